Background: an optimization exercise with open tools, aiming at small area, a short achievable clock period and few clock cycles per item. Do not read the settings as production practice.
Where RTL was checked, it was by simulation tests only, not by an equivalence proof against the original.
Order is by start time. A run may have started before the one above it ended, and the first run may already hold edits.
The series may have gaps, and a smaller design here may also do less where the tests do not look.
Function not checked in runs 12 to 14, 19, 20, 24 and 26: the RTL went through the layout flow alone.

<file path="flow/run.sh">
#!/bin/bash
# synth_recipe.tcl (not shown) runs the flow's synth.tcl, then flattens the netlist and writes it again
# the make line also repeats each setting of config.mk as NAME=value (left out here)
make -C /OpenROAD-flow-scripts/flow DESIGN_CONFIG=/design/flow/config.mk WORK_HOME=/design/flow/orfs CLKGATE_MAP_FILE= SYNTH_SCRIPT=/design/flow/synth_recipe.tcl finish
</file>
<file path="flow/config.mk">
export PLATFORM = sky130hd
export DESIGN_NAME = assembly_source_tokenizer_top
export DESIGN_NICKNAME = assembly_source_tokenizer_top
export VERILOG_FILES = /design/flow/design.v
export SDC_FILE = /design/flow/constraint.sdc
export NUM_CORES = 4
export LEC_CHECK = 0
export CAP_MARGIN = 20
export CORE_MARGIN = 2
export CORE_UTILIZATION = 25
export PLACE_DENSITY = 0.5
export SLEW_MARGIN = 20
</file>
<file path="flow/constraint.sdc">
create_clock -name core_clock -period 8.0 [get_ports {clk_i}]
set_input_delay 1.6000 -clock core_clock [delete_from_list [all_inputs] [get_ports {clk_i}]]
set_output_delay 1.6000 -clock core_clock [all_outputs]
set_load 0.01 [all_outputs]
</file>
<file path="flow/design.v">
package ast_pkg;
  localparam int unsigned OFFSET_BITS_DEF = 16;
  localparam int unsigned RES_PER_ITEM    = 3;
  localparam int unsigned FIFO_DEPTH      = 4;
  localparam int unsigned NUM_KW          = 9;
  typedef logic [3:0] mode_e;
  localparam logic [3:0] M_IDLE    = 4'd0;
  localparam logic [3:0] M_SECT    = 4'd1;
  localparam logic [3:0] M_REG     = 4'd2;
  localparam logic [3:0] M_LABEL   = 4'd3;
  localparam logic [3:0] M_WORD    = 4'd4;
  localparam logic [3:0] M_NUM     = 4'd5;
  localparam logic [3:0] M_EQW     = 4'd6;
  localparam logic [3:0] M_DASHW   = 4'd7;
  localparam logic [3:0] M_COMMENT = 4'd8;
  localparam logic [4:0] K_CODE  = 5'd0;
  localparam logic [4:0] K_DATA  = 5'd1;
  localparam logic [4:0] K_REG   = 5'd2;
  localparam logic [4:0] K_LABEL = 5'd3;
  localparam logic [4:0] K_EQ    = 5'd4;
  localparam logic [4:0] K_QMARK = 5'd5;
  localparam logic [4:0] K_VAR   = 5'd6;
  localparam logic [4:0] K_KW0   = 5'd7;
  localparam logic [4:0] K_NAME  = 5'd16;
  localparam logic [4:0] K_INT   = 5'd17;
  localparam logic [4:0] K_NONE  = 5'd18;
  localparam logic [1:0] F_NONE    = 2'd0;
  localparam logic [1:0] F_SECTION = 2'd1;
  localparam logic [1:0] F_EQUALS  = 2'd2;
  localparam logic [1:0] F_DASH    = 2'd3;
  localparam logic [7:0] CH_SPACE = 8'h20;
  localparam logic [7:0] CH_NL    = 8'h0a;
  localparam logic [39:0] TXT_CODE = {"e", "d", "o", "c", "#"};
  localparam logic [39:0] TXT_DATA = {"a", "t", "a", "d", "#"};
  function automatic logic [39:0] kw_text(input int i);
    case (i)
      0:       kw_text = {8'd0, "t", "i", "x", "e"};
      1:       kw_text = {16'd0, "d", "d", "a"};
      2:       kw_text = {16'd0, "b", "u", "s"};
      3:       kw_text = {16'd0, "v", "o", "m"};
      4:       kw_text = {8'd0, "m", "u", "n", "e"};
      5:       kw_text = {24'd0, "f", "i"};
      6:       kw_text = {24'd0, "n", "i"};
      7:       kw_text = {8'd0, "e", "s", "l", "e"};
      default: kw_text = {16'd0, "d", "n", "e"};
    endcase
  endfunction
  function automatic logic [15:0] kw_len(input int i);
    case (i)
      0, 4, 7: kw_len = 16'd4;
      5, 6:    kw_len = 16'd2;
      default: kw_len = 16'd3;
    endcase
  endfunction
  typedef struct packed {
    logic [7:0] ch;
    logic       last;
  } in_item_t;
  typedef struct packed {
    logic [4:0]  kind;
    logic [1:0]  fault;
    logic [15:0] start_offset;
    logic [15:0] text_length;
    logic [15:0] line_number;
    logic [15:0] column_number;
    logic        final_res;
  } res_item_t;
  function automatic logic [15:0] sat_inc16(input logic [15:0] v);
    sat_inc16 = (v == 16'hffff) ? v : v + 16'd1;
  endfunction
  function automatic logic is_alpha(input logic [7:0] c);
    is_alpha = ((c >= "a") && (c <= "z")) || ((c >= "A") && (c <= "Z"));
  endfunction
  function automatic logic is_digit(input logic [7:0] c);
    is_digit = (c >= "0") && (c <= "9");
  endfunction
  function automatic logic text_is(input logic [39:0] prefix, input logic [15:0] len,
                                   input logic [39:0] txt, input logic [15:0] tlen);
    text_is = (prefix == txt) && (len == tlen);
  endfunction
  function automatic logic [73:0] close_tok(input mode_e m, input logic [39:0] prefix,
                                            input logic [15:0] len, input logic [15:0] st,
                                            input logic [15:0] st1, input logic [15:0] line,
                                            input logic [15:0] col);
    logic [73:0] r;
    r        = '0;
    r[71:67] = K_NONE;
    r[66:65] = F_NONE;
    r[64:49] = st;
    r[48:33] = len;
    r[32:17] = line;
    r[16:1]  = col;
    case (m)
      M_SECT: begin
        r[73] = 1'b1;
        if (text_is(prefix, len, TXT_CODE, 16'd5)) begin
          r[71:67] = K_CODE;
        end else if (text_is(prefix, len, TXT_DATA, 16'd5)) begin
          r[71:67] = K_DATA;
        end else begin
          r[66:65] = F_SECTION;
          r[72]    = 1'b1;
        end
      end
      M_REG, M_LABEL: begin
        r[73]    = 1'b1;
        r[71:67] = (m == M_REG) ? K_REG : K_LABEL;
        r[64:49] = st1;
        r[48:33] = len - 16'd1;
      end
      M_WORD: begin
        r[73] = 1'b1;
        if (prefix[7:0] == ".") r[71:67] = K_VAR;
        else if (text_is(prefix, len, kw_text(8), kw_len(8))) r[71:67] = 5'd15;
        else if (text_is(prefix, len, kw_text(7), kw_len(7))) r[71:67] = 5'd14;
        else if (text_is(prefix, len, kw_text(6), kw_len(6))) r[71:67] = 5'd13;
        else if (text_is(prefix, len, kw_text(5), kw_len(5))) r[71:67] = 5'd12;
        else if (text_is(prefix, len, kw_text(4), kw_len(4))) r[71:67] = 5'd11;
        else if (text_is(prefix, len, kw_text(3), kw_len(3))) r[71:67] = 5'd10;
        else if (text_is(prefix, len, kw_text(2), kw_len(2))) r[71:67] = 5'd9;
        else if (text_is(prefix, len, kw_text(1), kw_len(1))) r[71:67] = 5'd8;
        else if (text_is(prefix, len, kw_text(0), kw_len(0))) r[71:67] = 5'd7;
        else r[71:67] = K_NAME;
      end
      M_NUM: begin
        r[73]    = 1'b1;
        r[71:67] = K_INT;
      end
      M_EQW, M_DASHW: begin
        r[73]    = 1'b1;
        r[72]    = 1'b1;
        r[66:65] = (m == M_EQW) ? F_EQUALS : F_DASH;
        r[48:33] = 16'd1;
      end
      default: begin
        r[73] = 1'b0;
      end
    endcase
    close_tok = r;
  endfunction
endpackage
module ast_res_fifo (
  input  logic              clk_i,
  input  logic              rst_ni,
  input  logic [1:0]        push_cnt_i,
  input  logic [3*72-1:0]   push_items_i,
  output logic              room_o,
  output logic              out_valid_o,
  input  logic              out_ready_i,
  output logic [71:0]       out_data_o
);
  localparam int unsigned PtrW = $clog2(ast_pkg::FIFO_DEPTH);
  localparam int unsigned CntW = $clog2(ast_pkg::FIFO_DEPTH + 1);
  logic [ast_pkg::FIFO_DEPTH-1:0][71:0] mem_q;
  logic [ast_pkg::RES_PER_ITEM*72-1:0] items;
  logic [PtrW-1:0]     wr_ptr_q, wr_ptr_d, rd_ptr_q, rd_ptr_d;
  logic [CntW-1:0]     cnt_q, cnt_d;
  logic                pop;
  assign out_valid_o = (cnt_q != '0);
  assign pop         = out_valid_o && out_ready_i;
  assign out_data_o  = mem_q[rd_ptr_q];
  assign room_o      = (cnt_q - CntW'(pop)) <= CntW'(ast_pkg::FIFO_DEPTH - ast_pkg::RES_PER_ITEM);
  always_comb begin
    wr_ptr_d = wr_ptr_q + PtrW'(push_cnt_i);
    rd_ptr_d = rd_ptr_q + PtrW'(pop);
    cnt_d    = cnt_q + CntW'(push_cnt_i) - CntW'(pop);
  end
  always_ff @(posedge clk_i or negedge rst_ni) begin
    if (!rst_ni) begin
      wr_ptr_q <= '0;
      rd_ptr_q <= '0;
      cnt_q    <= '0;
    end else begin
      wr_ptr_q <= wr_ptr_d;
      rd_ptr_q <= rd_ptr_d;
      cnt_q    <= cnt_d;
    end
  end
  assign items = push_items_i;
  always_ff @(posedge clk_i) begin
    for (int e = 0; e < ast_pkg::FIFO_DEPTH; e++) begin
      for (int i = 0; i < ast_pkg::RES_PER_ITEM; i++) begin
        if ((2'(i) < push_cnt_i) && (PtrW'(wr_ptr_q + PtrW'(i)) == PtrW'(e))) begin
          mem_q[e] <= items[i*72 +: 72];
        end
      end
    end
  end
endmodule
module ast_lexer #(
  parameter int unsigned OffsetBits = ast_pkg::OFFSET_BITS_DEF
) (
  input  logic              clk_i,
  input  logic              rst_ni,
  input  logic              go_i,
  input  logic [8:0]        item_i,      
  output logic [1:0]        push_cnt_o,
  output logic [3*72-1:0]   push_items_o
);
  ast_pkg::mode_e                 mode_q, mode_d;
  logic [39:0]           prefix_q, prefix_d;
  logic [15:0]           len_q, len_d;
  logic [OffsetBits-1:0] start_q, start_d;
  logic [OffsetBits-1:0] offset_q, offset_d;
  logic [15:0]           line_q, line_d, col_q, col_d;
  logic [15:0]           oline_q, oline_d, ocol_q, ocol_d;
  logic                  halted_q, halted_d;
  logic [7:0]            c;
  logic                  last;
  logic                  used, halt, body_ok;
  logic [39:0]           app_prefix;
  logic [15:0]           app_len;
  logic [OffsetBits+15:0] st_ext_q, st1_ext_q, st_ext_d, st1_ext_d, off_ext;
  logic [73:0]                    cl0, cl2;
  logic [2:0]            r_v;
  logic [71:0]                    r0, r1, r2;
  logic [3*72-1:0] r_flat, p_flat;
  logic [1:0]            idx;
  assign c    = item_i[8:1];
  assign last = item_i[0];
  assign st_ext_q  = {16'd0, start_q};
  assign st1_ext_q = {16'd0, start_q + OffsetBits'(1)};
  assign off_ext   = {16'd0, offset_q};
  assign app_prefix = (len_q < 16'd5) ? (prefix_q | (40'(c) << {len_q[2:0], 3'b000}))
                                      : prefix_q;
  assign app_len    = ast_pkg::sat_inc16(len_q);
  assign cl0 = ast_pkg::close_tok(mode_q, prefix_q, len_q, st_ext_q[15:0], st1_ext_q[15:0],
                         oline_q, ocol_q);
  always_comb begin
    mode_d    = mode_q;
    prefix_d  = prefix_q;
    len_d     = len_q;
    start_d   = start_q;
    offset_d  = offset_q;
    line_d    = line_q;
    col_d     = col_q;
    oline_d   = oline_q;
    ocol_d    = ocol_q;
    halted_d  = halted_q;
    used      = 1'b0;
    halt      = 1'b0;
    body_ok   = 1'b0;
    r_v       = '0;
    r0      = '0;
    r1      = '0;
    r2      = '0;
    st_ext_d  = '0;
    st1_ext_d = '0;
    cl2       = '0;
    if (go_i && !halted_q) begin
      case (mode_q)
        ast_pkg::M_SECT, ast_pkg::M_REG, ast_pkg::M_LABEL: body_ok = (c != ast_pkg::CH_SPACE) && (c != ast_pkg::CH_NL);
        ast_pkg::M_WORD:                 body_ok = ast_pkg::is_alpha(c) || (c == "_") || (c == ".");
        ast_pkg::M_NUM:                  body_ok = ast_pkg::is_digit(c) || (c == ".");
        default:                body_ok = 1'b0;
      endcase
      case (mode_q)
        ast_pkg::M_SECT, ast_pkg::M_REG, ast_pkg::M_LABEL, ast_pkg::M_WORD, ast_pkg::M_NUM: begin
          if (body_ok) begin
            prefix_d = app_prefix;
            len_d    = app_len;
            used     = 1'b1;
          end else begin
            r_v[0] = cl0[73];
            r0   = cl0[71:0];
            halt   = cl0[72];
            mode_d = ast_pkg::M_IDLE;
          end
        end
        ast_pkg::M_EQW: begin
          if (c == "=") begin
            r_v[0]              = 1'b1;
            r0[71:67]           = ast_pkg::K_EQ;
            r0[66:65]          = ast_pkg::F_NONE;
            r0[64:49]   = st_ext_q[15:0];
            r0[48:33]    = 16'd2;
            r0[32:17]    = oline_q;
            r0[16:1]  = ocol_q;
            mode_d              = ast_pkg::M_IDLE;
            used                = 1'b1;
          end else begin
            r_v[0] = cl0[73];
            r0   = cl0[71:0];
            halt   = cl0[72];
            mode_d = ast_pkg::M_IDLE;
          end
        end
        ast_pkg::M_DASHW: begin
          if (c == "-") begin
            mode_d = ast_pkg::M_COMMENT;
            used   = 1'b1;
          end else begin
            r_v[0] = cl0[73];
            r0   = cl0[71:0];
            halt   = cl0[72];
            mode_d = ast_pkg::M_IDLE;
          end
        end
        ast_pkg::M_COMMENT: begin
          if (c != ast_pkg::CH_NL) used = 1'b1;
          else mode_d = ast_pkg::M_IDLE;
        end
        default: begin
          mode_d = ast_pkg::M_IDLE;
        end
      endcase
      if (!halt) begin
        if (!used) begin
          if ((c == "#") || (c == "$") || (c == ":") || (c == "=") || (c == "-") ||
              ast_pkg::is_alpha(c) || (c == ".") || ast_pkg::is_digit(c)) begin
            start_d  = offset_q;
            len_d    = 16'd1;
            prefix_d = 40'(c);
            oline_d  = line_q;
            ocol_d   = col_q;
            if (c == "#") mode_d = ast_pkg::M_SECT;
            else if (c == "$") mode_d = ast_pkg::M_REG;
            else if (c == ":") mode_d = ast_pkg::M_LABEL;
            else if (c == "=") mode_d = ast_pkg::M_EQW;
            else if (c == "-") mode_d = ast_pkg::M_DASHW;
            else if (ast_pkg::is_digit(c)) mode_d = ast_pkg::M_NUM;
            else mode_d = ast_pkg::M_WORD;
          end else if (c == "?") begin
            r_v[1]             = 1'b1;
            r1[71:67]          = ast_pkg::K_QMARK;
            r1[66:65]         = ast_pkg::F_NONE;
            r1[64:49]  = off_ext[15:0];
            r1[48:33]   = 16'd1;
            r1[32:17]   = line_q;
            r1[16:1] = col_q;
          end
        end
        if (last) begin
          st_ext_d  = {16'd0, start_d};
          st1_ext_d = {16'd0, start_d + OffsetBits'(1)};
          cl2 = ast_pkg::close_tok(mode_d, prefix_d, len_d, st_ext_d[15:0], st1_ext_d[15:0],
                          oline_d, ocol_d);
          if (mode_d != ast_pkg::M_COMMENT) begin
            r_v[2] = cl2[73];
            r2   = cl2[71:0];
            halt   = cl2[72];
          end
          mode_d = ast_pkg::M_IDLE;
          if (r_v == 3'b000) begin
            r_v[2]             = 1'b1;
            r2[71:67]          = ast_pkg::K_NONE;
            r2[66:65]         = ast_pkg::F_NONE;
            r2[64:49]  = off_ext[15:0];
            r2[48:33]   = 16'd0;
            r2[32:17]   = line_q;
            r2[16:1] = col_q;
          end
        end
        offset_d = offset_q + OffsetBits'(1);
        if (c == ast_pkg::CH_NL) begin
          line_d = ast_pkg::sat_inc16(line_q);
          col_d  = 16'd1;
        end else begin
          col_d  = ast_pkg::sat_inc16(col_q);
        end
      end
      halted_d = halt;
      if (last) begin
        if (r_v[2]) r2[0] = 1'b1;
        else if (r_v[1]) r1[0] = 1'b1;
        else if (r_v[0]) r0[0] = 1'b1;
      end
      if (last && !halt) begin
        mode_d   = ast_pkg::M_IDLE;
        prefix_d = '0;
        len_d    = '0;
        start_d  = '0;
        offset_d = '0;
        line_d   = 16'd1;
        col_d    = 16'd1;
        oline_d  = 16'd1;
        ocol_d   = 16'd1;
      end
    end
  end
  localparam int unsigned ResW = 72;
  assign r_flat = {r2, r1, r0};
  always_comb begin
    p_flat = '0;
    idx    = '0;
    for (int i = 0; i < ast_pkg::RES_PER_ITEM; i++) begin
      if (r_v[i]) begin
        p_flat[idx*ResW +: ResW] = r_flat[i*ResW +: ResW];
        idx                      = idx + 2'd1;
      end
    end
    push_items_o = p_flat;
    push_cnt_o   = idx;
  end
  always_ff @(posedge clk_i or negedge rst_ni) begin
    if (!rst_ni) begin
      mode_q   <= ast_pkg::M_IDLE;
      prefix_q <= '0;
      len_q    <= '0;
      start_q  <= '0;
      offset_q <= '0;
      line_q   <= 16'd1;
      col_q    <= 16'd1;
      oline_q  <= 16'd1;
      ocol_q   <= 16'd1;
      halted_q <= 1'b0;
    end else begin
      mode_q   <= mode_d;
      prefix_q <= prefix_d;
      len_q    <= len_d;
      start_q  <= start_d;
      offset_q <= offset_d;
      line_q   <= line_d;
      col_q    <= col_d;
      oline_q  <= oline_d;
      ocol_q   <= ocol_d;
      halted_q <= halted_d;
    end
  end
endmodule
module assembly_source_tokenizer_top #(
  parameter int unsigned OffsetBits = ast_pkg::OFFSET_BITS_DEF
) (
  input  logic               clk_i,
  input  logic               rst_ni,
  input  logic               in_valid_i,
  output logic               in_ready_o,
  input  logic [8:0]         in_data_i,    
  output logic               out_valid_o,
  input  logic               out_ready_i,
  output logic [71:0]        out_data_o    
);
  logic [8:0] in_q;
  logic     in_vld_q;
  logic     room;
  logic     proc;
  logic [1:0] push_cnt;
  logic [3*72-1:0] push_items;
  assign proc       = in_vld_q && room;
  assign in_ready_o = !in_vld_q || proc;
  always_ff @(posedge clk_i or negedge rst_ni) begin
    if (!rst_ni) begin
      in_vld_q <= 1'b0;
    end else if (in_valid_i && in_ready_o) begin
      in_vld_q <= 1'b1;
    end else if (proc) begin
      in_vld_q <= 1'b0;
    end
  end
  always_ff @(posedge clk_i) begin
    if (in_valid_i && in_ready_o) in_q <= in_data_i;
  end
  ast_lexer #(
    .OffsetBits(OffsetBits)
  ) u_lexer (
    .clk_i  (clk_i),
    .rst_ni (rst_ni),
    .go_i   (proc),
    .item_i (in_q),
    .push_cnt_o   (push_cnt),
    .push_items_o (push_items)
  );
  ast_res_fifo u_fifo (
    .clk_i       (clk_i),
    .rst_ni      (rst_ni),
    .push_cnt_i   (push_cnt),
    .push_items_i (push_items),
    .room_o      (room),
    .out_valid_o (out_valid_o),
    .out_ready_i (out_ready_i),
    .out_data_o  (out_data_o)
  );
endmodule
</file>
==> reports/metrics.yaml, run 1 <==
synthMuxAreaShare: 0.06600
fmax_mhz: 140.4
synthCells: 3475
synthAdderAreaFrac: 0.01043
ys_types: 112
crit_path_end_kind: "flip-flop"
fin_skew_ps: 72.33
overflow: 0
antenna_left: 0
avgSynthCellArea_um2: 9.187
worstSetupStartpoint: "in_q[3]"
core_um2: 127200
synth-edff-count: 297
regToRegStartpoint: "in_q[3]"
dp_hpwl_mm: 107.3
worstMarginPinSlew_ps: 1206
setup_ws_ps: 876.9
grt_pass1_wl_mm: 218.2
synth_compound_area_frac: 0.2657
path_cells: "and4_1, nand4b_1, o32ai_2, buf_4, nor4_4, buf_4, nand2_2, buf_4, nand4_1, nor4_1, o2111ai_2, and4_4, nor3_4, nand2_2, a222oi_1, o221ai_1"
cpMostUsedCell: "buf_4"
hp-class: "flip-flop to flip-flop"
slew_headroom: 0.1727
required_ps: 8400
area_delta_synth_final_pct: 15.62
grt_pass1_vias: 29382
port_buffers: 86
cts_buffers: 54
synth_comb_area_leader: "compound AO/OA/AOI/OAI gates"
yosysTopAreaCell: "edfxtp_1"
critPathSlowestCell: "edfxtp_1"
insertion_delay_ps: 690
worst-endpoint-arrival_ps: 7520
hold_violations: 0
clockBufferDepth: 3
drt_wl_total_mm: 151.0
die_area_um2: 130600
clock_sinks: 462
nNetsFinal: 3482
antenna_found_initial: 1
firstDrtPassIters: 6
synth_xor_area_frac: 0.01646
fill_cells: 13359
path_max_fanout: 56
critPathMaxStageDelay_ps: 1060
drc_errors: 0
ys_ff_latch: 462
drtIter0Drc: 5035
rr_worst_depth: 16
ctsResizeCount: 0
diodes: 0
yosysWarnings: 3
synth_top_area_share: 0.2794
cts-root-buf: "clkbuf_16"
clk_pin_slew_ps: 60
syn-cell-area_um2: 31920
synthSimpleGateAreaFrac: 0.1860
track_usage: 0.2234
die_x_um: 361.3
std_cell_rows: 131
setup_viol: 0
synth-main-ff-cell: "edfxtp_1"
status: "no timing/DRC/antenna violations"
num_vias: 31376
seq_area_frac_synth: 0.4089
gp_congestion: 1.007
die_height_um: 361.3
grt_max_degree: 86
synth_area_leaders: "edfxtp_1 (28%), dfrtp_1 (13%), mux4_2 (5.1%)"
wl_per_cell_um: 29.33
cts_setup_buffers: 0
async_flop_share: 0.3571
start_kind: "flip-flop"
floorplan.initialDensity: 0.2510
synthTopCellsByCount: "nand2_1 (432), nor2_1 (301), edfxtp_1 (297)"
crit_end: "u_fifo.mem_q[4]"
io_pins: 87
period_share: 0.8904
period_minus_slack_ps: 7123
pre_cts_slack_ps: 831.2
critPathKind: "flip-flop to flip-flop"
rsz0062_at_grt: "no"
cts_tree: "built"
yosysMostFrequentCell: "nand2_1"
viasPerCell: 6.095
whs_ps: 492.2
max_cap_violations: 0
reg2reg_to: "u_fifo.mem_q[4]"
ctsHoldBuffers: 0
worst-r2r-setup-slack_ps: 880
drv_slew: 0
htree_levels: 2
final.setup.tns_ps: 0
drive_above_1_share: 0.1202
## layout by cell type (no fill, tap or decap), types with 72 or more instances in the layout
master,count
nor3_1,79
a21oi_1,167
nand3_1,94
a22o_1,75
dfrtp_1,159
clkdlybuf4s50_1,85
o21ai_0,262
nor2_1,282
nand2_1,431
a22oi_1,123
buf_4,131
o221ai_1,94
edfxtp_1,297
mux4_2,72
## flip-flops by register name, indices dropped and copies added (netlist names)
signal            count
u_lexer.start_q      16
u_lexer.line_q       16
in_vld_q              1
u_lexer.halted_q      1
u_lexer.prefix_q     40
u_fifo.cnt_q          3
in_q                  9
u_lexer.oline_q      16
u_lexer.col_q        16
u_fifo.mem_q        288
u_lexer.ocol_q       16
u_lexer.offset_q     16
u_lexer.len_q        16
u_fifo.wr_ptr_q       2
u_lexer.mode_q        4
u_fifo.rd_ptr_q       2
## cell type report
class | count | area [um^2] | area share
repair buffers | 225 | 1993 | 0.05400
clock buffers | 69 | 1468 | 0.03976
multi-input cells | 2641 | 17650 | 0.4781
flip-flops and latches | 462 | 13060 | 0.3538
clock inverters | 30 | 442.9 | 0.01200
inverters | 59 | 221.5 | 0.006000
well taps | 1662 | 2079 | 0.05634
## critical path: cells and delay by family, from the launching register on
family	cells	cell delay, ps
AOI/OAI and AO/OA	4	1740
buffers and inverters	3	1240
DFF	1	1060
and+or+nand+nor	9	2760
## stage by stage
stage                     area (um^2)  instances    util
after global routing            36910       5148  0.2902
after CTS                       36910       5147  0.2902
after floorplan                 31930       3475       -
after detailed placement        34990       5048  0.2751
final                           36910       5148  0.2902
after global placement          34990       5048  0.2751
## logic make-up after synthesis
| kind of cell | after synthesis |
|---|---|
| multiplexers | 119 |
| XOR/XNOR | 60 |
| adder cells (fa/ha/maj) | 26 |
| buffers and inverters | 372 |
| AND/OR/NAND/NOR | 1234 |
| flip-flops | 462 |
| AO/OA/AOI/OAI | 1202 |
## layer usage
metal,GRT usage,part of all wire,vias to the layer above
met5,0,0,-
met4,0.1002,0.051,0
met3,0.03848,0.098,336
met2,0.3307,0.42,2003
met1,0.3165,0.43,15595
li1,-,-,13442
## how the worst min path moves through the flow
stage / from / endpoint / slack, ps / cells after the start
floorplan: u_lexer.prefix_q[39] / u_lexer.prefix_q[39] / 450 / 2
CTS: u_lexer.halted_q / u_lexer.halted_q / 500 / 1
global route: u_lexer.prefix_q[35] / u_lexer.prefix_q[35] / 530 / 2
global placement: u_lexer.prefix_q[36] / u_lexer.prefix_q[36] / 470 / 2
finish: u_lexer.prefix_q[39] / u_lexer.prefix_q[39] / 490 / 2
detailed placement: u_lexer.halted_q / u_lexer.halted_q / 480 / 1
Testbench counts, summed over its fixed seeds: cycles 43,776, bytes 43,768.
Power of run 1 is not shown: the default activity estimate is doubtful for this run.
==> run 2: changes to the inputs <==
==> flow/design.v (replaced) <==
package ast_pkg;
  localparam logic [3:0] C_IDLE    = 4'd0;
  localparam logic [3:0] C_SECT    = 4'd1;
  localparam logic [3:0] C_REG     = 4'd2;
  localparam logic [3:0] C_LABEL   = 4'd3;
  localparam logic [3:0] C_WORD    = 4'd4;
  localparam logic [3:0] C_NUM     = 4'd5;
  localparam logic [3:0] C_EQW     = 4'd6;
  localparam logic [3:0] C_DASHW   = 4'd7;
  localparam logic [3:0] C_COMMENT = 4'd8;
  localparam logic [4:0] K_CODE  = 5'd0;
  localparam logic [4:0] K_DATA  = 5'd1;
  localparam logic [4:0] K_REG   = 5'd2;
  localparam logic [4:0] K_LABEL = 5'd3;
  localparam logic [4:0] K_EQ    = 5'd4;
  localparam logic [4:0] K_QMARK = 5'd5;
  localparam logic [4:0] K_VAR   = 5'd6;
  localparam logic [4:0] K_NAME  = 5'd16;
  localparam logic [4:0] K_INT   = 5'd17;
  localparam logic [4:0] K_NONE  = 5'd18;
  localparam logic [1:0] F_NONE    = 2'd0;
  localparam logic [1:0] F_SECTION = 2'd1;
  localparam logic [1:0] F_EQUALS  = 2'd2;
  localparam logic [1:0] F_DASH    = 2'd3;
  localparam logic [7:0] CH_SPACE = 8'h20;
  localparam logic [7:0] CH_NL    = 8'h0a;
  localparam logic [4:0] W_NAME = 5'd0;    
  localparam logic [4:0] W_VAR  = 5'd1;    
  localparam logic [4:0] W_E    = 5'd2;
  localparam logic [4:0] W_EX   = 5'd3;
  localparam logic [4:0] W_EXI  = 5'd4;
  localparam logic [4:0] W_EXIT = 5'd5;
  localparam logic [4:0] W_A    = 5'd6;
  localparam logic [4:0] W_AD   = 5'd7;
  localparam logic [4:0] W_ADD  = 5'd8;
  localparam logic [4:0] W_S    = 5'd9;
  localparam logic [4:0] W_SU   = 5'd10;
  localparam logic [4:0] W_SUB  = 5'd11;
  localparam logic [4:0] W_M    = 5'd12;
  localparam logic [4:0] W_MO   = 5'd13;
  localparam logic [4:0] W_MOV  = 5'd14;
  localparam logic [4:0] W_EN   = 5'd15;
  localparam logic [4:0] W_ENU  = 5'd16;
  localparam logic [4:0] W_ENUM = 5'd17;
  localparam logic [4:0] W_END  = 5'd18;
  localparam logic [4:0] W_I    = 5'd19;
  localparam logic [4:0] W_IF   = 5'd20;
  localparam logic [4:0] W_IN   = 5'd21;
  localparam logic [4:0] W_EL   = 5'd22;
  localparam logic [4:0] W_ELS  = 5'd23;
  localparam logic [4:0] W_ELSE = 5'd24;
  localparam logic [4:0] S_BAD  = 5'd0;
  localparam logic [4:0] S_H    = 5'd1;    
  localparam logic [4:0] S_C    = 5'd2;
  localparam logic [4:0] S_CO   = 5'd3;
  localparam logic [4:0] S_COD  = 5'd4;
  localparam logic [4:0] S_CODE = 5'd5;
  localparam logic [4:0] S_D    = 5'd6;
  localparam logic [4:0] S_DA   = 5'd7;
  localparam logic [4:0] S_DAT  = 5'd8;
  localparam logic [4:0] S_DATA = 5'd9;
  function automatic logic is_alpha(input logic [7:0] c);
    is_alpha = ((c >= "a") && (c <= "z")) || ((c >= "A") && (c <= "Z"));
  endfunction
  function automatic logic is_digit(input logic [7:0] c);
    is_digit = (c >= "0") && (c <= "9");
  endfunction
  function automatic logic [4:0] word_first(input logic [7:0] c);
    case (c)
      ".":     word_first = W_VAR;
      "e":     word_first = W_E;
      "a":     word_first = W_A;
      "s":     word_first = W_S;
      "m":     word_first = W_M;
      "i":     word_first = W_I;
      default: word_first = W_NAME;
    endcase
  endfunction
  function automatic logic [4:0] word_next(input logic [4:0] n, input logic [7:0] c);
    word_next = W_NAME;
    case (n)
      W_VAR:  word_next = W_VAR;
      W_E:    if (c == "x") word_next = W_EX; else if (c == "n") word_next = W_EN;
              else if (c == "l") word_next = W_EL;
      W_EX:   if (c == "i") word_next = W_EXI;
      W_EXI:  if (c == "t") word_next = W_EXIT;
      W_A:    if (c == "d") word_next = W_AD;
      W_AD:   if (c == "d") word_next = W_ADD;
      W_S:    if (c == "u") word_next = W_SU;
      W_SU:   if (c == "b") word_next = W_SUB;
      W_M:    if (c == "o") word_next = W_MO;
      W_MO:   if (c == "v") word_next = W_MOV;
      W_EN:   if (c == "u") word_next = W_ENU; else if (c == "d") word_next = W_END;
      W_ENU:  if (c == "m") word_next = W_ENUM;
      W_I:    if (c == "f") word_next = W_IF; else if (c == "n") word_next = W_IN;
      W_EL:   if (c == "s") word_next = W_ELS;
      W_ELS:  if (c == "e") word_next = W_ELSE;
      default: word_next = W_NAME;
    endcase
  endfunction
  function automatic logic [4:0] sect_next(input logic [4:0] n, input logic [7:0] c);
    sect_next = S_BAD;
    case (n)
      S_H:   if (c == "c") sect_next = S_C; else if (c == "d") sect_next = S_D;
      S_C:   if (c == "o") sect_next = S_CO;
      S_CO:  if (c == "d") sect_next = S_COD;
      S_COD: if (c == "e") sect_next = S_CODE;
      S_D:   if (c == "a") sect_next = S_DA;
      S_DA:  if (c == "t") sect_next = S_DAT;
      S_DAT: if (c == "a") sect_next = S_DATA;
      default: sect_next = S_BAD;
    endcase
  endfunction
  function automatic logic [4:0] word_kind(input logic [4:0] n);
    case (n)
      W_VAR:   word_kind = K_VAR;
      W_EXIT:  word_kind = 5'd7;
      W_ADD:   word_kind = 5'd8;
      W_SUB:   word_kind = 5'd9;
      W_MOV:   word_kind = 5'd10;
      W_ENUM:  word_kind = 5'd11;
      W_IF:    word_kind = 5'd12;
      W_IN:    word_kind = 5'd13;
      W_ELSE:  word_kind = 5'd14;
      W_END:   word_kind = 5'd15;
      default: word_kind = K_NAME;
    endcase
  endfunction
  function automatic logic [6:0] tok_kind(input logic [3:0] m, input logic [4:0] n);
    case (m)
      C_SECT:  tok_kind = (n == S_CODE) ? {K_CODE, F_NONE} :
                          (n == S_DATA) ? {K_DATA, F_NONE} : {K_NONE, F_SECTION};
      C_REG:   tok_kind = {K_REG, F_NONE};
      C_LABEL: tok_kind = {K_LABEL, F_NONE};
      C_WORD:  tok_kind = {word_kind(n), F_NONE};
      C_NUM:   tok_kind = {K_INT, F_NONE};
      C_EQW:   tok_kind = {K_NONE, F_EQUALS};
      default: tok_kind = {K_NONE, F_DASH};
    endcase
  endfunction
  function automatic logic [15:0] sat_inc16(input logic [15:0] v);
    sat_inc16 = (v == 16'hffff) ? v : v + 16'd1;
  endfunction
endpackage
module ast_in_buf (
  input  logic       clk_i,
  input  logic       rst_ni,
  input  logic       in_valid_i,
  output logic       in_ready_o,
  input  logic [8:0] in_data_i,
  output logic       hv_o,
  output logic [8:0] item_o,
  input  logic       cons_i
);
  logic [8:0] d0_q, d1_q;
  logic       v0_q, v1_q;
  logic       take;
  assign in_ready_o = !v1_q;
  assign take       = in_valid_i && !v1_q;
  assign hv_o       = v0_q;
  assign item_o     = d0_q;
  always_ff @(posedge clk_i or negedge rst_ni) begin
    if (!rst_ni) begin
      v0_q <= 1'b0;
      v1_q <= 1'b0;
    end else begin
      if (cons_i || !v0_q) v0_q <= v1_q || take;
      v1_q <= v1_q ? !cons_i : (take && v0_q && !cons_i);
    end
  end
  always_ff @(posedge clk_i) begin
    if (cons_i || !v0_q) d0_q <= v1_q ? d1_q : in_data_i;
    if (!v1_q) d1_q <= in_data_i;
  end
endmodule
module ast_lexer (
  input  logic        clk_i,
  input  logic        rst_ni,
  input  logic        hv_i,        
  input  logic [8:0]  item_i,      
  output logic        cons_o,      
  output logic        out_valid_o,
  input  logic        out_ready_i,
  output logic [71:0] out_data_o
);
  logic [3:0]  cls_q, cls_d;
  logic [4:0]  node_q, node_d;
  logic        halted_q, halted_d;
  logic        pend_q, pend_d;
  logic [15:0] offset_q, offset_d, line_q, line_d, col_q, col_d;
  logic [15:0] start_q, start_d, len_q, len_d, oline_q, oline_d, ocol_q, ocol_d;
  logic [4:0]  kind_q, kind_d;
  logic [1:0]  fault_q, fault_d;
  logic        final_q, final_d;
  logic [7:0]  c;
  logic        last;
  logic        sp_nl, alpha, digit, wbody, nbody, tstart, qm, sigil;
  logic        is_tok, body_ok, tfree, cons, newres;
  logic [15:0] offset_inc, len_inc;
  logic [3:0]  ocls;
  logic [4:0]  onode, gnode;
  logic [6:0]  kf;
  assign c    = item_i[8:1];
  assign last = item_i[0];
  assign sp_nl  = (c == ast_pkg::CH_SPACE) || (c == ast_pkg::CH_NL);
  assign alpha  = ast_pkg::is_alpha(c);
  assign digit  = ast_pkg::is_digit(c);
  assign wbody  = alpha || (c == "_") || (c == ".");
  assign nbody  = digit || (c == ".");
  assign qm     = (c == "?");
  assign sigil  = (c == "$") || (c == ":");
  assign tstart = (c == "#") || sigil || (c == "=") || (c == "-") || alpha || digit ||
                  (c == ".");
  assign is_tok = (cls_q == ast_pkg::C_SECT) || (cls_q == ast_pkg::C_REG) ||
                  (cls_q == ast_pkg::C_LABEL) || (cls_q == ast_pkg::C_WORD) ||
                  (cls_q == ast_pkg::C_NUM);
  always_comb begin
    case (cls_q)
      ast_pkg::C_SECT, ast_pkg::C_REG, ast_pkg::C_LABEL: body_ok = !sp_nl;
      ast_pkg::C_WORD: body_ok = wbody;
      ast_pkg::C_NUM:  body_ok = nbody;
      default:         body_ok = 1'b0;
    endcase
  end
  assign tfree      = !pend_q || out_ready_i;
  assign offset_inc = offset_q + 16'd1;
  assign len_inc    = ((&len_q[15:1]) && (len_q[0] ||
                       (cls_q == ast_pkg::C_REG) || (cls_q == ast_pkg::C_LABEL))) ?
                      len_q : len_q + 16'd1;
  always_comb begin
    onode = ast_pkg::word_first(c);
    if (c == "#") begin
      ocls  = ast_pkg::C_SECT;
      onode = ast_pkg::S_H;
    end else if (c == "$") ocls = ast_pkg::C_REG;
    else if (c == ":") ocls = ast_pkg::C_LABEL;
    else if (c == "=") ocls = ast_pkg::C_EQW;
    else if (c == "-") ocls = ast_pkg::C_DASHW;
    else if (digit) ocls = ast_pkg::C_NUM;
    else ocls = ast_pkg::C_WORD;
  end
  assign gnode = (cls_q == ast_pkg::C_SECT) ? ast_pkg::sect_next(node_q, c)
                                            : ast_pkg::word_next(node_q, c);
  always_comb begin
    cls_d    = cls_q;
    node_d   = node_q;
    halted_d = halted_q;
    offset_d = offset_q;
    line_d   = line_q;
    col_d    = col_q;
    start_d  = start_q;
    len_d    = len_q;
    oline_d  = oline_q;
    ocol_d   = ocol_q;
    kind_d   = kind_q;
    fault_d  = fault_q;
    final_d  = final_q;
    cons     = 1'b0;
    newres   = 1'b0;
    kf       = '0;
    if (hv_i) begin
      if (halted_q) begin
        cons = 1'b1;
      end else if (is_tok) begin
        if (body_ok) begin
          cons   = 1'b1;
          len_d  = len_inc;
          node_d = gnode;
          if (last) begin
            kf       = ast_pkg::tok_kind(cls_q, gnode);
            newres   = 1'b1;
            kind_d   = kf[6:2];
            fault_d  = kf[1:0];
            final_d  = 1'b1;
            halted_d = (kf[1:0] != ast_pkg::F_NONE);
          end
        end else begin
          kf       = ast_pkg::tok_kind(cls_q, node_q);
          newres   = 1'b1;
          kind_d   = kf[6:2];
          fault_d  = kf[1:0];
          halted_d = (kf[1:0] != ast_pkg::F_NONE);
          cls_d    = ast_pkg::C_IDLE;
          cons     = halted_d || !(tstart || qm);
          final_d  = last && cons;
        end
      end else if (cls_q == ast_pkg::C_EQW) begin
        cons    = 1'b1;
        newres  = 1'b1;
        cls_d   = ast_pkg::C_IDLE;
        final_d = last;
        if (c == "=") begin
          kind_d  = ast_pkg::K_EQ;
          fault_d = ast_pkg::F_NONE;
          len_d   = 16'd2;
        end else begin
          kind_d   = ast_pkg::K_NONE;
          fault_d  = ast_pkg::F_EQUALS;
          halted_d = 1'b1;
        end
      end else if ((cls_q == ast_pkg::C_DASHW) && (c != "-")) begin
        cons     = 1'b1;
        newres   = 1'b1;
        cls_d    = ast_pkg::C_IDLE;
        final_d  = last;
        kind_d   = ast_pkg::K_NONE;
        fault_d  = ast_pkg::F_DASH;
        halted_d = 1'b1;
      end else begin
        if (cls_q == ast_pkg::C_DASHW) begin
          cons  = 1'b1;
          cls_d = ast_pkg::C_COMMENT;
        end else if (cls_q == ast_pkg::C_COMMENT) begin
          cons = 1'b1;
          if (c == ast_pkg::CH_NL) cls_d = ast_pkg::C_IDLE;
        end else begin
          cons = 1'b1;
          if (tstart) begin
            cls_d   = ocls;
            node_d  = onode;
            start_d = sigil ? offset_inc : offset_q;
            len_d   = sigil ? 16'd0 : 16'd1;
            oline_d = line_q;
            ocol_d  = col_q;
            if (last) begin
              kf       = ast_pkg::tok_kind(ocls, onode);
              newres   = 1'b1;
              kind_d   = kf[6:2];
              fault_d  = kf[1:0];
              final_d  = 1'b1;
              halted_d = (kf[1:0] != ast_pkg::F_NONE);
            end
          end else if (qm) begin
            newres  = 1'b1;
            kind_d  = ast_pkg::K_QMARK;
            fault_d = ast_pkg::F_NONE;
            start_d = offset_q;
            len_d   = 16'd1;
            oline_d = line_q;
            ocol_d  = col_q;
            final_d = last;
          end
        end
        if (last && !newres) begin
          newres  = 1'b1;
          kind_d  = ast_pkg::K_NONE;
          fault_d = ast_pkg::F_NONE;
          start_d = offset_q;
          len_d   = 16'd0;
          oline_d = line_q;
          ocol_d  = col_q;
          final_d = 1'b1;
        end
      end
      if (cons && !halted_q) begin
        offset_d = offset_inc;
        if (c == ast_pkg::CH_NL) begin
          line_d = ast_pkg::sat_inc16(line_q);
          col_d  = 16'd1;
        end else begin
          col_d  = ast_pkg::sat_inc16(col_q);
        end
        if (last) begin
          cls_d    = ast_pkg::C_IDLE;
          offset_d = '0;
          line_d   = 16'd1;
          col_d    = 16'd1;
        end
      end
    end
  end
  logic wait_slot, upd;
  assign wait_slot = !halted_q && !tfree &&
                     (((cls_q == ast_pkg::C_COMMENT) && last) ||
                      ((cls_q == ast_pkg::C_IDLE) && (last || tstart || qm)));
  assign upd    = hv_i && !wait_slot;
  assign cons_o = upd && cons;
  assign pend_d = (upd && newres) || (pend_q && !out_ready_i);
  always_ff @(posedge clk_i or negedge rst_ni) begin
    if (!rst_ni) begin
      cls_q    <= ast_pkg::C_IDLE;
      node_q   <= '0;
      halted_q <= 1'b0;
      pend_q   <= 1'b0;
      offset_q <= '0;
      line_q   <= 16'd1;
      col_q    <= 16'd1;
    end else begin
      pend_q <= pend_d;
      if (upd) begin
        cls_q    <= cls_d;
        node_q   <= node_d;
        halted_q <= halted_d;
        offset_q <= offset_d;
        line_q   <= line_d;
        col_q    <= col_d;
      end
    end
  end
  always_ff @(posedge clk_i) begin
    if (upd) begin
      start_q <= start_d;
      len_q   <= len_d;
      oline_q <= oline_d;
      ocol_q  <= ocol_d;
      kind_q  <= kind_d;
      fault_q <= fault_d;
      final_q <= final_d;
    end
  end
  assign out_valid_o = pend_q;
  assign out_data_o  = {kind_q, fault_q, start_q, len_q, oline_q, ocol_q, final_q};
endmodule
module assembly_source_tokenizer_top (
  input  logic               clk_i,
  input  logic               rst_ni,
  input  logic               in_valid_i,
  output logic               in_ready_o,
  input  logic [8:0]         in_data_i,    
  output logic               out_valid_o,
  input  logic               out_ready_i,
  output logic [71:0]        out_data_o    
);
  logic       hv, cons;
  logic [8:0] item;
  ast_in_buf u_buf (
    .clk_i      (clk_i),
    .rst_ni     (rst_ni),
    .in_valid_i (in_valid_i),
    .in_ready_o (in_ready_o),
    .in_data_i  (in_data_i),
    .hv_o       (hv),
    .item_o     (item),
    .cons_i     (cons)
  );
  ast_lexer u_lexer (
    .clk_i       (clk_i),
    .rst_ni      (rst_ni),
    .hv_i        (hv),
    .item_i      (item),
    .cons_o      (cons),
    .out_valid_o (out_valid_o),
    .out_ready_i (out_ready_i),
    .out_data_o  (out_data_o)
  );
endmodule
==> reports/metrics.yaml, run 2 <==
viasPerCell: 5.234
area_delta_synth_final_pct: 18.50
synth_compound_area_frac: 0.1796
synth_comb_area_leader: "simple AND/OR/NAND/NOR gates"
drtIter0Drc: 833
mostFrequentLayoutCells: "nand2_1 (92), nor2_1 (89), clkdlybuf4s50_1 (85), edfxtp_1 (81), dfrtp_1 (59)"
clk_pin_slew_ps: 70
worst-r2r-setup-slack_ps: 3620
syn-cell-area_um2: 9383
htree_levels: 4
track_usage: 0.1375
drv_slew: 0
ys_types: 85
worstMarginPinSlew_ps: 928.5
async_flop_share: 0.4040
io_pins: 87
rsz0062_at_grt: "no"
diodes: 0
seq_area_frac_synth: 0.4414
synth-main-ff-cell: "edfxtp_1"
nNetsFinal: 1094
core_um2: 36790
synth_xor_area_frac: 0.02707
critPathSlowestCell: "o21ai_1"
die_height_um: 197.7
fill_cells: 3879
path_cells: "nand4bb_1, nor3_1, nand4_1, and4_1, o21ai_1, mux2i_1, a211oi_1, o311ai_1, a211o_1"
gp_congestion: 0.9114
synthTopCellsByCount: "nand2_1 (92), nor2_1 (90), edfxtp_1 (81)"
ctsResizeCount: 0
drt_wl_total_mm: 26.49
yosysMostFrequentCell: "nand2_1"
setup_viol: 0
die_area_um2: 39100
critPathKind: "flip-flop to flip-flop"
yosysTopAreaCell: "edfxtp_1"
dp_hpwl_mm: 18.70
synth-edff-count: 81
path_max_fanout: 25
slew_headroom: 0.3723
clockBufferDepth: 2
avgSynthCellArea_um2: 9.235
cts_setup_buffers: 0
insertion_delay_ps: 440
status: "no timing/DRC/antenna violations"
fmax_mhz: 228.3
synthMuxAreaShare: 0.02854
grt_max_degree: 83
critPathMaxStageDelay_ps: 730
std_cell_rows: 70
period_minus_slack_ps: 4380
die_x_um: 197.7
synthCells: 1016
grt_pass1_vias: 7535
layout_commonest_cell: "nand2_1"
synthSimpleGateAreaFrac: 0.2483
worst-endpoint-arrival_ps: 4550
synth_area_leaders: "edfxtp_1 (26%), dfrtp_1 (16%), nand2_1 (3.7%)"
cts-root-buf: "clkbuf_16"
period_share: 0.5475
num_vias: 8060
grt_pass1_wl_mm: 42.55
cts_buffers: 17
antenna_left: 0
drive_above_1_share: 0.07276
synth_top_area_share: 0.2592
ys_ff_latch: 151
hp-class: "flip-flop to flip-flop"
wl_per_cell_um: 17.20
yosysWarnings: 2
fin_skew_ps: 14.94
drc_errors: 0
overflow: 0
cts_tree: "built"
port_buffers: 86
clock_sinks: 151
final.setup.tns_ps: 0
ctsHoldBuffers: 0
max_cap_violations: 0
antenna_found_initial: 0
start_kind: "flip-flop"
synthAdderAreaFrac: 0.02934
firstDrtPassIters: 6
required_ps: 8170
hold_violations: 0
crit_path_end_kind: "flip-flop"
floorplan.initialDensity: 0.2551
-- run 2: cell families after synthesis --
kind of cell,Yosys count
DFF,151
and+or+nand+nor,440
AOI/OAI and AO/OA,248
adders and majority gates,22
buffers and inverters,101
muxes,25
xor gates and xnor gates,29
-- run 2: path summary, 6_finish.rpt --
kind | startpoint | endpoint | cells past startpoint
min | u_buf.d1_q[0] | u_buf.d1_q[0] | 1
max | u_buf.d0_q[5] | u_lexer.kind_q[4] | 9
max reg2reg | u_buf.d0_q[5] | u_lexer.kind_q[4] | 9
min reg2reg | u_buf.d1_q[0] | u_buf.d1_q[0] | 1
max in group asynchronous | rst_ni | u_buf.v1_q | 2
min in group asynchronous | rst_ni | u_lexer.node_q[2] | 2
-- run 2: cell type report --
type / count / area (um^2) / area share
clock buffer: 17 / 425.4 / 0.03826
clock inverter: 15 / 102.6 / 0.009228
inverter: 28 / 105.1 / 0.009453
multi-input combinational: 764 / 4820 / 0.4335
sequential: 151 / 4141 / 0.3725
tap: 468 / 585.6 / 0.05267
timing repair buffer: 97 / 938.4 / 0.08440
-- run 2: stage by stage --
| step | setup slack (ps) | hold WS, ps | instances | area, um^2 | utilization |
|---|---|---|---|---|---|
| floorplan | 3985 | 446.0 | 1016 | 9383 | - |
| global placement | 3375 | 457.5 | 1508 | 10590 | 0.2878 |
| detailed placement | 3293 | 461.4 | 1508 | 10590 | 0.2879 |
| CTS | 3696 | 475.6 | 1540 | 11120 | 0.3022 |
| global route | 3436 | 485.7 | 1540 | 11120 | 0.3022 |
| finish | 3620 | 473.3 | 1540 | 11120 | 0.3022 |
-- run 2: layer usage --
layer,track usage,routed length (um),part of all wire
met1,0.1981,12740,0.48
met2,0.2098,11840,0.45
met3,0.02862,1526,0.058
met4,0.03286,389,0.015
met5,0,0,0
-- run 2: worst max-delay path: cells and delay by family, from the launching register on --
| kind | cells | cell delay [ps] |
|---|---|---|
| AOI/OAI and AO/OA | 4 | 1600 |
| DFF | 1 | 690 |
| muxes | 1 | 160 |
| and+or+nand+nor | 4 | 1660 |
Testbench counts for the RTL of run 2, summed over its fixed seeds: cycles 45,137, bytes 43,768.
Power of run 2 is not shown: the default activity estimate is doubtful for this run.
==> run 3: changes to the inputs <==
--- a/flow/config.mk
+++ b/flow/config.mk
@@ -10,3 +10,4 @@
 export CORE_UTILIZATION = 25
 export PLACE_DENSITY = 0.5
+export SETUP_SLACK_MARGIN = 4.5
 export SLEW_MARGIN = 20
==> reports/metrics.yaml, run 3 <==
diodes: 0
viasPerCell: 5.268
max_cap_violations: 0
track_usage: 0.1414
layout_commonest_cell: "nand2_1"
cp_num_cells: 13
die_x_um: 197.7
synth_top_area_share: 0.2592
clockBufferDepth: 2
die_height_um: 197.7
grtUsageMet3: 0.03338
critPathKind: "flip-flop to flip-flop"
met1_usage: 0.1956
syn-cell-area_um2: 9383
setup_viol: 0
area_delta_synth_final_pct: 25.16
synth_area_leaders: "edfxtp_1 (26%), dfrtp_1 (16%), nand2_1 (3.7%)"
busiest_layer: "met2"
status: "no timing/DRC/antenna violations"
ys_types: 85
port_buffers: 86
drc_errors: 0
synth_compound_area_frac: 0.1796
cts_tree: "built"
antenna_left: 0
grt_pass1_vias: 7871
drv_slew: 0
grt_pass1_wl_mm: 43.75
rsz0062_at_grt: "yes"
reg2reg_to: "u_lexer.kind_q[4]"
gp_congestion: 0.9120
ys_ff_latch: 151
io_pins: 87
worstMarginPinSlew_ps: 910.7
final.setup.tns_ps: 0
synth_xor_area_frac: 0.02707
core_um2: 36790
cpMostUsedCell: "nor2_1"
hp-class: "flip-flop to flip-flop"
async_flop_share: 0.4040
slew_headroom: 0.3929
seq_area_frac_synth: 0.4414
path_buf_inv: 2
clk_pin_slew_ps: 70
synth-main-ff-cell: "edfxtp_1"
use_met2: 0.2208
synth_comb_area_leader: "simple AND/OR/NAND/NOR gates"
critPathMaxStageDelay_ps: 580
antenna_found_initial: 0
nNetsFinal: 1137
rr_worst_depth: 13
die_area_um2: 39100
cts-root-buf: "clkbuf_16"
period_share: 0.4249
path_max_fanout: 9
fmax_mhz: 294.2
period_minus_slack_ps: 3399
critPathSlowestCell: "edfxtp_1"
yosysMostFrequentCell: "nand2_1"
htree_levels: 4
overflow: 0
clock_sinks: 151
worst-r2r-setup-slack_ps: 4600
avgSynthCellArea_um2: 9.235
path_cells: "buf_4, and4bb_2, nand3_1, or3_1, o31ai_1, nor2_1, nor2_1, nor2_2, inv_1, ha_1, o21a_1, o311ai_1, a211o_1"
drtIter0Drc: 801
wl_per_cell_um: 17.37
worst-endpoint-arrival_ps: 3580
synthMuxAreaShare: 0.02854
hold_violations: 0
required_ps: 8180
worstSetupStartpoint: "u_buf.d0_q[6]"
crit_end: "u_lexer.kind_q[4]"
start_kind: "flip-flop"
regToRegStartpoint: "u_buf.d0_q[6]"
num_vias: 8340
synthCells: 1016
crit_path_end_kind: "flip-flop"
cp_top_family: "simple AND/OR/NAND/NOR gates"
fill_cells: 3827
synthTopCellsByCount: "nand2_1 (92), nor2_1 (90), edfxtp_1 (81)"
drt_wl_total_mm: 27.49
floorplan.initialDensity: 0.2551
synthSimpleGateAreaFrac: 0.2483
fin_skew_ps: 9.364
synth-edff-count: 81
mostFrequentLayoutCells: "nand2_1 (92), nor2_1 (88), clkdlybuf4s50_1 (85), edfxtp_1 (81), dfrtp_1 (57)"
yosysWarnings: 2
yosysTopAreaCell: "edfxtp_1"
std_cell_rows: 70
drive_above_1_share: 0.1426
grt_max_degree: 83
synthAdderAreaFrac: 0.02934
firstDrtPassIters: 6
dp_hpwl_mm: 18.52
insertion_delay_ps: 440
cts_buffers: 17
[run 3: changes by cell type in the layout (fill, tap and decap cells not counted), sizes merged]
cell	previous run	this run
clkinv	10	5
buf	12	55
bufinv	0	2
inv	32	35
[run 3: how the worst min path moves through the flow]
stage | slack (ps) | from | depth (start not counted) | endpoint
4_1_cts | 480 | u_buf.d1_q[6] | 1 | u_buf.d1_q[6]
2_1_floorplan | 450 | u_buf.d1_q[8] | 1 | u_buf.d1_q[8]
5_1_grt | 490 | u_buf.d1_q[7] | 1 | u_buf.d1_q[7]
6_report | 470 | u_buf.d1_q[8] | 1 | u_buf.d1_q[8]
3_3_place_gp | 460 | u_buf.d1_q[6] | 1 | u_buf.d1_q[6]
3_5_place_dp | 460 | u_buf.d1_q[6] | 1 | u_buf.d1_q[6]
[run 3: stage by stage]
stage | setup slack [ps] | instance area [um^2] | utilization | hold WS (ps) | instances
floorplan | 4557 | 9394 | - | 446.0 | 1016
global placement | 3538 | 10600 | 0.2882 | 457.3 | 1509
detailed placement | 3413 | 10600 | 0.2882 | 462.0 | 1509
CTS | 4501 | 11500 | 0.3127 | 477.0 | 1567
global route | 4451 | 11740 | 0.3193 | 486.6 | 1583
finish | 4601 | 11740 | 0.3193 | 472.6 | 1583
[run 3: kinds of logic after synthesis]
group,Yosys count
multiplexers,25
AO/OA/AOI/OAI,248
XOR/XNOR,29
flip-flops,151
buffers and inverters,101
AND/OR/NAND/NOR,440
adder cells (fa/ha/maj),22
[run 3: metal layers]
layer | share of wire | wire (um)
met5 | 0 | 0
met2 | 0.45 | 12400
met4 | 0.020 | 542
met3 | 0.067 | 1854
met1 | 0.46 | 12690
[run 3: worst register-to-register path, cell delays in order (launching register included)]
cell and delay (ps):
edfxtp_1 580, buf_4 200, and4bb_2 360, nand3_1 160, or3_1 370, o31ai_1 90
nor2_1 70, nor2_1 130, nor2_2 110, inv_1 120, ha_1 250, o21a_1 250
o311ai_1 130, a211o_1 340
[run 3: what timing repair did]
item	in CTS	in global routing
hold buffers	0	0
setup buffers	26	16
pin swaps	5	10
resized for setup	28	26
setup endpoints to repair	159	44
[run 3: final cells by class]
class                   instances  area, um^2  share of cell area
repair buffers                140        1280              0.1090
well taps                     468       585.6             0.04986
flip-flops and latches        151        4146              0.3531
inverters                      28       105.1            0.008949
multi-input cells             764        5036              0.4288
clock inverters                15       165.2             0.01406
clock buffers                  17       425.4             0.03622
Power of run 3 is not shown: the default activity estimate is doubtful for this run.
==> run 4: changes to the inputs <==
--- a/flow/config.mk
+++ b/flow/config.mk
@@ -6,4 +6,5 @@
 export NUM_CORES = 4
 export LEC_CHECK = 0
+export ABC_CLOCK_PERIOD_IN_PS = 3000
 export CAP_MARGIN = 20
 export CORE_MARGIN = 2
==> reports/metrics.yaml, run 4 <==
status: "no timing/DRC/antenna violations"
yosysMostFrequentCell: "nand2_1"
std_cell_rows: 70
area_delta_synth_final_pct: 25.16
cpMostUsedCell: "nor2_1"
die_area_um2: 39100
yosysWarnings: 2
insertion_delay_ps: 440
antenna_found_initial: 0
period_share: 0.4249
worst-r2r-setup-slack_ps: 4600
rsz0062_at_grt: "yes"
grt_pass1_vias: 7871
grt_pass1_wl_mm: 43.75
fin_skew_ps: 9.364
cts-root-buf: "clkbuf_16"
cts_buffers: 17
synthCells: 1016
period_minus_slack_ps: 3399
overflow: 0
floorplan.initialDensity: 0.2551
yosysTopAreaCell: "edfxtp_1"
core_um2: 36790
max_cap_violations: 0
drive_above_1_share: 0.1426
htree_levels: 4
seq_area_frac_synth: 0.4414
worst-endpoint-arrival_ps: 3580
critPathSlowestCell: "edfxtp_1"
antenna_left: 0
port_buffers: 86
dp_hpwl_mm: 18.52
async_flop_share: 0.4040
critPathMaxStageDelay_ps: 580
drc_errors: 0
required_ps: 8180
drtIter0Drc: 801
wl_per_cell_um: 17.37
synthTopCellsByCount: "nand2_1 (92), nor2_1 (90), edfxtp_1 (81)"
setup_viol: 0
num_vias: 8340
die_height_um: 197.7
drt_wl_total_mm: 27.49
fmax_mhz: 294.2
ys_types: 85
crit_path_end_kind: "flip-flop"
path_cells: "buf_4, and4bb_2, nand3_1, or3_1, o31ai_1, nor2_1, nor2_1, nor2_2, inv_1, ha_1, o21a_1, o311ai_1, a211o_1"
diodes: 0
clock_sinks: 151
synth_area_leaders: "edfxtp_1 (26%), dfrtp_1 (16%), nand2_1 (3.7%)"
mostFrequentLayoutCells: "nand2_1 (92), nor2_1 (88), clkdlybuf4s50_1 (85), edfxtp_1 (81), dfrtp_1 (57)"
fill_cells: 3827
worstMarginPinSlew_ps: 910.7
firstDrtPassIters: 6
io_pins: 87
drv_slew: 0
critPathKind: "flip-flop to flip-flop"
avgSynthCellArea_um2: 9.235
grt_max_degree: 83
syn-cell-area_um2: 9383
viasPerCell: 5.268
die_x_um: 197.7
hold_violations: 0
nNetsFinal: 1137
synth_top_area_share: 0.2592
gp_congestion: 0.9120
synth-main-ff-cell: "edfxtp_1"
clk_pin_slew_ps: 70
synth-edff-count: 81
track_usage: 0.1414
ctsHoldBuffers: 0
hp-class: "flip-flop to flip-flop"
clockBufferDepth: 2
start_kind: "flip-flop"
final.setup.tns_ps: 0
cts_tree: "built"
path_max_fanout: 9
ys_ff_latch: 151
slew_headroom: 0.3929
layout_commonest_cell: "nand2_1"
[run 4: cell counts in the layout (fill, tap and decap cells not counted)]
Identical to the previous run, type by type.
[run 4: metrics by stage]
stage               utilization  area, um^2  instances  setup slack (ps)  hold slack (ps)
floorplan                     -        9394       1016              4557            446.0
global placement         0.2882       10600       1509              3538            457.3
detailed placement       0.2882       10600       1509              3413            462.0
CTS                      0.3127       11500       1567              4501            477.0
global route             0.3193       11740       1583              4451            486.6
finish                   0.3193       11740       1583              4601            472.6
[run 4: repair_timing]
item / in CTS / in global routing
pin swaps: 5 / 10
setup endpoints to repair: 159 / 44
cloned: 0 / 0
setup buffers: 26 / 16
gates resized for setup: 28 / 26
[run 4: final timing paths]
| check | from | end | cells past startpoint |
|---|---|---|---|
| max | u_buf.d0_q[6] | u_lexer.kind_q[4] | 13 |
| min | u_buf.d1_q[8] | u_buf.d1_q[8] | 1 |
| max reg2reg | u_buf.d0_q[6] | u_lexer.kind_q[4] | 13 |
| min reg2reg | u_buf.d1_q[8] | u_buf.d1_q[8] | 1 |
| max in group asynchronous | rst_ni | u_lexer.node_q[2] | 2 |
| min in group asynchronous | rst_ni | u_lexer.line_q[14] | 2 |
[run 4: cells by family (layout without fill, tap and decap cells)]
kind of cell / Yosys count / count (layout) / share of synthesized area
multiplexers: 25 / 25 / 0.02854
AO/OA/AOI/OAI: 248 / 248 / 0.1796
XOR/XNOR: 29 / 29 / 0.02707
adder cells (fa/ha/maj): 22 / 22 / 0.02934
AND/OR/NAND/NOR: 440 / 440 / 0.2483
buffers and inverters: 101 / 200 / 0.04574
flip-flops: 151 / 151 / 0.4414
[run 4: per-layer routing]
layer | global-route usage | vias up | wire, um | share of wire
met5 | 0 | - | 0 | 0
met4 | 0.03787 | 0 | 542 | 0.020
met3 | 0.03338 | 49 | 1854 | 0.067
met1 | 0.1956 | 4012 | 12690 | 0.46
li1 | - | 3990 | - | -
met2 | 0.2208 | 289 | 12400 | 0.45
[run 4: worst max-delay path: cells and delay by family (launching register included)]
kind	cells	cell delay, ps
buffers and inverters	2	310
adders and majority gates	1	250
AOI/OAI and AO/OA	4	800
and+or+nand+nor	6	1200
DFF	1	580
[run 4: final cells by class]
| class | instances | area (um^2) | share of cell area |
|---|---|---|---|
| inverters | 28 | 105.1 | 0.008949 |
| well taps | 468 | 585.6 | 0.04986 |
| multi-input cells | 764 | 5036 | 0.4288 |
| flip-flops and latches | 151 | 4146 | 0.3531 |
| repair buffers | 140 | 1280 | 0.1090 |
| clock buffers | 17 | 425.4 | 0.03622 |
| clock inverters | 15 | 165.2 | 0.01406 |
Power of run 4 is not shown: the default activity estimate is doubtful for this run.
==> run 5: changes to the inputs <==
==> flow/design.v (replaced) <==
package ast_pkg;
  localparam logic [3:0] C_IDLE    = 4'd0;
  localparam logic [3:0] C_SECT    = 4'd1;
  localparam logic [3:0] C_REG     = 4'd2;
  localparam logic [3:0] C_LABEL   = 4'd3;
  localparam logic [3:0] C_WORD    = 4'd4;
  localparam logic [3:0] C_NUM     = 4'd5;
  localparam logic [3:0] C_EQW     = 4'd6;
  localparam logic [3:0] C_DASHW   = 4'd7;
  localparam logic [3:0] C_COMMENT = 4'd8;
  localparam logic [4:0] R_CODE   = 5'd0;
  localparam logic [4:0] R_DATA   = 5'd1;
  localparam logic [4:0] R_REG    = 5'd2;
  localparam logic [4:0] R_LABEL  = 5'd3;
  localparam logic [4:0] R_EQ     = 5'd4;
  localparam logic [4:0] R_QMARK  = 5'd5;
  localparam logic [4:0] R_VAR    = 5'd6;
  localparam logic [4:0] R_NAME   = 5'd16;
  localparam logic [4:0] R_INT    = 5'd17;
  localparam logic [4:0] R_END    = 5'd18;    
  localparam logic [4:0] R_FSECT  = 5'd19;
  localparam logic [4:0] R_FEQ    = 5'd20;
  localparam logic [4:0] R_FDASH  = 5'd21;
  localparam logic [7:0] CH_SPACE = 8'h20;
  localparam logic [7:0] CH_NL    = 8'h0a;
  localparam logic [4:0] W_NAME = R_NAME;
  localparam logic [4:0] W_VAR  = R_VAR;
  localparam logic [4:0] W_EXIT = 5'd7;
  localparam logic [4:0] W_ADD  = 5'd8;
  localparam logic [4:0] W_SUB  = 5'd9;
  localparam logic [4:0] W_MOV  = 5'd10;
  localparam logic [4:0] W_ENUM = 5'd11;
  localparam logic [4:0] W_IF   = 5'd12;
  localparam logic [4:0] W_IN   = 5'd13;
  localparam logic [4:0] W_ELSE = 5'd14;
  localparam logic [4:0] W_END  = 5'd15;
  localparam logic [4:0] W_E    = 5'd0;
  localparam logic [4:0] W_EX   = 5'd1;
  localparam logic [4:0] W_EXI  = 5'd2;
  localparam logic [4:0] W_A    = 5'd3;
  localparam logic [4:0] W_AD   = 5'd4;
  localparam logic [4:0] W_S    = 5'd5;
  localparam logic [4:0] W_SU   = 5'd17;
  localparam logic [4:0] W_M    = 5'd18;
  localparam logic [4:0] W_MO   = 5'd19;
  localparam logic [4:0] W_EN   = 5'd20;
  localparam logic [4:0] W_ENU  = 5'd21;
  localparam logic [4:0] W_I    = 5'd22;
  localparam logic [4:0] W_EL   = 5'd23;
  localparam logic [4:0] W_ELS  = 5'd24;
  localparam logic [4:0] S_CODE = R_CODE;
  localparam logic [4:0] S_DATA = R_DATA;
  localparam logic [4:0] S_BAD  = 5'd2;
  localparam logic [4:0] S_H    = 5'd3;    
  localparam logic [4:0] S_C    = 5'd4;
  localparam logic [4:0] S_CO   = 5'd5;
  localparam logic [4:0] S_COD  = 5'd6;
  localparam logic [4:0] S_D    = 5'd7;
  localparam logic [4:0] S_DA   = 5'd8;
  localparam logic [4:0] S_DAT  = 5'd9;
  function automatic logic is_alpha(input logic [7:0] c);
    is_alpha = ((c >= "a") && (c <= "z")) || ((c >= "A") && (c <= "Z"));
  endfunction
  function automatic logic is_digit(input logic [7:0] c);
    is_digit = (c >= "0") && (c <= "9");
  endfunction
  function automatic logic [4:0] word_first(input logic [7:0] c);
    case (c)
      ".":     word_first = W_VAR;
      "e":     word_first = W_E;
      "a":     word_first = W_A;
      "s":     word_first = W_S;
      "m":     word_first = W_M;
      "i":     word_first = W_I;
      default: word_first = W_NAME;
    endcase
  endfunction
  function automatic logic [4:0] word_next(input logic [4:0] n, input logic [7:0] c);
    word_next = W_NAME;
    case (n)
      W_VAR:  word_next = W_VAR;
      W_E:    if (c == "x") word_next = W_EX; else if (c == "n") word_next = W_EN;
              else if (c == "l") word_next = W_EL;
      W_EX:   if (c == "i") word_next = W_EXI;
      W_EXI:  if (c == "t") word_next = W_EXIT;
      W_A:    if (c == "d") word_next = W_AD;
      W_AD:   if (c == "d") word_next = W_ADD;
      W_S:    if (c == "u") word_next = W_SU;
      W_SU:   if (c == "b") word_next = W_SUB;
      W_M:    if (c == "o") word_next = W_MO;
      W_MO:   if (c == "v") word_next = W_MOV;
      W_EN:   if (c == "u") word_next = W_ENU; else if (c == "d") word_next = W_END;
      W_ENU:  if (c == "m") word_next = W_ENUM;
      W_I:    if (c == "f") word_next = W_IF; else if (c == "n") word_next = W_IN;
      W_EL:   if (c == "s") word_next = W_ELS;
      W_ELS:  if (c == "e") word_next = W_ELSE;
      default: word_next = W_NAME;
    endcase
  endfunction
  function automatic logic [4:0] sect_next(input logic [4:0] n, input logic [7:0] c);
    sect_next = S_BAD;
    case (n)
      S_H:   if (c == "c") sect_next = S_C; else if (c == "d") sect_next = S_D;
      S_C:   if (c == "o") sect_next = S_CO;
      S_CO:  if (c == "d") sect_next = S_COD;
      S_COD: if (c == "e") sect_next = S_CODE;
      S_D:   if (c == "a") sect_next = S_DA;
      S_DA:  if (c == "t") sect_next = S_DAT;
      S_DAT: if (c == "a") sect_next = S_DATA;
      default: sect_next = S_BAD;
    endcase
  endfunction
  function automatic logic [4:0] tok_code(input logic [3:0] m, input logic [4:0] n);
    case (m)
      C_SECT:  tok_code = ((n == S_CODE) || (n == S_DATA)) ? n : R_FSECT;
      C_REG:   tok_code = R_REG;
      C_LABEL: tok_code = R_LABEL;
      C_WORD:  tok_code = ((n >= W_VAR) && (n <= W_NAME)) ? n : R_NAME;
      C_NUM:   tok_code = R_INT;
      C_EQW:   tok_code = R_FEQ;
      default: tok_code = R_FDASH;
    endcase
  endfunction
  function automatic logic [15:0] sat_inc16(input logic [15:0] v);
    sat_inc16 = (v == 16'hffff) ? v : v + 16'd1;
  endfunction
endpackage
module ast_in_buf (
  input  logic       clk_i,
  input  logic       rst_ni,
  input  logic       in_valid_i,
  output logic       in_ready_o,
  input  logic [8:0] in_data_i,
  output logic       hv_o,
  output logic [8:0] item_o,
  input  logic       cons_i
);
  logic [8:0] d0_q, d1_q;
  logic       v0_q, v1_q;
  logic       take;
  assign in_ready_o = !v1_q;
  assign take       = in_valid_i && !v1_q;
  assign hv_o       = v0_q;
  assign item_o     = d0_q;
  always_ff @(posedge clk_i or negedge rst_ni) begin
    if (!rst_ni) begin
      v0_q <= 1'b0;
      v1_q <= 1'b0;
    end else begin
      if (cons_i || !v0_q) v0_q <= v1_q || take;
      v1_q <= v1_q ? !cons_i : (take && v0_q && !cons_i);
    end
  end
  always_ff @(posedge clk_i) begin
    if (cons_i || !v0_q) d0_q <= v1_q ? d1_q : in_data_i;
    if (!v1_q) d1_q <= in_data_i;
  end
endmodule
module ast_lexer (
  input  logic        clk_i,
  input  logic        rst_ni,
  input  logic        hv_i,        
  input  logic [8:0]  item_i,      
  output logic        cons_o,      
  output logic        out_valid_o,
  input  logic        out_ready_i,
  output logic [71:0] out_data_o
);
  logic [3:0]  cls_q, cls_d;
  logic [4:0]  node_q, node_d;
  logic        halted_q, halted_d;
  logic        pend_q, pend_d;
  logic        pl_q, pl_d;            
  logic [15:0] offset_q, offset_d, col_q, col_d;
  logic [15:0] line_q, line_d;
  logic        nlp_q, nlp_d;          
  logic        rsp_q, rsp_d;          
  logic [15:0] start_q, start_d, len_q, len_d, ocol_q, ocol_d;
  logic        final_q, final_d;
  logic [7:0]  c;
  logic        last, nl;
  logic        sp_nl, alpha, digit, wbody, nbody, tstart, qm, sigil;
  logic        is_tok, body_ok, tfree, cons, newres;
  logic [15:0] offset_inc, len_inc, line_true;
  logic [3:0]  ocls;
  logic [4:0]  onode, gnode, ccode;
  logic        wait_slot, upd;
  assign c    = item_i[8:1];
  assign last = item_i[0];
  assign nl   = (c == ast_pkg::CH_NL);
  assign sp_nl  = (c == ast_pkg::CH_SPACE) || nl;
  assign alpha  = ast_pkg::is_alpha(c);
  assign digit  = ast_pkg::is_digit(c);
  assign wbody  = alpha || (c == "_") || (c == ".");
  assign nbody  = digit || (c == ".");
  assign qm     = (c == "?");
  assign sigil  = (c == "$") || (c == ":");
  assign tstart = (c == "#") || sigil || (c == "=") || (c == "-") || alpha || digit ||
                  (c == ".");
  assign is_tok = (cls_q == ast_pkg::C_SECT) || (cls_q == ast_pkg::C_REG) ||
                  (cls_q == ast_pkg::C_LABEL) || (cls_q == ast_pkg::C_WORD) ||
                  (cls_q == ast_pkg::C_NUM);
  always_comb begin
    case (cls_q)
      ast_pkg::C_SECT, ast_pkg::C_REG, ast_pkg::C_LABEL: body_ok = !sp_nl;
      ast_pkg::C_WORD: body_ok = wbody;
      ast_pkg::C_NUM:  body_ok = nbody;
      default:         body_ok = 1'b0;
    endcase
  end
  assign tfree      = !pend_q || out_ready_i;
  assign offset_inc = offset_q + 16'd1;
  assign len_inc    = ((&len_q[15:1]) && (len_q[0] ||
                       (cls_q == ast_pkg::C_REG) || (cls_q == ast_pkg::C_LABEL))) ?
                      len_q : len_q + 16'd1;
  assign line_true  = rsp_q ? 16'd1 : (nlp_q ? ast_pkg::sat_inc16(line_q) : line_q);
  always_comb begin
    onode = ast_pkg::word_first(c);
    if (c == "#") begin
      ocls  = ast_pkg::C_SECT;
      onode = ast_pkg::S_H;
    end else if (c == "$") ocls = ast_pkg::C_REG;
    else if (c == ":") ocls = ast_pkg::C_LABEL;
    else if (c == "=") ocls = ast_pkg::C_EQW;
    else if (c == "-") ocls = ast_pkg::C_DASHW;
    else if (digit) ocls = ast_pkg::C_NUM;
    else ocls = ast_pkg::C_WORD;
  end
  assign gnode = (cls_q == ast_pkg::C_SECT) ? ast_pkg::sect_next(node_q, c)
                                            : ast_pkg::word_next(node_q, c);
  assign ccode = ast_pkg::tok_code(cls_q, node_q);
  always_comb begin
    cls_d    = cls_q;
    node_d   = node_q;
    halted_d = halted_q;
    pl_d     = 1'b0;
    offset_d = offset_q;
    col_d    = col_q;
    line_d   = line_q;
    nlp_d    = nlp_q;
    rsp_d    = rsp_q;
    start_d  = start_q;
    len_d    = len_q;
    ocol_d   = ocol_q;
    final_d  = final_q;
    cons     = 1'b0;
    newres   = 1'b0;
    if (pl_q) begin
      newres   = 1'b1;
      node_d   = ccode;
      final_d  = 1'b1;
      halted_d = (ccode >= ast_pkg::R_FSECT);
      cls_d    = ast_pkg::C_IDLE;
    end else if (hv_i) begin
      if (halted_q) begin
        cons = 1'b1;
      end else if (is_tok) begin
        if (body_ok) begin
          cons   = 1'b1;
          len_d  = len_inc;
          node_d = gnode;
          pl_d   = last;
        end else begin
          newres   = 1'b1;
          node_d   = ccode;
          halted_d = (ccode >= ast_pkg::R_FSECT);
          cls_d    = ast_pkg::C_IDLE;
          cons     = halted_d || !(tstart || qm);
          final_d  = last && cons;
        end
      end else if (cls_q == ast_pkg::C_EQW) begin
        cons    = 1'b1;
        newres  = 1'b1;
        cls_d   = ast_pkg::C_IDLE;
        final_d = last;
        if (c == "=") begin
          node_d = ast_pkg::R_EQ;
          len_d  = 16'd2;
        end else begin
          node_d   = ast_pkg::R_FEQ;
          halted_d = 1'b1;
        end
      end else if ((cls_q == ast_pkg::C_DASHW) && (c != "-")) begin
        cons     = 1'b1;
        newres   = 1'b1;
        cls_d    = ast_pkg::C_IDLE;
        final_d  = last;
        node_d   = ast_pkg::R_FDASH;
        halted_d = 1'b1;
      end else begin
        cons = 1'b1;
        if (cls_q == ast_pkg::C_DASHW) begin
          cls_d = ast_pkg::C_COMMENT;
        end else if (cls_q == ast_pkg::C_COMMENT) begin
          if (nl) cls_d = ast_pkg::C_IDLE;
        end else if (tstart) begin
          cls_d   = ocls;
          node_d  = onode;
          start_d = sigil ? offset_inc : offset_q;
          len_d   = sigil ? 16'd0 : 16'd1;
          ocol_d  = col_q;
          pl_d    = last;
        end else if (qm) begin
          newres  = 1'b1;
          node_d  = ast_pkg::R_QMARK;
          start_d = offset_q;
          len_d   = 16'd1;
          ocol_d  = col_q;
          final_d = last;
        end
        if (last && !newres && !pl_d) begin
          newres  = 1'b1;
          node_d  = ast_pkg::R_END;
          start_d = offset_q;
          len_d   = 16'd0;
          ocol_d  = col_q;
          final_d = 1'b1;
        end
      end
      if (cons && !halted_q) begin
        offset_d = offset_inc;
        col_d    = nl ? 16'd1 : ast_pkg::sat_inc16(col_q);
        if (tfree) begin
          line_d = line_true;
          nlp_d  = nl;
          rsp_d  = 1'b0;
        end else begin
          nlp_d  = nlp_q || nl;
        end
        if (last) begin
          if (!pl_d) cls_d = ast_pkg::C_IDLE;
          offset_d = '0;
          col_d    = 16'd1;
          rsp_d    = 1'b1;
        end
      end
    end
  end
  assign wait_slot = !halted_q && !tfree &&
                     (((cls_q == ast_pkg::C_COMMENT) && (last || (nl && (nlp_q || rsp_q)))) ||
                      ((cls_q == ast_pkg::C_IDLE) &&
                       (last || tstart || qm || (nl && (nlp_q || rsp_q)))));
  assign upd    = pl_q || (hv_i && !wait_slot);
  assign cons_o = upd && cons;
  assign pend_d = (upd && newres) || (pend_q && !out_ready_i);
  always_ff @(posedge clk_i or negedge rst_ni) begin
    if (!rst_ni) begin
      cls_q    <= ast_pkg::C_IDLE;
      halted_q <= 1'b0;
      pend_q   <= 1'b0;
      pl_q     <= 1'b0;
      offset_q <= '0;
      col_q    <= 16'd1;
      nlp_q    <= 1'b0;
      rsp_q    <= 1'b1;
    end else begin
      pend_q <= pend_d;
      if (upd) begin
        cls_q    <= cls_d;
        halted_q <= halted_d;
        pl_q     <= pl_d;
        offset_q <= offset_d;
        col_q    <= col_d;
        nlp_q    <= nlp_d;
        rsp_q    <= rsp_d;
      end
    end
  end
  always_ff @(posedge clk_i) begin
    if (upd) begin
      node_q  <= node_d;
      line_q  <= line_d;
      start_q <= start_d;
      len_q   <= len_d;
      ocol_q  <= ocol_d;
      final_q <= final_d;
    end
  end
  logic big;
  assign big         = node_q[4] && (node_q[2] || node_q[1]);
  assign out_valid_o = pend_q;
  assign out_data_o  = {node_q[4], big ? 4'b0010 : node_q[3:0],
                        big ? {node_q[2], node_q[0]} : 2'b00,
                        start_q, len_q, line_q, ocol_q, final_q};
endmodule
module assembly_source_tokenizer_top (
  input  logic               clk_i,
  input  logic               rst_ni,
  input  logic               in_valid_i,
  output logic               in_ready_o,
  input  logic [8:0]         in_data_i,    
  output logic               out_valid_o,
  input  logic               out_ready_i,
  output logic [71:0]        out_data_o    
);
  logic       hv, cons;
  logic [8:0] item;
  ast_in_buf u_buf (
    .clk_i      (clk_i),
    .rst_ni     (rst_ni),
    .in_valid_i (in_valid_i),
    .in_ready_o (in_ready_o),
    .in_data_i  (in_data_i),
    .hv_o       (hv),
    .item_o     (item),
    .cons_i     (cons)
  );
  ast_lexer u_lexer (
    .clk_i       (clk_i),
    .rst_ni      (rst_ni),
    .hv_i        (hv),
    .item_i      (item),
    .cons_o      (cons),
    .out_valid_o (out_valid_o),
    .out_ready_i (out_ready_i),
    .out_data_o  (out_data_o)
  );
endmodule
--- a/flow/config.mk
+++ b/flow/config.mk
@@ -6,9 +6,8 @@
 export NUM_CORES = 4
 export LEC_CHECK = 0
-export ABC_CLOCK_PERIOD_IN_PS = 3000
 export CAP_MARGIN = 20
 export CORE_MARGIN = 2
 export CORE_UTILIZATION = 25
 export PLACE_DENSITY = 0.5
-export SETUP_SLACK_MARGIN = 4.5
+export SETUP_SLACK_MARGIN = 5
 export SLEW_MARGIN = 20
==> reports/metrics.yaml, run 5 <==
crit_path_end_kind: "output pin"
nNetsFinal: 1012
worstMarginPinSlew_ps: 765.9
clock_sinks: 131
firstDrtPassIters: 5
layout_commonest_cell: "nor2_1"
synthCells: 844
htree_levels: 4
port_buffers: 86
synth_top_area_share: 0.3008
floorplan.initialDensity: 0.2519
hold_violations: 0
gp_congestion: 0.8805
avgSynthCellArea_um2: 9.344
setup_viol: 0
seq_area_frac_synth: 0.4604
ys_types: 81
drt_wl_total_mm: 25.05
core_um2: 31310
path_max_fanout: 3
ys_ff_latch: 131
yosysTopAreaCell: "edfxtp_1"
yosysMostFrequentCell: "nor2_1"
worst-endpoint-arrival_ps: 1540
status: "no timing/DRC/antenna violations"
synth-main-ff-cell: "edfxtp_1"
drive_above_1_share: 0.2054
critPathSlowestCell: "edfxtp_1"
syn-cell-area_um2: 7886
critPathMaxStageDelay_ps: 470
drc_errors: 0
viasPerCell: 5.239
critPathKind: "flip-flop to output pin"
area_delta_synth_final_pct: 34.40
rsz0062_at_grt: "yes"
drv_slew: 0
overflow: 0
path_cells: "buf_6, and2_4, or2_4, buf_6"
slew_headroom: 0.4894
final.setup.tns_ps: 0
grt_pass1_vias: 7054
yosysWarnings: 2
die_area_um2: 32980
cts_buffers: 17
hp-class: "flip-flop to flip-flop"
synth-edff-count: 79
track_usage: 0.1476
io_pins: 87
cts-root-buf: "clkbuf_16"
num_vias: 7387
synthTopCellsByCount: "nor2_1 (98), edfxtp_1 (79), nand2_1 (67)"
std_cell_rows: 65
clockBufferDepth: 2
max_cap_violations: 0
fin_skew_ps: 12.50
dpl-instance-area_um2: 9084
start_kind: "flip-flop"
ctsHoldBuffers: 0
period_share: 0.3919
fin_area_um2: 10600
antenna_left: 0
clk_pin_slew_ps: 60
die_height_um: 181.6
insertion_delay_ps: 430
grt_max_degree: 44
synth_area_leaders: "edfxtp_1 (30%), dfrtp_1 (13%), nor2_1 (4.7%)"
dp_hpwl_mm: 15.09
diodes: 0
period_minus_slack_ps: 3135
cts_tree: "built"
antenna_found_initial: 0
grt_pass1_wl_mm: 38.85
die_x_um: 181.6
fmax_mhz: 319.0
required_ps: 6400
mostFrequentLayoutCells: "nor2_1 (95), buf_4 (85), edfxtp_1 (79), clkdlybuf4s50_1 (65), nand2_1 (64)"
drtIter0Drc: 806
cpMostUsedCell: "buf_6"
async_flop_share: 0.3282
wl_per_cell_um: 17.77
[run 5: cell types whose count changed in the layout (fill, tap and decap cells not counted), sizes merged, moves of 12 or more]
cell	before	now
buf	55	103
nand2	92	67
clkdlybuf4s50	85	65
dfrtp	59	41
ha	22	4
o31ai	30	12
inv	35	19
a21oi	50	37
nand3	53	41
[run 5: metrics by stage]
step | utilization | std cells | setup WS (ps) | hold WS (ps)
2_1_floorplan | - | 844 | 4409 | 446.0
4_1_cts | 0.3269 | 1378 | 4863 | 476.6
3_3_place_gp | 0.2901 | 1281 | 3489 | 456.4
3_5_place_dp | 0.2901 | 1281 | 3491 | 461.4
5_1_grt | 0.3385 | 1410 | 4829 | 500.4
6_report | 0.3385 | 1410 | 4865 | 474.7
[run 5: critical path: cells and delay by family (launching register included)]
kind | cells | cell delay [ps]
flops | 1 | 470
simple gates | 2 | 360
buf+inv | 2 | 290
[run 5: cell type report]
cell class,instances,area (um^2)
sequential,131,3633
fill,3214,20710
timing repair buffer,182,1638
clock inverter,13,127.6
inverter,15,60.06
clock buffer,19,432.9
tap,402,503.0
multi-input combinational,648,4204
[run 5: what timing repair did]
item	CTS	global route
gates resized for setup	72	24
setup endpoints to repair	171	133
pin swaps	13	5
hold endpoints to repair	0	0
setup buffers	62	28
cloned	3	4
[run 5: per-layer routing]
| layer | vias to the layer above | part of all wire | GRT usage |
|---|---|---|---|
| met2 | 253 | 0.46 | 0.2326 |
| met1 | 3613 | 0.47 | 0.2040 |
| li1 | 3485 | - | - |
| met4 | 0 | 0.021 | 0.04846 |
| met3 | 36 | 0.050 | 0.02768 |
| met5 | - | 0 | 0 |
[run 5: logic make-up after synthesis]
| kind of cell | after synthesis | synth area share |
|---|---|---|
| AOI/OAI and AO/OA | 204 | 0.1842 |
| and+or+nand+nor | 384 | 0.2521 |
| adders and majority gates | 4 | 0.006346 |
| muxes | 11 | 0.01555 |
| buffers and inverters | 71 | 0.03808 |
| DFF | 131 | 0.4604 |
| xor gates and xnor gates | 39 | 0.04331 |
[run 5: final timing paths]
check                                  start                 to  slack, ps  cells past startpoint
max                        u_lexer.node_q[2]     out_data_o[68]       4860                      4
min                            u_buf.d1_q[5]      u_buf.d1_q[5]        470                      1
max reg2reg                    u_buf.d0_q[5]  u_lexer.node_q[0]       5030                      8
min reg2reg                    u_buf.d1_q[5]      u_buf.d1_q[5]        470                      1
max in group asynchronous             rst_ni         u_buf.v1_q       6360                      1
min in group asynchronous             rst_ni   u_lexer.col_q[9]       1180                      1
Testbench counts for the RTL of run 5, summed over its fixed seeds: cycles 45,176, bytes 43,768.
Power of run 5 is not shown: the default activity estimate is doubtful for this run.
==> run 6: changes to the inputs <==
--- a/flow/config.mk
+++ b/flow/config.mk
@@ -8,6 +8,6 @@
 export CAP_MARGIN = 20
 export CORE_MARGIN = 2
-export CORE_UTILIZATION = 25
-export PLACE_DENSITY = 0.5
+export CORE_UTILIZATION = 50
+export PLACE_DENSITY = 0.7
 export SETUP_SLACK_MARGIN = 5
 export SLEW_MARGIN = 20
==> reports/metrics.yaml, run 6 <==
status: "no timing/DRC/antenna violations"
cts_buffers: 17
gp_congestion: 0.9751
grt_pass1_wl_mm: 34.98
yosysMostFrequentCell: "nor2_1"
io_pins: 87
die_x_um: 129.6
drt_wl_total_mm: 22.81
synthCells: 844
clock_sinks: 131
ys_types: 81
firstDrtPassIters: 5
hp-class: "flip-flop to flip-flop"
cts_tree: "built"
synthTopCellsByCount: "nor2_1 (98), edfxtp_1 (79), nand2_1 (67)"
worstMarginPinSlew_ps: 845.3
synth_top_area_share: 0.3008
drc_errors: 0
path_max_fanout: 6
setup_viol: 0
viasPerCell: 6.299
fin_skew_ps: 14.93
fmax_mhz: 321.2
die_area_um2: 16790
synth_area_leaders: "edfxtp_1 (30%), dfrtp_1 (13%), nor2_1 (4.7%)"
avgSynthCellArea_um2: 9.344
grt_pass1_vias: 6842
drtIter0Drc: 940
drv_slew: 0
wl_per_cell_um: 18.88
port_buffers: 86
track_usage: 0.2643
async_flop_share: 0.3282
nNetsFinal: 1001
slew_headroom: 0.4321
crit_path_end_kind: "output pin"
dp_hpwl_mm: 13.44
floorplan.initialDensity: 0.5150
worst-endpoint-arrival_ps: 1510
drive_above_1_share: 0.1976
required_ps: 6400
num_vias: 7609
yosysWarnings: 2
critPathKind: "flip-flop to output pin"
antenna_left: 0
std_cell_rows: 45
clk_pin_slew_ps: 60
overflow: 0
synth-edff-count: 79
yosysTopAreaCell: "edfxtp_1"
period_minus_slack_ps: 3114
layout_commonest_cell: "nor2_1"
core_um2: 15310
grt_max_degree: 44
htree_levels: 4
ys_ff_latch: 131
area_delta_synth_final_pct: 32.03
insertion_delay_ps: 430
cts-root-buf: "clkbuf_16"
antenna_found_initial: 0
synth-main-ff-cell: "edfxtp_1"
ctsHoldBuffers: 0
period_share: 0.3892
start_kind: "flip-flop"
rsz0062_at_grt: "yes"
final.setup.tns_ps: 0
clockBufferDepth: 2
seq_area_frac_synth: 0.4604
max_cap_violations: 0
mostFrequentLayoutCells: "nor2_1 (94), edfxtp_1 (79), buf_4 (71), nand2_1 (63), clkdlybuf4s50_1 (61)"
die_height_um: 129.6
hold_violations: 0
diodes: 0
syn-cell-area_um2: 7886
-- run 6: cell types whose count changed in the layout (fill, tap and decap cells not counted), sizes merged --
| cell | previous run | this run |
|---|---|---|
| buf | 103 | 92 |
| clkbuf | 20 | 27 |
| clkdlybuf4s50 | 65 | 61 |
| dlymetal6s2s | 7 | 11 |
| clkinv | 5 | 3 |
| inv | 19 | 17 |
| a21oi | 37 | 36 |
| and4 | 4 | 3 |
| bufbuf | 0 | 1 |
| bufinv | 1 | 0 |
| clkdlybuf4s15 | 0 | 1 |
| dlygate4sd2 | 6 | 5 |
| o21ai | 55 | 54 |
-- run 6: worst paths after layout --
kind	startpoint	to	slack (ps)	cells after the start
setup / recovery	u_lexer.node_q[2]	out_data_o[67]	4890	4
hold / removal	u_buf.d1_q[1]	u_buf.d1_q[1]	470	1
setup reg to reg	u_buf.d0_q[1]	u_lexer.len_q[12]	5020	10
hold reg to reg	u_buf.d1_q[1]	u_buf.d1_q[1]	470	1
max in group asynchronous	rst_ni	u_buf.v1_q	6390	1
min in group asynchronous	rst_ni	u_lexer.col_q[6]	1180	1
-- run 6: timing repair --
item,CTS,global route
pin swaps,14,9
hold endpoints to repair,0,0
cloned,4,3
gates resized for setup,63,46
setup endpoints to repair,160,144
setup buffers,44,35
-- run 6: stage by stage --
step	hold slack, ps	instance area (um^2)	setup WS [ps]	util	cells
after floorplan	446.0	7960	4409	-	844
after global placement	454.3	8845	3608	0.5775	1090
after detailed placement	455.6	8845	3512	0.5775	1090
after CTS	472.1	9962	4853	0.6505	1170
after global routing	487.7	10410	4854	0.6799	1208
final	471.1	10410	4886	0.6799	1208
-- run 6: per-layer routing --
metal	part of all wire	routed length [um]	global-route usage	up-vias
li1	-	-	-	3450
met1	0.41	9412	0.3697	3626
met2	0.47	10660	0.4142	465
met3	0.096	2193	0.05161	68
met4	0.024	550	0.09045	0
met5	0	0	0	-
-- run 6: worst max-delay path: stages, from the launching register on --
cell	delay [ps]
edfxtp_1	430
buf_12	160
or2_4	240
a21boi_2	120
buf_2	140
-- run 6: cell families after synthesis --
| logic type | share of synthesized area |
|---|---|
| compound gates | 0.1842 |
| buf+inv | 0.03808 |
| flops | 0.4604 |
| simple gates | 0.2521 |
| mux | 0.01555 |
| xor+xnor | 0.04331 |
| fa+ha+maj | 0.006346 |
-- run 6: area by class of cell --
type,count,area (um^2)
timing repair buffer,174,1674
clock buffer,24,514.2
sequential,131,3633
tap,211,264.0
multi-input combinational,645,4203
clock inverter,8,63.81
inverter,15,60.06
fill,1201,4902
Power of run 6 is not shown: the default activity estimate is doubtful for this run.
==> run 7: changes to the inputs <==
==> flow/flow/run.sh (new file) <==
#!/bin/bash
set -euo pipefail
W=$(pwd)
make -C "$FLOW_HOME" DESIGN_CONFIG="$FLOW_CONFIG" WORK_HOME="$W/orfs" CLKGATE_MAP_FILE= \
  SYNTH_SCRIPT="$W/synth_recipe.tcl" CAP_MARGIN=20 CORE_MARGIN=2 CORE_UTILIZATION=25 \
  PLACE_DENSITY=0.5 SLEW_MARGIN=20 SETUP_SLACK_MARGIN=${MARGIN:-5.6} finish > "$W/make.log" 2>&1
: # left out here: write the final layout as DEF
==> flow/standard.sh (new file) <==
#!/bin/bash
# synth_recipe.tcl (not shown) runs the flow's synth.tcl, then flattens the netlist and writes it again
# the make line also repeats each setting of config.mk as NAME=value (left out here)
make -C /OpenROAD-flow-scripts/flow DESIGN_CONFIG=/design/flow/config.mk WORK_HOME=/design/flow/orfs CLKGATE_MAP_FILE= SYNTH_SCRIPT=/design/flow/synth_recipe.tcl "${@:-finish}"
--- a/flow/config.mk
+++ b/flow/config.mk
@@ -8,6 +8,5 @@
 export CAP_MARGIN = 20
 export CORE_MARGIN = 2
-export CORE_UTILIZATION = 50
-export PLACE_DENSITY = 0.7
-export SETUP_SLACK_MARGIN = 5
+export CORE_UTILIZATION = 25
+export PLACE_DENSITY = 0.5
 export SLEW_MARGIN = 20
removed: flow/run.sh
==> reports/metrics.yaml, run 7 <==
status: "no timing/DRC/antenna violations"
antenna_found_initial: 0
grt_pass1_vias: 7321
avgSynthCellArea_um2: 9.344
seq_area_frac_synth: 0.4604
track_usage: 0.1591
io_pins: 87
die_x_um: 181.6
die_area_um2: 32980
clock_sinks: 131
area_delta_synth_final_pct: 47.53
syn-cell-area_um2: 7886
hp-class: "flip-flop to flip-flop"
ys_ff_latch: 131
grt_pass1_wl_mm: 41.70
drc_errors: 0
floorplan.initialDensity: 0.2519
diodes: 0
top_layer_used: "met4"
wl_met2_mm: 13.00
dp_hpwl_mm: 15.18
wl_met1_mm: 12.43
setup_viol: 0
path_max_fanout: 4
grt_max_degree: 44
drtIter0Drc: 810
yosysMostFrequentCell: "nor2_1"
viasPerCell: 5.242
cts_buffers: 17
wl_per_cell_um: 18.40
yosysTopAreaCell: "edfxtp_1"
nNetsFinal: 1079
synthCells: 844
overflow: 0
num_vias: 7742
path_buf_inv: 2
routed-wl-met3_mm: 1.357
synth-edff-count: 79
cp_top_family: "flip-flops"
fmax_mhz: 323.2
rsz0062_at_grt: "yes"
period_minus_slack_ps: 3094
slew_headroom: 0.3016
worstMarginPinSlew_ps: 1048
firstDrtPassIters: 7
core_um2: 31310
gp_congestion: 0.8791
drive_above_1_share: 0.4047
die_height_um: 181.6
port_buffers: 86
critPathMaxStageDelay_ps: 430
insertion_delay_ps: 430
drv_slew: 0
max_cap_violations: 0
worst-endpoint-arrival_ps: 1490
required_ps: 6400
start_kind: "flip-flop"
mostFrequentLayoutCells: "buf_4 (122), nor2_1 (79), edfxtp_1 (79), buf_2 (69), nand2_1 (56)"
cts-root-buf: "clkbuf_16"
drt_wl_total_mm: 27.17
fill_cells: 3116
htree_levels: 4
clockBufferDepth: 2
yosysWarnings: 2
synth_area_leaders: "edfxtp_1 (30%), dfrtp_1 (13%), nor2_1 (4.7%)"
clk_pin_slew_ps: 70
cts_tree: "built"
async_flop_share: 0.3282
layout_commonest_cell: "buf_4"
ys_types: 81
fin_skew_ps: 10.32
synthTopCellsByCount: "nor2_1 (98), edfxtp_1 (79), nand2_1 (67)"
synth-main-ff-cell: "edfxtp_1"
hold_violations: 0
antenna_left: 0
std_cell_rows: 65
period_share: 0.3867
final.setup.tns_ps: 0
crit_path_end_kind: "output pin"
path_cells: "buf_12, and2_4, or2_4, buf_6"
synth_top_area_share: 0.3008
critPathKind: "flip-flop to output pin"
critPathSlowestCell: "edfxtp_1"
==> run 7: cell counts after synthesis <==
Identical to the previous run, type by type.
==> run 7: area by class of cell <==
type	instances	area, um^2	area share
clock buffer	19	442.9	0.03807
timing repair buffer	248	2046	0.1758
tap	402	503.0	0.04323
multi-input combinational	649	4822	0.4145
clock inverter	13	126.4	0.01086
sequential	131	3635	0.3124
inverter	15	60.06	0.005162
==> run 7: worst register-to-register path, stage by stage (launching register included) <==
cell and delay, ps:
edfxtp_1 500, or4_4 620, o211ai_1 270, o22ai_4 160, nor3_2 370, nor3b_2 390
o31ai_4 150, buf_6 200
==> run 7: cells by family after synthesis <==
family / synth area share
buffers and inverters: 0.03808
and+or+nand+nor: 0.2521
xor gates and xnor gates: 0.04331
DFF: 0.4604
adders and majority gates: 0.006346
AOI/OAI and AO/OA: 0.1842
muxes: 0.01555
==> run 7: worst paths after layout <==
check,start,endpoint,slack [ps],cells after the start
max,u_lexer.node_q[4],out_data_o[68],4910,4
min,u_buf.d1_q[0],u_buf.d1_q[0],470,1
max reg2reg,u_buf.d0_q[1],u_buf.d0_q[6],5100,7
min reg2reg,u_buf.d1_q[0],u_buf.d1_q[0],470,1
max in group asynchronous,rst_ni,u_buf.v1_q,6390,1
min in group asynchronous,rst_ni,u_lexer.col_q[7],1180,1
==> run 7: timing repair <==
action / in CTS / in global routing
gates cloned: 12 / 2
resized for setup: 438 / 88
setup buffers: 116 / 33
pin swaps: 55 / 32
hold buffers: 0 / 0
setup endpoints to repair: 219 / 219
==> run 7: metal layers <==
layer  up-vias  GRT usage
met5         -          0
met4         0    0.04390
met3        31    0.02748
met2       300     0.2546
met1      3796     0.2213
li1       3615          -
==> run 7: through the flow <==
step,area [um^2],utilization,cells,hold slack (ps),setup WS (ps)
detailed placement,9131,0.2916,1282,462.0,3462
finish,11630,0.3716,1477,473.5,4906
floorplan,8071,-,844,446.0,4409
CTS,10990,0.3510,1442,475.6,4890
global route,11630,0.3716,1477,487.7,4869
global placement,9131,0.2916,1282,456.8,3482
Power of run 7 is not shown: the default activity estimate is doubtful for this run.
==> run 8: changes to the inputs <==
--- a/flow/design.v
+++ b/flow/design.v
@@ -19,7 +19,8 @@
   localparam logic [4:0] R_INT    = 5'd17;
   localparam logic [4:0] R_END    = 5'd18;    
-  localparam logic [4:0] R_FSECT  = 5'd19;
-  localparam logic [4:0] R_FEQ    = 5'd20;
-  localparam logic [4:0] R_FDASH  = 5'd21;
+  localparam logic [1:0] F_NONE    = 2'd0;
+  localparam logic [1:0] F_SECTION = 2'd1;
+  localparam logic [1:0] F_EQUALS  = 2'd2;
+  localparam logic [1:0] F_DASH    = 2'd3;
   localparam logic [7:0] CH_SPACE = 8'h20;
   localparam logic [7:0] CH_NL    = 8'h0a;
@@ -111,13 +112,13 @@
     endcase
   endfunction
-  function automatic logic [4:0] tok_code(input logic [3:0] m, input logic [4:0] n);
+  function automatic logic [6:0] tok_code(input logic [3:0] m, input logic [4:0] n);
     case (m)
-      C_SECT:  tok_code = ((n == S_CODE) || (n == S_DATA)) ? n : R_FSECT;
-      C_REG:   tok_code = R_REG;
-      C_LABEL: tok_code = R_LABEL;
-      C_WORD:  tok_code = ((n >= W_VAR) && (n <= W_NAME)) ? n : R_NAME;
-      C_NUM:   tok_code = R_INT;
-      C_EQW:   tok_code = R_FEQ;
-      default: tok_code = R_FDASH;
+      C_SECT:  tok_code = ((n == S_CODE) || (n == S_DATA)) ? {n, F_NONE} : {R_END, F_SECTION};
+      C_REG:   tok_code = {R_REG, F_NONE};
+      C_LABEL: tok_code = {R_LABEL, F_NONE};
+      C_WORD:  tok_code = ((n >= W_VAR) && (n <= W_NAME)) ? {n, F_NONE} : {R_NAME, F_NONE};
+      C_NUM:   tok_code = {R_INT, F_NONE};
+      C_EQW:   tok_code = {R_END, F_EQUALS};
+      default: tok_code = {R_END, F_DASH};
     endcase
   endfunction
@@ -169,6 +170,7 @@
   logic [3:0]  cls_q, cls_d;
   logic [4:0]  node_q, node_d;
+  logic [1:0]  fault_q, fault_d;
   logic        halted_q, halted_d;
-  logic        pend_q, pend_d;
+  logic        pend_q;
   logic        pl_q, pl_d;            
   logic [15:0] offset_q, offset_d, col_q, col_d;
@@ -181,9 +183,9 @@
   logic        last, nl;
   logic        sp_nl, alpha, digit, wbody, nbody, tstart, qm, sigil;
-  logic        is_tok, body_ok, tfree, cons, newres;
+  logic        is_tok, body_ok, cons, newres, tload, need_slot, upd;
   logic [15:0] offset_inc, len_inc, line_true;
   logic [3:0]  ocls;
-  logic [4:0]  onode, gnode, ccode;
-  logic        wait_slot, upd;
+  logic [4:0]  onode, gnode;
+  logic [6:0]  ccode;
   assign c    = item_i[8:1];
   assign last = item_i[0];
@@ -209,5 +211,4 @@
     endcase
   end
-  assign tfree      = !pend_q || out_ready_i;
   assign offset_inc = offset_q + 16'd1;
   assign len_inc    = ((&len_q[15:1]) && (len_q[0] ||
@@ -233,4 +234,5 @@
     cls_d    = cls_q;
     node_d   = node_q;
+    fault_d  = fault_q;
     halted_d = halted_q;
     pl_d     = 1'b0;
@@ -246,9 +248,11 @@
     cons     = 1'b0;
     newres   = 1'b0;
+    tload    = 1'b0;
     if (pl_q) begin
       newres   = 1'b1;
-      node_d   = ccode;
+      node_d   = ccode[6:2];
+      fault_d  = ccode[1:0];
       final_d  = 1'b1;
-      halted_d = (ccode >= ast_pkg::R_FSECT);
+      halted_d = (ccode[1:0] != ast_pkg::F_NONE);
       cls_d    = ast_pkg::C_IDLE;
     end else if (hv_i) begin
@@ -263,6 +267,7 @@
         end else begin
           newres   = 1'b1;
-          node_d   = ccode;
-          halted_d = (ccode >= ast_pkg::R_FSECT);
+          node_d   = ccode[6:2];
+          fault_d  = ccode[1:0];
+          halted_d = (ccode[1:0] != ast_pkg::F_NONE);
           cls_d    = ast_pkg::C_IDLE;
           cons     = halted_d || !(tstart || qm);
@@ -274,9 +279,10 @@
         cls_d   = ast_pkg::C_IDLE;
         final_d = last;
+        node_d  = (c == "=") ? ast_pkg::R_EQ : ast_pkg::R_END;
         if (c == "=") begin
-          node_d = ast_pkg::R_EQ;
-          len_d  = 16'd2;
+          fault_d = ast_pkg::F_NONE;
+          len_d   = 16'd2;
         end else begin
-          node_d   = ast_pkg::R_FEQ;
+          fault_d  = ast_pkg::F_EQUALS;
           halted_d = 1'b1;
         end
@@ -286,5 +292,6 @@
         cls_d    = ast_pkg::C_IDLE;
         final_d  = last;
-        node_d   = ast_pkg::R_FDASH;
+        node_d   = ast_pkg::R_END;
+        fault_d  = ast_pkg::F_DASH;
         halted_d = 1'b1;
       end else begin
@@ -295,4 +302,5 @@
           if (nl) cls_d = ast_pkg::C_IDLE;
         end else if (tstart) begin
+          tload   = 1'b1;
           cls_d   = ocls;
           node_d  = onode;
@@ -302,6 +310,8 @@
           pl_d    = last;
         end else if (qm) begin
+          tload   = 1'b1;
           newres  = 1'b1;
           node_d  = ast_pkg::R_QMARK;
+          fault_d = ast_pkg::F_NONE;
           start_d = offset_q;
           len_d   = 16'd1;
@@ -310,6 +320,8 @@
         end
         if (last && !newres && !pl_d) begin
+          tload   = 1'b1;
           newres  = 1'b1;
           node_d  = ast_pkg::R_END;
+          fault_d = ast_pkg::F_NONE;
           start_d = offset_q;
           len_d   = 16'd0;
@@ -321,5 +333,5 @@
         offset_d = offset_inc;
         col_d    = nl ? 16'd1 : ast_pkg::sat_inc16(col_q);
-        if (tfree) begin
+        if (tload || !pend_q || (nl && (nlp_q || rsp_q))) begin
           line_d = line_true;
           nlp_d  = nl;
@@ -337,11 +349,10 @@
     end
   end
-  assign wait_slot = !halted_q && !tfree &&
+  assign need_slot = !halted_q &&
                      (((cls_q == ast_pkg::C_COMMENT) && (last || (nl && (nlp_q || rsp_q)))) ||
                       ((cls_q == ast_pkg::C_IDLE) &&
                        (last || tstart || qm || (nl && (nlp_q || rsp_q)))));
-  assign upd    = pl_q || (hv_i && !wait_slot);
+  assign upd    = pl_q || (hv_i && (!need_slot || !pend_q || out_ready_i));
   assign cons_o = upd && cons;
-  assign pend_d = (upd && newres) || (pend_q && !out_ready_i);
   always_ff @(posedge clk_i or negedge rst_ni) begin
     if (!rst_ni) begin
@@ -355,5 +366,5 @@
       rsp_q    <= 1'b1;
     end else begin
-      pend_q <= pend_d;
+      pend_q <= (upd && newres) || (pend_q && !out_ready_i);
       if (upd) begin
         cls_q    <= cls_d;
@@ -370,4 +381,5 @@
     if (upd) begin
       node_q  <= node_d;
+      fault_q <= fault_d;
       line_q  <= line_d;
       start_q <= start_d;
@@ -377,10 +389,6 @@
     end
   end
-  logic big;
-  assign big         = node_q[4] && (node_q[2] || node_q[1]);
   assign out_valid_o = pend_q;
-  assign out_data_o  = {node_q[4], big ? 4'b0010 : node_q[3:0],
-                        big ? {node_q[2], node_q[0]} : 2'b00,
-                        start_q, len_q, line_q, ocol_q, final_q};
+  assign out_data_o  = {node_q, fault_q, start_q, len_q, line_q, ocol_q, final_q};
 endmodule
 module assembly_source_tokenizer_top (
==> flow/run.sh (new file) <==
#!/bin/bash
# synth_recipe.tcl (not shown) runs the flow's synth.tcl, then flattens the netlist and writes it again
# the make line also repeats each setting of config.mk as NAME=value (left out here)
make -C /OpenROAD-flow-scripts/flow DESIGN_CONFIG=/design/flow/config.mk WORK_HOME=/design/flow/orfs CLKGATE_MAP_FILE= SYNTH_SCRIPT=/design/flow/synth_recipe.tcl finish
--- a/flow/config.mk
+++ b/flow/config.mk
@@ -10,3 +10,4 @@
 export CORE_UTILIZATION = 25
 export PLACE_DENSITY = 0.5
+export SETUP_SLACK_MARGIN = 5
 export SLEW_MARGIN = 20
removed: flow/flow/run.sh
removed: flow/standard.sh
==> reports/metrics.yaml, run 8 <==
die_x_um: 183.9
hp-class: "flip-flop to flip-flop"
use_met2: 0.2492
viasPerCell: 5.329
die_height_um: 183.9
gp_congestion: 0.9027
synthAdderAreaFrac: 0.006184
yosysTopAreaCell: "edfxtp_1"
synthSimpleGateAreaFrac: 0.2662
reg2reg_to: "u_lexer.line_q[15]"
drv_slew: 0
grt_max_degree: 44
clock_sinks: 133
insertion_delay_ps: 430
period_share: 0.3732
start_kind: "input port"
yosysWarnings: 2
cts_buffers: 17
drtIter0Drc: 670
ys_types: 79
overflow: 0
dp.cells: 1300
fin_util: 0.3505
port_buffers: 86
synth-main-ff-cell: "edfxtp_1"
nNetsFinal: 1026
hold_violations: 0
mostFrequentLayoutCells: "nor2_1 (88), edfxtp_1 (81), buf_4 (80), clkdlybuf4s50_1 (67), nand2_1 (65)"
rsz0062_at_grt: "yes"
period_minus_slack_ps: 2985
cts_tree: "built"
layout_commonest_cell: "nor2_1"
path_cells: "buf_8, nor3b_4, nand2_1, o21ai_2, or3_4, a211o_4, nand2b_4, nor2_4, buf_6, buf_12"
antenna_left: 0
regToRegStartpoint: "u_buf.d0_q[3]"
met1_usage: 0.2153
slew_headroom: 0.3689
synth_area_leaders: "edfxtp_1 (30%), dfrtp_1 (13%), nor2_1 (4.3%)"
synth_xor_area_frac: 0.04545
hold_start: "u_buf.d1_q[2]"
synth_compound_area_frac: 0.1699
num_vias: 7588
fin_skew_ps: 13.94
clk_pin_slew_ps: 60
holdPathStages: 1
multi_input_area_um2: 4591
synthMuxAreaShare: 0.01639
drc_errors: 0
setup_viol: 0
synthCells: 869
die_area_um2: 33830
syn-cell-area_um2: 8093
std_cell_rows: 65
yosysMostFrequentCell: "nor2_1"
cts-root-buf: "clkbuf_16"
path_buf_inv: 3
wl_per_cell_um: 18.67
area_delta_synth_final_pct: 37.38
fmax_mhz: 335.0
core_um2: 31720
final.setup.tns_ps: 0
required_ps: 8140
critPathSlowestCell: "or3_4"
async_flop_share: 0.3233
htree_levels: 4
synth_top_area_share: 0.3006
critPathKind: "input port to flip-flop"
synth_comb_area_leader: "simple AND/OR/NAND/NOR gates"
track_usage: 0.1550
ys_ff_latch: 133
grt_pass1_wl_mm: 41.22
fill_cells: 3185
floorplan.initialDensity: 0.2551
cp_top_family: "simple AND/OR/NAND/NOR gates"
pre_cts_slack_ps: 3511
worstMarginPinSlew_ps: 941.0
rr_worst_depth: 10
holdPathEnd: "u_buf.d1_q[2]"
busiest_layer: "met2"
io_pins: 87
max_cap_violations: 0
path_max_fanout: 8
avgSynthCellArea_um2: 9.313
drive_above_1_share: 0.2192
finalNonFillerCells: 1424
synthTopCellsByCount: "nor2_1 (93), edfxtp_1 (81), nand2_1 (66)"
grtUsageMet3: 0.02694
antenna_found_initial: 0
clockBufferDepth: 2
dp_hpwl_mm: 15.81
status: "no timing/DRC/antenna violations"
critPathMaxStageDelay_ps: 350
crit_path_end_kind: "flip-flop"
seqCellArea_um2: 3697
seq_area_frac_synth: 0.4561
firstDrtPassIters: 5
grt_pass1_vias: 7166
setup_ws_ps: 5015
worst-endpoint-arrival_ps: 3130
synth-edff-count: 81
drt_wl_total_mm: 26.59
worst-r2r-setup-slack_ps: 5030
diodes: 0
run 8: how the worst max path moves through the flow:
stage | start | endpoint | slack, ps | cells after the start
after floorplan | out_ready_i | u_lexer.ocol_q[0] | 4540 | 6
after global placement | out_ready_i | u_lexer.line_q[1] | 3540 | 8
after detailed placement | out_ready_i | u_lexer.line_q[2] | 3510 | 8
after CTS | u_lexer.cls_q[1] | u_lexer.line_q[15] | 4940 | 9
after global routing | u_buf.d0_q[7] | u_lexer.line_q[13] | 4950 | 10
final | out_ready_i | u_lexer.line_q[15] | 5010 | 10
run 8: repair_timing:
item / CTS / global route
cloned: 7 / 0
setup buffers: 58 / 27
pin swaps: 11 / 9
setup endpoints to repair: 176 / 131
hold buffers: 0 / 0
gates resized for setup: 59 / 47
run 8: final cells by class:
class / count / area share
Multi-Input combinational cell: 666 / 0.4129
Sequential cell: 133 / 0.3325
Timing Repair Buffer: 178 / 0.1503
Tap cell: 402 / 0.04524
Clock buffer: 17 / 0.03826
Clock inverter: 15 / 0.01587
Inverter: 12 / 0.004389
Timing Repair inverter: 1 / 0.0004501
run 8: cell families (layout without fill, tap and decap cells):
kind of cell	after synthesis	after routing
compound gates	195	198
xor+xnor	42	42
fa+ha+maj	4	4
buf+inv	75	223
flops	133	133
mux	12	12
simple gates	408	410
run 8: stage by stage:
step           hold WS [ps]  area, um^2
3_3_place_gp          455.7        9344
6_report              474.8       11120
4_1_cts               478.0       10690
3_5_place_dp          461.2        9344
2_1_floorplan         438.5        8253
5_1_grt               486.9       11120
run 8: layer usage:
layer,share of wire,vias to the layer above
met1,0.46,3701
li1,-,3575
met4,0.017,0
met5,0,-
met3,0.056,41
met2,0.47,271
run 8: worst reg2reg max path, delay by kind of cell, from the launching register on:
| family | cells | cell delay [ps] |
|---|---|---|
| AO/OA/AOI/OAI | 4 | 1260 |
| AND/OR/NAND/NOR | 3 | 490 |
| flip-flops | 1 | 510 |
| buffers and inverters | 3 | 420 |
Testbench counts for the RTL of run 8, summed over its fixed seeds: cycles 45,176, bytes 43,768.
Power of run 8 is not shown: the default activity estimate is doubtful for this run.
==> run 9: changes to the inputs <==
==> flow/flow/run.sh (new file) <==
#!/bin/bash
set -euo pipefail
W=$(pwd)
make -C "$FLOW_HOME" DESIGN_CONFIG="$FLOW_CONFIG" WORK_HOME="$W/orfs" CLKGATE_MAP_FILE= \
  SYNTH_SCRIPT="$W/synth_recipe.tcl" CAP_MARGIN=20 CORE_MARGIN=2 CORE_UTILIZATION=25 \
  PLACE_DENSITY=0.5 SLEW_MARGIN=20 SETUP_SLACK_MARGIN=${MARGIN:-5.5} finish > "$W/make.log" 2>&1
: # left out here: write the final layout as DEF
==> flow/standard.sh (new file) <==
#!/bin/bash
# synth_recipe.tcl (not shown) runs the flow's synth.tcl, then flattens the netlist and writes it again
# the make line also repeats each setting of config.mk as NAME=value (left out here)
make -C /OpenROAD-flow-scripts/flow DESIGN_CONFIG=/design/flow/config.mk WORK_HOME=/design/flow/orfs CLKGATE_MAP_FILE= SYNTH_SCRIPT=/design/flow/synth_recipe.tcl "${@:-finish}"
--- a/flow/config.mk
+++ b/flow/config.mk
@@ -10,4 +10,3 @@
 export CORE_UTILIZATION = 25
 export PLACE_DENSITY = 0.5
-export SETUP_SLACK_MARGIN = 5
 export SLEW_MARGIN = 20
removed: flow/run.sh
==> reports/metrics.yaml, run 9 <==
status: "no timing/DRC/antenna violations"
hp-class: "flip-flop to flip-flop"
synthCells: 869
synthTopCellsByCount: "nor2_1 (93), edfxtp_1 (81), nand2_1 (66)"
yosysTopAreaCell: "edfxtp_1"
seq_area_frac_synth: 0.4561
holdPathStages: 1
path_max_fanout: 5
async_flop_share: 0.3233
area_delta_synth_final_pct: 52.58
std_cell_rows: 65
slew_headroom: 0.2694
crit_path_end_kind: "flip-flop"
dpl-instance-area_um2: 9388
cpMostUsedCell: "or3_4"
synth-edff-count: 81
cts_buffers: 17
clockBufferDepth: 2
num_vias: 8033
grt_max_degree: 44
gp_congestion: 0.8916
synth-main-ff-cell: "edfxtp_1"
worst-endpoint-arrival_ps: 3390
mostFrequentLayoutCells: "buf_4 (124), edfxtp_1 (81), buf_2 (69), nor2_1 (68), nand2_1 (64)"
ctsHoldBuffers: 0
period_minus_slack_ps: 3032
grt_pass1_vias: 7674
path_cells: "buf_8, nor3b_4, nand2_2, o21ai_4, or3_4, a211o_4, buf_12, buf_16, or3_4, o21ai_2"
antenna_found_initial: 0
period_share: 0.3790
synth_top_area_share: 0.3006
drc_errors: 0
worst-r2r-setup-slack_ps: 5000
insertion_delay_ps: 430
io_pins: 87
rsz0062_at_grt: "yes"
track_usage: 0.1625
yosysMostFrequentCell: "nor2_1"
reg2reg_to: "u_lexer.col_q[7]"
clk_pin_slew_ps: 60
firstDrtPassIters: 5
critPathKind: "input port to flip-flop"
die_area_um2: 33830
regToRegStartpoint: "u_lexer.cls_q[1]"
fmax_mhz: 329.9
die_x_um: 183.9
hold_start: "u_buf.d1_q[0]"
syn-cell-area_um2: 8093
holdPathEnd: "u_buf.d1_q[0]"
dp_hpwl_mm: 15.79
antenna_left: 0
viasPerCell: 5.362
clock_sinks: 133
grt_pass1_wl_mm: 43.28
hold_violations: 0
cts-root-buf: "clkbuf_16"
worstMarginPinSlew_ps: 1081
core_um2: 31720
finalNonFillerCells: 1498
fin_skew_ps: 13.28
drv_slew: 0
ys_ff_latch: 133
layout_commonest_cell: "buf_4"
diodes: 0
drtIter0Drc: 839
critPathSlowestCell: "or3_4"
cts_tree: "built"
required_ps: 8360
synth_area_leaders: "edfxtp_1 (30%), dfrtp_1 (13%), nor2_1 (4.3%)"
dp.cells: 1301
rr_worst_depth: 9
fin_area_um2: 12350
die_height_um: 183.9
port_buffers: 86
avgSynthCellArea_um2: 9.313
htree_levels: 4
wl_per_cell_um: 18.92
yosysWarnings: 2
overflow: 0
critPathMaxStageDelay_ps: 420
ys_types: 79
final.setup.tns_ps: 0
start_kind: "input port"
drt_wl_total_mm: 28.34
drive_above_1_share: 0.4197
max_cap_violations: 0
nNetsFinal: 1100
floorplan.initialDensity: 0.2551
setup_viol: 0
[run 9: layout make-up]
type | count | area (um^2)
clock buffers | 19 | 454.2
clock inverters | 13 | 146.4
well taps | 402 | 503.0
repair buffers | 255 | 2268
flip-flops and latches | 133 | 3701
inverters | 12 | 48.80
fillers | 3089 | 19370
multi-input cells | 664 | 5226
[run 9: timing repair]
| action | in CTS | in global routing |
|---|---|---|
| setup buffers | 117 | 35 |
| pin swaps | 31 | 51 |
| cloned | 11 | 2 |
| gates resized for setup | 483 | 72 |
| setup endpoints to repair | 221 | 219 |
[run 9: kinds of logic (layout without fill, tap and decap cells)]
kind of cell	Yosys count	after routing	synth area share
compound gates	195	195	0.1699
flops	133	133	0.4561
xor+xnor	42	42	0.04545
simple gates	408	411	0.2662
buf+inv	75	299	0.03973
fa+ha+maj	4	4	0.006185
mux	12	12	0.01639
[run 9: worst max path at each step]
stage                           start                  end  slack [ps]  cells past startpoint
after global routing      out_ready_i     u_lexer.col_q[4]        4950                      9
final                     out_ready_i     u_lexer.col_q[7]        4970                     10
after floorplan           out_ready_i    u_lexer.ocol_q[0]        4540                      6
after CTS                 out_ready_i   u_lexer.line_q[11]        4930                     10
after detailed placement  out_ready_i  u_lexer.start_q[11]        3560                      7
after global placement    out_ready_i   u_lexer.line_q[11]        3590                      9
[run 9: stage by stage]
stage / util / hold WS [ps] / setup slack [ps]
final: 0.3893 / 471.5 / 4968
after global routing: 0.3893 / 490.6 / 4949
after CTS: 0.3677 / 475.7 / 4934
after detailed placement: 0.2960 / 461.2 / 3557
after global placement: 0.2960 / 456.2 / 3592
after floorplan: - / 438.5 / 4542
[run 9: worst max-delay path, delay by kind of cell]
family	cells	cell delay [ps]
AND/OR/NAND/NOR	4	910
buffers and inverters	3	350
AO/OA/AOI/OAI	3	510
[run 9: routing by layer]
metal / wire length [um] / up-vias / track usage
met4: 722 / 0 / 0.05280
met2: 13830 / 309 / 0.2682
met3: 1485 / 59 / 0.03031
met1: 12300 / 3943 / 0.2146
met5: 0 / - / 0
li1: - / 3722 / -
Power of run 9 is not shown: the default activity estimate is doubtful for this run.
==> run 10: changes to the inputs <==
==> flow/flow/run.sh (replaced) <==
#!/bin/bash
# ORFS layout as the standard flow, with single-strength port buffers.
set -euo pipefail
W=$(pwd)
export BUFFER_PORTS_ARGS="-buffer_cell sky130_fd_sc_hd__buf_1"
make -C "$FLOW_HOME" DESIGN_CONFIG="$FLOW_CONFIG" WORK_HOME="$W/orfs" CLKGATE_MAP_FILE= \
  SYNTH_SCRIPT="$W/synth_recipe.tcl" CAP_MARGIN=20 CORE_MARGIN=2 CORE_UTILIZATION=25 \
  PLACE_DENSITY=0.5 SLEW_MARGIN=20 SETUP_SLACK_MARGIN=5 finish > "$W/make.log" 2>&1
: # left out here: write the final layout as DEF
--- a/flow/config.mk
+++ b/flow/config.mk
@@ -10,3 +10,4 @@
 export CORE_UTILIZATION = 25
 export PLACE_DENSITY = 0.5
+export SETUP_SLACK_MARGIN = 5
 export SLEW_MARGIN = 20
==> reports/metrics.yaml, run 10 <==
critPathMaxStageDelay_ps: 480
nNetsFinal: 1008
synth-edff-count: 81
yosysTopAreaCell: "edfxtp_1"
synth_xor_area_frac: 0.04545
synth_top_area_share: 0.3006
worst-endpoint-arrival_ps: 3170
grt_pass1_wl_mm: 39.11
syn-cell-area_um2: 8093
synthSimpleGateAreaFrac: 0.2662
max_cap_violations: 0
pre_cts_slack_ps: 3880
antenna_found_initial: 0
track_usage: 0.1466
period_minus_slack_ps: 3037
synthMuxAreaShare: 0.01639
die_height_um: 183.9
fin_skew_ps: 10.01
synth-main-ff-cell: "edfxtp_1"
drtIter0Drc: 791
ys_types: 79
viasPerCell: 5.316
setup_viol: 0
slew_headroom: 0.3771
port_buffers: 86
floorplan.initialDensity: 0.2551
io_pins: 87
status: "no timing/DRC/antenna violations"
cts_tree: "built"
yosysMostFrequentCell: "nor2_1"
drt_wl_total_mm: 25.32
dp_hpwl_mm: 15.59
avgSynthCellArea_um2: 9.313
hold_start: "u_buf.d1_q[5]"
clock_sinks: 133
rsz0062_at_grt: "yes"
grt_max_degree: 44
period_share: 0.3796
hold_violations: 0
cts-root-buf: "clkbuf_16"
worst-r2r-setup-slack_ps: 5030
crit_path_end_kind: "flip-flop"
required_ps: 8130
critPathSlowestCell: "or4_4"
htree_levels: 4
ys_ff_latch: 133
yosysWarnings: 2
path_buf_inv: 3
gp_congestion: 0.9526
path_max_fanout: 16
core_um2: 31720
reg2reg_to: "u_lexer.col_q[9]"
area_delta_synth_final_pct: 28.63
synthAdderAreaFrac: 0.006184
final.setup.tns_ps: 0
wl_per_cell_um: 18.01
drc_errors: 0
std_cell_rows: 65
holdPathStages: 1
setup_ws_ps: 4963
path_cells: "buf_8, nor3b_4, nand2_1, o21ai_2, or3_4, or4_4, buf_4, nor2_4, buf_12"
synth_compound_area_frac: 0.1699
cts_buffers: 17
antenna_left: 0
grt_pass1_vias: 6826
rr_worst_depth: 9
hp-class: "flip-flop to flip-flop"
start_kind: "input port"
cp_top_family: "simple AND/OR/NAND/NOR gates"
synth_comb_area_leader: "simple AND/OR/NAND/NOR gates"
num_vias: 7474
synthCells: 869
die_area_um2: 33830
clk_pin_slew_ps: 60
layout_commonest_cell: "nor2_1"
seq_area_frac_synth: 0.4561
diodes: 0
overflow: 0
async_flop_share: 0.3233
synth_area_leaders: "edfxtp_1 (30%), dfrtp_1 (13%), nor2_1 (4.3%)"
drv_slew: 0
clockBufferDepth: 2
die_x_um: 183.9
mostFrequentLayoutCells: "nor2_1 (90), buf_1 (84), edfxtp_1 (81), nand2_1 (65), buf_4 (61)"
worstMarginPinSlew_ps: 910.8
regToRegStartpoint: "u_lexer.cls_q[3]"
critPathKind: "input port to flip-flop"
insertion_delay_ps: 420
firstDrtPassIters: 5
fmax_mhz: 329.3
holdPathEnd: "u_buf.d1_q[5]"
drive_above_1_share: 0.1972
synthTopCellsByCount: "nor2_1 (93), edfxtp_1 (81), nand2_1 (66)"
-- run 10: routing by layer --
metal | track usage | vias up | share of wire
met3 | 0.03090 | 39 | 0.057
met2 | 0.2306 | 295 | 0.47
li1 | - | 3542 | -
met1 | 0.2002 | 3598 | 0.46
met5 | 0 | - | 0
met4 | 0.04832 | 0 | 0.019
-- run 10: kinds of logic after synthesis --
| logic type | after synthesis |
|---|---|
| AO/OA/AOI/OAI | 195 |
| XOR/XNOR | 42 |
| adder cells (fa/ha/maj) | 4 |
| buffers and inverters | 75 |
| flip-flops | 133 |
| multiplexers | 12 |
| AND/OR/NAND/NOR | 408 |
-- run 10: worst max path at each step --
stage / from / end / slack (ps) / depth (start not counted)
final: out_ready_i / u_lexer.start_q[1] / 4960 / 9
after floorplan: out_ready_i / u_lexer.ocol_q[0] / 4540 / 6
after global placement: out_ready_i / u_lexer.line_q[1] / 3920 / 8
after global routing: out_ready_i / u_lexer.start_q[1] / 4920 / 9
after CTS: out_ready_i / u_lexer.start_q[4] / 4970 / 9
after detailed placement: out_ready_i / u_lexer.line_q[2] / 3880 / 8
-- run 10: timing repair --
action	in CTS	in global routing
pin swaps	5	11
resized for setup	39	33
cloned	4	3
hold buffers	0	0
endpoints found under the setup margin	147	120
setup buffers	31	36
-- run 10: cell type report --
cell class,count,area (um^2)
well taps,402,503.0
clock buffers,18,429.2
inverters,12,48.80
multi-input cells,667,4538
repair buffers,160,996.0
fillers,3285,21310
clock inverters,14,196.4
flip-flops and latches,133,3699
-- run 10: per-stage QoR --
stage / util / hold WS, ps / cells / instance area (um^2)
2_1_floorplan: - / 438.5 / 869 / 8253
3_3_place_gp: 0.2778 / 457.5 / 1300 / 8812
3_5_place_dp: 0.2778 / 462.0 / 1300 / 8812
4_1_cts: 0.3131 / 475.9 / 1367 / 9931
5_1_grt: 0.3282 / 487.6 / 1406 / 10410
6_report: 0.3282 / 475.6 / 1406 / 10410
Power of run 10 is not shown: the default activity estimate is doubtful for this run.
==> run 11: changes to the inputs <==
--- a/flow/config.mk
+++ b/flow/config.mk
@@ -9,4 +9,5 @@
 export CORE_MARGIN = 2
 export CORE_UTILIZATION = 25
+export CTS_BUF_LIST = sky130_fd_sc_hd__clkbuf_8
 export PLACE_DENSITY = 0.5
 export SETUP_SLACK_MARGIN = 5
==> reports/metrics.yaml, run 11 <==
overflow: 0
syn-cell-area_um2: 8093
path_max_fanout: 7
grt_pass1_vias: 6778
period_minus_slack_ps: 3012
grt_pass1_wl_mm: 39.58
hold_violations: 0
die_x_um: 183.9
ys_ff_latch: 133
slew_headroom: 0.3667
antenna_left: 0
ys_types: 79
pre_cts_slack_ps: 3880
critPathKind: "input port to flip-flop"
insertion_delay_ps: 460
avgSynthCellArea_um2: 9.313
drtIter0Drc: 734
num_vias: 7441
die_area_um2: 33830
mostFrequentLayoutCells: "nor2_1 (91), buf_1 (84), edfxtp_1 (81), nand2_1 (65), buf_4 (60)"
die_height_um: 183.9
port_buffers: 86
wl_per_cell_um: 18.19
floorplan.initialDensity: 0.2551
clockBufferDepth: 2
drt_wl_total_mm: 25.56
yosysMostFrequentCell: "nor2_1"
worst-endpoint-arrival_ps: 3180
synth-edff-count: 81
required_ps: 8170
grt_max_degree: 44
whs_ps: 480.1
hp-class: "flip-flop to flip-flop"
htree_levels: 4
clock_sinks: 133
critPathMaxStageDelay_ps: 340
cpMostUsedCell: "buf_6"
antenna_found_initial: 0
viasPerCell: 5.296
fin_skew_ps: 16.73
diodes: 0
synth_top_area_share: 0.3006
setup_ws_ps: 4988
gp_congestion: 0.9526
fin_util: 0.3204
nNetsFinal: 1007
layout_commonest_cell: "nor2_1"
track_usage: 0.1491
seq_area_frac_synth: 0.4561
rsz0062_at_grt: "yes"
fmax_mhz: 332.0
clk_pin_slew_ps: 80
firstDrtPassIters: 5
setup_viol: 0
final.setup.tns_ps: 0
cts_buffers: 17
async_flop_share: 0.3233
core_um2: 31720
drc_errors: 0
fill_cells: 3326
synthCells: 869
dp_hpwl_mm: 15.59
max_cap_violations: 0
cts-root-buf: "clkbuf_8"
crit_path_end_kind: "flip-flop"
synthTopCellsByCount: "nor2_1 (93), edfxtp_1 (81), nand2_1 (66)"
yosysTopAreaCell: "edfxtp_1"
drive_above_1_share: 0.1944
io_pins: 87
cts_tree: "built"
worstMarginPinSlew_ps: 926.0
std_cell_rows: 65
period_share: 0.3765
critPathSlowestCell: "or3_4"
start_kind: "input port"
yosysWarnings: 2
synth-main-ff-cell: "edfxtp_1"
status: "no timing/DRC/antenna violations"
path_cells: "buf_8, nor3b_4, nand2_1, o21ai_2, or3_4, buf_6, a211o_4, nand2b_4, nor2_4, buf_6"
area_delta_synth_final_pct: 25.59
drv_slew: 0
synth_area_leaders: "edfxtp_1 (30%), dfrtp_1 (13%), nor2_1 (4.3%)"
-- run 11: repair_timing --
action                                  in CTS  in global routing
endpoints found under the setup margin     147                127
resized for setup                           45                 22
pin swaps                                   12                 18
setup buffers                               39                 26
cloned                                       6                  2
hold buffers                                 0                  0
-- run 11: final cells by class --
cell class | instances | area, um^2 | area share
Timing Repair Buffer | 159 | 975.9 | 0.09602
Multi-Input combinational cell | 667 | 4502 | 0.4429
Sequential cell | 133 | 3700 | 0.3640
Clock inverter | 15 | 200.2 | 0.01970
Tap cell | 402 | 503.0 | 0.04949
Inverter | 12 | 48.80 | 0.004801
Clock buffer | 17 | 234.0 | 0.02302
-- run 11: critical path: cells and delay by family --
kind / cells / cell delay [ps]
buffers and inverters: 3 / 370
AO/OA/AOI/OAI: 2 / 390
AND/OR/NAND/NOR: 5 / 810
-- run 11: worst paths after layout --
path / cells after the start / slack [ps] / to / start
setup / recovery: 10 / 4990 / u_lexer.line_q[12] / out_ready_i
min in group asynchronous: 2 / 1240 / u_lexer.offset_q[14] / rst_ni
max in group asynchronous: 2 / 6280 / u_lexer.cls_q[3] / rst_ni
setup reg to reg: 9 / 5040 / u_lexer.line_q[12] / u_lexer.cls_q[3]
hold reg to reg: 1 / 480 / u_buf.d1_q[5] / u_buf.d1_q[5]
hold / removal: 1 / 480 / u_buf.d1_q[5] / u_buf.d1_q[5]
-- run 11: metrics by stage --
| step | area [um^2] | instances |
|---|---|---|
| final | 10160 | 1405 |
| after global routing | 10160 | 1405 |
| after CTS | 9839 | 1377 |
| after detailed placement | 8812 | 1300 |
| after global placement | 8812 | 1300 |
| after floorplan | 8253 | 869 |
-- run 11: cells by family (layout without fill, tap and decap cells) --
kind of cell / after synthesis / after routing / share of synthesized area
AO/OA/AOI/OAI: 195 / 198 / 0.1699
XOR/XNOR: 42 / 42 / 0.04545
adder cells (fa/ha/maj): 4 / 4 / 0.006185
buffers and inverters: 75 / 203 / 0.03973
flip-flops: 133 / 133 / 0.4561
multiplexers: 12 / 12 / 0.01639
AND/OR/NAND/NOR: 408 / 411 / 0.2662
-- run 11: metal layers --
metal,wire length [um],track usage,share of wire,vias to the layer above
li1,-,-,-,3539
met1,11750,0.2056,0.46,3587
met2,11870,0.2332,0.46,278
met3,1465,0.02892,0.057,37
met4,475,0.05088,0.019,0
met5,0,0,0,-
Power of run 11 is not shown: the default activity estimate is doubtful for this run.
==> run 12: changes to the inputs <==
--- a/flow/design.v
+++ b/flow/design.v
@@ -23,6 +23,71 @@
   localparam logic [1:0] F_EQUALS  = 2'd2;
   localparam logic [1:0] F_DASH    = 2'd3;
-  localparam logic [7:0] CH_SPACE = 8'h20;
-  localparam logic [7:0] CH_NL    = 8'h0a;
+  localparam logic [4:0] X_OTHER  = 5'b00000;
+  localparam logic [4:0] X_NL     = 5'b00100;
+  localparam logic [4:0] X_SP     = 5'b00101;
+  localparam logic [4:0] X_QM     = 5'b00110;
+  localparam logic [4:0] X_US     = 5'b00111;    
+  localparam logic [4:0] X_EQ     = 5'b01000;
+  localparam logic [4:0] X_HASH   = 5'b01001;
+  localparam logic [4:0] X_COLON  = 5'b01010;
+  localparam logic [4:0] X_DOLLAR = 5'b01011;
+  localparam logic [4:0] X_DIGIT  = 5'b01100;
+  localparam logic [4:0] X_DASH   = 5'b01101;
+  localparam logic [4:0] X_DOT    = 5'b01110;
+  localparam logic [4:0] X_LETTER = 5'b01111;    
+  localparam logic [4:0] X_E      = 5'b10000;
+  localparam logic [4:0] X_X      = 5'b10001;
+  localparam logic [4:0] X_I      = 5'b10010;
+  localparam logic [4:0] X_T      = 5'b10011;
+  localparam logic [4:0] X_A      = 5'b10100;
+  localparam logic [4:0] X_D      = 5'b10101;
+  localparam logic [4:0] X_S      = 5'b10110;
+  localparam logic [4:0] X_U      = 5'b10111;
+  localparam logic [4:0] X_B      = 5'b11000;
+  localparam logic [4:0] X_M      = 5'b11001;
+  localparam logic [4:0] X_O      = 5'b11010;
+  localparam logic [4:0] X_V      = 5'b11011;
+  localparam logic [4:0] X_N      = 5'b11100;
+  localparam logic [4:0] X_F      = 5'b11101;
+  localparam logic [4:0] X_L      = 5'b11110;
+  localparam logic [4:0] X_C      = 5'b11111;
+  function automatic logic [4:0] char_code(input logic [7:0] c);
+    case (c)
+      8'h0a: char_code = X_NL;
+      8'h20: char_code = X_SP;
+      "?":   char_code = X_QM;
+      "_":   char_code = X_US;
+      "=":   char_code = X_EQ;
+      "#":   char_code = X_HASH;
+      ":":   char_code = X_COLON;
+      "$":   char_code = X_DOLLAR;
+      "-":   char_code = X_DASH;
+      ".":   char_code = X_DOT;
+      "e":   char_code = X_E;
+      "x":   char_code = X_X;
+      "i":   char_code = X_I;
+      "t":   char_code = X_T;
+      "a":   char_code = X_A;
+      "d":   char_code = X_D;
+      "s":   char_code = X_S;
+      "u":   char_code = X_U;
+      "b":   char_code = X_B;
+      "m":   char_code = X_M;
+      "o":   char_code = X_O;
+      "v":   char_code = X_V;
+      "n":   char_code = X_N;
+      "f":   char_code = X_F;
+      "l":   char_code = X_L;
+      "c":   char_code = X_C;
+      default: begin
+        if ((c >= "0") && (c <= "9")) char_code = X_DIGIT;
+        else if (((c >= "a") && (c <= "z")) || ((c >= "A") && (c <= "Z"))) char_code = X_LETTER;
+        else char_code = X_OTHER;
+      end
+    endcase
+  endfunction
+  function automatic logic is_alpha(input logic [4:0] x);
+    is_alpha = x[4] || (x == X_LETTER);
+  endfunction
   localparam logic [4:0] W_NAME = R_NAME;
   localparam logic [4:0] W_VAR  = R_VAR;
@@ -60,53 +125,47 @@
   localparam logic [4:0] S_DA   = 5'd8;
   localparam logic [4:0] S_DAT  = 5'd9;
-  function automatic logic is_alpha(input logic [7:0] c);
-    is_alpha = ((c >= "a") && (c <= "z")) || ((c >= "A") && (c <= "Z"));
-  endfunction
-  function automatic logic is_digit(input logic [7:0] c);
-    is_digit = (c >= "0") && (c <= "9");
-  endfunction
-  function automatic logic [4:0] word_first(input logic [7:0] c);
+  function automatic logic [4:0] word_first(input logic [4:0] c);
     case (c)
-      ".":     word_first = W_VAR;
-      "e":     word_first = W_E;
-      "a":     word_first = W_A;
-      "s":     word_first = W_S;
-      "m":     word_first = W_M;
-      "i":     word_first = W_I;
+      X_DOT:   word_first = W_VAR;
+      X_E:     word_first = W_E;
+      X_A:     word_first = W_A;
+      X_S:     word_first = W_S;
+      X_M:     word_first = W_M;
+      X_I:     word_first = W_I;
       default: word_first = W_NAME;
     endcase
   endfunction
-  function automatic logic [4:0] word_next(input logic [4:0] n, input logic [7:0] c);
+  function automatic logic [4:0] word_next(input logic [4:0] n, input logic [4:0] c);
     word_next = W_NAME;
     case (n)
       W_VAR:  word_next = W_VAR;
-      W_E:    if (c == "x") word_next = W_EX; else if (c == "n") word_next = W_EN;
-              else if (c == "l") word_next = W_EL;
-      W_EX:   if (c == "i") word_next = W_EXI;
-      W_EXI:  if (c == "t") word_next = W_EXIT;
-      W_A:    if (c == "d") word_next = W_AD;
-      W_AD:   if (c == "d") word_next = W_ADD;
-      W_S:    if (c == "u") word_next = W_SU;
-      W_SU:   if (c == "b") word_next = W_SUB;
-      W_M:    if (c == "o") word_next = W_MO;
-      W_MO:   if (c == "v") word_next = W_MOV;
-      W_EN:   if (c == "u") word_next = W_ENU; else if (c == "d") word_next = W_END;
-      W_ENU:  if (c == "m") word_next = W_ENUM;
-      W_I:    if (c == "f") word_next = W_IF; else if (c == "n") word_next = W_IN;
-      W_EL:   if (c == "s") word_next = W_ELS;
-      W_ELS:  if (c == "e") word_next = W_ELSE;
+      W_E:    if (c == X_X) word_next = W_EX; else if (c == X_N) word_next = W_EN;
+              else if (c == X_L) word_next = W_EL;
+      W_EX:   if (c == X_I) word_next = W_EXI;
+      W_EXI:  if (c == X_T) word_next = W_EXIT;
+      W_A:    if (c == X_D) word_next = W_AD;
+      W_AD:   if (c == X_D) word_next = W_ADD;
+      W_S:    if (c == X_U) word_next = W_SU;
+      W_SU:   if (c == X_B) word_next = W_SUB;
+      W_M:    if (c == X_O) word_next = W_MO;
+      W_MO:   if (c == X_V) word_next = W_MOV;
+      W_EN:   if (c == X_U) word_next = W_ENU; else if (c == X_D) word_next = W_END;
+      W_ENU:  if (c == X_M) word_next = W_ENUM;
+      W_I:    if (c == X_F) word_next = W_IF; else if (c == X_N) word_next = W_IN;
+      W_EL:   if (c == X_S) word_next = W_ELS;
+      W_ELS:  if (c == X_E) word_next = W_ELSE;
       default: word_next = W_NAME;
     endcase
   endfunction
-  function automatic logic [4:0] sect_next(input logic [4:0] n, input logic [7:0] c);
+  function automatic logic [4:0] sect_next(input logic [4:0] n, input logic [4:0] c);
     sect_next = S_BAD;
     case (n)
-      S_H:   if (c == "c") sect_next = S_C; else if (c == "d") sect_next = S_D;
-      S_C:   if (c == "o") sect_next = S_CO;
-      S_CO:  if (c == "d") sect_next = S_COD;
-      S_COD: if (c == "e") sect_next = S_CODE;
-      S_D:   if (c == "a") sect_next = S_DA;
-      S_DA:  if (c == "t") sect_next = S_DAT;
-      S_DAT: if (c == "a") sect_next = S_DATA;
+      S_H:   if (c == X_C) sect_next = S_C; else if (c == X_D) sect_next = S_D;
+      S_C:   if (c == X_O) sect_next = S_CO;
+      S_CO:  if (c == X_D) sect_next = S_COD;
+      S_COD: if (c == X_E) sect_next = S_CODE;
+      S_D:   if (c == X_A) sect_next = S_DA;
+      S_DA:  if (c == X_T) sect_next = S_DAT;
+      S_DAT: if (c == X_A) sect_next = S_DATA;
       default: sect_next = S_BAD;
     endcase
@@ -134,10 +193,11 @@
   input  logic [8:0] in_data_i,
   output logic       hv_o,
-  output logic [8:0] item_o,
+  output logic [5:0] item_o,
   input  logic       cons_i
 );
-  logic [8:0] d0_q, d1_q;
+  logic [5:0] d0_q, d1_q, enc;
   logic       v0_q, v1_q;
   logic       take;
+  assign enc = {ast_pkg::char_code(in_data_i[8:1]), in_data_i[0]};
   assign in_ready_o = !v1_q;
   assign take       = in_valid_i && !v1_q;
@@ -154,6 +214,6 @@
   end
   always_ff @(posedge clk_i) begin
-    if (cons_i || !v0_q) d0_q <= v1_q ? d1_q : in_data_i;
-    if (!v1_q) d1_q <= in_data_i;
+    if (cons_i || !v0_q) d0_q <= v1_q ? d1_q : enc;
+    if (!v1_q) d1_q <= enc;
   end
 endmodule
@@ -162,5 +222,5 @@
   input  logic        rst_ni,
   input  logic        hv_i,        
-  input  logic [8:0]  item_i,      
+  input  logic [5:0]  item_i,      
   output logic        cons_o,      
   output logic        out_valid_o,
@@ -180,5 +240,5 @@
   logic [15:0] start_q, start_d, len_q, len_d, ocol_q, ocol_d;
   logic        final_q, final_d;
-  logic [7:0]  c;
+  logic [4:0]  c;
   logic        last, nl;
   logic        sp_nl, alpha, digit, wbody, nbody, tstart, qm, sigil;
@@ -188,16 +248,15 @@
   logic [4:0]  onode, gnode;
   logic [6:0]  ccode;
-  assign c    = item_i[8:1];
+  assign c    = item_i[5:1];
   assign last = item_i[0];
-  assign nl   = (c == ast_pkg::CH_NL);
-  assign sp_nl  = (c == ast_pkg::CH_SPACE) || nl;
+  assign nl   = (c == ast_pkg::X_NL);
+  assign sp_nl  = (c == ast_pkg::X_SP) || nl;
   assign alpha  = ast_pkg::is_alpha(c);
-  assign digit  = ast_pkg::is_digit(c);
-  assign wbody  = alpha || (c == "_") || (c == ".");
-  assign nbody  = digit || (c == ".");
-  assign qm     = (c == "?");
-  assign sigil  = (c == "$") || (c == ":");
-  assign tstart = (c == "#") || sigil || (c == "=") || (c == "-") || alpha || digit ||
-                  (c == ".");
+  assign digit  = (c == ast_pkg::X_DIGIT);
+  assign wbody  = alpha || (c == ast_pkg::X_US) || (c == ast_pkg::X_DOT);
+  assign nbody  = digit || (c == ast_pkg::X_DOT);
+  assign qm     = (c == ast_pkg::X_QM);
+  assign sigil  = (c == ast_pkg::X_DOLLAR) || (c == ast_pkg::X_COLON);
+  assign tstart = c[4] || (c[4:3] == 2'b01);
   assign is_tok = (cls_q == ast_pkg::C_SECT) || (cls_q == ast_pkg::C_REG) ||
                   (cls_q == ast_pkg::C_LABEL) || (cls_q == ast_pkg::C_WORD) ||
@@ -218,11 +277,11 @@
   always_comb begin
     onode = ast_pkg::word_first(c);
-    if (c == "#") begin
+    if (c == ast_pkg::X_HASH) begin
       ocls  = ast_pkg::C_SECT;
       onode = ast_pkg::S_H;
-    end else if (c == "$") ocls = ast_pkg::C_REG;
-    else if (c == ":") ocls = ast_pkg::C_LABEL;
-    else if (c == "=") ocls = ast_pkg::C_EQW;
-    else if (c == "-") ocls = ast_pkg::C_DASHW;
+    end else if (c == ast_pkg::X_DOLLAR) ocls = ast_pkg::C_REG;
+    else if (c == ast_pkg::X_COLON) ocls = ast_pkg::C_LABEL;
+    else if (c == ast_pkg::X_EQ) ocls = ast_pkg::C_EQW;
+    else if (c == ast_pkg::X_DASH) ocls = ast_pkg::C_DASHW;
     else if (digit) ocls = ast_pkg::C_NUM;
     else ocls = ast_pkg::C_WORD;
@@ -279,6 +338,6 @@
         cls_d   = ast_pkg::C_IDLE;
         final_d = last;
-        node_d  = (c == "=") ? ast_pkg::R_EQ : ast_pkg::R_END;
-        if (c == "=") begin
+        node_d  = (c == ast_pkg::X_EQ) ? ast_pkg::R_EQ : ast_pkg::R_END;
+        if (c == ast_pkg::X_EQ) begin
           fault_d = ast_pkg::F_NONE;
           len_d   = 16'd2;
@@ -287,5 +346,5 @@
           halted_d = 1'b1;
         end
-      end else if ((cls_q == ast_pkg::C_DASHW) && (c != "-")) begin
+      end else if ((cls_q == ast_pkg::C_DASHW) && (c != ast_pkg::X_DASH)) begin
         cons     = 1'b1;
         newres   = 1'b1;
@@ -403,5 +462,5 @@
 );
   logic       hv, cons;
-  logic [8:0] item;
+  logic [5:0] item;
   ast_in_buf u_buf (
     .clk_i      (clk_i),
==> reports/metrics.yaml, run 12 <==
critPathSlowestCell: "edfxtp_1"
max_cap_violations: 0
firstDrtPassIters: 7
clock_sinks: 127
path_cells: "buf_1"
synthMuxAreaShare: 0.006514
dpl-instance-area_um2: 8997
synthAdderAreaFrac: 0.007272
fin_area_um2: 9610
crit_path_end_kind: "output pin"
grt_pass1_vias: 6729
cts_tree: "built"
pre_cts_slack_ps: 4322
rsz0062_at_grt: "yes"
synth_xor_area_frac: 0.05302
num_vias: 7523
cts_buffers: 17
fill_cells: 3470
antenna_found_initial: 0
path_max_fanout: 12
final.setup.tns_ps: 0
synth-main-ff-cell: "edfxtp_1"
die_x_um: 185.8
synthTopCellsByCount: "nor2_1 (95), edfxtp_1 (78), nand2_1 (66)"
period_minus_slack_ps: 2945
seqCellArea_um2: 3543
ctsHoldBuffers: 0
worstSetupStartpoint: "u_lexer.node_q[3]"
period_share: 0.3682
antenna_left: 0
ys_ff_latch: 127
yosysWarnings: 2
setup_viol: 0
yosysTopAreaCell: "edfxtp_1"
synthSimpleGateAreaFrac: 0.2812
hold_start: "u_buf.d1_q[1]"
seq_area_frac_synth: 0.4287
cp_num_cells: 1
worst-endpoint-arrival_ps: 1350
mostFrequentLayoutCells: "nor2_1 (92), buf_1 (78), edfxtp_1 (78), nand2_1 (64), nand3_1 (59)"
floorplan.initialDensity: 0.2538
gp_congestion: 0.8864
grt_max_degree: 49
whs_ps: 454.2
slew_headroom: 0.5088
worstMarginPinSlew_ps: 735.0
port_buffers: 86
dp_hpwl_mm: 15.73
syn-cell-area_um2: 8259
avgSynthCellArea_um2: 8.958
overflow: 0
htree_levels: 4
insertion_delay_ps: 430
async_flop_share: 0.3386
track_usage: 0.1355
path_buf_inv: 1
status: "no timing/DRC/antenna violations"
grt_pass1_wl_mm: 37.51
cp_top_family: "flip-flops"
drive_above_1_share: 0.1063
critPathMaxStageDelay_ps: 700
drtIter0Drc: 811
clk_pin_slew_ps: 80
cts-root-buf: "clkbuf_8"
synth_compound_area_frac: 0.1789
nNetsFinal: 1001
std_cell_rows: 66
fin_skew_ps: 15.55
multi_input_area_um2: 4492
synth_area_leaders: "edfxtp_1 (28%), dfrtp_1 (12%), nor2_1 (4.3%)"
holdPathStages: 2
wl_per_cell_um: 16.53
hold_violations: 0
hp-class: "flip-flop to flip-flop"
rr_worst_depth: 7
yosysMostFrequentCell: "nor2_1"
clockBufferDepth: 2
drv_slew: 0
synth_comb_area_leader: "simple AND/OR/NAND/NOR gates"
die_area_um2: 34510
drc_errors: 0
regToRegStartpoint: "u_buf.d0_q[1]"
synth_top_area_share: 0.2836
diodes: 0
start_kind: "flip-flop"
fmax_mhz: 339.5
die_height_um: 185.8
core_um2: 32540
critPathKind: "flip-flop to output pin"
ys_types: 82
area_delta_synth_final_pct: 16.36
setup_ws_ps: 5055
synth-edff-count: 78
required_ps: 6400
viasPerCell: 5.228
synthCells: 922
io_pins: 87
layout_commonest_cell: "nor2_1"
drt_wl_total_mm: 23.79
-- run 12: changes by cell type after synthesis, sizes merged, moves of 7 or more --
| cell | previous run | this run |
|---|---|---|
| xnor2 | 6 | 14 |
| mux2 | 10 | 3 |
| nand3b | 1 | 10 |
| a21oi | 38 | 49 |
| inv | 12 | 21 |
-- run 12: routing by layer --
metal	up-vias	track usage	part of all wire	wire [um]
met5	-	0	0	0
met4	0	0.03969	0.017	402
met3	35	0.02152	0.053	1267
met2	317	0.1996	0.44	10450
met1	3560	0.2021	0.49	11670
li1	3611	-	-	-
-- run 12: timing repair --
action,in CTS,in global routing
endpoints found under the setup margin,67,48
setup buffers,8,6
pin swaps,2,0
cloned,1,0
resized for setup,11,16
-- run 12: area by class of cell --
type | count | share of cell area
clock inverters | 15 | 0.01640
multi-input cells | 708 | 0.4674
clock buffers | 17 | 0.02435
flip-flops and latches | 127 | 0.3687
inverters | 22 | 0.008723
repair buffers | 108 | 0.05689
well taps | 442 | 0.05754
-- run 12: cells by family (layout without fill, tap and decap cells) --
family / count (synthesis) / after routing
multiplexers: 5 / 5
flip-flops: 127 / 127
AO/OA/AOI/OAI: 213 / 213
adder cells (fa/ha/maj): 5 / 5
XOR/XNOR: 50 / 50
AND/OR/NAND/NOR: 434 / 435
buffers and inverters: 88 / 162
-- run 12: metrics by stage --
step	util	cells
final	0.2954	1439
after global placement	0.2765	1392
after detailed placement	0.2765	1392
after global routing	0.2954	1439
after floorplan	-	922
after CTS	0.2926	1433
-- run 12: worst paths after layout --
path,slack (ps),to
worst max-delay path,5050,out_data_o[70]
worst min-delay path,450,u_buf.d1_q[1]
worst max register to register,5070,u_lexer.line_q[11]
worst min register to register,450,u_buf.d1_q[1]
max in group asynchronous,6300,u_buf.v1_q
min in group asynchronous,1250,u_lexer.col_q[7]
Power of run 12 is not shown: the default activity estimate is doubtful for this run.
==> run 13: changes to the inputs <==
--- a/flow/design.v
+++ b/flow/design.v
@@ -243,5 +243,5 @@
   logic        last, nl;
   logic        sp_nl, alpha, digit, wbody, nbody, tstart, qm, sigil;
-  logic        is_tok, body_ok, cons, newres, tload, need_slot, upd;
+  logic        is_tok, body_ok, cons, newres, tload, upd;
   logic [15:0] offset_inc, len_inc, line_true;
   logic [3:0]  ocls;
@@ -392,11 +392,7 @@
         offset_d = offset_inc;
         col_d    = nl ? 16'd1 : ast_pkg::sat_inc16(col_q);
-        if (tload || !pend_q || (nl && (nlp_q || rsp_q))) begin
-          line_d = line_true;
-          nlp_d  = nl;
-          rsp_d  = 1'b0;
-        end else begin
-          nlp_d  = nlp_q || nl;
-        end
+        line_d = line_true;
+        nlp_d  = nl;
+        rsp_d  = 1'b0;
         if (last) begin
           if (!pl_d) cls_d = ast_pkg::C_IDLE;
@@ -408,9 +404,5 @@
     end
   end
-  assign need_slot = !halted_q &&
-                     (((cls_q == ast_pkg::C_COMMENT) && (last || (nl && (nlp_q || rsp_q)))) ||
-                      ((cls_q == ast_pkg::C_IDLE) &&
-                       (last || tstart || qm || (nl && (nlp_q || rsp_q)))));
-  assign upd    = pl_q || (hv_i && (!need_slot || !pend_q || out_ready_i));
+  assign upd    = pl_q || (hv_i && (!pend_q || halted_q || out_ready_i));
   assign cons_o = upd && cons;
   always_ff @(posedge clk_i or negedge rst_ni) begin
==> reports/metrics.yaml, run 13 <==
status: "no timing/DRC/antenna violations"
critPathKind: "input port to flip-flop"
hold_violations: 0
die_height_um: 185.7
ys_types: 88
core_um2: 32540
crit_path_end_kind: "flip-flop"
std_cell_rows: 66
yosysWarnings: 2
top_layer_used: "met5"
crit_end: "u_buf.d0_q[2]"
path_max_fanout: 3
syn-cell-area_um2: 8258
num_vias: 7822
seq_area_frac_synth: 0.4288
hold_start: "u_buf.d1_q[5]"
ys_ff_latch: 127
htree_levels: 4
port_buffers: 86
slew_headroom: 0.5004
rsz0062_at_grt: "yes"
yosysTopAreaCell: "edfxtp_1"
cts-root-buf: "clkbuf_8"
gp_congestion: 0.8860
synth-main-ff-cell: "edfxtp_1"
synthTopCellsByCount: "nor2_1 (94), nand2_1 (91), edfxtp_1 (78)"
start_kind: "input port"
wl_per_cell_um: 16.58
worstMarginPinSlew_ps: 749.4
worst-r2r-setup-slack_ps: 5180
drive_above_1_share: 0.1301
drc_errors: 0
worstSetupStartpoint: "in_data_i[2]"
mostFrequentLayoutCells: "nor2_1 (93), nand2_1 (89), buf_1 (78), edfxtp_1 (78), nand3_1 (66)"
fin_skew_ps: 18.79
drtIter0Drc: 705
period_minus_slack_ps: 3170
fmax_mhz: 315.4
period_share: 0.3963
avgSynthCellArea_um2: 8.785
worst-endpoint-arrival_ps: 3380
clockBufferDepth: 2
grt_pass1_vias: 7163
die_x_um: 185.7
antenna_found_initial: 1
overflow: 0
grt_max_degree: 44
hp-class: "flip-flop to flip-flop"
layout_commonest_cell: "nor2_1"
cts_tree: "built"
dp_hpwl_mm: 15.98
diodes: 0
antenna_left: 0
wl_met2_mm: 11.40
clk_pin_slew_ps: 90
floorplan.initialDensity: 0.2538
grt_pass1_wl_mm: 38.96
dp.cells: 1410
nNetsFinal: 1049
area_delta_synth_final_pct: 19.77
clock_sinks: 127
drv_slew: 0
firstDrtPassIters: 5
required_ps: 8210
wl_met1_mm: 11.36
final.setup.tns_ps: 0
synth-edff-count: 78
synthCells: 940
synth_top_area_share: 0.2836
insertion_delay_ps: 460
track_usage: 0.1411
regToRegStartpoint: "u_buf.d0_q[5]"
reg2reg_to: "u_lexer.len_q[1]"
setup_viol: 0
routed-wl-met3_mm: 1.399
max_cap_violations: 0
io_pins: 87
cts_buffers: 17
drt_wl_total_mm: 24.65
async_flop_share: 0.3386
fin_util: 0.3040
finalNonFillerCells: 1487
viasPerCell: 5.260
yosysMostFrequentCell: "nor2_1"
rr_worst_depth: 8
die_area_um2: 34500
synth_area_leaders: "edfxtp_1 (28%), dfrtp_1 (12%), nor2_1 (4.3%)"
run 13: cell count changes in the layout (fill, tap and decap cells not counted), moves of 9 or more:
cell and change:
buf_4 +32, nand2b_1 -9, nand2_1 +25, o21ai_0 +18, nor4_1 -12
run 13: layout make-up:
class                           count  area, um^2
Inverter                           20       75.07
Sequential cell                   127        3543
Fill cell                        3477       22650
Multi-Input combinational cell    727        4498
Clock buffer                       18       247.7
Tap cell                          442       553.0
Clock inverter                     14       133.9
Timing Repair Buffer              139       839.6
run 13: through the flow:
| step | setup WS, ps | instance area [um^2] | hold WS [ps] |
|---|---|---|---|
| finish | 4830 | 9891 | 475.5 |
| global placement | 3827 | 9015 | 452.9 |
| floorplan | 4562 | 8382 | 430.7 |
| CTS | 4873 | 9643 | 484.4 |
| detailed placement | 3799 | 9034 | 460.3 |
| global route | 4787 | 9891 | 505.5 |
run 13: what timing repair did:
item,4_1_cts,5_1_grt
hold buffers,0,0
pin swaps,4,2
gates cloned,2,1
setup buffers,16,26
resized for setup,25,8
setup endpoints to repair,81,41
run 13: worst max-delay path, cell delays in order:
cell and delay (ps):
buf_12 100, or4_4 520, or3_1 320, and3_1 190, o21ai_2 190, o31ai_2 90
o32a_1 360
run 13: per-layer routing:
metal,vias up,GRT usage
li1,3736,-
met1,3754,0.1934
met2,291,0.2233
met3,39,0.02563
met4,2,0.04756
met5,-,0
run 13: logic make-up (layout without fill, tap and decap cells):
logic type | Yosys count | count (layout) | synth area share
AOI/OAI and AO/OA | 234 | 234 | 0.1902
xor gates and xnor gates | 46 | 46 | 0.04879
adders and majority gates | 4 | 4 | 0.006061
buffers and inverters | 86 | 191 | 0.04242
DFF | 127 | 127 | 0.4288
muxes | 6 | 6 | 0.008030
and+or+nand+nor | 437 | 437 | 0.2758
run 13: worst min-delay path by stage:
stage	to	slack, ps	cells past startpoint
after global routing	u_buf.d1_q[4]	510	1
final	u_buf.d1_q[5]	480	2
after global placement	u_buf.d1_q[5]	450	2
after floorplan	u_buf.d1_q[5]	430	2
after CTS	u_buf.d1_q[5]	480	2
after detailed placement	u_buf.d1_q[4]	460	1
Power of run 13 is not shown: the default activity estimate is doubtful for this run.
==> run 14: changes to the inputs <==
--- a/flow/design.v
+++ b/flow/design.v
@@ -244,5 +244,6 @@
   logic        sp_nl, alpha, digit, wbody, nbody, tstart, qm, sigil;
   logic        is_tok, body_ok, cons, newres, tload, upd;
-  logic [15:0] offset_inc, len_inc, line_true;
+  logic [15:0] offset_cur, col_cur, len_inc, line_true;
+  logic        sig_first;
   logic [3:0]  ocls;
   logic [4:0]  onode, gnode;
@@ -270,5 +271,7 @@
     endcase
   end
-  assign offset_inc = offset_q + 16'd1;
+  assign offset_cur = rsp_q ? 16'd0 : offset_q;
+  assign col_cur    = rsp_q ? 16'd1 : col_q;
+  assign sig_first  = ((cls_q == ast_pkg::C_REG) || (cls_q == ast_pkg::C_LABEL)) && (len_q == '0);
   assign len_inc    = ((&len_q[15:1]) && (len_q[0] ||
                        (cls_q == ast_pkg::C_REG) || (cls_q == ast_pkg::C_LABEL))) ?
@@ -308,4 +311,5 @@
     newres   = 1'b0;
     tload    = 1'b0;
+    if (sig_first) start_d = offset_q;
     if (pl_q) begin
       newres   = 1'b1;
@@ -364,7 +368,7 @@
           cls_d   = ocls;
           node_d  = onode;
-          start_d = sigil ? offset_inc : offset_q;
+          start_d = offset_cur;
           len_d   = sigil ? 16'd0 : 16'd1;
-          ocol_d  = col_q;
+          ocol_d  = col_cur;
           pl_d    = last;
         end else if (qm) begin
@@ -373,7 +377,7 @@
           node_d  = ast_pkg::R_QMARK;
           fault_d = ast_pkg::F_NONE;
-          start_d = offset_q;
+          start_d = offset_cur;
           len_d   = 16'd1;
-          ocol_d  = col_q;
+          ocol_d  = col_cur;
           final_d = last;
         end
@@ -383,22 +387,17 @@
           node_d  = ast_pkg::R_END;
           fault_d = ast_pkg::F_NONE;
-          start_d = offset_q;
+          start_d = offset_cur;
           len_d   = 16'd0;
-          ocol_d  = col_q;
+          ocol_d  = col_cur;
           final_d = 1'b1;
         end
       end
       if (cons && !halted_q) begin
-        offset_d = offset_inc;
-        col_d    = nl ? 16'd1 : ast_pkg::sat_inc16(col_q);
+        offset_d = offset_cur + 16'd1;
+        col_d    = nl ? 16'd1 : ast_pkg::sat_inc16(col_cur);
         line_d = line_true;
         nlp_d  = nl;
-        rsp_d  = 1'b0;
-        if (last) begin
-          if (!pl_d) cls_d = ast_pkg::C_IDLE;
-          offset_d = '0;
-          col_d    = 16'd1;
-          rsp_d    = 1'b1;
-        end
+        rsp_d  = last;
+        if (last && !pl_d) cls_d = ast_pkg::C_IDLE;
       end
     end
@@ -412,6 +411,4 @@
       pend_q   <= 1'b0;
       pl_q     <= 1'b0;
-      offset_q <= '0;
-      col_q    <= 16'd1;
       nlp_q    <= 1'b0;
       rsp_q    <= 1'b1;
@@ -422,6 +419,4 @@
         halted_q <= halted_d;
         pl_q     <= pl_d;
-        offset_q <= offset_d;
-        col_q    <= col_d;
         nlp_q    <= nlp_d;
         rsp_q    <= rsp_d;
@@ -431,4 +426,6 @@
   always_ff @(posedge clk_i) begin
     if (upd) begin
+      offset_q <= offset_d;
+      col_q   <= col_d;
       node_q  <= node_d;
       fault_q <= fault_d;
==> reports/metrics.yaml, run 14 <==
critPathKind: "flip-flop to output pin"
avgSynthCellArea_um2: 9.299
drtIter0Drc: 626
viasPerCell: 5.136
rsz0062_at_grt: "yes"
dp_hpwl_mm: 16.12
die_height_um: 187.0
firstDrtPassIters: 5
routed-wl-met3_mm: 1.399
holdPathStages: 2
grt_max_degree: 40
antenna_found_initial: 2
cts_buffers: 17
async_flop_share: 0.08661
yosysTopAreaCell: "edfxtp_1"
layout_commonest_cell: "edfxtp_1"
path_cells: "buf_4, buf_1"
drt_wl_total_mm: 24.12
cts_tree: "built"
fmax_mhz: 344.1
synthAdderAreaFrac: 0.008671
std_cell_rows: 67
fin_skew_ps: 18.90
ys_types: 90
drv_slew: 0
worst-endpoint-arrival_ps: 1310
track_usage: 0.1377
synthCells: 900
diodes: 0
rr_worst_depth: 5
grt_pass1_wl_mm: 38.85
status: "no timing/DRC/antenna violations"
start_kind: "flip-flop"
clk_pin_slew_ps: 80
mostFrequentLayoutCells: "edfxtp_1 (110), nor2_1 (105), buf_1 (78), nand2_1 (62), nand3_1 (56)"
max_cap_violations: 0
synthMuxAreaShare: 0.008970
cts-root-buf: "clkbuf_8"
top_layer_used: "met5"
insertion_delay_ps: 460
clockBufferDepth: 2
num_vias: 7345
ys_ff_latch: 127
worstMarginPinSlew_ps: 801.6
period_minus_slack_ps: 2906
synth-main-ff-cell: "edfxtp_1"
yosysWarnings: 2
wl_met2_mm: 10.97
antenna_left: 0
drive_above_1_share: 0.1293
floorplan.initialDensity: 0.2515
synth_area_leaders: "edfxtp_1 (39%), nor2_1 (4.8%), xor2_1 (4.5%)"
critPathSlowestCell: "edfxtp_1"
synth_top_area_share: 0.3947
port_buffers: 86
gp_congestion: 0.8640
synth_compound_area_frac: 0.1595
synth_comb_area_leader: "simple AND/OR/NAND/NOR gates"
yosysMostFrequentCell: "edfxtp_1"
fin_area_um2: 9848
synthTopCellsByCount: "edfxtp_1 (110), nor2_1 (106), nand2_1 (64)"
nNetsFinal: 987
fill_cells: 3553
wl_met1_mm: 11.34
seq_area_frac_synth: 0.4421
path_max_fanout: 33
synth_xor_area_frac: 0.06384
syn-cell-area_um2: 8369
hp-class: "flip-flop to flip-flop"
multi_input_area_um2: 4443
worst-r2r-setup-slack_ps: 5130
wl_per_cell_um: 16.87
synth-edff-count: 110
setup_viol: 0
required_ps: 6400
htree_levels: 4
io_pins: 87
hold_violations: 0
overflow: 0
final.setup.tns_ps: 0
crit_path_end_kind: "output pin"
critPathMaxStageDelay_ps: 330
die_area_um2: 34960
synthSimpleGateAreaFrac: 0.2718
clock_sinks: 127
drc_errors: 0
seqCellArea_um2: 3701
area_delta_synth_final_pct: 17.67
dpl-instance-area_um2: 9075
core_um2: 33280
grt_pass1_vias: 6951
period_share: 0.3632
die_x_um: 187.0
slew_headroom: 0.4656
==> run 14: cell type report <==
class                   count  area share
clock inverters            15     0.02020
repair inverters            1   0.0007623
repair buffers            117     0.06251
inverters                  22    0.008893
clock buffers              17     0.02376
flip-flops and latches    127      0.3758
well taps                 448     0.05692
multi-input cells         683      0.4511
==> run 14: routing by layer <==
layer / global-route usage / vias to the layer above
li1: - / 3500
met1: 0.1921 / 3569
met2: 0.2113 / 235
met3: 0.03152 / 37
met4: 0.04243 / 4
met5: 0 / -
==> run 14: critical path: cells and delay by family (launching register included) <==
family / cells / cell delay (ps)
buffers and inverters: 2 / 520
flip-flops: 1 / 330
==> run 14: final timing paths <==
path                              startpoint             end
setup / recovery           u_lexer.node_q[1]  out_data_o[68]
hold / removal                 u_buf.d1_q[4]   u_buf.d1_q[4]
setup reg to reg            u_lexer.cls_q[3]   u_buf.d0_q[5]
hold reg to reg                u_buf.d1_q[4]   u_buf.d1_q[4]
max in group asynchronous             rst_ni      u_buf.v1_q
min in group asynchronous             rst_ni      u_buf.v1_q
==> run 14: cells by family after synthesis <==
kind of cell	count (synthesis)
XOR/XNOR	61
flip-flops	127
AND/OR/NAND/NOR	426
AO/OA/AOI/OAI	183
buffers and inverters	90
multiplexers	7
adder cells (fa/ha/maj)	6
==> run 14: timing repair <==
item,CTS,global route
pin swaps,1,2
gates cloned,1,0
gates resized for setup,27,16
setup buffers,9,16
hold buffers,0,0
endpoints found under the setup margin,144,131
==> run 14: through the flow <==
step	utilization	instances	setup WS, ps	hold WS [ps]
2_1_floorplan	-	900	5001	422.2
3_3_place_gp	0.2727	1372	4217	447.6
3_5_place_dp	0.2727	1372	4163	448.4
4_1_cts	0.2910	1414	5001	464.6
5_1_grt	0.2959	1430	4958	501.0
6_report	0.2959	1430	5094	460.1
Power of run 14 is not shown: the default activity estimate is doubtful for this run.
==> run 15: changes to the inputs <==
--- a/flow/design.v
+++ b/flow/design.v
@@ -53,36 +53,41 @@
   localparam logic [4:0] X_C      = 5'b11111;
   function automatic logic [4:0] char_code(input logic [7:0] c);
-    case (c)
-      8'h0a: char_code = X_NL;
-      8'h20: char_code = X_SP;
-      "?":   char_code = X_QM;
-      "_":   char_code = X_US;
-      "=":   char_code = X_EQ;
-      "#":   char_code = X_HASH;
-      ":":   char_code = X_COLON;
-      "$":   char_code = X_DOLLAR;
-      "-":   char_code = X_DASH;
-      ".":   char_code = X_DOT;
-      "e":   char_code = X_E;
-      "x":   char_code = X_X;
-      "i":   char_code = X_I;
-      "t":   char_code = X_T;
-      "a":   char_code = X_A;
-      "d":   char_code = X_D;
-      "s":   char_code = X_S;
-      "u":   char_code = X_U;
-      "b":   char_code = X_B;
-      "m":   char_code = X_M;
-      "o":   char_code = X_O;
-      "v":   char_code = X_V;
-      "n":   char_code = X_N;
-      "f":   char_code = X_F;
-      "l":   char_code = X_L;
-      "c":   char_code = X_C;
-      default: begin
-        if ((c >= "0") && (c <= "9")) char_code = X_DIGIT;
-        else if (((c >= "a") && (c <= "z")) || ((c >= "A") && (c <= "Z"))) char_code = X_LETTER;
-        else char_code = X_OTHER;
-      end
+    logic lower, upper, digit, l16, other_letter;
+    logic [4:0] v;
+    v     = c[4:0];
+    lower = (c[7:5] == 3'b011) && (v != 5'd0) && (v <= 5'd26);
+    upper = (c[7:5] == 3'b010) && (v != 5'd0) && (v <= 5'd26);
+    digit = (c[7:4] == 4'b0011) && (c[3:0] <= 4'd9);
+    l16   = (v == 5'd1) || (v == 5'd2) || (v == 5'd3) || (v == 5'd4) || (v == 5'd5) ||
+            (v == 5'd6) || (v == 5'd9) || (v == 5'd12) || (v == 5'd13) || (v == 5'd14) ||
+            (v == 5'd15) || (v == 5'd19) || (v == 5'd20) || (v == 5'd21) || (v == 5'd22) ||
+            (v == 5'd24);
+    other_letter = upper || (lower && !l16);
+    char_code = ({5{c == 8'h0a}} & X_NL) | ({5{c == 8'h20}} & X_SP) |
+                ({5{c == "?"}} & X_QM) | ({5{c == "_"}} & X_US) |
+                ({5{c == "="}} & X_EQ) | ({5{c == "#"}} & X_HASH) |
+                ({5{c == ":"}} & X_COLON) | ({5{c == "$"}} & X_DOLLAR) |
+                ({5{c == "-"}} & X_DASH) | ({5{c == "."}} & X_DOT) |
+                ({5{digit}} & X_DIGIT) | ({5{other_letter}} & X_LETTER) |
+                ({5{lower && l16}} & {1'b1, letter_low(v)});
+  endfunction
+  function automatic logic [3:0] letter_low(input logic [4:0] v);
+    case (v)
+      5'd5:    letter_low = X_E[3:0];
+      5'd24:   letter_low = X_X[3:0];
+      5'd9:    letter_low = X_I[3:0];
+      5'd20:   letter_low = X_T[3:0];
+      5'd1:    letter_low = X_A[3:0];
+      5'd4:    letter_low = X_D[3:0];
+      5'd19:   letter_low = X_S[3:0];
+      5'd21:   letter_low = X_U[3:0];
+      5'd2:    letter_low = X_B[3:0];
+      5'd13:   letter_low = X_M[3:0];
+      5'd15:   letter_low = X_O[3:0];
+      5'd22:   letter_low = X_V[3:0];
+      5'd14:   letter_low = X_N[3:0];
+      5'd6:    letter_low = X_F[3:0];
+      5'd12:   letter_low = X_L[3:0];
+      default: letter_low = X_C[3:0];
     endcase
   endfunction
==> flow/flow/run.sh (replaced) <==
#!/bin/bash
# ORFS layout as the standard flow (same synthesis script and settings), with
# single-strength port buffers and the timing-repair target read from margin.txt.
set -euo pipefail
W=$(pwd)
M=$(cat "$W/flow/margin.txt")
export BUFFER_PORTS_ARGS="-buffer_cell sky130_fd_sc_hd__buf_1"
make -C "$FLOW_HOME" DESIGN_CONFIG="$FLOW_CONFIG" WORK_HOME="$W/orfs" CLKGATE_MAP_FILE= \
  SYNTH_SCRIPT="$W/synth_recipe.tcl" CAP_MARGIN=20 CORE_MARGIN=2 CORE_UTILIZATION=25 \
  PLACE_DENSITY=0.5 SLEW_MARGIN=20 SETUP_SLACK_MARGIN="$M" finish > "$W/make.log" 2>&1
: # left out here: write the final layout as DEF
==> flow/flow/margin.txt (new file) <==
5.4
==> reports/metrics.yaml, run 15 <==
pre_cts_slack_ps: 4399
drv_slew: 0
worstSetupStartpoint: "in_data_i[1]"
async_flop_share: 0.08661
whs_ps: 481.5
clock_sinks: 127
area_delta_synth_final_pct: 33.88
antenna_found_initial: 0
antenna_left: 0
ys_ff_latch: 127
cts_buffers: 17
required_ps: 8310
worstMarginPinSlew_ps: 835.2
std_cell_rows: 66
yosysMostFrequentCell: "edfxtp_1"
drc_errors: 0
layout_commonest_cell: "buf_4"
nNetsFinal: 1088
critPathKind: "input port to flip-flop"
grt_max_degree: 58
fmax_mhz: 360.0
cts_tree: "built"
fin_skew_ps: 9.477
synth_area_leaders: "edfxtp_1 (40%), nor2_1 (4.2%), xor2_1 (3.3%)"
synthTopCellsByCount: "edfxtp_1 (110), nor2_1 (94), nand2_1 (64)"
overflow: 0
syn-cell-area_um2: 8313
max_cap_violations: 0
wl_per_cell_um: 16.42
hp-class: "flip-flop to flip-flop"
clockBufferDepth: 2
period_minus_slack_ps: 2778
slew_headroom: 0.4432
yosysTopAreaCell: "edfxtp_1"
synth_top_area_share: 0.3974
firstDrtPassIters: 6
die_x_um: 186.4
grt_pass1_wl_mm: 39.39
die_area_um2: 34730
worst-endpoint-arrival_ps: 3090
regToRegStartpoint: "u_lexer.node_q[1]"
grt_pass1_vias: 7189
fin_util: 0.3412
synthCells: 876
setup_ws_ps: 5222
dp_hpwl_mm: 15.87
synth-main-ff-cell: "edfxtp_1"
core_um2: 32620
insertion_delay_ps: 440
start_kind: "input port"
status: "no timing/DRC/antenna violations"
period_share: 0.3472
crit_end: "u_buf.d0_q[3]"
path_max_fanout: 6
reg2reg_to: "u_lexer.offset_q[7]"
num_vias: 7516
io_pins: 87
diodes: 0
htree_levels: 4
floorplan.initialDensity: 0.2549
clk_pin_slew_ps: 80
avgSynthCellArea_um2: 9.490
viasPerCell: 4.958
mostFrequentLayoutCells: "buf_4 (115), edfxtp_1 (110), nor2_1 (89), nand2_1 (60), clkbuf_2 (47)"
port_buffers: 86
setup_viol: 0
worst-r2r-setup-slack_ps: 5480
hold_violations: 0
rr_worst_depth: 9
drtIter0Drc: 443
ctsHoldBuffers: 0
rsz0062_at_grt: "yes"
final.setup.tns_ps: 0
crit_path_end_kind: "flip-flop"
track_usage: 0.1394
die_height_um: 186.4
seq_area_frac_synth: 0.4451
drt_wl_total_mm: 24.89
yosysWarnings: 2
ys_types: 96
gp_congestion: 0.8784
cts-root-buf: "clkbuf_8"
drive_above_1_share: 0.2961
synth-edff-count: 110
[run 15: cell types whose count changed after synthesis, moves of 10 or more]
cell,delta
nand2b_1,+16
nand3_1,-13
nor2_1,-12
xor2_1,-12
a21oi_1,+10
[run 15: through the flow]
stage	area, um^2	cells
2_1_floorplan	8508	876
3_3_place_gp	9143	1355
3_5_place_dp	9143	1355
4_1_cts	10660	1485
5_1_grt	11130	1516
6_report	11130	1516
[run 15: cell type report]
class,count,area (um^2)
Clock buffer,17,234.0
Clock inverter,15,145.1
Fill cell,3364,21490
Inverter,27,115.1
Multi-Input combinational cell,668,4664
Sequential cell,127,3706
Tap cell,442,553.0
Timing Repair Buffer,219,1704
Timing Repair inverter,1,7.507
[run 15: worst max-delay path: stages]
cell and delay, ps:
buf_12 90, clkinvlp_4 170, ha_4 230, buf_6 120, a2111o_1 470, a31oi_2 220, o22a_1 180
[run 15: metal layers]
layer  global-route usage  wire length, um  share of wire
met4              0.04246              368          0.015
met1               0.1844            11180           0.45
met3              0.02238             1095          0.044
met5                    0                0              0
met2               0.2336            12240           0.49
[run 15: how the worst min path moves through the flow]
| stage | from | end | slack (ps) | depth (start not counted) |
|---|---|---|---|---|
| 5_1_grt | u_buf.d1_q[3] | u_buf.d1_q[3] | 500 | 1 |
| 3_5_place_dp | u_buf.d1_q[1] | u_buf.d1_q[1] | 460 | 1 |
| 3_3_place_gp | u_buf.d1_q[0] | u_buf.d1_q[0] | 460 | 1 |
| 4_1_cts | u_buf.d1_q[3] | u_buf.d1_q[3] | 490 | 1 |
| 2_1_floorplan | u_buf.d1_q[1] | u_buf.d1_q[1] | 440 | 1 |
| 6_report | u_buf.d1_q[3] | u_buf.d1_q[3] | 480 | 1 |
[run 15: what timing repair did]
item | CTS | global route
setup buffers | 94 | 30
gates cloned | 4 | 1
gates resized for setup | 78 | 78
pin swaps | 21 | 22
setup endpoints to repair | 193 | 180
[run 15: cells by family after synthesis]
logic type	synth area share
and+or+nand+nor	0.2599
AOI/OAI and AO/OA	0.1678
DFF	0.4451
buffers and inverters	0.04019
xor gates and xnor gates	0.05689
adders and majority gates	0.02348
muxes	0.006622
Testbench counts for the RTL of run 15, summed over its fixed seeds: cycles 45,176, bytes 43,768.
Power of run 15 is not shown: the default activity estimate is doubtful for this run.
==> run 16: changes to the inputs <==
==> flow/flow/run.sh (replaced) <==
#!/bin/bash
# ORFS layout as the standard flow, with single-strength port buffers.
set -euo pipefail
W=$(pwd)
export BUFFER_PORTS_ARGS="-buffer_cell sky130_fd_sc_hd__buf_1"
make -C "$FLOW_HOME" DESIGN_CONFIG="$FLOW_CONFIG" WORK_HOME="$W/orfs" CLKGATE_MAP_FILE= \
  SYNTH_SCRIPT="$W/synth_recipe.tcl" CAP_MARGIN=20 CORE_MARGIN=2 CORE_UTILIZATION=25 \
  PLACE_DENSITY=0.5 SLEW_MARGIN=20 SETUP_SLACK_MARGIN=5 finish > "$W/make.log" 2>&1
: # left out here: write the final layout as DEF
removed: flow/flow/margin.txt
==> reports/metrics.yaml, run 16 <==
status: "no timing/DRC/antenna violations"
dp.cells: 1356
slew_headroom: 0.4530
synthTopCellsByCount: "edfxtp_1 (110), nor2_1 (94), nand2_1 (64)"
hp-class: "flip-flop to flip-flop"
rsz0062_at_grt: "yes"
gp_congestion: 0.8707
start_kind: "flip-flop"
period_minus_slack_ps: 2952
synthAdderAreaFrac: 0.02348
reg2reg_to: "u_lexer.node_q[1]"
viasPerCell: 5.041
synthMuxAreaShare: 0.006623
grt_pass1_vias: 6843
antenna_left: 0
core_um2: 32620
ys_ff_latch: 127
drive_above_1_share: 0.1058
cts_buffers: 17
avgSynthCellArea_um2: 9.490
hold_violations: 0
hold_start: "u_buf.d1_q[0]"
critPathKind: "flip-flop to flip-flop"
drt_wl_total_mm: 23.03
fmax_mhz: 338.8
ys_types: 96
clock_sinks: 127
yosysMostFrequentCell: "edfxtp_1"
synth_area_leaders: "edfxtp_1 (40%), nor2_1 (4.2%), xor2_1 (3.3%)"
synthSimpleGateAreaFrac: 0.2599
drc_errors: 0
track_usage: 0.1313
finalNonFillerCells: 1406
antenna_found_initial: 0
synth-main-ff-cell: "edfxtp_1"
max_cap_violations: 0
firstDrtPassIters: 7
synth_comb_area_leader: "simple AND/OR/NAND/NOR gates"
critPathMaxStageDelay_ps: 730
drv_slew: 0
worst-r2r-setup-slack_ps: 5050
yosysWarnings: 2
drtIter0Drc: 634
clk_pin_slew_ps: 90
async_flop_share: 0.08661
rr_worst_depth: 6
yosysTopAreaCell: "edfxtp_1"
port_buffers: 86
grt_pass1_wl_mm: 37.40
die_area_um2: 34730
htree_levels: 4
worstMarginPinSlew_ps: 820.5
crit_path_end_kind: "flip-flop"
worst-endpoint-arrival_ps: 3100
die_height_um: 186.4
fin_skew_ps: 29.73
setup_viol: 0
final.setup.tns_ps: 0
cts-root-buf: "clkbuf_8"
holdPathEnd: "u_buf.d1_q[0]"
path_cells: "nand3b_1, a211oi_2, o21bai_1, o221ai_1, a221oi_1, o211ai_1"
syn-cell-area_um2: 8313
cts_tree: "built"
synthCells: 876
grt_max_degree: 59
dp_hpwl_mm: 15.73
mostFrequentLayoutCells: "edfxtp_1 (110), nor2_1 (93), buf_1 (81), nand2_1 (64), nand3_1 (43)"
synth_xor_area_frac: 0.05689
overflow: 0
synth_compound_area_frac: 0.1678
io_pins: 87
holdPathStages: 1
area_delta_synth_final_pct: 14.96
die_x_um: 186.4
layout_commonest_cell: "edfxtp_1"
diodes: 0
synth-edff-count: 110
floorplan.initialDensity: 0.2549
whs_ps: 478.0
fin_util: 0.2930
wl_per_cell_um: 16.38
required_ps: 8150
period_share: 0.3689
clockBufferDepth: 2
fill_cells: 3458
insertion_delay_ps: 450
num_vias: 7088
seq_area_frac_synth: 0.4451
path_max_fanout: 17
std_cell_rows: 66
regToRegStartpoint: "u_buf.d0_q[2]"
nNetsFinal: 978
critPathSlowestCell: "edfxtp_1"
synth_top_area_share: 0.3974
## run 16: cell counts after synthesis
Identical to the previous run, type by type.
## run 16: area by class of cell
| type | instances | area, um^2 | area share |
|---|---|---|---|
| Timing Repair inverter | 1 | 7.507 | 0.0007855 |
| Multi-Input combinational cell | 668 | 4350 | 0.4552 |
| Sequential cell | 127 | 3701 | 0.3873 |
| Timing Repair Buffer | 109 | 505.5 | 0.05289 |
| Clock inverter | 15 | 96.34 | 0.01008 |
| Inverter | 27 | 108.9 | 0.01139 |
| Clock buffer | 17 | 234.0 | 0.02448 |
| Tap cell | 442 | 553.0 | 0.05787 |
## run 16: per-layer routing
| metal | share of wire | up-vias | GRT usage | wire [um] |
|---|---|---|---|---|
| li1 | - | 3429 | - | - |
| met1 | 0.47 | 3412 | 0.1797 | 10800 |
| met2 | 0.47 | 223 | 0.2095 | 10760 |
| met3 | 0.052 | 24 | 0.02671 | 1199 |
| met4 | 0.012 | 0 | 0.03785 | 274 |
| met5 | 0 | - | 0 | 0 |
## run 16: cells by family after synthesis
| family | Yosys count |
|---|---|
| AOI/OAI and AO/OA | 197 |
| xor gates and xnor gates | 54 |
| adders and majority gates | 16 |
| buffers and inverters | 81 |
| DFF | 127 |
| muxes | 5 |
| and+or+nand+nor | 396 |
## run 16: worst max-delay path by stage
stage,start,to,slack [ps],cells past startpoint
2_1_floorplan,in_data_i[5],u_buf.d0_q[4],5000,8
3_3_place_gp,in_data_i[5],u_buf.d0_q[3],4430,7
3_5_place_dp,in_data_i[5],u_buf.d0_q[3],4380,7
4_1_cts,u_lexer.node_q[4],out_data_o[71],5000,1
5_1_grt,in_data_i[1],u_buf.d0_q[5],4980,9
6_report,u_buf.d0_q[2],u_lexer.node_q[1],5050,6
## run 16: repair_timing
action                     4_1_cts  5_1_grt
hold buffers                     0        0
setup buffers                    9        8
setup endpoints to repair       68       66
cloned                           1        0
gates resized for setup          9        7
pin swaps                        1        1
## run 16: through the flow
stage | worst slack, ps | area [um^2]
3_5_place_dp | 4384 | 9045
2_1_floorplan | 5002 | 8362
3_3_place_gp | 4430 | 9045
5_1_grt | 4976 | 9557
6_report | 5048 | 9557
4_1_cts | 5000 | 9474
## run 16: critical path, delay by kind of cell, from the launching register on
family / cells / cell delay, ps
flip-flops: 1 / 730
AND/OR/NAND/NOR: 1 / 270
AO/OA/AOI/OAI: 5 / 1640
Power of run 16 is not shown: the default activity estimate is doubtful for this run.
==> run 17: changes to the inputs <==
--- a/flow/config.mk
+++ b/flow/config.mk
@@ -10,4 +10,6 @@
 export CORE_UTILIZATION = 25
 export CTS_BUF_LIST = sky130_fd_sc_hd__clkbuf_8
+export CTS_CLUSTER_DIAMETER = 100
+export CTS_CLUSTER_SIZE = 32
 export PLACE_DENSITY = 0.5
 export SETUP_SLACK_MARGIN = 5
==> reports/metrics.yaml, run 17 <==
async_flop_share: 0.08661
fin_skew_ps: 29.73
grt_pass1_vias: 6843
firstDrtPassIters: 7
synth_area_leaders: "edfxtp_1 (40%), nor2_1 (4.2%), xor2_1 (3.3%)"
drv_slew: 0
yosysTopAreaCell: "edfxtp_1"
dp_hpwl_mm: 15.73
ctsHoldBuffers: 0
cts-root-buf: "clkbuf_8"
viasPerCell: 5.041
cts_buffers: 17
track_usage: 0.1313
area_delta_synth_final_pct: 14.96
hp-class: "flip-flop to flip-flop"
mostFrequentLayoutCells: "edfxtp_1 (110), nor2_1 (93), buf_1 (81), nand2_1 (64), nand3_1 (43)"
yosysWarnings: 2
worstMarginPinSlew_ps: 820.5
rsz0062_at_grt: "yes"
layout_commonest_cell: "edfxtp_1"
std_cell_rows: 66
period_share: 0.3689
diodes: 0
die_area_um2: 34730
worst-endpoint-arrival_ps: 3100
fmax_mhz: 338.8
seq_area_frac_synth: 0.4451
synth-main-ff-cell: "edfxtp_1"
setup_viol: 0
wl_per_cell_um: 16.38
drc_errors: 0
yosysMostFrequentCell: "edfxtp_1"
syn-cell-area_um2: 8313
hold_violations: 0
start_kind: "flip-flop"
synth_top_area_share: 0.3974
io_pins: 87
insertion_delay_ps: 450
htree_levels: 4
max_cap_violations: 0
drtIter0Drc: 634
core_um2: 32620
final.setup.tns_ps: 0
period_minus_slack_ps: 2952
port_buffers: 86
num_vias: 7088
clk_pin_slew_ps: 90
synthCells: 876
clock_sinks: 127
floorplan.initialDensity: 0.2549
avgSynthCellArea_um2: 9.490
synthTopCellsByCount: "edfxtp_1 (110), nor2_1 (94), nand2_1 (64)"
cts_tree: "built"
crit_path_end_kind: "flip-flop"
die_x_um: 186.4
path_max_fanout: 17
antenna_left: 0
critPathKind: "flip-flop to flip-flop"
nNetsFinal: 978
grt_pass1_wl_mm: 37.40
synth-edff-count: 110
gp_congestion: 0.8707
required_ps: 8150
die_height_um: 186.4
clockBufferDepth: 2
slew_headroom: 0.4530
status: "no timing/DRC/antenna violations"
grt_max_degree: 59
drive_above_1_share: 0.1058
drt_wl_total_mm: 23.03
overflow: 0
ys_types: 96
ys_ff_latch: 127
antenna_found_initial: 0
-- run 17: cell counts after synthesis --
Identical to the previous run, type by type.
-- run 17: layer usage --
| layer | part of all wire | vias to the layer above | track usage |
|---|---|---|---|
| met1 | 0.47 | 3412 | 0.1797 |
| met2 | 0.47 | 223 | 0.2095 |
| met5 | 0 | - | 0 |
| met4 | 0.012 | 0 | 0.03785 |
| met3 | 0.052 | 24 | 0.02671 |
| li1 | - | 3429 | - |
-- run 17: repair_timing --
action	CTS	global route
pin swaps	1	1
setup buffers	9	8
cloned	1	0
endpoints found under the setup margin	68	66
gates resized for setup	9	7
-- run 17: final timing paths --
kind	end	slack (ps)	depth (start not counted)	from
setup / recovery	u_lexer.node_q[1]	5050	6	u_buf.d0_q[2]
min in group asynchronous	u_buf.v1_q	1210	1	rst_ni
max in group asynchronous	u_lexer.cls_q[1]	6220	1	rst_ni
hold reg to reg	u_buf.d1_q[0]	480	1	u_buf.d1_q[0]
setup reg to reg	u_lexer.node_q[1]	5050	6	u_buf.d0_q[2]
hold / removal	u_buf.d1_q[0]	480	1	u_buf.d1_q[0]
-- run 17: through the flow --
| step | instances | setup WS, ps | cell area [um^2] | util | hold WS (ps) |
|---|---|---|---|---|---|
| 3_3_place_gp | 1356 | 4430 | 9045 | 0.2773 | 458.1 |
| 2_1_floorplan | 876 | 5002 | 8362 | - | 443.1 |
| 5_1_grt | 1406 | 4976 | 9557 | 0.2930 | 506.3 |
| 4_1_cts | 1398 | 5000 | 9474 | 0.2904 | 481.8 |
| 3_5_place_dp | 1356 | 4384 | 9045 | 0.2773 | 461.3 |
| 6_report | 1406 | 5048 | 9557 | 0.2930 | 478.0 |
-- run 17: worst max-delay path, cell delays in order (launching register included) --
cell,delay [ps]
edfxtp_1,730
nand3b_1,270
a211oi_2,470
o21bai_1,310
o221ai_1,300
a221oi_1,420
o211ai_1,140
-- run 17: kinds of logic after synthesis --
kind of cell / synth area share
AND/OR/NAND/NOR: 0.2599
flip-flops: 0.4451
AO/OA/AOI/OAI: 0.1678
multiplexers: 0.006622
adder cells (fa/ha/maj): 0.02348
buffers and inverters: 0.04019
XOR/XNOR: 0.05689
-- run 17: area by class of cell --
| type | instances | area, um^2 |
|---|---|---|
| fill | 3458 | 23060 |
| timing repair buffer | 109 | 505.5 |
| multi-input combinational | 668 | 4350 |
| clock buffer | 17 | 234.0 |
| tap | 442 | 553.0 |
| clock inverter | 15 | 96.34 |
| sequential | 127 | 3701 |
| inverter | 27 | 108.9 |
| timing repair inverter | 1 | 7.507 |
Power of run 17 is not shown: the default activity estimate is doubtful for this run.
==> run 18: changes to the inputs <==
--- a/flow/config.mk
+++ b/flow/config.mk
@@ -6,10 +6,9 @@
 export NUM_CORES = 4
 export LEC_CHECK = 0
+export ABC_AREA = 1
 export CAP_MARGIN = 20
 export CORE_MARGIN = 2
 export CORE_UTILIZATION = 25
 export CTS_BUF_LIST = sky130_fd_sc_hd__clkbuf_8
-export CTS_CLUSTER_DIAMETER = 100
-export CTS_CLUSTER_SIZE = 32
 export PLACE_DENSITY = 0.5
 export SETUP_SLACK_MARGIN = 5
==> reports/metrics.yaml, run 18 <==
critPathKind: "flip-flop to output pin"
synthCells: 1162
rr_worst_depth: 9
hp-class: "flip-flop to flip-flop"
cp_top_family: "flip-flops"
grt_pass1_wl_mm: 38.67
hold_violations: 0
drive_above_1_share: 0.09373
drc_errors: 0
async_flop_share: 0.08661
hold_start: "u_buf.d1_q[5]"
rsz0062_at_grt: "yes"
ctsHoldBuffers: 0
synthTopCellsByCount: "nand2_1 (307), nor2_1 (180), inv_1 (141)"
fin_skew_ps: 12.17
synth-edff-count: 110
io_pins: 87
area_delta_synth_final_pct: 14.46
insertion_delay_ps: 460
die_x_um: 190.0
holdPathEnd: "u_buf.d1_q[5]"
worst-r2r-setup-slack_ps: 5290
seq_area_frac_synth: 0.4276
regToRegStartpoint: "u_lexer.cls_q[0]"
crit_path_end_kind: "output pin"
cts-root-buf: "clkbuf_8"
setup_viol: 0
yosysMostFrequentCell: "nand2_1"
floorplan.initialDensity: 0.2523
reg2reg_to: "u_lexer.offset_q[1]"
synth-main-ff-cell: "edfxtp_1"
critPathMaxStageDelay_ps: 450
fill_cells: 3776
critPathSlowestCell: "dfrtp_1"
ys_ff_latch: 127
viasPerCell: 4.564
firstDrtPassIters: 5
setup_ws_ps: 5084
diodes: 0
yosysWarnings: 2
ys_types: 47
cts_tree: "built"
holdPathStages: 2
status: "no timing/DRC/antenna violations"
path_cells: "inv_1, buf_1"
port_buffers: 86
wl_per_cell_um: 13.94
path_max_fanout: 7
nNetsFinal: 1274
period_share: 0.3645
slew_headroom: 0.4800
die_height_um: 190.0
mostFrequentLayoutCells: "nand2_1 (305), nor2_1 (177), inv_1 (140), edfxtp_1 (110), nand3_1 (91)"
synth_area_leaders: "edfxtp_1 (38%), nand2_1 (13%), nor2_1 (7.8%)"
clockBufferDepth: 2
cts_buffers: 17
max_cap_violations: 0
syn-cell-area_um2: 8652
dp_hpwl_mm: 18.01
gp_congestion: 0.9115
worst-endpoint-arrival_ps: 1320
grt_max_degree: 32
drv_slew: 0
clk_pin_slew_ps: 80
drt_wl_total_mm: 23.89
clock_sinks: 127
drtIter0Drc: 520
layout_commonest_cell: "nand2_1"
period_minus_slack_ps: 2916
final.setup.tns_ps: 0
antenna_left: 0
start_kind: "flip-flop"
fmax_mhz: 342.9
htree_levels: 4
antenna_found_initial: 1
grt_pass1_vias: 7502
path_buf_inv: 2
avgSynthCellArea_um2: 7.446
die_area_um2: 36110
worstMarginPinSlew_ps: 779.1
overflow: 0
num_vias: 7823
core_um2: 34290
yosysTopAreaCell: "edfxtp_1"
synth_top_area_share: 0.3818
track_usage: 0.1335
required_ps: 6400
std_cell_rows: 68
pre_cts_slack_ps: 4383
-- run 18: worst min-delay path, delay by kind of cell, from the launching register on --
family / cells / cell delay, ps
DFF: 1 / 320
and+or+nand+nor: 1 / 40
AOI/OAI and AO/OA: 1 / 80
-- run 18: cells by family after synthesis --
kind of cell / after synthesis / share of synthesized area
DFF: 127 / 0.4276
xor gates and xnor gates: 25 / 0.02531
buffers and inverters: 182 / 0.08850
adders and majority gates: 14 / 0.02025
AOI/OAI and AO/OA: 134 / 0.08648
and+or+nand+nor: 680 / 0.3518
-- run 18: how the worst max path moves through the flow --
stage                 startpoint  cells after the start             endpoint
finish                u_buf.v1_q                      2           in_ready_o
global route        in_data_i[2]                     14        u_buf.d0_q[2]
CTS                  out_ready_i                      9    u_lexer.line_q[7]
detailed placement   out_ready_i                      9     u_lexer.len_q[4]
global placement     out_ready_i                      9  u_lexer.offset_q[1]
floorplan            out_ready_i                      8    u_lexer.ocol_q[0]
-- run 18: final cells by class --
cell class | count | area, um^2 | area share
Clock buffer | 17 | 234.0 | 0.02363
Timing Repair inverter | 1 | 7.507 | 0.0007581
Clock inverter | 14 | 153.9 | 0.01554
Sequential cell | 127 | 3704 | 0.3740
Multi-Input combinational cell | 853 | 4252 | 0.4293
Timing Repair Buffer | 90 | 380.4 | 0.03841
Inverter | 157 | 603.1 | 0.06090
Tap cell | 455 | 569.3 | 0.05749
-- run 18: through the flow --
| stage | hold WS (ps) | instance area (um^2) | std cells | util |
|---|---|---|---|---|
| after floorplan | 418.4 | 8711 | 1162 | - |
| after global placement | 437.0 | 9429 | 1678 | 0.2750 |
| after detailed placement | 446.3 | 9429 | 1678 | 0.2750 |
| after CTS | 467.5 | 9852 | 1711 | 0.2873 |
| after global routing | 496.0 | 9903 | 1714 | 0.2888 |
| final | 471.7 | 9903 | 1714 | 0.2888 |
-- run 18: layer usage --
metal / share of wire / vias to the layer above / track usage
li1: - / 3983 / -
met1: 0.46 / 3595 / 0.1723
met2: 0.47 / 211 / 0.2223
met3: 0.050 / 32 / 0.02693
met4: 0.021 / 2 / 0.04532
met5: 0.00067 / - / 0
-- run 18: repair_timing --
| action | in CTS | in global routing |
|---|---|---|
| endpoints found under the setup margin | 64 | 70 |
| cloned | 1 | 0 |
| resized for setup | 2 | 6 |
| pin swaps | 1 | 0 |
| setup buffers | 1 | 3 |
Power of run 18 is not shown: the default activity estimate is doubtful for this run.
==> run 19: changes to the inputs <==
--- a/flow/design.v
+++ b/flow/design.v
@@ -239,9 +239,10 @@
   logic        pend_q;
   logic        pl_q, pl_d;            
-  logic [15:0] offset_q, offset_d, col_q, col_d;
+  logic [15:0] offset_q, col_q, col_base;
   logic [15:0] line_q, line_d;
   logic        nlp_q, nlp_d;          
   logic        rsp_q, rsp_d;          
-  logic [15:0] start_q, start_d, len_q, len_d, ocol_q, ocol_d;
+  logic [15:0] start_q, start_d, len_q, len_set, ocol_q, ocol_d;
+  logic        len_ld, len_grow, len_sat, take;
   logic        final_q, final_d;
   logic [4:0]  c;
@@ -249,5 +250,5 @@
   logic        sp_nl, alpha, digit, wbody, nbody, tstart, qm, sigil;
   logic        is_tok, body_ok, cons, newres, tload, upd;
-  logic [15:0] offset_cur, col_cur, len_inc, line_true;
+  logic [15:0] offset_cur, col_cur, line_true;
   logic        sig_first;
   logic [3:0]  ocls;
@@ -279,7 +280,6 @@
   assign col_cur    = rsp_q ? 16'd1 : col_q;
   assign sig_first  = ((cls_q == ast_pkg::C_REG) || (cls_q == ast_pkg::C_LABEL)) && (len_q == '0);
-  assign len_inc    = ((&len_q[15:1]) && (len_q[0] ||
-                       (cls_q == ast_pkg::C_REG) || (cls_q == ast_pkg::C_LABEL))) ?
-                      len_q : len_q + 16'd1;
+  assign len_sat    = (&len_q[15:1]) && (len_q[0] ||
+                       (cls_q == ast_pkg::C_REG) || (cls_q == ast_pkg::C_LABEL));
   assign line_true  = rsp_q ? 16'd1 : (nlp_q ? ast_pkg::sat_inc16(line_q) : line_q);
   always_comb begin
@@ -304,11 +304,11 @@
     halted_d = halted_q;
     pl_d     = 1'b0;
-    offset_d = offset_q;
-    col_d    = col_q;
     line_d   = line_q;
     nlp_d    = nlp_q;
     rsp_d    = rsp_q;
     start_d  = start_q;
-    len_d    = len_q;
+    len_ld   = 1'b0;
+    len_set  = 16'd0;
+    len_grow = 1'b0;
     ocol_d   = ocol_q;
     final_d  = final_q;
@@ -330,5 +330,5 @@
         if (body_ok) begin
           cons   = 1'b1;
-          len_d  = len_inc;
+          len_grow = 1'b1;
           node_d = gnode;
           pl_d   = last;
@@ -350,5 +350,6 @@
         if (c == ast_pkg::X_EQ) begin
           fault_d = ast_pkg::F_NONE;
-          len_d   = 16'd2;
+          len_ld  = 1'b1;
+          len_set = 16'd2;
         end else begin
           fault_d  = ast_pkg::F_EQUALS;
@@ -374,5 +375,6 @@
           node_d  = onode;
           start_d = offset_cur;
-          len_d   = sigil ? 16'd0 : 16'd1;
+          len_ld  = 1'b1;
+          len_set = {15'd0, !sigil};
           ocol_d  = col_cur;
           pl_d    = last;
@@ -383,5 +385,6 @@
           fault_d = ast_pkg::F_NONE;
           start_d = offset_cur;
-          len_d   = 16'd1;
+          len_ld  = 1'b1;
+          len_set = 16'd1;
           ocol_d  = col_cur;
           final_d = last;
@@ -393,5 +396,6 @@
           fault_d = ast_pkg::F_NONE;
           start_d = offset_cur;
-          len_d   = 16'd0;
+          len_ld  = 1'b1;
+          len_set = 16'd0;
           ocol_d  = col_cur;
           final_d = 1'b1;
@@ -399,6 +403,4 @@
       end
       if (cons && !halted_q) begin
-        offset_d = offset_cur + 16'd1;
-        col_d    = nl ? 16'd1 : ast_pkg::sat_inc16(col_cur);
         line_d = line_true;
         nlp_d  = nl;
@@ -431,15 +433,19 @@
   always_ff @(posedge clk_i) begin
     if (upd) begin
-      offset_q <= offset_d;
-      col_q   <= col_d;
       node_q  <= node_d;
       fault_q <= fault_d;
       line_q  <= line_d;
       start_q <= start_d;
-      len_q   <= len_d;
       ocol_q  <= ocol_d;
       final_q <= final_d;
     end
   end
+  assign take     = upd && cons && !halted_q;
+  assign col_base = (rsp_q || (take && nl)) ? 16'd1 : col_q;
+  always_ff @(posedge clk_i) begin
+    offset_q <= offset_cur + {15'd0, take};
+    col_q    <= col_base + {15'd0, take && !nl && (col_base != 16'hffff)};
+    len_q    <= (upd && len_ld) ? len_set : len_q + {15'd0, upd && len_grow && !len_sat};
+  end
   assign out_valid_o = pend_q;
   assign out_data_o  = {node_q, fault_q, start_q, len_q, line_q, ocol_q, final_q};
==> flow/flow/run.sh (replaced) <==
#!/bin/bash
# ORFS layout as the standard flow, with single-strength port buffers.
set -euo pipefail
W=$(pwd)
export BUFFER_PORTS_ARGS="-buffer_cell sky130_fd_sc_hd__buf_1"
make -C "$FLOW_HOME" DESIGN_CONFIG="$FLOW_CONFIG" WORK_HOME="$W/orfs" CLKGATE_MAP_FILE= \
  SYNTH_SCRIPT="$W/synth_recipe.tcl" CAP_MARGIN=20 CORE_MARGIN=2 CORE_UTILIZATION=45 \
  PLACE_DENSITY=0.65 SLEW_MARGIN=20 SETUP_SLACK_MARGIN=5 finish > "$W/make.log" 2>&1
: # left out here: write the final layout as DEF
--- a/flow/config.mk
+++ b/flow/config.mk
@@ -6,10 +6,9 @@
 export NUM_CORES = 4
 export LEC_CHECK = 0
-export ABC_AREA = 1
 export CAP_MARGIN = 20
 export CORE_MARGIN = 2
-export CORE_UTILIZATION = 25
+export CORE_UTILIZATION = 45
 export CTS_BUF_LIST = sky130_fd_sc_hd__clkbuf_8
-export PLACE_DENSITY = 0.5
+export PLACE_DENSITY = 0.65
 export SETUP_SLACK_MARGIN = 5
 export SLEW_MARGIN = 20
==> reports/metrics.yaml, run 19 <==
reg2reg_to: "u_lexer.col_q[10]"
max_cap_violations: 0
async_flop_share: 0.08661
die_x_um: 134.2
rsz0062_at_grt: "yes"
drive_above_1_share: 0.1872
yosysWarnings: 2
status: "no timing/DRC/antenna violations"
area_delta_synth_final_pct: 23.45
wl_per_cell_um: 17.64
antenna_left: 0
fin_skew_ps: 20.00
ctsHoldBuffers: 0
yosysTopAreaCell: "edfxtp_1"
syn-cell-area_um2: 7626
rr_worst_depth: 14
start_kind: "input port"
synth_compound_area_frac: 0.1770
cts_tree: "built"
drv_slew: 0
synthAdderAreaFrac: 0.02461
drt_wl_total_mm: 21.22
path_max_fanout: 4
firstDrtPassIters: 5
floorplan.initialDensity: 0.4599
fmax_mhz: 300.2
regToRegStartpoint: "u_lexer.cls_q[3]"
period_share: 0.4164
cp_num_cells: 15
port_buffers: 86
cpMostUsedCell: "buf_6"
synthSimpleGateAreaFrac: 0.2640
synth_xor_area_frac: 0.06432
fill_cells: 1521
gp_congestion: 0.9251
layout_commonest_cell: "nor2_1"
ys_ff_latch: 127
critPathKind: "input port to flip-flop"
finalNonFillerCells: 1203
synth_comb_area_leader: "simple AND/OR/NAND/NOR gates"
drtIter0Drc: 868
track_usage: 0.2347
dp_hpwl_mm: 13.57
grt_pass1_vias: 6656
critPathMaxStageDelay_ps: 270
std_cell_rows: 47
synth_top_area_share: 0.2441
htree_levels: 4
crit_path_end_kind: "flip-flop"
nNetsFinal: 998
required_ps: 8330
whs_ps: 470.5
num_vias: 7273
worst-endpoint-arrival_ps: 3660
synthTopCellsByCount: "nor2_1 (93), nand2_1 (64), edfxtp_1 (62)"
hold_violations: 0
setup_viol: 0
synth-main-ff-cell: "edfxtp_1"
cts_buffers: 17
synth_area_leaders: "edfxtp_1 (24%), dfxtp_1 (14%), nor2_1 (4.6%)"
critPathSlowestCell: "or2_4"
drc_errors: 0
avgSynthCellArea_um2: 8.919
worstSetupStartpoint: "out_ready_i"
antenna_found_initial: 0
diodes: 0
crit_end: "u_lexer.col_q[10]"
clockBufferDepth: 2
synth-edff-count: 62
clock_sinks: 127
clk_pin_slew_ps: 90
hp-class: "flip-flop to flip-flop"
synthCells: 855
core_um2: 16580
final.setup.tns_ps: 0
viasPerCell: 6.046
seq_area_frac_synth: 0.4221
period_minus_slack_ps: 3331
slew_headroom: 0.3528
cts-root-buf: "clkbuf_8"
insertion_delay_ps: 460
ys_types: 77
cp_top_family: "simple AND/OR/NAND/NOR gates"
worstMarginPinSlew_ps: 970.8
die_area_um2: 18000
path_buf_inv: 3
worst-r2r-setup-slack_ps: 4750
grt_pass1_wl_mm: 34.29
mostFrequentLayoutCells: "nor2_1 (85), buf_1 (80), edfxtp_1 (62), nand2_1 (60), buf_4 (59)"
io_pins: 87
fin_util: 0.5677
overflow: 0
synthMuxAreaShare: 0.008532
grt_max_degree: 34
die_height_um: 134.2
dp.cells: 1109
yosysMostFrequentCell: "nor2_1"
path_cells: "buf_6, nand2b_4, nand2_4, nor3_4, buf_6, o311a_4, or2_4, ha_4, ha_4, nand3_4, or2_4, buf_6, nor3_4, xnor2_1, nor2_1"
## run 19: what timing repair did
action                                  CTS  global route
pin swaps                                19            20
gates cloned                              0             0
gates resized for setup                  50            40
setup buffers                            52            10
endpoints found under the setup margin  119            76
## run 19: per-layer routing
layer,global-route usage,share of wire,vias up
li1,-,-,3398
met1,0.3196,0.44,3457
met2,0.3759,0.47,358
met3,0.04724,0.070,60
met4,0.07602,0.021,0
met5,0,0,-
## run 19: tightest hold or removal path: cells and delay by family (launching register included)
kind | cells | cell delay, ps
flip-flops | 1 | 300
AO/OA/AOI/OAI | 1 | 60
buffers and inverters | 1 | 50
## run 19: stage by stage
stage	instance area, um^2	setup WS [ps]
2_1_floorplan	7802	4398
3_3_place_gp	8175	3952
3_5_place_dp	8175	3875
4_1_cts	9164	4712
5_1_grt	9414	4606
6_report	9414	4669
## run 19: area by class of cell
type	count	area (um^2)	area share
well taps	220	275.3	0.02924
clock buffers	17	234.0	0.02485
multi-input cells	654	4561	0.4844
inverters	21	86.33	0.009171
clock inverters	15	167.7	0.01781
flip-flops and latches	127	3228	0.3429
repair buffers	149	862.1	0.09157
## run 19: cells by family after synthesis
family          count (synthesis)
mux                             6
compound gates                193
xor+xnor                       56
buf+inv                        74
flops                         127
fa+ha+maj                      15
simple gates                  384
## run 19: worst min path at each step
stage,start,slack [ps],to,cells past startpoint
5_1_grt,u_buf.d1_q[3],490,u_buf.d1_q[3],2
4_1_cts,u_buf.d1_q[3],480,u_buf.d1_q[3],2
3_5_place_dp,u_buf.d1_q[0],460,u_buf.d1_q[0],1
3_3_place_gp,u_buf.d1_q[3],450,u_buf.d1_q[3],2
6_report,u_buf.d1_q[3],470,u_buf.d1_q[3],2
2_1_floorplan,u_buf.d1_q[2],420,u_buf.d1_q[2],2
Power of run 19 is not shown: the default activity estimate is doubtful for this run.
==> run 20: changes to the inputs <==
--- a/flow/design.v
+++ b/flow/design.v
@@ -240,5 +240,5 @@
   logic        pl_q, pl_d;            
   logic [15:0] offset_q, col_q, col_base;
-  logic [15:0] line_q, line_d;
+  logic [15:0] line_q, line_base;
   logic        nlp_q, nlp_d;          
   logic        rsp_q, rsp_d;          
@@ -250,5 +250,5 @@
   logic        sp_nl, alpha, digit, wbody, nbody, tstart, qm, sigil;
   logic        is_tok, body_ok, cons, newres, tload, upd;
-  logic [15:0] offset_cur, col_cur, line_true;
+  logic [15:0] offset_cur, col_cur;
   logic        sig_first;
   logic [3:0]  ocls;
@@ -282,5 +282,4 @@
   assign len_sat    = (&len_q[15:1]) && (len_q[0] ||
                        (cls_q == ast_pkg::C_REG) || (cls_q == ast_pkg::C_LABEL));
-  assign line_true  = rsp_q ? 16'd1 : (nlp_q ? ast_pkg::sat_inc16(line_q) : line_q);
   always_comb begin
     onode = ast_pkg::word_first(c);
@@ -304,5 +303,4 @@
     halted_d = halted_q;
     pl_d     = 1'b0;
-    line_d   = line_q;
     nlp_d    = nlp_q;
     rsp_d    = rsp_q;
@@ -403,5 +401,4 @@
       end
       if (cons && !halted_q) begin
-        line_d = line_true;
         nlp_d  = nl;
         rsp_d  = last;
@@ -435,5 +432,4 @@
       node_q  <= node_d;
       fault_q <= fault_d;
-      line_q  <= line_d;
       start_q <= start_d;
       ocol_q  <= ocol_d;
@@ -443,7 +439,9 @@
   assign take     = upd && cons && !halted_q;
   assign col_base = (rsp_q || (take && nl)) ? 16'd1 : col_q;
+  assign line_base = (take && rsp_q) ? 16'd1 : line_q;
   always_ff @(posedge clk_i) begin
     offset_q <= offset_cur + {15'd0, take};
     col_q    <= col_base + {15'd0, take && !nl && (col_base != 16'hffff)};
+    line_q   <= line_base + {15'd0, take && !rsp_q && nlp_q && (line_q != 16'hffff)};
     len_q    <= (upd && len_ld) ? len_set : len_q + {15'd0, upd && len_grow && !len_sat};
   end
==> reports/metrics.yaml, run 20 <==
async_flop_share: 0.08661
diodes: 0
yosysTopAreaCell: "dfxtp_1"
std_cell_rows: 47
start_kind: "input port"
nNetsFinal: 1006
fin_skew_ps: 19.67
synthTopCellsByCount: "nor2_1 (98), dfxtp_1 (70), nand2_1 (65)"
syn-cell-area_um2: 7631
mostFrequentLayoutCells: "nor2_1 (92), buf_1 (80), dfxtp_1 (70), nand2_1 (62), buf_4 (50)"
period_minus_slack_ps: 3179
synth_area_leaders: "dfxtp_1 (18%), edfxtp_1 (18%), nor2_1 (4.8%)"
worst-endpoint-arrival_ps: 3580
critPathKind: "input port to flip-flop"
port_buffers: 86
insertion_delay_ps: 460
whs_ps: 476.7
gp_congestion: 0.9499
drv_slew: 0
synth-edff-count: 46
track_usage: 0.2243
worstMarginPinSlew_ps: 756.8
required_ps: 8400
yosysWarnings: 2
grt_max_degree: 44
drtIter0Drc: 616
clock_sinks: 127
drive_above_1_share: 0.1719
yosysMostFrequentCell: "nor2_1"
ys_types: 81
clk_pin_slew_ps: 90
wl_per_cell_um: 16.98
final.setup.tns_ps: 0
avgSynthCellArea_um2: 8.781
overflow: 0
clockBufferDepth: 2
hold_violations: 0
slew_headroom: 0.4955
dp_hpwl_mm: 13.53
synthCells: 869
period_share: 0.3974
dpl-instance-area_um2: 8149
fmax_mhz: 314.6
max_cap_violations: 0
drt_wl_total_mm: 20.53
die_height_um: 134.2
cts_buffers: 17
use_met2: 0.3529
crit_path_end_kind: "flip-flop"
grtUsageMet3: 0.04951
die_area_um2: 18020
rsz0062_at_grt: "yes"
die_x_um: 134.2
layout_commonest_cell: "nor2_1"
pre_cts_slack_ps: 3843
critPathMaxStageDelay_ps: 360
num_vias: 7093
busiest_layer: "met2"
fin_area_um2: 9176
synth_top_area_share: 0.1836
status: "no timing/DRC/antenna violations"
hp-class: "flip-flop to flip-flop"
path_cells: "buf_8, nor2b_4, or3_4, a211oi_4, or2_4, ha_4, ha_4, nand2_1, or2_4, or3_1, a21oi_1"
drc_errors: 0
antenna_left: 0
cts-root-buf: "clkbuf_8"
io_pins: 87
critPathSlowestCell: "or3_4"
viasPerCell: 5.867
area_delta_synth_final_pct: 20.25
path_max_fanout: 6
ys_ff_latch: 127
setup_viol: 0
firstDrtPassIters: 5
floorplan.initialDensity: 0.4602
grt_pass1_wl_mm: 32.81
met1_usage: 0.3093
setup_ws_ps: 4821
antenna_found_initial: 0
seq_area_frac_synth: 0.4009
cts_tree: "built"
core_um2: 16580
htree_levels: 4
grt_pass1_vias: 6418
synth-main-ff-cell: "dfxtp_1"
## run 20: changes by cell type after synthesis, moves of 9 or more
| cell | previous run | this run |
|---|---|---|
| nand4_1 | 14 | 24 |
| nor3_1 | 20 | 32 |
| nor2b_1 | 29 | 38 |
| edfxtp_1 | 62 | 46 |
| dfxtp_1 | 54 | 70 |
| or3_1 | 15 | 6 |
## run 20: path summary, 6_finish.rpt
path	from	end	slack [ps]	cells past startpoint
max	out_ready_i	u_lexer.line_q[12]	4820	11
min	u_buf.d1_q[0]	u_buf.d1_q[0]	480	1
max reg2reg	u_lexer.node_q[1]	u_lexer.offset_q[12]	4980	14
min reg2reg	u_buf.d1_q[0]	u_buf.d1_q[0]	480	1
max in group asynchronous	rst_ni	u_lexer.cls_q[1]	6280	1
min in group asynchronous	rst_ni	u_lexer.cls_q[2]	1190	1
## run 20: final cells by class
type / count / area, um^2
Tap cell: 220 / 275.3
Inverter: 19 / 77.57
Clock inverter: 15 / 150.1
Timing Repair Buffer: 139 / 758.2
Fill cell: 1552 / 7407
Sequential cell: 127 / 3068
Clock buffer: 17 / 234.0
Multi-Input combinational cell: 672 / 4613
## run 20: critical path, delay by kind of cell
kind	cells	cell delay, ps
adder cells (fa/ha/maj)	2	270
AO/OA/AOI/OAI	2	400
buffers and inverters	1	70
AND/OR/NAND/NOR	6	1220
## run 20: per-layer routing
metal  vias up  wire (um)  share of wire
met2       291       9580           0.47
li1       3419          -              -
met1      3340       9343           0.46
met5         -          0              0
met3        43       1267          0.062
met4         0        341          0.017
## run 20: through the flow
stage | utilization | instances
2_1_floorplan | - | 869
3_3_place_gp | 0.4914 | 1125
3_5_place_dp | 0.4914 | 1125
4_1_cts | 0.5372 | 1190
5_1_grt | 0.5533 | 1209
6_report | 0.5533 | 1209
## run 20: what timing repair did
| action | 4_1_cts | 5_1_grt |
|---|---|---|
| endpoints found under the setup margin | 104 | 42 |
| pin swaps | 12 | 24 |
| setup buffers | 33 | 19 |
| hold buffers | 0 | 0 |
| gates resized for setup | 33 | 31 |
## run 20: cell families after synthesis
| kind of cell | synth area share |
|---|---|
| fa+ha+maj | 0.02787 |
| buf+inv | 0.03951 |
| flops | 0.4009 |
| compound gates | 0.1723 |
| simple gates | 0.2791 |
| xor+xnor | 0.06542 |
| mux | 0.01492 |
Power of run 20 is not shown: the default activity estimate is doubtful for this run.
==> run 21: changes to the inputs <==
==> flow/design.v: back to that of run 15 <==
==> reports/metrics.yaml, run 21 <==
antenna_left: 0
wl_met1_mm: 9.000
multi_input_area_um2: 4357
syn-cell-area_um2: 8313
cts_tree: "built"
num_vias: 7047
htree_levels: 4
hp-class: "flip-flop to flip-flop"
routed-wl-met3_mm: 1.229
firstDrtPassIters: 6
wl_met2_mm: 9.885
seq_area_frac_synth: 0.4451
grt_max_degree: 37
yosysWarnings: 2
gp_congestion: 0.9333
reg2reg_to: "u_lexer.node_q[1]"
start_kind: "flip-flop"
fin_skew_ps: 13.01
drv_slew: 0
rr_worst_depth: 6
drive_above_1_share: 0.1022
drt_wl_total_mm: 20.61
fill_cells: 1671
path_cells: "buf_1"
worst-endpoint-arrival_ps: 1290
worst-r2r-setup-slack_ps: 5180
synth_top_area_share: 0.3974
cts_buffers: 17
wl_per_cell_um: 17.35
status: "no timing/DRC/antenna violations"
antenna_found_initial: 0
critPathSlowestCell: "edfxtp_1"
yosysMostFrequentCell: "edfxtp_1"
ys_ff_latch: 127
drtIter0Drc: 698
hold_violations: 0
dp_hpwl_mm: 14.02
layout_commonest_cell: "edfxtp_1"
period_share: 0.3618
floorplan.initialDensity: 0.4612
std_cell_rows: 49
setup_viol: 0
drc_errors: 0
core_um2: 18020
io_pins: 87
seqCellArea_um2: 3700
worstMarginPinSlew_ps: 795.0
synth-edff-count: 110
final.setup.tns_ps: 0
regToRegStartpoint: "u_buf.d0_q[3]"
mostFrequentLayoutCells: "edfxtp_1 (110), nor2_1 (93), buf_1 (81), nand2_1 (64), nand3_1 (43)"
period_minus_slack_ps: 2895
holdPathStages: 1
cp_top_family: "flip-flops"
insertion_delay_ps: 440
cts-root-buf: "clkbuf_8"
critPathKind: "flip-flop to output pin"
yosysTopAreaCell: "edfxtp_1"
synthTopCellsByCount: "edfxtp_1 (110), nor2_1 (94), nand2_1 (64)"
worstSetupStartpoint: "u_lexer.node_q[3]"
grt_pass1_vias: 6688
avgSynthCellArea_um2: 9.490
synth-main-ff-cell: "edfxtp_1"
nNetsFinal: 974
area_delta_synth_final_pct: 12.43
path_max_fanout: 11
path_buf_inv: 1
top_layer_used: "met4"
clk_pin_slew_ps: 70
cp_num_cells: 1
async_flop_share: 0.08661
fmax_mhz: 345.5
viasPerCell: 5.932
slew_headroom: 0.4700
clock_sinks: 127
synthCells: 876
critPathMaxStageDelay_ps: 660
crit_path_end_kind: "output pin"
die_x_um: 139.9
die_area_um2: 19580
die_height_um: 139.9
max_cap_violations: 0
port_buffers: 86
required_ps: 6400
grt_pass1_wl_mm: 33.84
ys_types: 96
diodes: 0
clockBufferDepth: 2
rsz0062_at_grt: "no"
synth_area_leaders: "edfxtp_1 (40%), nor2_1 (4.2%), xor2_1 (3.3%)"
overflow: 0
crit_end: "out_data_o[70]"
track_usage: 0.2109
[run 21: cell count changes in the layout (fill, tap and decap cells not counted), sizes merged, moves of 7 or more]
cell / delta
dfxtp: -64
edfxtp: +64
buf: -35
a21oi: +12
nor2b: -12
clkinv: +7
mux2i: -7
nand4: -7
nor3: -7
[run 21: repair_timing]
action                     CTS  global route
gates resized for setup      6             9
cloned                       1             0
setup endpoints to repair   59            79
pin swaps                    1             1
setup buffers                9             5
hold buffers                 0             0
[run 21: how the worst min path moves through the flow]
stage | start | slack (ps) | endpoint
6_report | u_buf.d1_q[0] | 480 | u_buf.d1_q[0]
5_1_grt | u_buf.d1_q[4] | 510 | u_buf.d1_q[4]
4_1_cts | u_buf.d1_q[1] | 480 | u_buf.d1_q[1]
3_5_place_dp | u_buf.d1_q[1] | 470 | u_buf.d1_q[1]
3_3_place_gp | u_buf.d1_q[1] | 460 | u_buf.d1_q[1]
2_1_floorplan | u_buf.d1_q[1] | 440 | u_buf.d1_q[1]
[run 21: cell families after synthesis]
logic type / Yosys count / share of synthesized area
muxes: 5 / 0.006622
xor gates and xnor gates: 54 / 0.05689
and+or+nand+nor: 396 / 0.2599
adders and majority gates: 16 / 0.02348
AOI/OAI and AO/OA: 197 / 0.1678
buffers and inverters: 81 / 0.04019
DFF: 127 / 0.4451
[run 21: area by class of cell]
cell class,count,area share
clock buffers,17,0.02503
inverters,27,0.01205
flip-flops and latches,127,0.3959
multi-input cells,668,0.4661
well taps,229,0.03066
repair inverters,1,0.0008032
clock inverters,14,0.01526
repair buffers,105,0.05422
[run 21: metal layers]
layer,track usage,up-vias
met1,0.2816,3329
met3,0.04171,46
met5,0,-
li1,-,3424
met2,0.3435,248
met4,0.07579,0
[run 21: metrics by stage]
| step | area, um^2 | util | setup WS, ps | instances | hold slack (ps) |
|---|---|---|---|---|---|
| global placement | 8771 | 0.4866 | 4485 | 1142 | 458.7 |
| detailed placement | 8771 | 0.4866 | 4437 | 1142 | 465.1 |
| CTS | 9256 | 0.5135 | 5006 | 1183 | 484.0 |
| global route | 9346 | 0.5185 | 5016 | 1188 | 511.9 |
| finish | 9346 | 0.5185 | 5105 | 1188 | 479.7 |
| floorplan | 8362 | - | 5002 | 876 | 443.1 |
Testbench counts for the RTL of run 21, summed over its fixed seeds: cycles 45,176, bytes 43,768.
Power of run 21 is not shown: the default activity estimate is doubtful for this run.
==> run 22: changes to the inputs <==
--- a/flow/design.v
+++ b/flow/design.v
@@ -239,9 +239,10 @@
   logic        pend_q;
   logic        pl_q, pl_d;            
-  logic [15:0] offset_q, offset_d, col_q, col_d;
-  logic [15:0] line_q, line_d;
+  logic [15:0] offset_q, col_q;
+  logic [15:0] line_q;
   logic        nlp_q, nlp_d;          
   logic        rsp_q, rsp_d;          
-  logic [15:0] start_q, start_d, len_q, len_d, ocol_q, ocol_d;
+  logic [15:0] start_q, start_d, len_q, len_set, ocol_q, ocol_d;
+  logic        len_ld, len_grow, len_sat, take;
   logic        final_q, final_d;
   logic [4:0]  c;
@@ -249,5 +250,5 @@
   logic        sp_nl, alpha, digit, wbody, nbody, tstart, qm, sigil;
   logic        is_tok, body_ok, cons, newres, tload, upd;
-  logic [15:0] offset_cur, col_cur, len_inc, line_true;
+  logic [15:0] offset_cur, col_cur;
   logic        sig_first;
   logic [3:0]  ocls;
@@ -279,8 +280,6 @@
   assign col_cur    = rsp_q ? 16'd1 : col_q;
   assign sig_first  = ((cls_q == ast_pkg::C_REG) || (cls_q == ast_pkg::C_LABEL)) && (len_q == '0);
-  assign len_inc    = ((&len_q[15:1]) && (len_q[0] ||
-                       (cls_q == ast_pkg::C_REG) || (cls_q == ast_pkg::C_LABEL))) ?
-                      len_q : len_q + 16'd1;
-  assign line_true  = rsp_q ? 16'd1 : (nlp_q ? ast_pkg::sat_inc16(line_q) : line_q);
+  assign len_sat    = (&len_q[15:1]) && (len_q[0] ||
+                       (cls_q == ast_pkg::C_REG) || (cls_q == ast_pkg::C_LABEL));
   always_comb begin
     onode = ast_pkg::word_first(c);
@@ -304,11 +303,10 @@
     halted_d = halted_q;
     pl_d     = 1'b0;
-    offset_d = offset_q;
-    col_d    = col_q;
-    line_d   = line_q;
     nlp_d    = nlp_q;
     rsp_d    = rsp_q;
     start_d  = start_q;
-    len_d    = len_q;
+    len_ld   = 1'b0;
+    len_set  = 16'd0;
+    len_grow = 1'b0;
     ocol_d   = ocol_q;
     final_d  = final_q;
@@ -330,5 +328,5 @@
         if (body_ok) begin
           cons   = 1'b1;
-          len_d  = len_inc;
+          len_grow = 1'b1;
           node_d = gnode;
           pl_d   = last;
@@ -350,5 +348,6 @@
         if (c == ast_pkg::X_EQ) begin
           fault_d = ast_pkg::F_NONE;
-          len_d   = 16'd2;
+          len_ld  = 1'b1;
+          len_set = 16'd2;
         end else begin
           fault_d  = ast_pkg::F_EQUALS;
@@ -374,5 +373,6 @@
           node_d  = onode;
           start_d = offset_cur;
-          len_d   = sigil ? 16'd0 : 16'd1;
+          len_ld  = 1'b1;
+          len_set = {15'd0, !sigil};
           ocol_d  = col_cur;
           pl_d    = last;
@@ -383,5 +383,6 @@
           fault_d = ast_pkg::F_NONE;
           start_d = offset_cur;
-          len_d   = 16'd1;
+          len_ld  = 1'b1;
+          len_set = 16'd1;
           ocol_d  = col_cur;
           final_d = last;
@@ -393,5 +394,6 @@
           fault_d = ast_pkg::F_NONE;
           start_d = offset_cur;
-          len_d   = 16'd0;
+          len_ld  = 1'b1;
+          len_set = 16'd0;
           ocol_d  = col_cur;
           final_d = 1'b1;
@@ -399,7 +401,4 @@
       end
       if (cons && !halted_q) begin
-        offset_d = offset_cur + 16'd1;
-        col_d    = nl ? 16'd1 : ast_pkg::sat_inc16(col_cur);
-        line_d = line_true;
         nlp_d  = nl;
         rsp_d  = last;
@@ -431,15 +430,32 @@
   always_ff @(posedge clk_i) begin
     if (upd) begin
-      offset_q <= offset_d;
-      col_q   <= col_d;
       node_q  <= node_d;
       fault_q <= fault_d;
-      line_q  <= line_d;
       start_q <= start_d;
-      len_q   <= len_d;
       ocol_q  <= ocol_d;
       final_q <= final_d;
     end
   end
+  function automatic logic [15:0] carry_mask(input logic [15:0] v);
+    carry_mask[0] = 1'b1;
+    for (int i = 1; i < 16; i++) carry_mask[i] = carry_mask[i-1] && v[i-1];
+  endfunction
+  logic        col_flip, line_flip, col_sat, line_sat;
+  logic [15:0] offset_m, col_m, line_m, len_m;
+  assign take      = upd && cons && !halted_q;
+  assign offset_m  = carry_mask(offset_cur);
+  assign col_m     = carry_mask(col_cur);
+  assign line_m    = carry_mask(line_q);
+  assign len_m     = carry_mask(len_q);
+  assign col_sat   = (col_cur == 16'hffff);
+  assign line_sat  = (line_q == 16'hffff);
+  assign col_flip  = !nl && !col_sat;
+  assign line_flip = !rsp_q && nlp_q && !line_sat;
+  always_ff @(posedge clk_i) begin
+    offset_q <= offset_cur ^ ({16{take}} & offset_m);
+    col_q    <= (take && nl) ? 16'd1 : (col_cur ^ ({16{take && col_flip}} & col_m));
+    line_q   <= (take && rsp_q) ? 16'd1 : (line_q ^ ({16{take && line_flip}} & line_m));
+    len_q    <= (upd && len_ld) ? len_set : (len_q ^ ({16{len_grow && !len_sat}} & len_m));
+  end
   assign out_valid_o = pend_q;
   assign out_data_o  = {node_q, fault_q, start_q, len_q, line_q, ocol_q, final_q};
==> reports/metrics.yaml, run 22 <==
status: "no timing/DRC/antenna violations"
worst-r2r-setup-slack_ps: 5090
drive_above_1_share: 0.1257
worst-endpoint-arrival_ps: 3320
area_delta_synth_final_pct: 16.05
viasPerCell: 6.117
cts_buffers: 17
drtIter0Drc: 585
worstMarginPinSlew_ps: 990.2
fill_cells: 1647
antenna_left: 0
num_vias: 7554
holdPathEnd: "u_buf.d1_q[3]"
mostFrequentLayoutCells: "nor2_1 (97), buf_1 (81), dfxtp_1 (70), nand2_1 (66), a21oi_1 (53)"
firstDrtPassIters: 5
gp_congestion: 0.9614
yosysWarnings: 2
async_flop_share: 0.08661
required_ps: 8340
drv_slew: 0
grt_pass1_wl_mm: 34.72
drt_wl_total_mm: 21.58
ys_types: 77
port_buffers: 86
diodes: 0
drc_errors: 0
path_max_fanout: 5
max_cap_violations: 0
seq_area_frac_synth: 0.3941
hold_violations: 0
start_kind: "input port"
fmax_mhz: 335.6
clk_pin_slew_ps: 70
hold_start: "u_buf.d1_q[3]"
nNetsFinal: 1023
cts-root-buf: "clkbuf_8"
track_usage: 0.2351
overflow: 0
synth_area_leaders: "dfxtp_1 (18%), edfxtp_1 (18%), nor2_1 (4.7%)"
ys_ff_latch: 127
layout_commonest_cell: "nor2_1"
holdPathStages: 1
hp-class: "flip-flop to flip-flop"
critPathKind: "input port to flip-flop"
die_area_um2: 18320
period_minus_slack_ps: 2980
regToRegStartpoint: "u_lexer.node_q[1]"
crit_path_end_kind: "flip-flop"
ctsHoldBuffers: 0
htree_levels: 4
synth-main-ff-cell: "dfxtp_1"
antenna_found_initial: 0
yosysMostFrequentCell: "nor2_1"
slew_headroom: 0.3338
clock_sinks: 127
synthTopCellsByCount: "nor2_1 (98), dfxtp_1 (70), nand2_1 (68)"
yosysTopAreaCell: "dfxtp_1"
synthCells: 911
final.setup.tns_ps: 0
fin_skew_ps: 12.53
grt_max_degree: 48
dp_hpwl_mm: 14.36
clockBufferDepth: 2
io_pins: 87
std_cell_rows: 48
syn-cell-area_um2: 7762
rsz0062_at_grt: "yes"
wl_per_cell_um: 17.47
rr_worst_depth: 8
multi_input_area_um2: 4572
cts_tree: "built"
core_um2: 17060
die_x_um: 135.3
grt_pass1_vias: 6772
floorplan.initialDensity: 0.4551
synth-edff-count: 46
die_height_um: 135.3
avgSynthCellArea_um2: 8.521
period_share: 0.3724
synth_top_area_share: 0.1805
seqCellArea_um2: 3064
insertion_delay_ps: 450
reg2reg_to: "u_lexer.col_q[0]"
setup_viol: 0
[run 22: cell count changes after synthesis, sizes merged, moves of 15 or more]
cell    previous run  this run
nand3             43        25
a21oi             41        56
o21ai             38        55
xor2              31        12
dfxtp              6        70
edfxtp           110        46
[run 22: repair_timing]
action,in CTS,in global routing
setup buffers,17,15
hold endpoints to repair,0,0
gates resized for setup,17,15
endpoints found under the setup margin,67,82
cloned,1,1
pin swaps,2,8
[run 22: routing by layer]
layer | routed length, um | global-route usage
met3 | 1736 | 0.05200
met5 | 0 | 0
met2 | 9499 | 0.3424
met1 | 9948 | 0.3435
met4 | 393 | 0.08102
[run 22: cell type report]
type | count | area share
clock buffer | 17 | 0.02597
clock inverter | 15 | 0.01444
multi-input combinational | 704 | 0.5075
tap | 225 | 0.03125
inverter | 24 | 0.01264
sequential | 127 | 0.3401
timing repair buffer | 123 | 0.06806
[run 22: kinds of logic (layout without fill, tap and decap cells)]
family	after synthesis	after routing	share of synthesized area
buffers and inverters	81	179	0.04046
muxes	8	8	0.01080
AOI/OAI and AO/OA	255	256	0.2260
xor gates and xnor gates	35	35	0.03949
and+or+nand+nor	392	392	0.2682
adders and majority gates	13	13	0.02095
DFF	127	127	0.3941
[run 22: worst max-delay path, stage by stage]
cell and delay, ps:
buf_1 80, or3b_4 390, a21oi_4 260, nor3_4 90, o211ai_1 150, buf_4 190
a21oi_2 40, ha_2 300, or2_4 220
[run 22: worst max path at each step]
stage,from,endpoint,slack [ps],cells past startpoint
detailed placement,in_data_i[2],u_buf.d0_q[4],4210,9
global placement,in_data_i[2],u_buf.d0_q[1],4310,9
floorplan,out_ready_i,u_lexer.col_q[0],4760,8
CTS,u_lexer.node_q[1],u_lexer.col_q[0],4970,8
global route,out_ready_i,u_lexer.col_q[0],4980,9
finish,out_ready_i,u_lexer.col_q[0],5020,9
[run 22: metrics by stage]
step | utilization | cell area [um^2] | setup WS [ps] | std cells | hold slack (ps)
6_report | 0.5282 | 9009 | 5020 | 1235 | 482.5
2_1_floorplan | - | 7891 | 4757 | 911 | 434.7
3_5_place_dp | 0.4847 | 8268 | 4214 | 1169 | 466.5
4_1_cts | 0.5169 | 8816 | 4972 | 1219 | 481.2
3_3_place_gp | 0.4847 | 8268 | 4311 | 1169 | 457.0
5_1_grt | 0.5282 | 9009 | 4976 | 1235 | 493.4
Testbench counts for the RTL of run 22, summed over its fixed seeds: cycles 45,176, bytes 43,768.
Power of run 22 is not shown: the default activity estimate is doubtful for this run.
==> run 23: changes to the inputs <==
==> flow/flow/run.sh (replaced) <==
#!/bin/bash
# ORFS layout as the standard flow (same synthesis script and settings), with
# single-strength port buffers and the timing-repair target read from margin.txt.
set -euo pipefail
W=$(pwd)
M=$(cat "$W/flow/margin.txt")
export BUFFER_PORTS_ARGS="-buffer_cell sky130_fd_sc_hd__buf_1"
make -C "$FLOW_HOME" DESIGN_CONFIG="$FLOW_CONFIG" WORK_HOME="$W/orfs" CLKGATE_MAP_FILE= \
  SYNTH_SCRIPT="$W/synth_recipe.tcl" CAP_MARGIN=20 CORE_MARGIN=2 CORE_UTILIZATION=45 \
  PLACE_DENSITY=0.65 SLEW_MARGIN=20 SETUP_SLACK_MARGIN="$M" finish > "$W/make.log" 2>&1
: # left out here: write the final layout as DEF
==> flow/flow/margin.txt (new file) <==
5.25
==> reports/metrics.yaml, run 23 <==
status: "no timing/DRC/antenna violations"
hold_violations: 0
synth-edff-count: 46
synth_compound_area_frac: 0.2260
htree_levels: 4
ctsHoldBuffers: 0
whs_ps: 471.0
insertion_delay_ps: 450
firstDrtPassIters: 5
worstMarginPinSlew_ps: 952.2
num_vias: 7607
dp.cells: 1169
std_cell_rows: 48
hp-class: "flip-flop to flip-flop"
yosysTopAreaCell: "dfxtp_1"
io_pins: 87
die_height_um: 135.3
antenna_left: 0
drive_above_1_share: 0.1958
overflow: 0
seqCellArea_um2: 3074
diodes: 0
period_minus_slack_ps: 2877
worstSetupStartpoint: "out_ready_i"
fill_cells: 1621
mostFrequentLayoutCells: "nor2_1 (96), buf_1 (78), nand2_1 (63), dfxtp_1 (63), buf_4 (56)"
clk_pin_slew_ps: 80
met1_usage: 0.3500
yosysMostFrequentCell: "nor2_1"
syn-cell-area_um2: 7762
synthAdderAreaFrac: 0.02095
ys_types: 77
floorplan.initialDensity: 0.4551
busiest_layer: "met2"
synthMuxAreaShare: 0.01080
critPathKind: "input port to flip-flop"
port_buffers: 86
setup_viol: 0
viasPerCell: 6.028
cts-root-buf: "clkbuf_8"
fin_area_um2: 9583
synth_xor_area_frac: 0.03949
max_cap_violations: 0
dpl-instance-area_um2: 8338
drt_wl_total_mm: 22.13
cts_tree: "built"
die_x_um: 135.3
rsz0062_at_grt: "yes"
clock_sinks: 127
drtIter0Drc: 745
gp_congestion: 0.9354
fmax_mhz: 347.6
synth-main-ff-cell: "dfxtp_1"
nNetsFinal: 1050
synthTopCellsByCount: "nor2_1 (98), dfxtp_1 (70), nand2_1 (68)"
yosysWarnings: 2
slew_headroom: 0.3563
worst-endpoint-arrival_ps: 3220
grt_pass1_vias: 6878
avgSynthCellArea_um2: 8.521
async_flop_share: 0.08661
synth_top_area_share: 0.1805
wl_per_cell_um: 17.54
drc_errors: 0
hold_start: "u_buf.d1_q[5]"
path_max_fanout: 4
seq_area_frac_synth: 0.3941
synthCells: 911
core_um2: 17060
period_share: 0.3596
crit_path_end_kind: "flip-flop"
drv_slew: 0
grt_max_degree: 35
finalNonFillerCells: 1262
start_kind: "input port"
track_usage: 0.2410
synth_comb_area_leader: "simple AND/OR/NAND/NOR gates"
multi_input_area_um2: 4781
area_delta_synth_final_pct: 23.45
die_area_um2: 18320
layout_commonest_cell: "nor2_1"
antenna_found_initial: 0
ys_ff_latch: 127
regToRegStartpoint: "u_lexer.node_q[4]"
clockBufferDepth: 2
required_ps: 8340
final.setup.tns_ps: 0
grt_pass1_wl_mm: 35.39
grtUsageMet3: 0.05724
synthSimpleGateAreaFrac: 0.2682
fin_skew_ps: 16.35
dp_hpwl_mm: 14.28
use_met2: 0.3565
cts_buffers: 17
synth_area_leaders: "dfxtp_1 (18%), edfxtp_1 (18%), nor2_1 (4.7%)"
## run 23: final timing paths
| path | endpoint | slack [ps] | cells past startpoint |
|---|---|---|---|
| max in group asynchronous | u_lexer.cls_q[2] | 6310 | 1 |
| setup reg to reg | u_lexer.col_q[0] | 5230 | 8 |
| setup / recovery | u_lexer.col_q[0] | 5120 | 9 |
| min in group asynchronous | u_lexer.cls_q[0] | 1170 | 1 |
| hold / removal | u_buf.d1_q[5] | 470 | 2 |
| hold reg to reg | u_buf.d1_q[5] | 470 | 2 |
## run 23: metrics by stage
step / setup WS, ps / util
finish: 5123 / 0.5618
detailed placement: 4188 / 0.4889
floorplan: 4757 / -
global placement: 4303 / 0.4889
CTS: 5153 / 0.5434
global route: 5092 / 0.5618
## run 23: cell families after synthesis
| logic type | Yosys count |
|---|---|
| xor+xnor | 35 |
| flops | 127 |
| buf+inv | 81 |
| mux | 8 |
| fa+ha+maj | 13 |
| compound gates | 255 |
| simple gates | 392 |
## run 23: timing repair
item,4_1_cts,5_1_grt
pin swaps,16,22
endpoints found under the setup margin,116,100
cloned,1,0
gates resized for setup,44,42
setup buffers,42,18
## run 23: area by class of cell
class                      count  share of cell area
inverter                      24             0.01253
clock inverter                15             0.02194
timing repair buffer         150             0.09205
tap                          225             0.02938
sequential                   127              0.3208
clock buffer                  17             0.02442
multi-input combinational    704              0.4989
## run 23: per-layer routing
layer / vias to the layer above / part of all wire
met5: - / 0
li1: 3646 / -
met3: 43 / 0.071
met2: 311 / 0.44
met1: 3607 / 0.47
met4: 0 / 0.020
## run 23: worst max-delay path: stages
cell and delay (ps):
buf_6 90, or3b_4 400, a21oi_4 220, nor3_4 90, o211ai_1 110, buf_4 180
a21oi_4 40, ha_4 260, or2_4 210
Power of run 23 is not shown: the default activity estimate is doubtful for this run.
==> run 24: changes to the inputs <==
--- a/flow/design.v
+++ b/flow/design.v
@@ -407,6 +407,11 @@
     end
   end
-  assign upd    = pl_q || (hv_i && (!pend_q || halted_q || out_ready_i));
-  assign cons_o = upd && cons;
+  logic free_now;
+  assign free_now = !pend_q || halted_q;
+  ast_late u_upd  (.a_i(pl_q || (hv_i && free_now)), .b_i(hv_i), .r_i(out_ready_i), .y_o(upd));
+  ast_late u_cons (.a_i(hv_i && cons && free_now), .b_i(hv_i && cons), .r_i(out_ready_i),
+                   .y_o(cons_o));
+  ast_late u_take (.a_i(hv_i && cons && !halted_q && !pend_q), .b_i(hv_i && cons && !halted_q),
+                   .r_i(out_ready_i), .y_o(take));
   always_ff @(posedge clk_i or negedge rst_ni) begin
     if (!rst_ni) begin
@@ -443,5 +448,4 @@
   logic        col_flip, line_flip, col_sat, line_sat;
   logic [15:0] offset_m, col_m, line_m, len_m;
-  assign take      = upd && cons && !halted_q;
   assign offset_m  = carry_mask(offset_cur);
   assign col_m     = carry_mask(col_cur);
@@ -461,4 +465,12 @@
   assign out_data_o  = {node_q, fault_q, start_q, len_q, line_q, ocol_q, final_q};
 endmodule
+module ast_late (
+  input  logic a_i,
+  input  logic b_i,
+  input  logic r_i,
+  output logic y_o
+);
+  assign y_o = a_i || (b_i && r_i);
+endmodule
 module assembly_source_tokenizer_top (
   input  logic               clk_i,
==> flow/flow/run.sh (replaced) <==
#!/bin/bash
# ORFS layout as the standard flow, with single-strength port buffers.
set -euo pipefail
W=$(pwd)
export BUFFER_PORTS_ARGS="-buffer_cell sky130_fd_sc_hd__buf_1"
make -C "$FLOW_HOME" DESIGN_CONFIG="$FLOW_CONFIG" WORK_HOME="$W/orfs" CLKGATE_MAP_FILE= \
  SYNTH_SCRIPT="$W/synth_recipe.tcl" CAP_MARGIN=20 CORE_MARGIN=2 CORE_UTILIZATION=45 \
  PLACE_DENSITY=0.65 SLEW_MARGIN=20 SETUP_SLACK_MARGIN=5 finish > "$W/make.log" 2>&1
: # left out here: write the final layout as DEF
--- a/flow/config.mk
+++ b/flow/config.mk
@@ -13,2 +13,4 @@
 export SETUP_SLACK_MARGIN = 5
 export SLEW_MARGIN = 20
+export SYNTH_HIERARCHICAL = 1
+export SYNTH_MINIMUM_KEEP_SIZE = 0
removed: flow/flow/margin.txt
==> reports/metrics.yaml, run 24 <==
status: "no timing/DRC/antenna violations"
slew_headroom: 0.2883
period_minus_slack_ps: 3105
insertion_delay_ps: 450
critPathSlowestCell: "or4b_4"
cts_tree: "built"
core_um2: 17120
track_usage: 0.2254
synth-edff-count: 46
synthCells: 902
seq_area_frac_synth: 0.3925
floorplan.initialDensity: 0.4554
std_cell_rows: 48
clockBufferDepth: 2
hp-class: "flip-flop to flip-flop"
fill_cells: 1584
diodes: 0
die_x_um: 135.6
clock_sinks: 127
top_layer_used: "met4"
area_delta_synth_final_pct: 20.06
grt_pass1_wl_mm: 33.38
die_area_um2: 18390
period_share: 0.3881
dp_hpwl_mm: 13.49
path_max_fanout: 4
setup_viol: 0
final.setup.tns_ps: 0
async_flop_share: 0.08661
mostFrequentLayoutCells: "nor2_1 (110), buf_1 (82), dfxtp_1 (70), buf_4 (53), nand2_1 (49)"
drt_wl_total_mm: 21.14
grt_max_degree: 42
max_cap_violations: 0
drc_errors: 0
yosysWarnings: 8
firstDrtPassIters: 5
path_cells: "or4b_4, o211ai_1, nand2b_4, nor3_4, nor3_2, a21o_1, nand4_1, nor4_4, and3_4, nand4_1, xor2_1, nor2_1"
syn-cell-area_um2: 7795
wl_met2_mm: 9.975
overflow: 0
clk_pin_slew_ps: 80
cts_buffers: 17
synth-main-ff-cell: "dfxtp_1"
cts-root-buf: "clkbuf_8"
avgSynthCellArea_um2: 8.642
rsz0062_at_grt: "yes"
crit_path_end_kind: "flip-flop"
synth_area_leaders: "dfxtp_1 (18%), edfxtp_1 (18%), nor2_1 (5.4%)"
gp_congestion: 0.8967
synth_top_area_share: 0.1798
fmax_mhz: 322.1
wl_per_cell_um: 16.93
wl_met1_mm: 9.069
antenna_found_initial: 0
io_pins: 87
layout_commonest_cell: "nor2_1"
num_vias: 7283
hold_violations: 0
start_kind: "flip-flop"
port_buffers: 86
ys_ff_latch: 127
drv_slew: 0
routed-wl-met3_mm: 1.552
viasPerCell: 5.831
worstMarginPinSlew_ps: 1059
seqCellArea_um2: 3073
nNetsFinal: 1037
drive_above_1_share: 0.1777
worst-endpoint-arrival_ps: 3410
htree_levels: 4
required_ps: 8310
yosysMostFrequentCell: "nor2_1"
multi_input_area_um2: 4652
fin_skew_ps: 13.71
antenna_left: 0
drtIter0Drc: 590
synthTopCellsByCount: "nor2_1 (112), dfxtp_1 (70), nand2_1 (56)"
ys_types: 81
cpMostUsedCell: "nand4_1"
die_height_um: 135.6
critPathKind: "flip-flop to flip-flop"
worst-r2r-setup-slack_ps: 4890
grt_pass1_vias: 6671
yosysTopAreaCell: "dfxtp_1"
critPathMaxStageDelay_ps: 550
ctsHoldBuffers: 0
[run 24: changes by cell type in the layout (fill, tap and decap cells not counted), moves of 8 or more]
cell	before	now
nor3b_1	11	3
o211ai_1	8	19
o21ai_2	8	0
nor2b_1	21	29
or3_1	16	8
nor2_1	96	110
xor2_1	12	36
nand2_1	63	49
a21oi_1	47	37
[run 24: per-module statistics from Yosys (local to each module, per instance), a selection]
module / area, um^2 / flip-flops and latches / times used
ast_lexer: 6665 / 113 / 1
ast_in_buf: 1107 / 14 / 1
ast_late: 7.507 / 0 / 3
[run 24: repair_timing]
| action | in CTS | in global routing |
|---|---|---|
| pin swaps | 16 | 22 |
| gates resized for setup | 31 | 41 |
| endpoints found under the setup margin | 90 | 72 |
| setup buffers | 43 | 19 |
[run 24: worst max-delay path: cells and delay by family (launching register included)]
| family | cells | cell delay [ps] |
|---|---|---|
| flip-flops | 1 | 500 |
| AND/OR/NAND/NOR | 9 | 1860 |
| AO/OA/AOI/OAI | 2 | 460 |
| XOR/XNOR | 1 | 150 |
[run 24: stage by stage]
| stage | hold slack (ps) | util | instances | area (um^2) | worst slack, ps |
|---|---|---|---|---|---|
| after global routing | 504.3 | 0.5468 | 1249 | 9359 | 4752 |
| after detailed placement | 477.5 | 0.4795 | 1154 | 8208 | 4174 |
| after floorplan | 430.7 | - | 902 | 7864 | 4912 |
| after CTS | 492.9 | 0.5275 | 1229 | 9029 | 4841 |
| final | 484.9 | 0.5468 | 1249 | 9359 | 4895 |
| after global placement | 458.4 | 0.4795 | 1154 | 8208 | 4242 |
[run 24: per-layer routing]
metal	global-route usage	up-vias
met5	0	-
met3	0.04751	50
met4	0.08796	0
met2	0.3636	332
met1	0.2960	3378
li1	-	3523
[run 24: final cells by class]
type	count	share of cell area
inverter	26	0.01083
multi-input combinational	688	0.4971
tap	225	0.03008
sequential	127	0.3283
clock buffer	18	0.02647
timing repair buffer	151	0.09064
clock inverter	14	0.01658
[run 24: path summary, 6_finish.rpt]
check	start	end	cells past startpoint
max in group asynchronous	rst_ni	u_lexer.cls_q[3]	1
hold / removal	u_buf.d1_q[3]	u_buf.d1_q[3]	1
setup / recovery	u_lexer.cls_q[1]	u_lexer.offset_q[15]	12
hold reg to reg	u_buf.d1_q[3]	u_buf.d1_q[3]	1
min in group asynchronous	rst_ni	u_buf.v1_q	1
setup reg to reg	u_lexer.cls_q[1]	u_lexer.offset_q[15]	12
[run 24: logic make-up (layout without fill, tap and decap cells)]
group	count (synthesis)	in the layout	synth area share
adders and majority gates	13	13	0.02087
muxes	11	11	0.01509
xor gates and xnor gates	58	58	0.06517
buffers and inverters	87	209	0.04687
AOI/OAI and AO/OA	213	213	0.1910
DFF	127	127	0.3925
and+or+nand+nor	393	393	0.2685
Power of run 24 is not shown: the default activity estimate is doubtful for this run.
==> run 25: changes to the inputs <==
--- a/flow/design.v
+++ b/flow/design.v
@@ -407,11 +407,6 @@
     end
   end
-  logic free_now;
-  assign free_now = !pend_q || halted_q;
-  ast_late u_upd  (.a_i(pl_q || (hv_i && free_now)), .b_i(hv_i), .r_i(out_ready_i), .y_o(upd));
-  ast_late u_cons (.a_i(hv_i && cons && free_now), .b_i(hv_i && cons), .r_i(out_ready_i),
-                   .y_o(cons_o));
-  ast_late u_take (.a_i(hv_i && cons && !halted_q && !pend_q), .b_i(hv_i && cons && !halted_q),
-                   .r_i(out_ready_i), .y_o(take));
+  assign upd    = pl_q || (hv_i && (!pend_q || halted_q || out_ready_i));
+  assign cons_o = upd && cons;
   always_ff @(posedge clk_i or negedge rst_ni) begin
     if (!rst_ni) begin
@@ -448,4 +443,5 @@
   logic        col_flip, line_flip, col_sat, line_sat;
   logic [15:0] offset_m, col_m, line_m, len_m;
+  assign take      = upd && cons && !halted_q;
   assign offset_m  = carry_mask(offset_cur);
   assign col_m     = carry_mask(col_cur);
@@ -465,12 +461,4 @@
   assign out_data_o  = {node_q, fault_q, start_q, len_q, line_q, ocol_q, final_q};
 endmodule
-module ast_late (
-  input  logic a_i,
-  input  logic b_i,
-  input  logic r_i,
-  output logic y_o
-);
-  assign y_o = a_i || (b_i && r_i);
-endmodule
 module assembly_source_tokenizer_top (
   input  logic               clk_i,
==> flow/flow/run.sh (replaced) <==
#!/bin/bash
# ORFS layout as the standard flow, with single-strength port buffers.
set -euo pipefail
W=$(pwd)
export BUFFER_PORTS_ARGS="-buffer_cell sky130_fd_sc_hd__buf_1"
make -C "$FLOW_HOME" DESIGN_CONFIG="$FLOW_CONFIG" WORK_HOME="$W/orfs" CLKGATE_MAP_FILE= \
  SYNTH_SCRIPT="$W/synth_recipe.tcl" CAP_MARGIN=20 CORE_MARGIN=2 CORE_UTILIZATION=60 \
  PLACE_DENSITY=0.8 SLEW_MARGIN=20 SETUP_SLACK_MARGIN=5 finish > "$W/make.log" 2>&1
: # left out here: write the final layout as DEF
--- a/flow/config.mk
+++ b/flow/config.mk
@@ -8,9 +8,7 @@
 export CAP_MARGIN = 20
 export CORE_MARGIN = 2
-export CORE_UTILIZATION = 45
+export CORE_UTILIZATION = 60
 export CTS_BUF_LIST = sky130_fd_sc_hd__clkbuf_8
-export PLACE_DENSITY = 0.65
+export PLACE_DENSITY = 0.8
 export SETUP_SLACK_MARGIN = 5
 export SLEW_MARGIN = 20
-export SYNTH_HIERARCHICAL = 1
-export SYNTH_MINIMUM_KEEP_SIZE = 0
==> reports/metrics.yaml, run 25 <==
synth_top_area_share: 0.1805
regToRegStartpoint: "u_lexer.node_q[2]"
async_flop_share: 0.08661
crit_path_end_kind: "flip-flop"
floorplan.initialDensity: 0.6151
rsz0062_at_grt: "yes"
die_area_um2: 13860
worstMarginPinSlew_ps: 792.5
critPathKind: "input port to flip-flop"
fmax_mhz: 337.8
drtIter0Drc: 864
status: "no timing/DRC/antenna violations"
viasPerCell: 6.472
drv_slew: 0
dp_hpwl_mm: 13.58
clockBufferDepth: 2
setup_viol: 0
htree_levels: 4
nNetsFinal: 1009
rr_worst_depth: 7
period_share: 0.3701
max_cap_violations: 0
cts_tree: "built"
yosysWarnings: 2
start_kind: "input port"
worst-endpoint-arrival_ps: 3270
holdPathStages: 2
yosysTopAreaCell: "dfxtp_1"
diodes: 0
overflow: 0
die_x_um: 117.7
layout_commonest_cell: "nor2_1"
avgSynthCellArea_um2: 8.521
cts-root-buf: "clkbuf_8"
io_pins: 87
drc_errors: 0
wl_per_cell_um: 17.53
firstDrtPassIters: 5
hold_start: "u_buf.d1_q[5]"
clock_sinks: 127
antenna_left: 0
cts_buffers: 17
ys_ff_latch: 127
period_minus_slack_ps: 2961
die_height_um: 117.7
insertion_delay_ps: 460
seq_area_frac_synth: 0.3941
grt_pass1_wl_mm: 33.34
final.setup.tns_ps: 0
yosysMostFrequentCell: "nor2_1"
slew_headroom: 0.4643
fill_cells: 1068
holdPathEnd: "u_buf.d1_q[5]"
seqCellArea_um2: 3063
port_buffers: 86
synth-main-ff-cell: "dfxtp_1"
path_max_fanout: 7
drive_above_1_share: 0.1165
track_usage: 0.2932
syn-cell-area_um2: 7762
mostFrequentLayoutCells: "nor2_1 (97), buf_1 (81), dfxtp_1 (70), nand2_1 (66), a21oi_1 (52)"
grt_pass1_vias: 6689
ys_types: 77
multi_input_area_um2: 4566
antenna_found_initial: 0
worst-r2r-setup-slack_ps: 5140
area_delta_synth_final_pct: 13.97
critPathSlowestCell: "or3_1"
drt_wl_total_mm: 20.47
num_vias: 7559
clk_pin_slew_ps: 70
core_um2: 12620
grt_max_degree: 48
reg2reg_to: "u_lexer.col_q[0]"
synthCells: 911
synth-edff-count: 46
std_cell_rows: 41
critPathMaxStageDelay_ps: 400
hold_violations: 0
fin_skew_ps: 9.284
hp-class: "flip-flop to flip-flop"
synth_area_leaders: "dfxtp_1 (18%), edfxtp_1 (18%), nor2_1 (4.7%)"
gp_congestion: 0.9592
path_cells: "buf_4, ha_2, or3_1, a221oi_2, a21oi_1, o21ai_2, o21ai_1, a2bb2oi_1"
required_ps: 8300
ctsHoldBuffers: 0
synthTopCellsByCount: "nor2_1 (98), dfxtp_1 (70), nand2_1 (68)"
[run 25: worst max-delay path, delay by kind of cell]
family | cells | cell delay (ps)
compound gates | 5 | 870
fa+ha+maj | 1 | 230
simple gates | 1 | 400
buf+inv | 1 | 150
[run 25: logic make-up (layout without fill, tap and decap cells)]
logic type / count (synthesis) / count (layout) / synth area share
AOI/OAI and AO/OA: 255 / 256 / 0.2260
adders and majority gates: 13 / 13 / 0.02095
xor gates and xnor gates: 35 / 35 / 0.03949
buffers and inverters: 81 / 165 / 0.04046
DFF: 127 / 127 / 0.3941
muxes: 8 / 8 / 0.01080
and+or+nand+nor: 392 / 392 / 0.2682
[run 25: cell type report]
type | instances | share of cell area
Clock buffer | 19 | 0.02956
Clock inverter | 13 | 0.01358
Inverter | 24 | 0.01287
Multi-Input combinational cell | 704 | 0.5161
Sequential cell | 127 | 0.3462
Tap cell | 172 | 0.02432
Timing Repair Buffer | 109 | 0.05742
[run 25: what timing repair did]
item | CTS | global route
pin swaps | 3 | 4
setup buffers | 15 | 6
cloned | 1 | 0
endpoints found under the setup margin | 82 | 80
hold endpoints to repair | 0 | 0
gates resized for setup | 14 | 18
[run 25: through the flow]
step / worst slack (ps) / instances / hold slack [ps] / utilization / cell area [um^2]
3_3_place_gp: 4314 / 1114 / 450.9 / 0.6487 / 8187
4_1_cts: 5004 / 1162 / 467.4 / 0.6914 / 8725
3_5_place_dp: 4191 / 1114 / 456.3 / 0.6487 / 8187
6_report: 5039 / 1168 / 463.5 / 0.7011 / 8847
5_1_grt: 4957 / 1168 / 470.5 / 0.7011 / 8847
2_1_floorplan: 4757 / 911 / 434.7 / - / 7891
[run 25: how the worst max path moves through the flow]
| stage | startpoint | end | slack, ps | cells past startpoint |
|---|---|---|---|---|
| floorplan | out_ready_i | u_lexer.col_q[0] | 4760 | 8 |
| global placement | u_lexer.node_q[4] | u_lexer.line_q[7] | 4310 | 7 |
| detailed placement | u_lexer.node_q[1] | u_lexer.line_q[7] | 4190 | 7 |
| CTS | in_data_i[1] | u_buf.d0_q[1] | 5000 | 9 |
| global route | in_data_i[1] | u_buf.d0_q[3] | 4960 | 8 |
| finish | in_data_i[1] | u_buf.d0_q[1] | 5040 | 8 |
[run 25: per-layer routing]
| metal | wire length (um) | GRT usage | up-vias | share of wire |
|---|---|---|---|---|
| li1 | - | - | 3553 | - |
| met1 | 9148 | 0.4217 | 3532 | 0.45 |
| met2 | 8888 | 0.4204 | 419 | 0.43 |
| met3 | 1920 | 0.07413 | 55 | 0.094 |
| met4 | 516 | 0.1197 | 0 | 0.025 |
| met5 | 0 | 0 | - | 0 |
Testbench counts for the RTL of run 25, summed over its fixed seeds: cycles 45,176, bytes 43,768.
Power of run 25 is not shown: the default activity estimate is doubtful for this run.
==> run 26: changes to the inputs <==
--- a/flow/design.v
+++ b/flow/design.v
@@ -407,6 +407,11 @@
     end
   end
-  assign upd    = pl_q || (hv_i && (!pend_q || halted_q || out_ready_i));
-  assign cons_o = upd && cons;
+  logic free_now;
+  assign free_now = !pend_q || halted_q;
+  ast_late u_upd  (.a_i(pl_q || (hv_i && free_now)), .b_i(hv_i), .r_i(out_ready_i), .y_o(upd));
+  ast_late u_cons (.a_i(hv_i && cons && free_now), .b_i(hv_i && cons), .r_i(out_ready_i),
+                   .y_o(cons_o));
+  ast_late u_take (.a_i(hv_i && cons && !halted_q && !pend_q), .b_i(hv_i && cons && !halted_q),
+                   .r_i(out_ready_i), .y_o(take));
   always_ff @(posedge clk_i or negedge rst_ni) begin
     if (!rst_ni) begin
@@ -443,5 +448,4 @@
   logic        col_flip, line_flip, col_sat, line_sat;
   logic [15:0] offset_m, col_m, line_m, len_m;
-  assign take      = upd && cons && !halted_q;
   assign offset_m  = carry_mask(offset_cur);
   assign col_m     = carry_mask(col_cur);
@@ -452,13 +456,34 @@
   assign col_flip  = !nl && !col_sat;
   assign line_flip = !rsp_q && nlp_q && !line_sat;
+  logic [15:0] offset_n, col_n, line_n, len_n;
+  ast_flip u_offset (.c_i(offset_cur), .m_i(offset_m), .t_i(take), .y_o(offset_n));
+  ast_flip u_col    (.c_i(col_cur), .m_i(col_m), .t_i(take && col_flip), .y_o(col_n));
+  ast_flip u_line   (.c_i(line_q), .m_i(line_m), .t_i(take && line_flip), .y_o(line_n));
+  ast_flip u_len    (.c_i(len_q), .m_i(len_m), .t_i(len_grow && !len_sat), .y_o(len_n));
   always_ff @(posedge clk_i) begin
-    offset_q <= offset_cur ^ ({16{take}} & offset_m);
-    col_q    <= (take && nl) ? 16'd1 : (col_cur ^ ({16{take && col_flip}} & col_m));
-    line_q   <= (take && rsp_q) ? 16'd1 : (line_q ^ ({16{take && line_flip}} & line_m));
-    len_q    <= (upd && len_ld) ? len_set : (len_q ^ ({16{len_grow && !len_sat}} & len_m));
+    offset_q <= offset_n;
+    col_q    <= (take && nl) ? 16'd1 : col_n;
+    line_q   <= (take && rsp_q) ? 16'd1 : line_n;
+    len_q    <= (upd && len_ld) ? len_set : len_n;
   end
   assign out_valid_o = pend_q;
   assign out_data_o  = {node_q, fault_q, start_q, len_q, line_q, ocol_q, final_q};
 endmodule
+module ast_late (
+  input  logic a_i,
+  input  logic b_i,
+  input  logic r_i,
+  output logic y_o
+);
+  assign y_o = a_i || (b_i && r_i);
+endmodule
+module ast_flip (
+  input  logic [15:0] c_i,
+  input  logic [15:0] m_i,
+  input  logic        t_i,
+  output logic [15:0] y_o
+);
+  assign y_o = c_i ^ (m_i & {16{t_i}});
+endmodule
 module assembly_source_tokenizer_top (
   input  logic               clk_i,
==> flow/flow/run.sh (replaced) <==
#!/bin/bash
# ORFS layout as the standard flow, with single-strength port buffers.
set -euo pipefail
W=$(pwd)
export BUFFER_PORTS_ARGS="-buffer_cell sky130_fd_sc_hd__buf_1"
make -C "$FLOW_HOME" DESIGN_CONFIG="$FLOW_CONFIG" WORK_HOME="$W/orfs" CLKGATE_MAP_FILE= \
  SYNTH_SCRIPT="$W/synth_recipe.tcl" CAP_MARGIN=20 CORE_MARGIN=2 CORE_UTILIZATION=45 \
  PLACE_DENSITY=0.65 SLEW_MARGIN=20 SETUP_SLACK_MARGIN=5 finish > "$W/make.log" 2>&1
: # left out here: write the final layout as DEF
--- a/flow/config.mk
+++ b/flow/config.mk
@@ -8,7 +8,9 @@
 export CAP_MARGIN = 20
 export CORE_MARGIN = 2
-export CORE_UTILIZATION = 60
+export CORE_UTILIZATION = 45
 export CTS_BUF_LIST = sky130_fd_sc_hd__clkbuf_8
-export PLACE_DENSITY = 0.8
+export PLACE_DENSITY = 0.65
 export SETUP_SLACK_MARGIN = 5
 export SLEW_MARGIN = 20
+export SYNTH_HIERARCHICAL = 1
+export SYNTH_MINIMUM_KEEP_SIZE = 0
==> reports/metrics.yaml, run 26 <==
antenna_left: 0
firstDrtPassIters: 5
syn-cell-area_um2: 8229
drtIter0Drc: 679
period_minus_slack_ps: 2915
critPathSlowestCell: "ha_2"
diodes: 0
worstMarginPinSlew_ps: 812.8
grt_pass1_vias: 6383
fmax_mhz: 343.1
slew_headroom: 0.4540
grt_pass1_wl_mm: 32.57
grt_max_degree: 37
synth-edff-count: 46
drive_above_1_share: 0.1621
critPathKind: "input port to flip-flop"
num_vias: 7076
std_cell_rows: 49
required_ps: 8180
final.setup.tns_ps: 0
dp_hpwl_mm: 12.90
synthTopCellsByCount: "nand2_1 (86), and2_1 (70), dfxtp_1 (70)"
synth_area_leaders: "dfxtp_1 (17%), edfxtp_1 (17%), xnor2_1 (7.2%)"
synthCells: 919
synth_top_area_share: 0.1703
rsz0062_at_grt: "yes"
hp-class: "flip-flop to flip-flop"
cts-root-buf: "clkbuf_8"
die_height_um: 139.2
overflow: 0
cts_tree: "built"
crit_path_end_kind: "flip-flop"
synthMuxAreaShare: 0.01338
area_delta_synth_final_pct: 13.71
synth_comb_area_leader: "simple AND/OR/NAND/NOR gates"
yosysMostFrequentCell: "nand2_1"
ys_ff_latch: 127
synthSimpleGateAreaFrac: 0.2971
async_flop_share: 0.08661
start_kind: "input port"
seq_area_frac_synth: 0.3718
layout_commonest_cell: "nand2_1"
synth-main-ff-cell: "dfxtp_1"
mostFrequentLayoutCells: "nand2_1 (85), buf_1 (82), dfxtp_1 (70), and2_1 (69), xnor2_1 (67)"
floorplan.initialDensity: 0.4581
insertion_delay_ps: 440
viasPerCell: 5.647
ctsHoldBuffers: 0
path_cells: "buf_1, inv_2, ha_2, nor4b_2, o311ai_2, o211ai_2, o21ai_0, a2bb2oi_2"
clock_sinks: 127
status: "no timing/DRC/antenna violations"
antenna_found_initial: 0
use_met2: 0.3266
synthAdderAreaFrac: 0.01368
core_um2: 17960
fin_skew_ps: 21.36
clk_pin_slew_ps: 80
clockBufferDepth: 2
avgSynthCellArea_um2: 8.954
worst-endpoint-arrival_ps: 3100
die_area_um2: 19390
path_max_fanout: 8
fill_cells: 1665
drt_wl_total_mm: 20.21
cts_buffers: 17
max_cap_violations: 0
nNetsFinal: 1033
ys_types: 98
gp_congestion: 0.9634
drv_slew: 0
met1_usage: 0.2707
track_usage: 0.2028
period_share: 0.3643
busiest_layer: "met2"
synth_compound_area_frac: 0.1636
yosysWarnings: 8
wl_per_cell_um: 16.13
yosysTopAreaCell: "dfxtp_1"
setup_viol: 0
io_pins: 87
drc_errors: 0
port_buffers: 86
die_x_um: 139.2
htree_levels: 4
critPathMaxStageDelay_ps: 290
hold_violations: 0
grtUsageMet3: 0.04233
synth_xor_area_frac: 0.07450
[run 26: metal layers]
layer  share of wire  vias up  wire, um
met5               0        -         0
met4           0.024        0       480
met3           0.060       43      1208
met2            0.47      286      9500
met1            0.45     3292      9024
li1                -     3455         -
[run 26: final timing paths]
path,endpoint,start,cells after the start,slack (ps)
max,u_buf.d0_q[3],in_data_i[2],8,5090
min reg2reg,u_buf.d1_q[2],u_buf.d1_q[2],2,460
max reg2reg,u_lexer.col_q[14],u_buf.d0_q[4],13,5100
max in group asynchronous,u_lexer.cls_q[3],rst_ni,1,6270
min,u_buf.d1_q[2],u_buf.d1_q[2],2,460
min in group asynchronous,u_buf.v0_q,rst_ni,1,1190
[run 26: area by class of cell]
| class | count | area (um^2) | share of cell area |
|---|---|---|---|
| Tap cell | 229 | 286.5 | 0.03062 |
| Clock inverter | 15 | 148.9 | 0.01591 |
| Clock buffer | 17 | 234.0 | 0.02500 |
| Sequential cell | 127 | 3068 | 0.3279 |
| Inverter | 25 | 93.84 | 0.01003 |
| Multi-Input combinational cell | 708 | 4791 | 0.5120 |
| Timing Repair Buffer | 132 | 735.7 | 0.07862 |
[run 26: critical path: cells and delay by family]
kind	cells	cell delay [ps]
AOI/OAI and AO/OA	4	820
buffers and inverters	2	310
adders and majority gates	1	290
and+or+nand+nor	1	70
[run 26: through the flow]
step	area, um^2	util	hold slack [ps]	instances	worst slack, ps
2_1_floorplan	8259	-	417.5	922	5003
3_3_place_gp	8433	0.4695	451.3	1174	3835
3_5_place_dp	8441	0.4699	449.2	1174	3743
4_1_cts	9173	0.5106	467.2	1240	5007
5_1_grt	9358	0.5209	484.5	1253	4948
6_report	9358	0.5209	456.2	1253	5085
[run 26: cells by family after synthesis]
| group | Yosys count |
|---|---|
| and+or+nand+nor | 428 |
| buffers and inverters | 88 |
| DFF | 127 |
| muxes | 9 |
| other | 1 |
| adders and majority gates | 9 |
| AOI/OAI and AO/OA | 187 |
| xor gates and xnor gates | 70 |
[run 26: modules after synthesis (local to each module, per instance), a selection]
module,cells,copies in the design,flops+latches
ast_in_buf,126,1,14
ast_lexer,654,1,113
ast_flip,34,4,0
ast_late,1,3,0
[run 26: timing repair]
| item | in CTS | in global routing |
|---|---|---|
| setup endpoints to repair | 87 | 56 |
| cloned | 0 | 2 |
| setup buffers | 34 | 11 |
| gates resized for setup | 20 | 22 |
| pin swaps | 2 | 7 |
Power of run 26 is not shown: the default activity estimate is doubtful for this run.
==> run 27: changes to the inputs <==
==> flow/design.v: back to that of run 22 <==
==> flow/flow/run.sh (replaced) <==
#!/bin/bash
# ORFS layout as the standard flow, with single-strength port buffers.
set -euo pipefail
W=$(pwd)
export BUFFER_PORTS_ARGS="-buffer_cell sky130_fd_sc_hd__buf_1"
make -C "$FLOW_HOME" DESIGN_CONFIG="$FLOW_CONFIG" WORK_HOME="$W/orfs" CLKGATE_MAP_FILE= \
  SYNTH_SCRIPT="$W/synth_recipe.tcl" CAP_MARGIN=20 CORE_MARGIN=2 CORE_UTILIZATION=70 \
  PLACE_DENSITY=0.9 SLEW_MARGIN=20 SETUP_SLACK_MARGIN=5 finish > "$W/make.log" 2>&1
: # left out here: write the final layout as DEF
--- a/flow/config.mk
+++ b/flow/config.mk
@@ -8,9 +8,7 @@
 export CAP_MARGIN = 20
 export CORE_MARGIN = 2
-export CORE_UTILIZATION = 45
+export CORE_UTILIZATION = 70
 export CTS_BUF_LIST = sky130_fd_sc_hd__clkbuf_8
-export PLACE_DENSITY = 0.65
+export PLACE_DENSITY = 0.9
 export SETUP_SLACK_MARGIN = 5
 export SLEW_MARGIN = 20
-export SYNTH_HIERARCHICAL = 1
-export SYNTH_MINIMUM_KEEP_SIZE = 0
==> reports/metrics.yaml, run 27 <==
status: "no timing/DRC/antenna violations"
die_area_um2: 11950
num_vias: 7919
period_share: 0.3718
met1_usage: 0.5032
track_usage: 0.3704
drive_above_1_share: 0.1194
fin_skew_ps: 12.22
die_height_um: 109.3
antenna_found_initial: 0
start_kind: "flip-flop"
worstSetupStartpoint: "u_buf.v1_q"
required_ps: 6400
std_cell_rows: 38
cts_buffers: 17
use_met2: 0.5803
grtUsageMet3: 0.09188
hp-class: "flip-flop to flip-flop"
hold_violations: 0
overflow: 0
layout_commonest_cell: "nor2_1"
path_max_fanout: 7
busiest_layer: "met2"
yosysTopAreaCell: "dfxtp_1"
ys_ff_latch: 127
drc_errors: 0
diodes: 0
synthTopCellsByCount: "nor2_1 (98), dfxtp_1 (70), nand2_1 (68)"
yosysMostFrequentCell: "nor2_1"
critPathKind: "flip-flop to output pin"
drtIter0Drc: 1149
fmax_mhz: 336.2
final.setup.tns_ps: 0
worst-endpoint-arrival_ps: 1370
synth-main-ff-cell: "dfxtp_1"
htree_levels: 4
mostFrequentLayoutCells: "nor2_1 (97), buf_1 (81), dfxtp_1 (70), nand2_1 (66), a21oi_1 (53)"
viasPerCell: 6.965
grt_max_degree: 48
drv_slew: 0
clk_pin_slew_ps: 70
grt_pass1_vias: 7117
synth_area_leaders: "dfxtp_1 (18%), edfxtp_1 (18%), nor2_1 (4.7%)"
clock_sinks: 127
ctsHoldBuffers: 0
wl_per_cell_um: 19.74
floorplan.initialDensity: 0.7161
die_x_um: 109.3
hold_start: "u_buf.d1_q[0]"
syn-cell-area_um2: 7762
max_cap_violations: 0
port_buffers: 86
regToRegStartpoint: "u_lexer.rsp_q"
yosysWarnings: 2
grt_pass1_wl_mm: 34.96
insertion_delay_ps: 460
worstMarginPinSlew_ps: 1096
fin_area_um2: 8851
dp_hpwl_mm: 14.10
dpl-instance-area_um2: 8147
clockBufferDepth: 2
firstDrtPassIters: 8
gp_congestion: 1.020
whs_ps: 484.0
area_delta_synth_final_pct: 14.02
drt_wl_total_mm: 22.45
core_um2: 10840
setup_viol: 0
synth-edff-count: 46
period_minus_slack_ps: 2974
antenna_left: 0
slew_headroom: 0.2590
cts_tree: "built"
ys_types: 77
rsz0062_at_grt: "yes"
synth_top_area_share: 0.1805
avgSynthCellArea_um2: 8.521
cts-root-buf: "clkbuf_8"
io_pins: 87
pre_cts_slack_ps: 4219
setup_ws_ps: 5026
seq_area_frac_synth: 0.3941
crit_path_end_kind: "output pin"
nNetsFinal: 1010
async_flop_share: 0.08661
synthCells: 911
[run 27: cell count changes after synthesis, sizes merged, moves of 16 or more]
cell,previous run,this run
a21oi,39,56
and2,70,4
and3,27,6
buf,44,13
clkbuf,19,44
nand2,107,68
nand4,5,21
nor2,45,98
nor2b,37,21
o21ai,37,55
xnor2,68,23
[run 27: routing by layer]
metal / vias to the layer above / share of wire
met5: - / 0
met4: 0 / 0.040
met3: 110 / 0.11
met2: 582 / 0.45
met1: 3656 / 0.41
li1: 3571 / -
[run 27: final cells by class]
cell class,count,area (um^2)
clock inverter,15,136.4
inverter,24,113.9
tap,140,175.2
timing repair buffer,111,543.0
multi-input combinational,703,4588
clock buffer,17,234.0
fill,674,1989
sequential,127,3060
[run 27: worst paths after layout]
path,endpoint,slack (ps),cells after the start
setup / recovery,in_ready_o,5030,2
hold / removal,u_buf.d1_q[0],480,1
setup reg to reg,u_lexer.col_q[14],5050,6
hold reg to reg,u_buf.d1_q[0],480,1
max in group asynchronous,u_lexer.cls_q[2],6380,1
min in group asynchronous,u_lexer.cls_q[0],1150,1
[run 27: repair_timing]
action	CTS	global route
resized for setup	19	20
setup buffers	19	4
pin swaps	3	3
endpoints found under the setup margin	91	75
[run 27: kinds of logic after synthesis]
| kind of cell | count (synthesis) | synth area share |
|---|---|---|
| muxes | 8 | 0.01080 |
| buffers and inverters | 81 | 0.04046 |
| and+or+nand+nor | 392 | 0.2682 |
| DFF | 127 | 0.3941 |
| adders and majority gates | 13 | 0.02095 |
| AOI/OAI and AO/OA | 255 | 0.2260 |
| xor gates and xnor gates | 35 | 0.03949 |
[run 27: critical path, cell delays in order (launching register included)]
cell and delay, ps:
dfrtp_1 470, inv_1 270, buf_1 190
[run 27: per-stage QoR]
step	cells	utilization
finish	1137	0.8165
global route	1137	0.8165
CTS	1133	0.8047
detailed placement	1082	0.7515
global placement	1082	0.7515
floorplan	911	-
Testbench counts for the RTL of run 27, summed over its fixed seeds: cycles 45,176, bytes 43,768.
Power of run 27 is not shown: the default activity estimate is doubtful for this run.
==> run 28: changes to the inputs <==
==> flow/flow/run.sh (replaced) <==
#!/bin/bash
# ORFS layout as the standard flow, with single-strength port buffers.
set -euo pipefail
W=$(pwd)
export BUFFER_PORTS_ARGS="-buffer_cell sky130_fd_sc_hd__buf_1"
make -C "$FLOW_HOME" DESIGN_CONFIG="$FLOW_CONFIG" WORK_HOME="$W/orfs" CLKGATE_MAP_FILE= \
  SYNTH_SCRIPT="$W/synth_recipe.tcl" CAP_MARGIN=5 CORE_MARGIN=2 CORE_UTILIZATION=60 \
  PLACE_DENSITY=0.8 SLEW_MARGIN=5 SETUP_SLACK_MARGIN=5 finish > "$W/make.log" 2>&1
: # left out here: write the final layout as DEF
--- a/flow/config.mk
+++ b/flow/config.mk
@@ -6,9 +6,9 @@
 export NUM_CORES = 4
 export LEC_CHECK = 0
-export CAP_MARGIN = 20
+export CAP_MARGIN = 5
 export CORE_MARGIN = 2
-export CORE_UTILIZATION = 70
+export CORE_UTILIZATION = 60
 export CTS_BUF_LIST = sky130_fd_sc_hd__clkbuf_8
-export PLACE_DENSITY = 0.9
+export PLACE_DENSITY = 0.8
 export SETUP_SLACK_MARGIN = 5
-export SLEW_MARGIN = 20
+export SLEW_MARGIN = 5
==> reports/metrics.yaml, run 28 <==
dpl-instance-area_um2: 8187
hold_violations: 0
fmax_mhz: 337.1
cts-root-buf: "clkbuf_8"
drive_above_1_share: 0.1155
insertion_delay_ps: 460
synth_top_area_share: 0.1805
ctsHoldBuffers: 0
fin_util: 0.7009
required_ps: 8300
grt_max_degree: 48
wl_per_cell_um: 17.47
overflow: 0
avgSynthCellArea_um2: 8.521
layout_commonest_cell: "nor2_1"
die_x_um: 117.7
clk_pin_slew_ps: 70
crit_path_end_kind: "flip-flop"
antenna_found_initial: 0
diodes: 0
cts_tree: "built"
drt_wl_total_mm: 20.40
firstDrtPassIters: 5
yosysWarnings: 2
async_flop_share: 0.08661
yosysMostFrequentCell: "nor2_1"
hp-class: "flip-flop to flip-flop"
setup_viol: 0
antenna_left: 0
synthTopCellsByCount: "nor2_1 (98), dfxtp_1 (70), nand2_1 (68)"
yosysTopAreaCell: "dfxtp_1"
die_area_um2: 13860
drv_slew: 0
worst-endpoint-arrival_ps: 3270
final.setup.tns_ps: 0
htree_levels: 4
ys_types: 77
slew_headroom: 0.2584
rsz0062_at_grt: "yes"
die_height_um: 117.7
worst-r2r-setup-slack_ps: 5130
regToRegStartpoint: "u_lexer.node_q[2]"
reg2reg_to: "u_lexer.col_q[0]"
viasPerCell: 6.456
dp_hpwl_mm: 13.58
drtIter0Drc: 786
io_pins: 87
syn-cell-area_um2: 7762
nNetsFinal: 1009
synth-main-ff-cell: "dfxtp_1"
start_kind: "input port"
track_usage: 0.2932
core_um2: 12620
worstMarginPinSlew_ps: 1102
status: "no timing/DRC/antenna violations"
fin_skew_ps: 10.38
ys_ff_latch: 127
hold_start: "u_buf.d1_q[5]"
grt_pass1_wl_mm: 33.34
clock_sinks: 127
drc_errors: 0
fill_cells: 1069
port_buffers: 86
fin_area_um2: 8845
path_max_fanout: 7
std_cell_rows: 41
area_delta_synth_final_pct: 13.94
synthCells: 911
max_cap_violations: 0
seq_area_frac_synth: 0.3941
rr_worst_depth: 7
grt_pass1_vias: 6689
cts_buffers: 17
synth-edff-count: 46
mostFrequentLayoutCells: "nor2_1 (97), buf_1 (81), dfxtp_1 (70), nand2_1 (66), a21oi_1 (52)"
critPathKind: "input port to flip-flop"
clockBufferDepth: 2
period_share: 0.3708
holdPathEnd: "u_buf.d1_q[5]"
num_vias: 7541
floorplan.initialDensity: 0.6151
synth_area_leaders: "dfxtp_1 (18%), edfxtp_1 (18%), nor2_1 (4.7%)"
gp_congestion: 0.9592
period_minus_slack_ps: 2966
holdPathStages: 2
-- run 28: final cells by class --
type / count / area (um^2) / area share
Multi-Input combinational cell: 704 / 4559 / 0.5155
Sequential cell: 127 / 3067 / 0.3467
Timing Repair Buffer: 109 / 508.0 / 0.05743
Clock buffer: 19 / 261.5 / 0.02957
Tap cell: 172 / 215.2 / 0.02433
Clock inverter: 13 / 120.1 / 0.01358
Inverter: 24 / 113.9 / 0.01287
-- run 28: cells by family after synthesis --
group	share of synthesized area
muxes	0.01080
xor gates and xnor gates	0.03949
and+or+nand+nor	0.2682
buffers and inverters	0.04046
AOI/OAI and AO/OA	0.2260
adders and majority gates	0.02095
DFF	0.3941
-- run 28: how the worst max path moves through the flow --
stage	slack [ps]	end	cells past startpoint	from
3_3_place_gp	4310	u_lexer.line_q[7]	7	u_lexer.node_q[4]
5_1_grt	4960	u_buf.d0_q[3]	8	in_data_i[1]
4_1_cts	5000	u_buf.d0_q[1]	9	in_data_i[1]
2_1_floorplan	4760	u_lexer.col_q[0]	8	out_ready_i
6_report	5030	u_buf.d0_q[1]	8	in_data_i[1]
3_5_place_dp	4190	u_lexer.line_q[7]	7	u_lexer.node_q[1]
-- run 28: metrics by stage --
step	worst slack [ps]	cells	hold slack, ps
finish	5034	1168	463.3
global route	4957	1168	470.5
CTS	5004	1162	467.4
detailed placement	4191	1114	456.3
global placement	4314	1114	450.9
floorplan	4757	911	434.7
-- run 28: worst max-delay path: stages --
cell and delay (ps):
buf_4 150, ha_2 230, or3_1 400, a221oi_2 260, a21oi_1 80, o21ai_2 230, o21ai_1 100, a2bb2oi_1 210
-- run 28: routing by layer --
layer | vias up | global-route usage | share of wire
met5 | - | 0 | 0
met4 | 0 | 0.1197 | 0.026
met3 | 54 | 0.07413 | 0.097
met2 | 409 | 0.4204 | 0.43
met1 | 3522 | 0.4217 | 0.44
li1 | 3556 | - | -
-- run 28: what timing repair did --
action / 4_1_cts / 5_1_grt
setup endpoints to repair: 82 / 80
cloned: 1 / 0
pin swaps: 3 / 4
setup buffers: 15 / 6
resized for setup: 14 / 19
Power of run 28 is not shown: the default activity estimate is doubtful for this run.
==> run 29: changes to the inputs <==
==> flow/flow/run.sh (replaced) <==
#!/bin/bash
# ORFS layout as the standard flow, with single-strength port buffers.
set -euo pipefail
W=$(pwd)
export BUFFER_PORTS_ARGS="-buffer_cell sky130_fd_sc_hd__buf_1"
make -C "$FLOW_HOME" DESIGN_CONFIG="$FLOW_CONFIG" WORK_HOME="$W/orfs" CLKGATE_MAP_FILE= \
  SYNTH_SCRIPT="$W/synth_recipe.tcl" CAP_MARGIN=20 CORE_MARGIN=2 CORE_UTILIZATION=60 \
  PLACE_DENSITY=0.8 SLEW_MARGIN=20 SETUP_SLACK_MARGIN=5 finish > "$W/make.log" 2>&1
: # left out here: write the final layout as DEF
--- a/flow/config.mk
+++ b/flow/config.mk
@@ -6,9 +6,9 @@
 export NUM_CORES = 4
 export LEC_CHECK = 0
-export CAP_MARGIN = 5
+export CAP_MARGIN = 20
 export CORE_MARGIN = 2
 export CORE_UTILIZATION = 60
-export CTS_BUF_LIST = sky130_fd_sc_hd__clkbuf_8
+export CTS_BUF_LIST = sky130_fd_sc_hd__clkbuf_4 sky130_fd_sc_hd__clkbuf_8
 export PLACE_DENSITY = 0.8
 export SETUP_SLACK_MARGIN = 5
-export SLEW_MARGIN = 5
+export SLEW_MARGIN = 20
==> reports/metrics.yaml, run 29 <==
grt_pass1_wl_mm: 33.35
gp_congestion: 0.9592
mostFrequentLayoutCells: "nor2_1 (97), buf_1 (81), dfxtp_1 (70), nand2_1 (66), a21oi_1 (52)"
cts-root-buf: "clkbuf_8"
slew_headroom: 0.4586
async_flop_share: 0.08661
num_vias: 7572
period_minus_slack_ps: 2962
syn-cell-area_um2: 7762
grt_pass1_vias: 6677
setup_viol: 0
drt_wl_total_mm: 20.48
layout_commonest_cell: "nor2_1"
antenna_left: 0
critPathSlowestCell: "or3_1"
required_ps: 8210
drc_errors: 0
dp_hpwl_mm: 13.58
floorplan.initialDensity: 0.6151
grt_max_degree: 48
track_usage: 0.2927
cpMostUsedCell: "buf_4"
firstDrtPassIters: 5
period_share: 0.3702
hold_violations: 0
synth-main-ff-cell: "dfxtp_1"
hp-class: "flip-flop to flip-flop"
start_kind: "input port"
std_cell_rows: 41
avgSynthCellArea_um2: 8.521
rsz0062_at_grt: "yes"
wl_per_cell_um: 17.53
synthTopCellsByCount: "nor2_1 (98), dfxtp_1 (70), nand2_1 (68)"
drive_above_1_share: 0.1195
final.setup.tns_ps: 0
nNetsFinal: 1009
path_cells: "buf_4, ha_2, or3_1, a221oi_2, a21oi_1, o21ai_2, buf_4, o21ai_1"
area_delta_synth_final_pct: 14.12
path_max_fanout: 7
antenna_found_initial: 0
diodes: 0
overflow: 0
synth-edff-count: 46
worst-r2r-setup-slack_ps: 5140
port_buffers: 86
worstMarginPinSlew_ps: 812.1
die_area_um2: 13860
fmax_mhz: 337.6
cts_buffers: 17
whs_ps: 463.3
clk_pin_slew_ps: 70
fin_skew_ps: 9.906
seq_area_frac_synth: 0.3941
cts_tree: "built"
yosysTopAreaCell: "dfxtp_1"
critPathKind: "input port to flip-flop"
synth_top_area_share: 0.1805
max_cap_violations: 0
viasPerCell: 6.483
clock_sinks: 127
ys_types: 77
htree_levels: 4
drv_slew: 0
status: "no timing/DRC/antenna violations"
die_height_um: 117.7
yosysMostFrequentCell: "nor2_1"
critPathMaxStageDelay_ps: 400
drtIter0Drc: 898
core_um2: 12620
yosysWarnings: 2
die_x_um: 117.7
crit_path_end_kind: "flip-flop"
worst-endpoint-arrival_ps: 3170
insertion_delay_ps: 460
ys_ff_latch: 127
clockBufferDepth: 2
synth_area_leaders: "dfxtp_1 (18%), edfxtp_1 (18%), nor2_1 (4.7%)"
synthCells: 911
io_pins: 87
## run 29: changes by cell type in the layout (fill, tap and decap cells not counted)
cell	previous run	this run
clkbuf_4	0	3
dfstp_2	0	1
dfstp_4	1	0
inv_1	20	17
nor4_1	11	10
nor4_2	0	1
## run 29: critical path: cells and delay by family
family,cells,cell delay [ps]
compound gates,4,630
simple gates,1,400
buf+inv,2,300
fa+ha+maj,1,230
## run 29: per-layer routing
| metal | global-route usage | part of all wire |
|---|---|---|
| met3 | 0.07607 | 0.097 |
| met4 | 0.1122 | 0.025 |
| met1 | 0.4223 | 0.45 |
| met5 | 0 | 0 |
| met2 | 0.4201 | 0.43 |
## run 29: path summary, 6_finish.rpt
| kind | start | end | depth (start not counted) |
|---|---|---|---|
| worst max-delay path | in_data_i[1] | u_buf.d0_q[5] | 8 |
| worst min-delay path | u_buf.d1_q[5] | u_buf.d1_q[5] | 2 |
| worst max register to register | u_buf.d0_q[5] | u_lexer.node_q[1] | 7 |
| worst min register to register | u_buf.d1_q[5] | u_buf.d1_q[5] | 2 |
| max in group asynchronous | rst_ni | u_lexer.cls_q[3] | 1 |
| min in group asynchronous | rst_ni | u_lexer.nlp_q | 1 |
## run 29: kinds of logic after synthesis
family	synth area share
simple gates	0.2682
compound gates	0.2260
flops	0.3941
buf+inv	0.04046
xor+xnor	0.03949
fa+ha+maj	0.02095
mux	0.01080
## run 29: what timing repair did
item | CTS | global route
setup buffers | 14 | 7
hold buffers | 0 | 0
cloned | 1 | 0
endpoints found under the setup margin | 81 | 79
pin swaps | 4 | 4
resized for setup | 14 | 18
## run 29: metrics by stage
| stage | worst slack [ps] | cell area, um^2 | cells | utilization |
|---|---|---|---|---|
| floorplan | 4757 | 7891 | 911 | - |
| global placement | 4314 | 8187 | 1114 | 0.6487 |
| detailed placement | 4191 | 8187 | 1114 | 0.6487 |
| CTS | 5003 | 8728 | 1161 | 0.6917 |
| global route | 4955 | 8859 | 1168 | 0.7020 |
| finish | 5038 | 8859 | 1168 | 0.7020 |
## run 29: cell type report
| class | instances | area [um^2] |
|---|---|---|
| multi-input cells | 704 | 4566 |
| fillers | 1068 | 3761 |
| flip-flops and latches | 127 | 3063 |
| repair buffers | 109 | 508.0 |
| clock buffers | 22 | 284.0 |
| well taps | 172 | 215.2 |
| inverters | 24 | 113.9 |
| clock inverters | 10 | 108.9 |
Power of run 29 is not shown: the default activity estimate is doubtful for this run.
==> run 30: changes to the inputs <==
--- a/flow/config.mk
+++ b/flow/config.mk
@@ -9,5 +9,6 @@
 export CORE_MARGIN = 2
 export CORE_UTILIZATION = 60
-export CTS_BUF_LIST = sky130_fd_sc_hd__clkbuf_4 sky130_fd_sc_hd__clkbuf_8
+export CTS_BUF_LIST = sky130_fd_sc_hd__clkbuf_8
+export GPL_TIMING_DRIVEN = 0
 export PLACE_DENSITY = 0.8
 export SETUP_SLACK_MARGIN = 5
==> reports/metrics.yaml, run 30 <==
slew_headroom: 0.2809
cp_num_cells: 11
path_max_fanout: 10
yosysWarnings: 2
htree_levels: 4
period_minus_slack_ps: 2975
drive_above_1_share: 0.1159
clock_sinks: 127
status: "no timing/DRC/antenna violations"
drt_wl_total_mm: 21.80
synth_area_leaders: "dfxtp_1 (18%), edfxtp_1 (18%), nor2_1 (4.7%)"
core_um2: 12620
reg2reg_to: "u_lexer.offset_q[10]"
synthSimpleGateAreaFrac: 0.2682
wl_per_cell_um: 17.93
path_buf_inv: 3
worstMarginPinSlew_ps: 1069
mostFrequentLayoutCells: "nor2_1 (97), buf_1 (89), dfxtp_1 (70), nand2_1 (68), a21oi_1 (52)"
critPathKind: "input port to flip-flop"
cts-root-buf: "clkbuf_8"
grt_pass1_wl_mm: 34.85
avgSynthCellArea_um2: 8.521
viasPerCell: 6.401
start_kind: "input port"
clk_pin_slew_ps: 80
overflow: 0
synth_xor_area_frac: 0.03949
fin_skew_ps: 13.27
rsz0062_at_grt: "yes"
synth_comb_area_leader: "simple AND/OR/NAND/NOR gates"
critPathMaxStageDelay_ps: 390
cp_top_family: "simple AND/OR/NAND/NOR gates"
synthMuxAreaShare: 0.01080
grt_pass1_vias: 7022
cts_buffers: 17
diodes: 0
crit_end: "u_lexer.line_q[1]"
firstDrtPassIters: 6
grt_max_degree: 20
synth_compound_area_frac: 0.2260
die_x_um: 117.7
hold_violations: 0
io_pins: 87
ys_types: 77
syn-cell-area_um2: 7762
floorplan.initialDensity: 0.6151
rr_worst_depth: 9
synth-main-ff-cell: "dfxtp_1"
cts_tree: "built"
ys_ff_latch: 127
layout_commonest_cell: "nor2_1"
critPathSlowestCell: "or3b_4"
synthAdderAreaFrac: 0.02095
area_delta_synth_final_pct: 17.83
die_area_um2: 13860
period_share: 0.3719
hp-class: "flip-flop to flip-flop"
insertion_delay_ps: 460
antenna_found_initial: 0
required_ps: 8350
max_cap_violations: 0
synthTopCellsByCount: "nor2_1 (98), dfxtp_1 (70), nand2_1 (68)"
port_buffers: 85
track_usage: 0.3061
seq_area_frac_synth: 0.3941
worst-endpoint-arrival_ps: 3320
path_cells: "buf_1, or3b_4, a21oi_4, nor3_4, o21ai_4, buf_6, buf_8, nor3_2, ha_2, xnor2_2, nor2_1"
gp_congestion: 0.9408
worstSetupStartpoint: "out_ready_i"
yosysMostFrequentCell: "nor2_1"
clockBufferDepth: 2
synth-edff-count: 46
setup_viol: 0
final.setup.tns_ps: 0
dp_hpwl_mm: 15.40
antenna_left: 0
regToRegStartpoint: "u_lexer.cls_q[2]"
hold_start: "u_buf.d1_q[5]"
drv_slew: 0
num_vias: 7784
yosysTopAreaCell: "dfxtp_1"
worst-r2r-setup-slack_ps: 5060
async_flop_share: 0.08661
die_height_um: 117.7
fmax_mhz: 336.2
std_cell_rows: 41
synth_top_area_share: 0.1805
nNetsFinal: 1057
synthCells: 911
drc_errors: 0
crit_path_end_kind: "flip-flop"
drtIter0Drc: 1124
ctsHoldBuffers: 0
## run 30: final cells by class
class	count	area, um^2
clock inverters	14	168.9
fillers	980	3473
well taps	172	215.2
plain buffers	57	274.0
flip-flops and latches	127	3059
repair buffers	101	465.4
clock buffers	18	247.7
inverters	24	113.9
multi-input cells	703	4602
## run 30: cell families after synthesis
group           count (synthesis)
xor+xnor                       35
fa+ha+maj                      13
flops                         127
buf+inv                        81
compound gates                255
mux                             8
simple gates                  392
## run 30: routing by layer
layer / wire, um / GRT usage / vias to the layer above
met2: 9499 / 0.4593 / 448
li1: - / - / 3659
met1: 9599 / 0.4309 / 3614
met4: 622 / 0.1242 / 0
met5: 0 / 0 / -
met3: 2077 / 0.06492 / 63
## run 30: stage by stage
stage / worst slack (ps) / util / cell area (um^2) / hold WS, ps / cells
6_report: 5025 / 0.7248 / 9146 / 473.4 / 1216
5_1_grt: 4935 / 0.7248 / 9146 / 490.1 / 1216
3_3_place_gp: 4208 / 0.6677 / 8426 / 452.7 / 1168
3_5_place_dp: 4182 / 0.6677 / 8426 / 460.4 / 1168
2_1_floorplan: 4757 / - / 7891 / 434.7 / 911
4_1_cts: 4995 / 0.7087 / 8944 / 467.7 / 1204
## run 30: how the worst min path moves through the flow
stage / end / slack, ps / cells after the start
finish: u_buf.d1_q[5] / 470 / 2
global route: u_buf.d1_q[3] / 490 / 1
CTS: u_buf.d1_q[5] / 470 / 2
detailed placement: u_buf.d1_q[5] / 460 / 2
global placement: u_buf.d1_q[5] / 450 / 2
floorplan: u_buf.d1_q[5] / 430 / 2
## run 30: what timing repair did
item / CTS / global route
setup buffers: 4 / 12
endpoints found under the setup margin: 39 / 82
gates resized for setup: 17 / 33
pin swaps: 5 / 11
## run 30: worst register-to-register path, delay by kind of cell, from the launching register on
family | cells | cell delay (ps)
AND/OR/NAND/NOR | 3 | 1160
AO/OA/AOI/OAI | 3 | 650
buffers and inverters | 3 | 560
flip-flops | 1 | 510
Power of run 30 is not shown: the default activity estimate is doubtful for this run.

==> afterwards: timing with drivers on the ports <==
How much do the figures lean on ideal ports? The routed layouts below were timed once more, with nothing changed but the port constraints. Step 1, drivers: a clkbuf_16 drives clk_i and a buf_2 each remaining input, both assumed. Step 2, shift: input delay + t, output delay - t, t = (earliest + latest rising clock arrival at the registers) / 2. This alone moves slack from input paths to output paths. a / b / c = no drivers / after step 1 / after step 2; a / b = the first two.
run | shift t [ns] | setup slack, ns | latest minus earliest clock arrival (ns)
run 1 | 0.733 | 0.877 / 0.877 / 0.659 | 0.073 / 0.072
run 2 | 0.475 | 3.620 / 3.620 / 3.337 | 0.015 / 0.015
run 3 | 0.484 | 4.601 / 4.601 / 4.163 | 0.009 / 0.010
run 4 | 0.484 | 4.601 / 4.601 / 4.163 | 0.009 / 0.010
run 5 | 0.465 | 4.865 / 4.820 / 4.562 | 0.012 / 0.013
run 6 | 0.463 | 4.886 / 4.844 / 4.503 | 0.015 / 0.015
run 7 | 0.470 | 4.906 / 4.858 / 4.454 | 0.011 / 0.011
run 8 | 0.472 | 5.015 / 4.978 / 4.510 | 0.014 / 0.014
run 9 | 0.473 | 4.968 / 4.953 / 4.480 | 0.014 / 0.014
run 10 | 0.467 | 4.963 / 4.926 / 4.459 | 0.010 / 0.010
run 11 | 0.495 | 4.988 / 4.946 / 4.450 | 0.022 / 0.021
run 12 | 0.463 | 5.055 / 5.018 / 4.624 | 0.018 / 0.018
run 13 | 0.490 | 4.830 / 4.804 / 4.313 | 0.021 / 0.021
run 14 | 0.491 | 5.094 / 5.051 / 4.672 | 0.019 / 0.018
run 15 | 0.480 | 5.222 / 5.200 / 4.719 | 0.010 / 0.009
run 16 | 0.474 | 5.048 / 5.048 / 4.597 | 0.030 / 0.030
run 17 | 0.474 | 5.048 / 5.048 / 4.597 | 0.030 / 0.030
run 18 | 0.493 | 5.084 / 5.041 / 4.645 | 0.013 / 0.012
run 19 | 0.486 | 4.669 / 4.667 / 4.181 | 0.021 / 0.021
run 20 | 0.483 | 4.821 / 4.788 / 4.305 | 0.020 / 0.020
run 21 | 0.477 | 5.105 / 5.062 / 4.662 | 0.013 / 0.013
run 22 | 0.482 | 5.020 / 5.018 / 4.536 | 0.013 / 0.012
run 23 | 0.483 | 5.123 / 5.103 / 4.620 | 0.017 / 0.017
run 24 | 0.480 | 4.895 / 4.895 / 4.610 | 0.014 / 0.014
run 25 | 0.492 | 5.039 / 5.048 / 4.556 | 0.010 / 0.009
run 26 | 0.471 | 5.085 / 5.065 / 4.636 | 0.022 / 0.022
run 27 | 0.491 | 5.026 / 4.990 / 4.548 | 0.013 / 0.013
run 28 | 0.491 | 5.034 / 5.043 / 4.552 | 0.010 / 0.010
run 29 | 0.488 | 5.038 / 5.045 / 4.559 | 0.010 / 0.010
run 30 | 0.488 | 5.025 / 5.009 / 4.537 | 0.014 / 0.014
After both steps every run listed still meets setup and hold. The setup slack of run 11, which loses most, moves by -0.042 ns with the drivers and by -0.538 ns with both steps.
